What follows belongs to an exercise in optimizing a design on an open flow for small area, a short achievable clock period and few clock cycles per item; a production flow would make more cautious choices.
At most, simulation tests tie the RTL to the original design; equivalence was not proved.
The runs stand in the order in which they began. Some may have run side by side, so a run need not build on the results above it, and the first need not be the original design.
Some runs may be left out. An edit can pass the tests and still lose a function that they never use.
The RTL of runs 2 to 5, 7 to 10, 16 to 18, 21, 22, 31, 32, 36 and 38 was laid out without a check of its function.
Power figures rest on the tool's default switching activity, not on a simulated workload.

==> flow/design.v <==
package tbeh_pkg;
	localparam int MAX_BINS_DEF   = 64;
	localparam int COUNT_BITS_DEF = 16;
	localparam int TIME_W      = 32;
	localparam int BOUND_W     = 40;
	localparam int BIN_COUNT_W = 7;
	localparam int OPCODE_W    = 2;
	localparam int BIN_IDX_W   = 6;
	localparam int COUNT_OUT_W = 24;
	localparam int CFG_IDX_W   = 2;
	localparam int CFG_DATA_W  = 32;
	localparam logic [OPCODE_W-1:0] OP_CLEAR = 2'd0;
	localparam logic [OPCODE_W-1:0] OP_ADD   = 2'd1;
	localparam logic [OPCODE_W-1:0] OP_READ  = 2'd2;
	localparam logic [OPCODE_W-1:0] OP_SPARE = 2'd3;
	localparam logic [CFG_IDX_W-1:0] CFG_START  = 2'd0;
	localparam logic [CFG_IDX_W-1:0] CFG_WIDTH  = 2'd1;
	localparam logic [CFG_IDX_W-1:0] CFG_COUNT  = 2'd2;
	localparam logic [CFG_IDX_W-1:0] CFG_FILTER = 2'd3;
	localparam logic [TIME_W-1:0]      RST_START = 32'd0;
	localparam logic [TIME_W-1:0]      RST_WIDTH = 32'd1;
	localparam logic [BIN_COUNT_W-1:0] RST_COUNT = 7'd50;
	typedef struct packed {
		logic clear;
		logic step;
	} cur_cmd_t;
	typedef struct packed {
		logic advance;
		logic in_range;
	} cur_stat_t;
endpackage
module tbeh_ram #(
	parameter int WIDTH = 48,
	parameter int DEPTH = 64
) (
	input  logic                                   clk,
	input  logic                                   we,
	input  logic [((DEPTH > 1) ? $clog2(DEPTH) : 1)-1:0] waddr,
	input  logic [WIDTH-1:0]                       wdata,
	input  logic                                   re,
	input  logic [((DEPTH > 1) ? $clog2(DEPTH) : 1)-1:0] raddr,
	output logic [WIDTH-1:0]                       rdata
);
	logic [WIDTH-1:0] mem_q [DEPTH];
	logic [WIDTH-1:0] rdata_q;
	always_ff @(posedge clk) begin
		if (we) begin
			mem_q[waddr] <= wdata;
		end
		if (re) begin
			rdata_q <= mem_q[raddr];
		end
	end
	assign rdata = rdata_q;
endmodule
module tbeh_cursor #(
	parameter int MAX_BINS = tbeh_pkg::MAX_BINS_DEF
) (
	input  logic                                 clk,
	input  logic                                 arst_n,
	input  tbeh_pkg::cur_cmd_t                   cmd,
	input  logic [tbeh_pkg::TIME_W-1:0]          start_time,
	input  logic [tbeh_pkg::TIME_W-1:0]          bin_width,
	input  logic [tbeh_pkg::TIME_W-1:0]          event_time,
	input  logic [$clog2(MAX_BINS + 1)-1:0]      bins_used,
	output tbeh_pkg::cur_stat_t                  stat,
	output logic [$clog2(MAX_BINS + 1)-1:0]      cursor
);
	localparam int CW = $clog2(MAX_BINS + 1);
	localparam int BW = tbeh_pkg::BOUND_W;
	localparam logic [BW-1:0] BOUND_RST =
		BW'(tbeh_pkg::RST_START) + BW'(tbeh_pkg::RST_WIDTH);
	logic [CW-1:0] cursor_q;
	logic [BW-1:0] bound_q;
	logic [BW-1:0] add_a;
	logic [BW-1:0] add_sum;
	logic          late;
	assign add_a   = cmd.clear ? BW'(start_time) : bound_q;
	assign add_sum = add_a + BW'(bin_width);
	assign late    = BW'(event_time) > bound_q;
	assign stat.in_range = cursor_q < bins_used;
	assign stat.advance  = stat.in_range && late;
	assign cursor        = cursor_q;
	always_ff @(posedge clk or negedge arst_n) begin
		if (!arst_n) begin
			cursor_q <= '0;
			bound_q  <= BOUND_RST;
		end else if (cmd.clear) begin
			cursor_q <= '0;
			bound_q  <= add_sum;
		end else if (cmd.step) begin
			cursor_q <= cursor_q + CW'(1);
			bound_q  <= add_sum;
		end
	end
endmodule
module time_binned_event_histogram #(
	parameter int MAX_BINS   = tbeh_pkg::MAX_BINS_DEF,
	parameter int COUNT_BITS = tbeh_pkg::COUNT_BITS_DEF
) (
	input  logic                                clk,
	input  logic                                arst_n,
	input  logic                                cfg_we,
	input  logic [tbeh_pkg::CFG_IDX_W-1:0]      cfg_index,
	input  logic [tbeh_pkg::CFG_DATA_W-1:0]     cfg_data,
	input  logic                                in_valid,
	output logic                                in_stall,
	input  logic [tbeh_pkg::OPCODE_W-1:0]       opcode,
	input  logic [tbeh_pkg::TIME_W-1:0]         event_time,
	input  logic                                passes_filter,
	output logic                                out_valid,
	input  logic                                out_stall,
	output logic [tbeh_pkg::BIN_IDX_W-1:0]      bin_index,
	output logic [tbeh_pkg::COUNT_OUT_W-1:0]    local_count,
	output logic [tbeh_pkg::COUNT_OUT_W-1:0]    global_count,
	output logic [tbeh_pkg::COUNT_OUT_W-1:0]    local_peak,
	output logic [tbeh_pkg::COUNT_OUT_W-1:0]    global_peak,
	output logic                                last_bin
);
	localparam int CW  = $clog2(MAX_BINS + 1);
	localparam int AW  = (MAX_BINS > 1) ? $clog2(MAX_BINS) : 1;
	localparam int CB  = COUNT_BITS;
	localparam int NW  = tbeh_pkg::BIN_COUNT_W;
	localparam int IW  = tbeh_pkg::BIN_IDX_W;
	localparam int OW  = tbeh_pkg::COUNT_OUT_W;
	localparam int TW  = tbeh_pkg::TIME_W;
	localparam logic [CB-1:0] CNT_MAX = '1;
	localparam logic [2:0] ST_IDLE = 3'd0;
	localparam logic [2:0] ST_STEP = 3'd1;
	localparam logic [2:0] ST_UPD  = 3'd2;
	localparam logic [2:0] ST_RADR = 3'd3;
	localparam logic [2:0] ST_RDAT = 3'd4;
	logic [TW-1:0]       start_q;
	logic [TW-1:0]       width_q;
	logic [NW-1:0]       count_q;
	logic                filter_q;
	logic [2:0]          state_q;
	logic [2:0]          state_d;
	logic [TW-1:0]       time_q;
	logic                pass_q;
	logic [AW-1:0]       rd_idx_q;
	logic [MAX_BINS-1:0] vld_q;
	logic                rvld_q;
	logic [CB-1:0]       lpk_q;
	logic [CB-1:0]       gpk_q;
	logic                out_valid_q;
	logic [AW-1:0]       oidx_q;
	logic [CB-1:0]       olcnt_q;
	logic [CB-1:0]       ogcnt_q;
	logic [CB-1:0]       olpk_q;
	logic [CB-1:0]       ogpk_q;
	logic                olast_q;
	logic                in_acc;
	logic                out_load;
	logic [NW-1:0]       n_full;
	logic [CW-1:0]       bins_used;
	logic [CW-1:0]       rd_next;
	logic                rd_last;
	tbeh_pkg::cur_cmd_t  cur_cmd;
	tbeh_pkg::cur_stat_t cur_stat;
	logic [CW-1:0]       cursor;
	logic                ram_we;
	logic                ram_re;
	logic [AW-1:0]       ram_waddr;
	logic [AW-1:0]       ram_raddr;
	logic [2*CB-1:0]     ram_wdata;
	logic [2*CB-1:0]     ram_rdata;
	logic [CB-1:0]       rd_local;
	logic [CB-1:0]       rd_global;
	logic [CB-1:0]       g_new;
	logic [CB-1:0]       l_new;
	logic                l_take;
	logic [CB-1:0]       gp_sel;
	always_ff @(posedge clk or negedge arst_n) begin
		if (!arst_n) begin
			start_q  <= tbeh_pkg::RST_START;
			width_q  <= tbeh_pkg::RST_WIDTH;
			count_q  <= tbeh_pkg::RST_COUNT;
			filter_q <= 1'b0;
		end else if (cfg_we) begin
			unique case (cfg_index)
				tbeh_pkg::CFG_START:  start_q  <= cfg_data;
				tbeh_pkg::CFG_WIDTH:  width_q  <= cfg_data;
				tbeh_pkg::CFG_COUNT:  count_q  <= cfg_data[NW-1:0];
				tbeh_pkg::CFG_FILTER: filter_q <= cfg_data[0];
				default: ;
			endcase
		end
	end
	always_comb begin
		if (count_q == '0) begin
			n_full = NW'(1);
		end else if (count_q > NW'(MAX_BINS)) begin
			n_full = NW'(MAX_BINS);
		end else begin
			n_full = count_q;
		end
	end
	assign bins_used = n_full[CW-1:0];
	assign rd_next   = CW'(rd_idx_q) + CW'(1);
	assign rd_last   = rd_next == bins_used;
	assign in_stall = state_q != ST_IDLE;
	assign in_acc   = in_valid && !in_stall;
	assign out_load = (state_q == ST_RDAT) && (!out_valid_q || !out_stall);
	assign cur_cmd.clear = in_acc && (opcode == tbeh_pkg::OP_CLEAR);
	assign cur_cmd.step  = (state_q == ST_STEP) && cur_stat.advance;
	tbeh_cursor #(
		.MAX_BINS (MAX_BINS)
	) u_cursor (
		.clk        (clk),
		.arst_n     (arst_n),
		.cmd        (cur_cmd),
		.start_time (start_q),
		.bin_width  (width_q),
		.event_time (time_q),
		.bins_used  (bins_used),
		.stat       (cur_stat),
		.cursor     (cursor)
	);
	assign ram_re = ((state_q == ST_STEP) && !cur_stat.advance && cur_stat.in_range) ||
		(state_q == ST_RADR);
	assign ram_raddr = (state_q == ST_RADR) ? rd_idx_q : cursor[AW-1:0];
	assign ram_we    = state_q == ST_UPD;
	assign ram_waddr = cursor[AW-1:0];
	assign ram_wdata = {l_new, g_new};
	tbeh_ram #(
		.WIDTH (2 * CB),
		.DEPTH (MAX_BINS)
	) u_ram (
		.clk   (clk),
		.we    (ram_we),
		.waddr (ram_waddr),
		.wdata (ram_wdata),
		.re    (ram_re),
		.raddr (ram_raddr),
		.rdata (ram_rdata)
	);
	assign rd_local  = rvld_q ? ram_rdata[2*CB-1:CB] : '0;
	assign rd_global = rvld_q ? ram_rdata[CB-1:0] : '0;
	assign l_take    = !filter_q || pass_q;
	assign g_new     = (rd_global == CNT_MAX) ? rd_global : rd_global + CB'(1);
	assign l_new     = (l_take && rd_local != CNT_MAX) ? rd_local + CB'(1) : rd_local;
	assign gp_sel    = (filter_q && gpk_q > lpk_q) ? gpk_q : lpk_q;
	always_comb begin
		state_d = state_q;
		unique case (state_q)
			ST_IDLE: begin
				if (in_acc) begin
					case (opcode)
						tbeh_pkg::OP_ADD:  state_d = ST_STEP;
						tbeh_pkg::OP_READ: state_d = ST_RADR;
						default:           state_d = ST_IDLE;
					endcase
				end
			end
			ST_STEP: begin
				if (cur_stat.advance) begin
					state_d = ST_STEP;
				end else if (cur_stat.in_range) begin
					state_d = ST_UPD;
				end else begin
					state_d = ST_IDLE;
				end
			end
			ST_UPD:  state_d = ST_IDLE;
			ST_RADR: state_d = ST_RDAT;
			ST_RDAT: begin
				if (out_load) begin
					state_d = rd_last ? ST_IDLE : ST_RADR;
				end
			end
			default: state_d = ST_IDLE;
		endcase
	end
	always_ff @(posedge clk or negedge arst_n) begin
		if (!arst_n) begin
			state_q     <= ST_IDLE;
			rd_idx_q    <= '0;
			vld_q       <= '0;
			rvld_q      <= 1'b0;
			lpk_q       <= '0;
			gpk_q       <= '0;
			out_valid_q <= 1'b0;
		end else begin
			state_q <= state_d;
			if (ram_re) begin
				rvld_q <= vld_q[ram_raddr];
			end
			if (cur_cmd.clear) begin
				vld_q <= '0;
				lpk_q <= '0;
				gpk_q <= '0;
			end
			if (state_q == ST_UPD) begin
				vld_q[ram_waddr] <= 1'b1;
				if (g_new > gpk_q) begin
					gpk_q <= g_new;
				end
				if (l_new > lpk_q) begin
					lpk_q <= l_new;
				end
			end
			if (in_acc && opcode == tbeh_pkg::OP_READ) begin
				rd_idx_q <= '0;
			end else if (out_load) begin
				rd_idx_q <= rd_next[AW-1:0];
			end
			if (out_load) begin
				out_valid_q <= 1'b1;
			end else if (!out_stall) begin
				out_valid_q <= 1'b0;
			end
		end
	end
	always_ff @(posedge clk) begin
		if (in_acc) begin
			time_q <= event_time;
			pass_q <= passes_filter;
		end
		if (out_load) begin
			oidx_q  <= rd_idx_q;
			olcnt_q <= rd_local;
			ogcnt_q <= rd_global;
			olpk_q  <= lpk_q;
			ogpk_q  <= gp_sel;
			olast_q <= rd_last;
		end
	end
	assign out_valid    = out_valid_q;
	assign bin_index    = IW'(oidx_q);
	assign local_count  = OW'(olcnt_q);
	assign global_count = OW'(ogcnt_q);
	assign local_peak   = OW'(olpk_q);
	assign global_peak  = OW'(ogpk_q);
	assign last_bin     = olast_q;
endmodule
==> flow/run.sh <==
#!/bin/bash
# synth_recipe.tcl (not shown) runs the flow's synth.tcl, then flattens the netlist and writes it again
# the make line also repeats each setting of config.mk as NAME=value (left out here)
make -C /OpenROAD-flow-scripts/flow DESIGN_CONFIG=/design/flow/config.mk WORK_HOME=/design/flow/orfs CLKGATE_MAP_FILE= SYNTH_SCRIPT=/design/flow/synth_recipe.tcl finish
==> flow/config.mk <==
export PLATFORM = sky130hd
export DESIGN_NAME = time_binned_event_histogram
export DESIGN_NICKNAME = time_binned_event_histogram
export VERILOG_FILES = /design/flow/design.v
export SDC_FILE = /design/flow/constraint.sdc
export NUM_CORES = 4
export LEC_CHECK = 0
export CAP_MARGIN = 20
export CORE_MARGIN = 2
export CORE_UTILIZATION = 35
export SLEW_MARGIN = 20
==> flow/constraint.sdc <==
create_clock -name core_clock -period 7.0 [get_ports {clk}]
set_input_delay 1.4000 -clock core_clock [delete_from_list [all_inputs] [get_ports {clk}]]
set_output_delay 1.4000 -clock core_clock [all_outputs]
set_load 0.01 [all_outputs]
==> summary.txt, run 1 <==
- Top post-synthesis cells by area: edfxtp_1 (66%), nand2_1 (8.4%), dfrtp_1 (5.5%)
- Worst EP required: 7.76 ns
- Synth cell types: 76
- HP Start: lpk_q[11]
- Ys flop type: edfxtp_1
- Clk slew on worst S/H paths: approximately 0.06 ns
- Worst Hold Class: register to register
- Initial DRC count: between 7000 and 8000
- Power per cell area: 384 nW/µm²
- Max-slew violations: 0
- CTS tree: built
- IO Count: roughly 180
- First-pass GRT wire length: 427000 µm
- RSZ-0062 raised after global routing: no
- Reg2Reg Depth: 17
- Total GRT Usage: 19.7%
- Adder-cell share of the synthesized area: about 1.6%
- Outcome: finished clean
- Post-CTS setup buffers: 0
- Ys async rst share: about a tenth
- ANT nets after route: 0
- Post-Syn Area: 100000 µm²
- Die area: 290000 µm²
- Gate Count Post-Synth: between 7000 and 8000
- Hold_ws: roughly 0.45 ns
- WS Path Type: register to register
- Deepest clock path buffer count: 3
- Area leader, netlist: edfxtp_1
- R2R Path End: gpk_q[7]
- Number of max-cap violations: 0
- Tcrit/Tclk final: between 80% and 90%
- Die Y: 539 µm
- Compound-Gate Fraction of Synth Area: 6.17%
- Hold depth: 0
- Vias per cell: around 5.5
- Power Internal: 0.0286 W
- DP HPWL: 168000 µm
- Drt drc: 0
- Slew HR: 9.18%
- Initial DRT Pass Iterations: 7
- Largest family of logic cells by synthesized area: simple AND/OR/NAND/NOR gates
- Worst setup SP type: register
- Crit Path Max Fanout: 39
- Pleak: around 41 nW
- CTS Buf Count: 233
- Xor/xnor share of the synthesized area: less than 1%
- Syn Area/Cell: 12.7 µm²
- Reg-to-reg startpoint: rvld_q
- DRT Wirelength: 295000 µm
- Final #Nets: around 8000
- Count leader, synth: nand2_1
- Simple-Gate Fraction of Synth Area: between 10% and 20%
- EDFF count, synth: 2184
- IO Port Bufs: 146
- GRT Residual Overflow: 0
- Initial Util: 35.1%
- Design Power: 0.0439 W
- Worst-Skew Late Latency: 0.90 ns
- Total number of vias: 65275
- Final Util: 40.1%
- Mux share of post-synthesis cell area: 2.51%
- Die Width: 539 µm
- Clock skew: slightly above 0.05 ns
- Clk root buf: clkbuf_16
- Post-route setup TNS: 0 ns
- Area grow syn2layout: 14.1%
- Routability cong.: 0.882
- Worst slew pin tran: 1.36 ns
- Fillcell total: ~26000
- Rows: 196
- Most frequent cells after synthesis: nand2_1 (2238), edfxtp_1 (2184), nand3_1 (674)
- H-tree levels: 4
- Net Sw Power: 0.0153 W
- Setup violations, final: 0
- Share of cells above drive strength 1: about a tenth
- Post-synthesis sequential area ratio: 71.2%
- Switch share: between 30% and 40%
- Initial antenna violation count: 25
- Clock sinks: 2410
- Syn. warnings: 3
- Crit. End Element: register
- Synth top area share: 65.5%
- Sequential Power Share: between 40 and 50%
- Fmax: ~0.17 GHz
- FF-to-FF setup slack: 1.28 ns
- Final Hold Fails: 0
- Logic gate share of total power: 30.3%
- Min Tclk post-route: 5.72 ns
- Hold-fix buffers, CTS: 0
- Clock share of power: 28.8%
- Max IR drop VDD: 247 µV
- Largest net degree at the start of global routing: 139
- Drt wl/cell: approximately 25 µm
- Hold endpoint: olpk_q[11]
- Core Area: 285000 µm²
- Number of global-route vias before repair: about 63000
- Worst EP arrival: 6.48 ns
- Seq cells post-synth: 2410
- Cts repair resizes: 0
[sequential cells by signal, summed over array words and instances (netlist names), 3 cells and up]
| register | flops |
|---|---|
| count_q | 7 |
| gpk_q | 16 |
| lpk_q | 16 |
| ogcnt_q | 16 |
| ogpk_q | 16 |
| oidx_q | 6 |
| olcnt_q | 16 |
| olpk_q | 16 |
| rd_idx_q | 6 |
| start_q | 32 |
| state_q | 3 |
| time_q | 32 |
| u_cursor.bound_q | 40 |
| u_cursor.cursor_q | 7 |
| u_ram.mem_q | 2048 |
| u_ram.rdata_q | 32 |
| vld_q | 64 |
| width_q | 32 |
[power groups by stage]
stage               clock, W  combinational, W  sequential (W)
floorplan                  0           0.00827          0.0181
global placement           0            0.0129          0.0182
detailed placement         0            0.0132          0.0183
CTS                   0.0128            0.0132          0.0180
global route          0.0134            0.0143          0.0180
finish                0.0127            0.0133          0.0180
[placed cells by master (no fill, tap or decap), types with 29 or more instances in the layout]
master / instances
buf_4: 177
clkbuf_1: 53
ha_1: 128
nor2_1: 106
nand2_1: 2236
clkdlybuf4s50_1: 145
xor2_1: 32
o22ai_1: 69
a21oi_1: 153
clkinv_2: 29
and3_1: 218
o21ai_0: 124
clkbuf_16: 237
a211oi_1: 38
a31oi_1: 231
nand3_1: 674
nor2_4: 77
dfrtp_1: 221
edfxtp_1: 2184
inv_1: 115
clkinv_1: 60
a311oi_1: 130
conb_1: 32
mux2i_1: 88
mux2_2: 110
[metrics by stage]
step	setup WS [ns]	cells	instance area [µm²]
finish	1.28	11931	114000
global route	1.01	11925	114000
CTS	1.35	11924	114000
detailed placement	1.23	11486	107000
global placement	1.19	11485	107000
floorplan	0.335	7886	100000
[worst max-delay path: stages (launching register included)]
cell and delay (ns):
dfrtp_1 0.32, buf_4 0.33, and2_1 0.27, ha_1 0.23
nand2_1 0.10, nor4_1 0.75, a31oi_1 0.34, and3_1 0.28
xnor2_1 0.15, nor2_4 0.43, ha_1 0.35, a21o_1 0.16
a21o_1 0.16, a21oi_1 0.13, o21ai_0 0.09, a2111oi_0 0.42
a211o_1 0.67, mux2_2 0.41
[kinds of logic after synthesis]
kind of cell	after synthesis
AO/OA/AOI/OAI	918
XOR/XNOR	77
adder cells (fa/ha/maj)	129
buffers and inverters	628
flip-flops	2410
multiplexers	218
other	1
AND/OR/NAND/NOR	3474
[metal layers]
| layer | global-route usage, % | up-vias | part of all wire, % |
|---|---|---|---|
| met5 | 0 | - | 0.030 |
| met4 | 8.60 | 14 | 4.4 |
| met3 | 3.08 | 525 | 7.9 |
| met2 | 32.2 | 2844 | 47 |
| met1 | 26.0 | 32998 | 40 |
| li1 | - | 28894 | - |
[worst max path at each step]
stage	startpoint	endpoint	slack, ns	cells past startpoint
after global placement	opcode[0]	u_cursor.bound_q[30]	1.19	17
after detailed placement	opcode[1]	u_cursor.bound_q[30]	1.23	17
after global routing	rvld_q	gpk_q[5]	1.01	17
after CTS	rvld_q	gpk_q[7]	1.35	17
after floorplan	rvld_q	lpk_q[13]	0.34	22
final	rvld_q	gpk_q[7]	1.28	17
[area by class of cell]
cell class                      count  area, µm²  area share [%]
Inverter                          117        439           0.384
Timing Repair Buffer              349       3320            2.90
Tap cell                         3762       4710            4.12
Antenna cell                        7       17.5          0.0153
Clock inverter                    146       1510            1.32
Clock buffer                      292       6160            5.39
Multi-Input combinational cell   4848      26800            23.5
Sequential cell                  2410      71200            62.4
Testbench counts, summed over its fixed seeds: cycles 47,737, items 10,368.
==> run 2, diff against run 1 <==
==> flow/design.v (replaced) <==
package tbeh_pkg;
	localparam int MAX_BINS_DEF   = 64;
	localparam int COUNT_BITS_DEF = 16;
	localparam int TIME_W      = 32;
	localparam int BOUND_W     = 40;
	localparam int BIN_COUNT_W = 7;
	localparam int OPCODE_W    = 2;
	localparam int BIN_IDX_W   = 6;
	localparam int COUNT_OUT_W = 24;
	localparam int CFG_IDX_W   = 2;
	localparam int CFG_DATA_W  = 32;
	localparam logic [OPCODE_W-1:0] OP_CLEAR = 2'd0;
	localparam logic [OPCODE_W-1:0] OP_ADD   = 2'd1;
	localparam logic [OPCODE_W-1:0] OP_READ  = 2'd2;
	localparam logic [OPCODE_W-1:0] OP_SPARE = 2'd3;
	localparam logic [CFG_IDX_W-1:0] CFG_START  = 2'd0;
	localparam logic [CFG_IDX_W-1:0] CFG_WIDTH  = 2'd1;
	localparam logic [CFG_IDX_W-1:0] CFG_COUNT  = 2'd2;
	localparam logic [CFG_IDX_W-1:0] CFG_FILTER = 2'd3;
	localparam logic [TIME_W-1:0]      RST_START = 32'd0;
	localparam logic [TIME_W-1:0]      RST_WIDTH = 32'd1;
	localparam logic [BIN_COUNT_W-1:0] RST_COUNT = 7'd50;
	typedef struct packed {
		logic clear;
		logic step;
	} cur_cmd_t;
	typedef struct packed {
		logic advance;
		logic in_range;
	} cur_stat_t;
endpackage
module tbeh_ram #(
	parameter int WIDTH = 32,
	parameter int DEPTH = 64,
	parameter int SW    = 8,
	parameter int SR    = 16,
	parameter int NQ    = 2
) (
	input  logic                     clk,
	input  logic                     arst_n,
	input  logic [NQ-1:0]            wv,        
	input  logic [NQ*6-1:0]          wbin,      
	input  logic [NQ*WIDTH-1:0]      wdata,     
	output logic [NQ-1:0]            wdone,     
	input  logic [5:0]               rbin,
	output logic                     rhit,      
	output logic [WIDTH-1:0]         rdata
);
	localparam int KW = DEPTH / SW;
	localparam int KR = DEPTH / SR;
	localparam int LW = $clog2(SW);
	localparam int LR = $clog2(SR);
	logic [5:0]             ph_q;
	logic [DEPTH*WIDTH-1:0] ring_q;
	logic [DEPTH*WIDTH-1:0] ring_d;
	logic [5:0]             xw [NQ];
	logic [5:0]             xr;
	logic [NQ-1:0]          at;
	always_ff @(posedge clk or negedge arst_n) begin
		if (!arst_n) begin
			ph_q <= '0;
		end else begin
			ph_q <= ph_q + 6'd1;
		end
	end
	logic [WIDTH-1:0]       wbus;
	logic [5:0]             wx;
	logic                   wany;
	always_comb begin
		wdone = '0;
		wbus  = wdata[WIDTH-1:0];
		wx    = ph_q - wbin[5:0];
		wany  = 1'b0;
		for (int q = NQ - 1; q >= 0; q--) begin
			xw[q] = ph_q - wbin[q*6 +: 6];
			at[q] = wv[q] && (xw[q][LW-1:0] == '0);
		end
		for (int q = NQ - 1; q >= 0; q--) begin
			if (at[q]) begin
				wdone    = '0;
				wdone[q] = 1'b1;
				wbus     = wdata[q*WIDTH +: WIDTH];
				wx       = xw[q];
				wany     = 1'b1;
			end
		end
	end
	always_comb begin
		ring_d = {ring_q[(DEPTH-1)*WIDTH-1:0], ring_q[DEPTH*WIDTH-1:(DEPTH-1)*WIDTH]};
		for (int k = 0; k < KW; k++) begin
			if (wany && wx[5:LW] == k) begin
				ring_d[k*SW*WIDTH +: WIDTH] = wbus;
			end
		end
	end
	always_ff @(posedge clk) begin
		ring_q <= ring_d;
	end
	assign xr   = ph_q - rbin;
	assign rhit = xr[LR-1:0] == '0;
	always_comb begin
		rdata = ring_d[WIDTH-1:0];
		for (int k = 1; k < KR; k++) begin
			if (xr[5:LR] == k) begin
				rdata = ring_d[k*SR*WIDTH +: WIDTH];
			end
		end
	end
endmodule
module tbeh_cursor (
	input  logic        clk,
	input  logic        arst_n,
	input  logic        clr1,        
	input  logic        clr2,        
	input  logic        fix,         
	input  logic        step,        
	input  logic [31:0] start_time,
	input  logic [31:0] bin_width,
	input  logic [31:0] event_time,
	input  logic [6:0]  bins_used,
	output logic        gt1,         
	output logic        gt2,         
	output logic        in_range,    
	output logic        in_range2,   
	output logic [6:0]  cursor
);
	logic [6:0]  c_q;
	logic [32:0] b_q;
	logic [32:0] b2_q;
	logic [32:0] add_a;
	logic [32:0] add_s;
	assign add_a = clr1 ? {1'b0, start_time} : (fix ? b_q : b2_q);
	assign add_s = {1'b0, add_a[31:0]} + {1'b0, bin_width};
	assign gt1       = !b_q[32] && (event_time > b_q[31:0]);
	assign gt2       = !b2_q[32] && (event_time > b2_q[31:0]);
	assign in_range  = c_q < bins_used;
	assign in_range2 = (c_q + 7'd1) < bins_used;
	assign cursor    = c_q;
	always_ff @(posedge clk or negedge arst_n) begin
		if (!arst_n) begin
			c_q  <= '0;
			b_q  <= 33'd1;
			b2_q <= 33'd2;
		end else begin
			if (clr1) begin
				c_q <= '0;
			end else if (step) begin
				c_q <= c_q + 7'd1;
			end
			if (step || clr2) begin
				b_q <= b2_q;
			end
			if (step || clr1 || clr2 || fix) begin
				b2_q <= {add_s[32] | add_a[32], add_s[31:0]};
			end
		end
	end
endmodule
module time_binned_event_histogram #(
	parameter int MAX_BINS   = tbeh_pkg::MAX_BINS_DEF,
	parameter int COUNT_BITS = tbeh_pkg::COUNT_BITS_DEF
) (
	input  logic                                clk,
	input  logic                                arst_n,
	input  logic                                cfg_we,
	input  logic [tbeh_pkg::CFG_IDX_W-1:0]      cfg_index,
	input  logic [tbeh_pkg::CFG_DATA_W-1:0]     cfg_data,
	input  logic                                in_valid,
	output logic                                in_stall,
	input  logic [tbeh_pkg::OPCODE_W-1:0]       opcode,
	input  logic [tbeh_pkg::TIME_W-1:0]         event_time,
	input  logic                                passes_filter,
	output logic                                out_valid,
	input  logic                                out_stall,
	output logic [tbeh_pkg::BIN_IDX_W-1:0]      bin_index,
	output logic [tbeh_pkg::COUNT_OUT_W-1:0]    local_count,
	output logic [tbeh_pkg::COUNT_OUT_W-1:0]    global_count,
	output logic [tbeh_pkg::COUNT_OUT_W-1:0]    local_peak,
	output logic [tbeh_pkg::COUNT_OUT_W-1:0]    global_peak,
	output logic                                last_bin
);
	localparam int CB = 16;
	localparam logic [CB-1:0] CNT_MAX = '1;
	logic [31:0] start_q;
	logic [31:0] width_q;
	logic [6:0]  n_q;         
	logic        filter_q;
	logic        fix_q;       
	logic [6:0]  n_wr;
	always_comb begin
		if (cfg_data[6:0] == 7'd0) begin
			n_wr = 7'd1;
		end else if (cfg_data[6:0] > 7'd64) begin
			n_wr = 7'd64;
		end else begin
			n_wr = cfg_data[6:0];
		end
	end
	always_ff @(posedge clk or negedge arst_n) begin
		if (!arst_n) begin
			start_q  <= 32'd0;
			width_q  <= 32'd1;
			n_q      <= 7'd50;
			filter_q <= 1'b0;
			fix_q    <= 1'b0;
		end else begin
			fix_q <= cfg_we && (cfg_index == tbeh_pkg::CFG_WIDTH);
			if (cfg_we) begin
				case (cfg_index)
					tbeh_pkg::CFG_START:  start_q  <= cfg_data;
					tbeh_pkg::CFG_WIDTH:  width_q  <= cfg_data;
					tbeh_pkg::CFG_COUNT:  n_q      <= n_wr;
					default:              filter_q <= cfg_data[0];
				endcase
			end
		end
	end
	logic        m_v, s_v;
	logic [1:0]  m_op, s_op;
	logic [31:0] m_t, s_t;
	logic        m_p, s_p;
	logic        m_done;
	logic        m_free;
	assign in_stall = s_v;
	assign m_free   = !m_v || m_done;
	always_ff @(posedge clk or negedge arst_n) begin
		if (!arst_n) begin
			m_v <= 1'b0;
			s_v <= 1'b0;
		end else begin
			s_v <= (s_v || in_valid) && !m_free;
			m_v <= m_free ? (s_v || in_valid) : 1'b1;
		end
	end
	always_ff @(posedge clk) begin
		if (!s_v) begin
			s_op <= opcode;
			s_t  <= event_time;
			s_p  <= passes_filter;
		end
		if (m_free) begin
			m_op <= s_v ? s_op : opcode;
			m_t  <= s_v ? s_t : event_time;
			m_p  <= s_v ? s_p : passes_filter;
		end
	end
	logic        is_add, is_clr, is_rd, is_nop;
	logic        clr2_q;
	logic        clr1, clr2;
	logic        gt1, gt2, in_range, in_range2;
	logic [6:0]  cursor;
	logic        want_step, step, add_done, land, take;
	logic        wq_full;
	logic        rd_active_q;
	logic        rd_start;
	assign is_add = m_v && !fix_q && (m_op == tbeh_pkg::OP_ADD);
	assign is_clr = m_v && !fix_q && (m_op == tbeh_pkg::OP_CLEAR);
	assign is_rd  = m_v && !fix_q && (m_op == tbeh_pkg::OP_READ);
	assign is_nop = m_v && !fix_q && (m_op == tbeh_pkg::OP_SPARE);
	assign clr1 = is_clr && !clr2_q && !rd_active_q;
	assign clr2 = is_clr && clr2_q;
	tbeh_cursor u_cursor (
		.clk        (clk),
		.arst_n     (arst_n),
		.clr1       (clr1),
		.clr2       (clr2),
		.fix        (fix_q),
		.step       (step),
		.start_time (start_q),
		.bin_width  (width_q),
		.event_time (m_t),
		.bins_used  (n_q),
		.gt1        (gt1),
		.gt2        (gt2),
		.in_range   (in_range),
		.in_range2  (in_range2),
		.cursor     (cursor)
	);
	assign want_step = is_add && in_range && gt1;
	assign step      = want_step && !wq_full;
	assign add_done  = is_add && (!want_step || (step && !(gt2 && in_range2)));
	assign land      = add_done && (want_step ? in_range2 : in_range);
	assign take      = !filter_q || m_p;
	assign rd_start  = is_rd && !rd_active_q;
	assign m_done    = is_nop || rd_start || clr2 || add_done;
	always_ff @(posedge clk or negedge arst_n) begin
		if (!arst_n) begin
			clr2_q <= 1'b0;
		end else begin
			clr2_q <= clr1;
		end
	end
	logic [CB-1:0] acc_l, acc_g, lpk, gpk;
	logic [CB-1:0] l_inc, g_inc;
	assign g_inc = acc_g + CB'(1);
	assign l_inc = acc_l + CB'(1);
	always_ff @(posedge clk or negedge arst_n) begin
		if (!arst_n) begin
			acc_l <= '0;
			acc_g <= '0;
			lpk   <= '0;
			gpk   <= '0;
		end else if (clr1) begin
			acc_l <= '0;
			acc_g <= '0;
			lpk   <= '0;
			gpk   <= '0;
		end else if (step) begin
			acc_g <= {{(CB-1){1'b0}}, land};
			acc_l <= {{(CB-1){1'b0}}, land && take};
			if (land && gpk == '0) begin
				gpk <= CB'(1);
			end
			if (land && take && lpk == '0) begin
				lpk <= CB'(1);
			end
		end else if (land) begin
			if (acc_g != CNT_MAX) begin
				acc_g <= g_inc;
				if (acc_g == gpk) begin
					gpk <= g_inc;
				end
			end
			if (take && acc_l != CNT_MAX) begin
				acc_l <= l_inc;
				if (acc_l == lpk) begin
					lpk <= l_inc;
				end
			end
		end
	end
	localparam int NQ = 3;
	logic [NQ-1:0]      wq_v;
	logic [NQ*6-1:0]    wq_bin;
	logic [NQ*2*CB-1:0] wq_data;
	logic [NQ-1:0]      wq_done;
	logic [NQ-1:0]      wq_free;
	logic [NQ-1:0]      wq_push;
	assign wq_free = ~wq_v | wq_done;
	assign wq_full = wq_free == '0;
	always_comb begin
		wq_push = '0;
		for (int q = NQ - 1; q >= 0; q--) begin
			if (wq_free[q]) begin
				wq_push = '0;
				wq_push[q] = step;
			end
		end
	end
	always_ff @(posedge clk or negedge arst_n) begin
		if (!arst_n) begin
			wq_v <= '0;
		end else if (clr1) begin
			wq_v <= '0;
		end else begin
			wq_v <= wq_push | (wq_v & ~wq_done);
		end
	end
	always_ff @(posedge clk) begin
		for (int q = 0; q < NQ; q++) begin
			if (wq_push[q]) begin
				wq_bin[q*6 +: 6]         <= cursor[5:0];
				wq_data[q*2*CB +: 2*CB]  <= {acc_l, acc_g};
			end
		end
	end
	logic          rd_all_q;
	logic [5:0]    rd_i_q;
	logic [6:0]    cs_q;
	logic [2*CB-1:0] accs_q;
	logic          rhit;
	logic [2*CB-1:0] rdata;
	logic          out_free;
	logic          rd_load;
	logic          rd_last;
	logic [2*CB-1:0] rd_word;
	tbeh_ram #(
		.WIDTH (2 * CB),
		.DEPTH (64),
		.SW    (8),
		.SR    (8),
		.NQ    (NQ)
	) u_ram (
		.clk    (clk),
		.arst_n (arst_n),
		.wv     (wq_v),
		.wbin   (wq_bin),
		.wdata  (wq_data),
		.wdone  (wq_done),
		.rbin   (rd_i_q),
		.rhit   (rhit),
		.rdata  (rdata)
	);
	logic        out_valid_q;
	logic [5:0]  oidx_q;
	logic [CB-1:0] olcnt_q, ogcnt_q, olpk_q, ogpk_q;
	logic        olast_q;
	assign out_free = !out_valid_q || !out_stall;
	assign rd_load  = rd_active_q && !rd_all_q && rhit && out_free;
	assign rd_last  = {1'b0, rd_i_q} == (n_q - 7'd1);
	assign rd_word  = ({1'b0, rd_i_q} < cs_q) ? rdata :
		(({1'b0, rd_i_q} == cs_q) ? accs_q : '0);
	always_ff @(posedge clk or negedge arst_n) begin
		if (!arst_n) begin
			rd_active_q <= 1'b0;
			rd_all_q    <= 1'b0;
			out_valid_q <= 1'b0;
		end else begin
			if (rd_start) begin
				rd_active_q <= 1'b1;
				rd_all_q    <= 1'b0;
			end else if (rd_all_q && out_free) begin
				rd_active_q <= 1'b0;
			end else if (rd_load && rd_last) begin
				rd_all_q <= 1'b1;
			end
			if (rd_load) begin
				out_valid_q <= 1'b1;
			end else if (!out_stall) begin
				out_valid_q <= 1'b0;
			end
		end
	end
	always_ff @(posedge clk) begin
		if (rd_start) begin
			rd_i_q <= '0;
			cs_q   <= cursor;
			accs_q <= {acc_l, acc_g};
			olpk_q <= lpk;
			ogpk_q <= filter_q ? gpk : lpk;
		end else if (rd_load) begin
			rd_i_q <= rd_i_q + 6'd1;
		end
		if (rd_load) begin
			oidx_q  <= rd_i_q;
			olcnt_q <= rd_word[2*CB-1:CB];
			ogcnt_q <= rd_word[CB-1:0];
			olast_q <= rd_last;
		end
	end
	assign out_valid    = out_valid_q;
	assign bin_index    = oidx_q;
	assign local_count  = {8'd0, olcnt_q};
	assign global_count = {8'd0, ogcnt_q};
	assign local_peak   = {8'd0, olpk_q};
	assign global_peak  = {8'd0, ogpk_q};
	assign last_bin     = olast_q;
endmodule
--- a/flow/config.mk
+++ b/flow/config.mk
@@ -5,7 +5,9 @@
 export SDC_FILE = /design/flow/constraint.sdc
 export NUM_CORES = 4
 export LEC_CHECK = 0
+export ABC_CLOCK_PERIOD_IN_PS = 2500
 export CAP_MARGIN = 20
 export CORE_MARGIN = 2
 export CORE_UTILIZATION = 35
+export SETUP_SLACK_MARGIN = 4.0
 export SLEW_MARGIN = 20
==> summary.txt, run 2 <==
- Clk slew on worst S/H paths: 0.06 ns (about the same)
- Worst Hold Class: register to register (unchanged)
- Clock sinks: 2573 (was 2410)
- Setup violations, final: 0 (unchanged)
- Fillcell total: 17508 (was 26198)
- Vias per cell: 4.90 (was 5.47)
- Reg-to-reg startpoint: fix_q (was rvld_q)
- CTS tree: built (unchanged)
- Switch share: 30.5% (was 34.9%)
- Area grow syn2layout: 30.6% (was 14.1%)
- Initial DRT Pass Iterations: 5 (was 7)
- Power Internal: 0.0290 W (was 0.0286 W)
- Rows: 166 (was 196)
- HP Start: u_ram.ring_q[381] (was lpk_q[11])
- Share of cells above drive strength 1: 26.6% (was 9.57%)
- Biggest register: u_ram.ring_q (was u_ram.mem_q)
- Initial antenna violation count: 9 (was 25)
- Post-synthesis sequential area ratio: 76.3% (was 71.2%)
- Seq cells post-synth: 2573 (was 2410)
- Drt wl/cell: 22.7 µm (was 24.7 µm)
- R2R Path End: u_cursor.b2_q[32] (was gpk_q[7])
- Xor/xnor share of the synthesized area: 1.50% (was 0.687%)
- Pleak: 38.0 nW (was 40.8 nW)
- Compound-Gate Fraction of Synth Area: 8.98% (was 6.17%)
- Mux share of post-synthesis cell area: 3.18% (was 2.51%)
- Worst EP required: 7.69 ns (was 7.76 ns)
- Number of global-route vias before repair: 42071 (was 62537)
- IO Count: 179 (unchanged)
- Max reg flops: 2048 (unchanged)
- Worst slew pin tran: 1.14 ns (was 1.36 ns)
- Core Area: 205000 µm² (was 285000 µm²)
- Logic gate share of total power: 25.6% (was 30.3%)
- Fmax: 0.243 GHz (was 0.175 GHz)
- Clock share of power: 31.7% (was 28.8%)
- Min Tclk post-route: 4.12 ns (was 5.72 ns)
- Hold-fix buffers, CTS: 0 (unchanged)
- WS Path Type: register to register (unchanged)
- Synth top area share: 57.7% (was 65.5%)
- Die Width: 459 µm (was 539 µm)
- Total GRT Usage: 18.2% (was 19.7%)
- Post-route setup TNS: 0 ns (unchanged)
- Gate Count Post-Synth: 5265 (was 7855)
- Syn. warnings: 4 (was 3)
- Worst setup SP type: register (unchanged)
- Die Y: 459 µm (was 539 µm)
- Area leader, netlist: dfxtp_1 (was edfxtp_1)
- Crit. End Element: register (unchanged)
- Sequential Power Share: 42.8% (was 40.9%)
- FF-to-FF setup slack: 2.88 ns (was 1.28 ns)
- Non-Filler Instances: 8796 (was 11931)
- Final setup margin: 2.88 ns (was 1.28 ns)
- First-pass GRT wire length: 283000 µm (was 427000 µm)
- Max IR drop VDD: 323 µV (was 247 µV)
- DP Worst Slack: 1.95 ns (was 1.23 ns)
- GRT Residual Overflow: 0 (unchanged)
- Clk root buf: clkbuf_16 (unchanged)
- Final Hold Fails: 0 (unchanged)
- Simple-Gate Fraction of Synth Area: 5.31% (was 14.9%)
- Reg2Reg Depth: 17 (unchanged)
- Largest net degree at the start of global routing: 144 (was 139)
- ANT nets after route: 0 (unchanged)
- DRT Wirelength: 200000 µm (was 295000 µm)
- Ys async rst share: 8.74% (was 9.38%)
- RSZ-0062 raised after global routing: yes (was no)
- Worst EP arrival: 4.80 ns (was 6.48 ns)
- Die area: 211000 µm² (was 290000 µm²)
- CTS Buf Count: 228 (was 233)
- Outcome: finished clean (unchanged)
- Ys flop type: dfxtp_1 (was edfxtp_1)
- Max-slew violations: 0 (unchanged)
- Tcrit/Tclk final: 58.8% (was 81.7%)
- Adder-cell share of the synthesized area: 2.47% (was 1.62%)
- Deepest clock path buffer count: 3 (unchanged)
- Count leader, synth: dfxtp_1 (was nand2_1)
- Hold endpoint: u_ram.ring_q[413] (was olpk_q[11])
- IO Port Bufs: 146 (unchanged)
- Top post-synthesis cells by area: dfxtp_1 (58%), edfxtp_1 (11%), dfrtp_1 (7.6%) (was edfxtp_1 (66%), nand2_1 (8.4%), dfrtp_1 (5.5%))
- Initial DRC count: 3652 (was 7624)
- Most frequent cells in the layout: dfxtp_1 (2088), nand2_1 (375), edfxtp_1 (259) (was nand2_1 (2236), edfxtp_1 (2184), nand3_1 (674))
- Total number of vias: 43060 (was 65275)
- H-tree levels: 4 (unchanged)
- Synth cell types: 86 (was 76)
- DP HPWL: 102000 µm (was 168000 µm)
- Net Sw Power: 0.0127 W (was 0.0153 W)
- Largest registers: u_ram.ring_q x2048, wq_data x96 (was u_ram.mem_q x2048, vld_q x64, u_cursor.bound_q x40)
- Routability cong.: 0.864 (was 0.882)
- Largest family of logic cells by synthesized area: compound AO/OA/AOI/OAI gates (was simple AND/OR/NAND/NOR gates)
- Final Util: 46.1% (was 40.1%)
- Slew HR: 24.0% (was 9.18%)
- Initial Util: 35.3% (was 35.1%)
- Syn Area/Cell: 13.8 µm² (was 12.7 µm²)
- Most common cell after layout, fill and taps aside: dfxtp_1 (was nand2_1)
- EDFF count, synth: 259 (was 2184)
- Number of max-cap violations: 0 (unchanged)
- Final #Nets: 6121 (was 8162)
- Most frequent cells after synthesis: dfxtp_1 (2089), nand2_1 (477), o21ai_0 (334) (was nand2_1 (2238), edfxtp_1 (2184), nand3_1 (674))
- Clock skew: 0.113 ns (was 0.0508 ns)
- Power per cell area: 440 nW/µm² (was 384 nW/µm²)
- Worst-Skew Late Latency: 0.91 ns (was 0.90 ns)
- Placed Instances: 7954 (was 11486)
- Crit Path Max Fanout: 4 (was 39)
- Hold depth: 0 (unchanged)
- Drt drc: 0 (unchanged)
- Post-Syn Area: 72400 µm² (was 100000 µm²)
## run 2: stage by stage
stage	hold slack [ns]	area [µm²]	power, W
after global routing	0.258	94600	0.0432
after global placement	0.310	77400	0.0253
after detailed placement	0.312	77400	0.0255
after CTS	0.257	91900	0.0408
final	0.257	94600	0.0417
after floorplan	0.310	73100	0.0225
## run 2: final cells by class
type                       count  area [µm²]  share of cell area [%]
clock inverter               112        1580                    1.67
tap                         2688        3360                    3.56
multi-input combinational   2346       19800                    20.9
timing repair buffer         585        7310                    7.72
timing repair inverter         4        61.3                  0.0648
antenna                        4        10.0                  0.0106
inverter                     167         651                   0.688
clock buffer                 317        6610                    6.98
sequential                  2573       55200                    58.4
## run 2: worst max-delay path by stage
stage	from	end	slack, ns	cells past startpoint
global placement	rd_active_q	u_cursor.b2_q[30]	2.08	14
global route	fix_q	u_cursor.b2_q[32]	2.77	17
floorplan	m_op[0]	u_cursor.b2_q[32]	2.97	18
detailed placement	rd_active_q	u_cursor.b2_q[30]	1.95	14
CTS	fix_q	u_cursor.b2_q[32]	2.91	16
finish	fix_q	u_cursor.b2_q[32]	2.88	17
## run 2: metal layers
metal	vias up	GRT usage, %	routed length [µm]
met5	-	0	37
met4	6	8.51	10300
met3	475	3.71	13900
met2	1696	28.7	90400
met1	21362	24.0	84900
li1	19521	-	-
## run 2: critical path: stages (launching register included)
cell	delay (ns)
dfrtp_2	0.40
or4b_4	0.53
or3_4	0.49
inv_16	0.10
buf_12	0.10
nand2_1	0.06
o21ai_0	0.11
ha_2	0.34
a21o_1	0.20
a21o_1	0.19
a21oi_4	0.17
a2bb2oi_4	0.18
a31oi_4	0.15
a31oi_4	0.26
o31ai_4	0.08
a31o_4	0.25
a2111oi_4	0.28
a211oi_1	0.07
## run 2: power groups by stage
stage	sequential [W]	clock, W	combinational, W
final	0.0178	0.0132	0.0106
after detailed placement	0.0181	0	0.00742
after global placement	0.0180	0	0.00732
after CTS	0.0178	0.0134	0.00961
after floorplan	0.0177	0	0.00482
after global routing	0.0180	0.0140	0.0112
## run 2: timing repair
action / 4_1_cts / 5_1_grt
cloned: 64 / 2
gates resized for setup: 997 / 481
setup buffers: 249 / 94
endpoints found under the setup margin: 686 / 585
pin swaps: 165 / 126
## run 2: logic make-up after synthesis
group,after synthesis
other,1
AO/OA/AOI/OAI,980
XOR/XNOR,123
adder cells (fa/ha/maj),142
flip-flops,2573
buffers and inverters,395
AND/OR/NAND/NOR,842
multiplexers,209
==> run 3, diff against run 2 <==
--- a/flow/config.mk
+++ b/flow/config.mk
@@ -9,5 +9,4 @@
 export CAP_MARGIN = 20
 export CORE_MARGIN = 2
 export CORE_UTILIZATION = 35
-export SETUP_SLACK_MARGIN = 4.0
 export SLEW_MARGIN = 20
==> summary.txt, run 3 <==
- Clk slew on worst S/H paths: 0.07 ns (was 0.06 ns)
- Sequential Power Share: 46.5% (was 42.8%)
- Cts repair resizes: 0 (was 997)
- Rows: 166 (unchanged)
- Critical Path Slowest Stage Cell: or4b_2 (was or4b_4)
- Die Width: 459 µm (unchanged)
- Slew HR: 23.1% (was 24.0%)
- Worst setup SP type: register (unchanged)
- Seq cells post-synth: 2573 (unchanged)
- Fmax: 0.177 GHz (was 0.243 GHz)
- Max IR drop VDD: 479 µV (was 323 µV)
- Clock skew: 0.0758 ns (was 0.113 ns)
- Post-Syn Area: 72400 µm² (unchanged)
- Syn Area/Cell: 13.8 µm² (unchanged)
- Biggest register: u_ram.ring_q (unchanged)
- Ys flop type: dfxtp_1 (unchanged)
- Area grow syn2layout: 17.7% (was 30.6%)
- Fillcell total: 18707 (was 17508)
- Met2 wire length: 75600 µm (was 90400 µm)
- Min Tclk post-route: 5.65 ns (was 4.12 ns)
- Syn. warnings: 4 (unchanged)
- Synth cell types: 86 (unchanged)
- Max-slew violations: 0 (unchanged)
- Crit. End Element: register (unchanged)
- GRT Residual Overflow: 0 (unchanged)
- Most frequent cells in the layout: dfxtp_1 (2089), nand2_1 (477), o21ai_0 (333) (was dfxtp_1 (2088), nand2_1 (375), edfxtp_1 (259))
- Cell mode on critical path: a31oi_1
- EDFF count, synth: 259 (unchanged)
- DRT Wirelength: 167000 µm (was 200000 µm)
- Worst-Skew Late Latency: 0.85 ns (was 0.91 ns)
- Worst slew pin tran: 1.15 ns (was 1.14 ns)
- Die Y: 459 µm (unchanged)
- Final #Nets: 5712 (was 6121)
- Clock share of power: 34.2% (was 31.7%)
- Met3 WL post-DR: 9070 µm (was 13900 µm)
- CTS tree: built (unchanged)
- Routability cong.: 0.851 (was 0.864)
- Area leader, netlist: dfxtp_1 (unchanged)
- Post-CTS setup buffers: 0 (was 249)
- Post-route setup TNS: 0 ns (unchanged)
- Crit Path Max Fanout: 48 (was 4)
- DP Worst Slack: 1.39 ns (was 1.95 ns)
- Worst EP arrival: 6.34 ns (was 4.80 ns)
- Gate Count Post-Synth: 5265 (unchanged)
- Logic gate share of total power: 19.3% (was 25.6%)
- Largest registers: u_ram.ring_q x2048, wq_data x96 (unchanged)
- Core Area: 205000 µm² (unchanged)
- IO Count: 179 (unchanged)
- Initial Util: 35.3% (unchanged)
- Most common cell after layout, fill and taps aside: dfxtp_1 (unchanged)
- Hold-fix buffers, CTS: 0 (unchanged)
- First-pass GRT wire length: 246000 µm (was 283000 µm)
- Crit path depth: 15 (was 17)
- Deepest clock path buffer count: 3 (unchanged)
- Net Sw Power: 0.0111 W (was 0.0127 W)
- Number of max-cap violations: 0 (unchanged)
- Final Util: 41.5% (was 46.1%)
- Final setup margin: 1.35 ns (was 2.88 ns)
- Die area: 211000 µm² (unchanged)
- Most frequent cells after synthesis: dfxtp_1 (2089), nand2_1 (477), o21ai_0 (334) (unchanged)
- Synth top area share: 57.7% (unchanged)
- Max reg flops: 2048 (unchanged)
- Uppermost layer routed: met5 (unchanged)
- Outcome: finished clean (unchanged)
- ANT nets after route: 0 (unchanged)
- Worst EP required: 7.69 ns (about the same)
- CP max stage delay: 0.70 ns (was 0.53 ns)
- Total GRT Usage: 15.5% (was 18.2%)
- DP HPWL: 106000 µm (was 102000 µm)
- Initial antenna violation count: 9 (unchanged)
- Post-synthesis sequential area ratio: 76.3% (unchanged)
- Final Hold Fails: 0 (unchanged)
- RSZ-0062 raised after global routing: no (was yes)
- Clk root buf: clkbuf_16 (unchanged)
- H-tree levels: 4 (unchanged)
- Cell family with most CP delay: compound AO/OA/AOI/OAI gates (unchanged)
- CTS Buf Count: 224 (was 228)
- Vias per cell: 4.69 (was 4.90)
- Metal1 wirelength: 77500 µm (was 84900 µm)
- Placed Instances: 7956 (was 7954)
- Buf/Inv on CP: 2 (unchanged)
- Tcrit/Tclk final: 80.8% (was 58.8%)
- Power per cell area: 448 nW/µm² (was 440 nW/µm²)
- Initial DRT Pass Iterations: 5 (unchanged)
- Worst Hold Class: register to register (unchanged)
- Non-Filler Instances: 8386 (was 8796)
- Initial DRC count: 2872 (was 3652)
- CP cell instances: or4b_2, or3_1, inv_2, buf_4, o21ai_0, ha_1, nand2_1, nor3_1, o2111ai_1, a31oi_1, a31oi_1, o31ai_1, a31o_2, a2111oi_0, a211oi_1 (was or4b_4, or3_4, inv_16, buf_12, nand2_1, o21ai_0, ha_2, a21o_1, a21o_1, a21oi_4, a2bb2oi_4, a31oi_4, a31oi_4, o31ai_4, a31o_4, a2111oi_4, a211oi_1)
- Drt wl/cell: 19.9 µm (was 22.7 µm)
- Pleak: 34.4 nW (was 38.0 nW)
- Top post-synthesis cells by area: dfxtp_1 (58%), edfxtp_1 (11%), dfrtp_1 (7.6%) (unchanged)
- Count leader, synth: dfxtp_1 (unchanged)
- Total number of vias: 39318 (was 43060)
- WS Path Type: register to register (unchanged)
- Switch share: 28.9% (was 30.5%)
- Setup violations, final: 0 (unchanged)
- Clock sinks: 2573 (unchanged)
- Drt drc: 0 (unchanged)
- Largest net degree at the start of global routing: 96 (was 144)
- Power Internal: 0.0272 W (was 0.0290 W)
- Reg2Reg Depth: 15 (was 17)
- IO Port Bufs: 146 (unchanged)
- Hold depth: 0 (unchanged)
- Ys async rst share: 8.74% (unchanged)
- Number of global-route vias before repair: 38457 (was 42071)
- Share of cells above drive strength 1: 11.7% (was 26.6%)
==> run 3: layout make-up <==
cell class	instances	area (µm²)	share of cell area (%)
repair buffers	202	1920	2.25
multi-input cells	2328	15900	18.6
well taps	2688	3360	3.95
clock inverters	110	1480	1.74
clock buffers	315	6710	7.88
diodes	3	7.51	0.00881
flip-flops and latches	2573	55200	64.8
inverters	167	627	0.735
==> run 3: logic make-up (layout without fill, tap and decap cells) <==
logic type      Yosys count  after routing  synth area share, %
other cells               1             35              0.00518
buf+inv                 395            794                 2.28
flops                  2573           2573                 76.3
compound gates          980            980                 8.98
mux                     209            209                 3.18
xor+xnor                123            123                 1.50
fa+ha+maj               142            142                 2.47
simple gates            842            842                 5.31
==> run 3: path summary, 6_finish.rpt <==
check / from / endpoint / slack, ns
max: rd_active_q / u_cursor.b2_q[32] / 1.35
min: u_ram.ring_q[469] / u_ram.ring_q[501] / 0.26
max reg2reg: rd_active_q / u_cursor.b2_q[32] / 1.35
min reg2reg: u_ram.ring_q[469] / u_ram.ring_q[501] / 0.26
max in group asynchronous: arst_n / width_q[6] / 4.98
min in group asynchronous: arst_n / s_v / 0.55
==> run 3: routing by layer <==
layer  vias up  GRT usage [%]
li1      18598              -
met1     19386           21.3
met2       994           24.6
met3       330           3.05
met4        10           5.27
met5         -              0
==> run 3: stage by stage <==
step           area [µm²]  total power [W]  hold slack [ns]
2_1_floorplan       72500           0.0223            0.310
3_3_place_gp        77000           0.0252            0.310
3_5_place_dp        77000           0.0254            0.312
4_1_cts             85200           0.0385            0.261
5_1_grt             85200           0.0399            0.262
6_report            85200           0.0382            0.263
==> run 3: power by group through the flow <==
stage / Combinational [W] / Clock [W] / Sequential [W]
global placement: 0.00717 / 0 / 0.0181
CTS: 0.00735 / 0.0133 / 0.0178
global route: 0.00800 / 0.0139 / 0.0179
detailed placement: 0.00731 / 0 / 0.0181
floorplan: 0.00458 / 0 / 0.0177
finish: 0.00738 / 0.0131 / 0.0178
==> run 4, diff against run 3 <==
--- a/flow/design.v
+++ b/flow/design.v
@@ -107,9 +107,65 @@
 		end
 	end
 endmodule
+module tbeh_gt #(
+	parameter int W = 32
+) (
+	input  logic [W-1:0] a,
+	input  logic [W-1:0] b,
+	output logic         gt
+);
+	localparam int L = $clog2(W);
+	logic [W-1:0] g [L+1];
+	logic [W-1:0] e [L+1];
+	always_comb begin
+		g[0] = a & ~b;
+		e[0] = ~(a ^ b);
+		for (int l = 1; l <= L; l++) begin
+			g[l] = '0;
+			e[l] = '0;
+			for (int i = 0; i < (W >> l); i++) begin
+				g[l][i] = g[l-1][2*i+1] | (e[l-1][2*i+1] & g[l-1][2*i]);
+				e[l][i] = e[l-1][2*i+1] & e[l-1][2*i];
+			end
+		end
+		gt = g[L][0];
+	end
+endmodule
+module tbeh_add #(
+	parameter int W = 32
+) (
+	input  logic [W-1:0] a,
+	input  logic [W-1:0] b,
+	output logic [W:0]   s
+);
+	localparam int L = $clog2(W);
+	logic [W-1:0] g [L+1];
+	logic [W-1:0] p [L+1];
+	always_comb begin
+		g[0] = a & b;
+		p[0] = a ^ b;
+		for (int l = 1; l <= L; l++) begin
+			g[l] = g[l-1];
+			p[l] = p[l-1];
+			for (int i = 0; i < W; i++) begin
+				if ((i >> (l - 1)) % 2 == 1) begin
+					g[l][i] = g[l-1][i] | (p[l-1][i] & g[l-1][((i >> (l - 1)) << (l - 1)) - 1]);
+					p[l][i] = p[l-1][i] & p[l-1][((i >> (l - 1)) << (l - 1)) - 1];
+				end
+			end
+		end
+		s[0] = p[0][0];
+		for (int i = 1; i < W; i++) begin
+			s[i] = p[0][i] ^ g[L][i-1];
+		end
+		s[W] = g[L][W-1];
+	end
+endmodule
 module tbeh_cursor (
 	input  logic        clk,
 	input  logic        arst_n,
+	input  logic        sel_start,   
+	input  logic        sel_b,       
 	input  logic        clr1,        
 	input  logic        clr2,        
 	input  logic        fix,         
@@ -129,10 +185,25 @@
 	logic [32:0] b2_q;
 	logic [32:0] add_a;
 	logic [32:0] add_s;
-	assign add_a = clr1 ? {1'b0, start_time} : (fix ? b_q : b2_q);
-	assign add_s = {1'b0, add_a[31:0]} + {1'b0, bin_width};
-	assign gt1       = !b_q[32] && (event_time > b_q[31:0]);
-	assign gt2       = !b2_q[32] && (event_time > b2_q[31:0]);
+	logic        lt1, lt2;
+	assign add_a = sel_start ? {1'b0, start_time} : (sel_b ? b_q : b2_q);
+	tbeh_add #(.W(32)) u_add (
+		.a (add_a[31:0]),
+		.b (bin_width),
+		.s (add_s)
+	);
+	tbeh_gt #(.W(32)) u_gt1 (
+		.a  (event_time),
+		.b  (b_q[31:0]),
+		.gt (lt1)
+	);
+	tbeh_gt #(.W(32)) u_gt2 (
+		.a  (event_time),
+		.b  (b2_q[31:0]),
+		.gt (lt2)
+	);
+	assign gt1       = !b_q[32] && lt1;
+	assign gt2       = !b2_q[32] && lt2;
 	assign in_range  = c_q < bins_used;
 	assign in_range2 = (c_q + 7'd1) < bins_used;
 	assign cursor    = c_q;
@@ -262,6 +333,8 @@
 	tbeh_cursor u_cursor (
 		.clk        (clk),
 		.arst_n     (arst_n),
+		.sel_start  (is_clr && !clr2_q),
+		.sel_b      (fix_q),
 		.clr1       (clr1),
 		.clr2       (clr2),
 		.fix        (fix_q),
--- a/flow/config.mk
+++ b/flow/config.mk
@@ -9,4 +9,5 @@
 export CAP_MARGIN = 20
 export CORE_MARGIN = 2
 export CORE_UTILIZATION = 35
+export SETUP_SLACK_MARGIN = 4.5
 export SLEW_MARGIN = 20
==> summary.txt, run 4 <==
- Outcome: finished clean (unchanged)
- Ys flop type: dfxtp_1 (unchanged)
- Fmax: 0.263 GHz (was 0.177 GHz)
- Total GRT Usage: 19.8% (was 15.5%)
- Rows: 166 (unchanged)
- CTS tree: built (unchanged)
- Power per cell area: 433 nW/µm² (was 448 nW/µm²)
- Initial Util: 35.2% (was 35.3%)
- CP max stage delay: 0.49 ns (was 0.70 ns)
- CTS Buf Count: 226 (was 224)
- Crit. End Element: register (unchanged)
- DP HPWL: 102000 µm (was 106000 µm)
- Worst EP arrival: 4.48 ns (was 6.34 ns)
- Clk slew on worst S/H paths: 0.06 ns (was 0.07 ns)
- Final Hold Fails: 0 (unchanged)
- First-pass GRT wire length: 307000 µm (was 246000 µm)
- Vias per cell: 5.09 (was 4.69)
- Initial DRT Pass Iterations: 6 (was 5)
- Fillcell total: 16674 (was 18707)
- Area grow syn2layout: 37.3% (was 17.7%)
- FF-to-FF setup slack: 3.20 ns (was 1.35 ns)
- Post-Syn Area: 72100 µm² (was 72400 µm²)
- Tcrit/Tclk final: 54.3% (was 80.8%)
- Global routing's busiest layer: met2 (unchanged)
- Syn Area/Cell: 13.5 µm² (was 13.8 µm²)
- Cell mode on critical path: buf_6 (was a31oi_1)
- Total number of vias: 46201 (was 39318)
- Die Y: 458 µm (was 459 µm)
- ANT nets after route: 0 (unchanged)
- Pleak: 39.4 nW (was 34.4 nW)
- Max-slew violations: 0 (unchanged)
- Most frequent cells after synthesis: dfxtp_1 (2089), nand2_1 (581), o21ai_0 (388) (was dfxtp_1 (2089), nand2_1 (477), o21ai_0 (334))
- Largest registers: u_ram.ring_q x2048, wq_data x96 (unchanged)
- Top post-synthesis cells by area: dfxtp_1 (58%), edfxtp_1 (11%), dfrtp_1 (7.6%) (unchanged)
- CP cell instances: inv_4, buf_6, ha_4, nor2b_4, xnor2_4, o211ai_4, buf_6, nor2_1, a221o_4, buf_6, and2_4, buf_4, buf_16, a31oi_4, a31oi_2, o31a_1, a221o_1 (was or4b_2, or3_1, inv_2, buf_4, o21ai_0, ha_1, nand2_1, nor3_1, o2111ai_1, a31oi_1, a31oi_1, o31ai_1, a31o_2, a2111oi_0, a211oi_1)
- Worst slew pin tran: 1.05 ns (was 1.15 ns)
- Core Area: 205000 µm² (about the same)
- Worst setup SP type: register (unchanged)
- Power Internal: 0.0293 W (was 0.0272 W)
- IO Port Bufs: 146 (unchanged)
- Most common cell after layout, fill and taps aside: dfxtp_1 (unchanged)
- Critical Path Slowest Stage Cell: a221o_4 (was or4b_2)
- Die area: 210000 µm² (was 211000 µm²)
- Synth cell types: 91 (was 86)
- Die Width: 458 µm (was 459 µm)
- Initial antenna violation count: 12 (was 9)
- Max reg flops: 2048 (unchanged)
- Clock sinks: 2573 (unchanged)
- Most frequent cells in the layout: dfxtp_1 (2085), nand2_1 (406), edfxtp_1 (259) (was dfxtp_1 (2089), nand2_1 (477), o21ai_0 (333))
- Drt wl/cell: 25.0 µm (was 19.9 µm)
- Synth top area share: 58.0% (was 57.7%)
- GRT Residual Overflow: 0 (unchanged)
- Number of max-cap violations: 0 (unchanged)
- Post-route setup TNS: 0 ns (unchanged)
- Worst Hold Class: register to register (unchanged)
- Sequential Power Share: 40.8% (was 46.5%)
- Hold_ws: 0.277 ns (was 0.263 ns)
- Clk root buf: clkbuf_16 (unchanged)
- Routability cong.: 0.828 (was 0.851)
- Setup violations, final: 0 (unchanged)
- Drt drc: 0 (unchanged)
- Gate Count Post-Synth: 5330 (was 5265)
- Count leader, synth: dfxtp_1 (unchanged)
- DRT Wirelength: 227000 µm (was 167000 µm)
- Met2 usage: 32.2% (was 24.6%)
- GRT met1 Usage: 25.4% (was 21.3%)
- Max IR drop VDD: 278 µV (was 479 µV)
- Worst-Skew Late Latency: 0.93 ns (was 0.85 ns)
- Clock share of power: 30.3% (was 34.2%)
- Worst EP required: 7.68 ns (was 7.69 ns)
- Ys async rst share: 8.74% (unchanged)
- Min Tclk post-route: 3.80 ns (was 5.65 ns)
- Seq cells post-synth: 2573 (unchanged)
- Final #Nets: 6402 (was 5712)
- Syn. warnings: 10 (was 4)
- Number of global-route vias before repair: 44822 (was 38457)
- Switch share: 31.6% (was 28.9%)
- Net Sw Power: 0.0135 W (was 0.0111 W)
- WS Path Type: register to register (unchanged)
- Post-synthesis sequential area ratio: 76.6% (was 76.3%)
- H-tree levels: 4 (unchanged)
- Final Util: 48.4% (was 41.5%)
- RSZ-0062 raised after global routing: yes (was no)
- EDFF count, synth: 259 (unchanged)
- Area leader, netlist: dfxtp_1 (unchanged)
- Slew HR: 30.0% (was 23.1%)
- Deepest clock path buffer count: 3 (unchanged)
- Biggest register: u_ram.ring_q (unchanged)
- Logic gate share of total power: 28.9% (was 19.3%)
- Crit Path Max Fanout: 8 (was 48)
- Share of cells above drive strength 1: 32.2% (was 11.7%)
- Clock skew: 0.0921 ns (was 0.0758 ns)
- Initial DRC count: 4409 (was 2872)
- Largest net degree at the start of global routing: 137 (was 96)
- Met3 Resource Use GR: 4.11% (was 3.05%)
- IO Count: 179 (unchanged)
run 4: through the flow:
stage,std cells,power [W],instance area [µm²],setup WS [ns]
2_1_floorplan,5361,0.0222,73000,2.57
3_3_place_gp,8003,0.0248,77000,1.72
3_5_place_dp,8003,0.0250,77000,1.65
4_1_cts,8899,0.0411,94800,3.25
5_1_grt,9069,0.0442,99000,3.15
6_report,9074,0.0429,99000,3.20
run 4: power by group through the flow:
stage               sequential (W)  clock [W]  combinational (W)
floorplan                   0.0174          0            0.00472
global placement            0.0177          0            0.00707
detailed placement          0.0178          0            0.00719
CTS                         0.0175     0.0130             0.0106
global route                0.0176     0.0137             0.0129
finish                      0.0175     0.0130             0.0124
run 4: worst paths after layout:
check | to | startpoint | depth (start not counted)
worst max-delay path | ogcnt_q[15] | u_ram.ph_q[0] | 17
worst min register to register | u_ram.ring_q[184] | u_ram.ring_q[152] | 0
min in group asynchronous | acc_g[7] | arst_n | 1
max in group asynchronous | u_cursor.c_q[1] | arst_n | 2
worst min-delay path | u_ram.ring_q[184] | u_ram.ring_q[152] | 0
worst max register to register | ogcnt_q[15] | u_ram.ph_q[0] | 17
run 4: kinds of logic (layout without fill, tap and decap cells):
family / count (synthesis) / count (layout) / share of synthesized area (%)
adder cells (fa/ha/maj): 143 / 143 / 2.54
other: 1 / 37 / 0.00520
XOR/XNOR: 129 / 129 / 1.57
flip-flops: 2573 / 2573 / 76.6
multiplexers: 137 / 137 / 2.08
AND/OR/NAND/NOR: 983 / 1012 / 6.04
AO/OA/AOI/OAI: 966 / 979 / 8.77
buffers and inverters: 398 / 1376 / 2.41
run 4: worst max-delay path, delay by kind of cell (launching register included):
kind	cells	cell delay, ns
adders and majority gates	1	0.12
DFF	1	0.42
and+or+nand+nor	3	0.45
buffers and inverters	6	0.85
AOI/OAI and AO/OA	6	1.64
xor gates and xnor gates	1	0.12
run 4: what timing repair did:
item                                     CTS  global route
cloned                                   126            12
endpoints found under the setup margin   726           699
pin swaps                                277           292
gates resized for setup                 1430           630
setup buffers                            346           157
hold buffers                               0             0
run 4: area by class of cell:
class / count / area [µm²] / share of cell area [%]
tap: 2688 / 3360 / 3.40
antenna: 5 / 12.5 / 0.0126
sequential: 2573 / 55300 / 55.8
timing repair buffer: 824 / 11000 / 11.1
inverter: 128 / 487 / 0.491
multi-input combinational: 2432 / 21000 / 21.2
clock inverter: 86 / 1150 / 1.16
clock buffer: 338 / 6780 / 6.85
run 4: metal layers:
metal  part of all wire [%]  up-vias  wire, µm
met5                  0.029        -        65
met4                    6.3        8     14200
met3                    8.1      749     18400
met2                     46     2318    105000
met1                     39    22983     89200
li1                       -    20143         -
==> run 5, diff against run 4 <==
--- a/flow/config.mk
+++ b/flow/config.mk
@@ -5,9 +5,8 @@
 export SDC_FILE = /design/flow/constraint.sdc
 export NUM_CORES = 4
 export LEC_CHECK = 0
-export ABC_CLOCK_PERIOD_IN_PS = 2500
 export CAP_MARGIN = 20
 export CORE_MARGIN = 2
 export CORE_UTILIZATION = 35
-export SETUP_SLACK_MARGIN = 4.5
+export SETUP_SLACK_MARGIN = 4.0
 export SLEW_MARGIN = 20
==> summary.txt, run 5 <==
- Outcome: finished clean (unchanged)
- GRT Residual Overflow: 0 (unchanged)
- Total GRT Usage: 18.3% (was 19.8%)
- Syn. warnings: 10 (unchanged)
- Die area: 210000 µm² (unchanged)
- DP HPWL: 101000 µm (was 102000 µm)
- Area leader, netlist: dfxtp_1 (unchanged)
- Setup violations, final: 0 (unchanged)
- Die Width: 458 µm (unchanged)
- Syn Area/Cell: 13.5 µm² (unchanged)
- Most frequent cells in the layout: dfxtp_1 (2085), nand2_1 (489), clkbuf_16 (265) (was dfxtp_1 (2085), nand2_1 (406), edfxtp_1 (259))
- Max-slew violations: 0 (unchanged)
- Adder-cell share of the synthesized area: 2.54% (unchanged)
- Drt drc: 0 (unchanged)
- Total number of vias: 44729 (was 46201)
- Largest registers: u_ram.ring_q x2048, wq_data x96 (unchanged)
- Max reg flops: 2048 (unchanged)
- Top post-synthesis cells by area: dfxtp_1 (58%), edfxtp_1 (11%), dfrtp_1 (7.6%) (unchanged)
- Worst-Skew Late Latency: 0.88 ns (was 0.93 ns)
- Clock skew: 0.0885 ns (was 0.0921 ns)
- Worst EP required: 7.62 ns (was 7.68 ns)
- Pleak: 38.3 nW (was 39.4 nW)
- Xor/xnor share of the synthesized area: 1.57% (unchanged)
- Area grow syn2layout: 33.6% (was 37.3%)
- Cell area after placement: 77000 µm² (about the same)
- Number of max-cap violations: 0 (unchanged)
- Count leader, synth: dfxtp_1 (unchanged)
- CTS Buf Count: 230 (was 226)
- H-tree levels: 4 (unchanged)
- FF-to-FF setup slack: 3.16 ns (was 3.20 ns)
- IO Port Bufs: 146 (unchanged)
- Number of global-route vias before repair: 42681 (was 44822)
- Drt wl/cell: 23.7 µm (was 25.0 µm)
- Initial antenna violation count: 6 (was 12)
- Simple-Gate Fraction of Synth Area: 6.04% (unchanged)
- Gate Count Post-Synth: 5330 (unchanged)
- Ys async rst share: 8.74% (unchanged)
- Compound-Gate Fraction of Synth Area: 8.77% (unchanged)
- Vias per cell: 4.97 (was 5.09)
- Largest net degree at the start of global routing: 119 (was 137)
- Share of cells above drive strength 1: 27.9% (was 32.2%)
- Post-route setup TNS: 0 ns (unchanged)
- Rows: 166 (unchanged)
- Deepest clock path buffer count: 3 (unchanged)
- Crit. End Element: register (unchanged)
- Final #Nets: 6324 (was 6402)
- Routability cong.: 0.834 (was 0.828)
- ANT nets after route: 0 (unchanged)
- Initial DRC count: 4225 (was 4409)
- Hold-fix buffers, CTS: 0 (unchanged)
- Largest family of logic cells by synthesized area: compound AO/OA/AOI/OAI gates (unchanged)
- Final Hold Fails: 0 (unchanged)
- Fillcell total: 17212 (was 16674)
- Worst slew pin tran: 1.02 ns (was 1.05 ns)
- Worst EP arrival: 4.47 ns (was 4.48 ns)
- Initial DRT Pass Iterations: 8 (was 6)
- Die Y: 458 µm (unchanged)
- Clock sinks: 2573 (unchanged)
- Clk root buf: clkbuf_16 (unchanged)
- Mux share of post-synthesis cell area: 2.08% (unchanged)
- Most frequent cells after synthesis: dfxtp_1 (2089), nand2_1 (581), o21ai_0 (388) (unchanged)
- Most common cell after layout, fill and taps aside: dfxtp_1 (unchanged)
- IO Count: 179 (unchanged)
- EDFF count, synth: 259 (unchanged)
- Core Area: 205000 µm² (unchanged)
- Biggest register: u_ram.ring_q (unchanged)
- Post-Syn Area: 72100 µm² (unchanged)
- First-pass GRT wire length: 285000 µm (was 307000 µm)
- Seq cells post-synth: 2573 (unchanged)
- Fmax: 0.260 GHz (was 0.263 GHz)
- Clk slew on worst S/H paths: 0.07 ns (was 0.06 ns)
- Worst setup SP type: register (unchanged)
- Post-synthesis sequential area ratio: 76.6% (unchanged)
- Final Instance Area: 96400 µm² (was 99000 µm²)
- Slew HR: 31.7% (was 30.0%)
- Tcrit/Tclk final: 54.9% (was 54.3%)
- Initial Util: 35.2% (unchanged)
- Synth cell types: 91 (unchanged)
- DRT Wirelength: 214000 µm (was 227000 µm)
- Synth top area share: 58.0% (unchanged)
- Min Tclk post-route: 3.84 ns (was 3.80 ns)
- Ys flop type: dfxtp_1 (unchanged)
- Power per cell area: 441 nW/µm² (was 433 nW/µm²)
- Worst Hold Class: register to register (unchanged)
- RSZ-0062 raised after global routing: yes (unchanged)
- Max IR drop VDD: 294 µV (was 278 µV)
- WS Path Type: register to register (unchanged)
- Crit Path Max Fanout: 7 (was 8)
- CTS tree: built (unchanged)
==> run 5: metal layers <==
layer | track usage [%] | vias up | wire, µm
li1 | - | 19958 | -
met3 | 3.81 | 594 | 16100
met5 | 0 | - | 0
met2 | 29.4 | 2016 | 98600
met4 | 7.79 | 0 | 12000
met1 | 24.0 | 22161 | 86800
==> run 5: logic make-up after synthesis <==
logic type,Yosys count
other,1
AOI/OAI and AO/OA,966
DFF,2573
buffers and inverters,398
adders and majority gates,143
xor gates and xnor gates,129
muxes,137
and+or+nand+nor,983
==> run 5: cell type report <==
cell class              count  area, µm²  share of cell area (%)
diodes                      4       10.0                  0.0104
clock buffers             330       6780                    7.03
clock inverters            97       1380                    1.43
inverters                 128        483                   0.501
multi-input cells        2435      19800                    20.5
flip-flops and latches   2573      55300                    57.4
well taps                2688       3360                    3.49
repair buffers            739       9300                    9.65
==> run 5: worst paths after layout <==
path	start	endpoint	depth (start not counted)
hold / removal	u_ram.ring_q[70]	u_ram.ring_q[102]	0
setup reg to reg	u_ram.ph_q[2]	ogcnt_q[8]	18
min in group asynchronous	arst_n	start_q[26]	1
setup / recovery	u_ram.ph_q[2]	ogcnt_q[8]	18
hold reg to reg	u_ram.ring_q[70]	u_ram.ring_q[102]	0
max in group asynchronous	arst_n	s_v	2
==> run 5: critical path, stage by stage, from the launching register on <==
cell      delay, ns
dfrtp_2        0.48
ha_4           0.20
nor2_1         0.30
a21oi_4        0.14
buf_4          0.16
o21ai_0        0.22
nor4b_4        0.32
buf_4          0.19
a221oi_4       0.04
buf_6          0.16
buf_6          0.12
nand3_4        0.10
buf_12         0.13
buf_6          0.09
buf_6          0.11
nand2_8        0.13
o221a_1        0.32
o311ai_2       0.27
a22oi_1        0.13
==> run 5: report_power, final <==
| group | internal, W | total (W) | switching, W | leakage, nW |
|---|---|---|---|---|
| Combinational | 0.00520 | 0.0118 | 0.00662 | 12.2 |
| Sequential | 0.0166 | 0.0175 | 0.000874 | 22.1 |
| Clock | 0.00754 | 0.0132 | 0.00563 | 3.99 |
==> run 5: per-stage QoR <==
step           utilization, %  power (W)  setup slack [ns]  hold slack (ns)  instances
3_5_place_dp             37.6     0.0249              1.81            0.312       8004
5_1_grt                  47.0     0.0439              3.12            0.261       8991
4_1_cts                  45.0     0.0412              3.34            0.251       8838
2_1_floorplan               -     0.0221              2.57            0.310       5361
3_3_place_gp             37.6     0.0247              1.88            0.310       8004
6_report                 47.1     0.0425              3.16            0.251       8994
==> run 5: repair_timing <==
action / in CTS / in global routing
endpoints found under the setup margin: 647 / 531
setup buffers: 315 / 112
cloned: 92 / 39
pin swaps: 248 / 222
resized for setup: 854 / 606
==> run 6, diff against run 5 <==
--- a/flow/design.v
+++ b/flow/design.v
@@ -33,16 +33,18 @@
 	parameter int WIDTH = 32,
 	parameter int DEPTH = 64,
 	parameter int SW    = 8,
-	parameter int SR    = 16,
-	parameter int NQ    = 2
+	parameter int SR    = 8,
+	parameter int NQ    = 3
 ) (
 	input  logic                     clk,
 	input  logic                     arst_n,
 	input  logic [NQ-1:0]            wv,        
-	input  logic [NQ*6-1:0]          wbin,      
+	input  logic [NQ-1:0]            wload,     
+	input  logic [5:0]               wbin_in,
 	input  logic [NQ*WIDTH-1:0]      wdata,     
 	output logic [NQ-1:0]            wdone,     
-	input  logic [5:0]               rbin,
+	input  logic                     rstart,    
+	input  logic                     rnext,     
 	output logic                     rhit,      
 	output logic [WIDTH-1:0]         rdata
 );
@@ -53,42 +55,50 @@
 	logic [5:0]             ph_q;
 	logic [DEPTH*WIDTH-1:0] ring_q;
 	logic [DEPTH*WIDTH-1:0] ring_d;
-	logic [5:0]             xw [NQ];
-	logic [5:0]             xr;
+	logic [5:0]             x_q [NQ];
+	logic [5:0]             rx_q;
 	logic [NQ-1:0]          at;
+	logic [WIDTH-1:0]       wbus;
+	logic [KW-1:0]          wtap;
 	always_ff @(posedge clk or negedge arst_n) begin
 		if (!arst_n) begin
 			ph_q <= '0;
+			rx_q <= '0;
+			for (int q = 0; q < NQ; q++) begin
+				x_q[q] <= '0;
+			end
 		end else begin
 			ph_q <= ph_q + 6'd1;
+			for (int q = 0; q < NQ; q++) begin
+				x_q[q] <= wload[q] ? (ph_q + 6'd1 - wbin_in) : (x_q[q] + 6'd1);
+			end
+			if (rstart) begin
+				rx_q <= ph_q;
+			end else if (!rnext) begin
+				rx_q <= rx_q + 6'd1;
+			end
 		end
 	end
-	logic [WIDTH-1:0]       wbus;
-	logic [5:0]             wx;
-	logic                   wany;
 	always_comb begin
-		wdone = '0;
-		wbus  = wdata[WIDTH-1:0];
-		wx    = ph_q - wbin[5:0];
-		wany  = 1'b0;
-		for (int q = NQ - 1; q >= 0; q--) begin
-			xw[q] = ph_q - wbin[q*6 +: 6];
-			at[q] = wv[q] && (xw[q][LW-1:0] == '0);
-		end
-		for (int q = NQ - 1; q >= 0; q--) begin
+		wbus = '0;
+		wtap = '0;
+		for (int q = 0; q < NQ; q++) begin
+			at[q] = wv[q] && (x_q[q][LW-1:0] == '0);
 			if (at[q]) begin
-				wdone    = '0;
-				wdone[q] = 1'b1;
-				wbus     = wdata[q*WIDTH +: WIDTH];
-				wx       = xw[q];
-				wany     = 1'b1;
+				wbus = wbus | wdata[q*WIDTH +: WIDTH];
+			end
+			for (int k = 0; k < KW; k++) begin
+				if (at[q] && x_q[q][5:LW] == k) begin
+					wtap[k] = 1'b1;
+				end
 			end
 		end
 	end
+	assign wdone = at;
 	always_comb begin
 		ring_d = {ring_q[(DEPTH-1)*WIDTH-1:0], ring_q[DEPTH*WIDTH-1:(DEPTH-1)*WIDTH]};
 		for (int k = 0; k < KW; k++) begin
-			if (wany && wx[5:LW] == k) begin
+			if (wtap[k]) begin
 				ring_d[k*SW*WIDTH +: WIDTH] = wbus;
 			end
 		end
@@ -96,13 +106,12 @@
 	always_ff @(posedge clk) begin
 		ring_q <= ring_d;
 	end
-	assign xr   = ph_q - rbin;
-	assign rhit = xr[LR-1:0] == '0;
+	assign rhit = rx_q[LR-1:0] == '0;
 	always_comb begin
-		rdata = ring_d[WIDTH-1:0];
+		rdata = ring_q[WIDTH-1:0];
 		for (int k = 1; k < KR; k++) begin
-			if (xr[5:LR] == k) begin
-				rdata = ring_d[k*SR*WIDTH +: WIDTH];
+			if (rx_q[5:LR] == k) begin
+				rdata = ring_q[k*SR*WIDTH +: WIDTH];
 			end
 		end
 	end
@@ -164,11 +173,10 @@
 module tbeh_cursor (
 	input  logic        clk,
 	input  logic        arst_n,
-	input  logic        sel_start,   
-	input  logic        sel_b,       
+	input  logic        wr_width,    
+	input  logic        fix,         
 	input  logic        clr1,        
 	input  logic        clr2,        
-	input  logic        fix,         
 	input  logic        step,        
 	input  logic [31:0] start_time,
 	input  logic [31:0] bin_width,
@@ -183,12 +191,10 @@
 	logic [6:0]  c_q;
 	logic [32:0] b_q;
 	logic [32:0] b2_q;
-	logic [32:0] add_a;
 	logic [32:0] add_s;
 	logic        lt1, lt2;
-	assign add_a = sel_start ? {1'b0, start_time} : (sel_b ? b_q : b2_q);
 	tbeh_add #(.W(32)) u_add (
-		.a (add_a[31:0]),
+		.a (b2_q[31:0]),
 		.b (bin_width),
 		.s (add_s)
 	);
@@ -221,8 +227,12 @@
 			if (step || clr2) begin
 				b_q <= b2_q;
 			end
-			if (step || clr1 || clr2 || fix) begin
-				b2_q <= {add_s[32] | add_a[32], add_s[31:0]};
+			if (clr1) begin
+				b2_q <= {1'b0, start_time};
+			end else if (wr_width) begin
+				b2_q <= b_q;
+			end else if (step || clr2 || fix) begin
+				b2_q <= {add_s[32] | b2_q[32], add_s[31:0]};
 			end
 		end
 	end
@@ -287,20 +297,33 @@
 		end
 	end
 	logic        m_v, s_v;
-	logic [1:0]  m_op, s_op;
+	logic [3:0]  m_opv;       
+	logic [3:0]  in_opv;
+	logic [1:0]  s_op;
 	logic [31:0] m_t, s_t;
 	logic        m_p, s_p;
 	logic        m_done;
 	logic        m_free;
 	assign in_stall = s_v;
 	assign m_free   = !m_v || m_done;
+	assign m_v = |m_opv;
+	always_comb begin
+		in_opv = '0;
+		if (s_v) begin
+			in_opv[s_op] = 1'b1;
+		end else if (in_valid) begin
+			in_opv[opcode] = 1'b1;
+		end
+	end
 	always_ff @(posedge clk or negedge arst_n) begin
 		if (!arst_n) begin
-			m_v <= 1'b0;
-			s_v <= 1'b0;
+			m_opv <= '0;
+			s_v   <= 1'b0;
 		end else begin
 			s_v <= (s_v || in_valid) && !m_free;
-			m_v <= m_free ? (s_v || in_valid) : 1'b1;
+			if (m_free) begin
+				m_opv <= in_opv;
+			end
 		end
 	end
 	always_ff @(posedge clk) begin
@@ -310,13 +333,12 @@
 			s_p  <= passes_filter;
 		end
 		if (m_free) begin
-			m_op <= s_v ? s_op : opcode;
 			m_t  <= s_v ? s_t : event_time;
 			m_p  <= s_v ? s_p : passes_filter;
 		end
 	end
 	logic        is_add, is_clr, is_rd, is_nop;
-	logic        clr2_q;
+	logic [1:0]  clrph_q;     
 	logic        clr1, clr2;
 	logic        gt1, gt2, in_range, in_range2;
 	logic [6:0]  cursor;
@@ -324,17 +346,16 @@
 	logic        wq_full;
 	logic        rd_active_q;
 	logic        rd_start;
-	assign is_add = m_v && !fix_q && (m_op == tbeh_pkg::OP_ADD);
-	assign is_clr = m_v && !fix_q && (m_op == tbeh_pkg::OP_CLEAR);
-	assign is_rd  = m_v && !fix_q && (m_op == tbeh_pkg::OP_READ);
-	assign is_nop = m_v && !fix_q && (m_op == tbeh_pkg::OP_SPARE);
-	assign clr1 = is_clr && !clr2_q && !rd_active_q;
-	assign clr2 = is_clr && clr2_q;
+	assign is_add = m_opv[tbeh_pkg::OP_ADD];
+	assign is_clr = m_opv[tbeh_pkg::OP_CLEAR];
+	assign is_rd  = m_opv[tbeh_pkg::OP_READ];
+	assign is_nop = m_opv[tbeh_pkg::OP_SPARE];
+	assign clr1 = is_clr && (clrph_q == 2'd0) && !rd_active_q;
+	assign clr2 = is_clr && (clrph_q != 2'd0);
 	tbeh_cursor u_cursor (
 		.clk        (clk),
 		.arst_n     (arst_n),
-		.sel_start  (is_clr && !clr2_q),
-		.sel_b      (fix_q),
+		.wr_width   (cfg_we && (cfg_index == tbeh_pkg::CFG_WIDTH)),
 		.clr1       (clr1),
 		.clr2       (clr2),
 		.fix        (fix_q),
@@ -355,12 +376,14 @@
 	assign land      = add_done && (want_step ? in_range2 : in_range);
 	assign take      = !filter_q || m_p;
 	assign rd_start  = is_rd && !rd_active_q;
-	assign m_done    = is_nop || rd_start || clr2 || add_done;
+	assign m_done    = is_nop || rd_start || (clr2 && clrph_q == 2'd2) || add_done;
 	always_ff @(posedge clk or negedge arst_n) begin
 		if (!arst_n) begin
-			clr2_q <= 1'b0;
-		end else begin
-			clr2_q <= clr1;
+			clrph_q <= 2'd0;
+		end else if (clr1) begin
+			clrph_q <= 2'd1;
+		end else if (clr2) begin
+			clrph_q <= (clrph_q == 2'd2) ? 2'd0 : 2'd2;
 		end
 	end
 	logic [CB-1:0] acc_l, acc_g, lpk, gpk;
@@ -404,7 +427,6 @@
 	end
 	localparam int NQ = 3;
 	logic [NQ-1:0]      wq_v;
-	logic [NQ*6-1:0]    wq_bin;
 	logic [NQ*2*CB-1:0] wq_data;
 	logic [NQ-1:0]      wq_done;
 	logic [NQ-1:0]      wq_free;
@@ -431,8 +453,7 @@
 	end
 	always_ff @(posedge clk) begin
 		for (int q = 0; q < NQ; q++) begin
-			if (wq_push[q]) begin
-				wq_bin[q*6 +: 6]         <= cursor[5:0];
+			if (wq_free[q]) begin
 				wq_data[q*2*CB +: 2*CB]  <= {acc_l, acc_g};
 			end
 		end
@@ -456,12 +477,14 @@
 	) u_ram (
 		.clk    (clk),
 		.arst_n (arst_n),
-		.wv     (wq_v),
-		.wbin   (wq_bin),
-		.wdata  (wq_data),
-		.wdone  (wq_done),
-		.rbin   (rd_i_q),
-		.rhit   (rhit),
+		.wv      (wq_v),
+		.wload   (wq_free),
+		.wbin_in (cursor[5:0]),
+		.wdata   (wq_data),
+		.wdone   (wq_done),
+		.rstart  (rd_start),
+		.rnext   (rd_load),
+		.rhit    (rhit),
 		.rdata  (rdata)
 	);
 	logic        out_valid_q;
==> summary.txt, run 6 <==
- Outcome: finished clean (unchanged)
- Power per cell area: 433 nW/µm² (was 441 nW/µm²)
- Min Tclk post-route: 3.12 ns (was 3.84 ns)
- Worst EP required: 7.67 ns (was 7.62 ns)
- GRT Residual Overflow: 0 (unchanged)
- Number of max-cap violations: 0 (unchanged)
- DRT Wirelength: 161000 µm (was 214000 µm)
- Core Area: 204000 µm² (was 205000 µm²)
- Initial antenna violation count: 13 (was 6)
- Synth top area share: 58.2% (was 58.0%)
- Final Util: 42.2% (was 47.1%)
- Biggest register: u_ram.ring_q (unchanged)
- Buf/Inv on CP: 2 (was 7)
- Routability cong.: 0.814 (was 0.834)
- Synth cell types: 92 (was 91)
- Max IR drop VDD: 254 µV (was 294 µV)
- First-pass GRT wire length: 239000 µm (was 285000 µm)
- Worst slew pin tran: 1.14 ns (was 1.02 ns)
- Crit Path Max Fanout: 5 (was 7)
- CP cell instances: ha_4, inv_2, fa_2, nand2b_4, a21oi_4, o211ai_1, a21oi_2, buf_4, o31a_1, a31oi_1, xnor2_1, nor2_1, o22ai_1 (was ha_4, nor2_1, a21oi_4, buf_4, o21ai_0, nor4b_4, buf_4, a221oi_4, buf_6, buf_6, nand3_4, buf_12, buf_6, buf_6, nand2_8, o221a_1, o311ai_2, a22oi_1)
- Ys async rst share: 9.80% (was 8.74%)
- Hold-fix buffers, CTS: 0 (unchanged)
- Post-Syn Area: 71800 µm² (was 72100 µm²)
- Hold_ws: 0.262 ns (was 0.251 ns)
- Syn Area/Cell: 14.0 µm² (was 13.5 µm²)
- Seq cells post-synth: 2581 (was 2573)
- Fmax: 0.321 GHz (was 0.260 GHz)
- Total GRT Usage: 15.1% (was 18.3%)
- Critical Path Slowest Stage Cell: dfstp_2 (was dfrtp_2)
- Drt drc: 0 (unchanged)
- Tcrit/Tclk final: 44.5% (was 54.9%)
- Worst EP arrival: 3.79 ns (was 4.47 ns)
- Most common cell after layout, fill and taps aside: dfxtp_1 (unchanged)
- Worst setup SP type: register (unchanged)
- Clk root buf: clkbuf_16 (unchanged)
- Setup violations, final: 0 (unchanged)
- Most frequent cells after synthesis: dfxtp_1 (2087), nand2_1 (358), mux2_2 (248) (was dfxtp_1 (2089), nand2_1 (581), o21ai_0 (388))
- Vias per cell: 4.53 (was 4.97)
- ANT nets after route: 0 (unchanged)
- Clock skew: 0.0737 ns (was 0.0885 ns)
- Final setup margin: 3.88 ns (was 3.16 ns)
- Clock share of power: 34.4% (was 31.0%)
- Sequential Power Share: 47.5% (was 41.2%)
- Slew HR: 24.0% (was 31.7%)
- Final Hold Fails: 0 (unchanged)
- Switch share: 27.9% (was 30.9%)
- Die Width: 457 µm (was 458 µm)
- Rows: 166 (unchanged)
- IO Port Bufs: 146 (unchanged)
- IO Count: 179 (unchanged)
- Initial DRT Pass Iterations: 5 (was 8)
- Largest registers: u_ram.ring_q x2048, wq_data x96 (unchanged)
- Net Sw Power: 0.0104 W (was 0.0131 W)
- WS Path Type: register to register (unchanged)
- Post-synthesis sequential area ratio: 77.0% (was 76.6%)
- Fillcell total: 18534 (was 17212)
- Count leader, synth: dfxtp_1 (unchanged)
- Drt wl/cell: 19.3 µm (was 23.7 µm)
- Cell family with most CP delay: compound AO/OA/AOI/OAI gates (unchanged)
- Syn. warnings: 10 (unchanged)
- Max reg flops: 2048 (unchanged)
- Power Internal: 0.0269 W (was 0.0294 W)
- Top post-synthesis cells by area: dfxtp_1 (58%), edfxtp_1 (10%), dfrtp_1 (8.6%) (was dfxtp_1 (58%), edfxtp_1 (11%), dfrtp_1 (7.6%))
- Share of cells above drive strength 1: 17.5% (was 27.9%)
- Post-route setup TNS: 0 ns (unchanged)
- Largest net degree at the start of global routing: 129 (was 119)
- Die Y: 457 µm (was 458 µm)
- Deepest clock path buffer count: 3 (unchanged)
- DP Worst Slack: 2.48 ns (was 1.81 ns)
- Gate Count Post-Synth: 5117 (was 5330)
- Total number of vias: 37799 (was 44729)
- Clk slew on worst S/H paths: 0.07 ns (about the same)
- Worst-Skew Late Latency: 0.86 ns (was 0.88 ns)
- Initial Util: 35.2% (about the same)
- Worst Hold Class: register to register (unchanged)
- Max-slew violations: 0 (unchanged)
- Final Instance Area: 86300 µm² (was 96400 µm²)
- Die area: 209000 µm² (was 210000 µm²)
- Initial DRC count: 2453 (was 4225)
- DP HPWL: 93300 µm (was 101000 µm)
- Cell area after placement: 76300 µm² (was 77000 µm²)
- RSZ-0062 raised after global routing: yes (unchanged)
- Number of global-route vias before repair: 37941 (was 42681)
- Hold depth: 0 (unchanged)
- Crit path depth: 13 (was 18)
- CP max stage delay: 0.56 ns (was 0.48 ns)
- Crit. End Element: register (unchanged)
- Logic gate share of total power: 18.1% (was 27.8%)
- Clock sinks: 2581 (was 2573)
- Ys flop type: dfxtp_1 (unchanged)
- EDFF count, synth: 241 (was 259)
- H-tree levels: 4 (unchanged)
- Pleak: 34.9 nW (was 38.3 nW)
- Area leader, netlist: dfxtp_1 (unchanged)
- Reg2Reg Depth: 13 (was 18)
- CTS tree: built (unchanged)
- Most frequent cells in the layout: dfxtp_1 (2087), nand2_1 (354), mux2_2 (248) (was dfxtp_1 (2085), nand2_1 (489), clkbuf_16 (265))
- Final #Nets: 5659 (was 6324)
- CTS Buf Count: 225 (was 230)
- Area grow syn2layout: 20.2% (was 33.6%)
## run 6: cell count changes after synthesis, sizes merged, moves of 27 or more
| cell | previous run | this run |
|---|---|---|
| a31oi | 73 | 19 |
| a221oi | 32 | 2 |
| a221o | 37 | 2 |
| nand2 | 582 | 358 |
| nor2 | 139 | 247 |
| a211oi | 7 | 99 |
| and2 | 6 | 39 |
| a21oi | 102 | 223 |
| xor2 | 48 | 84 |
| dfrtp | 219 | 247 |
| buf | 103 | 69 |
| or2 | 30 | 3 |
| o21ai | 396 | 189 |
| mux2 | 90 | 250 |
## run 6: worst paths after layout
check / from / end / slack, ns
max in group asynchronous: arst_n / s_v / 5.17
setup reg to reg: width_q[0] / u_cursor.b2_q[27] / 3.88
setup / recovery: width_q[0] / u_cursor.b2_q[27] / 3.88
min in group asynchronous: arst_n / width_q[19] / 0.57
hold / removal: u_ram.ring_q[1374] / u_ram.ring_q[1406] / 0.26
hold reg to reg: u_ram.ring_q[1374] / u_ram.ring_q[1406] / 0.26
## run 6: area by class of cell
| cell class | count | area, µm² | share of cell area (%) |
|---|---|---|---|
| diodes | 3 | 7.51 | 0.00870 |
| clock buffers | 341 | 6820 | 7.91 |
| clock inverters | 90 | 1180 | 1.37 |
| inverters | 126 | 480 | 0.557 |
| multi-input cells | 2226 | 16200 | 18.7 |
| flip-flops and latches | 2581 | 55400 | 64.2 |
| well taps | 2688 | 3360 | 3.90 |
| repair buffers | 289 | 2930 | 3.39 |
## run 6: per-stage QoR
step                total power (W)  cells
finish                       0.0374   8344
global route                 0.0390   8341
CTS                          0.0373   8313
detailed placement           0.0238   7810
global placement             0.0236   7810
floorplan                    0.0214   5148
## run 6: per-layer routing
| layer | GRT usage (%) | vias up | share of wire [%] |
|---|---|---|---|
| met1 | 20.7 | 18661 | 47 |
| met2 | 24.4 | 824 | 46 |
| met4 | 4.84 | 0 | 2.9 |
| li1 | - | 18019 | - |
| met5 | 0 | - | 0 |
| met3 | 2.39 | 295 | 4.0 |
## run 6: power groups by stage
| stage | Sequential, W | Combinational, W | Clock, W |
|---|---|---|---|
| floorplan | 0.0177 | 0.00377 | 0 |
| global placement | 0.0180 | 0.00559 | 0 |
| detailed placement | 0.0181 | 0.00569 | 0 |
| finish | 0.0177 | 0.00676 | 0.0129 |
| CTS | 0.0177 | 0.00647 | 0.0131 |
| global route | 0.0179 | 0.00736 | 0.0137 |
## run 6: worst register-to-register path: stages, from the launching register on
cell and delay, ns:
dfstp_2 0.56, ha_4 0.13, inv_2 0.04, fa_2 0.37
nand2b_4 0.17, a21oi_4 0.19, o211ai_1 0.29, a21oi_2 0.32
buf_4 0.16, o31a_1 0.27, a31oi_1 0.15, xnor2_1 0.14
nor2_1 0.13, o22ai_1 0.10
## run 6: kinds of logic after synthesis
| group | share of synthesized area [%] |
|---|---|
| other | 0.00522 |
| muxes | 4.74 |
| adders and majority gates | 2.43 |
| xor gates and xnor gates | 1.80 |
| buffers and inverters | 2.09 |
| DFF | 77.0 |
| AOI/OAI and AO/OA | 6.35 |
| and+or+nand+nor | 5.53 |
## run 6: timing repair
item / CTS / global route
gates resized for setup: 313 / 91
pin swaps: 56 / 49
cloned: 9 / 1
setup endpoints to repair: 393 / 269
setup buffers: 63 / 27
Testbench counts for the RTL of run 6, summed over its fixed seeds: cycles 15,622, items 10,368.
==> run 7, diff against run 6 <==
--- a/flow/design.v
+++ b/flow/design.v
@@ -181,7 +181,7 @@
 	input  logic [31:0] start_time,
 	input  logic [31:0] bin_width,
 	input  logic [31:0] event_time,
-	input  logic [6:0]  bins_used,
+	input  logic [6:0]  bins_next,   
 	output logic        gt1,         
 	output logic        gt2,         
 	output logic        in_range,    
@@ -189,6 +189,7 @@
 	output logic [6:0]  cursor
 );
 	logic [6:0]  c_q;
+	logic        ir_q, ir2_q;    
 	logic [32:0] b_q;
 	logic [32:0] b2_q;
 	logic [32:0] add_s;
@@ -210,16 +211,28 @@
 	);
 	assign gt1       = !b_q[32] && lt1;
 	assign gt2       = !b2_q[32] && lt2;
-	assign in_range  = c_q < bins_used;
-	assign in_range2 = (c_q + 7'd1) < bins_used;
+	assign in_range  = ir_q;
+	assign in_range2 = ir2_q;
 	assign cursor    = c_q;
 	always_ff @(posedge clk or negedge arst_n) begin
 		if (!arst_n) begin
-			c_q  <= '0;
-			b_q  <= 33'd1;
-			b2_q <= 33'd2;
+			c_q   <= '0;
+			ir_q  <= 1'b1;
+			ir2_q <= 1'b1;
+			b_q   <= 33'd1;
+			b2_q  <= 33'd2;
 		end else begin
 			if (clr1) begin
+				ir_q  <= 1'b1;
+				ir2_q <= bins_next > 7'd1;
+			end else if (step) begin
+				ir_q  <= ir2_q;
+				ir2_q <= (c_q + 7'd2) < bins_next;
+			end else begin
+				ir_q  <= c_q < bins_next;
+				ir2_q <= (c_q + 7'd1) < bins_next;
+			end
+			if (clr1) begin
 				c_q <= '0;
 			end else if (step) begin
 				c_q <= c_q + 7'd1;
@@ -268,6 +281,7 @@
 	logic        filter_q;
 	logic        fix_q;       
 	logic [6:0]  n_wr;
+	logic [6:0]  n_next;
 	always_comb begin
 		if (cfg_data[6:0] == 7'd0) begin
 			n_wr = 7'd1;
@@ -277,6 +291,7 @@
 			n_wr = cfg_data[6:0];
 		end
 	end
+	assign n_next = (cfg_we && cfg_index == tbeh_pkg::CFG_COUNT) ? n_wr : n_q;
 	always_ff @(posedge clk or negedge arst_n) begin
 		if (!arst_n) begin
 			start_q  <= 32'd0;
@@ -363,7 +378,7 @@
 		.start_time (start_q),
 		.bin_width  (width_q),
 		.event_time (m_t),
-		.bins_used  (n_q),
+		.bins_next  (n_next),
 		.gt1        (gt1),
 		.gt2        (gt2),
 		.in_range   (in_range),
--- a/flow/config.mk
+++ b/flow/config.mk
@@ -7,6 +7,8 @@
 export LEC_CHECK = 0
 export CAP_MARGIN = 20
 export CORE_MARGIN = 2
-export CORE_UTILIZATION = 35
+export CORE_UTILIZATION = 55
+export CTS_CLUSTER_DIAMETER = 60
+export CTS_CLUSTER_SIZE = 30
 export SETUP_SLACK_MARGIN = 4.0
 export SLEW_MARGIN = 20
==> summary.txt, run 7 <==
- Post-route setup TNS: 0 ns (unchanged)
- Hold depth: 0 (unchanged)
- Most common cell after layout, fill and taps aside: dfxtp_1 (unchanged)
- Clk slew on worst S/H paths: 0.11 ns (was 0.07 ns)
- Initial DRC count: 2586 (was 2453)
- ANT nets after route: 0 (unchanged)
- Total number of vias: 37575 (was 37799)
- DRT Wirelength: 161000 µm (about the same)
- Slew HR: 31.1% (was 24.0%)
- Routability cong.: 0.848 (was 0.814)
- Design Power: 0.0346 W (was 0.0374 W)
- Vias per cell: 5.20 (was 4.53)
- Area grow syn2layout: 15.8% (was 20.2%)
- Largest registers: u_ram.ring_q x2048, wq_data x96 (unchanged)
- Worst Hold Class: register to register (unchanged)
- Critical Path Slowest Stage Cell: a221o_1 (was dfstp_2)
- First-pass GRT wire length: 234000 µm (was 239000 µm)
- Worst EP required: 7.64 ns (was 7.67 ns)
- Reg-to-reg startpoint: u_cursor.b_q[6] (was width_q[0])
- Top post-synthesis cells by area: dfxtp_1 (58%), edfxtp_1 (10%), dfrtp_1 (8.6%) (unchanged)
- Die Width: 366 µm (was 457 µm)
- EDFF count, synth: 241 (unchanged)
- Drt wl/cell: 22.3 µm (was 19.3 µm)
- Largest net degree at the start of global routing: 102 (was 129)
- Worst EP arrival: 4.15 ns (was 3.79 ns)
- Die area: 134000 µm² (was 209000 µm²)
- Number of max-cap violations: 0 (unchanged)
- Syn Area/Cell: 14.1 µm² (was 14.0 µm²)
- HP Start: u_ram.ring_q[1401] (was u_ram.ring_q[1374])
- Max reg flops: 2048 (unchanged)
- Ys flop type: dfxtp_1 (unchanged)
- Synth cell types: 79 (was 92)
- CP max stage delay: 0.46 ns (was 0.56 ns)
- Worst setup SP type: register (unchanged)
- Initial DRT Pass Iterations: 5 (unchanged)
- Deepest clock path buffer count: 3 (unchanged)
- WS Path Type: register to register (unchanged)
- Number of global-route vias before repair: 36648 (was 37941)
- Initial antenna violation count: 5 (was 13)
- Final #Nets: 5597 (was 5659)
- Max IR drop VDD: 247 µV (was 254 µV)
- Syn. warnings: 10 (unchanged)
- Initial Util: 55.5% (was 35.2%)
- Reg2Reg Depth: 16 (was 13)
- Reg area: 55400 µm² (about the same)
- Biggest register: u_ram.ring_q (unchanged)
- Crit. End Element: register (unchanged)
- Rows: 132 (was 166)
- Worst slew pin tran: 1.03 ns (was 1.14 ns)
- Hold endpoint: u_ram.ring_q[1433] (was u_ram.ring_q[1406])
- CTS tree: built (unchanged)
- Clk root buf: clkbuf_16 (unchanged)
- FF-to-FF setup slack: 3.49 ns (was 3.88 ns)
- Max-slew violations: 0 (unchanged)
- Area leader, netlist: dfxtp_1 (unchanged)
- GRT Residual Overflow: 0 (unchanged)
- Most frequent cells after synthesis: dfxtp_1 (2087), nand2_1 (332), mux2_2 (249) (was dfxtp_1 (2087), nand2_1 (358), mux2_2 (248))
- Most frequent cells in the layout: dfxtp_1 (2087), nand2_1 (305), mux2_2 (247) (was dfxtp_1 (2087), nand2_1 (354), mux2_2 (248))
- Ys async rst share: 9.87% (was 9.80%)
- Core Area: 130000 µm² (was 204000 µm²)
- Seq cells post-synth: 2583 (was 2581)
- Tcrit/Tclk final: 50.1% (was 44.5%)
- Synth top area share: 58.1% (was 58.2%)
- Fillcell total: 9660 (was 18534)
- Share of cells above drive strength 1: 16.4% (was 17.5%)
- Worst-Skew Late Latency: 0.79 ns (was 0.86 ns)
- IO Port Bufs: 146 (unchanged)
- H-tree levels: 4 (unchanged)
- CP cell instances: inv_1, ha_1, and4_4, a221oi_2, nand4_1, a221o_1, a311oi_4, buf_4, buf_6, buf_12, or3_4, nor2_4, o21ai_4, buf_6, buf_12, mux2_4 (was ha_4, inv_2, fa_2, nand2b_4, a21oi_4, o211ai_1, a21oi_2, buf_4, o31a_1, a31oi_1, xnor2_1, nor2_1, o22ai_1)
- Multi-input gate area: 16700 µm² (was 16200 µm²)
- CTS Buf Count: 138 (was 225)
- Gate Count Post-Synth: 5105 (was 5117)
- Pleak: 33.8 nW (was 34.9 nW)
- Clock skew: 0.0443 ns (was 0.0737 ns)
- Min Tclk post-route: 3.51 ns (was 3.12 ns)
- IO Count: 179 (unchanged)
- Drt drc: 0 (unchanged)
- Crit Path Max Fanout: 5 (unchanged)
- Fmax: 0.285 GHz (was 0.321 GHz)
- Final Hold Fails: 0 (unchanged)
- Clock sinks: 2583 (was 2581)
- Die Y: 366 µm (was 457 µm)
- R2R Path End: m_opv[2] (was u_cursor.b2_q[27])
- Post-Syn Area: 71900 µm² (was 71800 µm²)
- RSZ-0062 raised after global routing: yes (unchanged)
- Outcome: finished clean (unchanged)
- DP HPWL: 86900 µm (was 93300 µm)
- Setup violations, final: 0 (unchanged)
- Post-synthesis sequential area ratio: 77.1% (was 77.0%)
- Count leader, synth: dfxtp_1 (unchanged)
- Power per cell area: 415 nW/µm² (was 433 nW/µm²)
- Total GRT Usage: 23.9% (was 15.1%)
## run 7: cells by family after synthesis
group,Yosys count,share of synthesized area (%)
flops,2583,77.1
simple gates,826,5.19
compound gates,753,6.76
buf+inv,353,2.04
mux,298,4.58
xor+xnor,148,1.80
fa+ha+maj,143,2.55
other cells,1,0.00522
## run 7: what timing repair did
action / CTS / global route
cloned: 33 / 14
setup buffers: 73 / 18
resized for setup: 384 / 151
hold buffers: 0 / 0
pin swaps: 128 / 63
endpoints found under the hold margin: 0 / 0
setup endpoints to repair: 383 / 258
## run 7: per-stage QoR
step / setup slack, ns / instances / util (%) / area (µm²) / hold WS, ns
final: 3.49 / 7231 / 64.2 / 83200 / 0.301
after floorplan: 3.60 / 5136 / - / 72100 / 0.310
after detailed placement: 2.27 / 6842 / 58.1 / 75300 / 0.312
after CTS: 3.56 / 7195 / 63.4 / 82200 / 0.292
after global routing: 3.40 / 7229 / 64.2 / 83200 / 0.308
after global placement: 2.35 / 6842 / 58.1 / 75300 / 0.310
## run 7: final cells by class
cell class / instances / share of cell area (%)
antenna: 2 / 0.00601
tap: 1742 / 2.62
inverter: 128 / 0.580
clock inverter: 76 / 1.07
clock buffer: 171 / 4.65
sequential: 2583 / 66.6
timing repair buffer: 311 / 4.43
multi-input combinational: 2218 / 20.1
## run 7: power breakdown
part / total (W) / leakage (nW) / switching [W] / internal, W
registers: 0.0179 / 22.6 / 0.00101 / 0.0169
clock network: 0.00922 / 2.33 / 0.00490 / 0.00432
logic: 0.00745 / 8.80 / 0.00424 / 0.00321
total: 0.0346 / 33.8 / 0.0101 / 0.0244
## run 7: how the worst max path moves through the flow
stage                     cells past startpoint  slack [ns]        endpoint             from
after floorplan                              11        3.60  u_cursor.ir2_q     cfg_index[0]
after global placement                       11        2.35         lpk[14]  u_cursor.b_q[9]
after detailed placement                     11        2.27         lpk[14]  u_cursor.b_q[9]
after CTS                                    15        3.56         m_t[22]           m_t[9]
after global routing                         16        3.40         m_t[22]  u_cursor.b_q[1]
final                                        16        3.49        m_opv[2]  u_cursor.b_q[6]
## run 7: worst max-delay path: cells and delay by family (launching register included)
kind / cells / cell delay (ns)
compound gates: 4 / 1.10
simple gates: 4 / 0.59
mux: 1 / 0.29
fa+ha+maj: 1 / 0.25
buf+inv: 6 / 0.77
flops: 1 / 0.38
## run 7: metal layers
| metal | vias to the layer above | global-route usage, % | share of wire [%] |
|---|---|---|---|
| met5 | - | 0 | 0.0074 |
| met4 | 2 | 7.61 | 3.1 |
| met3 | 258 | 4.29 | 5.0 |
| met2 | 951 | 37.6 | 45 |
| met1 | 18449 | 33.7 | 46 |
| li1 | 17915 | - | - |
==> run 8, diff against run 7 <==
--- a/flow/config.mk
+++ b/flow/config.mk
@@ -7,7 +7,7 @@
 export LEC_CHECK = 0
 export CAP_MARGIN = 20
 export CORE_MARGIN = 2
-export CORE_UTILIZATION = 55
+export CORE_UTILIZATION = 35
 export CTS_CLUSTER_DIAMETER = 60
 export CTS_CLUSTER_SIZE = 30
 export SETUP_SLACK_MARGIN = 4.0
==> summary.txt, run 8 <==
- Outcome: finished clean (unchanged)
- Total number of vias: 37676 (was 37575)
- Min Tclk post-route: 3.36 ns (was 3.51 ns)
- Setup violations, final: 0 (unchanged)
- Post-Syn Area: 71900 µm² (unchanged)
- Worst EP required: 7.72 ns (was 7.64 ns)
- IO Port Bufs: 146 (unchanged)
- Ys flop type: dfxtp_1 (unchanged)
- Syn Area/Cell: 14.1 µm² (unchanged)
- Worst slew pin tran: 0.996 ns (was 1.03 ns)
- Area leader, netlist: dfxtp_1 (unchanged)
- ANT nets after route: 0 (unchanged)
- Sequential Power Share: 52.1% (was 51.8%)
- Share of cells above drive strength 1: 16.6% (was 16.4%)
- Switch share: 29.5% (was 29.3%)
- Max IR drop VDD: 188 µV (was 247 µV)
- Initial DRC count: 2804 (was 2586)
- Initial DRT Pass Iterations: 6 (was 5)
- Hold-fix buffers, CTS: 0 (unchanged)
- Buf/Inv on CP: 3 (was 6)
- Number of max-cap violations: 0 (unchanged)
- Worst-Skew Late Latency: 0.82 ns (was 0.79 ns)
- Area grow syn2layout: 16.6% (was 15.8%)
- Final Hold Fails: 0 (unchanged)
- Vias per cell: 4.61 (was 5.20)
- Rows: 166 (was 132)
- Final #Nets: 5583 (was 5597)
- Drt wl/cell: 19.8 µm (was 22.3 µm)
- Clock share of power: 27.3% (was 26.7%)
- Gate Count Post-Synth: 5105 (unchanged)
- Initial antenna violation count: 11 (was 5)
- Count leader, synth: dfxtp_1 (unchanged)
- Number of global-route vias before repair: 36856 (was 36648)
- Final Util: 41.0% (was 64.2%)
- Max reg flops: 2048 (unchanged)
- Worst setup SP type: register (unchanged)
- RSZ-0062 raised after global routing: yes (unchanged)
- Biggest register: u_ram.ring_q (unchanged)
- Met3 Resource Use GR: 2.48% (was 4.29%)
- Max-slew violations: 0 (unchanged)
- Die Y: 457 µm (was 366 µm)
- Synth cell types: 79 (unchanged)
- Syn. warnings: 10 (unchanged)
- Cell family with most CP delay: compound AO/OA/AOI/OAI gates (unchanged)
- Seq cells post-synth: 2583 (unchanged)
- Worst Hold Class: register to register (unchanged)
- First-pass GRT wire length: 239000 µm (was 234000 µm)
- Logic gate share of total power: 20.6% (was 21.5%)
- Crit Path Max Fanout: 8 (was 5)
- Worst EP arrival: 4.08 ns (was 4.15 ns)
- Pleak: 33.4 nW (was 33.8 nW)
- Power Internal: 0.0242 W (was 0.0244 W)
- Crit. End Element: register (unchanged)
- CP max stage delay: 0.44 ns (was 0.46 ns)
- Clk slew on worst S/H paths: 0.11 ns (about the same)
- Largest net degree at the start of global routing: 156 (was 102)
- CTS tree: built (unchanged)
- IO Count: 179 (unchanged)
- Clock skew: 0.0603 ns (was 0.0443 ns)
- Net Sw Power: 0.0101 W (about the same)
- Clock sinks: 2583 (unchanged)
- Die Width: 457 µm (was 366 µm)
- CTS Buf Count: 136 (was 138)
- Global routing's busiest layer: met2 (unchanged)
- EDFF count, synth: 241 (unchanged)
- Most common cell after layout, fill and taps aside: dfxtp_1 (unchanged)
- Slew HR: 33.6% (was 31.1%)
- Most frequent cells after synthesis: dfxtp_1 (2087), nand2_1 (332), mux2_2 (249) (unchanged)
- Deepest clock path buffer count: 3 (unchanged)
- Die area: 209000 µm² (was 134000 µm²)
- Synth top area share: 58.1% (unchanged)
- DRT Wirelength: 162000 µm (was 161000 µm)
- WS Path Type: register to register (unchanged)
- Core Area: 204000 µm² (was 130000 µm²)
- Ys async rst share: 9.87% (unchanged)
- Top post-synthesis cells by area: dfxtp_1 (58%), edfxtp_1 (10%), dfrtp_1 (8.6%) (unchanged)
- GRT Residual Overflow: 0 (unchanged)
- Met2 usage: 24.2% (was 37.6%)
- Post-synthesis sequential area ratio: 77.1% (unchanged)
- Post-route setup TNS: 0 ns (unchanged)
- Fmax: 0.298 GHz (was 0.285 GHz)
- Power per cell area: 410 nW/µm² (was 415 nW/µm²)
- Total GRT Usage: 15.1% (was 23.9%)
- Largest registers: u_ram.ring_q x2048, wq_data x96 (unchanged)
- DP HPWL: 91400 µm (was 86900 µm)
- Most frequent cells in the layout: dfxtp_1 (2085), nand2_1 (326), mux2_2 (247) (was dfxtp_1 (2087), nand2_1 (305), mux2_2 (247))
- Clk root buf: clkbuf_16 (unchanged)
- Reg area: 55400 µm² (about the same)
- Tcrit/Tclk final: 48.0% (was 50.1%)
- Drt drc: 0 (unchanged)
- Routability cong.: 0.815 (was 0.848)
- GRT met1 Usage: 21.2% (was 33.7%)
- Fillcell total: 18726 (was 9660)
- CP cell instances: ha_1, and4_4, a221oi_2, nand4_1, a221o_1, a311oi_4, buf_12, buf_8, o311ai_4, buf_6, or2_4, or4_4, a21oi_2 (was inv_1, ha_1, and4_4, a221oi_2, nand4_1, a221o_1, a311oi_4, buf_4, buf_6, buf_12, or3_4, nor2_4, o21ai_4, buf_6, buf_12, mux2_4)
- Initial Util: 35.2% (was 55.5%)
- Multi-input gate area: 16500 µm² (was 16700 µm²)
- H-tree levels: 4 (unchanged)
- Critical Path Slowest Stage Cell: a221o_1 (unchanged)
-- run 8: cell count changes in the layout (fill, tap and decap cells not counted), sizes merged, moves of 2 or more --
cell,change
inv,+4
clkbuf,-6
clkdlybuf4s15,-7
or3,-2
bufinv,+2
buf,+28
dlygate4sd2,-28
-- run 8: kinds of logic after synthesis --
group           Yosys count  share of synthesized area (%)
xor+xnor                148                           1.80
other cells               1                        0.00522
mux                     298                           4.58
flops                  2583                           77.1
compound gates          753                           6.76
simple gates            826                           5.19
fa+ha+maj               143                           2.55
buf+inv                 353                           2.04
-- run 8: worst reg2reg max path: stages (launching register included) --
cell	delay, ns
edfxtp_1	0.40
ha_1	0.32
and4_4	0.19
a221oi_2	0.23
nand4_1	0.15
a221o_1	0.44
a311oi_4	0.27
buf_12	0.16
buf_8	0.10
o311ai_4	0.09
buf_6	0.17
or2_4	0.26
or4_4	0.42
a21oi_2	0.12
-- run 8: final timing paths --
kind                                          from                 end  slack, ns  cells past startpoint
min in group asynchronous                   arst_n         start_q[19]       0.62                      1
worst min register to register  u_ram.ring_q[1969]  u_ram.ring_q[2001]       0.29                      0
worst max-delay path                        m_t[6]            acc_l[6]       3.64                     13
worst max register to register              m_t[6]            acc_l[6]       3.64                     13
max in group asynchronous                   arst_n       u_ram.rx_q[4]       4.89                      2
worst min-delay path            u_ram.ring_q[1969]  u_ram.ring_q[2001]       0.29                      0
-- run 8: final cells by class --
type / instances / share of cell area (%)
antenna: 2 / 0.00597
clock buffer: 167 / 4.39
clock inverter: 81 / 1.39
inverter: 128 / 0.576
multi-input combinational: 2216 / 19.7
sequential: 2583 / 66.1
tap: 2688 / 4.01
timing repair buffer: 301 / 3.77
-- run 8: repair_timing --
action,4_1_cts,5_1_grt
endpoints found under the hold margin,0,0
setup endpoints to repair,396,294
gates cloned,28,3
setup buffers,69,33
gates resized for setup,442,111
pin swaps,132,80
-- run 8: power by group through the flow --
stage               Combinational, W  Sequential [W]  Clock, W
floorplan                    0.00378          0.0178         0
global placement             0.00540          0.0182         0
detailed placement           0.00548          0.0183         0
CTS                          0.00665          0.0179   0.00958
global route                 0.00763          0.0181    0.0101
finish                       0.00707          0.0179   0.00938
-- run 8: through the flow --
stage / total power [W] / std cells / setup slack (ns) / hold slack (ns) / cell area, µm²
after floorplan: 0.0216 / 5136 / 3.60 / 0.310 / 72100
after global placement: 0.0236 / 7783 / 2.33 / 0.310 / 76400
after detailed placement: 0.0238 / 7783 / 2.28 / 0.312 / 76400
after CTS: 0.0342 / 8128 / 3.58 / 0.279 / 83000
after global routing: 0.0359 / 8164 / 3.55 / 0.284 / 83800
final: 0.0344 / 8166 / 3.64 / 0.286 / 83800
-- run 8: layer usage --
metal	wire, µm	part of all wire (%)	vias up
li1	-	-	17897
met3	7370	4.5	250
met1	76500	47	18639
met4	3900	2.4	2
met2	74200	46	888
met5	12	0.0074	-
==> run 9, diff against run 8 <==
--- a/flow/design.v
+++ b/flow/design.v
@@ -174,46 +174,44 @@
 	input  logic        clk,
 	input  logic        arst_n,
 	input  logic        wr_width,    
-	input  logic        fix,         
-	input  logic        clr1,        
-	input  logic        clr2,        
+	input  logic        clr0,        
+	input  logic        shift,       
 	input  logic        step,        
 	input  logic [31:0] start_time,
 	input  logic [31:0] bin_width,
-	input  logic [31:0] event_time,
-	input  logic [6:0]  bins_next,   
-	output logic        gt1,         
-	output logic        gt2,         
+	input  logic [31:0] cmp_time,    
+	input  logic [6:0]  bins_used,
+	output logic        c1,          
+	output logic        c2,          
+	output logic        c3,          
+	output logic        bounds_busy, 
 	output logic        in_range,    
 	output logic        in_range2,   
 	output logic [6:0]  cursor
 );
 	logic [6:0]  c_q;
 	logic        ir_q, ir2_q;    
-	logic [32:0] b_q;
-	logic [32:0] b2_q;
+	logic [32:0] b_q, b2_q, b3_q;
 	logic [32:0] add_s;
-	logic        lt1, lt2;
+	logic [1:0]  fix_q;          
+	logic        lt1, lt2, lt3;
+	logic        half;
 	tbeh_add #(.W(32)) u_add (
-		.a (b2_q[31:0]),
+		.a (b3_q[31:0]),
 		.b (bin_width),
 		.s (add_s)
 	);
-	tbeh_gt #(.W(32)) u_gt1 (
-		.a  (event_time),
-		.b  (b_q[31:0]),
-		.gt (lt1)
-	);
-	tbeh_gt #(.W(32)) u_gt2 (
-		.a  (event_time),
-		.b  (b2_q[31:0]),
-		.gt (lt2)
-	);
-	assign gt1       = !b_q[32] && lt1;
-	assign gt2       = !b2_q[32] && lt2;
-	assign in_range  = ir_q;
-	assign in_range2 = ir2_q;
-	assign cursor    = c_q;
+	tbeh_gt #(.W(32)) u_gt1 (.a (cmp_time), .b (b_q[31:0]),  .gt (lt1));
+	tbeh_gt #(.W(32)) u_gt2 (.a (cmp_time), .b (b2_q[31:0]), .gt (lt2));
+	tbeh_gt #(.W(32)) u_gt3 (.a (cmp_time), .b (b3_q[31:0]), .gt (lt3));
+	assign c1          = !b_q[32] && lt1;
+	assign c2          = !b2_q[32] && lt2;
+	assign c3          = !b3_q[32] && lt3;
+	assign bounds_busy = wr_width || (fix_q != 2'd0);
+	assign in_range    = ir_q;
+	assign in_range2   = ir2_q;
+	assign cursor      = c_q;
+	assign half = fix_q != 2'd0;
 	always_ff @(posedge clk or negedge arst_n) begin
 		if (!arst_n) begin
 			c_q   <= '0;
@@ -221,31 +219,34 @@
 			ir2_q <= 1'b1;
 			b_q   <= 33'd1;
 			b2_q  <= 33'd2;
+			b3_q  <= 33'd3;
+			fix_q <= 2'd0;
 		end else begin
-			if (clr1) begin
+			fix_q <= wr_width ? 2'd1 : ((fix_q == 2'd1) ? 2'd2 : 2'd0);
+			if (clr0) begin
+				c_q   <= '0;
 				ir_q  <= 1'b1;
-				ir2_q <= bins_next > 7'd1;
+				ir2_q <= bins_used > 7'd1;
 			end else if (step) begin
+				c_q   <= c_q + 7'd1;
 				ir_q  <= ir2_q;
-				ir2_q <= (c_q + 7'd2) < bins_next;
+				ir2_q <= (c_q + 7'd2) < bins_used;
 			end else begin
-				ir_q  <= c_q < bins_next;
-				ir2_q <= (c_q + 7'd1) < bins_next;
+				ir_q  <= c_q < bins_used;
+				ir2_q <= (c_q + 7'd1) < bins_used;
 			end
-			if (clr1) begin
-				c_q <= '0;
-			end else if (step) begin
-				c_q <= c_q + 7'd1;
-			end
-			if (step || clr2) begin
+			if (shift) begin
 				b_q <= b2_q;
 			end
-			if (clr1) begin
-				b2_q <= {1'b0, start_time};
+			if (shift || half) begin
+				b2_q <= b3_q;
+			end
+			if (clr0) begin
+				b3_q <= {1'b0, start_time};
 			end else if (wr_width) begin
-				b2_q <= b_q;
-			end else if (step || clr2 || fix) begin
-				b2_q <= {add_s[32] | b2_q[32], add_s[31:0]};
+				b3_q <= b_q;
+			end else if (shift || half) begin
+				b3_q <= {add_s[32] | b3_q[32], add_s[31:0]};
 			end
 		end
 	end
@@ -279,9 +280,7 @@
 	logic [31:0] width_q;
 	logic [6:0]  n_q;         
 	logic        filter_q;
-	logic        fix_q;       
 	logic [6:0]  n_wr;
-	logic [6:0]  n_next;
 	always_comb begin
 		if (cfg_data[6:0] == 7'd0) begin
 			n_wr = 7'd1;
@@ -291,16 +290,13 @@
 			n_wr = cfg_data[6:0];
 		end
 	end
-	assign n_next = (cfg_we && cfg_index == tbeh_pkg::CFG_COUNT) ? n_wr : n_q;
 	always_ff @(posedge clk or negedge arst_n) begin
 		if (!arst_n) begin
 			start_q  <= 32'd0;
 			width_q  <= 32'd1;
 			n_q      <= 7'd50;
 			filter_q <= 1'b0;
-			fix_q    <= 1'b0;
 		end else begin
-			fix_q <= cfg_we && (cfg_index == tbeh_pkg::CFG_WIDTH);
 			if (cfg_we) begin
 				case (cfg_index)
 					tbeh_pkg::CFG_START:  start_q  <= cfg_data;
@@ -317,6 +313,14 @@
 	logic [1:0]  s_op;
 	logic [31:0] m_t, s_t;
 	logic        m_p, s_p;
+	logic        m_c1, m_c2, m_c3;   
+	logic        m_k;                
+	logic        m_cv;               
+	logic        c1, c2, c3;
+	logic        bounds_busy;
+	logic        recmp;              
+	logic        shift;
+	logic [31:0] cmp_time;
 	logic        m_done;
 	logic        m_free;
 	assign in_stall = s_v;
@@ -341,7 +345,13 @@
 			end
 		end
 	end
+	assign cmp_time = recmp ? m_t : (s_v ? s_t : event_time);
 	always_ff @(posedge clk) begin
+		if (m_free || recmp) begin
+			m_c1 <= c1;
+			m_c2 <= c2;
+			m_c3 <= c3;
+		end
 		if (!s_v) begin
 			s_op <= opcode;
 			s_t  <= event_time;
@@ -355,6 +365,7 @@
 	logic        is_add, is_clr, is_rd, is_nop;
 	logic [1:0]  clrph_q;     
 	logic        clr1, clr2;
+	logic        add_go;      
 	logic        gt1, gt2, in_range, in_range2;
 	logic [6:0]  cursor;
 	logic        want_step, step, add_done, land, take;
@@ -368,37 +379,53 @@
 	assign clr1 = is_clr && (clrph_q == 2'd0) && !rd_active_q;
 	assign clr2 = is_clr && (clrph_q != 2'd0);
 	tbeh_cursor u_cursor (
-		.clk        (clk),
-		.arst_n     (arst_n),
-		.wr_width   (cfg_we && (cfg_index == tbeh_pkg::CFG_WIDTH)),
-		.clr1       (clr1),
-		.clr2       (clr2),
-		.fix        (fix_q),
-		.step       (step),
-		.start_time (start_q),
-		.bin_width  (width_q),
-		.event_time (m_t),
-		.bins_next  (n_next),
-		.gt1        (gt1),
-		.gt2        (gt2),
-		.in_range   (in_range),
-		.in_range2  (in_range2),
-		.cursor     (cursor)
+		.clk         (clk),
+		.arst_n      (arst_n),
+		.wr_width    (cfg_we && (cfg_index == tbeh_pkg::CFG_WIDTH)),
+		.clr0        (clr1),
+		.shift       (shift),
+		.step        (step),
+		.start_time  (start_q),
+		.bin_width   (width_q),
+		.cmp_time    (cmp_time),
+		.bins_used   (n_q),
+		.c1          (c1),
+		.c2          (c2),
+		.c3          (c3),
+		.bounds_busy (bounds_busy),
+		.in_range    (in_range),
+		.in_range2   (in_range2),
+		.cursor      (cursor)
 	);
-	assign want_step = is_add && in_range && gt1;
+	assign recmp     = is_add && !m_cv;
+	assign add_go    = is_add && m_cv;
+	assign gt1       = m_k ? m_c2 : m_c1;
+	assign gt2       = m_k ? m_c3 : m_c2;
+	assign want_step = add_go && in_range && gt1;
 	assign step      = want_step && !wq_full;
-	assign add_done  = is_add && (!want_step || (step && !(gt2 && in_range2)));
+	assign shift     = step || clr2;
+	assign add_done  = add_go && (!want_step || (step && !(gt2 && in_range2)));
 	assign land      = add_done && (want_step ? in_range2 : in_range);
 	assign take      = !filter_q || m_p;
 	assign rd_start  = is_rd && !rd_active_q;
-	assign m_done    = is_nop || rd_start || (clr2 && clrph_q == 2'd2) || add_done;
+	assign m_done    = is_nop || rd_start || (clr2 && clrph_q == 2'd3) || add_done;
 	always_ff @(posedge clk or negedge arst_n) begin
 		if (!arst_n) begin
 			clrph_q <= 2'd0;
-		end else if (clr1) begin
-			clrph_q <= 2'd1;
-		end else if (clr2) begin
-			clrph_q <= (clrph_q == 2'd2) ? 2'd0 : 2'd2;
+		end else if (clr1 || clr2) begin
+			clrph_q <= clrph_q + 2'd1;
+		end
+	end
+	always_ff @(posedge clk or negedge arst_n) begin
+		if (!arst_n) begin
+			m_k  <= 1'b0;
+			m_cv <= 1'b0;
+		end else if (m_free || recmp) begin
+			m_k  <= shift;
+			m_cv <= !bounds_busy;
+		end else if (step) begin
+			m_k  <= 1'b1;
+			m_cv <= !m_k;
 		end
 	end
 	logic [CB-1:0] acc_l, acc_g, lpk, gpk;
==> summary.txt, run 9 <==
- Outcome: finished clean (unchanged)
- Slew HR: 33.4% (was 33.6%)
- Ys async rst share: 11.1% (was 9.87%)
- Total number of vias: 38925 (was 37676)
- Most common cell after layout, fill and taps aside: dfxtp_1 (unchanged)
- Largest registers: u_ram.ring_q x2048, wq_data x96 (unchanged)
- Post-Syn Area: 74200 µm² (was 71900 µm²)
- Drt wl/cell: 19.5 µm (was 19.8 µm)
- Critical Path Slowest Stage Cell: clkdlybuf4s50_1 (was a221o_1)
- Seq cells post-synth: 2622 (was 2583)
- Die Y: 465 µm (was 457 µm)
- Most frequent cells after synthesis: dfxtp_1 (2087), nand2_1 (399), dfrtp_1 (281) (was dfxtp_1 (2087), nand2_1 (332), mux2_2 (249))
- CTS Buf Count: 139 (was 136)
- Initial antenna violation count: 11 (unchanged)
- Worst slew pin tran: 0.998 ns (was 0.996 ns)
- Gate Count Post-Synth: 5394 (was 5105)
- Final Instance Area: 85300 µm² (was 83800 µm²)
- Largest net degree at the start of global routing: 141 (was 156)
- Pleak: 34.5 nW (was 33.4 nW)
- Die area: 216000 µm² (was 209000 µm²)
- Cell area after placement: 79000 µm² (was 76400 µm²)
- ANT nets after route: 0 (unchanged)
- Initial Util: 35.1% (was 35.2%)
- IO Port Bufs: 146 (unchanged)
- WS Path Type: input pin to register (was register to register)
- Final #Nets: 5861 (was 5583)
- Max reg flops: 2048 (unchanged)
- Max IR drop VDD: 232 µV (was 188 µV)
- Post-synthesis sequential area ratio: 76.0% (was 77.1%)
- EDFF count, synth: 244 (was 241)
- Setup violations, final: 0 (unchanged)
- CTS tree: built (unchanged)
- Number of max-cap violations: 0 (unchanged)
- Routability cong.: 0.847 (was 0.815)
- Max-slew violations: 0 (unchanged)
- Worst EP required: 7.55 ns (was 7.72 ns)
- Area grow syn2layout: 14.9% (was 16.6%)
- Power per cell area: 409 nW/µm² (was 410 nW/µm²)
- Final Hold Fails: 0 (unchanged)
- First-pass GRT wire length: 248000 µm (was 239000 µm)
- Biggest register: u_ram.ring_q (unchanged)
- Initial DRC count: 2470 (was 2804)
- Synth top area share: 56.3% (was 58.1%)
- Crit Path Max Fanout: 3 (was 8)
- Drt drc: 0 (unchanged)
- Min Tclk post-route: 3.23 ns (was 3.36 ns)
- Worst EP arrival: 3.78 ns (was 4.08 ns)
- Total GRT Usage: 15.2% (was 15.1%)
- DP HPWL: 99700 µm (was 91400 µm)
- Clock sinks: 2622 (was 2583)
- Clk root buf: clkbuf_16 (unchanged)
- Ys flop type: dfxtp_1 (unchanged)
- Synth cell types: 86 (was 79)
- Count leader, synth: dfxtp_1 (unchanged)
- Rows: 169 (was 166)
- CP cell instances: clkdlybuf4s50_1, mux2_2, mux2_4, ha_4, a21oi_2, o21ai_2, a21o_1, a221oi_2, nand2_2, a21oi_4, o41ai_2 (was ha_1, and4_4, a221oi_2, nand4_1, a221o_1, a311oi_4, buf_12, buf_8, o311ai_4, buf_6, or2_4, or4_4, a21oi_2)
- Share of cells above drive strength 1: 14.5% (was 16.6%)
- Initial DRT Pass Iterations: 5 (was 6)
- GRT Residual Overflow: 0 (unchanged)
- Worst Hold Class: register to register (unchanged)
- Post-route setup TNS: 0 ns (unchanged)
- Deepest clock path buffer count: 3 (unchanged)
- Area leader, netlist: dfxtp_1 (unchanged)
- CP max stage delay: 0.41 ns (was 0.44 ns)
- Top post-synthesis cells by area: dfxtp_1 (56%), edfxtp_1 (9.9%), dfrtp_1 (9.5%) (was dfxtp_1 (58%), edfxtp_1 (10%), dfrtp_1 (8.6%))
- Syn Area/Cell: 13.8 µm² (was 14.1 µm²)
- Core Area: 211000 µm² (was 204000 µm²)
- Worst setup SP type: input pin (was register)
- IO Count: 179 (unchanged)
- Most frequent cells in the layout: dfxtp_1 (2087), nand2_1 (391), dfrtp_1 (265) (was dfxtp_1 (2085), nand2_1 (326), mux2_2 (247))
- Number of global-route vias before repair: 38614 (was 36856)
- Fmax: 0.310 GHz (was 0.298 GHz)
- H-tree levels: 4 (unchanged)
- Clk slew on worst S/H paths: 0.11 ns (about the same)
- Die Width: 465 µm (was 457 µm)
- Tcrit/Tclk final: 46.1% (was 48.0%)
- RSZ-0062 raised after global routing: yes (unchanged)
- Vias per cell: 4.55 (was 4.61)
- Crit. End Element: register (unchanged)
- Hold-fix buffers, CTS: 0 (unchanged)
- Clock skew: 0.0518 ns (was 0.0603 ns)
- Syn. warnings: 10 (unchanged)
- Worst-Skew Late Latency: 0.82 ns (about the same)
- DRT Wirelength: 167000 µm (was 162000 µm)
## run 9: cell count changes after synthesis, sizes merged, moves of 18 or more
cell    before  now
a211oi      79  105
a21o        22   40
a21oi      215  255
a22o        35    1
dfrtp      247  281
ha         137  171
inv        127  154
nand2      333  399
nor2       225  271
o211ai      61   27
o21ai      167  228
xnor2      106   70
xor2        42   80
## run 9: layout make-up
class | count | area [µm²]
fillers | 19650 | 126000
repair buffers | 255 | 2540
flip-flops and latches | 2622 | 56400
diodes | 5 | 12.5
clock inverters | 89 | 1020
well taps | 2821 | 3530
clock buffers | 163 | 3700
inverters | 155 | 596
multi-input cells | 2437 | 17400
## run 9: per-stage QoR
step | util (%) | power [W] | hold WS (ns) | instances | setup slack, ns
5_1_grt | 40.3 | 0.0365 | 0.312 | 8543 | 3.71
3_3_place_gp | 37.4 | 0.0249 | 0.310 | 8220 | 2.62
4_1_cts | 40.1 | 0.0349 | 0.311 | 8526 | 3.78
2_1_floorplan | - | 0.0225 | 0.310 | 5425 | 3.46
6_report | 40.3 | 0.0349 | 0.301 | 8547 | 3.77
3_5_place_dp | 37.4 | 0.0250 | 0.312 | 8220 | 2.60
## run 9: kinds of logic (layout without fill, tap and decap cells)
group / after synthesis / after routing / share of synthesized area, %
fa+ha+maj: 177 / 177 / 3.04
flops: 2622 / 2622 / 76.0
simple gates: 952 / 960 / 5.79
mux: 315 / 315 / 4.69
xor+xnor: 150 / 150 / 1.77
compound gates: 803 / 803 / 6.60
buf+inv: 374 / 662 / 2.11
other cells: 1 / 37 / 0.00505
## run 9: path summary, 6_finish.rpt
| path | from | endpoint | slack (ns) | cells past startpoint |
|---|---|---|---|---|
| max | event_time[13] | m_c2 | 3.77 | 11 |
| min | u_ram.ring_q[1110] | u_ram.ring_q[1142] | 0.30 | 0 |
| max reg2reg | s_v | m_c1 | 3.81 | 12 |
| min reg2reg | u_ram.ring_q[1110] | u_ram.ring_q[1142] | 0.30 | 0 |
| max in group asynchronous | arst_n | acc_l[3] | 4.96 | 2 |
| min in group asynchronous | arst_n | start_q[18] | 0.68 | 1 |
## run 9: critical path: cells and delay by family
kind	cells	cell delay, ns
AO/OA/AOI/OAI	6	0.97
multiplexers	2	0.58
buffers and inverters	1	0.41
adder cells (fa/ha/maj)	1	0.25
AND/OR/NAND/NOR	1	0.15
## run 9: per-layer routing
metal	global-route usage [%]	vias up	wire length (µm)
met5	0	-	27
met4	3.54	4	3440
met3	2.86	227	8490
met2	24.2	849	75300
met1	21.3	19204	79500
li1	-	18641	-
## run 9: what timing repair did
item / 4_1_cts / 5_1_grt
gates resized for setup: 350 / 85
setup endpoints to repair: 419 / 250
setup buffers: 45 / 12
pin swaps: 62 / 54
gates cloned: 9 / 3
## run 9: where the power goes
group | leakage (nW) | switching [W] | internal, W
Clock | 2.31 | 0.00517 | 0.00412
Combinational | 9.12 | 0.00431 | 0.00291
Sequential | 23.0 | 0.00101 | 0.0173
==> run 10, diff against run 9 <==
--- a/flow/config.mk
+++ b/flow/config.mk
@@ -10,5 +10,5 @@
 export CORE_UTILIZATION = 35
 export CTS_CLUSTER_DIAMETER = 60
 export CTS_CLUSTER_SIZE = 30
-export SETUP_SLACK_MARGIN = 4.0
+export SETUP_SLACK_MARGIN = 4.3
 export SLEW_MARGIN = 20
==> summary.txt, run 10 <==
- DP HPWL: 98400 µm (was 99700 µm)
- Most common cell after layout, fill and taps aside: dfxtp_1 (unchanged)
- Logic gate share of total power: 23.0% (was 20.7%)
- ANT nets after route: 0 (unchanged)
- IO Port Bufs: 146 (unchanged)
- Number of max-cap violations: 0 (unchanged)
- Setup violations, final: 0 (unchanged)
- Initial DRC count: 2808 (was 2470)
- Crit. End Element: register (unchanged)
- DRT Wirelength: 177000 µm (was 167000 µm)
- Sequential Power Share: 50.3% (was 52.6%)
- Fmax: 0.308 GHz (was 0.310 GHz)
- Outcome: finished clean (unchanged)
- Syn. warnings: 10 (unchanged)
- Deepest clock path buffer count: 3 (unchanged)
- H-tree levels: 4 (unchanged)
- Routability cong.: 0.832 (was 0.847)
- Number of global-route vias before repair: 39091 (was 38614)
- Clk root buf: clkbuf_16 (unchanged)
- Net Sw Power: 0.0110 W (was 0.0105 W)
- Core Area: 211000 µm² (unchanged)
- Synth top area share: 56.3% (unchanged)
- CTS tree: built (unchanged)
- Die Width: 465 µm (unchanged)
- Non-Filler Instances: 8655 (was 8547)
- Most frequent cells after synthesis: dfxtp_1 (2087), nand2_1 (399), dfrtp_1 (281) (unchanged)
- Vias per cell: 4.61 (was 4.55)
- Final #Nets: 5972 (was 5861)
- Worst Hold Class: register to register (unchanged)
- Syn Area/Cell: 13.8 µm² (unchanged)
- Switch share: 30.3% (was 30.1%)
- Drt wl/cell: 20.5 µm (was 19.5 µm)
- Initial DRT Pass Iterations: 5 (unchanged)
- First-pass GRT wire length: 254000 µm (was 248000 µm)
- Seq cells post-synth: 2622 (unchanged)
- Biggest register: u_ram.ring_q (unchanged)
- Pleak: 35.4 nW (was 34.5 nW)
- Area grow syn2layout: 17.8% (was 14.9%)
- Post-synthesis sequential area ratio: 76.0% (unchanged)
- Worst EP required: 7.53 ns (was 7.55 ns)
- WS Path Type: input pin to register (unchanged)
- Placed Instances: 8221 (was 8220)
- Clock sinks: 2622 (unchanged)
- Die area: 216000 µm² (unchanged)
- Count leader, synth: dfxtp_1 (unchanged)
- Multi-input gate area: 18100 µm² (was 17400 µm²)
- Worst-Skew Late Latency: 0.81 ns (was 0.82 ns)
- Clk slew on worst S/H paths: 0.10 ns (was 0.11 ns)
- Min Tclk post-route: 3.25 ns (was 3.23 ns)
- Ys async rst share: 11.1% (unchanged)
- CTS Buf Count: 139 (unchanged)
- Total GRT Usage: 15.6% (was 15.2%)
- Power per cell area: 416 nW/µm² (was 409 nW/µm²)
- Max reg flops: 2048 (unchanged)
- GRT Residual Overflow: 0 (unchanged)
- RSZ-0062 raised after global routing: yes (unchanged)
- Synth cell types: 86 (unchanged)
- Post-Syn Area: 74200 µm² (unchanged)
- Max IR drop VDD: 239 µV (was 232 µV)
- Clock share of power: 26.7% (about the same)
- DP Worst Slack: 2.65 ns (was 2.60 ns)
- Ys flop type: dfxtp_1 (unchanged)
- Max-slew violations: 0 (unchanged)
- Initial Util: 35.1% (unchanged)
- Fillcell total: 19468 (was 19650)
- Total number of vias: 39884 (was 38925)
- Largest registers: u_ram.ring_q x2048, wq_data x96 (unchanged)
- Reg area: 56400 µm² (about the same)
- Gate Count Post-Synth: 5394 (unchanged)
- Top post-synthesis cells by area: dfxtp_1 (56%), edfxtp_1 (9.9%), dfrtp_1 (9.5%) (unchanged)
- Clock skew: 0.0506 ns (was 0.0518 ns)
- Crit Path Max Fanout: 3 (unchanged)
- Final setup margin: 3.75 ns (was 3.77 ns)
- Worst setup SP type: input pin (unchanged)
- Initial antenna violation count: 7 (was 11)
- Slew HR: 23.4% (was 33.4%)
- Tcrit/Tclk final: 46.5% (was 46.1%)
- Worst slew pin tran: 1.15 ns (was 0.998 ns)
- Most frequent cells in the layout: dfxtp_1 (2086), nand2_1 (388), dfrtp_1 (259) (was dfxtp_1 (2087), nand2_1 (391), dfrtp_1 (265))
- Area leader, netlist: dfxtp_1 (unchanged)
- Post-route setup TNS: 0 ns (unchanged)
- Die Y: 465 µm (unchanged)
- IO Count: 179 (unchanged)
- Worst EP arrival: 3.79 ns (was 3.78 ns)
- Power Internal: 0.0254 W (was 0.0244 W)
- EDFF count, synth: 244 (unchanged)
- Drt drc: 0 (unchanged)
- Final Hold Fails: 0 (unchanged)
- Share of cells above drive strength 1: 18.6% (was 14.5%)
- Rows: 169 (unchanged)
- Largest net degree at the start of global routing: 152 (was 141)
## run 10: cell counts after synthesis
Identical to the previous run, type by type.
## run 10: timing repair
action,CTS,global route
hold buffers,0,0
gates resized for setup,636,177
pin swaps,91,75
cloned,17,9
setup buffers,100,54
setup endpoints to repair,463,337
## run 10: final timing paths
kind / slack (ns) / to / startpoint / cells after the start
worst min register to register: 0.28 / u_ram.ring_q[1149] / u_ram.ring_q[1117] / 0
worst max-delay path: 3.75 / m_c2 / event_time[13] / 11
min in group asynchronous: 0.56 / start_q[12] / arst_n / 1
worst min-delay path: 0.28 / u_ram.ring_q[1149] / u_ram.ring_q[1117] / 0
max in group asynchronous: 5.03 / width_q[29] / arst_n / 2
worst max register to register: 3.81 / m_c2 / s_v / 13
## run 10: area by class of cell
cell class / instances / area share, %
Sequential cell: 2622 / 64.5
Multi-Input combinational cell: 2438 / 20.7
Clock buffer: 177 / 4.43
Timing Repair Buffer: 363 / 4.29
Tap cell: 2821 / 4.04
Clock inverter: 76 / 1.34
Inverter: 155 / 0.689
Timing Repair inverter: 2 / 0.0200
Antenna cell: 1 / 0.00286
## run 10: cells by family (layout without fill, tap and decap cells)
family | Yosys count | after routing | synth area share [%]
DFF | 2622 | 2622 | 76.0
and+or+nand+nor | 952 | 959 | 5.79
AOI/OAI and AO/OA | 803 | 805 | 6.60
buffers and inverters | 374 | 773 | 2.11
muxes | 315 | 315 | 4.69
adders and majority gates | 177 | 177 | 3.04
xor gates and xnor gates | 150 | 150 | 1.77
other | 1 | 33 | 0.00505
## run 10: metal layers
| metal | wire length, µm | GRT usage, % |
|---|---|---|
| met3 | 8020 | 2.56 |
| met4 | 4210 | 4.31 |
| met5 | 46 | 0 |
| met2 | 81500 | 25.0 |
| met1 | 83500 | 21.8 |
## run 10: power by group through the flow
stage	clock network [W]	logic, W	registers (W)
2_1_floorplan	0	0.00426	0.0183
3_3_place_gp	0	0.00628	0.0187
3_5_place_dp	0	0.00640	0.0187
4_1_cts	0.00989	0.00774	0.0183
5_1_grt	0.0104	0.00908	0.0185
6_report	0.00972	0.00839	0.0183
## run 10: through the flow
step	cell area, µm²	hold slack [ns]	util (%)	power [W]
3_5_place_dp	79100	0.312	37.4	0.0251
2_1_floorplan	74600	0.310	-	0.0225
4_1_cts	86200	0.285	40.7	0.0359
5_1_grt	87500	0.294	41.4	0.0380
6_report	87500	0.279	41.4	0.0364
3_3_place_gp	79100	0.310	37.4	0.0249
## run 10: critical path, stage by stage
cell and delay (ns):
clkdlybuf4s50_1 0.40, mux2_2 0.29, mux2_4 0.29, ha_1 0.31
a21oi_1 0.13, o21ai_1 0.09, a21o_1 0.19, a221oi_2 0.27
nand2_2 0.14, a21oi_4 0.19, o41ai_2 0.09
==> run 11, diff against run 10 <==
--- a/flow/design.v
+++ b/flow/design.v
@@ -121,7 +121,8 @@
 ) (
 	input  logic [W-1:0] a,
 	input  logic [W-1:0] b,
-	output logic         gt
+	output logic         gt,
+	output logic         eq
 );
 	localparam int L = $clog2(W);
 	logic [W-1:0] g [L+1];
@@ -138,6 +139,7 @@
 			end
 		end
 		gt = g[L][0];
+		eq = e[L][0];
 	end
 endmodule
 module tbeh_add #(
@@ -181,9 +183,7 @@
 	input  logic [31:0] bin_width,
 	input  logic [31:0] cmp_time,    
 	input  logic [6:0]  bins_used,
-	output logic        c1,          
-	output logic        c2,          
-	output logic        c3,          
+	output logic [8:0]  cmp,
 	output logic        bounds_busy, 
 	output logic        in_range,    
 	output logic        in_range2,   
@@ -194,19 +194,23 @@
 	logic [32:0] b_q, b2_q, b3_q;
 	logic [32:0] add_s;
 	logic [1:0]  fix_q;          
-	logic        lt1, lt2, lt3;
+	logic [2:0]  gh, eh, gl;
 	logic        half;
 	tbeh_add #(.W(32)) u_add (
 		.a (b3_q[31:0]),
 		.b (bin_width),
 		.s (add_s)
 	);
-	tbeh_gt #(.W(32)) u_gt1 (.a (cmp_time), .b (b_q[31:0]),  .gt (lt1));
-	tbeh_gt #(.W(32)) u_gt2 (.a (cmp_time), .b (b2_q[31:0]), .gt (lt2));
-	tbeh_gt #(.W(32)) u_gt3 (.a (cmp_time), .b (b3_q[31:0]), .gt (lt3));
-	assign c1          = !b_q[32] && lt1;
-	assign c2          = !b2_q[32] && lt2;
-	assign c3          = !b3_q[32] && lt3;
+	logic [32:0] bnd [3];
+	assign bnd[0] = b_q;
+	assign bnd[1] = b2_q;
+	assign bnd[2] = b3_q;
+	for (genvar j = 0; j < 3; j++) begin : g_cmp
+		logic ghi, ehi, glo, elo;
+		tbeh_gt #(.W(16)) u_hi (.a (cmp_time[31:16]), .b (bnd[j][31:16]), .gt (ghi), .eq (ehi));
+		tbeh_gt #(.W(16)) u_lo (.a (cmp_time[15:0]),  .b (bnd[j][15:0]),  .gt (glo), .eq (elo));
+		assign cmp[3*j +: 3] = {ghi && !bnd[j][32], ehi && !bnd[j][32], glo};
+	end
 	assign bounds_busy = wr_width || (fix_q != 2'd0);
 	assign in_range    = ir_q;
 	assign in_range2   = ir2_q;
@@ -313,17 +317,19 @@
 	logic [1:0]  s_op;
 	logic [31:0] m_t, s_t;
 	logic        m_p, s_p;
-	logic        m_c1, m_c2, m_c3;   
+	logic [8:0]  m_cmp;              
+	logic        m_c1, m_c2, m_c3;
 	logic        m_k;                
 	logic        m_cv;               
-	logic        c1, c2, c3;
+	logic [8:0]  cmp;
+	logic        in_stall_q;         
 	logic        bounds_busy;
 	logic        recmp;              
 	logic        shift;
 	logic [31:0] cmp_time;
 	logic        m_done;
 	logic        m_free;
-	assign in_stall = s_v;
+	assign in_stall = in_stall_q;
 	assign m_free   = !m_v || m_done;
 	assign m_v = |m_opv;
 	always_comb begin
@@ -337,20 +343,27 @@
 	always_ff @(posedge clk or negedge arst_n) begin
 		if (!arst_n) begin
 			m_opv <= '0;
-			s_v   <= 1'b0;
+			s_v        <= 1'b0;
+			in_stall_q <= 1'b0;
 		end else begin
-			s_v <= (s_v || in_valid) && !m_free;
+			s_v        <= (s_v || in_valid) && !m_free;
+			in_stall_q <= (s_v || in_valid) && !m_free;
 			if (m_free) begin
 				m_opv <= in_opv;
 			end
 		end
 	end
-	assign cmp_time = recmp ? m_t : (s_v ? s_t : event_time);
+	logic [31:0] held_time;
+	assign held_time = recmp ? m_t : s_t;
+	assign cmp_time  = (recmp || s_v) ? held_time : event_time;
+	always_comb begin
+		m_c1 = m_cmp[2] || (m_cmp[1] && m_cmp[0]);
+		m_c2 = m_cmp[5] || (m_cmp[4] && m_cmp[3]);
+		m_c3 = m_cmp[8] || (m_cmp[7] && m_cmp[6]);
+	end
 	always_ff @(posedge clk) begin
 		if (m_free || recmp) begin
-			m_c1 <= c1;
-			m_c2 <= c2;
-			m_c3 <= c3;
+			m_cmp <= cmp;
 		end
 		if (!s_v) begin
 			s_op <= opcode;
@@ -389,9 +402,7 @@
 		.bin_width   (width_q),
 		.cmp_time    (cmp_time),
 		.bins_used   (n_q),
-		.c1          (c1),
-		.c2          (c2),
-		.c3          (c3),
+		.cmp         (cmp),
 		.bounds_busy (bounds_busy),
 		.in_range    (in_range),
 		.in_range2   (in_range2),
--- a/flow/config.mk
+++ b/flow/config.mk
@@ -10,5 +10,5 @@
 export CORE_UTILIZATION = 35
 export CTS_CLUSTER_DIAMETER = 60
 export CTS_CLUSTER_SIZE = 30
-export SETUP_SLACK_MARGIN = 4.3
+export SETUP_SLACK_MARGIN = 4.0
 export SLEW_MARGIN = 20
==> summary.txt, run 11 <==
- Outcome: finished clean (unchanged)
- Total number of vias: 39532 (was 39884)
- Area leader, netlist: dfxtp_1 (unchanged)
- Biggest register: u_ram.ring_q (unchanged)
- Worst-Skew Late Latency: 0.82 ns (was 0.81 ns)
- CP max stage delay: 0.39 ns (was 0.40 ns)
- IO Port Bufs: 146 (unchanged)
- Rows: 169 (unchanged)
- Max IR drop VDD: 293 µV (was 239 µV)
- Switch share: 31.5% (was 30.3%)
- First-pass GRT wire length: 251000 µm (was 254000 µm)
- Final #Nets: 5882 (was 5972)
- DP HPWL: 98900 µm (was 98400 µm)
- Drt wl/cell: 19.9 µm (was 20.5 µm)
- Syn Area/Cell: 13.8 µm² (about the same)
- Synth cell types: 85 (was 86)
- Fmax: 0.335 GHz (was 0.308 GHz)
- Worst slew pin tran: 1.01 ns (was 1.15 ns)
- Max-slew violations: 0 (unchanged)
- Crit Path Max Fanout: 3 (unchanged)
- Deepest clock path buffer count: 3 (unchanged)
- Net Sw Power: 0.0121 W (was 0.0110 W)
- Crit. End Element: register (unchanged)
- Number of global-route vias before repair: 38663 (was 39091)
- Final Instance Area: 86100 µm² (was 87500 µm²)
- Tcrit/Tclk final: 42.7% (was 46.5%)
- Worst setup SP type: input pin (unchanged)
- Die Y: 467 µm (was 465 µm)
- Min Tclk post-route: 2.99 ns (was 3.25 ns)
- Post-route setup TNS: 0 ns (unchanged)
- IO Count: 179 (unchanged)
- Fillcell total: 19534 (was 19468)
- Final Hold Fails: 0 (unchanged)
- Syn. warnings: 12 (was 10)
- Share of cells above drive strength 1: 15.5% (was 18.6%)
- GRT Residual Overflow: 0 (unchanged)
- Cell area after placement: 79900 µm² (was 79100 µm²)
- Vias per cell: 4.61 (about the same)
- Clock skew: 0.0447 ns (was 0.0506 ns)
- Initial Util: 35.3% (was 35.1%)
- Most frequent cells in the layout: dfxtp_1 (2087), nand2_1 (429), mux2_2 (298) (was dfxtp_1 (2086), nand2_1 (388), dfrtp_1 (259))
- Power Internal: 0.0264 W (was 0.0254 W)
- Drt drc: 0 (unchanged)
- Sequential Power Share: 51.9% (was 50.3%)
- ANT nets after route: 0 (unchanged)
- Slew HR: 32.7% (was 23.4%)
- Reg area: 56600 µm² (was 56400 µm²)
- Critical Path Slowest Stage Cell: clkdlybuf4s50_1 (unchanged)
- Logic gate share of total power: 22.7% (was 23.0%)
- Hold-fix buffers, CTS: 0 (unchanged)
- Ys flop type: dfxtp_1 (unchanged)
- Worst Hold Class: register to register (unchanged)
- Seq cells post-synth: 2628 (was 2622)
- Clk root buf: clkbuf_16 (unchanged)
- CP cell instances: clkdlybuf4s50_1, mux2_2, mux2_4, ha_4, a21oi_2, nor2b_1, o21ai_1, nand2b_1, a21oi_1, nand4bb_1, o211ai_1 (was clkdlybuf4s50_1, mux2_2, mux2_4, ha_1, a21oi_1, o21ai_1, a21o_1, a221oi_2, nand2_2, a21oi_4, o41ai_2)
- Initial antenna violation count: 9 (was 7)
- Ys async rst share: 11.1% (about the same)
- WS Path Type: input pin to register (unchanged)
- Worst EP arrival: 3.52 ns (was 3.79 ns)
- DRT Wirelength: 171000 µm (was 177000 µm)
- Most common cell after layout, fill and taps aside: dfxtp_1 (unchanged)
- Total GRT Usage: 15.4% (was 15.6%)
- H-tree levels: 4 (unchanged)
- Clock sinks: 2628 (was 2622)
- Crit. Startpoint: event_time[26] (was event_time[13])
- Max reg flops: 2048 (unchanged)
- CTS tree: built (unchanged)
- Post-Syn Area: 74900 µm² (was 74200 µm²)
- Worst EP required: 7.53 ns (about the same)
- Core Area: 213000 µm² (was 211000 µm²)
- Post-synthesis sequential area ratio: 75.5% (was 76.0%)
- Reg-to-reg startpoint: u_ram.x_q[2][0] (was s_v)
- Most frequent cells after synthesis: dfxtp_1 (2087), nand2_1 (434), mux2_2 (319) (was dfxtp_1 (2087), nand2_1 (399), dfrtp_1 (281))
- Setup violations, final: 0 (unchanged)
- Power per cell area: 447 nW/µm² (was 416 nW/µm²)
- Clk slew on worst S/H paths: 0.10 ns (about the same)
- Initial DRC count: 2823 (was 2808)
- Area grow syn2layout: 15.0% (was 17.8%)
- Initial DRT Pass Iterations: 9 (was 5)
- Die Width: 467 µm (was 465 µm)
- Number of max-cap violations: 0 (unchanged)
- EDFF count, synth: 250 (was 244)
- Largest net degree at the start of global routing: 127 (was 152)
- Top post-synthesis cells by area: dfxtp_1 (56%), edfxtp_1 (10%), dfrtp_1 (9.4%) (was dfxtp_1 (56%), edfxtp_1 (9.9%), dfrtp_1 (9.5%))
- Clock share of power: 25.4% (was 26.7%)
- Multi-input gate area: 17900 µm² (was 18100 µm²)
- CTS Buf Count: 145 (was 139)
- Die area: 218000 µm² (was 216000 µm²)
- Routability cong.: 0.846 (was 0.832)
- Gate Count Post-Synth: 5429 (was 5394)
- Count leader, synth: dfxtp_1 (unchanged)
- Pleak: 34.9 nW (was 35.4 nW)
- Largest registers: u_ram.ring_q x2048, wq_data x96 (unchanged)
- HP Start: u_ram.ring_q[1125] (was u_ram.ring_q[1117])
- RSZ-0062 raised after global routing: yes (unchanged)
- Synth top area share: 55.8% (was 56.3%)
==> run 11: path summary, 6_finish.rpt <==
path,cells after the start,slack [ns],to
min,0,0.28,u_ram.ring_q[1157]
max,11,4.01,m_cmp[8]
max reg2reg,10,4.10,u_ram.ring_q[1817]
min reg2reg,0,0.28,u_ram.ring_q[1157]
max in group asynchronous,2,4.85,acc_g[0]
min in group asynchronous,1,0.59,u_cursor.b2_q[24]
==> run 11: final cells by class <==
class	count	area share [%]
inverter	143	0.623
sequential	2628	65.7
tap	2821	4.10
antenna	4	0.0116
timing repair buffer	246	2.72
clock inverter	94	1.47
multi-input combinational	2467	20.8
clock buffer	173	4.55
==> run 11: power groups by stage <==
stage / registers, W / logic, W / clock network, W
2_1_floorplan: 0.0195 / 0.00542 / 0
3_3_place_gp: 0.0203 / 0.00774 / 0
5_1_grt: 0.0203 / 0.00958 / 0.0106
6_report: 0.0200 / 0.00873 / 0.00978
4_1_cts: 0.0200 / 0.00839 / 0.0100
3_5_place_dp: 0.0203 / 0.00794 / 0
==> run 11: worst max-delay path: cells and delay by family <==
family | cells | cell delay (ns)
AND/OR/NAND/NOR | 3 | 0.31
multiplexers | 2 | 0.59
adder cells (fa/ha/maj) | 1 | 0.26
AO/OA/AOI/OAI | 4 | 0.55
buffers and inverters | 1 | 0.39
==> run 11: what timing repair did <==
| item | 4_1_cts | 5_1_grt |
|---|---|---|
| gates resized for setup | 338 | 75 |
| setup buffers | 32 | 17 |
| pin swaps | 22 | 35 |
| gates cloned | 6 | 3 |
| setup endpoints to repair | 526 | 204 |
==> run 11: cell families (layout without fill, tap and decap cells) <==
group | count (synthesis) | after routing | share of synthesized area, %
other | 1 | 36 | 0.00501
xor gates and xnor gates | 154 | 154 | 1.80
and+or+nand+nor | 1012 | 1013 | 6.10
adders and majority gates | 177 | 177 | 3.02
DFF | 2628 | 2628 | 75.5
AOI/OAI and AO/OA | 755 | 757 | 6.45
muxes | 334 | 334 | 5.06
buffers and inverters | 368 | 656 | 2.04
==> run 11: per-layer routing <==
metal	track usage (%)	wire length (µm)
met4	4.35	4520
met1	21.7	80700
met5	0	27
met2	24.7	78000
met3	2.17	7420
==> run 11: through the flow <==
stage / hold slack, ns / utilization, % / total power [W] / worst slack (ns) / instances
2_1_floorplan: 0.310 / - / 0.0250 / 3.59 / 5460
4_1_cts: 0.276 / 40.3 / 0.0384 / 3.95 / 8552
3_3_place_gp: 0.309 / 37.6 / 0.0280 / 2.73 / 8247
6_report: 0.284 / 40.5 / 0.0385 / 4.01 / 8576
3_5_place_dp: 0.312 / 37.6 / 0.0283 / 2.66 / 8247
5_1_grt: 0.283 / 40.5 / 0.0404 / 3.96 / 8573
Testbench counts for the RTL of run 11, summed over its fixed seeds: cycles 15,678, items 10,368.
==> run 12, diff against run 11 <==
--- a/flow/config.mk
+++ b/flow/config.mk
@@ -5,10 +5,11 @@
 export SDC_FILE = /design/flow/constraint.sdc
 export NUM_CORES = 4
 export LEC_CHECK = 0
+export ABC_AREA = 1
 export CAP_MARGIN = 20
 export CORE_MARGIN = 2
 export CORE_UTILIZATION = 35
 export CTS_CLUSTER_DIAMETER = 60
 export CTS_CLUSTER_SIZE = 30
-export SETUP_SLACK_MARGIN = 4.0
+export SETUP_SLACK_MARGIN = 4.2
 export SLEW_MARGIN = 20
==> summary.txt, run 12 <==
- Global routing's busiest layer: met2 (unchanged)
- IO Count: 179 (unchanged)
- Rows: 171 (was 169)
- GRT Residual Overflow: 0 (unchanged)
- Most frequent cells in the layout: dfxtp_1 (2087), nand2_1 (1029), inv_1 (429) (was dfxtp_1 (2087), nand2_1 (429), mux2_2 (298))
- Max IR drop VDD: 307 µV (was 293 µV)
- Max reg flops: 2048 (unchanged)
- Pleak: 36.1 nW (was 34.9 nW)
- Vias per cell: 4.57 (was 4.61)
- Ys flop type: dfxtp_1 (unchanged)
- Met3 Resource Use GR: 2.64% (was 2.17%)
- Total number of vias: 42968 (was 39532)
- First-pass GRT wire length: 263000 µm (was 251000 µm)
- Biggest register: u_ram.ring_q (unchanged)
- R2R Path End: u_ram.ring_q[6] (was u_ram.ring_q[1817])
- Critical path endpoint: local_count[15] (was m_cmp[8])
- Post-route setup TNS: 0 ns (unchanged)
- Worst EP required: 5.60 ns (was 7.53 ns)
- Clk slew on worst S/H paths: 0.10 ns (about the same)
- Outcome: finished clean (unchanged)
- Setup violations, final: 0 (unchanged)
- Number of global-route vias before repair: 41379 (was 38663)
- Clock skew: 0.0484 ns (was 0.0447 ns)
- Total GRT Usage: 15.7% (was 15.4%)
- Most frequent cells after synthesis: dfxtp_1 (2087), nand2_1 (1045), inv_1 (438) (was dfxtp_1 (2087), nand2_1 (434), mux2_2 (319))
- Die Width: 470 µm (was 467 µm)
- Initial antenna violation count: 2 (was 9)
- Worst-Skew Late Latency: 0.84 ns (was 0.82 ns)
- Hold_ws: 0.301 ns (was 0.284 ns)
- Crit path depth: 1 (was 11)
- Syn. warnings: 12 (unchanged)
- Initial DRT Pass Iterations: 6 (was 9)
- Fmax: 0.342 GHz (was 0.335 GHz)
- Crit. End Element: output port (was register)
- Drt wl/cell: 18.9 µm (was 19.9 µm)
- Gate Count Post-Synth: 6235 (was 5429)
- H-tree levels: 4 (unchanged)
- Clk root buf: clkbuf_16 (unchanged)
- Syn Area/Cell: 12.2 µm² (was 13.8 µm²)
- Final #Nets: 6690 (was 5882)
- Area grow syn2layout: 13.8% (was 15.0%)
- Cell family with most CP delay: flip-flops (was multiplexers)
- Initial Util: 35.1% (was 35.3%)
- Post-Syn Area: 76100 µm² (was 74900 µm²)
- Synth cell types: 62 (was 85)
- Reg2Reg Depth: 8 (was 10)
- Worst EP arrival: 1.52 ns (was 3.52 ns)
- Tcrit/Tclk final: 41.8% (was 42.7%)
- DRT Wirelength: 178000 µm (was 171000 µm)
- ANT nets after route: 0 (unchanged)
- Met2 usage: 25.3% (was 24.7%)
- Max-slew violations: 0 (unchanged)
- Clock sinks: 2628 (unchanged)
- Final Hold Fails: 0 (unchanged)
- WS Path Type: register to output port (was input pin to register)
- Deepest clock path buffer count: 3 (unchanged)
- Share of cells above drive strength 1: 11.9% (was 15.5%)
- CP cell instances: buf_2 (was clkdlybuf4s50_1, mux2_2, mux2_4, ha_4, a21oi_2, nor2b_1, o21ai_1, nand2b_1, a21oi_1, nand4bb_1, o211ai_1)
- IO Port Bufs: 146 (unchanged)
- Worst setup SP type: register (was input pin)
- Buf/Inv on CP: 1 (unchanged)
- Worst Hold Class: register to register (unchanged)
- Initial DRC count: 3467 (was 2823)
- Worst slew pin tran: 1.07 ns (was 1.01 ns)
- CTS tree: built (unchanged)
- Slew HR: 28.7% (was 32.7%)
- Drt drc: 0 (unchanged)
- RSZ-0062 raised after global routing: yes (unchanged)
- CTS Buf Count: 140 (was 145)
- Top post-synthesis cells by area: dfxtp_1 (55%), edfxtp_1 (9.9%), dfrtp_1 (9.2%) (was dfxtp_1 (56%), edfxtp_1 (10%), dfrtp_1 (9.4%))
- Synth top area share: 54.9% (was 55.8%)
- Die area: 221000 µm² (was 218000 µm²)
- Number of max-cap violations: 0 (unchanged)
- Power per cell area: 399 nW/µm² (was 447 nW/µm²)
- Die Y: 470 µm (was 467 µm)
- Largest registers: u_ram.ring_q x2048, wq_data x96 (unchanged)
- Critical Path Slowest Stage Cell: edfxtp_1 (was clkdlybuf4s50_1)
- CP max stage delay: 0.49 ns (was 0.39 ns)
- Crit Path Max Fanout: 1 (was 3)
- EDFF count, synth: 250 (unchanged)
- Final Util: 40.0% (was 40.5%)
- Count leader, synth: dfxtp_1 (unchanged)
- Fillcell total: 20285 (was 19534)
- Min Tclk post-route: 2.92 ns (was 2.99 ns)
- Core Area: 217000 µm² (was 213000 µm²)
- Most common cell after layout, fill and taps aside: dfxtp_1 (unchanged)
- Reg-to-reg startpoint: u_ram.x_q[0][0] (was u_ram.x_q[2][0])
- FF-to-FF setup slack: 4.18 ns (was 4.10 ns)
- GRT met1 Usage: 21.3% (was 21.7%)
- Seq cells post-synth: 2628 (unchanged)
- Largest net degree at the start of global routing: 108 (was 127)
- Area leader, netlist: dfxtp_1 (unchanged)
- Post-synthesis sequential area ratio: 74.4% (was 75.5%)
- Routability cong.: 0.885 (was 0.846)
- Ys async rst share: 11.1% (unchanged)
- Hold-fix buffers, CTS: 0 (unchanged)
- DP HPWL: 105000 µm (was 98900 µm)
- Crit. Startpoint: olcnt_q[15] (was event_time[26])
[run 12: cell types whose count changed in the layout (fill, tap and decap cells not counted), moves of 46 or more]
cell / previous run / this run
a21oi_1: 218 / 168
nand2_1: 429 / 1029
mux2_2: 298 / 219
nor3_1: 24 / 78
nand3_1: 39 / 200
o21ai_0: 153 / 288
inv_1: 142 / 429
xnor2_1: 78 / 24
nand4_1: 29 / 75
o211ai_1: 23 / 85
[run 12: power breakdown]
part           internal, W  switching (W)  total [W]  leakage, nW
Clock              0.00430        0.00523    0.00952         2.38
Sequential          0.0167       0.000829     0.0175         23.1
Combinational      0.00240        0.00505    0.00745         10.6
Total               0.0234         0.0111     0.0345         36.1
[run 12: kinds of logic after synthesis]
logic type / share of synthesized area, %
other cells: 0.00493
compound gates: 5.11
xor+xnor: 0.795
flops: 74.4
mux: 3.32
simple gates: 9.79
fa+ha+maj: 2.97
buf+inv: 3.62
[run 12: cell type report]
type                    count  area, µm²  share of cell area, %
flip-flops and latches   2628      56600                   65.4
multi-input cells        2974      17400                   20.1
clock buffers             166       3720                   4.30
well taps                2854       3570                   4.13
repair buffers            248       2340                   2.70
inverters                 447       1720                   1.99
clock inverters            84       1170                   1.36
diodes                      2       5.00                0.00578
[run 12: worst min path at each step]
stage                             startpoint                  to  cells past startpoint
final                     u_ram.ring_q[1209]  u_ram.ring_q[1241]                      0
after global routing       u_ram.ring_q[829]   u_ram.ring_q[861]                      0
after CTS                 u_ram.ring_q[1209]  u_ram.ring_q[1241]                      0
after detailed placement  u_ram.ring_q[1083]  u_ram.ring_q[1115]                      0
after global placement     u_ram.ring_q[834]   u_ram.ring_q[866]                      0
after floorplan            u_ram.ring_q[968]  u_ram.ring_q[1000]                      0
[run 12: what timing repair did]
action,CTS,global route
setup endpoints to repair,571,173
gates cloned,8,3
gates resized for setup,410,61
pin swaps,15,10
setup buffers,35,19
[run 12: routing by layer]
metal	wire (µm)	up-vias
li1	-	20734
met1	81300	20896
met2	82000	1046
met3	9070	292
met4	5780	0
met5	0	-
[run 12: per-stage QoR]
| step | power [W] | area, µm² | setup slack, ns | instances |
|---|---|---|---|---|
| floorplan | 0.0220 | 76200 | 4.21 | 6266 |
| global placement | 0.0245 | 80700 | 2.72 | 9086 |
| CTS | 0.0346 | 86100 | 3.98 | 9379 |
| global route | 0.0362 | 86500 | 4.01 | 9401 |
| finish | 0.0345 | 86500 | 4.08 | 9403 |
| detailed placement | 0.0247 | 80700 | 2.74 | 9086 |
==> run 13, diff against run 12 <==
--- a/flow/config.mk
+++ b/flow/config.mk
@@ -5,11 +5,10 @@
 export SDC_FILE = /design/flow/constraint.sdc
 export NUM_CORES = 4
 export LEC_CHECK = 0
-export ABC_AREA = 1
 export CAP_MARGIN = 20
 export CORE_MARGIN = 2
 export CORE_UTILIZATION = 35
 export CTS_CLUSTER_DIAMETER = 60
 export CTS_CLUSTER_SIZE = 30
-export SETUP_SLACK_MARGIN = 4.2
+export SETUP_SLACK_MARGIN = 4.1
 export SLEW_MARGIN = 20
==> summary.txt, run 13 <==
- Outcome: finished clean (unchanged)
- Die Y: 467 µm (was 470 µm)
- Cell family with most CP delay: flip-flops (unchanged)
- Max-slew violations: 0 (unchanged)
- Net Sw Power: 0.0119 W (was 0.0111 W)
- Tcrit/Tclk final: 43.4% (was 41.8%)
- Clk slew on worst S/H paths: 0.11 ns (was 0.10 ns)
- Total number of vias: 39383 (was 42968)
- Rows: 169 (was 171)
- Crit. End Element: output port (unchanged)
- Uppermost layer routed: met5 (was met4)
- Largest registers: u_ram.ring_q x2048, wq_data x96 (unchanged)
- Worst EP arrival: 1.64 ns (was 1.52 ns)
- Fmax: 0.329 GHz (was 0.342 GHz)
- Metal1 wirelength: 80000 µm (was 81300 µm)
- Initial DRC count: 2740 (was 3467)
- Largest net degree at the start of global routing: 138 (was 108)
- Reg area: 56600 µm² (about the same)
- Ys async rst share: 11.1% (unchanged)
- Biggest register: u_ram.ring_q (unchanged)
- Cell area after placement: 80000 µm² (was 80700 µm²)
- CTS tree: built (unchanged)
- Logic gate share of total power: 23.4% (was 21.6%)
- Seq cells post-synth: 2628 (unchanged)
- Post-Syn Area: 74900 µm² (was 76100 µm²)
- DP Worst Slack: 2.73 ns (was 2.74 ns)
- Min Tclk post-route: 3.04 ns (was 2.92 ns)
- Gate Count Post-Synth: 5429 (was 6235)
- CTS Buf Count: 140 (unchanged)
- Setup violations, final: 0 (unchanged)
- Number of global-route vias before repair: 38889 (was 41379)
- Sequential Power Share: 51.8% (was 50.8%)
- Drt wl/cell: 19.8 µm (was 18.9 µm)
- Most common cell after layout, fill and taps aside: dfxtp_1 (unchanged)
- EDFF count, synth: 250 (unchanged)
- Pleak: 35.0 nW (was 36.1 nW)
- Total GRT Usage: 15.3% (was 15.7%)
- IO Port Bufs: 146 (unchanged)
- Power Internal: 0.0265 W (was 0.0234 W)
- Deepest clock path buffer count: 3 (unchanged)
- Worst-Skew Late Latency: 0.83 ns (was 0.84 ns)
- Worst Hold Class: register to register (unchanged)
- Non-Filler Instances: 8572 (was 9403)
- Most frequent cells after synthesis: dfxtp_1 (2087), nand2_1 (434), mux2_2 (319) (was dfxtp_1 (2087), nand2_1 (1045), inv_1 (438))
- Routability cong.: 0.843 (was 0.885)
- Switch share: 31.0% (was 32.2%)
- Power per cell area: 445 nW/µm² (was 399 nW/µm²)
- Initial antenna violation count: 6 (was 2)
- DP HPWL: 99200 µm (was 105000 µm)
- Clock share of power: 24.8% (was 27.6%)
- Post-route setup TNS: 0 ns (unchanged)
- RSZ-0062 raised after global routing: yes (unchanged)
- Final Hold Fails: 0 (unchanged)
- Crit Path Max Fanout: 1 (unchanged)
- Share of cells above drive strength 1: 15.9% (was 11.9%)
- CP cell instances: buf_2 (unchanged)
- Die area: 218000 µm² (was 221000 µm²)
- Clk root buf: clkbuf_16 (unchanged)
- ANT nets after route: 0 (unchanged)
- Critical Path Slowest Stage Cell: edfxtp_1 (unchanged)
- Initial DRT Pass Iterations: 5 (was 6)
- Buf/Inv on CP: 1 (unchanged)
- Fillcell total: 19646 (was 20285)
- Max reg flops: 2048 (unchanged)
- Met3 WL post-DR: 7800 µm (was 9070 µm)
- Initial Util: 35.3% (was 35.1%)
- Area grow syn2layout: 15.2% (was 13.8%)
- Die Width: 467 µm (was 470 µm)
- Hold_ws: 0.286 ns (was 0.301 ns)
- Worst EP required: 5.60 ns (about the same)
- Count leader, synth: dfxtp_1 (unchanged)
- Drt drc: 0 (unchanged)
- Ys flop type: dfxtp_1 (unchanged)
- GRT Residual Overflow: 0 (unchanged)
- Final Instance Area: 86300 µm² (was 86500 µm²)
- DRT Wirelength: 169000 µm (was 178000 µm)
- First-pass GRT wire length: 250000 µm (was 263000 µm)
- Syn. warnings: 12 (unchanged)
- Top post-synthesis cells by area: dfxtp_1 (56%), edfxtp_1 (10%), dfrtp_1 (9.4%) (was dfxtp_1 (55%), edfxtp_1 (9.9%), dfrtp_1 (9.2%))
- Most frequent cells in the layout: dfxtp_1 (2086), nand2_1 (427), mux2_2 (295) (was dfxtp_1 (2087), nand2_1 (1029), inv_1 (429))
- Final setup margin: 3.96 ns (was 4.08 ns)
- Worst setup SP type: register (unchanged)
- Clock skew: 0.0435 ns (was 0.0484 ns)
- Slew HR: 34.6% (was 28.7%)
- Vias per cell: 4.59 (was 4.57)
- H-tree levels: 4 (unchanged)
- Placed Instances: 8248 (was 9086)
- Final #Nets: 5890 (was 6690)
- CP max stage delay: 0.60 ns (was 0.49 ns)
- Syn Area/Cell: 13.8 µm² (was 12.2 µm²)
- Worst slew pin tran: 0.982 ns (was 1.07 ns)
- IO Count: 179 (unchanged)
- Met2 wire length: 76900 µm (was 82000 µm)
- Clock sinks: 2628 (unchanged)
- Number of max-cap violations: 0 (unchanged)
- Synth top area share: 55.8% (was 54.9%)
- Synth cell types: 85 (was 62)
- Post-synthesis sequential area ratio: 75.5% (was 74.4%)
- Core Area: 213000 µm² (was 217000 µm²)
- WS Path Type: register to output port (unchanged)
- Area leader, netlist: dfxtp_1 (unchanged)
- Multi-input gate area: 18000 µm² (was 17400 µm²)
- Max IR drop VDD: 288 µV (was 307 µV)
## run 13: cell types whose count changed in the layout (fill, tap and decap cells not counted), moves of 49 or more
cell | previous run | this run
xnor2_1 | 24 | 78
a21oi_1 | 168 | 217
o21ai_0 | 288 | 154
mux2_2 | 219 | 295
nor3_1 | 78 | 24
o211ai_1 | 85 | 23
nand2_1 | 1029 | 427
inv_1 | 429 | 142
nand3_1 | 200 | 39
## run 13: worst paths after layout
path / start / end / slack [ns] / cells after the start
max: olcnt_q[15] / local_count[15] / 3.96 / 1
min: u_ram.ring_q[1215] / u_ram.ring_q[1247] / 0.29 / 0
max reg2reg: u_ram.x_q[2][0] / u_ram.ring_q[531] / 4.14 / 10
min reg2reg: u_ram.ring_q[1215] / u_ram.ring_q[1247] / 0.29 / 0
max in group asynchronous: arst_n / acc_g[0] / 4.95 / 2
min in group asynchronous: arst_n / u_cursor.b2_q[24] / 0.57 / 1
## run 13: per-layer routing
metal,GRT usage [%],vias to the layer above
met2,24.4,859
met1,21.2,19496
met4,5.14,2
met5,0,-
met3,2.47,235
li1,-,18791
## run 13: cell families after synthesis
kind of cell             count (synthesis)  share of synthesized area, %
AO/OA/AOI/OAI                          755                          6.45
XOR/XNOR                               154                          1.80
adder cells (fa/ha/maj)                177                          3.02
buffers and inverters                  368                          2.04
flip-flops                            2628                          75.5
multiplexers                           334                          5.06
other                                    1                       0.00501
AND/OR/NAND/NOR                       1012                          6.10
## run 13: area by class of cell
cell class	count	share of cell area (%)
Inverter	143	0.622
Antenna cell	2	0.00580
Sequential cell	2628	65.6
Tap cell	2821	4.09
Multi-Input combinational cell	2469	20.9
Timing Repair Buffer	257	3.05
Clock inverter	78	1.21
Clock buffer	174	4.51
## run 13: power by group through the flow
stage	logic, W	registers (W)	clock network (W)
6_report	0.00899	0.0199	0.00953
5_1_grt	0.00983	0.0202	0.0103
4_1_cts	0.00875	0.0199	0.00975
3_5_place_dp	0.00794	0.0203	0
3_3_place_gp	0.00776	0.0202	0
2_1_floorplan	0.00547	0.0195	0
## run 13: timing repair
item	CTS	global route
cloned	12	1
pin swaps	43	45
endpoints found under the setup margin	567	280
endpoints found under the hold margin	0	0
gates resized for setup	437	83
hold buffers	0	0
setup buffers	41	16
## run 13: stage by stage
stage	power, W	util [%]
global route	0.0403	40.6
global placement	0.0280	37.6
floorplan	0.0250	-
detailed placement	0.0283	37.6
finish	0.0384	40.6
CTS	0.0384	40.4
==> run 14, diff against run 13 <==
==> flow/flow/run.sh (new file) <==
#!/bin/bash
# The standard layout, with clock tree synthesis told not to add dummy loads.
# Each tool's full output stays in ORFS's own logs under orfs/logs; make's output
# goes to flow_make.log in this folder.
set -euo pipefail
export CTS_ARGS="-sink_clustering_enable -repair_clock_nets -sink_clustering_size 30 -sink_clustering_max_diameter 60 -dont_use_dummy_load"
bash standard.sh > flow_make.log 2>&1
==> flow/standard.sh (new file) <==
#!/bin/bash
# synth_recipe.tcl (not shown) runs the flow's synth.tcl, then flattens the netlist and writes it again
# the make line also repeats each setting of config.mk as NAME=value (left out here)
make -C /OpenROAD-flow-scripts/flow DESIGN_CONFIG=/design/flow/config.mk WORK_HOME=/design/flow/orfs CLKGATE_MAP_FILE= SYNTH_SCRIPT=/design/flow/synth_recipe.tcl "${@:-finish}"
--- a/flow/config.mk
+++ b/flow/config.mk
@@ -10,5 +10,5 @@
 export CORE_UTILIZATION = 35
 export CTS_CLUSTER_DIAMETER = 60
 export CTS_CLUSTER_SIZE = 30
-export SETUP_SLACK_MARGIN = 4.1
+export SETUP_SLACK_MARGIN = 4.2
 export SLEW_MARGIN = 20
removed: flow/run.sh
==> summary.txt, run 14 <==
- Post-route setup TNS: 0 ns (unchanged)
- Slew HR: 40.3% (was 34.6%)
- Post-synthesis sequential area ratio: 75.5% (unchanged)
- Non-Filler Instances: 8501 (was 8572)
- Crit. End Element: register (was output port)
- Clock sinks: 2628 (unchanged)
- Clock share of power: 21.4% (was 24.8%)
- Initial DRC count: 3214 (was 2740)
- Drt wl/cell: 20.4 µm (was 19.8 µm)
- Outcome: finished clean (unchanged)
- H-tree levels: 4 (unchanged)
- FF-to-FF setup slack: 4.14 ns (about the same)
- Largest net degree at the start of global routing: 107 (was 138)
- Core Area: 213000 µm² (unchanged)
- Setup violations, final: 0 (unchanged)
- Max-slew violations: 0 (unchanged)
- Die area: 218000 µm² (unchanged)
- CTS tree: built (unchanged)
- Post-Syn Area: 74900 µm² (unchanged)
- Biggest register: u_ram.ring_q (unchanged)
- Initial Util: 35.3% (unchanged)
- Die Y: 467 µm (unchanged)
- GRT Residual Overflow: 0 (unchanged)
- Area leader, netlist: dfxtp_1 (unchanged)
- Compound-Gate Fraction of Synth Area: 6.45% (unchanged)
- Deepest clock path buffer count: 3 (unchanged)
- Tcrit/Tclk final: 41.6% (was 43.4%)
- Syn. warnings: 12 (unchanged)
- Switch share: 30.8% (was 31.0%)
- Max reg flops: 2048 (unchanged)
- Routability cong.: 0.856 (was 0.843)
- Worst slew pin tran: 0.895 ns (was 0.982 ns)
- CP max stage delay: 0.30 ns (was 0.60 ns)
- Power Internal: 0.0261 W (was 0.0265 W)
- Power per cell area: 442 nW/µm² (was 445 nW/µm²)
- First-pass GRT wire length: 253000 µm (was 250000 µm)
- WS Path Type: input pin to register (was register to output port)
- Critical Path Slowest Stage Cell: mux2_4 (was edfxtp_1)
- Pleak: 34.6 nW (was 35.0 nW)
- Crit path depth: 13 (was 1)
- Area grow syn2layout: 14.2% (was 15.2%)
- DP HPWL: 99200 µm (about the same)
- IO Count: 179 (unchanged)
- Worst Hold Class: register to register (unchanged)
- Final Hold Fails: 0 (unchanged)
- Syn Area/Cell: 13.8 µm² (unchanged)
- Logic gate share of total power: 25.9% (was 23.4%)
- Worst EP required: 7.50 ns (was 5.60 ns)
- Ys flop type: dfxtp_1 (unchanged)
- Most frequent cells in the layout: dfxtp_1 (2087), nand2_1 (425), mux2_2 (284) (was dfxtp_1 (2086), nand2_1 (427), mux2_2 (295))
- R2R Path End: m_cmp[8] (was u_ram.ring_q[531])
- Synth top area share: 55.8% (unchanged)
- Most common cell after layout, fill and taps aside: dfxtp_1 (unchanged)
- Buf/Inv on CP: 2 (was 1)
- Fillcell total: 19641 (was 19646)
- Initial DRT Pass Iterations: 6 (was 5)
- Final Instance Area: 85600 µm² (was 86300 µm²)
- Worst-Skew Late Latency: 0.81 ns (was 0.83 ns)
- Ys async rst share: 11.1% (unchanged)
- Reg2Reg Depth: 13 (was 10)
- Worst EP arrival: 3.42 ns (was 1.64 ns)
- Max IR drop VDD: 299 µV (was 288 µV)
- Multi-input gate area: 18400 µm² (was 18000 µm²)
- Total number of vias: 39813 (was 39383)
- Reg-to-reg startpoint: in_stall_q (was u_ram.x_q[2][0])
- Final Util: 40.3% (was 40.6%)
- Final #Nets: 5930 (was 5890)
- Seq cells post-synth: 2628 (unchanged)
- Number of max-cap violations: 0 (unchanged)
- ANT nets after route: 0 (unchanged)
- Most frequent cells after synthesis: dfxtp_1 (2087), nand2_1 (434), mux2_2 (319) (unchanged)
- Net Sw Power: 0.0117 W (was 0.0119 W)
- CTS Buf Count: 143 (was 140)
- Fmax: 0.343 GHz (was 0.329 GHz)
- Adder-cell share of the synthesized area: 3.02% (unchanged)
- Hold-fix buffers, CTS: 0 (unchanged)
- Worst setup SP type: input pin (was register)
- EDFF count, synth: 250 (unchanged)
- Simple-Gate Fraction of Synth Area: 6.10% (unchanged)
- Largest family of logic cells by synthesized area: compound AO/OA/AOI/OAI gates (unchanged)
- RSZ-0062 raised after global routing: yes (unchanged)
- Reg area: 56600 µm² (about the same)
- Crit. Startpoint: event_time[16] (was olcnt_q[15])
- Mux share of post-synthesis cell area: 5.06% (unchanged)
- Number of global-route vias before repair: 38854 (was 38889)
- Cell family with most CP delay: compound AO/OA/AOI/OAI gates (was flip-flops)
- Total GRT Usage: 15.5% (was 15.3%)
- DRT Wirelength: 174000 µm (was 169000 µm)
- Initial antenna violation count: 0 (was 6)
- Synth cell types: 85 (unchanged)
- Critical path endpoint: m_cmp[8] (was local_count[15])
- Top post-synthesis cells by area: dfxtp_1 (56%), edfxtp_1 (10%), dfrtp_1 (9.4%) (unchanged)
- Rows: 169 (unchanged)
- Cell area after placement: 80000 µm² (about the same)
- Clk slew on worst S/H paths: 0.10 ns (was 0.11 ns)
- Sequential Power Share: 52.7% (was 51.8%)
- Crit Path Max Fanout: 3 (was 1)
- CP cell instances: dlygate4sd2_1, mux2_4, mux2_4, buf_4, ha_4, a21o_1, a21o_1, a21oi_2, nor2b_1, o21ai_1, nand2b_1, a21oi_2, o211ai_1 (was buf_2)
- Gate Count Post-Synth: 5429 (unchanged)
- Drt drc: 0 (unchanged)
- IO Port Bufs: 146 (unchanged)
- Min Tclk post-route: 2.91 ns (was 3.04 ns)
- Largest registers: u_ram.ring_q x2048, wq_data x96 (unchanged)
- Xor/xnor share of the synthesized area: 1.80% (unchanged)
- Vias per cell: 4.68 (was 4.59)
- Clock skew: 0.0784 ns (was 0.0435 ns)
- Count leader, synth: dfxtp_1 (unchanged)
- Die Width: 467 µm (unchanged)
- Share of cells above drive strength 1: 15.7% (was 15.9%)
- Clk root buf: clkbuf_16 (unchanged)
- Placed Instances: 8249 (was 8248)
==> run 14: cell counts after synthesis <==
No cell type changed its count.
==> run 14: metrics by stage <==
step / hold slack, ns / setup slack, ns / total power, W
final: 0.257 / 4.09 / 0.0378
after global routing: 0.268 / 4.03 / 0.0397
after CTS: 0.260 / 3.94 / 0.0375
after detailed placement: 0.312 / 2.99 / 0.0284
after global placement: 0.309 / 2.98 / 0.0282
after floorplan: 0.310 / 3.59 / 0.0250
==> run 14: worst min path at each step <==
stage | endpoint | cells past startpoint | startpoint
finish | u_ram.ring_q[198] | 0 | u_ram.ring_q[166]
global route | u_ram.ring_q[198] | 0 | u_ram.ring_q[166]
CTS | u_ram.ring_q[198] | 0 | u_ram.ring_q[166]
detailed placement | u_ram.ring_q[483] | 0 | u_ram.ring_q[451]
global placement | u_ram.ring_q[1103] | 0 | u_ram.ring_q[1071]
floorplan | u_ram.ring_q[1000] | 0 | u_ram.ring_q[968]
==> run 14: power by group through the flow <==
stage          Sequential (W)  Clock, W  Combinational [W]
2_1_floorplan          0.0195         0            0.00549
6_report               0.0199   0.00809            0.00977
3_5_place_dp           0.0204         0            0.00807
3_3_place_gp           0.0203         0            0.00789
4_1_cts                0.0200   0.00831            0.00927
5_1_grt                0.0202   0.00884             0.0106
==> run 14: cell type report <==
class / instances / area share [%]
clock buffers: 143 / 4.18
well taps: 2821 / 4.12
inverters: 143 / 0.627
multi-input cells: 2473 / 21.5
repair buffers: 290 / 3.38
diodes: 3 / 0.00877
flip-flops and latches: 2628 / 66.2
==> run 14: timing repair <==
item | CTS | global route
setup endpoints to repair | 550 | 353
pin swaps | 64 | 54
resized for setup | 457 | 98
setup buffers | 54 | 31
gates cloned | 13 | 8
==> run 14: logic make-up (layout without fill, tap and decap cells) <==
kind of cell	count (synthesis)	in the layout
other	1	35
adder cells (fa/ha/maj)	177	177
multiplexers	334	334
AO/OA/AOI/OAI	755	759
AND/OR/NAND/NOR	1012	1017
flip-flops	2628	2628
XOR/XNOR	154	154
buffers and inverters	368	576
==> run 14: layer usage <==
layer | GRT usage (%) | up-vias | wire length, µm
met5 | 0 | - | 0
li1 | - | 18730 | -
met2 | 24.4 | 951 | 78600
met3 | 2.40 | 261 | 8240
met1 | 21.9 | 19871 | 81800
met4 | 4.84 | 0 | 4970
==> run 15, diff against run 14 <==
--- a/flow/design.v
+++ b/flow/design.v
@@ -63,20 +63,18 @@
 	always_ff @(posedge clk or negedge arst_n) begin
 		if (!arst_n) begin
 			ph_q <= '0;
-			rx_q <= '0;
-			for (int q = 0; q < NQ; q++) begin
-				x_q[q] <= '0;
-			end
 		end else begin
 			ph_q <= ph_q + 6'd1;
-			for (int q = 0; q < NQ; q++) begin
-				x_q[q] <= wload[q] ? (ph_q + 6'd1 - wbin_in) : (x_q[q] + 6'd1);
-			end
-			if (rstart) begin
-				rx_q <= ph_q;
-			end else if (!rnext) begin
-				rx_q <= rx_q + 6'd1;
-			end
+		end
+	end
+	always_ff @(posedge clk) begin
+		for (int q = 0; q < NQ; q++) begin
+			x_q[q] <= wload[q] ? (ph_q + 6'd1 - wbin_in) : (x_q[q] + 6'd1);
+		end
+		if (rstart) begin
+			rx_q <= ph_q;
+		end else if (!rnext) begin
+			rx_q <= rx_q + 6'd1;
 		end
 	end
 	always_comb begin
@@ -384,6 +382,8 @@
 	logic        want_step, step, add_done, land, take;
 	logic        wq_full;
 	logic        rd_active_q;
+	logic        rd_all_q;
+	logic        out_free;
 	logic        rd_start;
 	assign is_add = m_opv[tbeh_pkg::OP_ADD];
 	assign is_clr = m_opv[tbeh_pkg::OP_CLEAR];
@@ -418,7 +418,7 @@
 	assign add_done  = add_go && (!want_step || (step && !(gt2 && in_range2)));
 	assign land      = add_done && (want_step ? in_range2 : in_range);
 	assign take      = !filter_q || m_p;
-	assign rd_start  = is_rd && !rd_active_q;
+	assign rd_start  = is_rd && (!rd_active_q || (rd_all_q && out_free));
 	assign m_done    = is_nop || rd_start || (clr2 && clrph_q == 2'd3) || add_done;
 	always_ff @(posedge clk or negedge arst_n) begin
 		if (!arst_n) begin
@@ -427,11 +427,8 @@
 			clrph_q <= clrph_q + 2'd1;
 		end
 	end
-	always_ff @(posedge clk or negedge arst_n) begin
-		if (!arst_n) begin
-			m_k  <= 1'b0;
-			m_cv <= 1'b0;
-		end else if (m_free || recmp) begin
+	always_ff @(posedge clk) begin
+		if (m_free || recmp) begin
 			m_k  <= shift;
 			m_cv <= !bounds_busy;
 		end else if (step) begin
@@ -511,13 +508,11 @@
 			end
 		end
 	end
-	logic          rd_all_q;
 	logic [5:0]    rd_i_q;
 	logic [6:0]    cs_q;
 	logic [2*CB-1:0] accs_q;
 	logic          rhit;
 	logic [2*CB-1:0] rdata;
-	logic          out_free;
 	logic          rd_load;
 	logic          rd_last;
 	logic [2*CB-1:0] rd_word;
==> flow/run.sh (new file) <==
#!/bin/bash
# synth_recipe.tcl (not shown) runs the flow's synth.tcl, then flattens the netlist and writes it again
# the make line also repeats each setting of config.mk as NAME=value (left out here)
make -C /OpenROAD-flow-scripts/flow DESIGN_CONFIG=/design/flow/config.mk WORK_HOME=/design/flow/orfs CLKGATE_MAP_FILE= SYNTH_SCRIPT=/design/flow/synth_recipe.tcl finish
--- a/flow/config.mk
+++ b/flow/config.mk
@@ -5,6 +5,7 @@
 export SDC_FILE = /design/flow/constraint.sdc
 export NUM_CORES = 4
 export LEC_CHECK = 0
+export ABC_AREA = 1
 export CAP_MARGIN = 20
 export CORE_MARGIN = 2
 export CORE_UTILIZATION = 35
removed: flow/flow/run.sh
removed: flow/standard.sh
==> summary.txt, run 15 <==
- Outcome: finished clean (unchanged)
- GRT Residual Overflow: 0 (unchanged)
- Worst setup SP type: register (was input pin)
- Post-synthesis sequential area ratio: 74.4% (was 75.5%)
- Design Power: 0.0374 W (was 0.0378 W)
- Final setup margin: 4.02 ns (was 4.09 ns)
- Clk root buf: clkbuf_16 (unchanged)
- Met3 Resource Use GR: 2.38% (was 2.40%)
- Ys async rst share: 10.1% (was 11.1%)
- Vias per cell: 4.52 (was 4.68)
- Largest net degree at the start of global routing: 107 (unchanged)
- Most frequent cells in the layout: dfxtp_1 (2105), nand2_1 (1010), inv_1 (422) (was dfxtp_1 (2087), nand2_1 (425), mux2_2 (284))
- Worst-Skew Late Latency: 0.83 ns (was 0.81 ns)
- Worst EP arrival: 1.58 ns (was 3.42 ns)
- CP max stage delay: 0.56 ns (was 0.30 ns)
- Critical Path Slowest Stage Cell: edfxtp_1 (was mux2_4)
- Max reg flops: 2048 (unchanged)
- Most frequent cells after synthesis: dfxtp_1 (2105), nand2_1 (1031), inv_1 (432) (was dfxtp_1 (2087), nand2_1 (434), mux2_2 (319))
- Power per cell area: 432 nW/µm² (was 442 nW/µm²)
- Gate Count Post-Synth: 6215 (was 5429)
- Die area: 221000 µm² (was 218000 µm²)
- Most common cell after layout, fill and taps aside: dfxtp_1 (unchanged)
- Final #Nets: 6658 (was 5930)
- Power Internal: 0.0247 W (was 0.0261 W)
- Initial DRC count: 3047 (was 3214)
- Number of max-cap violations: 0 (unchanged)
- Initial Util: 35.3% (about the same)
- Placed Instances: 9056 (was 8249)
- Die Width: 470 µm (was 467 µm)
- Worst slew pin tran: 0.928 ns (was 0.895 ns)
- Largest registers: u_ram.ring_q x2048, wq_data x96 (unchanged)
- CP cell instances: buf_2 (was dlygate4sd2_1, mux2_4, mux2_4, buf_4, ha_4, a21o_1, a21o_1, a21oi_2, nor2b_1, o21ai_1, nand2b_1, a21oi_2, o211ai_1)
- Drt wl/cell: 18.7 µm (was 20.4 µm)
- Seq cells post-synth: 2628 (unchanged)
- CTS Buf Count: 142 (was 143)
- Hold-fix buffers, CTS: 0 (unchanged)
- Adder-cell share of the synthesized area: 2.98% (was 3.02%)
- DRT Wirelength: 175000 µm (was 174000 µm)
- ANT nets after route: 0 (unchanged)
- First-pass GRT wire length: 261000 µm (was 253000 µm)
- RSZ-0062 raised after global routing: yes (unchanged)
- Post-route setup TNS: 0 ns (unchanged)
- DP HPWL: 105000 µm (was 99200 µm)
- DP Worst Slack: 2.73 ns (was 2.99 ns)
- Drt drc: 0 (unchanged)
- Clock skew: 0.0604 ns (was 0.0784 ns)
- Xor/xnor share of the synthesized area: 0.830% (was 1.80%)
- CTS tree: built (unchanged)
- Share of cells above drive strength 1: 11.2% (was 15.7%)
- FF-to-FF setup slack: 4.33 ns (was 4.14 ns)
- Mux share of post-synthesis cell area: 3.32% (was 5.06%)
- Compound-Gate Fraction of Synth Area: 5.17% (was 6.45%)
- Core Area: 215000 µm² (was 213000 µm²)
- Simple-Gate Fraction of Synth Area: 9.69% (was 6.10%)
- Final Hold Fails: 0 (unchanged)
- Met2 usage: 25.3% (was 24.4%)
- Post-Syn Area: 75900 µm² (was 74900 µm²)
- Clock sinks: 2628 (unchanged)
- Top post-synthesis cells by area: dfxtp_1 (55%), edfxtp_1 (10%), dfrtp_1 (8.4%) (was dfxtp_1 (56%), edfxtp_1 (10%), dfrtp_1 (9.4%))
- Fmax: 0.336 GHz (was 0.343 GHz)
- EDFF count, synth: 258 (was 250)
- Cell family with most CP delay: flip-flops (was compound AO/OA/AOI/OAI gates)
- Clk slew on worst S/H paths: 0.10 ns (about the same)
- Die Y: 470 µm (was 467 µm)
- Pleak: 36.2 nW (was 34.6 nW)
- Largest family of logic cells by synthesized area: simple AND/OR/NAND/NOR gates (was compound AO/OA/AOI/OAI gates)
- Non-Filler Instances: 9357 (was 8501)
- Initial DRT Pass Iterations: 6 (unchanged)
- Number of global-route vias before repair: 41842 (was 38854)
- Final Instance Area: 86600 µm² (was 85600 µm²)
- Area grow syn2layout: 14.0% (was 14.2%)
- Crit. End Element: output port (was register)
- H-tree levels: 4 (unchanged)
- Synth cell types: 63 (was 85)
- Net Sw Power: 0.0127 W (was 0.0117 W)
- Global routing's busiest layer: met2 (unchanged)
- Total GRT Usage: 15.5% (about the same)
- Total number of vias: 42304 (was 39813)
- Setup violations, final: 0 (unchanged)
- Worst EP required: 5.60 ns (was 7.50 ns)
- IO Port Bufs: 146 (unchanged)
- Sequential Power Share: 49.1% (was 52.7%)
- Count leader, synth: dfxtp_1 (unchanged)
- IO Count: 179 (unchanged)
- Min Tclk post-route: 2.98 ns (was 2.91 ns)
- Tcrit/Tclk final: 42.6% (was 41.6%)
- Routability cong.: 0.871 (was 0.856)
- Max-slew violations: 0 (unchanged)
- Clock share of power: 25.9% (was 21.4%)
- Syn Area/Cell: 12.2 µm² (was 13.8 µm²)
- GRT met1 Usage: 21.1% (was 21.9%)
- Ys flop type: dfxtp_1 (unchanged)
- Rows: 170 (was 169)
- Initial antenna violation count: 5 (was 0)
- Worst Hold Class: register to register (unchanged)
- Syn. warnings: 12 (unchanged)
- WS Path Type: register to output port (was input pin to register)
- Slew HR: 38.1% (was 40.3%)
- Cell area after placement: 80600 µm² (was 80000 µm²)
- Biggest register: u_ram.ring_q (unchanged)
- Buf/Inv on CP: 1 (was 2)
- Synth top area share: 55.5% (was 55.8%)
- Area leader, netlist: dfxtp_1 (unchanged)
- Crit Path Max Fanout: 1 (was 3)
- Logic gate share of total power: 25.0% (was 25.9%)
- Switch share: 34.0% (was 30.8%)
- Deepest clock path buffer count: 3 (unchanged)
- Max IR drop VDD: 353 µV (was 299 µV)
[run 15: cell types whose count changed in the layout (fill, tap and decap cells not counted), moves of 45 or more]
cell | before | now
nand4_1 | 29 | 79
mux2_1 | 0 | 52
nand3_1 | 39 | 186
o21ai_0 | 149 | 253
nand2_1 | 425 | 1010
inv_1 | 142 | 422
o211ai_1 | 23 | 80
o21ai_1 | 17 | 95
nor3_1 | 23 | 68
xnor2_1 | 78 | 31
mux2_2 | 284 | 172
[run 15: path summary, 6_finish.rpt]
kind,startpoint,to,depth (start not counted)
hold reg to reg,u_ram.ring_q[411],u_ram.ring_q[443],0
setup reg to reg,m_cv,m_cmp[6],11
setup / recovery,ogpk_q[14],global_peak[14],1
max in group asynchronous,arst_n,gpk[4],2
hold / removal,u_ram.ring_q[411],u_ram.ring_q[443],0
min in group asynchronous,arst_n,u_cursor.b3_q[2],1
[run 15: layout make-up]
type | count | area (µm²)
fill | 20232 | 129000
clock buffer | 165 | 3730
antenna | 1 | 2.50
tap | 2838 | 3550
multi-input combinational | 2963 | 17500
timing repair buffer | 229 | 2200
clock inverter | 90 | 1350
sequential | 2628 | 56500
inverter | 443 | 1720
[run 15: per-layer routing]
metal  up-vias  wire length (µm)  part of all wire [%]
met1     20526             80400                    46
met4         6              5060                   2.9
met5         -                26                 0.015
met2       883             81500                    47
li1      20630                 -                     -
met3       259              7760                   4.4
[run 15: power by group through the flow]
stage,logic (W),clock network [W],registers [W]
final,0.00934,0.00967,0.0184
after global routing,0.0104,0.0105,0.0186
after CTS,0.00904,0.00992,0.0184
after detailed placement,0.00853,0,0.0187
after global placement,0.00832,0,0.0187
after floorplan,0.00567,0,0.0183
[run 15: what timing repair did]
item	in CTS	in global routing
cloned	9	5
resized for setup	418	80
pin swaps	15	12
hold endpoints to repair	0	0
setup endpoints to repair	601	265
setup buffers	21	10
[run 15: cell families after synthesis]
family          Yosys count
compound gates          698
xor+xnor                 72
fa+ha+maj               177
buf+inv                 665
flops                  2628
mux                     224
other cells               1
simple gates           1750
[run 15: stage by stage]
| stage | utilization (%) | hold WS, ns |
|---|---|---|
| global placement | 37.4 | 0.309 |
| finish | 40.2 | 0.286 |
| detailed placement | 37.4 | 0.312 |
| global route | 40.2 | 0.293 |
| CTS | 40.0 | 0.282 |
| floorplan | - | 0.310 |
Testbench counts for the RTL of run 15, summed over its fixed seeds: cycles 15,646, items 10,368.
==> run 16, diff against run 15 <==
--- a/flow/design.v
+++ b/flow/design.v
@@ -570,16 +570,29 @@
 			rd_i_q <= '0;
 			cs_q   <= cursor;
 			accs_q <= {acc_l, acc_g};
-			olpk_q <= lpk;
-			ogpk_q <= filter_q ? gpk : lpk;
 		end else if (rd_load) begin
 			rd_i_q <= rd_i_q + 6'd1;
 		end
-		if (rd_load) begin
-			oidx_q  <= rd_i_q;
-			olcnt_q <= rd_word[2*CB-1:CB];
-			ogcnt_q <= rd_word[CB-1:0];
-			olast_q <= rd_last;
+	end
+	always_ff @(posedge clk or negedge arst_n) begin
+		if (!arst_n) begin
+			olpk_q  <= '0;
+			ogpk_q  <= '0;
+			oidx_q  <= '0;
+			olcnt_q <= '0;
+			ogcnt_q <= '0;
+			olast_q <= 1'b0;
+		end else begin
+			if (rd_start) begin
+				olpk_q <= lpk;
+				ogpk_q <= filter_q ? gpk : lpk;
+			end
+			if (rd_load) begin
+				oidx_q  <= rd_i_q;
+				olcnt_q <= rd_word[2*CB-1:CB];
+				ogcnt_q <= rd_word[CB-1:0];
+				olast_q <= rd_last;
+			end
 		end
 	end
 	assign out_valid    = out_valid_q;
==> summary.txt, run 16 <==
- HP Start: u_ram.ring_q[1917] (was u_ram.ring_q[411])
- ANT nets after route: 0 (unchanged)
- Syn Area/Cell: 11.8 µm² (was 12.2 µm²)
- Max reg flops: 2048 (unchanged)
- Most common cell after layout, fill and taps aside: dfxtp_1 (unchanged)
- Worst Hold Class: register to register (unchanged)
- Deepest clock path buffer count: 3 (unchanged)
- Clock sinks: 2628 (unchanged)
- Tcrit/Tclk final: 41.2% (was 42.6%)
- Buf/Inv on CP: 1 (unchanged)
- Biggest register: u_ram.ring_q (unchanged)
- Reg-to-reg startpoint: in_stall_q (was m_cv)
- Ys flop type: dfxtp_1 (unchanged)
- Worst EP required: 5.60 ns (about the same)
- DRT Wirelength: 177000 µm (was 175000 µm)
- Hold depth: 0 (unchanged)
- Crit Path Max Fanout: 2 (was 1)
- Worst-Skew Late Latency: 0.83 ns (about the same)
- Seq cells post-synth: 2628 (unchanged)
- Count leader, synth: dfxtp_1 (unchanged)
- IO Port Bufs: 146 (unchanged)
- Power per cell area: 438 nW/µm² (was 432 nW/µm²)
- Synth top area share: 54.7% (was 55.5%)
- Synth cell types: 65 (was 63)
- Crit. Startpoint: ogcnt_q[1] (was ogpk_q[14])
- R2R Path End: m_cmp[3] (was m_cmp[6])
- Worst EP arrival: 1.48 ns (was 1.58 ns)
- Final Hold Fails: 0 (unchanged)
- Post-route setup TNS: 0 ns (unchanged)
- Gate Count Post-Synth: 6536 (was 6215)
- Area leader, netlist: dfxtp_1 (unchanged)
- Die area: 224000 µm² (was 221000 µm²)
- Ys async rst share: 12.8% (was 10.1%)
- First-pass GRT wire length: 264000 µm (was 261000 µm)
- Outcome: finished clean (unchanged)
- Max IR drop VDD: 289 µV (was 353 µV)
- RSZ-0062 raised after global routing: yes (unchanged)
- Initial Util: 35.2% (was 35.3%)
- CTS tree: built (unchanged)
- Die Y: 473 µm (was 470 µm)
- Final setup margin: 4.12 ns (was 4.02 ns)
- Slew HR: 38.7% (was 38.1%)
- Clock skew: 0.0389 ns (was 0.0604 ns)
- Critical Path Slowest Stage Cell: dfrtp_2 (was edfxtp_1)
- Area grow syn2layout: 14.2% (was 14.0%)
- Initial DRC count: 3645 (was 3047)
- Initial DRT Pass Iterations: 7 (was 6)
- Hold-fix buffers, CTS: 0 (unchanged)
- Total GRT Usage: 15.4% (was 15.5%)
- Drt wl/cell: 18.2 µm (was 18.7 µm)
- Total number of vias: 44162 (was 42304)
- Post-Syn Area: 77100 µm² (was 75900 µm²)
- Drt drc: 0 (unchanged)
- Number of global-route vias before repair: 42847 (was 41842)
- Die Width: 473 µm (was 470 µm)
- Routability cong.: 0.851 (was 0.871)
- Initial antenna violation count: 4 (was 5)
- Crit. End Element: output port (unchanged)
- Worst setup SP type: register (unchanged)
- Final Instance Area: 88000 µm² (was 86600 µm²)
- FF-to-FF setup slack: 4.30 ns (was 4.33 ns)
- Most frequent cells after synthesis: dfxtp_1 (2105), nand2_1 (1098), inv_1 (552) (was dfxtp_1 (2105), nand2_1 (1031), inv_1 (432))
- Syn. warnings: 12 (unchanged)
- Pleak: 37.1 nW (was 36.2 nW)
- IO Count: 179 (unchanged)
- Clk slew on worst S/H paths: 0.10 ns (about the same)
- Share of cells above drive strength 1: 13.1% (was 11.2%)
- Cell family with most CP delay: flip-flops (unchanged)
- Largest net degree at the start of global routing: 134 (was 107)
- Core Area: 219000 µm² (was 215000 µm²)
- Most frequent cells in the layout: dfxtp_1 (2105), nand2_1 (1079), inv_1 (545) (was dfxtp_1 (2105), nand2_1 (1010), inv_1 (422))
- CP cell instances: buf_6 (was buf_2)
- Reg2Reg Depth: 12 (was 11)
- Hold_ws: 0.295 ns (was 0.286 ns)
- H-tree levels: 4 (unchanged)
- EDFF count, synth: 187 (was 258)
- Worst slew pin tran: 0.920 ns (was 0.928 ns)
- CP max stage delay: 0.51 ns (was 0.56 ns)
- Min Tclk post-route: 2.88 ns (was 2.98 ns)
- DP HPWL: 106000 µm (was 105000 µm)
- GRT Residual Overflow: 0 (unchanged)
- Max-slew violations: 0 (unchanged)
- Fmax: 0.347 GHz (was 0.336 GHz)
- CTS Buf Count: 143 (was 142)
- Largest registers: u_ram.ring_q x2048, wq_data x96 (unchanged)
- WS Path Type: register to output port (unchanged)
- Setup violations, final: 0 (unchanged)
- Final #Nets: 6979 (was 6658)
- Cell area after placement: 81600 µm² (was 80600 µm²)
- DP Worst Slack: 2.13 ns (was 2.73 ns)
- Clk root buf: clkbuf_16 (unchanged)
- Number of max-cap violations: 0 (unchanged)
- Hold endpoint: u_ram.ring_q[1949] (was u_ram.ring_q[443])
- Rows: 172 (was 170)
- Final Util: 40.1% (was 40.2%)
- Post-synthesis sequential area ratio: 72.9% (was 74.4%)
- Top post-synthesis cells by area: dfxtp_1 (55%), dfrtp_1 (11%), edfxtp_1 (7.3%) (was dfxtp_1 (55%), edfxtp_1 (10%), dfrtp_1 (8.4%))
- Vias per cell: 4.55 (was 4.52)
-- run 16: changes by cell type in the layout (fill, tap and decap cells not counted), moves of 25 or more --
cell and change:
a21oi_1 +58, o211ai_1 -65, or2_2 +26, dfrtp_2 +54
buf_2 -46, nand3_1 +66, nand2_1 +69, inv_1 +123
mux2_2 +51, buf_6 +50, mux2_1 -51, edfxtp_1 -71
o21ai_1 -25
-- run 16: worst max path at each step --
stage | endpoint | depth (start not counted)
floorplan | m_cmp[0] | 7
global placement | u_cursor.b3_q[13] | 12
detailed placement | u_cursor.b3_q[16] | 11
CTS | global_count[1] | 1
global route | global_count[1] | 1
finish | global_count[1] | 1
-- run 16: what timing repair did --
| action | 4_1_cts | 5_1_grt |
|---|---|---|
| setup buffers | 21 | 28 |
| resized for setup | 501 | 69 |
| pin swaps | 11 | 8 |
| hold endpoints to repair | 0 | 0 |
| setup endpoints to repair | 632 | 292 |
| gates cloned | 9 | 5 |
-- run 16: cells by family (layout without fill, tap and decap cells) --
kind of cell             count (synthesis)  in the layout  share of synthesized area (%)
AND/OR/NAND/NOR                       1922           1929                           10.6
buffers and inverters                  804           1068                           4.37
AO/OA/AOI/OAI                          713            714                           5.16
multiplexers                           224            224                           3.27
flip-flops                            2628           2628                           72.9
XOR/XNOR                                67             67                          0.761
other                                    1             33                        0.00486
adder cells (fa/ha/maj)                177            177                           2.93
-- run 16: area by class of cell --
type                            instances  area [µm²]
Timing Repair Buffer                  244        2520
Clock inverter                        103        1530
Antenna cell                            1        2.50
Inverter                              565        2180
Timing Repair inverter                  3        22.5
Tap cell                             2871        3590
Fill cell                           20552      131000
Sequential cell                      2628       56200
Clock buffer                          153        3670
Multi-Input combinational cell       3143       18300
-- run 16: report_power, final --
part	internal, W	leakage, nW	switching [W]
Sequential	0.0173	23.2	0.00121
Combinational	0.00341	11.4	0.00665
Clock	0.00451	2.51	0.00540
Total	0.0253	37.1	0.0133
-- run 16: routing by layer --
metal / track usage [%] / part of all wire [%] / up-vias
met4: 5.28 / 3.2 / 0
met3: 2.35 / 5.0 / 267
met1: 21.1 / 46 / 21358
li1: - / - / 21430
met2: 24.9 / 46 / 1107
met5: 0 / 0 / -
-- run 16: per-stage QoR --
step	power [W]	cells
2_1_floorplan	0.0245	6567
3_3_place_gp	0.0279	9386
3_5_place_dp	0.0282	9391
4_1_cts	0.0385	9677
5_1_grt	0.0406	9710
6_report	0.0385	9711
==> run 17, diff against run 16 <==
==> flow/flow/run.sh (new file) <==
#!/bin/bash
# The standard layout, with clock tree synthesis told not to add dummy loads.
# Each tool's full output stays in ORFS's own logs under orfs/logs; make's output
# goes to flow_make.log in this folder.
set -euo pipefail
export CTS_ARGS="-sink_clustering_enable -repair_clock_nets -sink_clustering_size 30 -sink_clustering_max_diameter 60 -dont_use_dummy_load"
bash standard.sh > flow_make.log 2>&1
==> flow/standard.sh (new file) <==
#!/bin/bash
# synth_recipe.tcl (not shown) runs the flow's synth.tcl, then flattens the netlist and writes it again
# the make line also repeats each setting of config.mk as NAME=value (left out here)
make -C /OpenROAD-flow-scripts/flow DESIGN_CONFIG=/design/flow/config.mk WORK_HOME=/design/flow/orfs CLKGATE_MAP_FILE= SYNTH_SCRIPT=/design/flow/synth_recipe.tcl "${@:-finish}"
removed: flow/run.sh
==> summary.txt, run 17 <==
- Total number of vias: 43917 (was 44162)
- Share of cells above drive strength 1: 11.8% (was 13.1%)
- Die Y: 473 µm (unchanged)
- Setup violations, final: 0 (unchanged)
- Final Hold Fails: 0 (unchanged)
- Routability cong.: 0.851 (unchanged)
- Pleak: 36.4 nW (was 37.1 nW)
- Crit. End Element: output port (unchanged)
- Ys async rst share: 12.8% (unchanged)
- Max-slew violations: 0 (unchanged)
- Final Instance Area: 86400 µm² (was 88000 µm²)
- DRT Wirelength: 178000 µm (was 177000 µm)
- Most frequent cells in the layout: dfxtp_1 (2105), nand2_1 (1080), inv_1 (545) (was dfxtp_1 (2105), nand2_1 (1079), inv_1 (545))
- Count leader, synth: dfxtp_1 (unchanged)
- IO Count: 179 (unchanged)
- Tcrit/Tclk final: 41.5% (was 41.2%)
- GRT Residual Overflow: 0 (unchanged)
- CTS Buf Count: 143 (unchanged)
- Worst-Skew Late Latency: 0.80 ns (was 0.83 ns)
- Clock skew: 0.0873 ns (was 0.0389 ns)
- Number of global-route vias before repair: 42646 (was 42847)
- Clk root buf: clkbuf_16 (unchanged)
- Die Width: 473 µm (unchanged)
- Rows: 172 (unchanged)
- Largest net degree at the start of global routing: 134 (unchanged)
- Outcome: finished clean (unchanged)
- Clk slew on worst S/H paths: 0.09 ns (was 0.10 ns)
- Top post-synthesis cells by area: dfxtp_1 (55%), dfrtp_1 (11%), edfxtp_1 (7.3%) (unchanged)
- Total GRT Usage: 15.4% (about the same)
- RSZ-0062 raised after global routing: yes (unchanged)
- Worst EP required: 5.60 ns (about the same)
- Power per cell area: 425 nW/µm² (was 438 nW/µm²)
- Worst Hold Class: register to register (unchanged)
- Initial antenna violation count: 3 (was 4)
- Drt wl/cell: 18.5 µm (was 18.2 µm)
- ANT nets after route: 0 (unchanged)
- EDFF count, synth: 187 (unchanged)
- Initial Util: 35.2% (unchanged)
- Max reg flops: 2048 (unchanged)
- Gate Count Post-Synth: 6536 (unchanged)
- WS Path Type: register to output port (unchanged)
- Hold-fix buffers, CTS: 0 (unchanged)
- First-pass GRT wire length: 263000 µm (was 264000 µm)
- R2R Path End: u_ram.ring_q[16] (was m_cmp[3])
- Post-Syn Area: 77100 µm² (unchanged)
- Most common cell after layout, fill and taps aside: dfxtp_1 (unchanged)
- Area leader, netlist: dfxtp_1 (unchanged)
- Worst EP arrival: 1.50 ns (was 1.48 ns)
- Drt drc: 0 (unchanged)
- Die area: 224000 µm² (unchanged)
- Post-route setup TNS: 0 ns (unchanged)
- Core Area: 219000 µm² (unchanged)
- Most frequent cells after synthesis: dfxtp_1 (2105), nand2_1 (1098), inv_1 (552) (unchanged)
- Worst slew pin tran: 0.942 ns (was 0.920 ns)
- Syn. warnings: 12 (unchanged)
- Vias per cell: 4.57 (was 4.55)
- Biggest register: u_ram.ring_q (unchanged)
- Design Power: 0.0367 W (was 0.0385 W)
- Fmax: 0.344 GHz (was 0.347 GHz)
- Reg-to-reg startpoint: u_ram.x_q[1][0] (was in_stall_q)
- Area grow syn2layout: 12.1% (was 14.2%)
- Syn Area/Cell: 11.8 µm² (unchanged)
- Slew HR: 37.2% (was 38.7%)
- Min Tclk post-route: 2.90 ns (was 2.88 ns)
- CTS tree: built (unchanged)
- Crit. Startpoint: in_stall_q (was ogcnt_q[1])
- Post-synthesis sequential area ratio: 72.9% (unchanged)
- Largest registers: u_ram.ring_q x2048, wq_data x96 (unchanged)
- Clock sinks: 2628 (unchanged)
- FF-to-FF setup slack: 4.29 ns (was 4.30 ns)
- Final #Nets: 6982 (was 6979)
- DP HPWL: 106000 µm (unchanged)
- Number of max-cap violations: 0 (unchanged)
- Synth cell types: 65 (unchanged)
- Initial DRC count: 3623 (was 3645)
- IO Port Bufs: 146 (unchanged)
- Ys flop type: dfxtp_1 (unchanged)
- Fillcell total: 20709 (was 20552)
- Critical path endpoint: in_stall (was global_count[1])
- Deepest clock path buffer count: 3 (unchanged)
- Crit Path Max Fanout: 4 (was 2)
- Reg2Reg Depth: 8 (was 12)
- Initial DRT Pass Iterations: 6 (was 7)
- Seq cells post-synth: 2628 (unchanged)
- H-tree levels: 4 (unchanged)
- Worst setup SP type: register (unchanged)
- Max IR drop VDD: 292 µV (was 289 µV)
- Cell area after placement: 81600 µm² (unchanged)
- Synth top area share: 54.7% (unchanged)
run 17: cell counts after synthesis:
Identical to the previous run, type by type.
run 17: cell type report:
| cell class | count | area, µm² | share of cell area [%] |
|---|---|---|---|
| timing repair buffer | 245 | 2510 | 2.90 |
| sequential | 2628 | 56200 | 65.1 |
| timing repair inverter | 3 | 22.5 | 0.0261 |
| inverter | 565 | 2190 | 2.53 |
| tap | 2871 | 3590 | 4.16 |
| antenna | 1 | 2.50 | 0.00290 |
| multi-input combinational | 3145 | 18300 | 21.2 |
| clock buffer | 143 | 3580 | 4.14 |
run 17: per-layer routing:
layer  track usage [%]  part of all wire, %  vias to the layer above
met3              2.30                  4.8                      272
li1                  -                    -                    21288
met1              21.1                   46                    21307
met4              5.16                  3.1                        0
met2              24.9                   46                     1050
met5                 0                    0                        -
run 17: timing repair:
item                       CTS  global route
pin swaps                   11            10
setup buffers               25            25
gates resized for setup    504            69
cloned                       9             7
setup endpoints to repair  626           263
run 17: worst min-delay path by stage:
stage | endpoint | start | cells past startpoint | slack [ns]
final | u_ram.ring_q[1949] | u_ram.ring_q[1917] | 0 | 0.24
after floorplan | u_ram.ring_q[1000] | u_ram.ring_q[968] | 0 | 0.31
after detailed placement | u_ram.ring_q[1000] | u_ram.ring_q[968] | 0 | 0.31
after global routing | u_ram.ring_q[1213] | u_ram.ring_q[1181] | 0 | 0.25
after global placement | u_ram.ring_q[1895] | u_ram.ring_q[1863] | 0 | 0.31
after CTS | u_ram.ring_q[1883] | u_ram.ring_q[1851] | 0 | 0.25
run 17: where the power goes:
group          internal [W]  switching [W]  total (W)  leakage [nW]
clock network       0.00364        0.00445    0.00809          1.76
logic               0.00340        0.00667     0.0101          11.5
registers            0.0173        0.00122     0.0186          23.2
run 17: critical path: stages (launching register included):
cell     delay (ns)
dfrtp_2        0.47
buf_12         0.15
buf_6          0.11
run 17: metrics by stage:
step / utilization [%] / hold WS, ns / setup WS (ns) / instances
floorplan: - / 0.310 / 4.14 / 6567
global placement: 37.2 / 0.310 / 2.10 / 9386
detailed placement: 37.2 / 0.312 / 2.13 / 9391
CTS: 39.2 / 0.246 / 4.02 / 9568
global route: 39.4 / 0.250 / 4.03 / 9600
finish: 39.4 / 0.237 / 4.10 / 9601
run 17: cell families after synthesis:
kind of cell,count (synthesis),synth area share [%]
AOI/OAI and AO/OA,713,5.16
and+or+nand+nor,1922,10.6
adders and majority gates,177,2.93
buffers and inverters,804,4.37
DFF,2628,72.9
other,1,0.00486
xor gates and xnor gates,67,0.761
muxes,224,3.27
==> run 18, diff against run 17 <==
--- a/flow/design.v
+++ b/flow/design.v
@@ -183,6 +183,7 @@
 	input  logic [6:0]  bins_used,
 	output logic [8:0]  cmp,
 	output logic        bounds_busy, 
+	output logic        fix_busy,    
 	output logic        in_range,    
 	output logic        in_range2,   
 	output logic [6:0]  cursor
@@ -210,46 +211,54 @@
 		assign cmp[3*j +: 3] = {ghi && !bnd[j][32], ehi && !bnd[j][32], glo};
 	end
 	assign bounds_busy = wr_width || (fix_q != 2'd0);
+	assign fix_busy    = fix_q != 2'd0;
 	assign in_range    = ir_q;
 	assign in_range2   = ir2_q;
 	assign cursor      = c_q;
-	assign half = fix_q != 2'd0;
+	assign half = (fix_q == 2'd1) || (fix_q == 2'd2);
 	always_ff @(posedge clk or negedge arst_n) begin
 		if (!arst_n) begin
 			c_q   <= '0;
-			ir_q  <= 1'b1;
-			ir2_q <= 1'b1;
 			b_q   <= 33'd1;
-			b2_q  <= 33'd2;
-			b3_q  <= 33'd3;
-			fix_q <= 2'd0;
+			fix_q <= 2'd3;
 		end else begin
-			fix_q <= wr_width ? 2'd1 : ((fix_q == 2'd1) ? 2'd2 : 2'd0);
+			if (wr_width || fix_q == 2'd3) begin
+				fix_q <= 2'd1;
+			end else if (fix_q == 2'd1) begin
+				fix_q <= 2'd2;
+			end else begin
+				fix_q <= 2'd0;
+			end
 			if (clr0) begin
-				c_q   <= '0;
-				ir_q  <= 1'b1;
-				ir2_q <= bins_used > 7'd1;
+				c_q <= '0;
 			end else if (step) begin
-				c_q   <= c_q + 7'd1;
-				ir_q  <= ir2_q;
-				ir2_q <= (c_q + 7'd2) < bins_used;
-			end else begin
-				ir_q  <= c_q < bins_used;
-				ir2_q <= (c_q + 7'd1) < bins_used;
+				c_q <= c_q + 7'd1;
 			end
 			if (shift) begin
 				b_q <= b2_q;
 			end
-			if (shift || half) begin
-				b2_q <= b3_q;
-			end
-			if (clr0) begin
-				b3_q <= {1'b0, start_time};
-			end else if (wr_width) begin
-				b3_q <= b_q;
-			end else if (shift || half) begin
-				b3_q <= {add_s[32] | b3_q[32], add_s[31:0]};
-			end
+		end
+	end
+	always_ff @(posedge clk) begin
+		if (clr0) begin
+			ir_q  <= 1'b1;
+			ir2_q <= bins_used > 7'd1;
+		end else if (step) begin
+			ir_q  <= ir2_q;
+			ir2_q <= (c_q + 7'd2) < bins_used;
+		end else begin
+			ir_q  <= c_q < bins_used;
+			ir2_q <= (c_q + 7'd1) < bins_used;
+		end
+		if (shift || half) begin
+			b2_q <= b3_q;
+		end
+		if (clr0) begin
+			b3_q <= {1'b0, start_time};
+		end else if (wr_width || fix_q == 2'd3) begin
+			b3_q <= b_q;
+		end else if (shift || half) begin
+			b3_q <= {add_s[32] | b3_q[32], add_s[31:0]};
 		end
 	end
 endmodule
@@ -322,6 +331,7 @@
 	logic [8:0]  cmp;
 	logic        in_stall_q;         
 	logic        bounds_busy;
+	logic        fix_busy;
 	logic        recmp;              
 	logic        shift;
 	logic [31:0] cmp_time;
@@ -389,7 +399,7 @@
 	assign is_clr = m_opv[tbeh_pkg::OP_CLEAR];
 	assign is_rd  = m_opv[tbeh_pkg::OP_READ];
 	assign is_nop = m_opv[tbeh_pkg::OP_SPARE];
-	assign clr1 = is_clr && (clrph_q == 2'd0) && !rd_active_q;
+	assign clr1 = is_clr && (clrph_q == 2'd0) && !rd_active_q && !fix_busy;
 	assign clr2 = is_clr && (clrph_q != 2'd0);
 	tbeh_cursor u_cursor (
 		.clk         (clk),
@@ -404,6 +414,7 @@
 		.bins_used   (n_q),
 		.cmp         (cmp),
 		.bounds_busy (bounds_busy),
+		.fix_busy    (fix_busy),
 		.in_range    (in_range),
 		.in_range2   (in_range2),
 		.cursor      (cursor)
@@ -570,29 +581,16 @@
 			rd_i_q <= '0;
 			cs_q   <= cursor;
 			accs_q <= {acc_l, acc_g};
+			olpk_q <= lpk;
+			ogpk_q <= filter_q ? gpk : lpk;
 		end else if (rd_load) begin
 			rd_i_q <= rd_i_q + 6'd1;
 		end
-	end
-	always_ff @(posedge clk or negedge arst_n) begin
-		if (!arst_n) begin
-			olpk_q  <= '0;
-			ogpk_q  <= '0;
-			oidx_q  <= '0;
-			olcnt_q <= '0;
-			ogcnt_q <= '0;
-			olast_q <= 1'b0;
-		end else begin
-			if (rd_start) begin
-				olpk_q <= lpk;
-				ogpk_q <= filter_q ? gpk : lpk;
-			end
-			if (rd_load) begin
-				oidx_q  <= rd_i_q;
-				olcnt_q <= rd_word[2*CB-1:CB];
-				ogcnt_q <= rd_word[CB-1:0];
-				olast_q <= rd_last;
-			end
+		if (rd_load) begin
+			oidx_q  <= rd_i_q;
+			olcnt_q <= rd_word[2*CB-1:CB];
+			ogcnt_q <= rd_word[CB-1:0];
+			olast_q <= rd_last;
 		end
 	end
 	assign out_valid    = out_valid_q;
==> summary.txt, run 18 <==
- Hold depth: 0 (unchanged)
- Initial Util: 35.2% (about the same)
- Multi-input gate area: 17100 µm² (was 18300 µm²)
- GRT Residual Overflow: 0 (unchanged)
- Total number of vias: 44287 (was 43917)
- Drt drc: 0 (unchanged)
- Seq cells post-synth: 2628 (unchanged)
- Max-slew violations: 0 (unchanged)
- RSZ-0062 raised after global routing: yes (unchanged)
- Reg2Reg Depth: 10 (was 8)
- Most frequent cells after synthesis: dfxtp_1 (2108), nand2_1 (1423), inv_1 (499) (was dfxtp_1 (2105), nand2_1 (1098), inv_1 (552))
- Met2 wire length: 85100 µm (was 81800 µm)
- IO Count: 179 (unchanged)
- Max reg flops: 2048 (unchanged)
- Die area: 221000 µm² (was 224000 µm²)
- Most common cell after layout, fill and taps aside: dfxtp_1 (unchanged)
- Largest registers: u_ram.ring_q x2048, wq_data x96 (unchanged)
- Largest family of logic cells by synthesized area: simple AND/OR/NAND/NOR gates (unchanged)
- Initial DRT Pass Iterations: 8 (was 6)
- Worst setup SP type: register (unchanged)
- Crit Path Max Fanout: 1 (was 4)
- Biggest register: u_ram.ring_q (unchanged)
- Crit. End Element: output port (unchanged)
- WS Path Type: register to output port (unchanged)
- Worst EP arrival: 1.56 ns (was 1.50 ns)
- Clock skew: 0.122 ns (was 0.0873 ns)
- Fillcell total: 20532 (was 20709)
- Max IR drop VDD: 273 µV (was 292 µV)
- Final #Nets: 7043 (was 6982)
- Adder-cell share of the synthesized area: 3.02% (was 2.93%)
- Ys flop type: dfxtp_1 (unchanged)
- EDFF count, synth: 323 (was 187)
- Post-Syn Area: 76200 µm² (was 77100 µm²)
- Die Width: 471 µm (was 473 µm)
- Worst slew pin tran: 0.947 ns (was 0.942 ns)
- Fmax: 0.338 GHz (was 0.344 GHz)
- Tcrit/Tclk final: 42.3% (was 41.5%)
- Crit path depth: 1 (was 2)
- Syn. warnings: 12 (unchanged)
- Number of max-cap violations: 0 (unchanged)
- Clk slew on worst S/H paths: 0.10 ns (was 0.09 ns)
- DRT Wirelength: 182000 µm (was 178000 µm)
- Metal1 wirelength: 82300 µm (was 81900 µm)
- First-pass GRT wire length: 269000 µm (was 263000 µm)
- Count leader, synth: dfxtp_1 (unchanged)
- Hold-fix buffers, CTS: 0 (unchanged)
- Compound-Gate Fraction of Synth Area: 4.60% (was 5.16%)
- Rows: 171 (was 172)
- Met3 WL post-DR: 9420 µm (was 8610 µm)
- CTS Buf Count: 145 (was 143)
- Buf/Inv on CP: 1 (was 2)
- Worst Hold Class: register to register (unchanged)
- Design Power: 0.0349 W (was 0.0367 W)
- Initial antenna violation count: 2 (was 3)
- Min Tclk post-route: 2.96 ns (was 2.90 ns)
- H-tree levels: 4 (unchanged)
- Xor/xnor share of the synthesized area: 0.874% (was 0.761%)
- Cell family with most CP delay: flip-flops (unchanged)
- IO Port Bufs: 146 (unchanged)
- Area grow syn2layout: 12.1% (about the same)
- Largest net degree at the start of global routing: 77 (was 134)
- Deepest clock path buffer count: 3 (unchanged)
- Synth cell types: 64 (was 65)
- Die Y: 471 µm (was 473 µm)
- CTS tree: built (unchanged)
- Share of cells above drive strength 1: 7.65% (was 11.8%)
- Ys async rst share: 7.50% (was 12.8%)
- Drt wl/cell: 18.8 µm (was 18.5 µm)
- Clk root buf: clkbuf_16 (unchanged)
- Syn Area/Cell: 11.5 µm² (was 11.8 µm²)
- Critical Path Slowest Stage Cell: edfxtp_1 (was dfrtp_2)
- Vias per cell: 4.59 (was 4.57)
- CP max stage delay: 0.55 ns (was 0.47 ns)
- Number of global-route vias before repair: 43558 (was 42646)
- Area leader, netlist: dfxtp_1 (unchanged)
- Simple-Gate Fraction of Synth Area: 12.5% (was 10.6%)
- Outcome: finished clean (unchanged)
- Power per cell area: 408 nW/µm² (was 425 nW/µm²)
- Post-route setup TNS: 0 ns (unchanged)
- Uppermost layer routed: met4 (unchanged)
- Reg area: 56800 µm² (was 56200 µm²)
- Slew HR: 36.9% (was 37.2%)
- Initial DRC count: 3692 (was 3623)
- Worst EP required: 5.60 ns (about the same)
- DP HPWL: 112000 µm (was 106000 µm)
- CP cell instances: buf_2 (was buf_12, buf_6)
- Clock sinks: 2628 (unchanged)
- Setup violations, final: 0 (unchanged)
- Synth top area share: 55.4% (was 54.7%)
- Mux share of post-synthesis cell area: 0.473% (was 3.27%)
- Final Hold Fails: 0 (unchanged)
- Gate Count Post-Synth: 6608 (was 6536)
- Top post-synthesis cells by area: dfxtp_1 (55%), edfxtp_1 (13%), nand2_1 (7.0%) (was dfxtp_1 (55%), dfrtp_1 (11%), edfxtp_1 (7.3%))
- Routability cong.: 0.862 (was 0.851)
- Total GRT Usage: 16.0% (was 15.4%)
- Worst-Skew Late Latency: 0.80 ns (about the same)
- Core Area: 217000 µm² (was 219000 µm²)
- Most frequent cells in the layout: dfxtp_1 (2108), nand2_1 (1404), inv_1 (485) (was dfxtp_1 (2105), nand2_1 (1080), inv_1 (545))
- ANT nets after route: 0 (unchanged)
- Pleak: 36.3 nW (was 36.4 nW)
- Post-synthesis sequential area ratio: 74.6% (was 72.9%)
==> run 18: changes by cell type after synthesis, sizes merged, moves of 19 or more <==
| cell | change |
|---|---|
| nand2 | +322 |
| mux2 | -192 |
| dfrtp | -136 |
| edfxtp | +136 |
| nand3 | +126 |
| o21ai | +90 |
| a21oi | -57 |
| inv | -55 |
| nor3 | -34 |
| or2 | -32 |
| buf | -29 |
| clkbuf | +23 |
| a22oi | -19 |
| xor2 | +19 |
==> run 18: cell type report <==
| class | count | share of cell area, % |
|---|---|---|
| Antenna cell | 1 | 0.00293 |
| Clock buffer | 145 | 4.25 |
| Inverter | 512 | 2.31 |
| Tap cell | 2854 | 4.18 |
| Timing Repair Buffer | 233 | 2.64 |
| Timing Repair inverter | 1 | 0.00586 |
| Sequential cell | 2628 | 66.5 |
| Multi-Input combinational cell | 3268 | 20.1 |
==> run 18: timing repair <==
item / in CTS / in global routing
pin swaps: 8 / 12
endpoints found under the setup margin: 677 / 350
gates resized for setup: 436 / 119
cloned: 5 / 5
setup buffers: 11 / 9
==> run 18: final timing paths <==
path                                    startpoint                  to  slack, ns
worst max register to register       u_ram.rx_q[3]         ogcnt_q[10]       4.26
worst min register to register  u_ram.ring_q[1616]  u_ram.ring_q[1648]       0.21
worst min-delay path            u_ram.ring_q[1616]  u_ram.ring_q[1648]       0.21
worst max-delay path                   ogcnt_q[14]    global_count[14]       4.04
max in group asynchronous                   arst_n            acc_l[4]       4.93
min in group asynchronous                   arst_n         start_q[16]       0.64
==> run 18: power by group <==
| part | leakage [nW] | internal [W] | switching (W) |
|---|---|---|---|
| Clock | 1.79 | 0.00368 | 0.00447 |
| Combinational | 11.5 | 0.00273 | 0.00572 |
| Sequential | 23.0 | 0.0173 | 0.000945 |
==> run 18: metal layers <==
metal	track usage, %	vias up
li1	-	21400
met1	21.7	21419
met2	26.3	1189
met3	2.32	279
met4	4.72	0
met5	0	-
==> run 18: logic make-up after synthesis <==
group | Yosys count
compound gates | 663
other cells | 1
mux | 32
fa+ha+maj | 180
flops | 2628
xor+xnor | 76
buf+inv | 745
simple gates | 2283
==> run 18: metrics by stage <==
stage | hold WS [ns] | utilization, % | instances | setup slack, ns | cell area [µm²]
3_5_place_dp | 0.312 | 37.3 | 9466 | 2.72 | 80900
3_3_place_gp | 0.310 | 37.3 | 9466 | 2.76 | 80900
6_report | 0.211 | 39.4 | 9642 | 4.04 | 85400
2_1_floorplan | 0.310 | - | 6639 | 3.56 | 76500
5_1_grt | 0.203 | 39.4 | 9641 | 3.98 | 85400
4_1_cts | 0.209 | 39.1 | 9627 | 3.97 | 84800
==> run 19, diff against run 18 <==
==> flow/design.v: back to that of run 15 <==
--- a/flow/config.mk
+++ b/flow/config.mk
@@ -8,7 +8,7 @@
 export ABC_AREA = 1
 export CAP_MARGIN = 20
 export CORE_MARGIN = 2
-export CORE_UTILIZATION = 35
+export CORE_UTILIZATION = 55
 export CTS_CLUSTER_DIAMETER = 60
 export CTS_CLUSTER_SIZE = 30
 export SETUP_SLACK_MARGIN = 4.2
==> summary.txt, run 19 <==
- Outcome: finished clean (unchanged)
- Clk slew on worst S/H paths: 0.10 ns (about the same)
- Reg-to-reg startpoint: in_stall_q (was u_ram.rx_q[3])
- Seq cells post-synth: 2628 (unchanged)
- Final Util: 61.0% (was 39.4%)
- Hold-fix buffers, CTS: 0 (unchanged)
- Reg area: 56500 µm² (was 56800 µm²)
- Syn Area/Cell: 12.2 µm² (was 11.5 µm²)
- Most frequent cells in the layout: dfxtp_1 (2105), nand2_1 (1009), inv_1 (422) (was dfxtp_1 (2108), nand2_1 (1404), inv_1 (485))
- Met3 Resource Use GR: 3.01% (was 2.32%)
- Total number of vias: 42189 (was 44287)
- Min Tclk post-route: 2.91 ns (was 2.96 ns)
- Worst-Skew Late Latency: 0.79 ns (was 0.80 ns)
- Pleak: 35.5 nW (was 36.3 nW)
- Synth cell types: 63 (was 64)
- Drt drc: 0 (unchanged)
- Initial DRC count: 3282 (was 3692)
- Synth top area share: 55.5% (was 55.4%)
- Clock sinks: 2628 (unchanged)
- Crit. End Element: output port (unchanged)
- Crit Path Max Fanout: 1 (unchanged)
- Area grow syn2layout: 10.3% (was 12.1%)
- Vias per cell: 5.14 (was 4.59)
- Clk root buf: clkbuf_16 (unchanged)
- Biggest register: u_ram.ring_q (unchanged)
- Critical Path Slowest Stage Cell: edfxtp_1 (unchanged)
- Fmax: 0.343 GHz (was 0.338 GHz)
- Final Hold Fails: 0 (unchanged)
- Final #Nets: 6659 (was 7043)
- Initial Util: 55.3% (was 35.2%)
- Worst EP arrival: 1.51 ns (was 1.56 ns)
- Number of max-cap violations: 0 (unchanged)
- RSZ-0062 raised after global routing: yes (unchanged)
- Slew HR: 31.7% (was 36.9%)
- Syn. warnings: 12 (unchanged)
- Fillcell total: 11016 (was 20532)
- Top post-synthesis cells by area: dfxtp_1 (55%), edfxtp_1 (10%), dfrtp_1 (8.4%) (was dfxtp_1 (55%), edfxtp_1 (13%), nand2_1 (7.0%))
- Tcrit/Tclk final: 41.6% (was 42.3%)
- Ys flop type: dfxtp_1 (unchanged)
- GRT Residual Overflow: 0 (unchanged)
- Number of global-route vias before repair: 40517 (was 43558)
- Max IR drop VDD: 242 µV (was 273 µV)
- Rows: 136 (was 171)
- Max-slew violations: 0 (unchanged)
- Die Y: 376 µm (was 471 µm)
- R2R Path End: m_cmp[5] (was ogcnt_q[10])
- ANT nets after route: 0 (unchanged)
- DRT Wirelength: 168000 µm (was 182000 µm)
- GRT met1 Usage: 34.5% (was 21.7%)
- Max reg flops: 2048 (unchanged)
- Crit path depth: 1 (unchanged)
- IO Port Bufs: 146 (unchanged)
- Met2 usage: 36.9% (was 26.3%)
- Count leader, synth: dfxtp_1 (unchanged)
- FF-to-FF setup slack: 4.27 ns (was 4.26 ns)
- First-pass GRT wire length: 250000 µm (was 269000 µm)
- Share of cells above drive strength 1: 10.4% (was 7.65%)
- DP HPWL: 101000 µm (was 112000 µm)
- Initial DRT Pass Iterations: 5 (was 8)
- Global routing's busiest layer: met2 (unchanged)
- Most frequent cells after synthesis: dfxtp_1 (2105), nand2_1 (1031), inv_1 (432) (was dfxtp_1 (2108), nand2_1 (1423), inv_1 (499))
- Crit. Startpoint: olpk_q[2] (was ogcnt_q[14])
- Power per cell area: 427 nW/µm² (was 408 nW/µm²)
- Multi-input gate area: 17600 µm² (was 17100 µm²)
- Post-Syn Area: 75900 µm² (was 76200 µm²)
- IO Count: 179 (unchanged)
- Most common cell after layout, fill and taps aside: dfxtp_1 (unchanged)
- Worst setup SP type: register (unchanged)
- EDFF count, synth: 258 (was 323)
- Worst slew pin tran: 1.02 ns (was 0.947 ns)
- H-tree levels: 4 (unchanged)
- Buf/Inv on CP: 1 (unchanged)
- Cell family with most CP delay: flip-flops (unchanged)
- WS Path Type: register to output port (unchanged)
- Total GRT Usage: 23.6% (was 16.0%)
- Worst Hold Class: register to register (unchanged)
- CP max stage delay: 0.54 ns (was 0.55 ns)
- Gate Count Post-Synth: 6215 (was 6608)
- Worst EP required: 5.60 ns (about the same)
- Largest registers: u_ram.ring_q x2048, wq_data x96 (unchanged)
- Largest net degree at the start of global routing: 169 (was 77)
- Deepest clock path buffer count: 3 (unchanged)
- CTS tree: built (unchanged)
- Initial antenna violation count: 3 (was 2)
- Core Area: 137000 µm² (was 217000 µm²)
- CP cell instances: buf_2 (unchanged)
- Setup violations, final: 0 (unchanged)
- Die Width: 376 µm (was 471 µm)
- CTS Buf Count: 141 (was 145)
- Drt wl/cell: 20.5 µm (was 18.8 µm)
- Post-route setup TNS: 0 ns (unchanged)
- Clock skew: 0.0766 ns (was 0.122 ns)
- Ys async rst share: 10.1% (was 7.50%)
- Reg2Reg Depth: 13 (was 10)
- Critical path endpoint: local_peak[2] (was global_count[14])
- Routability cong.: 0.863 (was 0.862)
- Area leader, netlist: dfxtp_1 (unchanged)
- Die area: 141000 µm² (was 221000 µm²)
- Post-synthesis sequential area ratio: 74.4% (was 74.6%)
-- run 19: changes by cell type after synthesis, moves of 22 or more --
cell      previous run  this run
mux2_1               2        52
o21ai_0            380       288
inv_1              499       432
o211ai_1             0        80
edfxtp_1           323       258
dfrtp_1            190       255
mux2_2              30       172
nand3_1            379       190
nand2_1           1423      1031
o21ai_1             49        71
nor3_1              43        68
-- run 19: report_power, final --
group | total [W] | internal (W) | leakage, nW | switching, W
sequential | 0.0184 | 0.0174 | 23.1 | 0.000971
combinational | 0.00940 | 0.00305 | 10.7 | 0.00635
clock | 0.00798 | 0.00359 | 1.74 | 0.00439
total | 0.0357 | 0.0240 | 35.5 | 0.0117
-- run 19: cell families (layout without fill, tap and decap cells) --
group | Yosys count | count (layout) | synth area share, %
fa+ha+maj | 177 | 177 | 2.98
xor+xnor | 72 | 72 | 0.830
flops | 2628 | 2628 | 74.4
other cells | 1 | 33 | 0.00494
mux | 224 | 224 | 3.32
simple gates | 1750 | 1756 | 9.69
buf+inv | 665 | 819 | 3.58
compound gates | 698 | 698 | 5.17
-- run 19: what timing repair did --
item,CTS,global route
resized for setup,431,88
endpoints found under the hold margin,0,0
pin swaps,21,20
endpoints found under the setup margin,590,271
gates cloned,6,4
setup buffers,21,17
-- run 19: cell type report --
type | count | area share (%)
Sequential cell | 2628 | 67.5
Multi-Input combinational cell | 2959 | 21.0
Clock buffer | 141 | 4.21
Tap cell | 1794 | 2.68
Timing Repair Buffer | 235 | 2.63
Inverter | 443 | 2.03
Antenna cell | 1 | 0.00299
-- run 19: routing by layer --
metal | up-vias | share of wire [%]
met3 | 247 | 4.5
met5 | - | 0
met1 | 20438 | 48
met4 | 0 | 2.9
li1 | 20529 | -
met2 | 975 | 44
-- run 19: stage by stage --
step	setup slack [ns]	power, W	cell area (µm²)	std cells	hold WS, ns
6_report	4.09	0.0357	83800	8201	0.270
5_1_grt	3.98	0.0377	83800	8200	0.273
4_1_cts	4.04	0.0356	83300	8179	0.273
3_5_place_dp	2.61	0.0272	79300	8011	0.312
3_3_place_gp	2.70	0.0270	79300	8011	0.310
2_1_floorplan	4.11	0.0240	76100	6246	0.310
-- run 19: worst reg2reg max path: stages, from the launching register on --
cell,delay (ns)
dfrtp_2,0.39
buf_6,0.14
clkinvlp_4,0.13
buf_12,0.16
buf_16,0.17
or2_2,0.30
o21ai_2,0.10
o21ai_4,0.12
buf_4,0.15
ha_1,0.26
nand2_1,0.09
nor4_4,0.30
nand2_1,0.10
a21oi_2,0.16
-- run 19: worst min-delay path by stage --
stage	from	end	cells after the start
after detailed placement	u_ram.ring_q[1083]	u_ram.ring_q[1115]	0
after floorplan	u_ram.ring_q[968]	u_ram.ring_q[1000]	0
final	u_ram.ring_q[1091]	u_ram.ring_q[1123]	0
after CTS	u_ram.ring_q[1091]	u_ram.ring_q[1123]	0
after global placement	u_ram.ring_q[1949]	u_ram.ring_q[1981]	0
after global routing	u_ram.ring_q[362]	u_ram.ring_q[394]	0
Testbench counts for the RTL of run 19, summed over its fixed seeds: cycles 15,646, items 10,368.
==> run 20, diff against run 19 <==
--- a/flow/config.mk
+++ b/flow/config.mk
@@ -8,7 +8,7 @@
 export ABC_AREA = 1
 export CAP_MARGIN = 20
 export CORE_MARGIN = 2
-export CORE_UTILIZATION = 55
+export CORE_UTILIZATION = 45
 export CTS_CLUSTER_DIAMETER = 60
 export CTS_CLUSTER_SIZE = 30
 export SETUP_SLACK_MARGIN = 4.2
==> summary.txt, run 20 <==
- DP Worst Slack: 2.79 ns (was 2.61 ns)
- Initial DRT Pass Iterations: 5 (unchanged)
- Gate Count Post-Synth: 6215 (unchanged)
- Clk slew on worst S/H paths: 0.08 ns (was 0.10 ns)
- Slew HR: 32.6% (was 31.7%)
- Fillcell total: 14570 (was 11016)
- Drt wl/cell: 19.6 µm (was 20.5 µm)
- Outcome: finished clean (unchanged)
- Seq cells post-synth: 2628 (unchanged)
- Xor/xnor share of the synthesized area: 0.830% (unchanged)
- Worst Hold Class: register to register (unchanged)
- Adder-cell share of the synthesized area: 2.98% (unchanged)
- Min Tclk post-route: 2.98 ns (was 2.91 ns)
- First-pass GRT wire length: 253000 µm (was 250000 µm)
- Fmax: 0.336 GHz (was 0.343 GHz)
- Clock skew: 0.0928 ns (was 0.0766 ns)
- Die Y: 415 µm (was 376 µm)
- Max IR drop VDD: 274 µV (was 242 µV)
- CP cell instances: buf_12, buf_12, buf_6 (was buf_2)
- DP HPWL: 101000 µm (about the same)
- Count leader, synth: dfxtp_1 (unchanged)
- Initial Util: 45.4% (was 55.3%)
- Synth top area share: 55.5% (unchanged)
- Routability cong.: 0.892 (was 0.863)
- Deepest clock path buffer count: 3 (unchanged)
- Max-slew violations: 0 (unchanged)
- Multi-input gate area: 17800 µm² (was 17600 µm²)
- CP max stage delay: 0.42 ns (was 0.54 ns)
- Ys flop type: dfxtp_1 (unchanged)
- Post-route setup TNS: 0 ns (unchanged)
- Area grow syn2layout: 11.5% (was 10.3%)
- Share of cells above drive strength 1: 11.1% (was 10.4%)
- Biggest register: u_ram.ring_q (unchanged)
- Critical Path Slowest Stage Cell: dfrtp_2 (was edfxtp_1)
- CTS tree: built (unchanged)
- Syn. warnings: 12 (unchanged)
- Final setup margin: 4.02 ns (was 4.09 ns)
- Number of global-route vias before repair: 40919 (was 40517)
- Final #Nets: 6674 (was 6659)
- Die Width: 415 µm (was 376 µm)
- CTS Buf Count: 144 (was 141)
- EDFF count, synth: 258 (unchanged)
- Crit Path Max Fanout: 2 (was 1)
- Power per cell area: 425 nW/µm² (was 427 nW/µm²)
- Cell mode on critical path: buf_12
- WS Path Type: register to output port (unchanged)
- IO Port Bufs: 146 (unchanged)
- Initial DRC count: 3045 (was 3282)
- Pleak: 35.7 nW (was 35.5 nW)
- Vias per cell: 4.84 (was 5.14)
- Number of max-cap violations: 0 (unchanged)
- H-tree levels: 4 (unchanged)
- Total GRT Usage: 19.4% (was 23.6%)
- ANT nets after route: 0 (unchanged)
- DRT Wirelength: 169000 µm (was 168000 µm)
- Most common cell after layout, fill and taps aside: dfxtp_1 (unchanged)
- Top post-synthesis cells by area: dfxtp_1 (55%), edfxtp_1 (10%), dfrtp_1 (8.4%) (unchanged)
- Syn Area/Cell: 12.2 µm² (unchanged)
- Most frequent cells after synthesis: dfxtp_1 (2105), nand2_1 (1031), inv_1 (432) (unchanged)
- Clk root buf: clkbuf_16 (unchanged)
- Placed Instances: 8421 (was 8011)
- Ys async rst share: 10.1% (unchanged)
- Max reg flops: 2048 (unchanged)
- Compound-Gate Fraction of Synth Area: 5.17% (unchanged)
- RSZ-0062 raised after global routing: yes (unchanged)
- Hold-fix buffers, CTS: 0 (unchanged)
- Setup violations, final: 0 (unchanged)
- Tcrit/Tclk final: 42.6% (was 41.6%)
- Worst EP required: 5.60 ns (about the same)
- Mux share of post-synthesis cell area: 3.32% (unchanged)
- Largest registers: u_ram.ring_q x2048, wq_data x96 (unchanged)
- Drt drc: 0 (unchanged)
- Die area: 172000 µm² (was 141000 µm²)
- Worst-Skew Late Latency: 0.80 ns (was 0.79 ns)
- Non-Filler Instances: 8628 (was 8201)
- Worst setup SP type: register (unchanged)
- Final Util: 50.6% (was 61.0%)
- Clock sinks: 2628 (unchanged)
- Largest family of logic cells by synthesized area: simple AND/OR/NAND/NOR gates (unchanged)
- Rows: 150 (was 136)
- IO Count: 179 (unchanged)
- Reg area: 56500 µm² (unchanged)
- Area leader, netlist: dfxtp_1 (unchanged)
- Worst slew pin tran: 1.01 ns (was 1.02 ns)
- GRT Residual Overflow: 0 (unchanged)
- Crit. End Element: output port (unchanged)
- Core Area: 167000 µm² (was 137000 µm²)
- Total number of vias: 41758 (was 42189)
- Worst EP arrival: 1.58 ns (was 1.51 ns)
- Most frequent cells in the layout: dfxtp_1 (2105), nand2_1 (1003), inv_1 (423) (was dfxtp_1 (2105), nand2_1 (1009), inv_1 (422))
- Initial antenna violation count: 0 (was 3)
- Final Hold Fails: 0 (unchanged)
- Largest net degree at the start of global routing: 150 (was 169)
- Simple-Gate Fraction of Synth Area: 9.69% (unchanged)
- FF-to-FF setup slack: 4.10 ns (was 4.27 ns)
- Synth cell types: 63 (unchanged)
- Post-synthesis sequential area ratio: 74.4% (unchanged)
- Post-Syn Area: 75900 µm² (unchanged)
run 20: metal layers:
| layer | GRT usage (%) | vias up | part of all wire (%) |
|---|---|---|---|
| met4 | 7.05 | 0 | 3.5 |
| li1 | - | 20547 | - |
| met5 | 0 | - | 0 |
| met2 | 31.9 | 765 | 47 |
| met3 | 2.59 | 260 | 3.6 |
| met1 | 26.1 | 20186 | 46 |
run 20: repair_timing:
item | 4_1_cts | 5_1_grt
cloned | 8 | 4
endpoints found under the setup margin | 558 | 230
setup buffers | 32 | 16
pin swaps | 17 | 36
gates resized for setup | 403 | 155
run 20: report_power, final:
group          switching (W)  internal (W)  total (W)  leakage, nW
sequential          0.000993        0.0174     0.0184         23.1
combinational        0.00633       0.00319    0.00952         10.8
clock                0.00445       0.00366    0.00811         1.77
total                 0.0118        0.0242     0.0360         35.7
run 20: worst max-delay path, delay by kind of cell, from the launching register on:
kind     cells  cell delay, ns
buf+inv      3            0.39
flops        1            0.42
run 20: cells by family after synthesis:
group,count (synthesis)
mux,224
buf+inv,665
fa+ha+maj,177
other cells,1
flops,2628
simple gates,1750
compound gates,698
xor+xnor,72
run 20: worst paths after layout:
path | startpoint | endpoint | depth (start not counted)
setup / recovery | in_stall_q | in_stall | 3
hold / removal | u_ram.ring_q[142] | u_ram.ring_q[174] | 0
setup reg to reg | clrph_q[0] | gpk[7] | 12
hold reg to reg | u_ram.ring_q[142] | u_ram.ring_q[174] | 0
max in group asynchronous | arst_n | gpk[10] | 2
min in group asynchronous | arst_n | start_q[8] | 1
run 20: layout make-up:
type | instances | area share (%)
sequential | 2628 | 66.7
timing repair inverter | 1 | 0.00886
inverter | 443 | 2.01
antenna | 3 | 0.00886
tap | 2204 | 3.26
clock buffer | 144 | 4.25
timing repair buffer | 245 | 2.74
multi-input combinational | 2960 | 21.0
run 20: through the flow:
stage	hold slack, ns	instance area [µm²]	power, W
CTS	0.257	83900	0.0357
finish	0.252	84700	0.0360
floorplan	0.310	76100	0.0240
detailed placement	0.312	79800	0.0271
global placement	0.310	79800	0.0269
global route	0.261	84700	0.0380
==> run 21, diff against run 20 <==
==> flow/design.v: back to that of run 18 <==
==> flow/flow/run.sh (replaced) <==
#!/bin/bash
# The standard layout, with clock tree synthesis told not to add dummy loads.
# Each tool's full output stays in ORFS's own logs under orfs/logs; make's output
# goes to flow_make.log in this folder.
set -euo pipefail
export CTS_ARGS="-sink_clustering_enable -repair_clock_nets -sink_clustering_size 24 -sink_clustering_max_diameter 50 -dont_use_dummy_load"
bash standard.sh > flow_make.log 2>&1
--- a/flow/config.mk
+++ b/flow/config.mk
@@ -8,7 +8,7 @@
 export ABC_AREA = 1
 export CAP_MARGIN = 20
 export CORE_MARGIN = 2
-export CORE_UTILIZATION = 45
+export CORE_UTILIZATION = 35
 export CTS_CLUSTER_DIAMETER = 60
 export CTS_CLUSTER_SIZE = 30
 export SETUP_SLACK_MARGIN = 4.2
==> summary.txt, run 21 <==
- Outcome: finished clean (unchanged)
- Syn. warnings: 12 (unchanged)
- Seq cells post-synth: 2628 (unchanged)
- Clk root buf: clkbuf_16 (unchanged)
- Post-Syn Area: 76200 µm² (was 75900 µm²)
- Met3 Resource Use GR: 2.36% (was 2.59%)
- Top post-synthesis cells by area: dfxtp_1 (55%), edfxtp_1 (13%), nand2_1 (7.0%) (was dfxtp_1 (55%), edfxtp_1 (10%), dfrtp_1 (8.4%))
- Syn Area/Cell: 11.5 µm² (was 12.2 µm²)
- Pleak: 36.6 nW (was 35.7 nW)
- Reg area: 56800 µm² (was 56500 µm²)
- Slew HR: 36.7% (was 32.6%)
- Total number of vias: 44556 (was 41758)
- Count leader, synth: dfxtp_1 (unchanged)
- Area grow syn2layout: 12.9% (was 11.5%)
- Die Width: 471 µm (was 415 µm)
- Max reg flops: 2048 (unchanged)
- Min Tclk post-route: 2.99 ns (was 2.98 ns)
- Buf/Inv on CP: 1 (was 3)
- Power per cell area: 414 nW/µm² (was 425 nW/µm²)
- Deepest clock path buffer count: 3 (unchanged)
- DP HPWL: 112000 µm (was 101000 µm)
- Global routing's busiest layer: met2 (unchanged)
- Initial DRT Pass Iterations: 5 (unchanged)
- Final Hold Fails: 0 (unchanged)
- Most frequent cells after synthesis: dfxtp_1 (2108), nand2_1 (1423), inv_1 (499) (was dfxtp_1 (2105), nand2_1 (1031), inv_1 (432))
- Post-synthesis sequential area ratio: 74.6% (was 74.4%)
- Synth top area share: 55.4% (was 55.5%)
- Gate Count Post-Synth: 6608 (was 6215)
- CP max stage delay: 0.55 ns (was 0.42 ns)
- Crit. End Element: output port (unchanged)
- Clock sinks: 2628 (unchanged)
- ANT nets after route: 0 (unchanged)
- CP cell instances: buf_2 (was buf_12, buf_12, buf_6)
- Max IR drop VDD: 252 µV (was 274 µV)
- Max-slew violations: 0 (unchanged)
- CTS tree: built (unchanged)
- DRT Wirelength: 181000 µm (was 169000 µm)
- Routability cong.: 0.862 (was 0.892)
- Die Y: 471 µm (was 415 µm)
- Number of max-cap violations: 0 (unchanged)
- Rows: 171 (was 150)
- Tcrit/Tclk final: 42.7% (was 42.6%)
- Biggest register: u_ram.ring_q (unchanged)
- Multi-input gate area: 17000 µm² (was 17800 µm²)
- Drt wl/cell: 18.7 µm (was 19.6 µm)
- Crit Path Max Fanout: 1 (was 2)
- Largest registers: u_ram.ring_q x2048, wq_data x96 (unchanged)
- CTS Buf Count: 176 (was 144)
- Worst slew pin tran: 0.950 ns (was 1.01 ns)
- Fmax: 0.334 GHz (was 0.336 GHz)
- Met2 usage: 26.2% (was 31.9%)
- Total GRT Usage: 16.0% (was 19.4%)
- Worst setup SP type: register (unchanged)
- Ys async rst share: 7.50% (was 10.1%)
- IO Count: 179 (unchanged)
- Worst EP arrival: 1.59 ns (was 1.58 ns)
- Cell family with most CP delay: flip-flops (unchanged)
- H-tree levels: 4 (unchanged)
- Initial DRC count: 3550 (was 3045)
- Number of diodes: 0 (was 3)
- IO Port Bufs: 146 (unchanged)
- Setup violations, final: 0 (unchanged)
- GRT Residual Overflow: 0 (unchanged)
- Worst EP required: 5.60 ns (about the same)
- RSZ-0062 raised after global routing: yes (unchanged)
- Final #Nets: 7072 (was 6674)
- Worst-Skew Late Latency: 0.83 ns (was 0.80 ns)
- Synth cell types: 64 (was 63)
- Critical Path Slowest Stage Cell: edfxtp_1 (was dfrtp_2)
- Worst Hold Class: register to register (unchanged)
- First-pass GRT wire length: 270000 µm (was 253000 µm)
- Most frequent cells in the layout: dfxtp_1 (2108), nand2_1 (1406), inv_1 (488) (was dfxtp_1 (2105), nand2_1 (1003), inv_1 (423))
- Area leader, netlist: dfxtp_1 (unchanged)
- Clock skew: 0.0986 ns (was 0.0928 ns)
- Core Area: 217000 µm² (was 167000 µm²)
- Initial antenna violation count: 3 (was 0)
- Most common cell after layout, fill and taps aside: dfxtp_1 (unchanged)
- Design Power: 0.0356 W (was 0.0360 W)
- Ys flop type: dfxtp_1 (unchanged)
- Post-route setup TNS: 0 ns (unchanged)
- Share of cells above drive strength 1: 7.72% (was 11.1%)
- Clk slew on worst S/H paths: 0.09 ns (was 0.08 ns)
- Die area: 221000 µm² (was 172000 µm²)
- Fillcell total: 20482 (was 14570)
- Drt drc: 0 (unchanged)
- GRT met1 Usage: 21.8% (was 26.1%)
- EDFF count, synth: 323 (was 258)
- Hold-fix buffers, CTS: 0 (unchanged)
- Largest net degree at the start of global routing: 77 (was 150)
- Number of global-route vias before repair: 43747 (was 40919)
- Initial Util: 35.2% (was 45.4%)
- Vias per cell: 4.61 (was 4.84)
- WS Path Type: register to output port (unchanged)
[run 21: cell count changes in the layout (fill, tap and decap cells not counted), moves of 66 or more]
| cell | delta |
|---|---|
| nand2_1 | +403 |
| nand3_1 | +193 |
| mux2_2 | -142 |
| o21ai_0 | +104 |
| o211ai_1 | -80 |
| dfrtp_1 | -66 |
[run 21: logic make-up (layout without fill, tap and decap cells)]
group / count (synthesis) / count (layout) / share of synthesized area, %
adders and majority gates: 180 / 180 / 3.02
muxes: 32 / 32 / 0.473
xor gates and xnor gates: 76 / 76 / 0.874
AOI/OAI and AO/OA: 663 / 663 / 4.60
other: 1 / 32 / 0.00492
buffers and inverters: 745 / 920 / 3.97
DFF: 2628 / 2628 / 74.6
and+or+nand+nor: 2283 / 2285 / 12.5
[run 21: routing by layer]
| metal | vias up | wire (µm) |
|---|---|---|
| met5 | - | 13 |
| met4 | 2 | 5280 |
| met2 | 1217 | 83900 |
| met3 | 298 | 9840 |
| li1 | 21463 | - |
| met1 | 21576 | 81600 |
[run 21: power by group]
part | internal, W | switching [W] | total [W] | leakage, nW
logic | 0.00267 | 0.00560 | 0.00827 | 11.4
clock network | 0.00442 | 0.00461 | 0.00903 | 2.17
registers | 0.0173 | 0.000947 | 0.0183 | 23.0
[run 21: what timing repair did]
action	in CTS	in global routing
gates cloned	4	3
endpoints found under the setup margin	678	347
gates resized for setup	450	90
pin swaps	6	9
setup buffers	10	11
[run 21: through the flow]
stage | instance area, µm² | hold slack (ns) | util [%] | std cells | setup slack [ns]
3_5_place_dp | 80900 | 0.312 | 37.3 | 9466 | 2.72
6_report | 86000 | 0.236 | 39.7 | 9670 | 4.01
5_1_grt | 86000 | 0.244 | 39.7 | 9670 | 3.97
3_3_place_gp | 80900 | 0.310 | 37.3 | 9466 | 2.76
4_1_cts | 85600 | 0.236 | 39.5 | 9656 | 3.93
2_1_floorplan | 76500 | 0.310 | - | 6639 | 3.56
[run 21: final cells by class]
type                       instances  share of cell area [%]
clock buffer                     176                    5.12
multi-input combinational       3268                    19.8
timing repair buffer             231                    2.57
timing repair inverter             1                 0.00582
tap                             2854                    4.15
sequential                      2628                    66.1
inverter                         512                    2.29
[run 21: final timing paths]
| kind | startpoint | to | slack, ns | depth (start not counted) |
|---|---|---|---|---|
| min in group asynchronous | arst_n | start_q[16] | 0.63 | 1 |
| worst max register to register | u_ram.rx_q[3] | ogcnt_q[10] | 4.27 | 10 |
| worst max-delay path | ogcnt_q[13] | global_count[13] | 4.01 | 1 |
| worst min-delay path | u_ram.ring_q[113] | u_ram.ring_q[145] | 0.24 | 0 |
| max in group asynchronous | arst_n | gpk[7] | 4.97 | 2 |
| worst min register to register | u_ram.ring_q[113] | u_ram.ring_q[145] | 0.24 | 0 |
==> run 22, diff against run 21 <==
==> flow/flow/run.sh (replaced) <==
#!/bin/bash
# The standard layout, with clock tree synthesis told not to add dummy loads.
# Each tool's full output stays in ORFS's own logs under orfs/logs; make's output
# goes to flow_make.log in this folder.
set -euo pipefail
export CTS_ARGS="-sink_clustering_enable -repair_clock_nets -sink_clustering_size 36 -sink_clustering_max_diameter 60 -dont_use_dummy_load"
bash standard.sh > flow_make.log 2>&1
==> summary.txt, run 22 <==
- Total number of vias: 44220 (was 44556)
- Power Internal: 0.0235 W (was 0.0244 W)
- Worst setup SP type: register (unchanged)
- Min Tclk post-route: 2.97 ns (was 2.99 ns)
- Fmax: 0.337 GHz (was 0.334 GHz)
- Clk slew on worst S/H paths: 0.12 ns (was 0.09 ns)
- Outcome: finished clean (unchanged)
- Final #Nets: 7034 (was 7072)
- Ys async rst share: 7.50% (unchanged)
- Hold-fix buffers, CTS: 0 (unchanged)
- Count leader, synth: dfxtp_1 (unchanged)
- Pleak: 36.1 nW (was 36.6 nW)
- Critical Path Slowest Stage Cell: edfxtp_1 (unchanged)
- Logic gate share of total power: 24.3% (was 23.2%)
- RSZ-0062 raised after global routing: yes (unchanged)
- Setup violations, final: 0 (unchanged)
- Post-Syn Area: 76200 µm² (unchanged)
- Number of max-cap violations: 0 (unchanged)
- Max IR drop VDD: 268 µV (was 252 µV)
- Initial Util: 35.2% (unchanged)
- IO Count: 179 (unchanged)
- Die Width: 471 µm (unchanged)
- Worst-Skew Late Latency: 0.79 ns (was 0.83 ns)
- Core Area: 217000 µm² (unchanged)
- Top post-synthesis cells by area: dfxtp_1 (55%), edfxtp_1 (13%), nand2_1 (7.0%) (unchanged)
- EDFF count, synth: 323 (unchanged)
- Drt wl/cell: 18.7 µm (about the same)
- Largest registers: u_ram.ring_q x2048, wq_data x96 (unchanged)
- Share of cells above drive strength 1: 7.30% (was 7.72%)
- Gate Count Post-Synth: 6608 (unchanged)
- CTS Buf Count: 136 (was 176)
- Vias per cell: 4.59 (was 4.61)
- GRT Residual Overflow: 0 (unchanged)
- Initial DRT Pass Iterations: 6 (was 5)
- WS Path Type: register to output port (unchanged)
- Buf/Inv on CP: 1 (unchanged)
- CP cell instances: buf_2 (unchanged)
- First-pass GRT wire length: 269000 µm (was 270000 µm)
- Syn Area/Cell: 11.5 µm² (unchanged)
- Number of diodes: 0 (unchanged)
- Clock share of power: 22.8% (was 25.4%)
- Max-slew violations: 0 (unchanged)
- Die Y: 471 µm (unchanged)
- Final Hold Fails: 0 (unchanged)
- Net Sw Power: 0.0110 W (was 0.0112 W)
- Synth top area share: 55.4% (unchanged)
- Largest net degree at the start of global routing: 77 (unchanged)
- Worst EP required: 5.60 ns (about the same)
- Syn. warnings: 12 (unchanged)
- CTS tree: built (unchanged)
- DP HPWL: 112000 µm (unchanged)
- H-tree levels: 4 (unchanged)
- Post-route setup TNS: 0 ns (unchanged)
- Synth cell types: 64 (unchanged)
- Biggest register: u_ram.ring_q (unchanged)
- Power per cell area: 405 nW/µm² (was 414 nW/µm²)
- Most frequent cells after synthesis: dfxtp_1 (2108), nand2_1 (1423), inv_1 (499) (unchanged)
- Initial DRC count: 3563 (was 3550)
- Rows: 171 (unchanged)
- Tcrit/Tclk final: 42.4% (was 42.7%)
- Deepest clock path buffer count: 3 (unchanged)
- Most common cell after layout, fill and taps aside: dfxtp_1 (unchanged)
- Final Util: 39.3% (was 39.7%)
- Seq cells post-synth: 2628 (unchanged)
- Area grow syn2layout: 11.7% (was 12.9%)
- Ys flop type: dfxtp_1 (unchanged)
- Slew HR: 36.9% (was 36.7%)
- Switch share: 31.9% (was 31.4%)
- Drt drc: 0 (unchanged)
- Number of global-route vias before repair: 43331 (was 43747)
- Clk root buf: clkbuf_16 (unchanged)
- FF-to-FF setup slack: 4.29 ns (was 4.27 ns)
- Worst EP arrival: 1.57 ns (was 1.59 ns)
- DRT Wirelength: 180000 µm (was 181000 µm)
- Worst slew pin tran: 0.947 ns (was 0.950 ns)
- Initial antenna violation count: 2 (was 3)
- Die area: 221000 µm² (unchanged)
- Cell family with most CP delay: flip-flops (unchanged)
- Post-synthesis sequential area ratio: 74.6% (unchanged)
- Total GRT Usage: 15.9% (was 16.0%)
- Max reg flops: 2048 (unchanged)
- Clock sinks: 2628 (unchanged)
- Crit Path Max Fanout: 1 (unchanged)
- ANT nets after route: 0 (unchanged)
- CP max stage delay: 0.56 ns (was 0.55 ns)
- Crit. End Element: output port (unchanged)
- Most frequent cells in the layout: dfxtp_1 (2108), nand2_1 (1405), inv_1 (489) (was dfxtp_1 (2108), nand2_1 (1406), inv_1 (488))
- Clock skew: 0.122 ns (was 0.0986 ns)
- IO Port Bufs: 146 (unchanged)
- Worst Hold Class: register to register (unchanged)
- Sequential Power Share: 52.9% (was 51.4%)
- Area leader, netlist: dfxtp_1 (unchanged)
- Routability cong.: 0.862 (unchanged)
- Fillcell total: 20570 (was 20482)
run 22: cell types whose count changed in the layout (fill, tap and decap cells not counted), sizes merged:
cell,change
clkdlybuf4s50,-2
dlygate4sd2,+1
inv,-1
clkbuf,-39
dlymetal6s2s,+2
clkinv,+1
run 22: metrics by stage:
| stage | setup slack (ns) | instances | hold slack (ns) | area (µm²) | power, W |
|---|---|---|---|---|---|
| finish | 4.03 | 9632 | 0.229 | 85100 | 0.0345 |
| global route | 3.96 | 9632 | 0.223 | 85100 | 0.0364 |
| CTS | 3.95 | 9618 | 0.225 | 84600 | 0.0344 |
| detailed placement | 2.72 | 9466 | 0.312 | 80900 | 0.0264 |
| global placement | 2.76 | 9466 | 0.310 | 80900 | 0.0262 |
| floorplan | 3.56 | 6639 | 0.310 | 76500 | 0.0234 |
run 22: path summary, 6_finish.rpt:
check                                        start                  to  depth (start not counted)
worst max-delay path                   ogcnt_q[14]    global_count[14]                          1
worst min-delay path            u_ram.ring_q[1616]  u_ram.ring_q[1648]                          0
worst max register to register            m_opv[1]            m_cmp[3]                         13
worst min register to register  u_ram.ring_q[1616]  u_ram.ring_q[1648]                          0
max in group asynchronous                   arst_n            acc_l[4]                          2
min in group asynchronous                   arst_n         start_q[16]                          1
run 22: logic make-up after synthesis:
| kind of cell | synth area share [%] |
|---|---|
| muxes | 0.473 |
| adders and majority gates | 3.02 |
| xor gates and xnor gates | 0.874 |
| and+or+nand+nor | 12.5 |
| AOI/OAI and AO/OA | 4.60 |
| other | 0.00492 |
| DFF | 74.6 |
| buffers and inverters | 3.97 |
run 22: power groups by stage:
stage	Clock [W]	Combinational [W]	Sequential, W
finish	0.00787	0.00838	0.0183
global route	0.00857	0.00937	0.0184
CTS	0.00805	0.00812	0.0183
detailed placement	0	0.00782	0.0186
global placement	0	0.00763	0.0186
floorplan	0	0.00517	0.0182
run 22: cell type report:
cell class	count	area [µm²]	area share, %
clock buffer	136	3400	4.00
inverter	512	1970	2.32
multi-input combinational	3268	17100	20.1
sequential	2628	56800	66.8
tap	2854	3570	4.20
timing repair buffer	233	2210	2.60
timing repair inverter	1	5.00	0.00588
run 22: per-layer routing:
layer | wire (µm) | GRT usage, %
met5 | 0 | 0
met4 | 4820 | 4.53
met3 | 9060 | 2.21
met2 | 83800 | 26.3
met1 | 82200 | 21.7
run 22: repair_timing:
| action | in CTS | in global routing |
|---|---|---|
| gates resized for setup | 436 | 107 |
| cloned | 5 | 2 |
| pin swaps | 9 | 11 |
| setup buffers | 11 | 12 |
| endpoints found under the setup margin | 677 | 361 |
==> run 23, diff against run 22 <==
--- a/flow/design.v
+++ b/flow/design.v
@@ -43,6 +43,7 @@
 	input  logic [5:0]               wbin_in,
 	input  logic [NQ*WIDTH-1:0]      wdata,     
 	output logic [NQ-1:0]            wdone,     
+	output logic [NQ-1:0]            wtap_d,    
 	input  logic                     rstart,    
 	input  logic                     rnext,     
 	output logic                     rhit,      
@@ -67,9 +68,16 @@
 			ph_q <= ph_q + 6'd1;
 		end
 	end
+	logic [5:0] x_d [NQ];
+	always_comb begin
+		for (int q = 0; q < NQ; q++) begin
+			x_d[q]    = wload[q] ? (ph_q + 6'd1 - wbin_in) : (x_q[q] + 6'd1);
+			wtap_d[q] = x_d[q][LW-1:0] == '0;
+		end
+	end
 	always_ff @(posedge clk) begin
 		for (int q = 0; q < NQ; q++) begin
-			x_q[q] <= wload[q] ? (ph_q + 6'd1 - wbin_in) : (x_q[q] + 6'd1);
+			x_q[q] <= x_d[q];
 		end
 		if (rstart) begin
 			rx_q <= ph_q;
@@ -186,6 +194,8 @@
 	output logic        fix_busy,    
 	output logic        in_range,    
 	output logic        in_range2,   
+	output logic        in_range_d,  
+	output logic        in_range2_d,
 	output logic [6:0]  cursor
 );
 	logic [6:0]  c_q;
@@ -239,17 +249,21 @@
 			end
 		end
 	end
-	always_ff @(posedge clk) begin
+	always_comb begin
 		if (clr0) begin
-			ir_q  <= 1'b1;
-			ir2_q <= bins_used > 7'd1;
+			in_range_d  = 1'b1;
+			in_range2_d = bins_used > 7'd1;
 		end else if (step) begin
-			ir_q  <= ir2_q;
-			ir2_q <= (c_q + 7'd2) < bins_used;
+			in_range_d  = ir2_q;
+			in_range2_d = (c_q + 7'd2) < bins_used;
 		end else begin
-			ir_q  <= c_q < bins_used;
-			ir2_q <= (c_q + 7'd1) < bins_used;
+			in_range_d  = c_q < bins_used;
+			in_range2_d = (c_q + 7'd1) < bins_used;
 		end
+	end
+	always_ff @(posedge clk) begin
+		ir_q  <= in_range_d;
+		ir2_q <= in_range2_d;
 		if (shift || half) begin
 			b2_q <= b3_q;
 		end
@@ -318,17 +332,19 @@
 			end
 		end
 	end
-	logic        m_v, s_v;
+	logic        m_v;
 	logic [3:0]  m_opv;       
+	logic [3:0]  m_opv_d;
 	logic [3:0]  in_opv;
-	logic [1:0]  s_op;
-	logic [31:0] m_t, s_t;
-	logic        m_p, s_p;
+	logic [31:0] m_t;
+	logic        m_p;
 	logic [8:0]  m_cmp;              
 	logic        m_c1, m_c2, m_c3;
 	logic        m_k;                
 	logic        m_cv;               
 	logic [8:0]  cmp;
+	logic [8:0]  m_cmp_d;
+	logic        m_k_d, m_cv_d;
 	logic        in_stall_q;         
 	logic        bounds_busy;
 	logic        fix_busy;
@@ -342,45 +358,32 @@
 	assign m_v = |m_opv;
 	always_comb begin
 		in_opv = '0;
-		if (s_v) begin
-			in_opv[s_op] = 1'b1;
-		end else if (in_valid) begin
+		if (in_valid) begin
 			in_opv[opcode] = 1'b1;
 		end
 	end
+	assign m_opv_d = !in_stall_q ? in_opv : (m_done ? 4'd0 : m_opv);
 	always_ff @(posedge clk or negedge arst_n) begin
 		if (!arst_n) begin
-			m_opv <= '0;
-			s_v        <= 1'b0;
+			m_opv      <= '0;
 			in_stall_q <= 1'b0;
 		end else begin
-			s_v        <= (s_v || in_valid) && !m_free;
-			in_stall_q <= (s_v || in_valid) && !m_free;
-			if (m_free) begin
-				m_opv <= in_opv;
-			end
+			m_opv      <= m_opv_d;
+			in_stall_q <= in_stall_d;
 		end
 	end
-	logic [31:0] held_time;
-	assign held_time = recmp ? m_t : s_t;
-	assign cmp_time  = (recmp || s_v) ? held_time : event_time;
+	assign cmp_time = recmp ? m_t : event_time;
 	always_comb begin
 		m_c1 = m_cmp[2] || (m_cmp[1] && m_cmp[0]);
 		m_c2 = m_cmp[5] || (m_cmp[4] && m_cmp[3]);
 		m_c3 = m_cmp[8] || (m_cmp[7] && m_cmp[6]);
 	end
+	assign m_cmp_d = (!in_stall_q || recmp) ? cmp : m_cmp;
 	always_ff @(posedge clk) begin
-		if (m_free || recmp) begin
-			m_cmp <= cmp;
-		end
-		if (!s_v) begin
-			s_op <= opcode;
-			s_t  <= event_time;
-			s_p  <= passes_filter;
-		end
-		if (m_free) begin
-			m_t  <= s_v ? s_t : event_time;
-			m_p  <= s_v ? s_p : passes_filter;
+		m_cmp <= m_cmp_d;
+		if (!in_stall_q) begin
+			m_t <= event_time;
+			m_p <= passes_filter;
 		end
 	end
 	logic        is_add, is_clr, is_rd, is_nop;
@@ -388,6 +391,10 @@
 	logic        clr1, clr2;
 	logic        add_go;      
 	logic        gt1, gt2, in_range, in_range2;
+	logic        in_range_d, in_range2_d;
+	logic        rd_active_d;
+	logic [1:0]  clrph_d;
+	logic        in_stall_d;
 	logic [6:0]  cursor;
 	logic        want_step, step, add_done, land, take;
 	logic        wq_full;
@@ -417,6 +424,8 @@
 		.fix_busy    (fix_busy),
 		.in_range    (in_range),
 		.in_range2   (in_range2),
+		.in_range_d  (in_range_d),
+		.in_range2_d (in_range2_d),
 		.cursor      (cursor)
 	);
 	assign recmp     = is_add && !m_cv;
@@ -431,22 +440,29 @@
 	assign take      = !filter_q || m_p;
 	assign rd_start  = is_rd && (!rd_active_q || (rd_all_q && out_free));
 	assign m_done    = is_nop || rd_start || (clr2 && clrph_q == 2'd3) || add_done;
+	assign clrph_d = (clr1 || clr2) ? clrph_q + 2'd1 : clrph_q;
 	always_ff @(posedge clk or negedge arst_n) begin
 		if (!arst_n) begin
 			clrph_q <= 2'd0;
-		end else if (clr1 || clr2) begin
-			clrph_q <= clrph_q + 2'd1;
+		end else begin
+			clrph_q <= clrph_d;
 		end
 	end
-	always_ff @(posedge clk) begin
-		if (m_free || recmp) begin
-			m_k  <= shift;
-			m_cv <= !bounds_busy;
+	always_comb begin
+		m_k_d  = m_k;
+		m_cv_d = m_cv;
+		if (!in_stall_q || recmp) begin
+			m_k_d  = shift;
+			m_cv_d = !bounds_busy;
 		end else if (step) begin
-			m_k  <= 1'b1;
-			m_cv <= !m_k;
+			m_k_d  = 1'b1;
+			m_cv_d = !m_k;
 		end
 	end
+	always_ff @(posedge clk) begin
+		m_k  <= m_k_d;
+		m_cv <= m_cv_d;
+	end
 	logic [CB-1:0] acc_l, acc_g, lpk, gpk;
 	logic [CB-1:0] l_inc, g_inc;
 	assign g_inc = acc_g + CB'(1);
@@ -492,6 +508,8 @@
 	logic [NQ-1:0]      wq_done;
 	logic [NQ-1:0]      wq_free;
 	logic [NQ-1:0]      wq_push;
+	logic [NQ-1:0]      wq_v_d;
+	logic [NQ-1:0]      wq_at_d;    
 	assign wq_free = ~wq_v | wq_done;
 	assign wq_full = wq_free == '0;
 	always_comb begin
@@ -503,13 +521,12 @@
 			end
 		end
 	end
+	assign wq_v_d = clr1 ? '0 : (wq_push | (wq_v & ~wq_done));
 	always_ff @(posedge clk or negedge arst_n) begin
 		if (!arst_n) begin
 			wq_v <= '0;
-		end else if (clr1) begin
-			wq_v <= '0;
 		end else begin
-			wq_v <= wq_push | (wq_v & ~wq_done);
+			wq_v <= wq_v_d;
 		end
 	end
 	always_ff @(posedge clk) begin
@@ -519,6 +536,23 @@
 			end
 		end
 	end
+	always_comb begin
+		logic c1n, c2n, c3n, g1n, g2n, fulln, wantn, stepn, addn, donen;
+		c1n   = m_cmp_d[2] || (m_cmp_d[1] && m_cmp_d[0]);
+		c2n   = m_cmp_d[5] || (m_cmp_d[4] && m_cmp_d[3]);
+		c3n   = m_cmp_d[8] || (m_cmp_d[7] && m_cmp_d[6]);
+		g1n   = m_k_d ? c2n : c1n;
+		g2n   = m_k_d ? c3n : c2n;
+		fulln = (~wq_v_d | wq_at_d) == '0;
+		wantn = m_cv_d && in_range_d && g1n;
+		stepn = wantn && !fulln;
+		addn  = m_cv_d && (!wantn || (stepn && !(g2n && in_range2_d)));
+		donen = m_opv_d[tbeh_pkg::OP_SPARE] ||
+			(m_opv_d[tbeh_pkg::OP_READ] && !rd_active_d) ||
+			(m_opv_d[tbeh_pkg::OP_CLEAR] && clrph_d == 2'd3) ||
+			(m_opv_d[tbeh_pkg::OP_ADD] && addn);
+		in_stall_d = (m_opv_d != '0) && !donen;
+	end
 	logic [5:0]    rd_i_q;
 	logic [6:0]    cs_q;
 	logic [2*CB-1:0] accs_q;
@@ -541,6 +575,7 @@
 		.wbin_in (cursor[5:0]),
 		.wdata   (wq_data),
 		.wdone   (wq_done),
+		.wtap_d  (wq_at_d),
 		.rstart  (rd_start),
 		.rnext   (rd_load),
 		.rhit    (rhit),
@@ -555,17 +590,16 @@
 	assign rd_last  = {1'b0, rd_i_q} == (n_q - 7'd1);
 	assign rd_word  = ({1'b0, rd_i_q} < cs_q) ? rdata :
 		(({1'b0, rd_i_q} == cs_q) ? accs_q : '0);
+	assign rd_active_d = rd_start ? 1'b1 : ((rd_all_q && out_free) ? 1'b0 : rd_active_q);
 	always_ff @(posedge clk or negedge arst_n) begin
 		if (!arst_n) begin
 			rd_active_q <= 1'b0;
 			rd_all_q    <= 1'b0;
 			out_valid_q <= 1'b0;
 		end else begin
+			rd_active_q <= rd_active_d;
 			if (rd_start) begin
-				rd_active_q <= 1'b1;
-				rd_all_q    <= 1'b0;
-			end else if (rd_all_q && out_free) begin
-				rd_active_q <= 1'b0;
+				rd_all_q <= 1'b0;
 			end else if (rd_load && rd_last) begin
 				rd_all_q <= 1'b1;
 			end
==> flow/flow/run.sh (replaced) <==
#!/bin/bash
# The standard layout, with clock tree synthesis told not to add dummy loads.
# Each tool's full output stays in ORFS's own logs under orfs/logs; make's output
# goes to flow_make.log in this folder.
set -euo pipefail
export CTS_ARGS="-sink_clustering_enable -repair_clock_nets -sink_clustering_size 30 -sink_clustering_max_diameter 60 -dont_use_dummy_load"
bash standard.sh > flow_make.log 2>&1
==> summary.txt, run 23 <==
- Final #Nets: 6173 (was 7034)
- Fillcell total: 19595 (was 20570)
- Largest net degree at the start of global routing: 75 (was 77)
- Critical Path Slowest Stage Cell: clkdlybuf4s50_1 (was edfxtp_1)
- Logic gate share of total power: 19.2% (was 24.3%)
- Top post-synthesis cells by area: dfxtp_1 (57%), edfxtp_1 (13%), dfrtp_1 (6.5%) (was dfxtp_1 (55%), edfxtp_1 (13%), nand2_1 (7.0%))
- CTS Buf Count: 140 (was 136)
- Max-slew violations: 0 (unchanged)
- Number of global-route vias before repair: 38635 (was 43331)
- Worst slew pin tran: 0.873 ns (was 0.947 ns)
- Gate Count Post-Synth: 5655 (was 6608)
- Largest registers: u_ram.ring_q x2048, wq_data x96 (unchanged)
- Initial antenna violation count: 8 (was 2)
- Hold depth: 0 (unchanged)
- Cell area after placement: 78500 µm² (was 80900 µm²)
- Initial DRT Pass Iterations: 6 (unchanged)
- Synth cell types: 71 (was 64)
- Vias per cell: 4.50 (was 4.59)
- DRT Wirelength: 163000 µm (was 180000 µm)
- ANT nets after route: 0 (unchanged)
- Reg2Reg Depth: 9 (was 13)
- Total GRT Usage: 14.8% (was 15.9%)
- Reg-to-reg startpoint: u_cursor.b3_q[17] (was m_opv[1])
- Seq cells post-synth: 2593 (was 2628)
- Outcome: finished clean (unchanged)
- Slew HR: 41.8% (was 36.9%)
- Pleak: 34.9 nW (was 36.1 nW)
- Ys flop type: dfxtp_1 (unchanged)
- Most frequent cells in the layout: dfxtp_1 (2084), nand2_1 (773), o21ai_0 (345) (was dfxtp_1 (2108), nand2_1 (1405), inv_1 (489))
- Syn Area/Cell: 13.0 µm² (was 11.5 µm²)
- Final Hold Fails: 0 (unchanged)
- H-tree levels: 4 (unchanged)
- Biggest register: u_ram.ring_q (unchanged)
- Area leader, netlist: dfxtp_1 (unchanged)
- Worst EP required: 7.68 ns (was 5.60 ns)
- WS Path Type: input pin to register (was register to output port)
- Worst Hold Class: register to register (unchanged)
- Number of max-cap violations: 0 (unchanged)
- Synth top area share: 56.7% (was 55.4%)
- CP max stage delay: 0.46 ns (was 0.56 ns)
- IO Count: 179 (unchanged)
- Most frequent cells after synthesis: dfxtp_1 (2086), nand2_1 (823), o21ai_0 (357) (was dfxtp_1 (2108), nand2_1 (1423), inv_1 (499))
- CP cell instances: clkdlybuf4s50_1, nand2_2, nand2_4, ha_1, nand2_1, nor2_1, a21oi_1, nand2_1, a21oi_2, nand2_2, nand2_1, nand2_1, nand3_1, nor2_1, nor2_1, nor2_1 (was buf_2)
- Net Sw Power: 0.00889 W (was 0.0110 W)
- Total number of vias: 39234 (was 44220)
- CTS tree: built (unchanged)
- Setup violations, final: 0 (unchanged)
- Clock sinks: 2593 (was 2628)
- Die area: 214000 µm² (was 221000 µm²)
- Post-synthesis sequential area ratio: 76.1% (was 74.6%)
- Rows: 168 (was 171)
- Switch share: 29.2% (was 31.9%)
- Tcrit/Tclk final: 41.2% (was 42.4%)
- Crit. End Element: register (was output port)
- Crit Path Max Fanout: 3 (was 1)
- Worst-Skew Late Latency: 0.82 ns (was 0.79 ns)
- Power per cell area: 365 nW/µm² (was 405 nW/µm²)
- Deepest clock path buffer count: 3 (unchanged)
- Area grow syn2layout: 13.5% (was 11.7%)
- Power Internal: 0.0216 W (was 0.0235 W)
- Clock share of power: 26.1% (was 22.8%)
- Count leader, synth: dfxtp_1 (unchanged)
- Die Y: 463 µm (was 471 µm)
- Syn. warnings: 13 (was 12)
- Min Tclk post-route: 2.89 ns (was 2.97 ns)
- RSZ-0062 raised after global routing: yes (unchanged)
- Die Width: 463 µm (was 471 µm)
- Post-route setup TNS: 0 ns (unchanged)
- Hold endpoint: u_ram.ring_q[712] (was u_ram.ring_q[1648])
- HP Start: u_ram.ring_q[680] (was u_ram.ring_q[1616])
- FF-to-FF setup slack: 4.12 ns (was 4.29 ns)
- Share of cells above drive strength 1: 13.6% (was 7.30%)
- Final Util: 39.9% (was 39.3%)
- Initial DRC count: 2979 (was 3563)
- Clk root buf: clkbuf_16 (unchanged)
- Worst setup SP type: input pin (was register)
- Max reg flops: 2048 (unchanged)
- Worst EP arrival: 3.57 ns (was 1.57 ns)
- Post-Syn Area: 73600 µm² (was 76200 µm²)
- Initial Util: 35.2% (about the same)
- Fmax: 0.346 GHz (was 0.337 GHz)
- Max IR drop VDD: 200 µV (was 268 µV)
- Routability cong.: 0.861 (was 0.862)
- Core Area: 209000 µm² (was 217000 µm²)
- Sequential Power Share: 54.7% (was 52.9%)
- Clock skew: 0.119 ns (was 0.122 ns)
- Cell family with most CP delay: simple AND/OR/NAND/NOR gates (was flip-flops)
- GRT Residual Overflow: 0 (unchanged)
- Most common cell after layout, fill and taps aside: dfxtp_1 (unchanged)
- First-pass GRT wire length: 241000 µm (was 269000 µm)
- Clk slew on worst S/H paths: 0.09 ns (was 0.12 ns)
- EDFF count, synth: 310 (was 323)
- R2R Path End: u_cursor.b3_q[27] (was m_cmp[3])
- IO Port Bufs: 146 (unchanged)
- Buf/Inv on CP: 1 (unchanged)
- DP HPWL: 96900 µm (was 112000 µm)
- Drt wl/cell: 18.6 µm (was 18.7 µm)
- Ys async rst share: 7.60% (was 7.50%)
- Final Instance Area: 83600 µm² (was 85100 µm²)
- Drt drc: 0 (unchanged)
## run 23: logic make-up (layout without fill, tap and decap cells)
logic type	after synthesis	in the layout	synth area share, %
flip-flops	2593	2593	76.1
AND/OR/NAND/NOR	1297	1304	7.42
AO/OA/AOI/OAI	679	680	5.08
buffers and inverters	549	772	3.11
multiplexers	291	291	4.40
adder cells (fa/ha/maj)	180	180	3.12
XOR/XNOR	65	65	0.773
other	1	35	0.00509
## run 23: power groups by stage
stage	combinational [W]	sequential, W	clock [W]
final	0.00587	0.0167	0.00795
after global routing	0.00646	0.0168	0.00871
after CTS	0.00561	0.0167	0.00816
after global placement	0.00511	0.0170	0
after floorplan	0.00330	0.0168	0
after detailed placement	0.00523	0.0170	0
## run 23: worst max-delay path by stage
stage | start | to | slack [ns] | cells past startpoint
after floorplan | width_q[0] | u_cursor.b3_q[16] | 4.10 | 20
after global placement | cfg_index[0] | u_cursor.b3_q[3] | 2.51 | 8
after detailed placement | cfg_index[0] | u_cursor.b3_q[5] | 2.44 | 8
after CTS | ogcnt_q[4] | global_count[4] | 4.06 | 1
after global routing | u_cursor.b3_q[24] | u_cursor.b3_q[31] | 3.92 | 14
final | event_time[28] | in_stall_q | 4.11 | 16
## run 23: worst reg2reg max path, stage by stage, from the launching register on
cell and delay (ns):
edfxtp_1 0.45, ha_1 0.46, nand2_1 0.11, nor3_2 0.44, and3_1 0.67, nand3_1 0.19, nand3_1 0.12, nand3_1 0.08
nand2_1 0.07, nand2_1 0.04
## run 23: cell type report
cell class	instances	area [µm²]	share of cell area, %
Timing Repair inverter	2	15.0	0.0180
Clock buffer	140	3500	4.19
Antenna cell	3	7.51	0.00898
Multi-Input combinational cell	2552	16500	19.7
Inverter	366	1430	1.71
Timing Repair Buffer	264	2610	3.12
Tap cell	2805	3510	4.20
Sequential cell	2593	56000	67.0
## run 23: metrics by stage
step | hold slack (ns) | std cells | setup WS [ns] | power, W
6_report | 0.257 | 8725 | 4.11 | 0.0305
3_5_place_dp | 0.312 | 8502 | 2.44 | 0.0222
5_1_grt | 0.238 | 8724 | 3.92 | 0.0319
2_1_floorplan | 0.310 | 5686 | 4.10 | 0.0201
3_3_place_gp | 0.310 | 8502 | 2.51 | 0.0221
4_1_cts | 0.248 | 8689 | 4.06 | 0.0304
## run 23: what timing repair did
item | 4_1_cts | 5_1_grt
hold buffers | 0 | 0
setup buffers | 34 | 23
cloned | 13 | 9
resized for setup | 472 | 79
pin swaps | 33 | 27
endpoints found under the setup margin | 603 | 300
## run 23: routing by layer
layer / wire length [µm] / part of all wire (%) / global-route usage, %
met5: 0 / 0 / 0
met4: 4300 / 2.6 / 4.32
met3: 7720 / 4.7 / 2.52
met2: 73300 / 45 / 23.5
met1: 77200 / 48 / 20.6
Testbench counts for the RTL of run 23, summed over its fixed seeds: cycles 15,662, items 10,368.
==> run 24, diff against run 23 <==
==> flow/run.sh (new file) <==
#!/bin/bash
# synth_recipe.tcl (not shown) runs the flow's synth.tcl, then flattens the netlist and writes it again
# the make line also repeats each setting of config.mk as NAME=value (left out here)
make -C /OpenROAD-flow-scripts/flow DESIGN_CONFIG=/design/flow/config.mk WORK_HOME=/design/flow/orfs CLKGATE_MAP_FILE= SYNTH_SCRIPT=/design/flow/synth_recipe.tcl finish
removed: flow/flow/run.sh
removed: flow/standard.sh
==> summary.txt, run 24 <==
- Clock skew: 0.0555 ns (was 0.119 ns)
- DP Worst Slack: 2.44 ns (unchanged)
- CP cell instances: buf_6 (was clkdlybuf4s50_1, nand2_2, nand2_4, ha_1, nand2_1, nor2_1, a21oi_1, nand2_1, a21oi_2, nand2_2, nand2_1, nand2_1, nand3_1, nor2_1, nor2_1, nor2_1)
- Cell family with most CP delay: flip-flops (was simple AND/OR/NAND/NOR gates)
- Max IR drop VDD: 202 µV (was 200 µV)
- CP max stage delay: 0.49 ns (was 0.46 ns)
- Outcome: finished clean (unchanged)
- Routability cong.: 0.861 (unchanged)
- Post-synthesis sequential area ratio: 76.1% (unchanged)
- Deepest clock path buffer count: 3 (unchanged)
- Clock share of power: 29.8% (was 26.1%)
- Ys flop type: dfxtp_1 (unchanged)
- Worst slew pin tran: 0.882 ns (was 0.873 ns)
- CTS tree: built (unchanged)
- Die Y: 463 µm (unchanged)
- Initial Util: 35.2% (unchanged)
- Worst Hold Class: register to register (unchanged)
- Die Width: 463 µm (unchanged)
- Slew HR: 41.2% (was 41.8%)
- Area leader, netlist: dfxtp_1 (unchanged)
- Drt drc: 0 (unchanged)
- First-pass GRT wire length: 242000 µm (was 241000 µm)
- Core Area: 209000 µm² (unchanged)
- Ys async rst share: 7.60% (unchanged)
- Final Instance Area: 84700 µm² (was 83600 µm²)
- Crit Path Max Fanout: 1 (was 3)
- Final #Nets: 6167 (was 6173)
- Worst EP required: 5.60 ns (was 7.68 ns)
- CTS Buf Count: 140 (unchanged)
- Total number of vias: 39362 (was 39234)
- Biggest register: u_ram.ring_q (unchanged)
- Top post-synthesis cells by area: dfxtp_1 (57%), edfxtp_1 (13%), dfrtp_1 (6.5%) (unchanged)
- DRT Wirelength: 161000 µm (was 163000 µm)
- Worst-Skew Late Latency: 0.82 ns (about the same)
- Number of global-route vias before repair: 38862 (was 38635)
- Tcrit/Tclk final: 41.5% (was 41.2%)
- Logic gate share of total power: 17.9% (was 19.2%)
- Final setup margin: 4.10 ns (was 4.11 ns)
- Post-route setup TNS: 0 ns (unchanged)
- Most common cell after layout, fill and taps aside: dfxtp_1 (unchanged)
- Initial antenna violation count: 5 (was 8)
- Total GRT Usage: 14.8% (about the same)
- Worst EP arrival: 1.50 ns (was 3.57 ns)
- Initial DRC count: 3055 (was 2979)
- Power per cell area: 376 nW/µm² (was 365 nW/µm²)
- Hold-fix buffers, CTS: 0 (unchanged)
- Vias per cell: 4.46 (was 4.50)
- Share of cells above drive strength 1: 14.3% (was 13.6%)
- Post-Syn Area: 73600 µm² (unchanged)
- WS Path Type: register to output port (was input pin to register)
- Buf/Inv on CP: 1 (unchanged)
- Clk root buf: clkbuf_16 (unchanged)
- Final Util: 40.5% (was 39.9%)
- Sequential Power Share: 52.3% (was 54.7%)
- Setup violations, final: 0 (unchanged)
- Min Tclk post-route: 2.90 ns (was 2.89 ns)
- Most frequent cells in the layout: dfxtp_1 (2082), nand2_1 (784), o21ai_0 (348) (was dfxtp_1 (2084), nand2_1 (773), o21ai_0 (345))
- Rows: 168 (unchanged)
- Power Internal: 0.0223 W (was 0.0216 W)
- Crit. End Element: output port (was register)
- H-tree levels: 4 (unchanged)
- Clk slew on worst S/H paths: 0.10 ns (was 0.09 ns)
- ANT nets after route: 0 (unchanged)
- Largest registers: u_ram.ring_q x2048, wq_data x96 (unchanged)
- Most frequent cells after synthesis: dfxtp_1 (2086), nand2_1 (823), o21ai_0 (357) (unchanged)
- Seq cells post-synth: 2593 (unchanged)
- GRT Residual Overflow: 0 (unchanged)
- Synth cell types: 71 (unchanged)
- Die area: 214000 µm² (unchanged)
- Fmax: 0.344 GHz (was 0.346 GHz)
- Max reg flops: 2048 (unchanged)
- RSZ-0062 raised after global routing: yes (unchanged)
- Count leader, synth: dfxtp_1 (unchanged)
- Syn. warnings: 13 (unchanged)
- EDFF count, synth: 310 (unchanged)
- Drt wl/cell: 18.2 µm (was 18.6 µm)
- Clock sinks: 2593 (unchanged)
- Syn Area/Cell: 13.0 µm² (unchanged)
- Largest net degree at the start of global routing: 75 (unchanged)
- Critical Path Slowest Stage Cell: edfxtp_1 (was clkdlybuf4s50_1)
- Design Power: 0.0319 W (was 0.0305 W)
- Area grow syn2layout: 15.1% (was 13.5%)
- DP HPWL: 96900 µm (unchanged)
- Synth top area share: 56.7% (unchanged)
- IO Count: 179 (unchanged)
- Fillcell total: 19510 (was 19595)
- IO Port Bufs: 146 (unchanged)
- Worst setup SP type: register (was input pin)
- Pleak: 35.5 nW (was 34.9 nW)
- Number of max-cap violations: 0 (unchanged)
- Cell area after placement: 78500 µm² (unchanged)
- Gate Count Post-Synth: 5655 (unchanged)
- Max-slew violations: 0 (unchanged)
- Switch share: 30.1% (was 29.2%)
- Net Sw Power: 0.00960 W (was 0.00889 W)
- Initial DRT Pass Iterations: 5 (was 6)
- Final Hold Fails: 0 (unchanged)
[run 24: changes by cell type in the layout (fill, tap and decap cells not counted), sizes merged, moves of 2 or more]
| cell | change |
|---|---|
| buf | -2 |
| bufinv | +2 |
| clkbuf | +26 |
| clkinv | +32 |
| clkinvlp | +2 |
| inv | +49 |
[run 24: area by class of cell]
cell class                      count  area, µm²  area share (%)
Sequential cell                  2593      56000            66.1
Multi-Input combinational cell   2552      16300            19.2
Clock buffer                      170       3850            4.54
Tap cell                         2805       3510            4.14
Timing Repair Buffer              258       2480            2.93
Inverter                          366       1440            1.70
Clock inverter                     85       1100            1.30
Timing Repair inverter              2       15.0          0.0177
Antenna cell                        2       5.00         0.00591
[run 24: worst paths after layout]
path | startpoint | to | slack, ns | cells after the start
min in group asynchronous | arst_n | u_cursor.b_q[5] | 0.57 | 1
hold reg to reg | u_ram.ring_q[924] | u_ram.ring_q[956] | 0.29 | 0
max in group asynchronous | arst_n | start_q[25] | 5.16 | 2
hold / removal | u_ram.ring_q[924] | u_ram.ring_q[956] | 0.29 | 0
setup / recovery | ogcnt_q[4] | global_count[4] | 4.10 | 1
setup reg to reg | width_q[0] | u_cursor.b3_q[17] | 4.15 | 20
[run 24: per-layer routing]
metal / GRT usage [%] / vias to the layer above / part of all wire [%]
li1: - / 19131 / -
met1: 20.8 / 19122 / 48
met2: 23.5 / 870 / 45
met3: 2.35 / 239 / 4.5
met4: 4.32 / 0 / 2.4
met5: 0 / - / 0
[run 24: repair_timing]
action	CTS	global route
gates resized for setup	462	44
endpoints found under the setup margin	610	386
setup buffers	32	23
gates cloned	13	5
pin swaps	30	9
[run 24: cells by family after synthesis]
logic type	count (synthesis)	synth area share (%)
DFF	2593	76.1
and+or+nand+nor	1297	7.42
AOI/OAI and AO/OA	679	5.08
buffers and inverters	549	3.11
muxes	291	4.40
adders and majority gates	180	3.12
xor gates and xnor gates	65	0.773
other	1	0.00509
[run 24: metrics by stage]
stage / std cells / hold slack [ns]
floorplan: 5686 / 0.310
global placement: 8502 / 0.310
detailed placement: 8502 / 0.312
CTS: 8802 / 0.290
global route: 8833 / 0.286
finish: 8833 / 0.286
[run 24: power by group through the flow]
stage,Combinational (W),Sequential (W),Clock [W]
after global routing,0.00632,0.0168,0.0103
final,0.00571,0.0167,0.00950
after floorplan,0.00330,0.0168,0
after global placement,0.00511,0.0170,0
after CTS,0.00560,0.0167,0.00974
after detailed placement,0.00523,0.0170,0
==> run 25, diff against run 24 <==
==> flow/flow/run.sh (new file) <==
#!/bin/bash
# The standard layout, with clock tree synthesis told not to add dummy loads.
# Each tool's full output stays in ORFS's own logs under orfs/logs; make's output
# goes to flow_make.log in this folder.
set -euo pipefail
export CTS_ARGS="-sink_clustering_enable -repair_clock_nets -sink_clustering_size 30 -sink_clustering_max_diameter 60 -dont_use_dummy_load"
bash standard.sh > flow_make.log 2>&1
==> flow/standard.sh (new file) <==
#!/bin/bash
# synth_recipe.tcl (not shown) runs the flow's synth.tcl, then flattens the netlist and writes it again
# the make line also repeats each setting of config.mk as NAME=value (left out here)
make -C /OpenROAD-flow-scripts/flow DESIGN_CONFIG=/design/flow/config.mk WORK_HOME=/design/flow/orfs CLKGATE_MAP_FILE= SYNTH_SCRIPT=/design/flow/synth_recipe.tcl "${@:-finish}"
--- a/flow/config.mk
+++ b/flow/config.mk
@@ -11,5 +11,5 @@
 export CORE_UTILIZATION = 35
 export CTS_CLUSTER_DIAMETER = 60
 export CTS_CLUSTER_SIZE = 30
-export SETUP_SLACK_MARGIN = 4.2
+export SETUP_SLACK_MARGIN = 4.35
 export SLEW_MARGIN = 20
removed: flow/run.sh
==> summary.txt, run 25 <==
- Cell area after placement: 78500 µm² (about the same)
- Worst setup SP type: register (unchanged)
- WS Path Type: register to output port (unchanged)
- Count leader, synth: dfxtp_1 (unchanged)
- Worst Hold Class: register to register (unchanged)
- Syn. warnings: 13 (unchanged)
- Routability cong.: 0.867 (was 0.861)
- Initial antenna violation count: 10 (was 5)
- Drt wl/cell: 18.8 µm (was 18.2 µm)
- Fillcell total: 19630 (was 19510)
- Total number of vias: 39401 (was 39362)
- Largest family of logic cells by synthesized area: simple AND/OR/NAND/NOR gates (unchanged)
- Core Area: 209000 µm² (unchanged)
- Pleak: 35.1 nW (was 35.5 nW)
- CTS Buf Count: 138 (was 140)
- Reg-to-reg startpoint: width_q[0] (unchanged)
- Initial Util: 35.2% (unchanged)
- Vias per cell: 4.51 (was 4.46)
- Post-synthesis sequential area ratio: 76.1% (unchanged)
- Slew HR: 32.8% (was 41.2%)
- HP Start: u_ram.ring_q[1753] (was u_ram.ring_q[924])
- Mux share of post-synthesis cell area: 4.40% (unchanged)
- Synth top area share: 56.7% (unchanged)
- Die Y: 463 µm (unchanged)
- GRT Residual Overflow: 0 (unchanged)
- Worst-Skew Late Latency: 0.83 ns (was 0.82 ns)
- RSZ-0062 raised after global routing: yes (unchanged)
- Worst EP arrival: 1.59 ns (was 1.50 ns)
- Power Internal: 0.0217 W (was 0.0223 W)
- Switch share: 29.3% (was 30.1%)
- H-tree levels: 4 (unchanged)
- IO Count: 179 (unchanged)
- Xor/xnor share of the synthesized area: 0.773% (unchanged)
- Total GRT Usage: 14.9% (was 14.8%)
- Crit Path Max Fanout: 1 (unchanged)
- IO Port Bufs: 146 (unchanged)
- Adder-cell share of the synthesized area: 3.12% (unchanged)
- Worst EP required: 5.60 ns (about the same)
- ANT nets after route: 0 (unchanged)
- Area grow syn2layout: 14.6% (was 15.1%)
- Initial DRT Pass Iterations: 6 (was 5)
- Rows: 168 (unchanged)
- Final Hold Fails: 0 (unchanged)
- Die Width: 463 µm (unchanged)
- Most common cell after layout, fill and taps aside: dfxtp_1 (unchanged)
- Critical Path Slowest Stage Cell: edfxtp_1 (unchanged)
- Hold depth: 0 (unchanged)
- Crit. End Element: output port (unchanged)
- Max reg flops: 2048 (unchanged)
- Synth cell types: 71 (unchanged)
- Clk slew on worst S/H paths: 0.11 ns (was 0.10 ns)
- Die area: 214000 µm² (unchanged)
- Post-route setup TNS: 0 ns (unchanged)
- Reg area: 56000 µm² (about the same)
- CP max stage delay: 0.59 ns (was 0.49 ns)
- Initial DRC count: 2854 (was 3055)
- Largest registers: u_ram.ring_q x2048, wq_data x96 (unchanged)
- CP cell instances: buf_6 (unchanged)
- Ys async rst share: 7.60% (unchanged)
- Most frequent cells after synthesis: dfxtp_1 (2086), nand2_1 (823), o21ai_0 (357) (unchanged)
- Clock sinks: 2593 (unchanged)
- CTS tree: built (unchanged)
- Compound-Gate Fraction of Synth Area: 5.08% (unchanged)
- Gate Count Post-Synth: 5655 (unchanged)
- Biggest register: u_ram.ring_q (unchanged)
- DRT Wirelength: 164000 µm (was 161000 µm)
- Cell family with most CP delay: flip-flops (unchanged)
- Crit path depth: 1 (unchanged)
- Seq cells post-synth: 2593 (unchanged)
- FF-to-FF setup slack: 4.17 ns (was 4.15 ns)
- Number of global-route vias before repair: 39018 (was 38862)
- Min Tclk post-route: 2.99 ns (was 2.90 ns)
- Max IR drop VDD: 289 µV (was 202 µV)
- Ys flop type: dfxtp_1 (unchanged)
- First-pass GRT wire length: 243000 µm (was 242000 µm)
- Tcrit/Tclk final: 42.7% (was 41.5%)
- Final Instance Area: 84400 µm² (was 84700 µm²)
- Clock skew: 0.152 ns (was 0.0555 ns)
- Post-Syn Area: 73600 µm² (unchanged)
- Net Sw Power: 0.00901 W (was 0.00960 W)
- Top post-synthesis cells by area: dfxtp_1 (57%), edfxtp_1 (13%), dfrtp_1 (6.5%) (unchanged)
- Number of max-cap violations: 0 (unchanged)
- Multi-input gate area: 17100 µm² (was 16300 µm²)
- Crit. Startpoint: olcnt_q[8] (was ogcnt_q[4])
- Most frequent cells in the layout: dfxtp_1 (2080), nand2_1 (744), o21ai_0 (343) (was dfxtp_1 (2082), nand2_1 (784), o21ai_0 (348))
- Sequential Power Share: 54.1% (was 52.3%)
- EDFF count, synth: 310 (unchanged)
- Simple-Gate Fraction of Synth Area: 7.42% (unchanged)
- Outcome: finished clean (unchanged)
- Max-slew violations: 0 (unchanged)
- Area leader, netlist: dfxtp_1 (unchanged)
- Reg2Reg Depth: 19 (was 20)
- Setup violations, final: 0 (unchanged)
- Syn Area/Cell: 13.0 µm² (unchanged)
- Clk root buf: clkbuf_16 (unchanged)
- Fmax: 0.335 GHz (was 0.344 GHz)
- Power per cell area: 365 nW/µm² (was 376 nW/µm²)
- Logic gate share of total power: 20.2% (was 17.9%)
- Buf/Inv on CP: 1 (unchanged)
- Largest net degree at the start of global routing: 104 (was 75)
- Deepest clock path buffer count: 3 (unchanged)
- DP HPWL: 98100 µm (was 96900 µm)
- Final #Nets: 6190 (was 6167)
- Drt drc: 0 (unchanged)
- Share of cells above drive strength 1: 15.4% (was 14.3%)
- Clock share of power: 25.6% (was 29.8%)
- Worst slew pin tran: 1.01 ns (was 0.882 ns)
-- run 25: cell counts after synthesis --
Identical to the previous run, type by type.
-- run 25: final timing paths --
path / to
hold / removal: u_ram.ring_q[1785]
hold reg to reg: u_ram.ring_q[1785]
setup reg to reg: u_cursor.b3_q[16]
min in group asynchronous: n_q[3]
setup / recovery: local_count[8]
max in group asynchronous: out_valid_q
-- run 25: metrics by stage --
stage,setup slack [ns],total power [W],std cells,util [%],hold WS [ns]
after floorplan,4.10,0.0201,5686,-,0.310
after global placement,2.63,0.0221,8500,37.5,0.310
after detailed placement,2.54,0.0222,8500,37.5,0.312
after CTS,3.93,0.0307,8699,39.9,0.262
after global routing,3.99,0.0322,8740,40.3,0.265
final,4.01,0.0308,8741,40.3,0.270
-- run 25: final cells by class --
cell class,count,share of cell area [%]
Sequential cell,2593,66.4
Multi-Input combinational cell,2553,20.3
Tap cell,2805,4.16
Clock buffer,138,4.09
Timing Repair Buffer,282,3.31
Inverter,366,1.72
Timing Repair inverter,2,0.0178
Antenna cell,2,0.00593
-- run 25: power groups by stage --
stage          Clock (W)  Combinational [W]  Sequential (W)
3_5_place_dp           0            0.00521          0.0170
3_3_place_gp           0            0.00509          0.0170
4_1_cts          0.00810            0.00594          0.0167
2_1_floorplan          0            0.00330          0.0168
5_1_grt          0.00861            0.00684          0.0167
6_report         0.00789            0.00623          0.0166
-- run 25: what timing repair did --
item | in CTS | in global routing
resized for setup | 627 | 98
setup buffers | 46 | 35
gates cloned | 15 | 5
setup endpoints to repair | 647 | 383
pin swaps | 103 | 46
hold buffers | 0 | 0
-- run 25: per-layer routing --
layer  global-route usage (%)  routed length (µm)
met5                        0                   0
met4                     4.67                4400
met3                     2.46                7580
met2                     24.0               75100
met1                     20.5               77100
-- run 25: logic make-up after synthesis --
kind of cell / after synthesis
other cells: 1
mux: 291
xor+xnor: 65
fa+ha+maj: 180
buf+inv: 549
flops: 2593
simple gates: 1297
compound gates: 679
==> run 26, diff against run 25 <==
--- a/flow/config.mk
+++ b/flow/config.mk
@@ -8,8 +8,8 @@
 export ABC_AREA = 1
 export CAP_MARGIN = 20
 export CORE_MARGIN = 2
-export CORE_UTILIZATION = 35
+export CORE_UTILIZATION = 60
 export CTS_CLUSTER_DIAMETER = 60
 export CTS_CLUSTER_SIZE = 30
-export SETUP_SLACK_MARGIN = 4.35
+export SETUP_SLACK_MARGIN = 4.2
 export SLEW_MARGIN = 20
==> summary.txt, run 26 <==
- Ys flop type: dfxtp_1 (unchanged)
- Deepest clock path buffer count: 3 (unchanged)
- Mux share of post-synthesis cell area: 4.40% (unchanged)
- Most frequent cells in the layout: dfxtp_1 (2085), nand2_1 (729), o21ai_0 (341) (was dfxtp_1 (2080), nand2_1 (744), o21ai_0 (343))
- Initial antenna violation count: 2 (was 10)
- IO Count: 179 (unchanged)
- Most common cell after layout, fill and taps aside: dfxtp_1 (unchanged)
- GRT Residual Overflow: 0 (unchanged)
- Min Tclk post-route: 2.99 ns (about the same)
- Xor/xnor share of the synthesized area: 0.773% (unchanged)
- Outcome: finished clean (unchanged)
- RSZ-0062 raised after global routing: yes (unchanged)
- Buf/Inv on CP: 4 (was 1)
- Worst EP required: 7.49 ns (was 5.60 ns)
- Worst slew pin tran: 0.851 ns (was 1.01 ns)
- Share of cells above drive strength 1: 15.3% (was 15.4%)
- Clock skew: 0.0675 ns (was 0.152 ns)
- Max IR drop VDD: 287 µV (was 289 µV)
- Syn Area/Cell: 13.0 µm² (unchanged)
- IO Port Bufs: 146 (unchanged)
- ANT nets after route: 0 (unchanged)
- Compound-Gate Fraction of Synth Area: 5.08% (unchanged)
- WS Path Type: register to register (was register to output port)
- Die Width: 354 µm (was 463 µm)
- Area leader, netlist: dfxtp_1 (unchanged)
- Seq cells post-synth: 2593 (unchanged)
- Max reg flops: 2048 (unchanged)
- Initial DRT Pass Iterations: 6 (unchanged)
- Biggest register: u_ram.ring_q (unchanged)
- Final #Nets: 6183 (was 6190)
- Post-synthesis sequential area ratio: 76.1% (unchanged)
- Placed Instances: 7316 (was 8500)
- Worst Hold Class: register to register (unchanged)
- DP HPWL: 94300 µm (was 98100 µm)
- EDFF count, synth: 310 (unchanged)
- CTS tree: built (unchanged)
- Post-route setup TNS: 0 ns (unchanged)
- Pleak: 35.1 nW (about the same)
- Area grow syn2layout: 12.4% (was 14.6%)
- Number of global-route vias before repair: 38534 (was 39018)
- Post-Syn Area: 73600 µm² (unchanged)
- Crit. End Element: register (was output port)
- CP max stage delay: 0.55 ns (was 0.59 ns)
- Most frequent cells after synthesis: dfxtp_1 (2086), nand2_1 (823), o21ai_0 (357) (unchanged)
- Clock sinks: 2593 (unchanged)
- Cell mode on critical path: inv_2
- Die Y: 354 µm (was 463 µm)
- First-pass GRT wire length: 236000 µm (was 243000 µm)
- Clk slew on worst S/H paths: 0.09 ns (was 0.11 ns)
- Worst EP arrival: 3.48 ns (was 1.59 ns)
- Drt wl/cell: 20.9 µm (was 18.8 µm)
- Slew HR: 43.3% (was 32.8%)
- Simple-Gate Fraction of Synth Area: 7.42% (unchanged)
- Max-slew violations: 0 (unchanged)
- Drt drc: 0 (unchanged)
- Die area: 125000 µm² (was 214000 µm²)
- Final Instance Area: 82700 µm² (was 84400 µm²)
- Largest registers: u_ram.ring_q x2048, wq_data x96 (unchanged)
- Power per cell area: 371 nW/µm² (was 365 nW/µm²)
- Tcrit/Tclk final: 42.7% (about the same)
- Fmax: 0.335 GHz (about the same)
- Largest family of logic cells by synthesized area: simple AND/OR/NAND/NOR gates (unchanged)
- Routability cong.: 0.880 (was 0.867)
- Adder-cell share of the synthesized area: 3.12% (unchanged)
- Crit Path Max Fanout: 4 (was 1)
- CTS Buf Count: 142 (was 138)
- DRT Wirelength: 158000 µm (was 164000 µm)
- CP cell instances: ha_4, inv_2, fa_2, inv_2, nand3_2, nand2_2, nand2_1, nand2_2, nand3_2, nand2_4, a21oi_4, inv_2, nand2_2, nand2_4, inv_2, fa_2, nand2_1, o21ai_1, o21ai_1 (was buf_6)
- Rows: 128 (was 168)
- Fillcell total: 8862 (was 19630)
- Total GRT Usage: 25.0% (was 14.9%)
- Design Power: 0.0307 W (was 0.0308 W)
- Largest net degree at the start of global routing: 109 (was 104)
- Count leader, synth: dfxtp_1 (unchanged)
- Hold-fix buffers, CTS: 0 (unchanged)
- Core Area: 122000 µm² (was 209000 µm²)
- Worst-Skew Late Latency: 0.79 ns (was 0.83 ns)
- Final Hold Fails: 0 (unchanged)
- Syn. warnings: 13 (unchanged)
- Number of max-cap violations: 0 (unchanged)
- Clk root buf: clkbuf_16 (unchanged)
- Initial Util: 60.5% (was 35.2%)
- Setup violations, final: 0 (unchanged)
- H-tree levels: 4 (unchanged)
- Synth top area share: 56.7% (unchanged)
- Vias per cell: 5.25 (was 4.51)
- Top post-synthesis cells by area: dfxtp_1 (57%), edfxtp_1 (13%), dfrtp_1 (6.5%) (unchanged)
- Gate Count Post-Synth: 5655 (unchanged)
- Critical Path Slowest Stage Cell: dfstp_2 (was edfxtp_1)
- Worst setup SP type: register (unchanged)
- Total number of vias: 39621 (was 39401)
- Initial DRC count: 3002 (was 2854)
- Cell area after placement: 77000 µm² (was 78500 µm²)
- Cell family with most CP delay: adder cells (was flip-flops)
- Synth cell types: 71 (unchanged)
- Non-Filler Instances: 7553 (was 8741)
- Ys async rst share: 7.60% (unchanged)
## run 26: cell counts after synthesis
Identical to the previous run, type by type.
## run 26: area by class of cell
type	count	area [µm²]	area share, %
antenna	1	2.50	0.00302
clock buffer	142	3550	4.29
inverter	366	1450	1.76
multi-input combinational	2557	17100	20.7
sequential	2593	56000	67.7
tap	1625	2030	2.46
timing repair buffer	266	2500	3.03
timing repair inverter	3	22.5	0.0272
## run 26: where the power goes
group	switching (W)	leakage [nW]	internal (W)	total, W
clock network	0.00433	1.75	0.00361	0.00794
logic	0.00391	10.8	0.00211	0.00602
registers	0.000618	22.6	0.0161	0.0167
total	0.00886	35.1	0.0218	0.0307
## run 26: stage by stage
stage / setup WS, ns / util [%] / hold slack, ns
final: 4.01 / 68.0 / 0.286
after global routing: 3.89 / 68.0 / 0.293
after CTS: 3.96 / 67.0 / 0.290
after detailed placement: 2.67 / 63.2 / 0.312
after global placement: 2.76 / 63.2 / 0.310
after floorplan: 4.10 / - / 0.310
## run 26: layer usage
metal | vias up | global-route usage (%) | share of wire (%)
li1 | 19064 | - | -
met1 | 19265 | 37.2 | 48
met2 | 1044 | 38.7 | 44
met3 | 248 | 3.37 | 5.0
met4 | 0 | 7.08 | 2.6
met5 | - | 0 | 0
## run 26: logic make-up (layout without fill, tap and decap cells)
logic type	Yosys count	in the layout
XOR/XNOR	65	65
other	1	33
buffers and inverters	549	777
AND/OR/NAND/NOR	1297	1309
multiplexers	291	291
adder cells (fa/ha/maj)	180	180
flip-flops	2593	2593
AO/OA/AOI/OAI	679	680
## run 26: final timing paths
check	slack [ns]	depth (start not counted)	start	endpoint
worst min-delay path	0.29	0	u_ram.ring_q[1985]	u_ram.ring_q[2017]
max in group asynchronous	5.13	2	arst_n	u_cursor.c_q[5]
worst max register to register	4.01	19	width_q[0]	u_cursor.b3_q[16]
worst max-delay path	4.01	19	width_q[0]	u_cursor.b3_q[16]
min in group asynchronous	0.69	1	arst_n	width_q[14]
worst min register to register	0.29	0	u_ram.ring_q[1985]	u_ram.ring_q[2017]
## run 26: repair_timing
item | in CTS | in global routing
setup buffers | 40 | 33
cloned | 17 | 4
gates resized for setup | 475 | 197
pin swaps | 50 | 80
endpoints found under the setup margin | 577 | 263
==> run 27, diff against run 26 <==
--- a/flow/config.mk
+++ b/flow/config.mk
@@ -8,8 +8,8 @@
 export ABC_AREA = 1
 export CAP_MARGIN = 20
 export CORE_MARGIN = 2
-export CORE_UTILIZATION = 60
+export CORE_UTILIZATION = 50
 export CTS_CLUSTER_DIAMETER = 60
 export CTS_CLUSTER_SIZE = 30
-export SETUP_SLACK_MARGIN = 4.2
+export SETUP_SLACK_MARGIN = 4.35
 export SLEW_MARGIN = 20
==> summary.txt, run 27 <==
- Outcome: finished clean (unchanged)
- Pleak: 35.4 nW (was 35.1 nW)
- DRT Wirelength: 165000 µm (was 158000 µm)
- CTS Buf Count: 141 (was 142)
- Number of max-cap violations: 0 (unchanged)
- Worst setup SP type: register (unchanged)
- Worst-Skew Late Latency: 0.80 ns (was 0.79 ns)
- Final Hold Fails: 0 (unchanged)
- Initial DRT Pass Iterations: 7 (was 6)
- Drt drc: 0 (unchanged)
- Syn Area/Cell: 13.0 µm² (unchanged)
- Design Power: 0.0311 W (was 0.0307 W)
- First-pass GRT wire length: 242000 µm (was 236000 µm)
- Max IR drop VDD: 205 µV (was 287 µV)
- Clk slew on worst S/H paths: 0.10 ns (was 0.09 ns)
- Top post-synthesis cells by area: dfxtp_1 (57%), edfxtp_1 (13%), dfrtp_1 (6.5%) (unchanged)
- Post-synthesis sequential area ratio: 76.1% (unchanged)
- Clock skew: 0.0844 ns (was 0.0675 ns)
- Tcrit/Tclk final: 41.0% (was 42.7%)
- Crit Path Max Fanout: 1 (was 4)
- RSZ-0062 raised after global routing: yes (unchanged)
- IO Port Bufs: 146 (unchanged)
- Biggest register: u_ram.ring_q (unchanged)
- Largest registers: u_ram.ring_q x2048, wq_data x96 (unchanged)
- Ys async rst share: 7.60% (unchanged)
- DP HPWL: 95700 µm (was 94300 µm)
- Ys flop type: dfxtp_1 (unchanged)
- CTS tree: built (unchanged)
- Initial Util: 50.4% (was 60.5%)
- Buf/Inv on CP: 1 (was 4)
- Power Internal: 0.0219 W (was 0.0218 W)
- Number of global-route vias before repair: 38325 (was 38534)
- Slew HR: 39.3% (was 43.3%)
- Min Tclk post-route: 2.87 ns (was 2.99 ns)
- Clk root buf: clkbuf_16 (unchanged)
- Deepest clock path buffer count: 3 (unchanged)
- Setup violations, final: 0 (unchanged)
- Worst Hold Class: register to register (unchanged)
- Most common cell after layout, fill and taps aside: dfxtp_1 (unchanged)
- Clock sinks: 2593 (unchanged)
- Initial DRC count: 2925 (was 3002)
- Syn. warnings: 13 (unchanged)
- H-tree levels: 4 (unchanged)
- Synth cell types: 71 (unchanged)
- Total GRT Usage: 21.6% (was 25.0%)
- Fmax: 0.349 GHz (was 0.335 GHz)
- Post-route setup TNS: 0 ns (unchanged)
- Most frequent cells in the layout: dfxtp_1 (2083), nand2_1 (739), o21ai_0 (339) (was dfxtp_1 (2085), nand2_1 (729), o21ai_0 (341))
- Seq cells post-synth: 2593 (unchanged)
- Vias per cell: 5.03 (was 5.25)
- Die area: 150000 µm² (was 125000 µm²)
- Crit. End Element: output port (was register)
- Cell family with most CP delay: flip-flops (was adder cells)
- Gate Count Post-Synth: 5655 (unchanged)
- Drt wl/cell: 20.9 µm (about the same)
- Count leader, synth: dfxtp_1 (unchanged)
- Hold-fix buffers, CTS: 0 (unchanged)
- Largest net degree at the start of global routing: 142 (was 109)
- WS Path Type: register to output port (was register to register)
- Worst slew pin tran: 0.911 ns (was 0.851 ns)
- Initial antenna violation count: 1 (was 2)
- Sequential Power Share: 54.0% (was 54.5%)
- CP max stage delay: 0.49 ns (was 0.55 ns)
- Most frequent cells after synthesis: dfxtp_1 (2086), nand2_1 (823), o21ai_0 (357) (unchanged)
- CP cell instances: buf_2 (was ha_4, inv_2, fa_2, inv_2, nand3_2, nand2_2, nand2_1, nand2_2, nand3_2, nand2_4, a21oi_4, inv_2, nand2_2, nand2_4, inv_2, fa_2, nand2_1, o21ai_1, o21ai_1)
- Area leader, netlist: dfxtp_1 (unchanged)
- Rows: 140 (was 128)
- Routability cong.: 0.870 (was 0.880)
- Net Sw Power: 0.00912 W (was 0.00886 W)
- Logic gate share of total power: 20.4% (was 19.6%)
- Clock share of power: 25.6% (was 25.9%)
- Share of cells above drive strength 1: 16.0% (was 15.3%)
- Critical Path Slowest Stage Cell: edfxtp_1 (was dfstp_2)
- IO Count: 179 (unchanged)
- Synth top area share: 56.7% (unchanged)
- Final #Nets: 6221 (was 6183)
- Power per cell area: 371 nW/µm² (about the same)
- GRT Residual Overflow: 0 (unchanged)
- Die Y: 388 µm (was 354 µm)
- Cell area after placement: 77400 µm² (was 77000 µm²)
- Max reg flops: 2048 (unchanged)
- Worst EP required: 5.60 ns (was 7.49 ns)
- Max-slew violations: 0 (unchanged)
- Die Width: 388 µm (was 354 µm)
- Final Instance Area: 83700 µm² (was 82700 µm²)
- Area grow syn2layout: 13.7% (was 12.4%)
- Worst EP arrival: 1.47 ns (was 3.48 ns)
- Core Area: 146000 µm² (was 122000 µm²)
- Total number of vias: 39680 (was 39621)
- ANT nets after route: 0 (unchanged)
- Post-Syn Area: 73600 µm² (unchanged)
- EDFF count, synth: 310 (unchanged)
- Switch share: 29.4% (was 28.9%)
## run 27: cell counts after synthesis
Identical to the previous run, type by type.
## run 27: power by group through the flow
| stage | Clock (W) | Sequential (W) | Combinational [W] |
|---|---|---|---|
| 2_1_floorplan | 0 | 0.0168 | 0.00330 |
| 3_3_place_gp | 0 | 0.0171 | 0.00500 |
| 3_5_place_dp | 0 | 0.0171 | 0.00512 |
| 4_1_cts | 0.00813 | 0.0168 | 0.00591 |
| 5_1_grt | 0.00866 | 0.0169 | 0.00694 |
| 6_report | 0.00795 | 0.0168 | 0.00634 |
## run 27: worst paths after layout
| path | depth (start not counted) | to | startpoint | slack, ns |
|---|---|---|---|---|
| worst max register to register | 19 | u_cursor.b3_q[16] | width_q[0] | 4.15 |
| worst min-delay path | 0 | u_ram.ring_q[421] | u_ram.ring_q[389] | 0.29 |
| worst max-delay path | 1 | global_count[4] | ogcnt_q[4] | 4.13 |
| worst min register to register | 0 | u_ram.ring_q[421] | u_ram.ring_q[389] | 0.29 |
| min in group asynchronous | 1 | start_q[29] | arst_n | 0.63 |
| max in group asynchronous | 2 | acc_l[3] | arst_n | 5.06 |
## run 27: logic make-up after synthesis
group	Yosys count	share of synthesized area [%]
other	1	0.00509
XOR/XNOR	65	0.773
AO/OA/AOI/OAI	679	5.08
adder cells (fa/ha/maj)	180	3.12
AND/OR/NAND/NOR	1297	7.42
buffers and inverters	549	3.11
flip-flops	2593	76.1
multiplexers	291	4.40
## run 27: stage by stage
stage               setup slack (ns)  hold WS (ns)  util (%)  instances
finish                          4.13         0.286      57.3       7883
global route                    4.00         0.280      57.3       7882
CTS                             4.05         0.287      56.8       7840
detailed placement              2.55         0.312      53.0       7608
global placement                2.64         0.310      53.0       7607
floorplan                       4.10         0.310         -       5686
## run 27: cell type report
| cell class | count | area [µm²] |
|---|---|---|
| timing repair buffer | 306 | 3140 |
| antenna | 1 | 2.50 |
| timing repair inverter | 6 | 46.3 |
| fill | 11799 | 62200 |
| clock buffer | 141 | 3530 |
| sequential | 2593 | 56000 |
| inverter | 366 | 1470 |
| tap | 1917 | 2400 |
| multi-input combinational | 2553 | 17100 |
## run 27: per-layer routing
metal  wire, µm  global-route usage (%)  up-vias
met5          0                       0        -
met4       4700                    6.32        0
met3       8980                    3.33      262
met2      71300                    32.4      996
met1      80200                    32.2    19319
li1           -                       -    19103
## run 27: timing repair
item	4_1_cts	5_1_grt
pin swaps	113	43
gates cloned	24	8
gates resized for setup	614	116
setup buffers	67	34
setup endpoints to repair	644	434
==> run 28, diff against run 27 <==
--- a/flow/config.mk
+++ b/flow/config.mk
@@ -11,5 +11,5 @@
 export CORE_UTILIZATION = 50
 export CTS_CLUSTER_DIAMETER = 60
 export CTS_CLUSTER_SIZE = 30
-export SETUP_SLACK_MARGIN = 4.35
+export SETUP_SLACK_MARGIN = 4.2
 export SLEW_MARGIN = 20
==> summary.txt, run 28 <==
- Die Width: 388 µm (unchanged)
- Total number of vias: 39310 (was 39680)
- Final Hold Fails: 0 (unchanged)
- Slew HR: 36.9% (was 39.3%)
- Drt wl/cell: 20.3 µm (was 20.9 µm)
- Routability cong.: 0.865 (was 0.870)
- Crit path depth: 1 (unchanged)
- GRT Residual Overflow: 0 (unchanged)
- Post-Syn Area: 73600 µm² (unchanged)
- Reg2Reg Depth: 19 (unchanged)
- CTS Buf Count: 137 (was 141)
- Initial DRT Pass Iterations: 6 (was 7)
- Die area: 150000 µm² (unchanged)
- Synth cell types: 71 (unchanged)
- Reg area: 56000 µm² (about the same)
- CTS tree: built (unchanged)
- Max-slew violations: 0 (unchanged)
- First-pass GRT wire length: 235000 µm (was 242000 µm)
- Critical Path Slowest Stage Cell: edfxtp_1 (unchanged)
- Area grow syn2layout: 12.0% (was 13.7%)
- Fmax: 0.349 GHz (about the same)
- Tcrit/Tclk final: 40.9% (was 41.0%)
- Worst Hold Class: register to register (unchanged)
- IO Port Bufs: 146 (unchanged)
- CP max stage delay: 0.50 ns (was 0.49 ns)
- Max reg flops: 2048 (unchanged)
- IO Count: 179 (unchanged)
- Pleak: 34.9 nW (was 35.4 nW)
- Total GRT Usage: 20.7% (was 21.6%)
- Post-route setup TNS: 0 ns (unchanged)
- Setup violations, final: 0 (unchanged)
- GRT met1 Usage: 31.4% (was 32.2%)
- Worst-Skew Late Latency: 0.79 ns (was 0.80 ns)
- Hold-fix buffers, CTS: 0 (unchanged)
- Count leader, synth: dfxtp_1 (unchanged)
- Initial antenna violation count: 8 (was 1)
- Ys async rst share: 7.60% (unchanged)
- CP cell instances: buf_2 (unchanged)
- Largest net degree at the start of global routing: 108 (was 142)
- Area leader, netlist: dfxtp_1 (unchanged)
- Max IR drop VDD: 306 µV (was 205 µV)
- Power per cell area: 369 nW/µm² (was 371 nW/µm²)
- Global routing's busiest layer: met1 (was met2)
- Fillcell total: 11896 (was 11799)
- Syn Area/Cell: 13.0 µm² (unchanged)
- Worst EP arrival: 1.46 ns (was 1.47 ns)
- Clock skew: 0.0765 ns (was 0.0844 ns)
- Worst setup SP type: register (unchanged)
- Cell family with most CP delay: flip-flops (unchanged)
- Post-synthesis sequential area ratio: 76.1% (unchanged)
- DRT Wirelength: 159000 µm (was 165000 µm)
- Vias per cell: 5.02 (was 5.03)
- Min Tclk post-route: 2.86 ns (was 2.87 ns)
- Initial Util: 50.4% (unchanged)
- Die Y: 388 µm (unchanged)
- Non-Filler Instances: 7832 (was 7883)
- RSZ-0062 raised after global routing: yes (unchanged)
- H-tree levels: 4 (unchanged)
- R2R Path End: u_cursor.b3_q[16] (unchanged)
- Largest registers: u_ram.ring_q x2048, wq_data x96 (unchanged)
- Outcome: finished clean (unchanged)
- Most common cell after layout, fill and taps aside: dfxtp_1 (unchanged)
- Number of global-route vias before repair: 37698 (was 38325)
- Final #Nets: 6168 (was 6221)
- Share of cells above drive strength 1: 14.0% (was 16.0%)
- Synth top area share: 56.7% (unchanged)
- Deepest clock path buffer count: 3 (unchanged)
- Critical path endpoint: local_peak[7] (was global_count[4])
- Rows: 140 (unchanged)
- Drt drc: 0 (unchanged)
- Gate Count Post-Synth: 5655 (unchanged)
- Number of max-cap violations: 0 (unchanged)
- Reg-to-reg startpoint: width_q[0] (unchanged)
- WS Path Type: register to output port (unchanged)
- Worst EP required: 5.60 ns (about the same)
- Crit. End Element: output port (unchanged)
- DP HPWL: 95200 µm (was 95700 µm)
- Initial DRC count: 2934 (was 2925)
- Placed Instances: 7609 (was 7608)
- Worst slew pin tran: 0.946 ns (was 0.911 ns)
- Crit. Startpoint: olpk_q[7] (was ogcnt_q[4])
- Core Area: 146000 µm² (unchanged)
- Top post-synthesis cells by area: dfxtp_1 (57%), edfxtp_1 (13%), dfrtp_1 (6.5%) (unchanged)
- FF-to-FF setup slack: 4.19 ns (was 4.15 ns)
- ANT nets after route: 0 (unchanged)
- Clock sinks: 2593 (unchanged)
- Multi-input gate area: 16600 µm² (was 17100 µm²)
- Clk slew on worst S/H paths: 0.10 ns (about the same)
- Met2 usage: 30.9% (was 32.4%)
- Clk root buf: clkbuf_16 (unchanged)
- Most frequent cells in the layout: dfxtp_1 (2084), nand2_1 (755), o21ai_0 (345) (was dfxtp_1 (2083), nand2_1 (739), o21ai_0 (339))
- Syn. warnings: 13 (unchanged)
- Most frequent cells after synthesis: dfxtp_1 (2086), nand2_1 (823), o21ai_0 (357) (unchanged)
- Ys flop type: dfxtp_1 (unchanged)
- Buf/Inv on CP: 1 (unchanged)
- Met3 Resource Use GR: 3.10% (was 3.33%)
- Crit Path Max Fanout: 1 (unchanged)
- Seq cells post-synth: 2593 (unchanged)
- EDFF count, synth: 310 (unchanged)
- Biggest register: u_ram.ring_q (unchanged)
run 28: what timing repair did:
action | CTS | global route
resized for setup | 470 | 109
cloned | 12 | 8
pin swaps | 54 | 22
setup buffers | 39 | 24
setup endpoints to repair | 590 | 366
run 28: cells by family after synthesis:
group	Yosys count	synth area share (%)
AOI/OAI and AO/OA	679	5.08
xor gates and xnor gates	65	0.773
adders and majority gates	180	3.12
buffers and inverters	549	3.11
DFF	2593	76.1
muxes	291	4.40
other	1	0.00509
and+or+nand+nor	1297	7.42
run 28: metal layers:
metal	vias up	wire length (µm)
li1	19006	-
met1	19172	78400
met2	924	68600
met3	208	8180
met4	0	4100
met5	-	0
run 28: area by class of cell:
class                      count  area share [%]
sequential                  2593            68.0
multi-input combinational   2550            20.2
clock buffer                 137            4.16
timing repair buffer         263            3.04
tap                         1917            2.91
inverter                     366            1.73
timing repair inverter         3          0.0273
antenna                        3         0.00911
run 28: report_power, final:
part / total, W / internal, W / switching (W)
combinational: 0.00580 / 0.00199 / 0.00380
sequential: 0.0168 / 0.0161 / 0.000694
clock: 0.00783 / 0.00349 / 0.00433
total: 0.0304 / 0.0216 / 0.00883
run 28: worst min path at each step:
stage | start | to | slack [ns] | cells past startpoint
final | u_ram.ring_q[830] | u_ram.ring_q[862] | 0.27 | 0
after floorplan | u_ram.ring_q[968] | u_ram.ring_q[1000] | 0.31 | 0
after CTS | u_ram.ring_q[830] | u_ram.ring_q[862] | 0.28 | 0
after global placement | u_ram.ring_q[809] | u_ram.ring_q[841] | 0.31 | 0
after detailed placement | u_ram.ring_q[1235] | u_ram.ring_q[1267] | 0.31 | 0
after global routing | u_ram.ring_q[830] | u_ram.ring_q[862] | 0.28 | 0
run 28: per-stage QoR:
step                setup slack, ns  total power [W]  area (µm²)  hold slack, ns  utilization [%]
finish                         4.14           0.0304       82400           0.273             56.5
global route                   4.04           0.0318       82400           0.276             56.5
CTS                            4.03           0.0303       81700           0.277             56.0
detailed placement             2.82           0.0222       77300           0.312             53.0
global placement               2.86           0.0221       77300           0.309             53.0
floorplan                      4.10           0.0201       73900           0.310                -
==> run 29, diff against run 28 <==
--- a/flow/config.mk
+++ b/flow/config.mk
@@ -11,5 +11,6 @@
 export CORE_UTILIZATION = 50
 export CTS_CLUSTER_DIAMETER = 60
 export CTS_CLUSTER_SIZE = 30
+export PLACE_DENSITY = 0.75
 export SETUP_SLACK_MARGIN = 4.2
 export SLEW_MARGIN = 20
==> summary.txt, run 29 <==
- Worst EP required: 7.62 ns (was 5.60 ns)
- Min Tclk post-route: 2.89 ns (was 2.86 ns)
- DP Worst Slack: 2.42 ns (was 2.82 ns)
- Ys flop type: dfxtp_1 (unchanged)
- Worst EP arrival: 3.52 ns (was 1.46 ns)
- H-tree levels: 3 (was 4)
- Initial antenna violation count: 1 (was 8)
- Gate Count Post-Synth: 5655 (unchanged)
- Syn Area/Cell: 13.0 µm² (unchanged)
- Drt wl/cell: 20.1 µm (was 20.3 µm)
- Fmax: 0.345 GHz (was 0.349 GHz)
- Setup violations, final: 0 (unchanged)
- Final Instance Area: 82200 µm² (was 82400 µm²)
- CTS tree: built (unchanged)
- Max IR drop VDD: 251 µV (was 306 µV)
- Pleak: 34.6 nW (was 34.9 nW)
- Power per cell area: 364 nW/µm² (was 369 nW/µm²)
- Final setup margin: 4.11 ns (was 4.14 ns)
- Synth top area share: 56.7% (unchanged)
- Max-slew violations: 0 (unchanged)
- Worst-Skew Late Latency: 0.76 ns (was 0.79 ns)
- Clock skew: 0.116 ns (was 0.0765 ns)
- EDFF count, synth: 310 (unchanged)
- Syn. warnings: 13 (unchanged)
- Tcrit/Tclk final: 41.4% (was 40.9%)
- Crit. End Element: register (was output port)
- Final Util: 56.3% (was 56.5%)
- Compound-Gate Fraction of Synth Area: 5.08% (unchanged)
- Routability cong.: 0.909 (was 0.865)
- RSZ-0062 raised after global routing: yes (unchanged)
- Most frequent cells in the layout: dfxtp_1 (2082), nand2_1 (747), o21ai_0 (343) (was dfxtp_1 (2084), nand2_1 (755), o21ai_0 (345))
- Area grow syn2layout: 11.7% (was 12.0%)
- Vias per cell: 5.17 (was 5.02)
- ANT nets after route: 0 (unchanged)
- Clk slew on worst S/H paths: 0.10 ns (about the same)
- Largest registers: u_ram.ring_q x2048, wq_data x96 (unchanged)
- Final #Nets: 6147 (was 6168)
- Cell area after placement: 77300 µm² (about the same)
- Drt drc: 0 (unchanged)
- Die Y: 388 µm (unchanged)
- Outcome: finished clean (unchanged)
- Die Width: 388 µm (unchanged)
- Ys async rst share: 7.60% (unchanged)
- Hold-fix buffers, CTS: 0 (unchanged)
- Crit Path Max Fanout: 3 (was 1)
- First-pass GRT wire length: 235000 µm (about the same)
- Largest family of logic cells by synthesized area: simple AND/OR/NAND/NOR gates (unchanged)
- Worst slew pin tran: 0.865 ns (was 0.946 ns)
- Number of global-route vias before repair: 39271 (was 37698)
- Most frequent cells after synthesis: dfxtp_1 (2086), nand2_1 (823), o21ai_0 (357) (unchanged)
- WS Path Type: input pin to register (was register to output port)
- Deepest clock path buffer count: 3 (unchanged)
- Max reg flops: 2048 (unchanged)
- IO Count: 179 (unchanged)
- Initial DRT Pass Iterations: 6 (unchanged)
- Total number of vias: 40403 (was 39310)
- Clk root buf: clkbuf_16 (unchanged)
- Top post-synthesis cells by area: dfxtp_1 (57%), edfxtp_1 (13%), dfrtp_1 (6.5%) (unchanged)
- CTS Buf Count: 119 (was 137)
- Most common cell after layout, fill and taps aside: dfxtp_1 (unchanged)
- Area leader, netlist: dfxtp_1 (unchanged)
- Design Power: 0.0299 W (was 0.0304 W)
- Mux share of post-synthesis cell area: 4.40% (unchanged)
- Biggest register: u_ram.ring_q (unchanged)
- Slew HR: 42.3% (was 36.9%)
- Count leader, synth: dfxtp_1 (unchanged)
- Adder-cell share of the synthesized area: 3.12% (unchanged)
- Worst Hold Class: register to register (unchanged)
- Largest net degree at the start of global routing: 85 (was 108)
- GRT Residual Overflow: 0 (unchanged)
- Post-route setup TNS: 0 ns (unchanged)
- Share of cells above drive strength 1: 14.6% (was 14.0%)
- IO Port Bufs: 146 (unchanged)
- Synth cell types: 71 (unchanged)
- Clock sinks: 2593 (unchanged)
- Initial Util: 50.4% (unchanged)
- Core Area: 146000 µm² (unchanged)
- Simple-Gate Fraction of Synth Area: 7.42% (unchanged)
- Post-synthesis sequential area ratio: 76.1% (unchanged)
- Seq cells post-synth: 2593 (unchanged)
- Post-Syn Area: 73600 µm² (unchanged)
- Rows: 140 (unchanged)
- Die area: 150000 µm² (unchanged)
- Final Hold Fails: 0 (unchanged)
- Worst setup SP type: input pin (was register)
- Xor/xnor share of the synthesized area: 0.773% (unchanged)
- DP HPWL: 96300 µm (was 95200 µm)
- Total GRT Usage: 20.5% (was 20.7%)
- Number of max-cap violations: 0 (unchanged)
- DRT Wirelength: 157000 µm (was 159000 µm)
- Initial DRC count: 3336 (was 2934)
-- run 29: changes by cell type in the layout (fill, tap and decap cells not counted), sizes merged, moves of 3 or more --
| cell | change |
|---|---|
| clkbuf | -23 |
| buf | +5 |
| inv | -4 |
| clkinv | +3 |
-- run 29: cells by family after synthesis --
group,after synthesis
XOR/XNOR,65
buffers and inverters,549
flip-flops,2593
AO/OA/AOI/OAI,679
other,1
AND/OR/NAND/NOR,1297
adder cells (fa/ha/maj),180
multiplexers,291
-- run 29: repair_timing --
item	4_1_cts	5_1_grt
hold endpoints to repair	0	0
cloned	14	1
setup endpoints to repair	613	259
resized for setup	519	139
pin swaps	66	42
setup buffers	39	28
-- run 29: layer usage --
layer  GRT usage [%]  routed length, µm  part of all wire [%]
met2            31.7              70100                    45
met4            7.44               5280                   3.4
met5               0                 10                0.0064
met3            3.26              10300                   6.5
met1            29.1              71600                    46
-- run 29: cell type report --
| class | count | area, µm² |
|---|---|---|
| clock buffer | 119 | 2980 |
| fill | 11347 | 63700 |
| timing repair buffer | 259 | 2380 |
| inverter | 366 | 1440 |
| timing repair inverter | 3 | 22.5 |
| sequential | 2593 | 56000 |
| tap | 1917 | 2400 |
| multi-input combinational | 2551 | 16900 |
| antenna | 4 | 10.0 |
-- run 29: path summary, 6_finish.rpt --
kind	endpoint	cells past startpoint	from	slack, ns
min in group asynchronous	u_cursor.b_q[32]	1	arst_n	0.72
max in group asynchronous	width_q[25]	2	arst_n	4.93
hold reg to reg	u_ram.ring_q[168]	0	u_ram.ring_q[136]	0.26
hold / removal	u_ram.ring_q[168]	0	u_ram.ring_q[136]	0.26
setup reg to reg	u_cursor.b3_q[16]	19	width_q[0]	4.16
setup / recovery	in_stall_q	16	event_time[5]	4.11
-- run 29: worst max-delay path: stages --
cell             delay [ns]
clkdlybuf4s50_1        0.49
nand2_2                0.08
nand2_4                0.11
ha_4                   0.21
a21oi_2                0.11
nor2_1                 0.07
a211oi_2               0.21
nand2_1                0.10
nand2_2                0.07
nand3_2                0.08
nand3_1                0.09
nand2_1                0.08
a21boi_2               0.21
nor2_4                 0.07
nor2_1                 0.09
nor2_1                 0.04
-- run 29: stage by stage --
step                cells  hold slack, ns
floorplan            5686           0.310
global placement     7607           0.309
detailed placement   7607           0.312
CTS                  7779           0.256
global route         7808           0.255
finish               7812           0.259
-- run 29: power breakdown --
group,internal [W],switching (W),leakage [nW]
Clock,0.00302,0.00421,1.47
Sequential,0.0161,0.000677,22.6
Combinational,0.00207,0.00388,10.6
Total,0.0212,0.00877,34.6
==> run 30, diff against run 29 <==
--- a/flow/design.v
+++ b/flow/design.v
@@ -402,6 +402,9 @@
 	logic        rd_all_q;
 	logic        out_free;
 	logic        rd_start;
+	logic        rd_chain;      
+	logic        chain_q;       
+	logic        pk_load;
 	assign is_add = m_opv[tbeh_pkg::OP_ADD];
 	assign is_clr = m_opv[tbeh_pkg::OP_CLEAR];
 	assign is_rd  = m_opv[tbeh_pkg::OP_READ];
@@ -438,8 +441,9 @@
 	assign add_done  = add_go && (!want_step || (step && !(gt2 && in_range2)));
 	assign land      = add_done && (want_step ? in_range2 : in_range);
 	assign take      = !filter_q || m_p;
-	assign rd_start  = is_rd && (!rd_active_q || (rd_all_q && out_free));
-	assign m_done    = is_nop || rd_start || (clr2 && clrph_q == 2'd3) || add_done;
+	assign rd_start  = is_rd && !chain_q && (!rd_active_q || (rd_all_q && out_free));
+	assign m_done    = is_nop || rd_start || (chain_q && out_free) ||
+		(clr2 && clrph_q == 2'd3) || add_done;
 	assign clrph_d = (clr1 || clr2) ? clrph_q + 2'd1 : clrph_q;
 	always_ff @(posedge clk or negedge arst_n) begin
 		if (!arst_n) begin
@@ -576,7 +580,7 @@
 		.wdata   (wq_data),
 		.wdone   (wq_done),
 		.wtap_d  (wq_at_d),
-		.rstart  (rd_start),
+		.rstart  (rd_start || rd_chain),
 		.rnext   (rd_load),
 		.rhit    (rhit),
 		.rdata  (rdata)
@@ -590,19 +594,27 @@
 	assign rd_last  = {1'b0, rd_i_q} == (n_q - 7'd1);
 	assign rd_word  = ({1'b0, rd_i_q} < cs_q) ? rdata :
 		(({1'b0, rd_i_q} == cs_q) ? accs_q : '0);
+	assign rd_chain    = is_rd && !chain_q && rd_load && rd_last;
+	assign pk_load     = rd_start || (chain_q && out_free);
 	assign rd_active_d = rd_start ? 1'b1 : ((rd_all_q && out_free) ? 1'b0 : rd_active_q);
 	always_ff @(posedge clk or negedge arst_n) begin
 		if (!arst_n) begin
 			rd_active_q <= 1'b0;
 			rd_all_q    <= 1'b0;
+			chain_q     <= 1'b0;
 			out_valid_q <= 1'b0;
 		end else begin
 			rd_active_q <= rd_active_d;
 			if (rd_start) begin
 				rd_all_q <= 1'b0;
-			end else if (rd_load && rd_last) begin
+			end else if (rd_load && rd_last && !rd_chain) begin
 				rd_all_q <= 1'b1;
 			end
+			if (rd_chain) begin
+				chain_q <= 1'b1;
+			end else if (out_free) begin
+				chain_q <= 1'b0;
+			end
 			if (rd_load) begin
 				out_valid_q <= 1'b1;
 			end else if (!out_stall) begin
@@ -611,15 +623,17 @@
 		end
 	end
 	always_ff @(posedge clk) begin
-		if (rd_start) begin
+		if (rd_start || rd_chain) begin
 			rd_i_q <= '0;
 			cs_q   <= cursor;
 			accs_q <= {acc_l, acc_g};
-			olpk_q <= lpk;
-			ogpk_q <= filter_q ? gpk : lpk;
 		end else if (rd_load) begin
 			rd_i_q <= rd_i_q + 6'd1;
 		end
+		if (pk_load) begin
+			olpk_q <= lpk;
+			ogpk_q <= filter_q ? gpk : lpk;
+		end
 		if (rd_load) begin
 			oidx_q  <= rd_i_q;
 			olcnt_q <= rd_word[2*CB-1:CB];
--- a/flow/config.mk
+++ b/flow/config.mk
@@ -11,6 +11,5 @@
 export CORE_UTILIZATION = 50
 export CTS_CLUSTER_DIAMETER = 60
 export CTS_CLUSTER_SIZE = 30
-export PLACE_DENSITY = 0.75
 export SETUP_SLACK_MARGIN = 4.2
 export SLEW_MARGIN = 20
==> summary.txt, run 30 <==
- Initial DRT Pass Iterations: 5 (was 6)
- Post-Syn Area: 73800 µm² (was 73600 µm²)
- Min Tclk post-route: 2.95 ns (was 2.89 ns)
- IO Count: 179 (unchanged)
- Number of max-cap violations: 0 (unchanged)
- Outcome: finished clean (unchanged)
- RSZ-0062 raised after global routing: yes (unchanged)
- HP Start: u_ram.ring_q[420] (was u_ram.ring_q[136])
- Die Y: 388 µm (about the same)
- Cell area after placement: 77500 µm² (was 77300 µm²)
- Initial Util: 50.5% (was 50.4%)
- Final Util: 56.7% (was 56.3%)
- DP Worst Slack: 2.24 ns (was 2.42 ns)
- Slew HR: 32.1% (was 42.3%)
- Max IR drop VDD: 291 µV (was 251 µV)
- Reg2Reg Depth: 18 (was 19)
- Crit Path Max Fanout: 3 (unchanged)
- Top post-synthesis cells by area: dfxtp_1 (57%), edfxtp_1 (13%), dfrtp_1 (6.5%) (unchanged)
- Biggest register: u_ram.ring_q (unchanged)
- Initial antenna violation count: 8 (was 1)
- Hold depth: 0 (unchanged)
- Most frequent cells in the layout: dfxtp_1 (2082), nand2_1 (814), inv_1 (345) (was dfxtp_1 (2082), nand2_1 (747), o21ai_0 (343))
- IO Port Bufs: 146 (unchanged)
- EDFF count, synth: 310 (unchanged)
- Hold-fix buffers, CTS: 0 (unchanged)
- Syn. warnings: 13 (unchanged)
- Tcrit/Tclk final: 42.2% (was 41.4%)
- WS Path Type: register to register (was input pin to register)
- Drt drc: 0 (unchanged)
- R2R Path End: u_cursor.b3_q[16] (unchanged)
- Clock share of power: 26.5% (was 24.1%)
- Largest net degree at the start of global routing: 106 (was 85)
- Final Instance Area: 82900 µm² (was 82200 µm²)
- Vias per cell: 5.01 (was 5.17)
- Placed Instances: 7651 (was 7607)
- Die area: 151000 µm² (was 150000 µm²)
- Rows: 140 (unchanged)
- Die Width: 388 µm (about the same)
- Gate Count Post-Synth: 5698 (was 5655)
- Area grow syn2layout: 12.3% (was 11.7%)
- Final #Nets: 6237 (was 6147)
- Hold endpoint: u_ram.ring_q[452] (was u_ram.ring_q[168])
- Worst EP arrival: 3.43 ns (was 3.52 ns)
- First-pass GRT wire length: 237000 µm (was 235000 µm)
- Clk root buf: clkbuf_16 (unchanged)
- Core Area: 146000 µm² (about the same)
- Max-slew violations: 0 (unchanged)
- Count leader, synth: dfxtp_1 (unchanged)
- Worst-Skew Late Latency: 0.79 ns (was 0.76 ns)
- Reg-to-reg startpoint: width_q[0] (unchanged)
- Total GRT Usage: 21.0% (was 20.5%)
- Pleak: 35.1 nW (was 34.6 nW)
- Logic gate share of total power: 18.3% (was 19.9%)
- Non-Filler Instances: 7904 (was 7812)
- CTS Buf Count: 143 (was 119)
- Largest registers: u_ram.ring_q x2048, wq_data x96 (unchanged)
- Clk slew on worst S/H paths: 0.10 ns (about the same)
- Multi-input gate area: 16900 µm² (about the same)
- Clock sinks: 2594 (was 2593)
- Seq cells post-synth: 2594 (was 2593)
- CTS tree: built (unchanged)
- Power per cell area: 366 nW/µm² (was 364 nW/µm²)
- Final setup margin: 4.05 ns (was 4.11 ns)
- Most common cell after layout, fill and taps aside: dfxtp_1 (unchanged)
- Post-route setup TNS: 0 ns (unchanged)
- Routability cong.: 0.844 (was 0.909)
- Number of global-route vias before repair: 38001 (was 39271)
- Ys flop type: dfxtp_1 (unchanged)
- Total number of vias: 39586 (was 40403)
- Deepest clock path buffer count: 3 (unchanged)
- Worst setup SP type: register (was input pin)
- Fillcell total: 12022 (was 11347)
- GRT Residual Overflow: 0 (unchanged)
- Post-synthesis sequential area ratio: 75.9% (was 76.1%)
- Ys async rst share: 7.63% (was 7.60%)
- Final Hold Fails: 0 (unchanged)
- Fmax: 0.339 GHz (was 0.345 GHz)
- H-tree levels: 4 (was 3)
- ANT nets after route: 0 (unchanged)
- DP HPWL: 95800 µm (was 96300 µm)
- Share of cells above drive strength 1: 14.5% (was 14.6%)
- Most frequent cells after synthesis: dfxtp_1 (2086), nand2_1 (883), inv_1 (359) (was dfxtp_1 (2086), nand2_1 (823), o21ai_0 (357))
- Area leader, netlist: dfxtp_1 (unchanged)
- Syn Area/Cell: 12.9 µm² (was 13.0 µm²)
- Drt wl/cell: 20.3 µm (was 20.1 µm)
- Synth top area share: 56.6% (was 56.7%)
- Setup violations, final: 0 (unchanged)
- Initial DRC count: 2797 (was 3336)
- Worst Hold Class: register to register (unchanged)
- DRT Wirelength: 161000 µm (was 157000 µm)
- Net Sw Power: 0.00866 W (was 0.00877 W)
- Reg area: 56100 µm² (was 56000 µm²)
- Switch share: 28.6% (was 29.3%)
- Max reg flops: 2048 (unchanged)
- Synth cell types: 68 (was 71)
- FF-to-FF setup slack: 4.05 ns (was 4.16 ns)
- Worst slew pin tran: 1.02 ns (was 0.865 ns)
- Worst EP required: 7.48 ns (was 7.62 ns)
- Crit. End Element: register (unchanged)
- Power Internal: 0.0216 W (was 0.0212 W)
- Clock skew: 0.0645 ns (was 0.116 ns)
- Sequential Power Share: 55.2% (was 56.0%)
==> run 30: changes by cell type in the layout (fill, tap and decap cells not counted), moves of 11 or more <==
cell	previous run	this run
nand3_1	106	119
o21ai_0	343	331
ha_4	35	12
clkbuf_16	119	145
o21ai_1	44	31
ha_1	136	162
nand2_1	747	814
buf_4	75	89
a21oi_1	157	168
==> run 30: area by class of cell <==
cell class                      count  area share, %
Timing Repair Buffer              276           3.02
Sequential cell                  2594           67.6
Clock buffer                      143           4.32
Multi-Input combinational cell   2596           20.4
Antenna cell                        6         0.0181
Inverter                          372           1.73
Tap cell                         1917           2.89
==> run 30: routing by layer <==
metal,global-route usage [%],wire length [µm]
met2,31.5,69300
met3,3.76,9120
met5,0,0
met1,31.0,77700
met4,6.57,4670
==> run 30: how the worst max path moves through the flow <==
| stage | startpoint | endpoint | slack (ns) | depth (start not counted) |
|---|---|---|---|---|
| floorplan | out_stall | u_ram.rx_q[1] | 4.02 | 8 |
| global route | m_cv | in_stall_q | 3.91 | 23 |
| finish | width_q[0] | u_cursor.b3_q[16] | 4.05 | 18 |
| global placement | u_ram.x_q[0][0] | u_cursor.b3_q[8] | 2.36 | 14 |
| CTS | olcnt_q[3] | local_count[3] | 4.01 | 1 |
| detailed placement | u_ram.x_q[0][0] | u_cursor.b3_q[8] | 2.24 | 14 |
==> run 30: cells by family (layout without fill, tap and decap cells) <==
logic type / after synthesis / count (layout) / share of synthesized area (%)
flops: 2594 / 2594 / 75.9
simple gates: 1362 / 1373 / 7.79
compound gates: 655 / 655 / 4.92
buf+inv: 550 / 791 / 3.06
mux: 292 / 292 / 4.40
fa+ha+maj: 180 / 180 / 3.11
xor+xnor: 64 / 64 / 0.760
other cells: 1 / 38 / 0.00508
==> run 30: metrics by stage <==
stage / power [W] / hold WS (ns)
after floorplan: 0.0200 / 0.310
after global placement: 0.0218 / 0.310
after detailed placement: 0.0219 / 0.312
after CTS: 0.0302 / 0.274
after global routing: 0.0317 / 0.268
final: 0.0303 / 0.266
==> run 30: power by group through the flow <==
| stage | Sequential (W) | Clock, W | Combinational [W] |
|---|---|---|---|
| after detailed placement | 0.0171 | 0 | 0.00486 |
| final | 0.0167 | 0.00802 | 0.00556 |
| after CTS | 0.0167 | 0.00823 | 0.00525 |
| after global routing | 0.0168 | 0.00876 | 0.00616 |
| after floorplan | 0.0168 | 0 | 0.00317 |
| after global placement | 0.0170 | 0 | 0.00477 |
==> run 30: timing repair <==
action / in CTS / in global routing
setup endpoints to repair: 548 / 387
pin swaps: 56 / 52
gates resized for setup: 494 / 101
setup buffers: 59 / 28
cloned: 12 / 5
==> run 30: critical path: stages, from the launching register on <==
cell and delay (ns):
dfstp_2 0.55, ha_4 0.12, inv_2 0.03, fa_2 0.34
inv_2 0.08, nand3_2 0.06, nand2_2 0.08, nand2_2 0.06
nand2_2 0.08, nand3_2 0.09, nand2_4 0.10, a21oi_4 0.08
inv_2 0.08, a21o_4 0.16, inv_2 0.04, fa_2 0.51
nand2_1 0.05, o21ai_1 0.10, o21ai_1 0.08
Testbench counts for the RTL of run 30, summed over its fixed seeds: cycles 15,502, items 10,368.
==> run 31, diff against run 30 <==
--- a/flow/design.v
+++ b/flow/design.v
@@ -153,6 +153,7 @@
 ) (
 	input  logic [W-1:0] a,
 	input  logic [W-1:0] b,
+	input  logic         cin,
 	output logic [W:0]   s
 );
 	localparam int L = $clog2(W);
@@ -171,11 +172,11 @@
 				end
 			end
 		end
-		s[0] = p[0][0];
+		s[0] = p[0][0] ^ cin;
 		for (int i = 1; i < W; i++) begin
-			s[i] = p[0][i] ^ g[L][i-1];
+			s[i] = p[0][i] ^ (g[L][i-1] | (p[L][i-1] & cin));
 		end
-		s[W] = g[L][W-1];
+		s[W] = g[L][W-1] | (p[L][W-1] & cin);
 	end
 endmodule
 module tbeh_cursor (
@@ -205,11 +206,11 @@
 	logic [1:0]  fix_q;          
 	logic [2:0]  gh, eh, gl;
 	logic        half;
-	tbeh_add #(.W(32)) u_add (
-		.a (b3_q[31:0]),
-		.b (bin_width),
-		.s (add_s)
-	);
+	logic [16:0] s_lo, s_hi0, s_hi1;
+	tbeh_add #(.W(16)) u_add_lo  (.a (b3_q[15:0]),  .b (bin_width[15:0]),  .cin (1'b0), .s (s_lo));
+	tbeh_add #(.W(16)) u_add_hi0 (.a (b3_q[31:16]), .b (bin_width[31:16]), .cin (1'b0), .s (s_hi0));
+	tbeh_add #(.W(16)) u_add_hi1 (.a (b3_q[31:16]), .b (bin_width[31:16]), .cin (1'b1), .s (s_hi1));
+	assign add_s = {(s_lo[16] ? s_hi1 : s_hi0), s_lo[15:0]};
 	logic [32:0] bnd [3];
 	assign bnd[0] = b_q;
 	assign bnd[1] = b2_q;
==> summary.txt, run 31 <==
- Tcrit/Tclk final: 43.1% (was 42.2%)
- Max reg flops: 2048 (unchanged)
- Die Y: 389 µm (was 388 µm)
- Worst-Skew Late Latency: 0.81 ns (was 0.79 ns)
- Power per cell area: 374 nW/µm² (was 366 nW/µm²)
- Hold-fix buffers, CTS: 0 (unchanged)
- RSZ-0062 raised after global routing: yes (unchanged)
- Final #Nets: 6294 (was 6237)
- DP HPWL: 100000 µm (was 95800 µm)
- Core Area: 147000 µm² (was 146000 µm²)
- Synth top area share: 56.4% (was 56.6%)
- Post-route setup TNS: 0 ns (unchanged)
- Count leader, synth: dfxtp_1 (unchanged)
- Largest registers: u_ram.ring_q x2048, wq_data x96 (unchanged)
- Max-slew violations: 0 (unchanged)
- Worst setup SP type: register (unchanged)
- Worst EP arrival: 1.61 ns (was 3.43 ns)
- Drt wl/cell: 22.1 µm (was 20.3 µm)
- EDFF count, synth: 310 (unchanged)
- Largest net degree at the start of global routing: 162 (was 106)
- Number of global-route vias before repair: 38842 (was 38001)
- Die area: 151000 µm² (about the same)
- Ys async rst share: 7.63% (unchanged)
- Deepest clock path buffer count: 3 (unchanged)
- Clock sinks: 2594 (unchanged)
- Reg area: 56100 µm² (unchanged)
- Worst EP required: 5.60 ns (was 7.48 ns)
- Area grow syn2layout: 13.5% (was 12.3%)
- Pleak: 34.9 nW (was 35.1 nW)
- Critical Path Slowest Stage Cell: edfxtp_1 (was dfstp_2)
- Die Width: 389 µm (was 388 µm)
- Total number of vias: 40410 (was 39586)
- Worst slew pin tran: 1.04 ns (was 1.02 ns)
- Most frequent cells in the layout: dfxtp_1 (2082), nand2_1 (697), o21ai_0 (336) (was dfxtp_1 (2082), nand2_1 (814), inv_1 (345))
- Clk root buf: clkbuf_16 (unchanged)
- Final Util: 57.0% (was 56.7%)
- Gate Count Post-Synth: 5730 (was 5698)
- Post-synthesis sequential area ratio: 75.7% (was 75.9%)
- Final Hold Fails: 0 (unchanged)
- HP Start: u_ram.ring_q[309] (was u_ram.ring_q[420])
- Buf/Inv on CP: 1 (was 4)
- Fmax: 0.332 GHz (was 0.339 GHz)
- Biggest register: u_ram.ring_q (unchanged)
- Cell family with most CP delay: flip-flops (was adder cells)
- H-tree levels: 4 (unchanged)
- Seq cells post-synth: 2594 (unchanged)
- Post-Syn Area: 74000 µm² (was 73800 µm²)
- Min Tclk post-route: 3.01 ns (was 2.95 ns)
- WS Path Type: register to output port (was register to register)
- GRT Residual Overflow: 0 (unchanged)
- Syn. warnings: 13 (unchanged)
- Routability cong.: 0.856 (was 0.844)
- FF-to-FF setup slack: 4.17 ns (was 4.05 ns)
- CP max stage delay: 0.59 ns (was 0.55 ns)
- Crit. Startpoint: ogcnt_q[15] (was width_q[0])
- Number of max-cap violations: 0 (unchanged)
- IO Count: 179 (unchanged)
- Slew HR: 30.7% (was 32.1%)
- Clock skew: 0.0790 ns (was 0.0645 ns)
- Clk slew on worst S/H paths: 0.10 ns (about the same)
- Reg-to-reg startpoint: u_ram.x_q[2][0] (was width_q[0])
- First-pass GRT wire length: 251000 µm (was 237000 µm)
- DRT Wirelength: 176000 µm (was 161000 µm)
- CTS Buf Count: 142 (was 143)
- Initial antenna violation count: 7 (was 8)
- IO Port Bufs: 146 (unchanged)
- Crit. End Element: output port (was register)
- Rows: 141 (was 140)
- Ys flop type: dfxtp_1 (unchanged)
- ANT nets after route: 0 (unchanged)
- CP cell instances: buf_6 (was ha_4, inv_2, fa_2, inv_2, nand3_2, nand2_2, nand2_2, nand2_2, nand3_2, nand2_4, a21oi_4, inv_2, a21o_4, inv_2, fa_2, nand2_1, o21ai_1, o21ai_1)
- Share of cells above drive strength 1: 15.9% (was 14.5%)
- Initial DRT Pass Iterations: 7 (was 5)
- Initial DRC count: 3071 (was 2797)
- CTS tree: built (unchanged)
- Most frequent cells after synthesis: dfxtp_1 (2086), nand2_1 (778), o21ai_0 (365) (was dfxtp_1 (2086), nand2_1 (883), inv_1 (359))
- Fillcell total: 11889 (was 12022)
- Max IR drop VDD: 240 µV (was 291 µV)
- Top post-synthesis cells by area: dfxtp_1 (56%), edfxtp_1 (13%), dfrtp_1 (6.5%) (was dfxtp_1 (57%), edfxtp_1 (13%), dfrtp_1 (6.5%))
- Outcome: finished clean (unchanged)
- Multi-input gate area: 17300 µm² (was 16900 µm²)
- Synth cell types: 65 (was 68)
- Drt drc: 0 (unchanged)
- Setup violations, final: 0 (unchanged)
- Worst Hold Class: register to register (unchanged)
- Crit Path Max Fanout: 1 (was 3)
- Initial Util: 50.2% (was 50.5%)
- Syn Area/Cell: 12.9 µm² (about the same)
- Vias per cell: 5.07 (was 5.01)
- Area leader, netlist: dfxtp_1 (unchanged)
- Total GRT Usage: 22.5% (was 21.0%)
- Most common cell after layout, fill and taps aside: dfxtp_1 (unchanged)
[run 31: cell types whose count changed after synthesis, sizes merged, moves of 13 or more]
cell / previous run / this run
nand2: 889 / 801
nor2: 192 / 234
nor3: 24 / 58
nand4: 58 / 91
a31oi: 9 / 41
mux2i: 32 / 0
o21ai: 372 / 400
o221ai: 25 / 2
a22o: 0 / 21
buf: 76 / 97
nand3: 160 / 147
[run 31: worst paths after layout]
| path | to | cells past startpoint |
|---|---|---|
| max | global_count[15] | 1 |
| min | u_ram.ring_q[341] | 0 |
| max reg2reg | u_ram.ring_q[541] | 10 |
| min reg2reg | u_ram.ring_q[341] | 0 |
| max in group asynchronous | acc_g[1] | 2 |
| min in group asynchronous | width_q[26] | 1 |
[run 31: final cells by class]
type	count	area share, %
inverter	365	1.74
timing repair buffer	308	3.72
clock buffer	142	4.23
tap	1930	2.88
antenna	4	0.0119
multi-input combinational	2627	20.6
sequential	2594	66.8
timing repair inverter	2	0.0328
[run 31: where the power goes]
part / internal, W / switching, W / total (W)
sequential: 0.0162 / 0.000721 / 0.0169
combinational: 0.00226 / 0.00422 / 0.00648
clock: 0.00361 / 0.00439 / 0.00800
[run 31: logic make-up after synthesis]
logic type,synth area share [%]
DFF,75.7
muxes,3.91
buffers and inverters,3.19
other,0.00507
xor gates and xnor gates,0.911
and+or+nand+nor,7.90
AOI/OAI and AO/OA,5.27
adders and majority gates,3.09
[run 31: metrics by stage]
stage	total power [W]	area, µm²	setup slack, ns	hold WS, ns	std cells
3_3_place_gp	0.0224	77600	2.66	0.310	7680
5_1_grt	0.0328	84000	3.93	0.262	7968
4_1_cts	0.0309	82300	3.92	0.261	7900
6_report	0.0314	84000	3.99	0.258	7972
2_1_floorplan	0.0204	74300	4.20	0.310	5761
3_5_place_dp	0.0225	77600	2.61	0.312	7680
[run 31: metal layers]
metal,track usage (%),vias up,wire [µm]
met5,0,-,0
met4,6.19,0,4640
met3,3.34,242,9390
met2,35.8,1041,80700
met1,32.1,19721,81100
li1,-,19406,-
[run 31: timing repair]
item | CTS | global route
setup buffers | 60 | 55
pin swaps | 43 | 87
cloned | 18 | 13
endpoints found under the setup margin | 591 | 485
gates resized for setup | 464 | 234
==> run 32, diff against run 31 <==
--- a/flow/config.mk
+++ b/flow/config.mk
@@ -11,5 +11,5 @@
 export CORE_UTILIZATION = 50
 export CTS_CLUSTER_DIAMETER = 60
 export CTS_CLUSTER_SIZE = 30
-export SETUP_SLACK_MARGIN = 4.2
+export SETUP_SLACK_MARGIN = 4.35
 export SLEW_MARGIN = 20
==> summary.txt, run 32 <==
- Outcome: finished clean (unchanged)
- Most common cell after layout, fill and taps aside: dfxtp_1 (unchanged)
- Buf/Inv on CP: 1 (unchanged)
- Die Width: 389 µm (unchanged)
- Final Util: 57.1% (was 57.0%)
- ANT nets after route: 0 (unchanged)
- Ys flop type: dfxtp_1 (unchanged)
- Number of max-cap violations: 0 (unchanged)
- RSZ-0062 raised after global routing: yes (unchanged)
- Initial DRT Pass Iterations: 6 (was 7)
- Power per cell area: 371 nW/µm² (was 374 nW/µm²)
- DRT Wirelength: 171000 µm (was 176000 µm)
- Post-Syn Area: 74000 µm² (unchanged)
- Total number of vias: 40313 (was 40410)
- Biggest register: u_ram.ring_q (unchanged)
- Drt wl/cell: 21.4 µm (was 22.1 µm)
- Fmax: 0.330 GHz (was 0.332 GHz)
- Final Hold Fails: 0 (unchanged)
- Multi-input gate area: 17500 µm² (was 17300 µm²)
- CP cell instances: buf_2 (was buf_6)
- Critical Path Slowest Stage Cell: edfxtp_1 (unchanged)
- Share of cells above drive strength 1: 16.1% (was 15.9%)
- Initial antenna violation count: 8 (was 7)
- Worst slew pin tran: 0.843 ns (was 1.04 ns)
- Worst setup SP type: register (unchanged)
- Rows: 141 (unchanged)
- Clk root buf: clkbuf_16 (unchanged)
- Syn. warnings: 13 (unchanged)
- Routability cong.: 0.859 (was 0.856)
- IO Port Bufs: 146 (unchanged)
- Post-route setup TNS: 0 ns (unchanged)
- Total GRT Usage: 21.7% (was 22.5%)
- Final #Nets: 6287 (was 6294)
- Net Sw Power: 0.00917 W (was 0.00933 W)
- Pleak: 34.9 nW (about the same)
- Initial DRC count: 2899 (was 3071)
- GRT Residual Overflow: 0 (unchanged)
- Area grow syn2layout: 13.7% (was 13.5%)
- Fillcell total: 11872 (was 11889)
- Initial Util: 50.2% (unchanged)
- H-tree levels: 4 (unchanged)
- CP max stage delay: 0.64 ns (was 0.59 ns)
- Switch share: 29.3% (was 29.8%)
- Ys async rst share: 7.63% (unchanged)
- Power Internal: 0.0221 W (was 0.0220 W)
- Die area: 151000 µm² (unchanged)
- CTS Buf Count: 144 (was 142)
- Most frequent cells in the layout: dfxtp_1 (2085), nand2_1 (693), inv_1 (335) (was dfxtp_1 (2082), nand2_1 (697), o21ai_0 (336))
- Drt drc: 0 (unchanged)
- FF-to-FF setup slack: 4.25 ns (was 4.17 ns)
- Number of diodes: 0 (was 4)
- Max-slew violations: 0 (unchanged)
- Clk slew on worst S/H paths: 0.10 ns (about the same)
- DP HPWL: 101000 µm (was 100000 µm)
- Number of global-route vias before repair: 38287 (was 38842)
- Seq cells post-synth: 2594 (unchanged)
- WS Path Type: register to output port (unchanged)
- Worst-Skew Late Latency: 0.81 ns (about the same)
- Setup violations, final: 0 (unchanged)
- Crit Path Max Fanout: 1 (unchanged)
- Clock share of power: 25.7% (was 25.5%)
- Worst Hold Class: register to register (unchanged)
- Max IR drop VDD: 283 µV (was 240 µV)
- Hold_ws: 0.272 ns (was 0.258 ns)
- Reg area: 56100 µm² (about the same)
- Synth top area share: 56.4% (unchanged)
- Synth cell types: 65 (unchanged)
- CTS tree: built (unchanged)
- Core Area: 147000 µm² (unchanged)
- Gate Count Post-Synth: 5730 (unchanged)
- Syn Area/Cell: 12.9 µm² (unchanged)
- Die Y: 389 µm (unchanged)
- Crit. End Element: output port (unchanged)
- Post-synthesis sequential area ratio: 75.7% (unchanged)
- Largest net degree at the start of global routing: 89 (was 162)
- Cell family with most CP delay: flip-flops (unchanged)
- Area leader, netlist: dfxtp_1 (unchanged)
- Vias per cell: 5.06 (was 5.07)
- Clock sinks: 2594 (unchanged)
- Min Tclk post-route: 3.03 ns (was 3.01 ns)
- Clock skew: 0.0995 ns (was 0.0790 ns)
- Worst EP arrival: 1.63 ns (was 1.61 ns)
- IO Count: 179 (unchanged)
- Logic gate share of total power: 20.3% (was 20.7%)
- First-pass GRT wire length: 244000 µm (was 251000 µm)
- Final setup margin: 3.97 ns (was 3.99 ns)
- Most frequent cells after synthesis: dfxtp_1 (2086), nand2_1 (778), o21ai_0 (365) (unchanged)
- Top post-synthesis cells by area: dfxtp_1 (56%), edfxtp_1 (13%), dfrtp_1 (6.5%) (unchanged)
- Deepest clock path buffer count: 3 (unchanged)
- Sequential Power Share: 54.0% (was 53.8%)
- Largest registers: u_ram.ring_q x2048, wq_data x96 (unchanged)
- Count leader, synth: dfxtp_1 (unchanged)
- Tcrit/Tclk final: 43.3% (was 43.1%)
- EDFF count, synth: 310 (unchanged)
- DP Worst Slack: 2.75 ns (was 2.61 ns)
- Max reg flops: 2048 (unchanged)
- Slew HR: 43.3% (was 30.7%)
- Worst EP required: 5.60 ns (about the same)
## run 32: cell counts after synthesis
No cell type changed its count.
## run 32: final timing paths
| path | from | endpoint | cells past startpoint |
|---|---|---|---|
| setup / recovery | ogcnt_q[13] | global_count[13] | 1 |
| hold / removal | u_ram.ring_q[1948] | u_ram.ring_q[1980] | 0 |
| setup reg to reg | width_q[0] | u_cursor.b3_q[17] | 18 |
| hold reg to reg | u_ram.ring_q[1948] | u_ram.ring_q[1980] | 0 |
| max in group asynchronous | arst_n | width_q[24] | 2 |
| min in group asynchronous | arst_n | lpk[11] | 1 |
## run 32: per-stage QoR
stage | cells | cell area, µm² | power, W
6_report | 7961 | 84100 | 0.0312
5_1_grt | 7961 | 84100 | 0.0327
4_1_cts | 7892 | 82800 | 0.0310
3_5_place_dp | 7682 | 77800 | 0.0226
3_3_place_gp | 7682 | 77800 | 0.0224
2_1_floorplan | 5761 | 74500 | 0.0205
## run 32: per-layer routing
metal  vias up  wire length (µm)  global-route usage, %
met2       997             79700                   35.2
met4         0              3420                   5.19
met1     19681             79300                   30.7
li1      19406                 -                      -
met5         -                 0                      0
met3       229              8270                   3.06
## run 32: what timing repair did
action                                  in CTS  in global routing
endpoints found under the setup margin     628                500
hold buffers                                 0                  0
pin swaps                                   87                 57
gates resized for setup                    568                156
gates cloned                                16                 13
setup buffers                               50                 56
## run 32: final cells by class
type | count | share of cell area (%)
clock buffers | 144 | 4.28
repair buffers | 304 | 3.68
multi-input cells | 2624 | 20.8
flip-flops and latches | 2594 | 66.6
inverters | 365 | 1.73
well taps | 1930 | 2.87
## run 32: cells by family after synthesis
kind of cell               synth area share (%)
adders and majority gates                  3.09
and+or+nand+nor                            7.90
xor gates and xnor gates                  0.911
muxes                                      3.91
other                                   0.00507
DFF                                        75.7
buffers and inverters                      3.19
AOI/OAI and AO/OA                          5.27
## run 32: power by group through the flow
stage / combinational (W) / sequential [W] / clock (W)
floorplan: 0.00359 / 0.0169 / 0
global placement: 0.00523 / 0.0172 / 0
detailed placement: 0.00535 / 0.0172 / 0
CTS: 0.00587 / 0.0169 / 0.00823
global route: 0.00701 / 0.0170 / 0.00874
finish: 0.00635 / 0.0169 / 0.00803
==> run 33, diff against run 32 <==
--- a/flow/design.v
+++ b/flow/design.v
@@ -153,7 +153,6 @@
 ) (
 	input  logic [W-1:0] a,
 	input  logic [W-1:0] b,
-	input  logic         cin,
 	output logic [W:0]   s
 );
 	localparam int L = $clog2(W);
@@ -172,11 +171,11 @@
 				end
 			end
 		end
-		s[0] = p[0][0] ^ cin;
+		s[0] = p[0][0];
 		for (int i = 1; i < W; i++) begin
-			s[i] = p[0][i] ^ (g[L][i-1] | (p[L][i-1] & cin));
+			s[i] = p[0][i] ^ g[L][i-1];
 		end
-		s[W] = g[L][W-1] | (p[L][W-1] & cin);
+		s[W] = g[L][W-1];
 	end
 endmodule
 module tbeh_cursor (
@@ -206,11 +205,11 @@
 	logic [1:0]  fix_q;          
 	logic [2:0]  gh, eh, gl;
 	logic        half;
-	logic [16:0] s_lo, s_hi0, s_hi1;
-	tbeh_add #(.W(16)) u_add_lo  (.a (b3_q[15:0]),  .b (bin_width[15:0]),  .cin (1'b0), .s (s_lo));
-	tbeh_add #(.W(16)) u_add_hi0 (.a (b3_q[31:16]), .b (bin_width[31:16]), .cin (1'b0), .s (s_hi0));
-	tbeh_add #(.W(16)) u_add_hi1 (.a (b3_q[31:16]), .b (bin_width[31:16]), .cin (1'b1), .s (s_hi1));
-	assign add_s = {(s_lo[16] ? s_hi1 : s_hi0), s_lo[15:0]};
+	tbeh_add #(.W(32)) u_add (
+		.a (b3_q[31:0]),
+		.b (bin_width),
+		.s (add_s)
+	);
 	logic [32:0] bnd [3];
 	assign bnd[0] = b_q;
 	assign bnd[1] = b2_q;
--- a/flow/config.mk
+++ b/flow/config.mk
@@ -8,8 +8,8 @@
 export ABC_AREA = 1
 export CAP_MARGIN = 20
 export CORE_MARGIN = 2
-export CORE_UTILIZATION = 50
+export CORE_UTILIZATION = 55
 export CTS_CLUSTER_DIAMETER = 60
 export CTS_CLUSTER_SIZE = 30
-export SETUP_SLACK_MARGIN = 4.35
+export SETUP_SLACK_MARGIN = 4.2
 export SLEW_MARGIN = 20
==> summary.txt, run 33 <==
- Cell family with most CP delay: flip-flops (unchanged)
- Setup violations, final: 0 (unchanged)
- Max IR drop VDD: 231 µV (was 283 µV)
- Initial DRT Pass Iterations: 5 (was 6)
- Core Area: 133000 µm² (was 147000 µm²)
- CP cell instances: buf_2 (unchanged)
- Deepest clock path buffer count: 3 (unchanged)
- DP Worst Slack: 2.25 ns (was 2.75 ns)
- IO Port Bufs: 146 (unchanged)
- Crit. End Element: output port (unchanged)
- GRT Residual Overflow: 0 (unchanged)
- Post-route setup TNS: 0 ns (unchanged)
- Largest registers: u_ram.ring_q x2048, wq_data x96 (unchanged)
- Tcrit/Tclk final: 43.9% (was 43.3%)
- Number of max-cap violations: 0 (unchanged)
- Hold-fix buffers, CTS: 0 (unchanged)
- Min Tclk post-route: 3.07 ns (was 3.03 ns)
- Synth cell types: 68 (was 65)
- Die area: 137000 µm² (was 151000 µm²)
- Biggest register: u_ram.ring_q (unchanged)
- Initial Util: 55.4% (was 50.2%)
- Top post-synthesis cells by area: dfxtp_1 (57%), edfxtp_1 (13%), dfrtp_1 (6.5%) (was dfxtp_1 (56%), edfxtp_1 (13%), dfrtp_1 (6.5%))
- WS Path Type: register to output port (unchanged)
- Power per cell area: 366 nW/µm² (was 371 nW/µm²)
- Final #Nets: 6251 (was 6287)
- Syn Area/Cell: 12.9 µm² (about the same)
- Buf/Inv on CP: 1 (unchanged)
- Seq cells post-synth: 2594 (unchanged)
- CP max stage delay: 0.65 ns (was 0.64 ns)
- Final Util: 62.2% (was 57.1%)
- Most common cell after layout, fill and taps aside: dfxtp_1 (unchanged)
- Post-Syn Area: 73800 µm² (was 74000 µm²)
- Drt wl/cell: 20.6 µm (was 21.4 µm)
- Worst Hold Class: register to register (unchanged)
- Syn. warnings: 13 (unchanged)
- Fillcell total: 10493 (was 11872)
- Most frequent cells in the layout: dfxtp_1 (2084), nand2_1 (793), inv_1 (343) (was dfxtp_1 (2085), nand2_1 (693), inv_1 (335))
- Number of global-route vias before repair: 38100 (was 38287)
- Synth top area share: 56.6% (was 56.4%)
- Total GRT Usage: 23.3% (was 21.7%)
- Outcome: finished clean (unchanged)
- Max reg flops: 2048 (unchanged)
- Drt drc: 0 (unchanged)
- Area grow syn2layout: 12.3% (was 13.7%)
- Worst EP required: 5.60 ns (about the same)
- CTS Buf Count: 142 (was 144)
- Share of cells above drive strength 1: 14.9% (was 16.1%)
- Crit Path Max Fanout: 1 (unchanged)
- EDFF count, synth: 310 (unchanged)
- Critical Path Slowest Stage Cell: edfxtp_1 (unchanged)
- Die Y: 370 µm (was 389 µm)
- Max-slew violations: 0 (unchanged)
- Largest net degree at the start of global routing: 81 (was 89)
- Clk root buf: clkbuf_16 (unchanged)
- First-pass GRT wire length: 238000 µm (was 244000 µm)
- Clock skew: 0.0727 ns (was 0.0995 ns)
- Most frequent cells after synthesis: dfxtp_1 (2086), nand2_1 (883), inv_1 (359) (was dfxtp_1 (2086), nand2_1 (778), o21ai_0 (365))
- H-tree levels: 4 (unchanged)
- IO Count: 179 (unchanged)
- Pleak: 35.2 nW (was 34.9 nW)
- RSZ-0062 raised after global routing: yes (unchanged)
- DP HPWL: 97400 µm (was 101000 µm)
- Clk slew on worst S/H paths: 0.10 ns (about the same)
- ANT nets after route: 0 (unchanged)
- Initial antenna violation count: 3 (was 8)
- Ys flop type: dfxtp_1 (unchanged)
- Clock sinks: 2594 (unchanged)
- FF-to-FF setup slack: 4.12 ns (was 4.25 ns)
- Total number of vias: 39593 (was 40313)
- CTS tree: built (unchanged)
- Worst EP arrival: 1.67 ns (was 1.63 ns)
- Slew HR: 43.3% (about the same)
- Final Hold Fails: 0 (unchanged)
- Initial DRC count: 3030 (was 2899)
- Gate Count Post-Synth: 5698 (was 5730)
- Worst setup SP type: register (unchanged)
- Fmax: 0.325 GHz (was 0.330 GHz)
- Post-synthesis sequential area ratio: 75.9% (was 75.7%)
- Die Width: 370 µm (was 389 µm)
- Count leader, synth: dfxtp_1 (unchanged)
- Final setup margin: 3.93 ns (was 3.97 ns)
- Rows: 134 (was 141)
- Ys async rst share: 7.63% (unchanged)
- Area leader, netlist: dfxtp_1 (unchanged)
- DRT Wirelength: 160000 µm (was 171000 µm)
- Routability cong.: 0.883 (was 0.859)
- Worst slew pin tran: 0.850 ns (was 0.843 ns)
- Worst-Skew Late Latency: 0.78 ns (was 0.81 ns)
- Vias per cell: 5.10 (was 5.06)
## run 33: cell types whose count changed after synthesis, moves of 21 or more
cell,change
nor2_1,-39
a22o_1,-21
nand4_1,-32
nor3_1,-31
nand2_1,+105
a31oi_1,-32
o221ai_1,+24
o21ai_0,-23
mux2i_1,+32
## run 33: per-stage QoR
stage                     area [µm²]  total power [W]  std cells  hold WS [ns]
after floorplan                74100           0.0200       5729         0.310
after global placement         77300           0.0219       7504         0.310
after detailed placement       77300           0.0220       7504         0.312
after CTS                      82000           0.0302       7718         0.277
after global routing           82900           0.0317       7763         0.280
final                          82900           0.0303       7764         0.280
## run 33: worst paths after layout
kind / startpoint / end / cells past startpoint
hold / removal: u_ram.ring_q[291] / u_ram.ring_q[323] / 0
setup reg to reg: width_q[0] / u_cursor.b3_q[16] / 18
setup / recovery: olcnt_q[10] / local_count[10] / 1
hold reg to reg: u_ram.ring_q[291] / u_ram.ring_q[323] / 0
min in group asynchronous: arst_n / start_q[23] / 1
max in group asynchronous: arst_n / acc_g[2] / 2
## run 33: cells by family after synthesis
kind of cell	synth area share, %
AOI/OAI and AO/OA	4.92
xor gates and xnor gates	0.760
adders and majority gates	3.11
buffers and inverters	3.06
DFF	75.9
muxes	4.40
other	0.00508
and+or+nand+nor	7.79
## run 33: cell type report
cell class              count  area (µm²)  share of cell area [%]
flip-flops and latches   2594       56100                    67.6
multi-input cells        2599       17000                    20.6
clock buffers             142        3550                    4.29
repair buffers            287        2550                    3.07
well taps                1768        2210                    2.67
inverters                 372        1460                    1.76
repair inverters            1        7.51                 0.00906
diodes                      1        2.50                 0.00302
## run 33: report_power, final
part | internal (W) | switching (W)
logic | 0.00195 | 0.00366
clock network | 0.00361 | 0.00435
registers | 0.0161 | 0.000674
total | 0.0217 | 0.00869
## run 33: repair_timing
item | in CTS | in global routing
setup buffers | 60 | 37
endpoints found under the setup margin | 606 | 387
resized for setup | 522 | 107
pin swaps | 72 | 47
gates cloned | 12 | 8
## run 33: per-layer routing
layer	GRT usage, %	routed length (µm)
met5	0	0
met4	6.90	3890
met3	3.03	7960
met2	34.2	68500
met1	36.0	79500
Testbench counts for the RTL of run 33, summed over its fixed seeds: cycles 15,502, items 10,368.
==> run 34, diff against run 33 <==
--- a/flow/config.mk
+++ b/flow/config.mk
@@ -8,7 +8,7 @@
 export ABC_AREA = 1
 export CAP_MARGIN = 20
 export CORE_MARGIN = 2
-export CORE_UTILIZATION = 55
+export CORE_UTILIZATION = 45
 export CTS_CLUSTER_DIAMETER = 60
 export CTS_CLUSTER_SIZE = 30
 export SETUP_SLACK_MARGIN = 4.2
==> summary.txt, run 34 <==
- Outcome: finished clean (unchanged)
- Drt drc: 0 (unchanged)
- Initial DRC count: 2914 (was 3030)
- Max reg flops: 2048 (unchanged)
- Critical Path Slowest Stage Cell: edfxtp_1 (unchanged)
- Syn Area/Cell: 12.9 µm² (unchanged)
- Initial antenna violation count: 2 (was 3)
- Biggest register: u_ram.ring_q (unchanged)
- CTS Buf Count: 142 (unchanged)
- ANT nets after route: 0 (unchanged)
- Post-Syn Area: 73800 µm² (unchanged)
- Die Y: 409 µm (was 370 µm)
- Reg-to-reg startpoint: u_cursor.b3_q[11] (was width_q[0])
- Largest net degree at the start of global routing: 73 (was 81)
- DRT Wirelength: 161000 µm (was 160000 µm)
- Core Area: 163000 µm² (was 133000 µm²)
- Area grow syn2layout: 12.7% (was 12.3%)
- DP HPWL: 95500 µm (was 97400 µm)
- Deepest clock path buffer count: 3 (unchanged)
- Buf/Inv on CP: 1 (unchanged)
- Synth cell types: 68 (unchanged)
- H-tree levels: 4 (unchanged)
- Crit. End Element: output port (unchanged)
- Power per cell area: 365 nW/µm² (was 366 nW/µm²)
- Cell family with most CP delay: flip-flops (unchanged)
- Non-Filler Instances: 8157 (was 7764)
- Initial Util: 45.3% (was 55.4%)
- Largest registers: u_ram.ring_q x2048, wq_data x96 (unchanged)
- Worst Hold Class: register to register (unchanged)
- Reg area: 56100 µm² (unchanged)
- Die Width: 409 µm (was 370 µm)
- Gate Count Post-Synth: 5698 (unchanged)
- Initial DRT Pass Iterations: 5 (unchanged)
- Syn. warnings: 13 (unchanged)
- GRT Residual Overflow: 0 (unchanged)
- Tcrit/Tclk final: 41.8% (was 43.9%)
- Clk root buf: clkbuf_16 (unchanged)
- EDFF count, synth: 310 (unchanged)
- Fillcell total: 13904 (was 10493)
- Worst EP required: 5.60 ns (about the same)
- IO Count: 179 (unchanged)
- Fmax: 0.342 GHz (was 0.325 GHz)
- Slew HR: 36.9% (was 43.3%)
- Placed Instances: 7915 (was 7504)
- Post-route setup TNS: 0 ns (unchanged)
- Number of global-route vias before repair: 38221 (was 38100)
- Final Hold Fails: 0 (unchanged)
- Pleak: 35.1 nW (was 35.2 nW)
- Max-slew violations: 0 (unchanged)
- Area leader, netlist: dfxtp_1 (unchanged)
- Total number of vias: 39548 (was 39593)
- Vias per cell: 4.85 (was 5.10)
- Clock sinks: 2594 (unchanged)
- IO Port Bufs: 146 (unchanged)
- CP max stage delay: 0.56 ns (was 0.65 ns)
- Worst slew pin tran: 0.947 ns (was 0.850 ns)
- Worst-Skew Late Latency: 0.82 ns (was 0.78 ns)
- WS Path Type: register to output port (unchanged)
- Drt wl/cell: 19.8 µm (was 20.6 µm)
- Most frequent cells in the layout: dfxtp_1 (2084), nand2_1 (815), inv_1 (346) (was dfxtp_1 (2084), nand2_1 (793), inv_1 (343))
- Worst EP arrival: 1.53 ns (was 1.67 ns)
- Number of max-cap violations: 0 (unchanged)
- Min Tclk post-route: 2.93 ns (was 3.07 ns)
- Multi-input gate area: 16900 µm² (was 17000 µm²)
- Most common cell after layout, fill and taps aside: dfxtp_1 (unchanged)
- Synth top area share: 56.6% (unchanged)
- Crit. Startpoint: olcnt_q[10] (unchanged)
- Worst setup SP type: register (unchanged)
- Total GRT Usage: 18.9% (was 23.3%)
- Die area: 167000 µm² (was 137000 µm²)
- Count leader, synth: dfxtp_1 (unchanged)
- Clk slew on worst S/H paths: 0.10 ns (about the same)
- Top post-synthesis cells by area: dfxtp_1 (57%), edfxtp_1 (13%), dfrtp_1 (6.5%) (unchanged)
- Share of cells above drive strength 1: 14.3% (was 14.9%)
- Crit Path Max Fanout: 1 (unchanged)
- Ys flop type: dfxtp_1 (unchanged)
- HP Start: u_ram.ring_q[720] (was u_ram.ring_q[291])
- Most frequent cells after synthesis: dfxtp_1 (2086), nand2_1 (883), inv_1 (359) (unchanged)
- CTS tree: built (unchanged)
- Rows: 148 (was 134)
- Setup violations, final: 0 (unchanged)
- CP cell instances: buf_6 (was buf_2)
- Final #Nets: 6236 (was 6251)
- Ys async rst share: 7.63% (unchanged)
- Routability cong.: 0.856 (was 0.883)
- First-pass GRT wire length: 239000 µm (was 238000 µm)
- Post-synthesis sequential area ratio: 75.9% (unchanged)
- Seq cells post-synth: 2594 (unchanged)
- Max IR drop VDD: 232 µV (was 231 µV)
- RSZ-0062 raised after global routing: yes (unchanged)
- Clock skew: 0.0899 ns (was 0.0727 ns)
[run 34: final timing paths]
check	slack [ns]	depth (start not counted)	endpoint
setup / recovery	4.07	1	local_count[10]
hold / removal	0.28	0	u_ram.ring_q[752]
setup reg to reg	4.15	14	u_cursor.b3_q[13]
hold reg to reg	0.28	0	u_ram.ring_q[752]
max in group asynchronous	5.03	2	acc_g[4]
min in group asynchronous	0.50	1	acc_l[13]
[run 34: repair_timing]
item | CTS | global route
gates resized for setup | 492 | 101
cloned | 13 | 8
hold buffers | 0 | 0
setup buffers | 54 | 23
pin swaps | 60 | 29
setup endpoints to repair | 581 | 328
[run 34: per-layer routing]
metal	GRT usage, %	wire length, µm
met1	27.3	77600
met2	29.3	71900
met3	3.07	7460
met4	5.39	4120
met5	0	0
[run 34: report_power, final]
group / internal [W] / switching, W
logic: 0.00196 / 0.00373
registers: 0.0161 / 0.000580
clock network: 0.00361 / 0.00437
total: 0.0217 / 0.00869
[run 34: cell families after synthesis]
kind of cell    share of synthesized area, %
other cells                          0.00508
fa+ha+maj                               3.11
simple gates                            7.79
compound gates                          4.92
buf+inv                                 3.06
xor+xnor                               0.760
mux                                     4.40
flops                                   75.9
[run 34: layout make-up]
class,instances,share of cell area [%]
Antenna cell,2,0.00602
Clock buffer,142,4.27
Inverter,372,1.75
Multi-Input combinational cell,2598,20.3
Sequential cell,2594,67.4
Tap cell,2175,3.27
Timing Repair Buffer,274,3.03
[run 34: stage by stage]
stage          setup WS, ns  hold WS (ns)  cell area (µm²)  utilization, %  total power, W
2_1_floorplan          4.02         0.310            74100               -          0.0200
3_3_place_gp           2.15         0.310            77800            47.8          0.0219
3_5_place_dp           2.02         0.312            77800            47.8          0.0220
4_1_cts                4.04         0.279            82400            50.6          0.0302
5_1_grt                3.99         0.286            83200            51.1          0.0318
6_report               4.07         0.276            83200            51.1          0.0303
==> run 35, diff against run 34 <==
==> flow/flow/run.sh (replaced) <==
#!/bin/bash
# The standard layout, with clock tree synthesis told not to add dummy loads.
# Each tool's full output stays in ORFS's own logs under orfs/logs; make's output
# goes to flow_make.log in this folder.
set -euo pipefail
export CTS_ARGS="-sink_clustering_enable -repair_clock_nets -sink_clustering_size 18 -sink_clustering_max_diameter 45 -sink_clustering_buffer sky130_fd_sc_hd__clkbuf_8 -dont_use_dummy_load"
bash standard.sh > flow_make.log 2>&1
==> summary.txt, run 35 <==
- Worst-Skew Late Latency: 0.82 ns (about the same)
- Seq cells post-synth: 2594 (unchanged)
- Initial Util: 45.3% (unchanged)
- Fmax: 0.338 GHz (was 0.342 GHz)
- Ys async rst share: 7.63% (unchanged)
- Clk slew on worst S/H paths: 0.10 ns (about the same)
- Syn. warnings: 13 (unchanged)
- HP Start: u_ram.ring_q[1157] (was u_ram.ring_q[720])
- DP Worst Slack: 2.02 ns (unchanged)
- Final setup margin: 4.05 ns (was 4.07 ns)
- Drt wl/cell: 19.8 µm (about the same)
- Clock sinks: 2594 (unchanged)
- DRT Wirelength: 163000 µm (was 161000 µm)
- Deepest clock path buffer count: 3 (unchanged)
- Crit Path Max Fanout: 1 (unchanged)
- Reg-to-reg startpoint: u_cursor.b3_q[11] (unchanged)
- Count leader, synth: dfxtp_1 (unchanged)
- Mux share of post-synthesis cell area: 4.40% (unchanged)
- Rows: 148 (unchanged)
- Buf/Inv on CP: 1 (unchanged)
- CP max stage delay: 0.56 ns (about the same)
- Number of diodes: 0 (was 2)
- Max reg flops: 2048 (unchanged)
- Die area: 167000 µm² (unchanged)
- Compound-Gate Fraction of Synth Area: 4.92% (unchanged)
- Hold depth: 0 (unchanged)
- Hold_ws: 0.254 ns (was 0.276 ns)
- Synth top area share: 56.6% (unchanged)
- Reg2Reg Depth: 14 (unchanged)
- Post-synthesis sequential area ratio: 75.9% (unchanged)
- Biggest register: u_ram.ring_q (unchanged)
- Tcrit/Tclk final: 42.2% (was 41.8%)
- Initial DRT Pass Iterations: 6 (was 5)
- Area leader, netlist: dfxtp_1 (unchanged)
- H-tree levels: 4 (unchanged)
- IO Port Bufs: 146 (unchanged)
- Largest registers: u_ram.ring_q x2048, wq_data x96 (unchanged)
- Cell family with most CP delay: flip-flops (unchanged)
- Vias per cell: 4.86 (was 4.85)
- FF-to-FF setup slack: 4.09 ns (was 4.15 ns)
- Clock skew: 0.0923 ns (was 0.0899 ns)
- Final #Nets: 6310 (was 6236)
- Number of max-cap violations: 0 (unchanged)
- Min Tclk post-route: 2.95 ns (was 2.93 ns)
- Max-slew violations: 0 (unchanged)
- Most frequent cells in the layout: dfxtp_1 (2084), nand2_1 (814), inv_1 (348) (was dfxtp_1 (2084), nand2_1 (815), inv_1 (346))
- Post-Syn Area: 73800 µm² (unchanged)
- Hold endpoint: u_ram.ring_q[1189] (was u_ram.ring_q[752])
- Worst EP required: 5.60 ns (about the same)
- Power per cell area: 358 nW/µm² (was 365 nW/µm²)
- Initial DRC count: 2522 (was 2914)
- Cell area after placement: 77800 µm² (unchanged)
- Largest net degree at the start of global routing: 73 (unchanged)
- Worst EP arrival: 1.55 ns (was 1.53 ns)
- ANT nets after route: 0 (unchanged)
- Adder-cell share of the synthesized area: 3.11% (unchanged)
- Number of global-route vias before repair: 38697 (was 38221)
- Final Hold Fails: 0 (unchanged)
- Slew HR: 29.0% (was 36.9%)
- Pleak: 35.0 nW (was 35.1 nW)
- EDFF count, synth: 310 (unchanged)
- Total GRT Usage: 19.0% (was 18.9%)
- Clk root buf: clkbuf_16 (unchanged)
- Initial antenna violation count: 1 (was 2)
- Routability cong.: 0.856 (unchanged)
- Share of cells above drive strength 1: 15.8% (was 14.3%)
- Crit. End Element: output port (unchanged)
- Most common cell after layout, fill and taps aside: dfxtp_1 (unchanged)
- Ys flop type: dfxtp_1 (unchanged)
- Gate Count Post-Synth: 5698 (unchanged)
- Post-route setup TNS: 0 ns (unchanged)
- Final Instance Area: 83000 µm² (was 83200 µm²)
- Final Util: 51.0% (was 51.1%)
- CTS Buf Count: 209 (was 142)
- Critical Path Slowest Stage Cell: edfxtp_1 (unchanged)
- Largest family of logic cells by synthesized area: simple AND/OR/NAND/NOR gates (unchanged)
- Outcome: finished clean (unchanged)
- Area grow syn2layout: 12.5% (was 12.7%)
- R2R Path End: u_cursor.b3_q[13] (unchanged)
- Worst Hold Class: register to register (unchanged)
- Setup violations, final: 0 (unchanged)
- Core Area: 163000 µm² (unchanged)
- Worst setup SP type: register (unchanged)
- GRT Residual Overflow: 0 (unchanged)
- Xor/xnor share of the synthesized area: 0.760% (unchanged)
- Total number of vias: 39980 (was 39548)
- IO Count: 179 (unchanged)
- Drt drc: 0 (unchanged)
- RSZ-0062 raised after global routing: yes (unchanged)
- DP HPWL: 95500 µm (unchanged)
- First-pass GRT wire length: 241000 µm (was 239000 µm)
- Max IR drop VDD: 294 µV (was 232 µV)
- Synth cell types: 68 (unchanged)
- WS Path Type: register to output port (unchanged)
- Die Y: 409 µm (unchanged)
- Die Width: 409 µm (unchanged)
- Top post-synthesis cells by area: dfxtp_1 (57%), edfxtp_1 (13%), dfrtp_1 (6.5%) (unchanged)
- CP cell instances: buf_6 (unchanged)
- Syn Area/Cell: 12.9 µm² (unchanged)
- Most frequent cells after synthesis: dfxtp_1 (2086), nand2_1 (883), inv_1 (359) (unchanged)
- CTS tree: built (unchanged)
- Worst slew pin tran: 1.06 ns (was 0.947 ns)
- Simple-Gate Fraction of Synth Area: 7.79% (unchanged)
==> run 35: cell count changes in the layout (fill, tap and decap cells not counted), sizes merged <==
cell | previous run | this run
nand2 | 901 | 904
clkdlybuf4s50 | 57 | 61
clkinvlp | 4 | 3
dlymetal6s2s | 2 | 1
dlygate4sd2 | 13 | 10
diode | 2 | 0
buf | 192 | 195
clkbuf | 147 | 215
inv | 364 | 365
==> run 35: cell families after synthesis <==
logic type | Yosys count
flops | 2594
simple gates | 1362
compound gates | 655
buf+inv | 550
mux | 292
fa+ha+maj | 180
xor+xnor | 64
other cells | 1
==> run 35: layout make-up <==
class                           instances  area, µm²
Clock buffer                          209       3070
Fill cell                           13985      79800
Inverter                              372       1450
Multi-Input combinational cell       2601      17100
Sequential cell                      2594      56100
Tap cell                             2175       2720
Timing Repair Buffer                  278       2570
==> run 35: worst max path at each step <==
stage	startpoint	endpoint	slack, ns	depth (start not counted)
finish	olcnt_q[10]	local_count[10]	4.05	1
global route	width_q[0]	u_cursor.b3_q[16]	3.96	18
CTS	olcnt_q[10]	local_count[10]	4.00	1
detailed placement	cfg_we	u_cursor.b3_q[5]	2.02	9
global placement	cfg_we	u_cursor.b3_q[1]	2.15	9
floorplan	out_stall	u_ram.rx_q[1]	4.02	8
==> run 35: what timing repair did <==
action	4_1_cts	5_1_grt
pin swaps	56	53
setup buffers	50	30
resized for setup	485	145
hold endpoints to repair	0	0
hold buffers	0	0
setup endpoints to repair	576	356
gates cloned	12	13
==> run 35: report_power, final <==
| part | internal, W | total, W | leakage [nW] | switching [W] |
|---|---|---|---|---|
| Combinational | 0.00197 | 0.00578 | 10.9 | 0.00381 |
| Sequential | 0.0161 | 0.0167 | 22.5 | 0.000583 |
| Clock | 0.00289 | 0.00723 | 1.59 | 0.00435 |
==> run 35: routing by layer <==
layer / vias to the layer above / wire (µm) / GRT usage (%)
li1: 19311 / - / -
met1: 19466 / 78500 / 27.4
met4: 0 / 4160 / 5.87
met3: 255 / 8060 / 3.28
met5: - / 0 / 0
met2: 948 / 72400 / 29.4
==> run 35: per-stage QoR <==
step                      total power (W)  cells
after global placement             0.0219   7915
final                              0.0297   8229
after global routing               0.0312   8229
after CTS                          0.0295   8186
after floorplan                    0.0200   5729
after detailed placement           0.0220   7915
==> run 36, diff against run 35 <==
--- a/flow/design.v
+++ b/flow/design.v
@@ -153,6 +153,7 @@
 ) (
 	input  logic [W-1:0] a,
 	input  logic [W-1:0] b,
+	input  logic         cin,
 	output logic [W:0]   s
 );
 	localparam int L = $clog2(W);
@@ -171,11 +172,11 @@
 				end
 			end
 		end
-		s[0] = p[0][0];
+		s[0] = p[0][0] ^ cin;
 		for (int i = 1; i < W; i++) begin
-			s[i] = p[0][i] ^ g[L][i-1];
+			s[i] = p[0][i] ^ (g[L][i-1] | (p[L][i-1] & cin));
 		end
-		s[W] = g[L][W-1];
+		s[W] = g[L][W-1] | (p[L][W-1] & cin);
 	end
 endmodule
 module tbeh_cursor (
@@ -205,11 +206,11 @@
 	logic [1:0]  fix_q;          
 	logic [2:0]  gh, eh, gl;
 	logic        half;
-	tbeh_add #(.W(32)) u_add (
-		.a (b3_q[31:0]),
-		.b (bin_width),
-		.s (add_s)
-	);
+	logic [16:0] s_lo, s_hi0, s_hi1;
+	tbeh_add #(.W(16)) u_add_lo  (.a (b3_q[15:0]),  .b (bin_width[15:0]),  .cin (1'b0), .s (s_lo));
+	tbeh_add #(.W(16)) u_add_hi0 (.a (b3_q[31:16]), .b (bin_width[31:16]), .cin (1'b0), .s (s_hi0));
+	tbeh_add #(.W(16)) u_add_hi1 (.a (b3_q[31:16]), .b (bin_width[31:16]), .cin (1'b1), .s (s_hi1));
+	assign add_s = {(s_lo[16] ? s_hi1 : s_hi0), s_lo[15:0]};
 	logic [32:0] bnd [3];
 	assign bnd[0] = b_q;
 	assign bnd[1] = b2_q;
==> flow/flow/run.sh (replaced) <==
#!/bin/bash
# The standard layout, with clock tree synthesis told not to add dummy loads.
# Each tool's full output stays in ORFS's own logs under orfs/logs; make's output
# goes to flow_make.log in this folder.
set -euo pipefail
export CTS_ARGS="-sink_clustering_enable -repair_clock_nets -sink_clustering_size 30 -sink_clustering_max_diameter 60 -dont_use_dummy_load"
bash standard.sh > flow_make.log 2>&1
==> summary.txt, run 36 <==
- Largest registers: u_ram.ring_q x2048, wq_data x96 (unchanged)
- Clock share of power: 25.5% (was 24.4%)
- Crit Path Max Fanout: 1 (unchanged)
- Buf/Inv on CP: 1 (unchanged)
- Worst setup SP type: register (unchanged)
- First-pass GRT wire length: 256000 µm (was 241000 µm)
- Share of cells above drive strength 1: 16.0% (was 15.8%)
- Most frequent cells in the layout: dfxtp_1 (2081), nand2_1 (696), o21ai_0 (338) (was dfxtp_1 (2084), nand2_1 (814), inv_1 (348))
- Max-slew violations: 0 (unchanged)
- Placed Instances: 7927 (was 7915)
- Die area: 168000 µm² (was 167000 µm²)
- H-tree levels: 4 (unchanged)
- Hold-fix buffers, CTS: 0 (unchanged)
- Post-synthesis sequential area ratio: 75.7% (was 75.9%)
- Drt drc: 0 (unchanged)
- Total GRT Usage: 20.5% (was 19.0%)
- Max reg flops: 2048 (unchanged)
- Worst slew pin tran: 0.945 ns (was 1.06 ns)
- Reg-to-reg startpoint: u_ram.x_q[2][0] (was u_cursor.b3_q[11])
- Synth top area share: 56.4% (was 56.6%)
- Initial antenna violation count: 3 (was 1)
- Core Area: 163000 µm² (about the same)
- Fmax: 0.334 GHz (was 0.338 GHz)
- Sequential Power Share: 53.3% (was 56.2%)
- Crit. End Element: output port (unchanged)
- Routability cong.: 0.851 (was 0.856)
- Cell family with most CP delay: flip-flops (unchanged)
- Final Hold Fails: 0 (unchanged)
- CTS Buf Count: 144 (was 209)
- DRT Wirelength: 180000 µm (was 163000 µm)
- Crit. Startpoint: ogcnt_q[2] (was olcnt_q[10])
- Power per cell area: 374 nW/µm² (was 358 nW/µm²)
- DP HPWL: 102000 µm (was 95500 µm)
- Max IR drop VDD: 223 µV (was 294 µV)
- Biggest register: u_ram.ring_q (unchanged)
- WS Path Type: register to output port (unchanged)
- Min Tclk post-route: 2.99 ns (was 2.95 ns)
- Count leader, synth: dfxtp_1 (unchanged)
- Rows: 148 (unchanged)
- Design Power: 0.0316 W (was 0.0297 W)
- Worst EP required: 5.60 ns (about the same)
- Area grow syn2layout: 14.0% (was 12.5%)
- ANT nets after route: 0 (unchanged)
- Clk root buf: clkbuf_16 (unchanged)
- Worst EP arrival: 1.59 ns (was 1.55 ns)
- Worst Hold Class: register to register (unchanged)
- CP cell instances: buf_6 (unchanged)
- Die Width: 410 µm (was 409 µm)
- Synth cell types: 65 (was 68)
- Non-Filler Instances: 8210 (was 8229)
- CTS tree: built (unchanged)
- Outcome: finished clean (unchanged)
- Gate Count Post-Synth: 5730 (was 5698)
- Switch share: 29.9% (was 29.4%)
- Most frequent cells after synthesis: dfxtp_1 (2086), nand2_1 (778), o21ai_0 (365) (was dfxtp_1 (2086), nand2_1 (883), inv_1 (359))
- GRT Residual Overflow: 0 (unchanged)
- R2R Path End: u_ram.ring_q[20] (was u_cursor.b3_q[13])
- Final #Nets: 6289 (was 6310)
- Initial DRC count: 2884 (was 2522)
- EDFF count, synth: 310 (unchanged)
- IO Count: 179 (unchanged)
- IO Port Bufs: 146 (unchanged)
- Logic gate share of total power: 21.2% (was 19.5%)
- Syn Area/Cell: 12.9 µm² (about the same)
- Tcrit/Tclk final: 42.8% (was 42.2%)
- Critical Path Slowest Stage Cell: edfxtp_1 (unchanged)
- Post-Syn Area: 74000 µm² (was 73800 µm²)
- Most common cell after layout, fill and taps aside: dfxtp_1 (unchanged)
- Top post-synthesis cells by area: dfxtp_1 (56%), edfxtp_1 (13%), dfrtp_1 (6.5%) (was dfxtp_1 (57%), edfxtp_1 (13%), dfrtp_1 (6.5%))
- Reg2Reg Depth: 10 (was 14)
- Post-route setup TNS: 0 ns (unchanged)
- Initial Util: 45.4% (was 45.3%)
- Reg area: 56100 µm² (about the same)
- Total number of vias: 40825 (was 39980)
- Final Util: 51.8% (was 51.0%)
- Net Sw Power: 0.00944 W (was 0.00874 W)
- FF-to-FF setup slack: 4.09 ns (about the same)
- Hold endpoint: u_ram.ring_q[1144] (was u_ram.ring_q[1189])
- Vias per cell: 4.97 (was 4.86)
- Seq cells post-synth: 2594 (unchanged)
- Die Y: 410 µm (was 409 µm)
- HP Start: u_ram.ring_q[1112] (was u_ram.ring_q[1157])
- Clock sinks: 2594 (unchanged)
- Number of global-route vias before repair: 39390 (was 38697)
- Drt wl/cell: 21.9 µm (was 19.8 µm)
- Hold depth: 0 (unchanged)
- CP max stage delay: 0.59 ns (was 0.56 ns)
- Ys flop type: dfxtp_1 (unchanged)
- Initial DRT Pass Iterations: 6 (unchanged)
- Syn. warnings: 13 (unchanged)
- Worst-Skew Late Latency: 0.79 ns (was 0.82 ns)
- Clock skew: 0.0645 ns (was 0.0923 ns)
- Clk slew on worst S/H paths: 0.10 ns (about the same)
- Setup violations, final: 0 (unchanged)
- Power Internal: 0.0221 W (was 0.0209 W)
- Pleak: 35.0 nW (about the same)
- Fillcell total: 13919 (was 13985)
- Multi-input gate area: 17400 µm² (was 17100 µm²)
- Ys async rst share: 7.63% (unchanged)
- Number of max-cap violations: 0 (unchanged)
- RSZ-0062 raised after global routing: yes (unchanged)
- Deepest clock path buffer count: 3 (unchanged)
- Area leader, netlist: dfxtp_1 (unchanged)
- Slew HR: 36.4% (was 29.0%)
- Largest net degree at the start of global routing: 143 (was 73)
-- run 36: logic make-up (layout without fill, tap and decap cells) --
logic type               count (synthesis)  in the layout  share of synthesized area (%)
AO/OA/AOI/OAI                          704            705                           5.27
XOR/XNOR                                77             77                          0.911
adder cells (fa/ha/maj)                180            180                           3.09
buffers and inverters                  560            812                           3.19
flip-flops                            2594           2594                           75.7
multiplexers                           257            257                           3.91
other                                    1             34                        0.00507
AND/OR/NAND/NOR                       1357           1376                           7.90
-- run 36: worst max-delay path by stage --
stage	end	depth (start not counted)
floorplan	in_stall_q	13
global placement	u_ram.rx_q[5]	9
detailed placement	u_ram.rx_q[5]	9
CTS	global_count[2]	1
global route	global_count[13]	1
finish	global_count[2]	1
-- run 36: routing by layer --
layer / share of wire, % / GRT usage, % / vias up
li1: - / - / 19403
met1: 45 / 28.2 / 20021
met2: 47 / 33.5 / 1095
met3: 5.0 / 2.79 / 306
met4: 3.1 / 6.93 / 0
met5: 0 / 0 / -
-- run 36: per-stage QoR --
step / instance area (µm²) / hold slack [ns] / setup WS [ns]
3_5_place_dp: 77900 / 0.312 / 2.58
5_1_grt: 84400 / 0.262 / 3.96
4_1_cts: 82800 / 0.275 / 3.94
6_report: 84400 / 0.268 / 4.01
2_1_floorplan: 74300 / 0.310 / 4.20
3_3_place_gp: 77900 / 0.310 / 2.65
-- run 36: final cells by class --
cell class / count / area share, %
sequential: 2594 / 66.4
multi-input combinational: 2627 / 20.6
clock buffer: 144 / 4.27
timing repair buffer: 301 / 3.71
tap: 2175 / 3.22
inverter: 365 / 1.72
timing repair inverter: 2 / 0.0385
antenna: 2 / 0.00593
-- run 36: worst register-to-register path: stages, from the launching register on --
cell and delay, ns:
dfxtp_1 0.33, inv_1 0.08, ha_1 0.19, nand2_4 0.09, nor2_2 0.14, buf_12 0.24, inv_1 0.12, nor2_2 0.27
nand2_1 0.40, nand2_4 0.58, mux2_2 0.41
-- run 36: repair_timing --
item / 4_1_cts / 5_1_grt
pin swaps: 39 / 86
resized for setup: 477 / 235
setup buffers: 61 / 45
gates cloned: 20 / 11
endpoints found under the setup margin: 589 / 410
-- run 36: power by group through the flow --
stage,combinational [W],clock (W),sequential [W]
final,0.00669,0.00805,0.0168
after global placement,0.00532,0,0.0172
after global routing,0.00729,0.00877,0.0169
after floorplan,0.00352,0,0.0169
after detailed placement,0.00544,0,0.0172
after CTS,0.00609,0.00826,0.0169
==> run 37, diff against run 36 <==
--- a/flow/design.v
+++ b/flow/design.v
@@ -153,7 +153,6 @@
 ) (
 	input  logic [W-1:0] a,
 	input  logic [W-1:0] b,
-	input  logic         cin,
 	output logic [W:0]   s
 );
 	localparam int L = $clog2(W);
@@ -172,11 +171,11 @@
 				end
 			end
 		end
-		s[0] = p[0][0] ^ cin;
+		s[0] = p[0][0];
 		for (int i = 1; i < W; i++) begin
-			s[i] = p[0][i] ^ (g[L][i-1] | (p[L][i-1] & cin));
+			s[i] = p[0][i] ^ g[L][i-1];
 		end
-		s[W] = g[L][W-1] | (p[L][W-1] & cin);
+		s[W] = g[L][W-1];
 	end
 endmodule
 module tbeh_cursor (
@@ -206,11 +205,11 @@
 	logic [1:0]  fix_q;          
 	logic [2:0]  gh, eh, gl;
 	logic        half;
-	logic [16:0] s_lo, s_hi0, s_hi1;
-	tbeh_add #(.W(16)) u_add_lo  (.a (b3_q[15:0]),  .b (bin_width[15:0]),  .cin (1'b0), .s (s_lo));
-	tbeh_add #(.W(16)) u_add_hi0 (.a (b3_q[31:16]), .b (bin_width[31:16]), .cin (1'b0), .s (s_hi0));
-	tbeh_add #(.W(16)) u_add_hi1 (.a (b3_q[31:16]), .b (bin_width[31:16]), .cin (1'b1), .s (s_hi1));
-	assign add_s = {(s_lo[16] ? s_hi1 : s_hi0), s_lo[15:0]};
+	tbeh_add #(.W(32)) u_add (
+		.a (b3_q[31:0]),
+		.b (bin_width),
+		.s (add_s)
+	);
 	logic [32:0] bnd [3];
 	assign bnd[0] = b_q;
 	assign bnd[1] = b2_q;
--- a/flow/config.mk
+++ b/flow/config.mk
@@ -8,8 +8,8 @@
 export ABC_AREA = 1
 export CAP_MARGIN = 20
 export CORE_MARGIN = 2
-export CORE_UTILIZATION = 45
+export CORE_UTILIZATION = 50
 export CTS_CLUSTER_DIAMETER = 60
 export CTS_CLUSTER_SIZE = 30
-export SETUP_SLACK_MARGIN = 4.2
+export SETUP_SLACK_MARGIN = 4.3
 export SLEW_MARGIN = 20
==> summary.txt, run 37 <==
- CP max stage delay: 0.34 ns (was 0.59 ns)
- Syn. warnings: 13 (unchanged)
- Sequential Power Share: 55.6% (was 53.3%)
- IO Count: 179 (unchanged)
- RSZ-0062 raised after global routing: yes (unchanged)
- Number of global-route vias before repair: 38010 (was 39390)
- CTS tree: built (unchanged)
- Net Sw Power: 0.00855 W (was 0.00944 W)
- Seq cells post-synth: 2594 (unchanged)
- WS Path Type: input pin to register (was register to output port)
- Min Tclk post-route: 2.88 ns (was 2.99 ns)
- Core Area: 146000 µm² (was 163000 µm²)
- Cell family with most CP delay: simple AND/OR/NAND/NOR gates (was flip-flops)
- Fillcell total: 12120 (was 13919)
- Reg area: 56100 µm² (unchanged)
- Max-slew violations: 0 (unchanged)
- First-pass GRT wire length: 237000 µm (was 256000 µm)
- Total number of vias: 39382 (was 40825)
- Most frequent cells in the layout: dfxtp_1 (2083), nand2_1 (821), inv_1 (345) (was dfxtp_1 (2081), nand2_1 (696), o21ai_0 (338))
- Synth cell types: 68 (was 65)
- Die area: 151000 µm² (was 168000 µm²)
- Biggest register: u_ram.ring_q (unchanged)
- Slew HR: 39.4% (was 36.4%)
- Rows: 140 (was 148)
- Final Util: 56.6% (was 51.8%)
- Clock skew: 0.0921 ns (was 0.0645 ns)
- Pleak: 35.0 nW (about the same)
- Hold-fix buffers, CTS: 0 (unchanged)
- Crit. End Element: register (was output port)
- CTS Buf Count: 138 (was 144)
- Max reg flops: 2048 (unchanged)
- Buf/Inv on CP: 1 (unchanged)
- Deepest clock path buffer count: 3 (unchanged)
- Logic gate share of total power: 18.2% (was 21.2%)
- Worst setup SP type: input pin (was register)
- Outcome: finished clean (unchanged)
- Syn Area/Cell: 12.9 µm² (about the same)
- Worst slew pin tran: 0.909 ns (was 0.945 ns)
- Count leader, synth: dfxtp_1 (unchanged)
- Share of cells above drive strength 1: 14.0% (was 16.0%)
- Synth top area share: 56.6% (was 56.4%)
- Vias per cell: 4.99 (was 4.97)
- Die Width: 388 µm (was 410 µm)
- Number of max-cap violations: 0 (unchanged)
- Fmax: 0.348 GHz (was 0.334 GHz)
- ANT nets after route: 0 (unchanged)
- Max IR drop VDD: 263 µV (was 223 µV)
- Worst-Skew Late Latency: 0.81 ns (was 0.79 ns)
- Most frequent cells after synthesis: dfxtp_1 (2086), nand2_1 (883), inv_1 (359) (was dfxtp_1 (2086), nand2_1 (778), o21ai_0 (365))
- IO Port Bufs: 146 (unchanged)
- Crit Path Max Fanout: 33 (was 1)
- Drt drc: 0 (unchanged)
- H-tree levels: 4 (unchanged)
- Routability cong.: 0.869 (was 0.851)
- Clock share of power: 26.1% (was 25.5%)
- Multi-input gate area: 16700 µm² (was 17400 µm²)
- Drt wl/cell: 20.2 µm (was 21.9 µm)
- Tcrit/Tclk final: 41.1% (was 42.8%)
- EDFF count, synth: 310 (unchanged)
- Post-Syn Area: 73800 µm² (was 74000 µm²)
- Ys async rst share: 7.63% (unchanged)
- Most common cell after layout, fill and taps aside: dfxtp_1 (unchanged)
- Clk slew on worst S/H paths: 0.10 ns (about the same)
- Area leader, netlist: dfxtp_1 (unchanged)
- Gate Count Post-Synth: 5698 (was 5730)
- Worst EP arrival: 3.53 ns (was 1.59 ns)
- CP cell instances: clkdlybuf4s15_2, nand2_8, nand2_1, nand2_1, nand2_8, nand2_8, a211oi_2, nand2_1, o31ai_1, nor2_1, nand2_1, nand3_1, a21oi_1 (was buf_6)
- DP HPWL: 95800 µm (was 102000 µm)
- Clock sinks: 2594 (unchanged)
- Largest net degree at the start of global routing: 105 (was 143)
- Setup violations, final: 0 (unchanged)
- Initial DRC count: 2944 (was 2884)
- Initial antenna violation count: 4 (was 3)
- Initial Util: 50.5% (was 45.4%)
- Top post-synthesis cells by area: dfxtp_1 (57%), edfxtp_1 (13%), dfrtp_1 (6.5%) (was dfxtp_1 (56%), edfxtp_1 (13%), dfrtp_1 (6.5%))
- Power Internal: 0.0215 W (was 0.0221 W)
- Post-synthesis sequential area ratio: 75.9% (was 75.7%)
- Die Y: 388 µm (was 410 µm)
- Largest registers: u_ram.ring_q x2048, wq_data x96 (unchanged)
- GRT Residual Overflow: 0 (unchanged)
- Critical Path Slowest Stage Cell: clkdlybuf4s15_2 (was edfxtp_1)
- Final Hold Fails: 0 (unchanged)
- Initial DRT Pass Iterations: 6 (unchanged)
- Area grow syn2layout: 12.0% (was 14.0%)
- Worst EP required: 7.65 ns (was 5.60 ns)
- Total GRT Usage: 20.9% (was 20.5%)
- Ys flop type: dfxtp_1 (unchanged)
- Post-route setup TNS: 0 ns (unchanged)
- Power per cell area: 363 nW/µm² (was 374 nW/µm²)
- DRT Wirelength: 159000 µm (was 180000 µm)
- Cell mode on critical path: nand2_1
- Final #Nets: 6225 (was 6289)
- Switch share: 28.5% (was 29.9%)
- Worst Hold Class: register to register (unchanged)
- Hold_ws: 0.266 ns (was 0.268 ns)
- Clk root buf: clkbuf_16 (unchanged)
run 37: cell count changes after synthesis, moves of 23 or more:
| cell | change |
|---|---|
| a31oi_1 | -32 |
| mux2i_1 | +32 |
| nand2_1 | +105 |
| nand4_1 | -32 |
| nor2_1 | -39 |
| nor3_1 | -31 |
| o21ai_0 | -23 |
| o221ai_1 | +24 |
run 37: power groups by stage:
stage | Sequential (W) | Combinational [W] | Clock, W
floorplan | 0.0168 | 0.00317 | 0
global placement | 0.0170 | 0.00481 | 0
detailed placement | 0.0170 | 0.00491 | 0
CTS | 0.0167 | 0.00531 | 0.00806
global route | 0.0168 | 0.00607 | 0.00857
finish | 0.0167 | 0.00547 | 0.00785
run 37: path summary, 6_finish.rpt:
kind / to / from / depth (start not counted) / slack (ns)
max in group asynchronous: u_cursor.c_q[2] / arst_n / 2 / 4.82
min in group asynchronous: start_q[20] / arst_n / 1 / 0.76
hold reg to reg: u_ram.ring_q[1705] / u_ram.ring_q[1673] / 0 / 0.27
setup reg to reg: u_cursor.b3_q[16] / width_q[0] / 18 / 4.14
hold / removal: u_ram.ring_q[1705] / u_ram.ring_q[1673] / 0 / 0.27
setup / recovery: in_stall_q / out_stall / 13 / 4.12
run 37: layout make-up:
cell class	instances	share of cell area [%]
flip-flops and latches	2594	67.8
multi-input cells	2596	20.2
clock buffers	138	4.18
repair buffers	269	3.09
well taps	1917	2.90
inverters	372	1.75
diodes	2	0.00606
run 37: cells by family after synthesis:
kind of cell | share of synthesized area (%)
xor gates and xnor gates | 0.760
buffers and inverters | 3.06
DFF | 75.9
AOI/OAI and AO/OA | 4.92
other | 0.00508
and+or+nand+nor | 7.79
adders and majority gates | 3.11
muxes | 4.40
run 37: routing by layer:
metal / global-route usage, % / wire [µm] / vias to the layer above
met1: 31.3 / 78500 / 19130
met4: 6.23 / 4120 / 0
li1: - / - / 19156
met5: 0 / 0 / -
met3: 3.12 / 7400 / 232
met2: 31.6 / 69000 / 864
run 37: per-stage QoR:
stage                     cells  total power (W)  setup slack, ns  instance area [µm²]
after floorplan            5729           0.0200             4.02                74100
after global placement     7660           0.0218             2.76                77500
after detailed placement   7660           0.0220             2.67                77500
after CTS                  7853           0.0301             4.05                82100
after global routing       7886           0.0314             3.99                82600
final                      7888           0.0300             4.12                82600
run 37: what timing repair did:
action,4_1_cts,5_1_grt
setup buffers,41,30
setup endpoints to repair,630,419
gates cloned,14,3
pin swaps,52,19
gates resized for setup,527,75
Testbench counts for the RTL of run 37, summed over its fixed seeds: cycles 15,502, items 10,368.
==> run 38, diff against run 37 <==
--- a/flow/design.v
+++ b/flow/design.v
@@ -153,6 +153,7 @@
 ) (
 	input  logic [W-1:0] a,
 	input  logic [W-1:0] b,
+	input  logic         cin,
 	output logic [W:0]   s
 );
 	localparam int L = $clog2(W);
@@ -171,11 +172,11 @@
 				end
 			end
 		end
-		s[0] = p[0][0];
+		s[0] = p[0][0] ^ cin;
 		for (int i = 1; i < W; i++) begin
-			s[i] = p[0][i] ^ g[L][i-1];
+			s[i] = p[0][i] ^ (g[L][i-1] | (p[L][i-1] & cin));
 		end
-		s[W] = g[L][W-1];
+		s[W] = g[L][W-1] | (p[L][W-1] & cin);
 	end
 endmodule
 module tbeh_cursor (
@@ -205,11 +206,11 @@
 	logic [1:0]  fix_q;          
 	logic [2:0]  gh, eh, gl;
 	logic        half;
-	tbeh_add #(.W(32)) u_add (
-		.a (b3_q[31:0]),
-		.b (bin_width),
-		.s (add_s)
-	);
+	logic [16:0] s_lo, s_hi0, s_hi1;
+	tbeh_add #(.W(16)) u_add_lo  (.a (b3_q[15:0]),  .b (bin_width[15:0]),  .cin (1'b0), .s (s_lo));
+	tbeh_add #(.W(16)) u_add_hi0 (.a (b3_q[31:16]), .b (bin_width[31:16]), .cin (1'b0), .s (s_hi0));
+	tbeh_add #(.W(16)) u_add_hi1 (.a (b3_q[31:16]), .b (bin_width[31:16]), .cin (1'b1), .s (s_hi1));
+	assign add_s = {(s_lo[16] ? s_hi1 : s_hi0), s_lo[15:0]};
 	logic [32:0] bnd [3];
 	assign bnd[0] = b_q;
 	assign bnd[1] = b2_q;
==> flow/flow/run.sh (replaced) <==
#!/bin/bash
# The standard layout with two changes: clock tree synthesis adds no dummy loads,
# and the port buffers are buf_2 cells (the default pick is a slower, larger delay
# buffer). Each tool's full output stays in ORFS's own logs under orfs/logs; make's
# output goes to flow_make.log in this folder.
set -euo pipefail
export CTS_ARGS="-sink_clustering_enable -repair_clock_nets -sink_clustering_size 30 -sink_clustering_max_diameter 60 -dont_use_dummy_load"
export BUFFER_PORTS_ARGS="-buffer_cell sky130_fd_sc_hd__buf_2"
bash standard.sh > flow_make.log 2>&1
--- a/flow/config.mk
+++ b/flow/config.mk
@@ -8,8 +8,8 @@
 export ABC_AREA = 1
 export CAP_MARGIN = 20
 export CORE_MARGIN = 2
-export CORE_UTILIZATION = 50
+export CORE_UTILIZATION = 45
 export CTS_CLUSTER_DIAMETER = 60
 export CTS_CLUSTER_SIZE = 30
-export SETUP_SLACK_MARGIN = 4.3
+export SETUP_SLACK_MARGIN = 4.2
 export SLEW_MARGIN = 20
==> summary.txt, run 38 <==
- Outcome: finished clean (unchanged)
- WS Path Type: register to output port (was input pin to register)
- Die area: 168000 µm² (was 151000 µm²)
- Total number of vias: 40529 (was 39382)
- Final Util: 50.9% (was 56.6%)
- Vias per cell: 4.95 (was 4.99)
- Fillcell total: 14132 (was 12120)
- Clock skew: 0.0850 ns (was 0.0921 ns)
- Core Area: 163000 µm² (was 146000 µm²)
- CTS Buf Count: 139 (was 138)
- Pleak: 34.6 nW (was 35.0 nW)
- Drt wl/cell: 21.5 µm (was 20.2 µm)
- Synth cell types: 65 (was 68)
- Worst setup SP type: register (was input pin)
- Number of max-cap violations: 0 (unchanged)
- Area grow syn2layout: 12.1% (was 12.0%)
- Initial DRT Pass Iterations: 6 (unchanged)
- Fmax: 0.332 GHz (was 0.348 GHz)
- Worst Hold Class: register to register (unchanged)
- Critical Path Slowest Stage Cell: edfxtp_1 (was clkdlybuf4s15_2)
- Rows: 148 (was 140)
- Synth top area share: 56.4% (was 56.6%)
- Tcrit/Tclk final: 43.1% (was 41.1%)
- Slew HR: 34.9% (was 39.4%)
- Cell family with most CP delay: flip-flops (was simple AND/OR/NAND/NOR gates)
- EDFF count, synth: 310 (unchanged)
- Max-slew violations: 0 (unchanged)
- Min Tclk post-route: 3.01 ns (was 2.88 ns)
- Syn Area/Cell: 12.9 µm² (about the same)
- Gate Count Post-Synth: 5730 (was 5698)
- ANT nets after route: 0 (unchanged)
- IO Port Bufs: 146 (unchanged)
- GRT Residual Overflow: 0 (unchanged)
- CP max stage delay: 0.60 ns (was 0.34 ns)
- Hold-fix buffers, CTS: 0 (unchanged)
- Routability cong.: 0.864 (was 0.869)
- Seq cells post-synth: 2594 (unchanged)
- Worst EP required: 5.60 ns (was 7.65 ns)
- Largest registers: u_ram.ring_q x2048, wq_data x96 (unchanged)
- Die Y: 410 µm (was 388 µm)
- Count leader, synth: dfxtp_1 (unchanged)
- Number of global-route vias before repair: 39428 (was 38010)
- Most frequent cells after synthesis: dfxtp_1 (2086), nand2_1 (778), o21ai_0 (365) (was dfxtp_1 (2086), nand2_1 (883), inv_1 (359))
- Ys async rst share: 7.63% (unchanged)
- Deepest clock path buffer count: 3 (unchanged)
- IO Count: 179 (unchanged)
- Initial DRC count: 2746 (was 2944)
- H-tree levels: 4 (unchanged)
- Most frequent cells in the layout: dfxtp_1 (2081), nand2_1 (735), o21ai_0 (336) (was dfxtp_1 (2083), nand2_1 (821), inv_1 (345))
- Post-route setup TNS: 0 ns (unchanged)
- Most common cell after layout, fill and taps aside: dfxtp_1 (unchanged)
- Share of cells above drive strength 1: 15.3% (was 14.0%)
- Crit Path Max Fanout: 1 (was 33)
- Power per cell area: 375 nW/µm² (was 363 nW/µm²)
- Final #Nets: 6262 (was 6225)
- Initial antenna violation count: 5 (was 4)
- Drt drc: 0 (unchanged)
- Clk slew on worst S/H paths: 0.10 ns (about the same)
- Largest net degree at the start of global routing: 109 (was 105)
- Initial Util: 45.4% (was 50.5%)
- Post-Syn Area: 74000 µm² (was 73800 µm²)
- Syn. warnings: 13 (unchanged)
- DRT Wirelength: 176000 µm (was 159000 µm)
- Worst-Skew Late Latency: 0.81 ns (about the same)
- Max IR drop VDD: 309 µV (was 263 µV)
- Worst EP arrival: 1.61 ns (was 3.53 ns)
- Crit. End Element: output port (was register)
- Post-synthesis sequential area ratio: 75.7% (was 75.9%)
- Max reg flops: 2048 (unchanged)
- Biggest register: u_ram.ring_q (unchanged)
- Die Width: 410 µm (was 388 µm)
- Setup violations, final: 0 (unchanged)
- Clk root buf: clkbuf_16 (unchanged)
- Clock sinks: 2594 (unchanged)
- DP HPWL: 103000 µm (was 95800 µm)
- Multi-input gate area: 16800 µm² (was 16700 µm²)
- Top post-synthesis cells by area: dfxtp_1 (56%), edfxtp_1 (13%), dfrtp_1 (6.5%) (was dfxtp_1 (57%), edfxtp_1 (13%), dfrtp_1 (6.5%))
- CP cell instances: buf_6 (was clkdlybuf4s15_2, nand2_8, nand2_1, nand2_1, nand2_8, nand2_8, a211oi_2, nand2_1, o31ai_1, nor2_1, nand2_1, nand3_1, a21oi_1)
- First-pass GRT wire length: 253000 µm (was 237000 µm)
- Buf/Inv on CP: 1 (unchanged)
- Total GRT Usage: 20.2% (was 20.9%)
- Ys flop type: dfxtp_1 (unchanged)
- Final Hold Fails: 0 (unchanged)
- RSZ-0062 raised after global routing: yes (unchanged)
- Reg area: 56100 µm² (about the same)
- Worst slew pin tran: 0.977 ns (was 0.909 ns)
- Number of diodes: 0 (was 2)
- CTS tree: built (unchanged)
- Area leader, netlist: dfxtp_1 (unchanged)
## run 38: cell count changes after synthesis, moves of 23 or more
cell      previous run  this run
nor3_1              22        53
o21ai_0            342       365
nand2_1            883       778
a31oi_1              9        41
nor2_1             181       220
mux2i_1             32         0
o221ai_1            25         1
nand4_1             58        90
## run 38: power breakdown
group | total (W) | internal (W) | switching [W]
registers | 0.0169 | 0.0162 | 0.000702
clock network | 0.00793 | 0.00354 | 0.00439
logic | 0.00637 | 0.00220 | 0.00416
total | 0.0312 | 0.0219 | 0.00925
## run 38: final timing paths
kind                               startpoint  slack (ns)  depth (start not counted)                 end
setup / recovery                  ogcnt_q[13]        3.99                          1    global_count[13]
hold / removal             u_ram.ring_q[1442]        0.26                          0  u_ram.ring_q[1474]
setup reg to reg                   width_q[0]        4.12                         18   u_cursor.b3_q[17]
hold reg to reg            u_ram.ring_q[1442]        0.26                          0  u_ram.ring_q[1474]
max in group asynchronous              arst_n        4.92                          2     u_cursor.c_q[2]
min in group asynchronous              arst_n        0.67                          1             lpk[11]
## run 38: final cells by class
type	count	area share (%)
flip-flops and latches	2594	67.6
repair buffers	280	2.96
multi-input cells	2628	20.3
inverters	365	1.74
well taps	2175	3.28
clock buffers	139	4.19
## run 38: cell families (layout without fill, tap and decap cells)
family	Yosys count	in the layout	synth area share, %
DFF	2594	2594	75.7
and+or+nand+nor	1357	1377	7.90
AOI/OAI and AO/OA	704	705	5.27
buffers and inverters	560	784	3.19
muxes	257	257	3.91
adders and majority gates	180	180	3.09
xor gates and xnor gates	77	77	0.911
other	1	32	0.00507
## run 38: worst reg2reg max path: cells and delay by family (launching register included)
family | cells | cell delay, ns
xor+xnor | 1 | 0.14
compound gates | 2 | 0.21
simple gates | 10 | 0.91
flops | 1 | 0.56
buf+inv | 3 | 0.29
fa+ha+maj | 2 | 0.52
## run 38: repair_timing
item | in CTS | in global routing
pin swaps | 26 | 40
resized for setup | 155 | 141
gates cloned | 16 | 15
setup buffers | 42 | 44
setup endpoints to repair | 586 | 451
## run 38: per-layer routing
| layer | share of wire [%] | track usage [%] | vias up |
|---|---|---|---|
| met5 | 0 | 0 | - |
| met4 | 2.7 | 6.21 | 0 |
| met3 | 4.6 | 2.91 | 263 |
| met2 | 46 | 32.1 | 1037 |
| met1 | 47 | 28.5 | 19868 |
| li1 | - | - | 19361 |
## run 38: stage by stage
stage	setup slack, ns	cell area (µm²)	cells	power, W	hold slack (ns)
5_1_grt	3.95	83000	8181	0.0326	0.266
6_report	3.99	83000	8181	0.0312	0.263
3_3_place_gp	2.56	77100	7925	0.0224	0.310
4_1_cts	3.95	81900	8122	0.0309	0.268
2_1_floorplan	4.20	74300	5761	0.0204	0.310
3_5_place_dp	2.50	77100	7925	0.0225	0.312
==> run 39, diff against run 38 <==
--- a/flow/design.v
+++ b/flow/design.v
@@ -153,7 +153,6 @@
 ) (
 	input  logic [W-1:0] a,
 	input  logic [W-1:0] b,
-	input  logic         cin,
 	output logic [W:0]   s
 );
 	localparam int L = $clog2(W);
@@ -172,11 +171,11 @@
 				end
 			end
 		end
-		s[0] = p[0][0] ^ cin;
+		s[0] = p[0][0];
 		for (int i = 1; i < W; i++) begin
-			s[i] = p[0][i] ^ (g[L][i-1] | (p[L][i-1] & cin));
+			s[i] = p[0][i] ^ g[L][i-1];
 		end
-		s[W] = g[L][W-1] | (p[L][W-1] & cin);
+		s[W] = g[L][W-1];
 	end
 endmodule
 module tbeh_cursor (
@@ -206,11 +205,11 @@
 	logic [1:0]  fix_q;          
 	logic [2:0]  gh, eh, gl;
 	logic        half;
-	logic [16:0] s_lo, s_hi0, s_hi1;
-	tbeh_add #(.W(16)) u_add_lo  (.a (b3_q[15:0]),  .b (bin_width[15:0]),  .cin (1'b0), .s (s_lo));
-	tbeh_add #(.W(16)) u_add_hi0 (.a (b3_q[31:16]), .b (bin_width[31:16]), .cin (1'b0), .s (s_hi0));
-	tbeh_add #(.W(16)) u_add_hi1 (.a (b3_q[31:16]), .b (bin_width[31:16]), .cin (1'b1), .s (s_hi1));
-	assign add_s = {(s_lo[16] ? s_hi1 : s_hi0), s_lo[15:0]};
+	tbeh_add #(.W(32)) u_add (
+		.a (b3_q[31:0]),
+		.b (bin_width),
+		.s (add_s)
+	);
 	logic [32:0] bnd [3];
 	assign bnd[0] = b_q;
 	assign bnd[1] = b2_q;
==> summary.txt, run 39 <==
- Clk slew on worst S/H paths: 0.10 ns (about the same)
- Syn Area/Cell: 12.9 µm² (about the same)
- Core Area: 163000 µm² (about the same)
- First-pass GRT wire length: 236000 µm (was 253000 µm)
- Drt drc: 0 (unchanged)
- ANT nets after route: 0 (unchanged)
- Slew HR: 33.7% (was 34.9%)
- Setup violations, final: 0 (unchanged)
- Clock share of power: 26.5% (was 25.4%)
- Crit. End Element: output port (unchanged)
- Post-Syn Area: 73800 µm² (was 74000 µm²)
- Outcome: finished clean (unchanged)
- Share of cells above drive strength 1: 15.3% (about the same)
- Logic gate share of total power: 18.1% (was 20.4%)
- Non-Filler Instances: 8162 (was 8181)
- Die Y: 409 µm (was 410 µm)
- Hold endpoint: u_ram.ring_q[964] (was u_ram.ring_q[1474])
- Max IR drop VDD: 307 µV (was 309 µV)
- Switch share: 28.3% (was 29.7%)
- Largest registers: u_ram.ring_q x2048, wq_data x96 (unchanged)
- IO Count: 179 (unchanged)
- Multi-input gate area: 16700 µm² (was 16800 µm²)
- Deepest clock path buffer count: 3 (unchanged)
- Fmax: 0.334 GHz (was 0.332 GHz)
- WS Path Type: register to output port (unchanged)
- Area leader, netlist: dfxtp_1 (unchanged)
- Number of global-route vias before repair: 38196 (was 39428)
- Placed Instances: 7917 (was 7925)
- Buf/Inv on CP: 1 (unchanged)
- Power per cell area: 364 nW/µm² (was 375 nW/µm²)
- Reg area: 56100 µm² (about the same)
- Ys async rst share: 7.63% (unchanged)
- HP Start: u_ram.ring_q[932] (was u_ram.ring_q[1442])
- Final Util: 50.8% (was 50.9%)
- Rows: 148 (unchanged)
- IO Port Bufs: 146 (unchanged)
- Clock skew: 0.101 ns (was 0.0850 ns)
- Sequential Power Share: 55.4% (was 54.1%)
- Post-route setup TNS: 0 ns (unchanged)
- Most common cell after layout, fill and taps aside: dfxtp_1 (unchanged)
- Total number of vias: 39396 (was 40529)
- Hold depth: 0 (unchanged)
- Syn. warnings: 13 (unchanged)
- Top post-synthesis cells by area: dfxtp_1 (57%), edfxtp_1 (13%), dfrtp_1 (6.5%) (was dfxtp_1 (56%), edfxtp_1 (13%), dfrtp_1 (6.5%))
- Synth top area share: 56.6% (was 56.4%)
- Routability cong.: 0.863 (was 0.864)
- RSZ-0062 raised after global routing: yes (unchanged)
- CP cell instances: buf_2 (was buf_6)
- Reg2Reg Depth: 18 (unchanged)
- Cell family with most CP delay: flip-flops (unchanged)
- Initial Util: 45.3% (was 45.4%)
- CTS tree: built (unchanged)
- Most frequent cells in the layout: dfxtp_1 (2085), nand2_1 (816), inv_1 (346) (was dfxtp_1 (2081), nand2_1 (735), o21ai_0 (336))
- Vias per cell: 4.83 (was 4.95)
- Initial DRT Pass Iterations: 6 (unchanged)
- Tcrit/Tclk final: 42.7% (was 43.1%)
- Final Hold Fails: 0 (unchanged)
- Total GRT Usage: 18.7% (was 20.2%)
- Worst setup SP type: register (unchanged)
- Min Tclk post-route: 2.99 ns (was 3.01 ns)
- EDFF count, synth: 310 (unchanged)
- Worst Hold Class: register to register (unchanged)
- Max reg flops: 2048 (unchanged)
- Worst-Skew Late Latency: 0.82 ns (was 0.81 ns)
- Worst EP arrival: 1.59 ns (was 1.61 ns)
- Pleak: 35.0 nW (was 34.6 nW)
- Initial antenna violation count: 2 (was 5)
- Hold-fix buffers, CTS: 0 (unchanged)
- Clock sinks: 2594 (unchanged)
- Gate Count Post-Synth: 5698 (was 5730)
- Seq cells post-synth: 2594 (unchanged)
- Synth cell types: 68 (was 65)
- Largest net degree at the start of global routing: 109 (unchanged)
- Drt wl/cell: 19.6 µm (was 21.5 µm)
- Area grow syn2layout: 12.1% (about the same)
- Final #Nets: 6240 (was 6262)
- Fillcell total: 14002 (was 14132)
- Initial DRC count: 2799 (was 2746)
- Biggest register: u_ram.ring_q (unchanged)
- Most frequent cells after synthesis: dfxtp_1 (2086), nand2_1 (883), inv_1 (359) (was dfxtp_1 (2086), nand2_1 (778), o21ai_0 (365))
- Worst slew pin tran: 0.994 ns (was 0.977 ns)
- H-tree levels: 4 (unchanged)
- Crit Path Max Fanout: 1 (unchanged)
- Ys flop type: dfxtp_1 (unchanged)
- Count leader, synth: dfxtp_1 (unchanged)
- Number of max-cap violations: 0 (unchanged)
- GRT Residual Overflow: 0 (unchanged)
- Clk root buf: clkbuf_16 (unchanged)
- Die Width: 409 µm (was 410 µm)
- Worst EP required: 5.60 ns (about the same)
- Power Internal: 0.0216 W (was 0.0219 W)
- DRT Wirelength: 160000 µm (was 176000 µm)
- Post-synthesis sequential area ratio: 75.9% (was 75.7%)
- Net Sw Power: 0.00853 W (was 0.00925 W)
- FF-to-FF setup slack: 4.10 ns (was 4.12 ns)
- Reg-to-reg startpoint: width_q[0] (unchanged)
- Max-slew violations: 0 (unchanged)
- DP HPWL: 96700 µm (was 103000 µm)
- Die area: 167000 µm² (was 168000 µm²)
- Critical Path Slowest Stage Cell: edfxtp_1 (unchanged)
- R2R Path End: u_cursor.b3_q[16] (was u_cursor.b3_q[17])
- CTS Buf Count: 142 (was 139)
- CP max stage delay: 0.57 ns (was 0.60 ns)
## run 39: changes by cell type after synthesis, moves of 20 or more
cell / previous run / this run
a31oi_1: 41 / 9
buf_2: 54 / 34
nor2_1: 220 / 181
nand2_1: 778 / 883
a22o_1: 21 / 0
o221ai_1: 1 / 25
nand4_1: 90 / 58
nor3_1: 53 / 22
mux2i_1: 0 / 32
o21ai_0: 365 / 342
## run 39: cell type report
type                       count  area share [%]
tap                         2175            3.29
antenna                        3         0.00908
inverter                     372            1.77
timing repair buffer         280            2.61
multi-input combinational   2595            20.2
sequential                  2594            67.8
clock buffer                 142            4.30
timing repair inverter         1          0.0106
## run 39: cell families after synthesis
logic type / after synthesis / synth area share, %
AO/OA/AOI/OAI: 655 / 4.92
flip-flops: 2594 / 75.9
other: 1 / 0.00508
AND/OR/NAND/NOR: 1362 / 7.79
multiplexers: 292 / 4.40
buffers and inverters: 550 / 3.06
XOR/XNOR: 64 / 0.760
adder cells (fa/ha/maj): 180 / 3.11
## run 39: repair_timing
item,CTS,global route
pin swaps,26,29
endpoints found under the setup margin,513,290
setup buffers,42,40
gates resized for setup,126,144
cloned,8,10
## run 39: worst max path at each step
| stage | startpoint | endpoint | slack, ns | cells past startpoint |
|---|---|---|---|---|
| final | olcnt_q[10] | local_count[10] | 4.01 | 1 |
| after global routing | olcnt_q[10] | local_count[10] | 3.92 | 1 |
| after CTS | olcnt_q[10] | local_count[10] | 3.96 | 1 |
| after detailed placement | u_ram.x_q[1][0] | u_cursor.b3_q[7] | 2.63 | 14 |
| after global placement | u_ram.x_q[1][0] | u_cursor.b3_q[6] | 2.79 | 14 |
| after floorplan | out_stall | u_ram.rx_q[1] | 4.02 | 8 |
## run 39: routing by layer
metal,wire [µm],GRT usage [%],part of all wire [%]
met5,0,0,0
met4,4030,5.17,2.5
met3,7230,2.77,4.5
met2,71700,29.2,45
met1,76700,27.0,48
## run 39: stage by stage
| step | cell area, µm² | worst slack, ns | power (W) | hold WS [ns] |
|---|---|---|---|---|
| 2_1_floorplan | 74100 | 4.02 | 0.0200 | 0.310 |
| 3_3_place_gp | 77100 | 2.79 | 0.0217 | 0.310 |
| 3_5_place_dp | 77100 | 2.63 | 0.0218 | 0.312 |
| 4_1_cts | 81600 | 3.96 | 0.0300 | 0.253 |
| 5_1_grt | 82700 | 3.92 | 0.0315 | 0.264 |
| 6_report | 82700 | 4.01 | 0.0301 | 0.247 |
## run 39: power groups by stage
| stage | registers [W] | clock network [W] | logic (W) |
|---|---|---|---|
| 4_1_cts | 0.0167 | 0.00819 | 0.00506 |
| 2_1_floorplan | 0.0168 | 0 | 0.00317 |
| 6_report | 0.0167 | 0.00798 | 0.00544 |
| 3_5_place_dp | 0.0170 | 0 | 0.00476 |
| 3_3_place_gp | 0.0170 | 0 | 0.00466 |
| 5_1_grt | 0.0168 | 0.00871 | 0.00607 |
Testbench counts for the RTL of run 39, summed over its fixed seeds: cycles 15,502, items 10,368.
==> run 40, diff against run 39 <==
==> flow/flow/run.sh (replaced) <==
#!/bin/bash
# The standard layout with three changes: clock tree synthesis adds no dummy loads,
# the port buffers are buf_2 cells (the default pick is a slower, larger delay
# buffer), and the data ports are placed on the bottom edge (flow/io.tcl).
# Each tool's full output stays in ORFS's own logs under orfs/logs; make's output
# goes to flow_make.log in this folder.
set -euo pipefail
export CTS_ARGS="-sink_clustering_enable -repair_clock_nets -sink_clustering_size 30 -sink_clustering_max_diameter 60 -dont_use_dummy_load"
export BUFFER_PORTS_ARGS="-buffer_cell sky130_fd_sc_hd__buf_2"
export IO_CONSTRAINTS="$PWD/flow/io.tcl"
bash standard.sh > flow_make.log 2>&1
==> flow/flow/io.tcl (new file) <==
# All data ports on the bottom edge, so that the port registers can sit next to them.
set_io_pin_constraint -region bottom:* -pin_names {local_count* global_count* local_peak* global_peak* bin_index* last_bin out_valid out_stall in_stall in_valid opcode* event_time* passes_filter cfg_we cfg_index* cfg_data* arst_n}
==> summary.txt, run 40 <==
- Clk root buf: clkbuf_16 (unchanged)
- Initial DRT Pass Iterations: 5 (was 6)
- Worst EP arrival: 3.55 ns (was 1.59 ns)
- Pleak: 35.2 nW (was 35.0 nW)
- Worst EP required: 7.47 ns (was 5.60 ns)
- GRT Residual Overflow: 0 (unchanged)
- Syn Area/Cell: 12.9 µm² (unchanged)
- Post-synthesis sequential area ratio: 75.9% (unchanged)
- RSZ-0062 raised after global routing: yes (unchanged)
- Die Y: 409 µm (unchanged)
- Max IR drop VDD: 296 µV (was 307 µV)
- H-tree levels: 4 (unchanged)
- Compound-Gate Fraction of Synth Area: 4.92% (unchanged)
- Reg-to-reg startpoint: width_q[0] (unchanged)
- Post-route setup TNS: 0 ns (unchanged)
- Post-Syn Area: 73800 µm² (unchanged)
- Synth cell types: 68 (unchanged)
- Most frequent cells after synthesis: dfxtp_1 (2086), nand2_1 (883), inv_1 (359) (unchanged)
- Drt drc: 0 (unchanged)
- Placed Instances: 7918 (was 7917)
- Synth top area share: 56.6% (unchanged)
- Rows: 148 (unchanged)
- Count leader, synth: dfxtp_1 (unchanged)
- Min Tclk post-route: 3.07 ns (was 2.99 ns)
- Total number of vias: 39906 (was 39396)
- Worst Hold Class: register to register (unchanged)
- Ys flop type: dfxtp_1 (unchanged)
- Power per cell area: 368 nW/µm² (was 364 nW/µm²)
- Worst-Skew Late Latency: 0.80 ns (was 0.82 ns)
- Die Width: 409 µm (unchanged)
- Die area: 167000 µm² (unchanged)
- Initial Util: 45.3% (unchanged)
- Worst slew pin tran: 0.942 ns (was 0.994 ns)
- Initial DRC count: 3074 (was 2799)
- Hold_ws: 0.188 ns (was 0.247 ns)
- DRT Wirelength: 169000 µm (was 160000 µm)
- Final #Nets: 6254 (was 6240)
- Simple-Gate Fraction of Synth Area: 7.79% (unchanged)
- IO Count: 179 (unchanged)
- Drt wl/cell: 20.7 µm (was 19.6 µm)
- Max reg flops: 2048 (unchanged)
- ANT nets after route: 0 (unchanged)
- DP HPWL: 106000 µm (was 96700 µm)
- Clk slew on worst S/H paths: 0.09 ns (was 0.10 ns)
- Total GRT Usage: 19.8% (was 18.7%)
- Most common cell after layout, fill and taps aside: dfxtp_1 (unchanged)
- Largest net degree at the start of global routing: 103 (was 109)
- Number of diodes: 0 (was 3)
- Seq cells post-synth: 2594 (unchanged)
- Crit Path Max Fanout: 4 (was 1)
- Fmax: 0.325 GHz (was 0.334 GHz)
- EDFF count, synth: 310 (unchanged)
- Largest family of logic cells by synthesized area: simple AND/OR/NAND/NOR gates (unchanged)
- Final setup margin: 3.93 ns (was 4.01 ns)
- DP Worst Slack: 2.20 ns (was 2.63 ns)
- Worst setup SP type: register (unchanged)
- Mux share of post-synthesis cell area: 4.40% (unchanged)
- Area grow syn2layout: 13.0% (was 12.1%)
- Crit. Startpoint: width_q[0] (was olcnt_q[10])
- Vias per cell: 4.88 (was 4.83)
- Biggest register: u_ram.ring_q (unchanged)
- Final Hold Fails: 0 (unchanged)
- Hold-fix buffers, CTS: 0 (unchanged)
- Adder-cell share of the synthesized area: 3.11% (unchanged)
- Non-Filler Instances: 8173 (was 8162)
- Most frequent cells in the layout: dfxtp_1 (2083), nand2_1 (809), inv_1 (341) (was dfxtp_1 (2085), nand2_1 (816), inv_1 (346))
- Share of cells above drive strength 1: 16.7% (was 15.3%)
- CTS tree: built (unchanged)
- Deepest clock path buffer count: 3 (unchanged)
- Tcrit/Tclk final: 43.9% (was 42.7%)
- Number of global-route vias before repair: 39176 (was 38196)
- First-pass GRT wire length: 249000 µm (was 236000 µm)
- Setup violations, final: 0 (unchanged)
- Core Area: 163000 µm² (unchanged)
- Top post-synthesis cells by area: dfxtp_1 (57%), edfxtp_1 (13%), dfrtp_1 (6.5%) (unchanged)
- CTS Buf Count: 138 (was 142)
- Xor/xnor share of the synthesized area: 0.760% (unchanged)
- Area leader, netlist: dfxtp_1 (unchanged)
- Design Power: 0.0307 W (was 0.0301 W)
- IO Port Bufs: 146 (unchanged)
- Crit. End Element: register (was output port)
- Initial antenna violation count: 1 (was 2)
- Number of max-cap violations: 0 (unchanged)
- WS Path Type: register to register (was register to output port)
- Slew HR: 37.2% (was 33.7%)
- Clock sinks: 2594 (unchanged)
- Clock skew: 0.126 ns (was 0.101 ns)
- HP Start: u_ram.ring_q[1880] (was u_ram.ring_q[932])
- Syn. warnings: 13 (unchanged)
- Gate Count Post-Synth: 5698 (unchanged)
- Ys async rst share: 7.63% (unchanged)
- Largest registers: u_ram.ring_q x2048, wq_data x96 (unchanged)
- Max-slew violations: 0 (unchanged)
- Outcome: finished clean (unchanged)
- Routability cong.: 0.892 (was 0.863)
[run 40: changes by cell type in the layout (fill, tap and decap cells not counted), moves of 7 or more]
| cell | before | now |
|---|---|---|
| ha_1 | 162 | 144 |
| nand3_1 | 148 | 139 |
| o221ai_2 | 0 | 17 |
| clkbuf_16 | 147 | 139 |
| buf_4 | 90 | 104 |
| ha_4 | 12 | 30 |
| nand2_1 | 816 | 809 |
| o221ai_1 | 25 | 8 |
| buf_12 | 14 | 22 |
[run 40: cell families after synthesis]
kind of cell | Yosys count
compound gates | 655
xor+xnor | 64
fa+ha+maj | 180
mux | 292
flops | 2594
buf+inv | 550
simple gates | 1362
other cells | 1
[run 40: path summary, 6_finish.rpt]
kind                                           end  slack (ns)  depth (start not counted)
worst max-delay path             u_cursor.b3_q[16]        3.93                         19
worst min-delay path            u_ram.ring_q[1912]        0.19                          0
worst max register to register   u_cursor.b3_q[16]        3.93                         19
worst min register to register  u_ram.ring_q[1912]        0.19                          0
max in group asynchronous                 acc_g[3]        4.85                          2
min in group asynchronous              start_q[10]        0.72                          1
[run 40: area by class of cell]
cell class,count,area [µm²]
clock buffers,138,3450
fillers,13929,79400
inverters,372,1460
multi-input cells,2595,17200
flip-flops and latches,2594,56100
well taps,2175,2720
repair buffers,299,2460
[run 40: report_power, final]
part	switching (W)	internal, W	leakage, nW
Clock	0.00437	0.00351	1.70
Sequential	0.000582	0.0161	22.5
Combinational	0.00402	0.00212	10.9
[run 40: layer usage]
metal  part of all wire [%]  track usage (%)  vias to the layer above
li1                       -                -                    19205
met1                     44             26.0                    19544
met2                     48             33.2                      872
met3                    4.1             2.95                      285
met4                    3.8             7.11                        0
met5                      0                0                        -
[run 40: metrics by stage]
step	cell area, µm²	util, %
2_1_floorplan	74100	-
3_3_place_gp	77100	47.4
3_5_place_dp	77100	47.4
4_1_cts	82200	50.5
5_1_grt	83300	51.2
6_report	83300	51.2
[run 40: critical path: stages (launching register included)]
cell	delay, ns
dfstp_2	0.57
ha_4	0.13
inv_2	0.03
fa_2	0.33
inv_2	0.08
nand3_2	0.06
nand2_2	0.08
nand2_2	0.07
nand2_4	0.09
nand3_4	0.07
nand2_4	0.08
a21oi_4	0.07
inv_2	0.07
a21o_1	0.14
buf_8	0.14
inv_4	0.03
fa_2	0.51
nand2_1	0.05
o21ai_1	0.09
o21ai_1	0.07
[run 40: timing repair]
action / CTS / global route
setup buffers: 56 / 44
setup endpoints to repair: 557 / 377
resized for setup: 209 / 157
pin swaps: 54 / 53
gates cloned: 12 / 5
==> run 41, diff against run 40 <==
==> flow/flow/run.sh (replaced) <==
#!/bin/bash
# The standard layout with two changes: clock tree synthesis adds no dummy loads,
# and the port buffers are buf_2 cells (the default pick is a slower, larger delay
# buffer). Each tool's full output stays in ORFS's own logs under orfs/logs; make's
# output goes to flow_make.log in this folder.
set -euo pipefail
export CTS_ARGS="-sink_clustering_enable -repair_clock_nets -sink_clustering_size 30 -sink_clustering_max_diameter 60 -dont_use_dummy_load"
export BUFFER_PORTS_ARGS="-buffer_cell sky130_fd_sc_hd__buf_2"
bash standard.sh > flow_make.log 2>&1
--- a/flow/config.mk
+++ b/flow/config.mk
@@ -8,7 +8,7 @@
 export ABC_AREA = 1
 export CAP_MARGIN = 20
 export CORE_MARGIN = 2
-export CORE_UTILIZATION = 45
+export CORE_UTILIZATION = 50
 export CTS_CLUSTER_DIAMETER = 60
 export CTS_CLUSTER_SIZE = 30
 export SETUP_SLACK_MARGIN = 4.2
removed: flow/flow/io.tcl
==> summary.txt, run 41 <==
- Area leader, netlist: dfxtp_1 (unchanged)
- Worst slew pin tran: 0.873 ns (was 0.942 ns)
- Initial Util: 50.5% (was 45.3%)
- Clk root buf: clkbuf_16 (unchanged)
- Die area: 151000 µm² (was 167000 µm²)
- Sequential Power Share: 55.1% (was 54.3%)
- Hold_ws: 0.273 ns (was 0.188 ns)
- Post-Syn Area: 73800 µm² (unchanged)
- Outcome: finished clean (unchanged)
- Gate Count Post-Synth: 5698 (unchanged)
- Worst EP required: 7.48 ns (was 7.47 ns)
- Max IR drop VDD: 216 µV (was 296 µV)
- Number of global-route vias before repair: 38304 (was 39176)
- Rows: 140 (was 148)
- Placed Instances: 7657 (was 7918)
- Min Tclk post-route: 2.94 ns (was 3.07 ns)
- Final Hold Fails: 0 (unchanged)
- Met3 Resource Use GR: 2.78% (was 2.95%)
- ANT nets after route: 0 (unchanged)
- Switch share: 28.7% (was 29.2%)
- Power per cell area: 366 nW/µm² (was 368 nW/µm²)
- Routability cong.: 0.877 (was 0.892)
- FF-to-FF setup slack: 4.06 ns (was 3.93 ns)
- Logic gate share of total power: 19.1% (was 20.0%)
- Non-Filler Instances: 7912 (was 8173)
- Syn. warnings: 13 (unchanged)
- WS Path Type: register to register (unchanged)
- DP HPWL: 96300 µm (was 106000 µm)
- Crit. End Element: register (unchanged)
- EDFF count, synth: 310 (unchanged)
- Pleak: 35.2 nW (about the same)
- Drt drc: 0 (unchanged)
- First-pass GRT wire length: 240000 µm (was 249000 µm)
- Max reg flops: 2048 (unchanged)
- Syn Area/Cell: 12.9 µm² (unchanged)
- DRT Wirelength: 164000 µm (was 169000 µm)
- Global routing's busiest layer: met2 (unchanged)
- Area grow syn2layout: 12.5% (was 13.0%)
- Core Area: 146000 µm² (was 163000 µm²)
- Clock skew: 0.0880 ns (was 0.126 ns)
- Most frequent cells in the layout: dfxtp_1 (2084), nand2_1 (800), inv_1 (343) (was dfxtp_1 (2083), nand2_1 (809), inv_1 (341))
- Initial DRC count: 2557 (was 3074)
- H-tree levels: 4 (unchanged)
- RSZ-0062 raised after global routing: yes (unchanged)
- IO Port Bufs: 146 (unchanged)
- Share of cells above drive strength 1: 16.5% (was 16.7%)
- Ys flop type: dfxtp_1 (unchanged)
- GRT met1 Usage: 31.5% (was 26.0%)
- Initial antenna violation count: 6 (was 1)
- Design Power: 0.0304 W (was 0.0307 W)
- Count leader, synth: dfxtp_1 (unchanged)
- Tcrit/Tclk final: 42.0% (was 43.9%)
- Total GRT Usage: 21.2% (was 19.8%)
- Crit Path Max Fanout: 2 (was 4)
- Largest registers: u_ram.ring_q x2048, wq_data x96 (unchanged)
- Initial DRT Pass Iterations: 5 (unchanged)
- Worst Hold Class: register to register (unchanged)
- Slew HR: 41.8% (was 37.2%)
- Max-slew violations: 0 (unchanged)
- Total number of vias: 39921 (was 39906)
- Deepest clock path buffer count: 3 (unchanged)
- Largest net degree at the start of global routing: 102 (was 103)
- IO Count: 179 (unchanged)
- Cell area after placement: 76800 µm² (was 77100 µm²)
- Vias per cell: 5.05 (was 4.88)
- Worst setup SP type: register (unchanged)
- Most common cell after layout, fill and taps aside: dfxtp_1 (unchanged)
- Drt wl/cell: 20.7 µm (about the same)
- Biggest register: u_ram.ring_q (unchanged)
- Final #Nets: 6248 (was 6254)
- Ys async rst share: 7.63% (unchanged)
- Final Instance Area: 83000 µm² (was 83300 µm²)
- CTS tree: built (unchanged)
- Seq cells post-synth: 2594 (unchanged)
- Top post-synthesis cells by area: dfxtp_1 (57%), edfxtp_1 (13%), dfrtp_1 (6.5%) (unchanged)
- Hold-fix buffers, CTS: 0 (unchanged)
- Net Sw Power: 0.00872 W (was 0.00897 W)
- Setup violations, final: 0 (unchanged)
- Die Width: 388 µm (was 409 µm)
- Synth top area share: 56.6% (unchanged)
- Clock sinks: 2594 (unchanged)
- Number of max-cap violations: 0 (unchanged)
- Fmax: 0.341 GHz (was 0.325 GHz)
- Post-synthesis sequential area ratio: 75.9% (unchanged)
- Die Y: 388 µm (was 409 µm)
- Clk slew on worst S/H paths: 0.10 ns (was 0.09 ns)
- Power Internal: 0.0216 W (was 0.0217 W)
- Worst-Skew Late Latency: 0.79 ns (was 0.80 ns)
- GRT Residual Overflow: 0 (unchanged)
- CTS Buf Count: 138 (unchanged)
- Met2 usage: 32.7% (was 33.2%)
- Clock share of power: 25.8% (was 25.7%)
- Synth cell types: 68 (unchanged)
- Most frequent cells after synthesis: dfxtp_1 (2086), nand2_1 (883), inv_1 (359) (unchanged)
- Worst EP arrival: 3.42 ns (was 3.55 ns)
- Post-route setup TNS: 0 ns (unchanged)
==> run 41: cell counts after synthesis <==
No cell type changed its count.
==> run 41: final timing paths <==
path                                   start                 to  cells after the start
min in group asynchronous             arst_n        width_q[15]                      1
min reg2reg                u_ram.ring_q[423]  u_ram.ring_q[455]                      0
max reg2reg                       width_q[0]  u_cursor.b3_q[16]                     18
min                        u_ram.ring_q[423]  u_ram.ring_q[455]                      0
max                               width_q[0]  u_cursor.b3_q[16]                     18
max in group asynchronous             arst_n            wq_v[2]                      2
==> run 41: cell type report <==
type | instances | area, µm²
inverter | 372 | 1440
timing repair buffer | 292 | 2470
clock buffer | 138 | 3450
multi-input combinational | 2596 | 17200
sequential | 2594 | 56100
fill | 12101 | 63100
antenna | 3 | 7.51
tap | 1917 | 2400
==> run 41: metal layers <==
metal | vias up | wire length, µm
li1 | 19186 | -
met1 | 19555 | 79100
met2 | 935 | 73100
met3 | 245 | 7530
met4 | 0 | 4300
met5 | - | 0
==> run 41: timing repair <==
action,CTS,global route
cloned,12,9
setup endpoints to repair,484,345
pin swaps,63,68
gates resized for setup,225,136
setup buffers,54,39
==> run 41: through the flow <==
stage | setup WS (ns) | utilization, %
2_1_floorplan | 4.02 | -
3_3_place_gp | 2.37 | 52.5
3_5_place_dp | 2.20 | 52.5
4_1_cts | 4.01 | 56.1
5_1_grt | 3.92 | 56.8
6_report | 4.06 | 56.8
==> run 41: cells by family after synthesis <==
kind of cell             count (synthesis)  synth area share [%]
AO/OA/AOI/OAI                          655                  4.92
XOR/XNOR                                64                 0.760
adder cells (fa/ha/maj)                180                  3.11
buffers and inverters                  550                  3.06
flip-flops                            2594                  75.9
multiplexers                           292                  4.40
other                                    1               0.00508
AND/OR/NAND/NOR                       1362                  7.79
==> run 41: power by group through the flow <==
stage	sequential, W	clock (W)	combinational (W)
4_1_cts	0.0167	0.00807	0.00539
6_report	0.0167	0.00783	0.00581
2_1_floorplan	0.0168	0	0.00317
3_5_place_dp	0.0171	0	0.00478
3_3_place_gp	0.0170	0	0.00469
5_1_grt	0.0168	0.00858	0.00641
==> run 41: critical path, stage by stage, from the launching register on <==
cell	delay, ns
dfstp_2	0.55
ha_4	0.12
inv_2	0.03
fa_2	0.34
inv_2	0.08
nand3_2	0.06
nand2_2	0.09
nand2_2	0.06
nand2_2	0.07
nand3_2	0.08
nand2_4	0.09
a21oi_4	0.07
inv_2	0.08
a21o_4	0.17
inv_2	0.04
fa_2	0.50
nand2_1	0.05
o21ai_1	0.11
o21ai_1	0.07
==> run 42, diff against run 41 <==
--- a/flow/config.mk
+++ b/flow/config.mk
@@ -8,8 +8,8 @@
 export ABC_AREA = 1
 export CAP_MARGIN = 20
 export CORE_MARGIN = 2
-export CORE_UTILIZATION = 50
+export CORE_UTILIZATION = 45
 export CTS_CLUSTER_DIAMETER = 60
 export CTS_CLUSTER_SIZE = 30
-export SETUP_SLACK_MARGIN = 4.2
+export SETUP_SLACK_MARGIN = 4.3
 export SLEW_MARGIN = 20
==> summary.txt, run 42 <==
- Core Area: 163000 µm² (was 146000 µm²)
- Sequential Power Share: 55.5% (was 55.1%)
- Crit Path Max Fanout: 1 (was 2)
- Total GRT Usage: 18.7% (was 21.2%)
- Compound-Gate Fraction of Synth Area: 4.92% (unchanged)
- Drt wl/cell: 19.5 µm (was 20.7 µm)
- Clk slew on worst S/H paths: 0.10 ns (about the same)
- EDFF count, synth: 310 (unchanged)
- Initial Util: 45.3% (was 50.5%)
- Adder-cell share of the synthesized area: 3.11% (unchanged)
- Pleak: 35.0 nW (was 35.2 nW)
- DRT Wirelength: 159000 µm (was 164000 µm)
- Reg-to-reg startpoint: width_q[0] (unchanged)
- Area leader, netlist: dfxtp_1 (unchanged)
- Rows: 148 (was 140)
- Crit. End Element: output port (was register)
- Worst Hold Class: register to register (unchanged)
- Clock skew: 0.0791 ns (was 0.0880 ns)
- Worst-Skew Late Latency: 0.80 ns (was 0.79 ns)
- HP Start: u_ram.ring_q[708] (was u_ram.ring_q[423])
- ANT nets after route: 0 (unchanged)
- Buf/Inv on CP: 1 (was 4)
- H-tree levels: 4 (unchanged)
- Most frequent cells after synthesis: dfxtp_1 (2086), nand2_1 (883), inv_1 (359) (unchanged)
- Post-Syn Area: 73800 µm² (unchanged)
- Worst EP arrival: 1.52 ns (was 3.42 ns)
- Switch share: 28.4% (was 28.7%)
- Max reg flops: 2048 (unchanged)
- R2R Path End: u_cursor.b3_q[16] (unchanged)
- Drt drc: 0 (unchanged)
- IO Port Bufs: 146 (unchanged)
- Initial DRT Pass Iterations: 6 (was 5)
- Initial antenna violation count: 4 (was 6)
- Deepest clock path buffer count: 3 (unchanged)
- Hold endpoint: u_ram.ring_q[740] (was u_ram.ring_q[455])
- Max IR drop VDD: 275 µV (was 216 µV)
- Die area: 167000 µm² (was 151000 µm²)
- Critical Path Slowest Stage Cell: edfxtp_1 (was dfstp_2)
- Total number of vias: 39524 (was 39921)
- Net Sw Power: 0.00852 W (was 0.00872 W)
- Gate Count Post-Synth: 5698 (unchanged)
- CP cell instances: buf_6 (was ha_4, inv_2, fa_2, inv_2, nand3_2, nand2_2, nand2_2, nand2_2, nand3_2, nand2_4, a21oi_4, inv_2, a21o_4, inv_2, fa_2, nand2_1, o21ai_1, o21ai_1)
- Simple-Gate Fraction of Synth Area: 7.79% (unchanged)
- Die Y: 409 µm (was 388 µm)
- Power Internal: 0.0215 W (was 0.0216 W)
- GRT Residual Overflow: 0 (unchanged)
- Worst slew pin tran: 0.927 ns (was 0.873 ns)
- Most common cell after layout, fill and taps aside: dfxtp_1 (unchanged)
- Seq cells post-synth: 2594 (unchanged)
- Max-slew violations: 0 (unchanged)
- FF-to-FF setup slack: 4.19 ns (was 4.06 ns)
- Synth top area share: 56.6% (unchanged)
- Share of cells above drive strength 1: 14.8% (was 16.5%)
- Cell family with most CP delay: flip-flops (was adder cells)
- Setup violations, final: 0 (unchanged)
- Xor/xnor share of the synthesized area: 0.760% (unchanged)
- IO Count: 179 (unchanged)
- Synth cell types: 68 (unchanged)
- RSZ-0062 raised after global routing: yes (unchanged)
- Clk root buf: clkbuf_16 (unchanged)
- Largest family of logic cells by synthesized area: simple AND/OR/NAND/NOR gates (unchanged)
- Placed Instances: 7916 (was 7657)
- Number of max-cap violations: 0 (unchanged)
- Most frequent cells in the layout: dfxtp_1 (2084), nand2_1 (844), inv_1 (344) (was dfxtp_1 (2084), nand2_1 (800), inv_1 (343))
- Biggest register: u_ram.ring_q (unchanged)
- Reg2Reg Depth: 18 (unchanged)
- Syn Area/Cell: 12.9 µm² (unchanged)
- Top post-synthesis cells by area: dfxtp_1 (57%), edfxtp_1 (13%), dfrtp_1 (6.5%) (unchanged)
- Mux share of post-synthesis cell area: 4.40% (unchanged)
- Tcrit/Tclk final: 41.7% (was 42.0%)
- CP max stage delay: 0.55 ns (about the same)
- Die Width: 409 µm (was 388 µm)
- Non-Filler Instances: 8157 (was 7912)
- Worst EP required: 5.60 ns (was 7.48 ns)
- Post-synthesis sequential area ratio: 75.9% (unchanged)
- First-pass GRT wire length: 238000 µm (was 240000 µm)
- Vias per cell: 4.85 (was 5.05)
- Slew HR: 38.2% (was 41.8%)
- Largest registers: u_ram.ring_q x2048, wq_data x96 (unchanged)
- Worst setup SP type: register (unchanged)
- DP HPWL: 95900 µm (was 96300 µm)
- Clock sinks: 2594 (unchanged)
- Logic gate share of total power: 18.2% (was 19.1%)
- Min Tclk post-route: 2.92 ns (was 2.94 ns)
- Final #Nets: 6237 (was 6248)
- Final Hold Fails: 0 (unchanged)
- Count leader, synth: dfxtp_1 (unchanged)
- Ys async rst share: 7.63% (unchanged)
- Routability cong.: 0.859 (was 0.877)
- Hold depth: 0 (unchanged)
- Initial DRC count: 2724 (was 2557)
- Largest net degree at the start of global routing: 70 (was 102)
- Ys flop type: dfxtp_1 (unchanged)
- Power per cell area: 363 nW/µm² (was 366 nW/µm²)
- CTS Buf Count: 138 (unchanged)
- Syn. warnings: 13 (unchanged)
- WS Path Type: register to output port (was register to register)
- Outcome: finished clean (unchanged)
- Number of global-route vias before repair: 38828 (was 38304)
- Hold-fix buffers, CTS: 0 (unchanged)
- CTS tree: built (unchanged)
- Area grow syn2layout: 11.9% (was 12.5%)
- Fmax: 0.343 GHz (was 0.341 GHz)
- Clock share of power: 26.2% (was 25.8%)
- Post-route setup TNS: 0 ns (unchanged)
- Fillcell total: 13919 (was 12101)
run 42: cell types whose count changed in the layout (fill, tap and decap cells not counted), sizes merged:
cell	before	now
buf	281	271
diode	3	1
bufbuf	5	3
clkbuf	144	143
nand2	899	901
run 42: routing by layer:
layer / GRT usage (%) / wire length, µm
met1: 26.8 / 76400
met2: 29.2 / 70900
met3: 2.93 / 7430
met4: 5.89 / 4520
met5: 0 / 7
run 42: kinds of logic (layout without fill, tap and decap cells):
family	after synthesis	count (layout)
adders and majority gates	180	180
buffers and inverters	550	789
and+or+nand+nor	1362	1375
AOI/OAI and AO/OA	655	655
xor gates and xnor gates	64	64
muxes	292	292
other	1	33
DFF	2594	2594
run 42: through the flow:
stage | hold WS, ns | power, W | area (µm²) | util, % | setup slack, ns
floorplan | 0.310 | 0.0200 | 74100 | - | 4.02
global placement | 0.310 | 0.0216 | 77100 | 47.4 | 2.72
detailed placement | 0.312 | 0.0218 | 77100 | 47.4 | 2.60
CTS | 0.262 | 0.0299 | 81700 | 50.2 | 4.04
global route | 0.260 | 0.0314 | 82600 | 50.7 | 4.04
finish | 0.262 | 0.0300 | 82600 | 50.7 | 4.08
run 42: final cells by class:
type | count | area [µm²] | share of cell area, %
sequential | 2594 | 56100 | 67.9
multi-input combinational | 2598 | 16600 | 20.1
clock buffer | 138 | 3450 | 4.18
tap | 2175 | 2720 | 3.30
timing repair buffer | 279 | 2270 | 2.75
inverter | 372 | 1460 | 1.76
antenna | 1 | 2.50 | 0.00303
run 42: how the worst max path moves through the flow:
stage	start	to	slack (ns)	cells after the start
5_1_grt	width_q[0]	u_cursor.b3_q[17]	4.04	19
3_5_place_dp	u_ram.x_q[0][0]	u_cursor.b3_q[24]	2.60	14
4_1_cts	olpk_q[9]	local_peak[9]	4.04	1
2_1_floorplan	out_stall	u_ram.rx_q[1]	4.02	8
3_3_place_gp	u_ram.x_q[0][0]	u_cursor.b3_q[8]	2.72	14
6_report	olcnt_q[14]	local_count[14]	4.08	1
run 42: worst reg2reg max path: stages, from the launching register on:
cell and delay [ns]:
dfstp_2 0.54, ha_4 0.12, inv_2 0.04, fa_2 0.32
inv_2 0.07, nand3_2 0.06, nand2_2 0.08, nand2_2 0.06
nand2_4 0.08, nand3_4 0.07, nand2_4 0.08, a21oi_4 0.07
inv_2 0.08, a21o_4 0.14, inv_2 0.04, fa_2 0.50
nand2_1 0.05, o21ai_1 0.09, o21ai_1 0.07
run 42: power by group through the flow:
stage,sequential [W],clock [W],combinational [W]
3_5_place_dp,0.0170,0,0.00473
4_1_cts,0.0167,0.00810,0.00518
6_report,0.0167,0.00788,0.00547
5_1_grt,0.0168,0.00858,0.00609
2_1_floorplan,0.0168,0,0.00317
3_3_place_gp,0.0170,0,0.00463
run 42: timing repair:
action | in CTS | in global routing
pin swaps | 25 | 33
setup buffers | 48 | 33
gates cloned | 10 | 11
endpoints found under the setup margin | 600 | 485
gates resized for setup | 147 | 120
==> run 43, diff against run 42 <==
--- a/flow/config.mk
+++ b/flow/config.mk
@@ -11,5 +11,5 @@
 export CORE_UTILIZATION = 45
 export CTS_CLUSTER_DIAMETER = 60
 export CTS_CLUSTER_SIZE = 30
-export SETUP_SLACK_MARGIN = 4.3
+export SETUP_SLACK_MARGIN = 4.45
 export SLEW_MARGIN = 20
==> summary.txt, run 43 <==
- Count leader, synth: dfxtp_1 (unchanged)
- Synth cell types: 68 (unchanged)
- Critical Path Slowest Stage Cell: edfxtp_1 (unchanged)
- Rows: 148 (unchanged)
- Post-route setup TNS: 0 ns (unchanged)
- GRT Residual Overflow: 0 (unchanged)
- Worst setup SP type: register (unchanged)
- Setup violations, final: 0 (unchanged)
- Syn. warnings: 13 (unchanged)
- Seq cells post-synth: 2594 (unchanged)
- Gate Count Post-Synth: 5698 (unchanged)
- Post-Syn Area: 73800 µm² (unchanged)
- Area leader, netlist: dfxtp_1 (unchanged)
- Pleak: 35.7 nW (was 35.0 nW)
- Total number of vias: 39897 (was 39524)
- Initial DRC count: 2587 (was 2724)
- Share of cells above drive strength 1: 18.0% (was 14.8%)
- Non-Filler Instances: 8220 (was 8157)
- H-tree levels: 4 (unchanged)
- Initial Util: 45.3% (unchanged)
- Multi-input gate area: 17600 µm² (was 16600 µm²)
- Synth top area share: 56.6% (unchanged)
- Ys flop type: dfxtp_1 (unchanged)
- Area grow syn2layout: 14.3% (was 11.9%)
- Clk root buf: clkbuf_16 (unchanged)
- Outcome: finished clean (unchanged)
- Post-synthesis sequential area ratio: 75.9% (unchanged)
- RSZ-0062 raised after global routing: yes (unchanged)
- Die Y: 409 µm (unchanged)
- Worst Hold Class: register to register (unchanged)
- DP HPWL: 96300 µm (was 95900 µm)
- Initial DRT Pass Iterations: 5 (was 6)
- Power per cell area: 365 nW/µm² (was 363 nW/µm²)
- Final #Nets: 6300 (was 6237)
- CP max stage delay: 0.60 ns (was 0.55 ns)
- Placed Instances: 7916 (unchanged)
- Number of global-route vias before repair: 38575 (was 38828)
- Buf/Inv on CP: 1 (unchanged)
- Cell family with most CP delay: flip-flops (unchanged)
- ANT nets after route: 0 (unchanged)
- Max IR drop VDD: 275 µV (about the same)
- Clock sinks: 2594 (unchanged)
- Largest net degree at the start of global routing: 73 (was 70)
- Final Hold Fails: 0 (unchanged)
- EDFF count, synth: 310 (unchanged)
- Drt wl/cell: 19.9 µm (was 19.5 µm)
- Routability cong.: 0.893 (was 0.859)
- IO Count: 179 (unchanged)
- IO Port Bufs: 146 (unchanged)
- Deepest clock path buffer count: 3 (unchanged)
- Most frequent cells in the layout: dfxtp_1 (2079), nand2_1 (805), inv_1 (345) (was dfxtp_1 (2084), nand2_1 (844), inv_1 (344))
- Fillcell total: 13694 (was 13919)
- Hold-fix buffers, CTS: 0 (unchanged)
- Biggest register: u_ram.ring_q (unchanged)
- Max reg flops: 2048 (unchanged)
- Top post-synthesis cells by area: dfxtp_1 (57%), edfxtp_1 (13%), dfrtp_1 (6.5%) (unchanged)
- CTS Buf Count: 143 (was 138)
- CTS tree: built (unchanged)
- Worst slew pin tran: 0.966 ns (was 0.927 ns)
- Fmax: 0.333 GHz (was 0.343 GHz)
- Number of max-cap violations: 0 (unchanged)
- WS Path Type: register to output port (unchanged)
- Worst EP arrival: 1.60 ns (was 1.52 ns)
- Reg area: 56100 µm² (about the same)
- Crit. End Element: output port (unchanged)
- Vias per cell: 4.85 (about the same)
- Largest registers: u_ram.ring_q x2048, wq_data x96 (unchanged)
- Core Area: 163000 µm² (unchanged)
- CP cell instances: buf_2 (was buf_6)
- Worst EP required: 5.60 ns (about the same)
- First-pass GRT wire length: 239000 µm (was 238000 µm)
- Die Width: 409 µm (unchanged)
- Initial antenna violation count: 5 (was 4)
- Crit Path Max Fanout: 1 (unchanged)
- Min Tclk post-route: 3.00 ns (was 2.92 ns)
- Slew HR: 35.6% (was 38.2%)
- Most common cell after layout, fill and taps aside: dfxtp_1 (unchanged)
- Clock skew: 0.0897 ns (was 0.0791 ns)
- DRT Wirelength: 163000 µm (was 159000 µm)
- Max-slew violations: 0 (unchanged)
- Most frequent cells after synthesis: dfxtp_1 (2086), nand2_1 (883), inv_1 (359) (unchanged)
- Clk slew on worst S/H paths: 0.09 ns (was 0.10 ns)
- Tcrit/Tclk final: 42.9% (was 41.7%)
- Die area: 167000 µm² (unchanged)
- Total GRT Usage: 18.9% (was 18.7%)
- Ys async rst share: 7.63% (unchanged)
- Syn Area/Cell: 12.9 µm² (unchanged)
- Worst-Skew Late Latency: 0.78 ns (was 0.80 ns)
- Drt drc: 0 (unchanged)
## run 43: cell families after synthesis
kind of cell / Yosys count / share of synthesized area [%]
compound gates: 655 / 4.92
xor+xnor: 64 / 0.760
fa+ha+maj: 180 / 3.11
buf+inv: 550 / 3.06
flops: 2594 / 75.9
mux: 292 / 4.40
other cells: 1 / 0.00508
simple gates: 1362 / 7.79
## run 43: timing repair
item                                    in CTS  in global routing
resized for setup                          218                242
setup buffers                               65                 65
endpoints found under the setup margin     661                373
pin swaps                                   60                 97
gates cloned                                21                  9
## run 43: worst paths after layout
path                                        from           endpoint  slack [ns]  cells past startpoint
worst max-delay path                 olcnt_q[10]    local_count[10]        4.00                      1
worst min register to register  u_ram.ring_q[67]   u_ram.ring_q[99]        0.25                      0
max in group asynchronous                 arst_n        out_valid_q        4.98                      2
min in group asynchronous                 arst_n          acc_l[13]        0.51                      1
worst max register to register        width_q[0]  u_cursor.b3_q[16]        4.05                     18
worst min-delay path            u_ram.ring_q[67]   u_ram.ring_q[99]        0.25                      0
## run 43: layout make-up
| cell class | instances | share of cell area [%] |
|---|---|---|
| Tap cell | 2175 | 3.23 |
| Antenna cell | 1 | 0.00297 |
| Timing Repair Buffer | 329 | 3.39 |
| Clock buffer | 143 | 4.24 |
| Multi-Input combinational cell | 2603 | 20.8 |
| Inverter | 372 | 1.76 |
| Sequential cell | 2594 | 66.5 |
| Timing Repair inverter | 3 | 0.0312 |
## run 43: per-stage QoR
stage	util, %	hold WS (ns)	power (W)	setup slack, ns	cell area [µm²]
finish	51.8	0.254	0.0308	4.00	84300
detailed placement	47.4	0.312	0.0218	2.75	77200
global route	51.8	0.258	0.0322	3.92	84300
floorplan	-	0.310	0.0200	4.02	74200
CTS	50.7	0.250	0.0305	3.97	82600
global placement	47.4	0.310	0.0217	2.86	77200
## run 43: layer usage
layer	track usage [%]	up-vias	wire length, µm
met5	0	-	8
met4	5.92	2	5090
met3	2.94	270	7220
met2	29.3	915	72600
met1	27.3	19423	78300
li1	-	19287	-
## run 43: where the power goes
part / internal (W) / switching [W]
logic: 0.00221 / 0.00392
clock network: 0.00363 / 0.00438
registers: 0.0161 / 0.000566
total: 0.0219 / 0.00886
## run 43: worst reg2reg max path: cells and delay by family (launching register included)
| family | cells | cell delay [ns] |
|---|---|---|
| adders and majority gates | 3 | 0.99 |
| DFF | 1 | 0.55 |
| and+or+nand+nor | 7 | 0.51 |
| AOI/OAI and AO/OA | 4 | 0.43 |
| buffers and inverters | 4 | 0.23 |
==> run 44, diff against run 43 <==
--- a/flow/config.mk
+++ b/flow/config.mk
@@ -8,8 +8,8 @@
 export ABC_AREA = 1
 export CAP_MARGIN = 20
 export CORE_MARGIN = 2
-export CORE_UTILIZATION = 45
+export CORE_UTILIZATION = 40
 export CTS_CLUSTER_DIAMETER = 60
 export CTS_CLUSTER_SIZE = 30
-export SETUP_SLACK_MARGIN = 4.45
+export SETUP_SLACK_MARGIN = 4.3
 export SLEW_MARGIN = 20
==> summary.txt, run 44 <==
- Max IR drop VDD: 226 µV (was 275 µV)
- Area leader, netlist: dfxtp_1 (unchanged)
- Vias per cell: 4.65 (was 4.85)
- Sequential Power Share: 55.4% (was 54.1%)
- Deepest clock path buffer count: 3 (unchanged)
- Die Y: 433 µm (was 409 µm)
- Crit Path Max Fanout: 1 (unchanged)
- Buf/Inv on CP: 1 (unchanged)
- Largest registers: u_ram.ring_q x2048, wq_data x96 (unchanged)
- First-pass GRT wire length: 240000 µm (was 239000 µm)
- Gate Count Post-Synth: 5698 (unchanged)
- Biggest register: u_ram.ring_q (unchanged)
- Most frequent cells after synthesis: dfxtp_1 (2086), nand2_1 (883), inv_1 (359) (unchanged)
- Placed Instances: 8201 (was 7916)
- Worst EP required: 5.60 ns (about the same)
- Cell family with most CP delay: flip-flops (unchanged)
- Count leader, synth: dfxtp_1 (unchanged)
- ANT nets after route: 0 (unchanged)
- Area grow syn2layout: 12.8% (was 14.3%)
- Ys async rst share: 7.63% (unchanged)
- Outcome: finished clean (unchanged)
- DP HPWL: 98100 µm (was 96300 µm)
- Total number of vias: 39268 (was 39897)
- Initial DRC count: 2340 (was 2587)
- Drt wl/cell: 19.1 µm (was 19.9 µm)
- Critical Path Slowest Stage Cell: edfxtp_1 (unchanged)
- Total GRT Usage: 17.1% (was 18.9%)
- Initial DRT Pass Iterations: 5 (unchanged)
- DRT Wirelength: 162000 µm (was 163000 µm)
- Synth top area share: 56.6% (unchanged)
- Die Width: 433 µm (was 409 µm)
- Max reg flops: 2048 (unchanged)
- Power per cell area: 362 nW/µm² (was 365 nW/µm²)
- Ys flop type: dfxtp_1 (unchanged)
- Rows: 157 (was 148)
- Min Tclk post-route: 2.94 ns (was 3.00 ns)
- Syn. warnings: 13 (unchanged)
- Syn Area/Cell: 12.9 µm² (unchanged)
- Setup violations, final: 0 (unchanged)
- Final #Nets: 6233 (was 6300)
- Non-Filler Instances: 8444 (was 8220)
- GRT Residual Overflow: 0 (unchanged)
- CP max stage delay: 0.54 ns (was 0.60 ns)
- Fmax: 0.340 GHz (was 0.333 GHz)
- Final Hold Fails: 0 (unchanged)
- Fillcell total: 16314 (was 13694)
- WS Path Type: register to output port (unchanged)
- H-tree levels: 4 (unchanged)
- Tcrit/Tclk final: 42.0% (was 42.9%)
- Die area: 188000 µm² (was 167000 µm²)
- Initial Util: 40.3% (was 45.3%)
- CTS tree: built (unchanged)
- Final Util: 45.4% (was 51.8%)
- Post-synthesis sequential area ratio: 75.9% (unchanged)
- Share of cells above drive strength 1: 15.5% (was 18.0%)
- Worst Hold Class: register to register (unchanged)
- Worst EP arrival: 1.54 ns (was 1.60 ns)
- Logic gate share of total power: 18.5% (was 19.9%)
- Initial antenna violation count: 9 (was 5)
- Top post-synthesis cells by area: dfxtp_1 (57%), edfxtp_1 (13%), dfrtp_1 (6.5%) (unchanged)
- Post-route setup TNS: 0 ns (unchanged)
- Number of max-cap violations: 0 (unchanged)
- IO Count: 179 (unchanged)
- Hold-fix buffers, CTS: 0 (unchanged)
- Net Sw Power: 0.00855 W (was 0.00886 W)
- Largest net degree at the start of global routing: 113 (was 73)
- Switch share: 28.4% (was 28.8%)
- Design Power: 0.0301 W (was 0.0308 W)
- Worst slew pin tran: 1.02 ns (was 0.966 ns)
- IO Port Bufs: 146 (unchanged)
- Max-slew violations: 0 (unchanged)
- Crit. End Element: output port (unchanged)
- Routability cong.: 0.832 (was 0.893)
- Slew HR: 31.7% (was 35.6%)
- Core Area: 183000 µm² (was 163000 µm²)
- Most common cell after layout, fill and taps aside: dfxtp_1 (unchanged)
- Clock share of power: 26.1% (was 26.0%)
- Power Internal: 0.0216 W (was 0.0219 W)
- Clock sinks: 2594 (unchanged)
- Seq cells post-synth: 2594 (unchanged)
- Clock skew: 0.0828 ns (was 0.0897 ns)
- Drt drc: 0 (unchanged)
- Number of global-route vias before repair: 38427 (was 38575)
- Post-Syn Area: 73800 µm² (unchanged)
- Synth cell types: 68 (unchanged)
- Clk slew on worst S/H paths: 0.10 ns (was 0.09 ns)
- Most frequent cells in the layout: dfxtp_1 (2084), nand2_1 (821), inv_1 (344) (was dfxtp_1 (2079), nand2_1 (805), inv_1 (345))
- CTS Buf Count: 138 (was 143)
- Worst setup SP type: register (unchanged)
- Pleak: 35.1 nW (was 35.7 nW)
- EDFF count, synth: 310 (unchanged)
- Clk root buf: clkbuf_16 (unchanged)
- Worst-Skew Late Latency: 0.83 ns (was 0.78 ns)
- RSZ-0062 raised after global routing: yes (unchanged)
- CP cell instances: buf_6 (was buf_2)
-- run 44: what timing repair did --
action                     4_1_cts  5_1_grt
resized for setup              181      133
setup endpoints to repair      611      434
pin swaps                       40       35
setup buffers                   49       33
gates cloned                    11        9
-- run 44: kinds of logic after synthesis --
group	after synthesis	share of synthesized area [%]
AND/OR/NAND/NOR	1362	7.79
AO/OA/AOI/OAI	655	4.92
buffers and inverters	550	3.06
XOR/XNOR	64	0.760
adder cells (fa/ha/maj)	180	3.11
other	1	0.00508
flip-flops	2594	75.9
multiplexers	292	4.40
-- run 44: layer usage --
layer  GRT usage, %  up-vias  routed length [µm]
li1               -    19170                   -
met1           23.1    19055               74300
met2           28.2      791               76500
met3           2.40      252                5800
met4           5.49        0                4880
met5              0        -                   0
-- run 44: cell type report --
class	instances	area, µm²	area share (%)
antenna	3	7.51	0.00902
clock buffer	138	3450	4.15
inverter	372	1460	1.75
multi-input combinational	2596	16900	20.3
sequential	2594	56100	67.4
tap	2464	3080	3.70
timing repair buffer	277	2300	2.77
-- run 44: path summary, 6_finish.rpt --
path | startpoint | to | slack, ns | cells past startpoint
min reg2reg | u_ram.ring_q[1344] | u_ram.ring_q[1376] | 0.27 | 0
min in group asynchronous | arst_n | acc_l[6] | 0.64 | 1
max reg2reg | width_q[0] | u_cursor.b3_q[16] | 4.11 | 18
max in group asynchronous | arst_n | u_cursor.b_q[30] | 4.78 | 2
max | ogcnt_q[8] | global_count[8] | 4.06 | 1
min | u_ram.ring_q[1344] | u_ram.ring_q[1376] | 0.27 | 0
-- run 44: per-stage QoR --
stage | hold slack, ns | area (µm²) | setup WS, ns
finish | 0.267 | 83200 | 4.06
CTS | 0.259 | 82300 | 3.97
floorplan | 0.310 | 74100 | 4.02
global placement | 0.310 | 77400 | 2.74
global route | 0.273 | 83200 | 3.99
detailed placement | 0.312 | 77400 | 2.63
-- run 44: power groups by stage --
stage | clock (W) | sequential (W) | combinational [W]
final | 0.00787 | 0.0167 | 0.00556
after global routing | 0.00861 | 0.0168 | 0.00616
after CTS | 0.00809 | 0.0167 | 0.00522
after detailed placement | 0 | 0.0170 | 0.00472
after global placement | 0 | 0.0170 | 0.00463
after floorplan | 0 | 0.0168 | 0.00317
==> run 45, diff against run 44 <==
--- a/flow/config.mk
+++ b/flow/config.mk
@@ -8,8 +8,9 @@
 export ABC_AREA = 1
 export CAP_MARGIN = 20
 export CORE_MARGIN = 2
-export CORE_UTILIZATION = 40
+export CORE_UTILIZATION = 45
 export CTS_CLUSTER_DIAMETER = 60
 export CTS_CLUSTER_SIZE = 30
+export GPL_ROUTABILITY_DRIVEN = 0
 export SETUP_SLACK_MARGIN = 4.3
 export SLEW_MARGIN = 20
==> summary.txt, run 45 <==
- Top post-synthesis cells by area: dfxtp_1 (57%), edfxtp_1 (13%), dfrtp_1 (6.5%) (unchanged)
- Max IR drop VDD: 233 µV (was 226 µV)
- Worst setup SP type: register (unchanged)
- Worst EP required: 5.60 ns (about the same)
- Syn. warnings: 13 (unchanged)
- Initial antenna violation count: 6 (was 9)
- Initial Util: 45.3% (was 40.3%)
- Ys flop type: dfxtp_1 (unchanged)
- Area leader, netlist: dfxtp_1 (unchanged)
- Total number of vias: 39615 (was 39268)
- Min Tclk post-route: 2.87 ns (was 2.94 ns)
- Most common cell after layout, fill and taps aside: dfxtp_1 (unchanged)
- Count leader, synth: dfxtp_1 (unchanged)
- CTS tree: built (unchanged)
- Vias per cell: 4.85 (was 4.65)
- Largest net degree at the start of global routing: 74 (was 113)
- Largest registers: u_ram.ring_q x2048, wq_data x96 (unchanged)
- Power per cell area: 364 nW/µm² (was 362 nW/µm²)
- Clock share of power: 25.9% (was 26.1%)
- Seq cells post-synth: 2594 (unchanged)
- Worst-Skew Late Latency: 0.81 ns (was 0.83 ns)
- DRT Wirelength: 161000 µm (was 162000 µm)
- Gate Count Post-Synth: 5698 (unchanged)
- Buf/Inv on CP: 1 (unchanged)
- Net Sw Power: 0.00865 W (was 0.00855 W)
- Most frequent cells after synthesis: dfxtp_1 (2086), nand2_1 (883), inv_1 (359) (unchanged)
- Cell family with most CP delay: flip-flops (unchanged)
- Logic gate share of total power: 18.9% (was 18.5%)
- Syn Area/Cell: 12.9 µm² (unchanged)
- Critical Path Slowest Stage Cell: edfxtp_1 (unchanged)
- Ys async rst share: 7.63% (unchanged)
- Hold_ws: 0.239 ns (was 0.267 ns)
- Post-route setup TNS: 0 ns (unchanged)
- Outcome: finished clean (unchanged)
- WS Path Type: register to output port (unchanged)
- Die Y: 409 µm (was 433 µm)
- Final Hold Fails: 0 (unchanged)
- Crit. Startpoint: olpk_q[9] (was ogcnt_q[8])
- Crit. End Element: output port (unchanged)
- Clk root buf: clkbuf_16 (unchanged)
- IO Count: 179 (unchanged)
- ANT nets after route: 0 (unchanged)
- Rows: 148 (was 157)
- Worst Hold Class: register to register (unchanged)
- Post-synthesis sequential area ratio: 75.9% (unchanged)
- Final #Nets: 6239 (was 6233)
- Share of cells above drive strength 1: 16.3% (was 15.5%)
- Clock skew: 0.0893 ns (was 0.0828 ns)
- Synth cell types: 68 (unchanged)
- Clock sinks: 2594 (unchanged)
- H-tree levels: 4 (unchanged)
- Number of max-cap violations: 0 (unchanged)
- DP HPWL: 95700 µm (was 98100 µm)
- EDFF count, synth: 310 (unchanged)
- First-pass GRT wire length: 238000 µm (was 240000 µm)
- CP cell instances: buf_6 (unchanged)
- Deepest clock path buffer count: 3 (unchanged)
- Initial DRT Pass Iterations: 5 (unchanged)
- Power Internal: 0.0216 W (about the same)
- Max reg flops: 2048 (unchanged)
- Tcrit/Tclk final: 41.0% (was 42.0%)
- GRT Residual Overflow: 0 (unchanged)
- Reg-to-reg startpoint: width_q[0] (unchanged)
- IO Port Bufs: 146 (unchanged)
- Most frequent cells in the layout: dfxtp_1 (2082), nand2_1 (813), inv_1 (343) (was dfxtp_1 (2084), nand2_1 (821), inv_1 (344))
- RSZ-0062 raised after global routing: yes (unchanged)
- Initial DRC count: 2771 (was 2340)
- Core Area: 163000 µm² (was 183000 µm²)
- Fmax: 0.348 GHz (was 0.340 GHz)
- Die Width: 409 µm (was 433 µm)
- CP max stage delay: 0.50 ns (was 0.54 ns)
- Setup violations, final: 0 (unchanged)
- CTS Buf Count: 138 (unchanged)
- Post-Syn Area: 73800 µm² (unchanged)
- Area grow syn2layout: 12.8% (about the same)
- Design Power: 0.0303 W (was 0.0301 W)
- Drt wl/cell: 19.7 µm (was 19.1 µm)
- Switch share: 28.6% (was 28.4%)
- Worst slew pin tran: 0.843 ns (was 1.02 ns)
- Synth top area share: 56.6% (unchanged)
- Total GRT Usage: 18.8% (was 17.1%)
- Crit Path Max Fanout: 1 (unchanged)
- Pleak: 35.2 nW (was 35.1 nW)
- Worst EP arrival: 1.47 ns (was 1.54 ns)
- Biggest register: u_ram.ring_q (unchanged)
- Number of global-route vias before repair: 38800 (was 38427)
- Clk slew on worst S/H paths: 0.10 ns (about the same)
- Sequential Power Share: 55.2% (was 55.4%)
- HP Start: u_ram.ring_q[676] (was u_ram.ring_q[1344])
- Drt drc: 0 (unchanged)
- Slew HR: 43.7% (was 31.7%)
- Die area: 167000 µm² (was 188000 µm²)
- Max-slew violations: 0 (unchanged)
[run 45: stage by stage]
stage	setup WS [ns]	std cells	utilization, %	instance area, µm²
4_1_cts	4.03	8110	50.6	82300
6_report	4.13	8162	51.1	83200
5_1_grt	4.02	8161	51.1	83200
3_5_place_dp	2.65	7914	47.3	77100
2_1_floorplan	4.02	5729	-	74100
3_3_place_gp	2.77	7914	47.3	77100
[run 45: final timing paths]
| check | slack [ns] | depth (start not counted) | endpoint |
|---|---|---|---|
| worst max-delay path | 4.13 | 1 | local_peak[9] |
| worst min-delay path | 0.24 | 0 | u_ram.ring_q[708] |
| worst max register to register | 4.15 | 18 | u_cursor.b3_q[16] |
| worst min register to register | 0.24 | 0 | u_ram.ring_q[708] |
| max in group asynchronous | 5.08 | 2 | acc_g[1] |
| min in group asynchronous | 0.57 | 1 | lpk[11] |
[run 45: layout make-up]
cell class / count / area [µm²]
Multi-Input combinational cell: 2599 / 17200
Sequential cell: 2594 / 56100
Inverter: 372 / 1450
Timing Repair Buffer: 280 / 2340
Fill cell: 13851 / 79600
Antenna cell: 4 / 10.0
Tap cell: 2175 / 2720
Clock buffer: 138 / 3450
[run 45: cell families after synthesis]
kind of cell,synth area share (%)
multiplexers,4.40
adder cells (fa/ha/maj),3.11
other,0.00508
buffers and inverters,3.06
AO/OA/AOI/OAI,4.92
AND/OR/NAND/NOR,7.79
XOR/XNOR,0.760
flip-flops,75.9
[run 45: power groups by stage]
stage | registers [W] | clock network (W) | logic (W)
after global placement | 0.0170 | 0 | 0.00462
final | 0.0167 | 0.00784 | 0.00573
after CTS | 0.0167 | 0.00806 | 0.00543
after detailed placement | 0.0170 | 0 | 0.00473
after global routing | 0.0168 | 0.00857 | 0.00635
after floorplan | 0.0168 | 0 | 0.00317
[run 45: what timing repair did]
item | CTS | global route
hold buffers | 0 | 0
endpoints found under the setup margin | 605 | 403
gates resized for setup | 268 | 110
gates cloned | 14 | 9
setup buffers | 44 | 38
pin swaps | 89 | 48
[run 45: routing by layer]
metal  vias to the layer above  global-route usage [%]  wire length, µm
met1                     19162                    26.4            75200
met2                       981                    29.8            72400
met4                         0                    6.26             5080
met3                       284                    2.93             7920
li1                      19188                       -                -
met5                         -                       0                0
==> run 46, diff against run 45 <==
==> flow/flow/run.sh (replaced) <==
#!/bin/bash
# The standard layout with two changes: clock tree synthesis adds no dummy loads,
# and the port buffers are buf_2 cells (the default pick is a slower, larger delay
# buffer). Each tool's full output stays in ORFS's own logs under orfs/logs; make's
# output goes to flow_make.log in this folder.
set -euo pipefail
export CTS_ARGS="-sink_clustering_enable -repair_clock_nets -sink_clustering_size 30 -sink_clustering_max_diameter 45 -dont_use_dummy_load"
export BUFFER_PORTS_ARGS="-buffer_cell sky130_fd_sc_hd__buf_2"
bash standard.sh > flow_make.log 2>&1
--- a/flow/config.mk
+++ b/flow/config.mk
@@ -11,6 +11,5 @@
 export CORE_UTILIZATION = 45
 export CTS_CLUSTER_DIAMETER = 60
 export CTS_CLUSTER_SIZE = 30
-export GPL_ROUTABILITY_DRIVEN = 0
 export SETUP_SLACK_MARGIN = 4.3
 export SLEW_MARGIN = 20
==> summary.txt, run 46 <==
- Outcome: finished clean (unchanged)
- Die area: 167000 µm² (unchanged)
- Multi-input gate area: 16900 µm² (was 17200 µm²)
- Ys flop type: dfxtp_1 (unchanged)
- GRT Residual Overflow: 0 (unchanged)
- Initial antenna violation count: 4 (was 6)
- Crit. End Element: output port (unchanged)
- IO Count: 179 (unchanged)
- ANT nets after route: 0 (unchanged)
- Largest registers: u_ram.ring_q x2048, wq_data x96 (unchanged)
- Hold-fix buffers, CTS: 0 (unchanged)
- Gate Count Post-Synth: 5698 (unchanged)
- Die Width: 409 µm (unchanged)
- Setup violations, final: 0 (unchanged)
- Drt drc: 0 (unchanged)
- Initial DRC count: 2798 (was 2771)
- Routability cong.: 0.859
- Clock skew: 0.106 ns (was 0.0893 ns)
- Ys async rst share: 7.63% (unchanged)
- Crit Path Max Fanout: 1 (unchanged)
- Synth top area share: 56.6% (unchanged)
- RSZ-0062 raised after global routing: yes (unchanged)
- Area grow syn2layout: 14.7% (was 12.8%)
- Post-synthesis sequential area ratio: 75.9% (unchanged)
- Slew HR: 37.5% (was 43.7%)
- Core Area: 163000 µm² (unchanged)
- DRT Wirelength: 162000 µm (was 161000 µm)
- Synth cell types: 68 (unchanged)
- Deepest clock path buffer count: 3 (unchanged)
- Worst slew pin tran: 0.937 ns (was 0.843 ns)
- Critical Path Slowest Stage Cell: edfxtp_1 (unchanged)
- Final Util: 52.0% (was 51.1%)
- Max IR drop VDD: 283 µV (was 233 µV)
- Drt wl/cell: 19.7 µm (about the same)
- First-pass GRT wire length: 240000 µm (was 238000 µm)
- CP cell instances: buf_6 (unchanged)
- Worst EP required: 5.60 ns (about the same)
- EDFF count, synth: 310 (unchanged)
- Area leader, netlist: dfxtp_1 (unchanged)
- HP Start: u_ram.ring_q[1160] (was u_ram.ring_q[676])
- WS Path Type: register to output port (unchanged)
- Share of cells above drive strength 1: 16.8% (was 16.3%)
- Buf/Inv on CP: 1 (unchanged)
- Worst-Skew Late Latency: 0.86 ns (was 0.81 ns)
- Initial DRT Pass Iterations: 6 (was 5)
- Clk root buf: clkbuf_16 (unchanged)
- Fmax: 0.337 GHz (was 0.348 GHz)
- Die Y: 409 µm (unchanged)
- Reg-to-reg startpoint: width_q[0] (unchanged)
- Min Tclk post-route: 2.96 ns (was 2.87 ns)
- Most frequent cells in the layout: dfxtp_1 (2083), nand2_1 (824), inv_1 (343) (was dfxtp_1 (2082), nand2_1 (813), inv_1 (343))
- Worst Hold Class: register to register (unchanged)
- Reg area: 56100 µm² (about the same)
- Worst EP arrival: 1.56 ns (was 1.47 ns)
- Vias per cell: 4.88 (was 4.85)
- Biggest register: u_ram.ring_q (unchanged)
- Most common cell after layout, fill and taps aside: dfxtp_1 (unchanged)
- Crit. Startpoint: olcnt_q[14] (was olpk_q[9])
- Final #Nets: 6307 (was 6239)
- Fillcell total: 13752 (was 13851)
- Cell family with most CP delay: flip-flops (unchanged)
- IO Port Bufs: 146 (unchanged)
- Seq cells post-synth: 2594 (unchanged)
- Total GRT Usage: 18.9% (was 18.8%)
- Rows: 148 (unchanged)
- Initial Util: 45.3% (unchanged)
- Tcrit/Tclk final: 42.4% (was 41.0%)
- DP HPWL: 95900 µm (was 95700 µm)
- CP max stage delay: 0.54 ns (was 0.50 ns)
- Syn. warnings: 13 (unchanged)
- Max-slew violations: 0 (unchanged)
- CTS tree: built (unchanged)
- Post-Syn Area: 73800 µm² (unchanged)
- Power per cell area: 379 nW/µm² (was 364 nW/µm²)
- Number of max-cap violations: 0 (unchanged)
- Most frequent cells after synthesis: dfxtp_1 (2086), nand2_1 (883), inv_1 (359) (unchanged)
- Clock sinks: 2594 (unchanged)
- Clk slew on worst S/H paths: 0.08 ns (was 0.10 ns)
- Count leader, synth: dfxtp_1 (unchanged)
- CTS Buf Count: 204 (was 138)
- Largest net degree at the start of global routing: 70 (was 74)
- Worst setup SP type: register (unchanged)
- Number of global-route vias before repair: 39555 (was 38800)
- H-tree levels: 4 (unchanged)
- Max reg flops: 2048 (unchanged)
- Total number of vias: 40118 (was 39615)
- Syn Area/Cell: 12.9 µm² (unchanged)
- Top post-synthesis cells by area: dfxtp_1 (57%), edfxtp_1 (13%), dfrtp_1 (6.5%) (unchanged)
- Final Hold Fails: 0 (unchanged)
- Post-route setup TNS: 0 ns (unchanged)
- Pleak: 35.9 nW (was 35.2 nW)
[run 46: cell types whose count changed in the layout (fill, tap and decap cells not counted), moves of 4 or more]
cell       previous run  this run
ha_1                155       163
buf_4                85        90
nand3_1             109       119
nand3_2              35        29
nand3_4              17        12
buf_2               134       127
clkbuf_16           140       210
ha_4                 19         9
nand2_1             813       824
nand2_2              44        37
nor2_2               13         9
[run 46: metrics by stage]
step                setup slack (ns)  power, W  hold slack (ns)  area [µm²]  std cells
CTS                             3.98    0.0319            0.264       83300       8177
detailed placement              2.60    0.0218            0.312       77100       7916
floorplan                       4.02    0.0200            0.310       74100       5729
finish                          4.04    0.0321            0.269       84700       8229
global placement                2.72    0.0216            0.310       77100       7916
global route                    3.99    0.0335            0.268       84700       8227
[run 46: repair_timing]
action | in CTS | in global routing
pin swaps | 24 | 61
setup buffers | 47 | 34
endpoints found under the setup margin | 600 | 518
gates resized for setup | 148 | 194
cloned | 10 | 15
[run 46: layer usage]
| layer | GRT usage [%] | routed length [µm] |
|---|---|---|
| met5 | 0 | 0 |
| met4 | 6.48 | 4730 |
| met3 | 3.08 | 7890 |
| met2 | 29.5 | 72800 |
| met1 | 26.8 | 77100 |
[run 46: layout make-up]
class / instances / area share, %
flip-flops and latches: 2594 / 66.2
clock buffers: 204 / 6.03
multi-input cells: 2600 / 20.0
repair buffers: 281 / 2.81
inverters: 372 / 1.72
diodes: 3 / 0.00887
well taps: 2175 / 3.21
[run 46: cell families (layout without fill, tap and decap cells)]
family | count (synthesis) | count (layout) | share of synthesized area (%)
flip-flops | 2594 | 2594 | 75.9
AND/OR/NAND/NOR | 1362 | 1377 | 7.79
AO/OA/AOI/OAI | 655 | 655 | 4.92
buffers and inverters | 550 | 857 | 3.06
multiplexers | 292 | 292 | 4.40
adder cells (fa/ha/maj) | 180 | 180 | 3.11
XOR/XNOR | 64 | 64 | 0.760
other | 1 | 35 | 0.00508
[run 46: final timing paths]
check	endpoint	slack, ns	cells past startpoint
worst min register to register	u_ram.ring_q[1192]	0.27	0
max in group asynchronous	out_valid_q	4.93	2
min in group asynchronous	lpk[9]	0.52	1
worst min-delay path	u_ram.ring_q[1192]	0.27	0
worst max register to register	u_cursor.b3_q[17]	4.14	19
worst max-delay path	local_count[14]	4.04	1
[run 46: worst register-to-register path, cell delays in order, from the launching register on]
cell     delay (ns)
dfstp_2        0.55
ha_4           0.13
inv_2          0.04
fa_2           0.32
inv_2          0.07
nand3_2        0.06
nand2_2        0.08
nand2_2        0.07
nand2_4        0.08
nand3_4        0.07
nand2_4        0.08
a21oi_4        0.06
inv_2          0.08
a21o_4         0.14
inv_2          0.04
fa_2           0.33
xor2_1         0.14
nand2_1        0.06
o21ai_1        0.10
o21ai_1        0.08
[run 46: where the power goes]
part	leakage [nW]	internal, W	total, W	switching, W
registers	22.5	0.0161	0.0167	0.000588
logic	10.9	0.00193	0.00559	0.00366
clock network	2.51	0.00509	0.00978	0.00469
total	35.9	0.0231	0.0321	0.00894

re-timing with driven ports:
No port has a modelled driver above. Below, the same layouts with a new extraction and two added sets of constraints.
Step 1 (the two cells are an assumption about what drives the block):
set clk [get_ports {clk}]
set_driving_cell -lib_cell sky130_fd_sc_hd__clkbuf_16 $clk
set_driving_cell -lib_cell sky130_fd_sc_hd__buf_2 [delete_from_list [all_inputs] $clk]
Step 2 also shifts input and output timing later by t, the mid clock arrival at the registers, as if the neighbouring blocks saw the same clock.
Three values: ideal ports, drivers, drivers and shift; two values: the first two.
run	t (ns)	setup slack, ns	hold WS [ns]
run 1	0.977	1.280 / 1.280 / 1.202	0.452 / 0.452 / 0.452
run 2	0.942	2.883 / 2.883 / 2.883	0.257 / 0.257 / 0.257
run 3	0.912	1.347 / 1.347 / 1.347	0.263 / 0.263 / 0.263
run 4	0.952	3.200 / 3.200 / 3.200	0.277 / 0.277 / 0.277
run 5	0.937	3.157 / 3.157 / 3.157	0.251 / 0.251 / 0.251
run 6	0.903	3.884 / 3.884 / 3.108	0.262 / 0.262 / 0.262
run 7	0.842	3.493 / 3.493 / 3.111	0.301 / 0.301 / 0.301
run 8	0.867	3.640 / 3.640 / 3.117	0.286 / 0.286 / 0.286
run 9	0.868	3.770 / 3.807 / 2.950	0.301 / 0.301 / 0.301
run 10	0.861	3.748 / 3.806 / 2.949	0.279 / 0.279 / 0.279
run 11	0.893	4.013 / 3.946 / 3.192	0.284 / 0.284 / 0.284
run 12	0.890	4.077 / 3.998 / 3.427	0.301 / 0.301 / 0.301
run 13	0.897	3.963 / 3.868 / 3.261	0.286 / 0.286 / 0.286
run 14	0.859	4.085 / 4.020 / 3.297	0.257 / 0.257 / 0.257
run 15	0.888	4.021 / 3.929 / 3.451	0.286 / 0.286 / 0.286
run 16	0.900	4.115 / 4.020 / 3.425	0.295 / 0.295 / 0.295
run 17	0.867	4.096 / 4.001 / 3.432	0.237 / 0.237 / 0.237
run 18	0.826	4.039 / 3.958 / 3.449	0.211 / 0.211 / 0.211
run 19	0.824	4.086 / 4.017 / 3.461	0.270 / 0.270 / 0.270
run 20	0.847	4.021 / 3.935 / 3.483	0.252 / 0.252 / 0.252
run 21	0.860	4.008 / 3.927 / 3.416	0.236 / 0.236 / 0.236
run 22	0.811	4.030 / 3.950 / 3.473	0.229 / 0.229 / 0.229
run 23	0.852	4.113 / 4.041 / 3.325	0.257 / 0.257 / 0.257
run 24	0.888	4.095 / 4.006 / 3.278	0.286 / 0.286 / 0.286
run 25	0.854	4.014 / 3.923 / 3.425	0.270 / 0.270 / 0.270
run 26	0.829	4.012 / 3.966 / 3.473	0.286 / 0.286 / 0.286
run 27	0.838	4.132 / 4.055 / 3.460	0.286 / 0.286 / 0.286
run 28	0.828	4.135 / 4.057 / 3.369	0.273 / 0.273 / 0.273
run 29	0.796	4.105 / 4.038 / 3.363	0.259 / 0.259 / 0.259
run 30	0.835	4.049 / 3.999 / 3.326	0.266 / 0.266 / 0.266
run 31	0.844	3.985 / 3.906 / 3.390	0.258 / 0.258 / 0.258
run 32	0.844	3.971 / 3.882 / 3.506	0.272 / 0.272 / 0.272
run 33	0.829	3.927 / 3.849 / 3.326	0.280 / 0.280 / 0.280
run 34	0.848	4.074 / 3.988 / 3.341	0.276 / 0.276 / 0.276
run 35	0.848	4.045 / 3.956 / 3.293	0.254 / 0.254 / 0.254
run 36	0.851	4.006 / 3.922 / 3.468	0.268 / 0.268 / 0.268
run 37	0.845	4.123 / 4.077 / 3.338	0.266 / 0.266 / 0.266
run 38	0.844	3.985 / 3.899 / 3.556	0.263 / 0.263 / 0.263
run 39	0.845	4.009 / 3.924 / 3.396	0.247 / 0.247 / 0.247
run 40	0.826	3.925 / 3.925 / 3.387	0.188 / 0.188 / 0.188
run 41	0.831	4.063 / 3.981 / 3.258	0.273 / 0.273 / 0.273
run 42	0.854	4.084 / 3.996 / 3.370	0.262 / 0.262 / 0.262
run 43	0.840	3.998 / 3.916 / 3.562	0.254 / 0.254 / 0.254
run 44	0.866	4.058 / 3.976 / 3.342	0.267 / 0.267 / 0.267
run 45	0.835	4.127 / 4.049 / 3.491	0.239 / 0.239 / 0.239
run 46	0.891	4.035 / 3.950 / 3.349	0.269 / 0.269 / 0.269
After both steps setup and hold are still met in every run listed. The setup slack of run 11, which loses most, moves by -0.067 ns with the drivers and by -0.821 ns with both steps.
